Background: an optimization exercise with open tools, aiming at small area, a short achievable clock period and few clock cycles per item. Do not read the settings as production practice. The RTL was checked by simulation tests, not by an equivalence proof against the original design. Runs are listed by start time; runs that overlapped did not see each other's results, and the first one shown may already differ from the original design. Not every run is shown, and edits may drop behaviour that the tests do not exercise. No activity file was given, so power comes from the tool's default toggle rates.

===== flow/constraint.sdc =====
create_clock -name core_clock -period 6.0 [get_ports {clk}]
set_input_delay 1.2000 -clock core_clock [delete_from_list [all_inputs] [get_ports {clk}]]
set_output_delay 1.2000 -clock core_clock [all_outputs]
set_load 0.01 [all_outputs]

===== flow/run.sh =====
#!/bin/bash
# synth_recipe.tcl (not shown) runs the flow's synth.tcl, then flattens the netlist and writes it again
# the make line also repeats each setting of config.mk as NAME=value (left out here)
make -C /OpenROAD-flow-scripts/flow DESIGN_CONFIG=/design/flow/config.mk WORK_HOME=/design/flow/orfs CLKGATE_MAP_FILE= SYNTH_SCRIPT=/design/flow/synth_recipe.tcl finish

===== flow/design.v =====
package tdpf_pkg;
	localparam int NUM_W    = 64;
	localparam int FACTOR_W = 21;
	localparam int STATUS_W = 2;
	localparam int CFG_W    = 21;
	localparam int TDATA_W  = 88;
	localparam int SLOTS    = 64;
	localparam int IDX_W    = 6;
	localparam int CNT_W    = 7;
	localparam int STEP_W   = 6;
	localparam logic [CFG_W-1:0] LIMIT_RESET = 21'd1048576;
	typedef enum logic [STATUS_W-1:0] {
		STAT_FACTOR = 2'd0,
		STAT_ONE    = 2'd1,
		STAT_ZERO   = 2'd2,
		STAT_COF    = 2'd3
	} status_t;
	typedef enum logic [2:0] {
		S_IDLE,
		S_LAUNCH,
		S_DIV,
		S_FINAL,
		S_COF,
		S_RD,
		S_OUT,
		S_SPECIAL
	} state_t;
	typedef struct packed {
		logic             done;
		logic             rem_zero;
		logic [NUM_W-1:0] quot;
	} div_rsp_t;
endpackage
module tdpf_div #(
	parameter int DW = 21
) (
	input  logic                       clk,
	input  logic                       arst_n,
	input  logic                       start,
	input  logic [tdpf_pkg::NUM_W-1:0] dividend,
	input  logic [DW-1:0]              divisor,
	output tdpf_pkg::div_rsp_t         rsp
);
	logic              busy_q;
	logic              done_q;
	logic [tdpf_pkg::STEP_W-1:0] step_q;
	logic [DW-1:0]     acc_q;
	logic [tdpf_pkg::NUM_W-1:0]  quo_q;
	logic [DW-1:0]     dvs_q;
	logic [DW:0]   trial;
	logic          ge;
	logic [DW-1:0] acc_d;
	always_comb begin
		trial = {acc_q, quo_q[tdpf_pkg::NUM_W-1]};
		ge    = trial >= {1'b0, dvs_q};
		acc_d = ge ? DW'(trial - {1'b0, dvs_q}) : DW'(trial);
	end
	always_ff @(posedge clk or negedge arst_n) begin
		if (!arst_n) begin
			busy_q <= 1'b0;
			done_q <= 1'b0;
			step_q <= '0;
		end else begin
			done_q <= 1'b0;
			if (start) begin
				busy_q <= 1'b1;
				step_q <= '0;
			end else if (busy_q) begin
				step_q <= step_q + 1'b1;
				if (&step_q) begin
					busy_q <= 1'b0;
					done_q <= 1'b1;
				end
			end
		end
	end
	always_ff @(posedge clk) begin
		if (start) begin
			acc_q <= '0;
			quo_q <= dividend;
			dvs_q <= divisor;
		end else if (busy_q) begin
			acc_q <= acc_d;
			quo_q <= {quo_q[tdpf_pkg::NUM_W-2:0], ge};
		end
	end
	assign rsp.done     = done_q;
	assign rsp.rem_zero = (acc_q == '0);
	assign rsp.quot     = quo_q;
endmodule
module tdpf_store #(
	parameter int DEPTH = 64,
	parameter int WIDTH = 21
) (
	input  logic                     clk,
	input  logic                     we,
	input  logic [$clog2(DEPTH)-1:0] waddr,
	input  logic [WIDTH-1:0]         wdata,
	input  logic [$clog2(DEPTH)-1:0] raddr,
	output logic [WIDTH-1:0]         rdata
);
	logic [WIDTH-1:0] mem [DEPTH];
	always_ff @(posedge clk) begin
		if (we) begin
			mem[waddr] <= wdata;
		end
	end
	always_ff @(posedge clk) begin
		rdata <= mem[raddr];
	end
endmodule
module trial_division_prime_factorizer_unit #(
	parameter int MAX_DIVISOR = 1048576
) (
	input  logic                         clk,
	input  logic                         arst_n,
	input  logic                         s_tvalid,
	output logic                         s_tready,
	input  logic [tdpf_pkg::NUM_W-1:0]   s_tdata,   
	output logic                         m_tvalid,
	input  logic                         m_tready,
	output logic [tdpf_pkg::TDATA_W-1:0] m_tdata,   
	output logic [tdpf_pkg::STATUS_W-1:0] m_tuser,  
	output logic                         m_tlast,
	input  logic                         cfg_valid,
	output logic                         cfg_ready,
	input  logic [tdpf_pkg::CFG_W-1:0]   cfg_data   
);
	localparam int LW = $clog2(MAX_DIVISOR + 1);
	tdpf_pkg::state_t               state_q, state_d;
	logic [tdpf_pkg::CFG_W-1:0]     cfg_q;
	logic [LW-1:0]        lim_q;
	logic [LW-1:0]        dvs_q;
	logic [tdpf_pkg::NUM_W-1:0]     rem_q;
	logic [tdpf_pkg::NUM_W-1:0]     cof_q;
	logic [tdpf_pkg::CNT_W-1:0]     cnt_q;
	logic [tdpf_pkg::IDX_W-1:0]     idx_q;
	tdpf_pkg::status_t              status_q;
	tdpf_pkg::div_rsp_t             rsp;
	logic                 div_start;
	logic                 mem_we;
	logic [LW-1:0]        mem_wdata;
	logic [LW-1:0]        rd_data;
	logic                 in_acc, out_acc;
	logic [31:0]          cfg_ext;
	logic [LW-1:0]        lim_next;
	logic                 d_past_root, d_at_lim, rem_gt1, rem_le_lim, left_store;
	logic [tdpf_pkg::CNT_W-1:0]     cnt_fin;
	logic [tdpf_pkg::FACTOR_W-1:0]  factor;
	logic [tdpf_pkg::NUM_W-1:0]     cofactor;
	assign in_acc    = s_tvalid && s_tready;
	assign out_acc   = m_tvalid && m_tready;
	assign cfg_ready = 1'b1;
	always_comb begin
		cfg_ext = 32'(cfg_q);
		if (cfg_ext < 32'd2) begin
			lim_next = LW'(2);
		end else if (cfg_ext > 32'(MAX_DIVISOR)) begin
			lim_next = LW'(MAX_DIVISOR);
		end else begin
			lim_next = LW'(cfg_ext);
		end
	end
	assign d_past_root = tdpf_pkg::NUM_W'(dvs_q) > rsp.quot;
	assign d_at_lim    = dvs_q >= lim_q;
	assign rem_gt1     = rem_q > tdpf_pkg::NUM_W'(1);
	assign rem_le_lim  = rem_q <= tdpf_pkg::NUM_W'(lim_q);
	assign left_store  = rem_gt1 && rem_le_lim;
	assign cnt_fin     = cnt_q + tdpf_pkg::CNT_W'(left_store && !cnt_q[tdpf_pkg::CNT_W-1]);
	tdpf_div #(.DW(LW)) u_div (
		.clk      (clk),
		.arst_n   (arst_n),
		.start    (div_start),
		.dividend (rem_q),
		.divisor  (dvs_q),
		.rsp      (rsp)
	);
	tdpf_store #(.DEPTH(tdpf_pkg::SLOTS), .WIDTH(LW)) u_store (
		.clk   (clk),
		.we    (mem_we),
		.waddr (cnt_q[tdpf_pkg::IDX_W-1:0]),
		.wdata (mem_wdata),
		.raddr (idx_q),
		.rdata (rd_data)
	);
	always_comb begin
		state_d = state_q;
		unique case (state_q)
			tdpf_pkg::S_IDLE: begin
				if (in_acc) begin
					if (s_tdata == tdpf_pkg::NUM_W'(0) || s_tdata == tdpf_pkg::NUM_W'(1)) begin
						state_d = tdpf_pkg::S_SPECIAL;
					end else begin
						state_d = tdpf_pkg::S_LAUNCH;
					end
				end
			end
			tdpf_pkg::S_LAUNCH: state_d = tdpf_pkg::S_DIV;
			tdpf_pkg::S_DIV: begin
				if (rsp.done) begin
					priority if (d_past_root) begin
						state_d = tdpf_pkg::S_FINAL;
					end else if (rsp.rem_zero) begin
						state_d = tdpf_pkg::S_LAUNCH;
					end else if (d_at_lim) begin
						state_d = tdpf_pkg::S_FINAL;
					end else begin
						state_d = tdpf_pkg::S_LAUNCH;
					end
				end
			end
			tdpf_pkg::S_FINAL: state_d = (rem_gt1 && !rem_le_lim) ? tdpf_pkg::S_COF : tdpf_pkg::S_RD;
			tdpf_pkg::S_COF: begin
				if (out_acc) begin
					state_d = (cnt_q == '0) ? tdpf_pkg::S_IDLE : tdpf_pkg::S_RD;
				end
			end
			tdpf_pkg::S_RD: state_d = tdpf_pkg::S_OUT;
			tdpf_pkg::S_OUT: begin
				if (out_acc) begin
					state_d = (idx_q == '0) ? tdpf_pkg::S_IDLE : tdpf_pkg::S_RD;
				end
			end
			tdpf_pkg::S_SPECIAL: begin
				if (out_acc) begin
					state_d = tdpf_pkg::S_IDLE;
				end
			end
			default: state_d = tdpf_pkg::S_IDLE;
		endcase
	end
	always_comb begin
		s_tready  = 1'b0;
		div_start = 1'b0;
		m_tvalid  = 1'b0;
		m_tuser   = tdpf_pkg::STAT_FACTOR;
		m_tlast   = 1'b0;
		factor    = '0;
		cofactor  = '0;
		mem_we    = 1'b0;
		mem_wdata = dvs_q;
		unique case (state_q)
			tdpf_pkg::S_IDLE:   s_tready = 1'b1;
			tdpf_pkg::S_LAUNCH: div_start = 1'b1;
			tdpf_pkg::S_DIV: begin
				mem_we = rsp.done && !d_past_root && rsp.rem_zero && !cnt_q[tdpf_pkg::CNT_W-1];
			end
			tdpf_pkg::S_FINAL: begin
				mem_we    = left_store && !cnt_q[tdpf_pkg::CNT_W-1];
				mem_wdata = LW'(rem_q);
			end
			tdpf_pkg::S_COF: begin
				m_tvalid = 1'b1;
				m_tuser  = tdpf_pkg::STAT_COF;
				m_tlast  = (cnt_q == '0);
				cofactor = cof_q;
			end
			tdpf_pkg::S_RD: ;
			tdpf_pkg::S_OUT: begin
				m_tvalid = 1'b1;
				m_tuser  = tdpf_pkg::STAT_FACTOR;
				m_tlast  = (idx_q == '0);
				factor   = tdpf_pkg::FACTOR_W'(rd_data);
			end
			tdpf_pkg::S_SPECIAL: begin
				m_tvalid = 1'b1;
				m_tuser  = status_q;
				m_tlast  = 1'b1;
			end
			default: ;
		endcase
	end
	assign m_tdata = {(tdpf_pkg::TDATA_W - tdpf_pkg::NUM_W - tdpf_pkg::FACTOR_W)'(0), cofactor, factor};
	always_ff @(posedge clk or negedge arst_n) begin
		if (!arst_n) begin
			state_q <= tdpf_pkg::S_IDLE;
			cfg_q   <= tdpf_pkg::LIMIT_RESET;
			cnt_q   <= '0;
			idx_q   <= '0;
		end else begin
			state_q <= state_d;
			if (cfg_valid && cfg_ready) begin
				cfg_q <= cfg_data;
			end
			unique case (state_q)
				tdpf_pkg::S_IDLE: begin
					if (in_acc) begin
						cnt_q <= '0;
					end
				end
				tdpf_pkg::S_DIV: begin
					if (rsp.done && !d_past_root && rsp.rem_zero && !cnt_q[tdpf_pkg::CNT_W-1]) begin
						cnt_q <= cnt_q + 1'b1;
					end
				end
				tdpf_pkg::S_FINAL: begin
					cnt_q <= cnt_fin;
					idx_q <= tdpf_pkg::IDX_W'(cnt_fin - 1'b1);
				end
				tdpf_pkg::S_COF: begin
					if (out_acc) begin
						idx_q <= tdpf_pkg::IDX_W'(cnt_q - 1'b1);
					end
				end
				tdpf_pkg::S_OUT: begin
					if (out_acc) begin
						idx_q <= idx_q - 1'b1;
					end
				end
				default: ;
			endcase
		end
	end
	always_ff @(posedge clk) begin
		unique case (state_q)
			tdpf_pkg::S_IDLE: begin
				if (in_acc) begin
					rem_q    <= s_tdata;
					dvs_q    <= LW'(2);
					lim_q    <= lim_next;
					status_q <= (s_tdata == tdpf_pkg::NUM_W'(0)) ? tdpf_pkg::STAT_ZERO : tdpf_pkg::STAT_ONE;
				end
			end
			tdpf_pkg::S_DIV: begin
				if (rsp.done && !d_past_root) begin
					if (rsp.rem_zero) begin
						rem_q <= rsp.quot;
					end else if (!d_at_lim) begin
						dvs_q <= dvs_q + 1'b1;
					end
				end
			end
			tdpf_pkg::S_FINAL: cof_q <= rem_q;
			default: ;
		endcase
	end
endmodule

===== flow/config.mk =====
export PLATFORM = sky130hd
export DESIGN_NAME = trial_division_prime_factorizer_unit
export DESIGN_NICKNAME = trial_division_prime_factorizer_unit
export VERILOG_FILES = /design/flow/design.v
export SDC_FILE = /design/flow/constraint.sdc
export NUM_CORES = 4
export LEC_CHECK = 0
export CAP_MARGIN = 20
export CORE_MARGIN = 2
export CORE_UTILIZATION = 40
export SLEW_MARGIN = 20

==> results_dict.tcl, run 1 <==
set metrics [dict create \
    outcome "complete, no violations" \
    ys_dominant_reg_cell "sky130_fd_sc_hd__edfxtp_1" \
    power.switching_w 0.0121 \
    hp-class "reg -> reg" \
    die_footprint_um2 175000 \
    share_of_the_synthesized_area_in_the_top_cell_type_pct 70.0 \
    finalCritPeriodShare_pct 81.5 \
    max-clock-path-buffers 3 \
    grt.total_usage_pct 20.5 \
    io_pins 184 \
    setup_repair_after_global_routing_missed_its_margin "false" \
    reg2reg_slack_ps 1330 \
    wire_per_inst_um 28.0 \
    cts_setup_buffers 0 \
    worst_r2r_endpoint "u_store.mem[28][9]$_DFFE_PP_" \
    layout-drive-gt1-share_pct 22.7 \
    post_synth_num_cell_types 68 \
    period_needed_ps 4890 \
    slowest_stage "sky130_fd_sc_hd__nor2_4" \
    drt_first_iter_violations 4083 \
    synth_edf_count 1601 \
    power.static_leakage_nw 26.3 \
    fin_nets 4184 \
    buffer_ports.inserted 179 \
    synthDominantAreaCellType "sky130_fd_sc_hd__edfxtp_1" \
    worstSetupStartpointType "flop" \
    timing.setup.critical_path_class "reg -> out" \
    place_congestion 0.882 \
    share_clk_of_total_power_pct 28.3 \
    cts_tree "built" \
    root_buffer "sky130_fd_sc_hd__clkbuf_16" \
    power_frac_comb_pct 29.9 \
    r2r.worst_path.cells 9 \
    layout.area.seq_um2 50100 \
    row_count 152 \
    grt_start_max_net_pins 136 \
    swShare_pct 32.3 \
    report.final.setup_viol 0 \
    ordered_cell_list_for_the_critical_path "nand2b_1 > nor2_4 > buf_4 > and2_1 > clkdlybuf4s50_1" \
    final_hold_viol_count 0 \
    multi_input_area_um2 17800 \
    relSlewSlack_pct 22.0 \
    die_width_um 418 \
    via_count 36100 \
    antenna_found_initial 20 \
    route.antenna.remaining_nets 0 \
    cts_hold_buffers 0 \
    reg2reg_from "dvs_q[10]$_SDFFCE_PN0P_" \
    cts_resized 0 \
    vdd_ir_drop_max_mv 0.357 \
    synth.yosys.seq_area_share_pct 72.9 \
    area_growth_syn_to_layout_pct 15.6 \
    filler_cell_count 14300 \
    synth.top_cells.by_area "sky130_fd_sc_hd__edfxtp_1 (70%), sky130_fd_sc_hd__mux4_2 (14%), sky130_fd_sc_hd__nand2_1 (2.4%), sky130_fd_sc_hd__ha_1 (1.7%), sky130_fd_sc_hd__dfrtp_1 (1.6%)" \
    initial_utilization_pct 40.1 \
    detail_route.drc_violations 0 \
    detail_route.first_pass.iterations 6 \
    postSynth.asyncResetShare_pct 2.67 \
    postSynthAreaPerCell_um2 18.5 \
    required_ps 4800 \
    final_slew_violations 0 \
    vias_in_the_first_global_route 35900 \
    synthesis.yosys.warnings 3 \
    maxCapViolCount 0 \
    worst_setup_path_end_kind "primary output" \
    htree_levels 4 \
    p_per_area_nw_per_um2 473 \
    detailedPlacementHpwl_um 110000 \
    floorplan.core_area_um2 171000 \
    timing.hold.worst.start "rem_q[25]$_DFFE_PP_" \
    power.share.sequential_pct 41.8 \
    synth_area_um2 68700 \
    p_int_w 0.0254 \
    cp_slowest_stage_delay_ps 730 \
    drt_wl_total_um 179000 \
    place_inst 6062 \
    wire_length_of_the_first_global_routing_pass_um 258000 \
    fmaxAchievable_mhz 205 \
    critical_path.startpoint "state_q[0]$_DFFE_PN0P_" \
    finalNonFillerCells 6388 \
    hold_ws_ps 479 \
    synth.ff_latch_count 1688 \
    postSynthCellCount 3711 \
    crit_path_max_fanout 34 \
    clock-skew-final_ps 48.3 \
    clk_pin_slew_worst_paths_ps 70 \
    setup-tns-final_ps 0 \
    detail_route.vias_per_cell 5.65 \
    grt_remaining_overflow 0 \
    cp.arrival_ps 3690 \
    crit_path_end "m_tdata[57]" \
    floorplan.die.height_um 418 \
    worst_skew_pair.late_latency_ps 830 \
    tightest_slew_ps 1170 \
    numClockSinks 1688 \
    cts_buffers 170 \
]
==> worst min path at each step <==
stage | endpoint | slack [ps] | cells after the start
2_1_floorplan | cof_q[28]$_DFFE_PN_ | 450 | 0
3_3_place_gp | cof_q[26]$_DFFE_PN_ | 460 | 0
3_5_place_dp | cof_q[25]$_DFFE_PN_ | 460 | 0
4_1_cts | cof_q[25]$_DFFE_PN_ | 480 | 0
5_1_grt | cof_q[30]$_DFFE_PN_ | 490 | 0
6_report | cof_q[25]$_DFFE_PN_ | 480 | 0
==> power by group through the flow <==
stage               sequential [W]  combinational (W)  clock, W
finish                      0.0157             0.0112    0.0106
global route                0.0158             0.0120    0.0113
CTS                         0.0157             0.0114    0.0108
detailed placement          0.0159             0.0113         0
global placement            0.0159             0.0113         0
floorplan                   0.0155            0.00711         0
==> cell families (layout without fill, tap and decap cells) <==
logic type,Yosys count,in the layout,synth area share (%)
buffers and inverters,266,701,1.59
AO/OA/AOI/OAI,252,252,2.31
adder cells (fa/ha/maj),92,92,1.69
flip-flops,1688,1688,72.9
XOR/XNOR,34,34,0.434
multiplexers,482,482,15.1
AND/OR/NAND/NOR,895,895,5.97
other,2,11,0.0109
==> final cells by class <==
cell class | instances | share of cell area [%]
tap | 2233 | 3.52
inverter | 77 | 0.369
multi-input combinational | 1759 | 22.5
clock buffer | 223 | 5.79
clock inverter | 95 | 1.27
sequential | 1688 | 63.1
timing repair buffer | 306 | 3.50
antenna | 7 | 0.0221
==> cell usage after synthesis, drive strengths merged, types with 6 or more instances <==
library cell	instances
nor2b	30
nand3	38
mux4	441
nor4	52
nor3	24
dfrtp	44
inv	76
and3	31
nand2b	18
nand4	26
o211ai	18
xnor2	12
o21ai	101
a22oi	6
buf	66
clkbuf	123
or3	11
a21o	18
edfxtp	1601
a22o	7
a211oi	12
nor2	148
dfxtp	42
mux2i	16
xor2	22
o21a	6
mux2	25
a21oi	44
nand2	431
ha	91
and2	70
==> cells in the final DEF, fill, tap and decap left out, drive strengths merged, types with 75 or more instances in the layout <==
cell type	count
mux4	441
nor2	148
clkdlybuf4s50	178
clkinv	75
clkbuf	224
nand2	431
inv	79
ha	91
buf	127
edfxtp	1601
o21ai	101
==> layer usage <==
layer	vias up	part of all wire (%)	global-route usage, %
met2	1340	48	33.1
li1	15400	-	-
met1	19100	42	28.5
met4	6	2.7	6.14
met3	231	6.5	3.36
met5	-	0.019	0
==> registers in the layout, indices dropped and copies added, names as in the netlist, 7 cells and up <==
signal and count:
u_store.mem 1344, cof_q 64, rem_q 64, u_div.quo_q 64, cfg_q 21, dvs_q 21, lim_q 21, u_div.acc_q 21
u_div.dvs_q 21, u_store.rdata 21, cnt_q 7
==> critical path, delay by kind of cell, from the launching register on <==
kind	cells	cell delay [ps]
flip-flops	1	570
buffers and inverters	2	970
AND/OR/NAND/NOR	3	1310
==> through the flow <==
| stage | total power, W | setup WS (ps) | area, µm² | util [%] |
|---|---|---|---|---|
| finish | 0.0375 | 1110 | 79400 | 46.4 |
| global placement | 0.0272 | 1170 | 73700 | 43.1 |
| detailed placement | 0.0273 | 1370 | 73700 | 43.1 |
| CTS | 0.0379 | 1070 | 79400 | 46.4 |
| global route | 0.0390 | 921 | 79400 | 46.4 |
| floorplan | 0.0226 | 1450 | 68700 | - |
Testbench counts, summed over its fixed seeds: cycles 4,505,370, items 320.
==> inputs of run 2 (changes only) <==
==> flow/design.v (replaced) <==
package tdpf_pkg;
	localparam int NUM_W    = 64;
	localparam int FACTOR_W = 21;
	localparam int STATUS_W = 2;
	localparam int CFG_W    = 21;
	localparam int TDATA_W  = 88;
	localparam logic [CFG_W-1:0] LIMIT_RESET = 21'd1048576;
	localparam logic [STATUS_W-1:0] STAT_FACTOR = 2'd0;
	localparam logic [STATUS_W-1:0] STAT_ONE    = 2'd1;
	localparam logic [STATUS_W-1:0] STAT_ZERO   = 2'd2;
	localparam logic [STATUS_W-1:0] STAT_COF    = 2'd3;
endpackage
module tdpf_div #(
	parameter int W = 20,
	parameter int K = 4
) (
	input  logic [W-1:0] s_in,
	input  logic [W-1:0] c_in,
	input  logic [W-1:0] d,
	input  logic [K-1:0] h,      
	output logic [W-1:0] s_out,
	output logic [W-1:0] c_out,
	output logic [K-1:0] b       
);
	logic [W-1:0] s [K+1];
	logic [W-1:0] c [K+1];
	always_comb begin
		s[0] = s_in;
		c[0] = c_in;
		for (int j = 0; j < K; j++) begin
			logic [W-1:0] a, sum, cy;
			b[j]  = s[j][0] ^ c[j][0];
			a     = b[j] ? d : '0;
			sum   = s[j] ^ c[j] ^ a;
			cy    = (s[j] & c[j]) | (s[j] & a) | (c[j] & a);
			s[j+1] = {h[j], sum[W-1:1]};
			c[j+1] = cy;
		end
		s_out = s[K];
		c_out = c[K];
	end
endmodule
module tdpf_store (
	input  logic        clk,
	input  logic        we_p,       
	input  logic        we_c,       
	input  logic [3:0]  waddr,
	input  logic [18:0] wprime,     
	input  logic [5:0]  wcnt,
	input  logic [3:0]  raddr,
	output logic [18:0] rprime,
	input  logic [3:0]  caddr,
	output logic [5:0]  rcnt
);
	localparam int NS = 15;
	logic [18:0] pr [NS];
	logic [5:0]  ct [NS];
	for (genvar i = 0; i < NS; i++) begin : g_slot
		localparam int PW = (i < 12) ? 19 : (i == 12) ? 16 : (i == 13) ? 11 : 5;
		localparam int CW = (i == 0) ? 6 : (i < 4) ? 5 : (i < 8) ? 4 : (i < 12) ? 3 : (i < 14) ? 2 : 1;
		logic [PW-1:0] p_q;
		logic [CW-1:0] c_q;
		always_ff @(posedge clk) begin
			if (we_p && waddr == 4'(i)) p_q <= wprime[PW-1:0];
			if (we_c && waddr == 4'(i)) c_q <= wcnt[CW-1:0];
		end
		assign pr[i] = 19'(p_q);
		assign ct[i] = 6'(c_q);
	end
	always_comb begin
		rprime = '0;
		rcnt   = '0;
		for (int i = 0; i < NS; i++) begin
			if (raddr == 4'(i)) rprime = pr[i];
			if (caddr == 4'(i)) rcnt = ct[i];
		end
	end
endmodule
module trial_division_prime_factorizer_unit #(
	parameter int MAX_DIVISOR = 1048576,
	parameter int K = 4
) (
	input  logic                         clk,
	input  logic                         arst_n,
	input  logic                         s_tvalid,
	output logic                         s_tready,
	input  logic [tdpf_pkg::NUM_W-1:0]   s_tdata,   
	output logic                         m_tvalid,
	input  logic                         m_tready,
	output logic [tdpf_pkg::TDATA_W-1:0] m_tdata,   
	output logic [tdpf_pkg::STATUS_W-1:0] m_tuser,  
	output logic                         m_tlast,
	input  logic                         cfg_valid,
	output logic                         cfg_ready,
	input  logic [tdpf_pkg::CFG_W-1:0]   cfg_data   
);
	localparam int W  = 20;                   
	localparam int NC = (64 + K - 1) / K;     
	localparam int CW = $clog2(NC);
	typedef enum logic [3:0] {
		S_IDLE, S_CHK, S_TWO, S_SEL, S_TEST, S_EVAL, S_WRITE, S_WB, S_FIN, S_OUT, S_SPEC
	} state_t;
	state_t        state_q;
	logic [20:0]   cfg_q;
	logic [63:0]   p_q;         
	logic [20:0]   lim_q;       
	logic [W-1:0]  s_q, c_q;    
	logic [W-1:0]  d_q;         
	logic [20:0]   ds_q;        
	logic          pv_q;        
	logic [1:0]    r3_q;
	logic [2:0]    r5_q, r7_q;
	logic [3:0]    r11_q, r13_q;
	logic [CW-1:0] cyc_q;       
	logic [7:0]    left_q;      
	logic          seen_q;      
	logic [5:0]    cnt2_q;
	logic [3:0]    top_q;
	logic          ne_q;        
	logic [5:0]    tcnt_q;      
	logic          same_q;      
	logic          extra_q;     
	logic          cof_q;
	logic          zero_q;
	function automatic logic [6:0] bitlen64(input logic [63:0] x);
		bitlen64 = '0;
		for (int i = 0; i < 64; i++) if (x[i]) bitlen64 = 7'(i + 1);
	endfunction
	function automatic logic [4:0] bitlen21(input logic [20:0] x);
		bitlen21 = '0;
		for (int i = 0; i < 21; i++) if (x[i]) bitlen21 = 5'(i + 1);
	endfunction
	logic        in_acc, out_acc;
	logic [6:0]  lp;
	logic [4:0]  bds, bdd;
	logic        stop_s;
	logic [20:0] lim_next;
	assign in_acc    = s_tvalid && s_tready;
	assign out_acc   = m_tvalid && m_tready;
	assign cfg_ready = 1'b1;
	assign lp     = bitlen64(p_q);
	assign bds    = bitlen21(ds_q);
	assign bdd    = bitlen21(21'(d_q));
	assign stop_s = (ds_q > lim_q) || ({1'b0, bds, 1'b0} >= lp + 7'd2);
	always_comb begin
		if (cfg_q < 21'd2) lim_next = 21'd2;
		else if (cfg_q > 21'(MAX_DIVISOR)) lim_next = 21'(MAX_DIVISOR);
		else lim_next = cfg_q;
	end
	logic [K-1:0]  h, b, q;
	logic [W-1:0]  s_st, c_st;
	logic          seen_n;
	logic [63+W+K*NC:0] pext;
	logic          hit;
	assign pext = (64+W+K*NC)'(p_q);
	assign h    = pext[W + K * cyc_q +: K];
	tdpf_div #(.W(W), .K(K)) u_div (
		.s_in  (s_q),
		.c_in  (c_q),
		.d     (d_q),
		.h     (h),
		.s_out (s_st),
		.c_out (c_st),
		.b     (b)
	);
	always_comb begin
		logic sn;
		sn = seen_q;
		for (int i = 0; i < K; i++) begin
			q[i] = b[i] ^ sn;
			sn   = sn | b[i];
		end
		seen_n = sn;
	end
	assign hit = W'(s_q + c_q) == d_q;
	logic        st_we_p, st_we_c;
	logic [3:0]  st_waddr, st_caddr;
	logic [5:0]  st_wcnt;
	logic [18:0] st_rprime;
	logic [5:0]  st_rcnt;
	assign st_we_p  = (state_q == S_WB) && !same_q;
	assign st_we_c  = (state_q == S_WB);
	assign st_waddr = same_q ? top_q : (ne_q ? top_q + 4'd1 : 4'd0);
	assign st_wcnt  = same_q ? tcnt_q + 6'd1 : 6'd1;
	assign st_caddr = top_q - 4'd1;
	tdpf_store u_store (
		.clk    (clk),
		.we_p   (st_we_p),
		.we_c   (st_we_c),
		.waddr  (st_waddr),
		.wprime (d_q[19:1]),
		.wcnt   (st_wcnt),
		.raddr  (top_q),
		.rprime (st_rprime),
		.caddr  (st_caddr),
		.rcnt   (st_rcnt)
	);
	logic last;
	always_comb begin
		m_tvalid = 1'b0;
		m_tuser  = tdpf_pkg::STAT_FACTOR;
		m_tlast  = 1'b0;
		m_tdata  = '0;
		last     = 1'b0;
		if (extra_q) last = !ne_q && cnt2_q == '0;
		else if (ne_q) last = tcnt_q == 6'd1 && top_q == '0 && cnt2_q == '0;
		else last = cnt2_q == 6'd1;
		if (state_q == S_OUT) begin
			m_tvalid = 1'b1;
			m_tlast  = last;
			if (extra_q) begin
				if (cof_q) begin
					m_tuser = tdpf_pkg::STAT_COF;
					m_tdata[84:21] = p_q;
				end else begin
					m_tdata[19:0] = p_q[19:0];
				end
			end else if (ne_q) begin
				m_tdata[19:0] = {st_rprime, 1'b1};
			end else begin
				m_tdata[1] = 1'b1;
			end
		end else if (state_q == S_SPEC) begin
			m_tvalid = 1'b1;
			m_tlast  = 1'b1;
			m_tuser  = zero_q ? tdpf_pkg::STAT_ZERO : tdpf_pkg::STAT_ONE;
		end
	end
	assign s_tready = (state_q == S_IDLE);
	logic       go_s;       
	logic       go_fin;
	logic       try_next;
	logic       pass_end;
	assign pass_end = left_q[7] || (left_q <= 8'(K));
	assign try_next = (state_q == S_SEL) || (state_q == S_EVAL && !hit);
	assign go_fin   = try_next && pv_q && stop_s;
	assign go_s     = try_next && pv_q && !stop_s;
	always_ff @(posedge clk or negedge arst_n) begin
		if (!arst_n) begin
			state_q <= S_IDLE;
			cfg_q   <= tdpf_pkg::LIMIT_RESET;
			pv_q    <= 1'b0;
			same_q  <= 1'b0;
			ne_q    <= 1'b0;
			extra_q <= 1'b0;
		end else begin
			if (cfg_valid) cfg_q <= cfg_data;
			if (state_q == S_CHK) begin
				pv_q <= 1'b1;
			end else if (go_s) begin
				pv_q <= 1'b0;
			end else if (!pv_q) begin
				pv_q <= (ds_q < 21'd14) ||
					(((r3_q == 2'd1) ? 1'b0 : 1'b1) &&
					 (r5_q != 3'd3) && (r7_q != 3'd5) && (r11_q != 4'd9) && (r13_q != 4'd11));
			end
			unique case (state_q)
				S_IDLE: if (in_acc) state_q <= S_CHK;
				S_CHK: begin
					ne_q   <= 1'b0;
					same_q <= 1'b0;
					state_q <= (p_q[63:1] == '0) ? S_SPEC : S_TWO;
				end
				S_TWO: if (p_q[0]) state_q <= S_SEL;
				S_SEL, S_EVAL: begin
					if (state_q == S_EVAL && hit) state_q <= S_WRITE;
					else if (go_fin) state_q <= S_FIN;
					else if (go_s) begin
						state_q <= S_TEST;
						same_q  <= 1'b0;
					end else state_q <= S_SEL;
				end
				S_TEST: if (pass_end) state_q <= S_EVAL;
				S_WRITE: if (pass_end) state_q <= S_WB;
				S_WB: begin
					state_q <= S_TEST;
					same_q  <= 1'b1;
					ne_q    <= 1'b1;
				end
				S_FIN: begin
					extra_q <= p_q[63:1] != '0;
					state_q <= S_OUT;
				end
				S_OUT: begin
					if (out_acc) begin
						if (extra_q) extra_q <= 1'b0;
						else if (ne_q && tcnt_q == 6'd1 && top_q == '0) ne_q <= 1'b0;
						if (last) state_q <= S_IDLE;
					end
				end
				S_SPEC: if (out_acc) state_q <= S_IDLE;
				default: state_q <= S_IDLE;
			endcase
		end
	end
	always_ff @(posedge clk) begin
		if (state_q == S_CHK) begin
			ds_q  <= 21'd3;
			r3_q  <= 2'd0;
			r5_q  <= 3'd3;
			r7_q  <= 3'd3;
			r11_q <= 4'd3;
			r13_q <= 4'd3;
		end else if (!pv_q) begin
			ds_q  <= ds_q + 21'd2;
			r3_q  <= (r3_q == 2'd0) ? 2'd2 : r3_q - 2'd1;
			r5_q  <= (r5_q >= 3'd3) ? r5_q - 3'd3 : r5_q + 3'd2;
			r7_q  <= (r7_q >= 3'd5) ? r7_q - 3'd5 : r7_q + 3'd2;
			r11_q <= (r11_q >= 4'd9) ? r11_q - 4'd9 : r11_q + 4'd2;
			r13_q <= (r13_q >= 4'd11) ? r13_q - 4'd11 : r13_q + 4'd2;
		end
		unique case (state_q)
			S_IDLE: begin
				p_q   <= s_tdata;
				lim_q <= lim_next;
			end
			S_CHK: begin
				zero_q <= p_q[0] == 1'b0;
				cnt2_q <= '0;
			end
			S_TWO: begin
				if (!p_q[0]) begin
					p_q    <= {1'b0, p_q[63:1]};
					cnt2_q <= cnt2_q + 6'd1;
				end
			end
			S_SEL, S_EVAL: begin
				s_q   <= p_q[W-1:0];
				c_q   <= '0;
				cyc_q <= '0;
				seen_q <= 1'b0;
				if (state_q == S_EVAL && hit) begin
					left_q <= 8'(lp);
				end else if (go_s) begin
					d_q    <= ds_q[W-1:0];
					left_q <= 8'(lp) - 8'(bds) + 8'd1;
				end
			end
			S_TEST: begin
				s_q   <= s_st;
				c_q   <= c_st;
				cyc_q <= cyc_q + 1'b1;
				left_q <= left_q - 8'(K);
			end
			S_WRITE: begin
				s_q   <= s_st;
				c_q   <= c_st;
				cyc_q <= cyc_q + 1'b1;
				left_q <= left_q - 8'(K);
				seen_q <= seen_n;
				for (int j = 0; j < 64; j++) begin
					if (cyc_q == CW'(j / K)) p_q[j] <= q[j % K];
				end
			end
			S_WB: begin
				s_q   <= p_q[W-1:0];
				c_q   <= '0;
				cyc_q <= '0;
				left_q <= 8'(lp) - 8'(bdd) + 8'd1;
				if (same_q) begin
					tcnt_q <= tcnt_q + 6'd1;
				end else begin
					tcnt_q <= 6'd1;
					top_q  <= ne_q ? top_q + 4'd1 : 4'd0;
				end
			end
			S_FIN: begin
				cof_q <= (p_q[63:21] != '0) || (p_q[20:0] > lim_q);
			end
			S_OUT: begin
				if (out_acc && !extra_q) begin
					if (ne_q) begin
						if (tcnt_q == 6'd1) begin
							top_q  <= top_q - 4'd1;
							tcnt_q <= st_rcnt;
						end else begin
							tcnt_q <= tcnt_q - 6'd1;
						end
					end else begin
						cnt2_q <= cnt2_q - 6'd1;
					end
				end
			end
			default: ;
		endcase
	end
endmodule
==> results_dict.tcl, run 2 <==
set metrics [dict create \
    fin_nets 3478 \
    wire_length_of_the_first_global_routing_pass_um 154000 \
    required_ps 4800 \
    filler_cell_count 7208 \
    via_count 25000 \
    period_needed_ps 5770 \
    finalCritPeriodShare_pct 96.2 \
    synth.top_cells.by_area "sky130_fd_sc_hd__edfxtp_1 (46%), sky130_fd_sc_hd__ha_1 (5.2%), sky130_fd_sc_hd__fa_1 (5.0%), sky130_fd_sc_hd__nand2_1 (3.8%), sky130_fd_sc_hd__a21oi_1 (3.7%)" \
    vias_in_the_first_global_route 24900 \
    postSynthCellCount 3023 \
    detail_route.drc_violations 0 \
    final_slew_violations 0 \
    drt_first_iter_violations 2689 \
    hp-class "reg -> reg" \
    layout-drive-gt1-share_pct 7.93 \
    grt_start_max_net_pins 66 \
    synth_edf_count 489 \
    route.antenna.remaining_nets 0 \
    synthTopCellsByCount "sky130_fd_sc_hd__edfxtp_1 (489), sky130_fd_sc_hd__nand2_1 (324), sky130_fd_sc_hd__nor2_1 (266)" \
    cts_setup_buffers 0 \
    die_width_um 286 \
    buffer_ports.inserted 178 \
    outcome "complete, no violations" \
    area_growth_syn_to_layout_pct 16.2 \
    synthDominantAreaCellType "sky130_fd_sc_hd__edfxtp_1" \
    ordered_cell_list_for_the_critical_path "inv_1 > ha_1 > nor3b_2 > buf_4 > a221o_1 > o211ai_1 > nand3_1 > o211ai_1 > a211o_1 > a21oi_1 > a21oi_1 > o21ai_1 > clkdlybuf4s50_1" \
    floorplan.core_area_um2 78700 \
    setup_repair_after_global_routing_missed_its_margin "false" \
    detailedPlacementHpwl_um 72700 \
    most_common_cell_in_the_synthesized_netlist "sky130_fd_sc_hd__edfxtp_1" \
    slowest_stage "sky130_fd_sc_hd__clkdlybuf4s50_1" \
    numClockSinks 554 \
    max-clock-path-buffers 3 \
    cts_hold_buffers 0 \
    cts_resized 2 \
    root_buffer "sky130_fd_sc_hd__clkbuf_16" \
    drt_wl_total_um 102000 \
    cts_tree "built" \
    die_footprint_um2 81600 \
    crit_path_max_fanout 19 \
    antenna_found_initial 3 \
    initial_utilization_pct 40.3 \
    share_of_the_synthesized_area_in_the_top_cell_type_pct 46.3 \
    cts_buffers 60 \
    report.final.setup_viol 0 \
    post_synth_num_cell_types 98 \
    htree_levels 2 \
    timing.setup.critical_path_class "reg -> out" \
    largest_registers "u_store.g_slot.p_q (260), p_q (64), u_store.g_slot.c_q (54)" \
    grt_remaining_overflow 0 \
    setup-tns-final_ps 0 \
    largest_register "u_store.g_slot.p_q" \
    synth.yosys.seq_area_share_pct 50.8 \
    detail_route.first_pass.iterations 7 \
    ys_dominant_reg_cell "sky130_fd_sc_hd__edfxtp_1" \
    synthesis.yosys.warnings 7 \
    row_count 103 \
    synth_area_um2 31700 \
    clock-skew-final_ps 41.2 \
    layout_commonest_cell "sky130_fd_sc_hd__edfxtp_1" \
    detail_route.vias_per_cell 5.83 \
    io_pins 184 \
    max_reg_flops 260 \
    worst_setup_path_end_kind "primary output" \
    place_congestion 0.924 \
    postSynth.asyncResetShare_pct 5.23 \
    worst_skew_pair.late_latency_ps 660 \
    tightest_slew_ps 1090 \
    final_cell_mix "sky130_fd_sc_hd__edfxtp_1 (489), sky130_fd_sc_hd__nand2_1 (323), sky130_fd_sc_hd__nor2_1 (264)" \
    maxCapViolCount 0 \
    wire_per_inst_um 23.7 \
    synth.ff_latch_count 554 \
    relSlewSlack_pct 26.6 \
    clk_pin_slew_worst_paths_ps 60 \
    grt.total_usage_pct 24.6 \
    fmaxAchievable_mhz 173 \
    worstSetupStartpointType "flop" \
    cp_slowest_stage_delay_ps 630 \
    final_hold_viol_count 0 \
    postSynthAreaPerCell_um2 10.5 \
    floorplan.die.height_um 286 \
    cp.arrival_ps 4570 \
]
## run 2: layer usage
layer  GRT usage, %  vias to the layer above  wire, µm
met5              0                        -        16
met4           8.14                        2      3470
met3           4.45                      210      8390
met2           38.7                     1169     46100
met1           34.4                    12300     43600
li1               -                    11300         -
## run 2: area by class of cell
class,instances,area (µm²),area share (%)
well taps,1050,1310,3.56
multi-input cells,2113,14300,38.8
clock buffers,82,1660,4.51
repair buffers,260,2400,6.51
flip-flops and latches,554,16100,43.7
clock inverters,30,357,0.967
inverters,189,709,1.92
diodes,1,2.50,0.00678
## run 2: path summary, 6_finish.rpt
check / start / end / slack [ps] / depth (start not counted)
min reg2reg: r13_q[3]$_SDFFE_PP0N_ / r13_q[3]$_SDFFE_PP0N_ / 510 / 2
max reg2reg: p_q[4]$_DFFE_PP_ / left_q[6]$_DFFE_PP_ / 380 / 16
max in group asynchronous: arst_n / state_q[3]$_DFFE_PN0P_ / 4690 / 2
min in group asynchronous: arst_n / cfg_q[12]$_DFFE_PN0P_ / 960 / 2
max: top_q[0]$_DFFE_PP_ / m_tdata[14] / 230 / 13
min: r13_q[3]$_SDFFE_PP0N_ / r13_q[3]$_SDFFE_PP0N_ / 510 / 2
## run 2: stage by stage
step                cell area [µm²]  worst slack [ps]  hold WS (ps)  std cells  utilization, %
detailed placement            34800               462           502       4165            44.2
global route                  36900              63.6           550       4278            46.8
floorplan                     31700               551           432       3026               -
finish                        36900               230           511       4279            46.8
CTS                           36900               107           517       4277            46.8
global placement              34800               593           485       4165            44.2
## run 2: kinds of logic (layout without fill, tap and decap cells)
group           after synthesis  in the layout  share of synthesized area [%]
compound gates              758            758                           15.4
simple gates               1018           1018                           15.2
flops                       554            554                           50.8
buf+inv                     359            561                           4.40
xor+xnor                     73             73                           2.01
mux                          49             49                           1.96
fa+ha+maj                   210            210                           10.1
other cells                   2              6                         0.0237
## run 2: worst max-delay path: cells and delay by family (launching register included)
kind,cells,cell delay (ps)
and+or+nand+nor,2,420
adders and majority gates,1,490
AOI/OAI and AO/OA,7,1290
DFF,1,530
buffers and inverters,3,1160
Testbench counts for the RTL of run 2, summed over its fixed seeds: cycles 208,603, items 320.
Power of run 2 is not shown: the default activity estimate is doubtful for this run.
==> inputs of run 3 (changes only) <==
==> flow/design.v (replaced) <==
package tdpf_pkg;
	localparam int NUM_W    = 64;
	localparam int FACTOR_W = 21;
	localparam int STATUS_W = 2;
	localparam int CFG_W    = 21;
	localparam int TDATA_W  = 88;
	localparam logic [CFG_W-1:0] LIMIT_RESET = 21'd1048576;
	localparam logic [STATUS_W-1:0] STAT_FACTOR = 2'd0;
	localparam logic [STATUS_W-1:0] STAT_ONE    = 2'd1;
	localparam logic [STATUS_W-1:0] STAT_ZERO   = 2'd2;
	localparam logic [STATUS_W-1:0] STAT_COF    = 2'd3;
endpackage
module tdpf_step_w20_k4 (
	input  logic [20:0] s,
	input  logic [20:0] c,
	input  logic        cin,
	input  logic [19:0] d,
	input  logic [3:0] h,
	output logic [20:0] s_n,
	output logic [20:0] c_n,
	output logic        cin_n,
	output logic [3:0] b
);
	logic [3:0] y;
	assign y = s[3:0] + c[3:0] + 4'(cin);
	always_comb begin
		unique case ({d[3:1], y})
			7'd0: b = 4'd0;
			7'd1: b = 4'd15;
			7'd2: b = 4'd14;
			7'd3: b = 4'd13;
			7'd4: b = 4'd12;
			7'd5: b = 4'd11;
			7'd6: b = 4'd10;
			7'd7: b = 4'd9;
			7'd8: b = 4'd8;
			7'd9: b = 4'd7;
			7'd10: b = 4'd6;
			7'd11: b = 4'd5;
			7'd12: b = 4'd4;
			7'd13: b = 4'd3;
			7'd14: b = 4'd2;
			7'd15: b = 4'd1;
			7'd16: b = 4'd0;
			7'd17: b = 4'd5;
			7'd18: b = 4'd10;
			7'd19: b = 4'd15;
			7'd20: b = 4'd4;
			7'd21: b = 4'd9;
			7'd22: b = 4'd14;
			7'd23: b = 4'd3;
			7'd24: b = 4'd8;
			7'd25: b = 4'd13;
			7'd26: b = 4'd2;
			7'd27: b = 4'd7;
			7'd28: b = 4'd12;
			7'd29: b = 4'd1;
			7'd30: b = 4'd6;
			7'd31: b = 4'd11;
			7'd32: b = 4'd0;
			7'd33: b = 4'd3;
			7'd34: b = 4'd6;
			7'd35: b = 4'd9;
			7'd36: b = 4'd12;
			7'd37: b = 4'd15;
			7'd38: b = 4'd2;
			7'd39: b = 4'd5;
			7'd40: b = 4'd8;
			7'd41: b = 4'd11;
			7'd42: b = 4'd14;
			7'd43: b = 4'd1;
			7'd44: b = 4'd4;
			7'd45: b = 4'd7;
			7'd46: b = 4'd10;
			7'd47: b = 4'd13;
			7'd48: b = 4'd0;
			7'd49: b = 4'd9;
			7'd50: b = 4'd2;
			7'd51: b = 4'd11;
			7'd52: b = 4'd4;
			7'd53: b = 4'd13;
			7'd54: b = 4'd6;
			7'd55: b = 4'd15;
			7'd56: b = 4'd8;
			7'd57: b = 4'd1;
			7'd58: b = 4'd10;
			7'd59: b = 4'd3;
			7'd60: b = 4'd12;
			7'd61: b = 4'd5;
			7'd62: b = 4'd14;
			7'd63: b = 4'd7;
			7'd64: b = 4'd0;
			7'd65: b = 4'd7;
			7'd66: b = 4'd14;
			7'd67: b = 4'd5;
			7'd68: b = 4'd12;
			7'd69: b = 4'd3;
			7'd70: b = 4'd10;
			7'd71: b = 4'd1;
			7'd72: b = 4'd8;
			7'd73: b = 4'd15;
			7'd74: b = 4'd6;
			7'd75: b = 4'd13;
			7'd76: b = 4'd4;
			7'd77: b = 4'd11;
			7'd78: b = 4'd2;
			7'd79: b = 4'd9;
			7'd80: b = 4'd0;
			7'd81: b = 4'd13;
			7'd82: b = 4'd10;
			7'd83: b = 4'd7;
			7'd84: b = 4'd4;
			7'd85: b = 4'd1;
			7'd86: b = 4'd14;
			7'd87: b = 4'd11;
			7'd88: b = 4'd8;
			7'd89: b = 4'd5;
			7'd90: b = 4'd2;
			7'd91: b = 4'd15;
			7'd92: b = 4'd12;
			7'd93: b = 4'd9;
			7'd94: b = 4'd6;
			7'd95: b = 4'd3;
			7'd96: b = 4'd0;
			7'd97: b = 4'd11;
			7'd98: b = 4'd6;
			7'd99: b = 4'd1;
			7'd100: b = 4'd12;
			7'd101: b = 4'd7;
			7'd102: b = 4'd2;
			7'd103: b = 4'd13;
			7'd104: b = 4'd8;
			7'd105: b = 4'd3;
			7'd106: b = 4'd14;
			7'd107: b = 4'd9;
			7'd108: b = 4'd4;
			7'd109: b = 4'd15;
			7'd110: b = 4'd10;
			7'd111: b = 4'd5;
			7'd112: b = 4'd0;
			7'd113: b = 4'd1;
			7'd114: b = 4'd2;
			7'd115: b = 4'd3;
			7'd116: b = 4'd4;
			7'd117: b = 4'd5;
			7'd118: b = 4'd6;
			7'd119: b = 4'd7;
			7'd120: b = 4'd8;
			7'd121: b = 4'd9;
			7'd122: b = 4'd10;
			7'd123: b = 4'd11;
			7'd124: b = 4'd12;
			7'd125: b = 4'd13;
			7'd126: b = 4'd14;
			7'd127: b = 4'd15;
			default: b = '0;
		endcase
	end
	logic t1;
	logic t2;
	logic t3;
	logic t4;
	logic t5;
	logic t6;
	logic t7;
	logic t8;
	logic t9;
	logic t10;
	logic t11;
	logic t12;
	logic t13;
	logic t14;
	logic t15;
	logic t16;
	logic t17;
	logic t18;
	logic t19;
	logic t20;
	logic t21;
	logic t22;
	logic t23;
	logic t24;
	logic t25;
	logic t26;
	logic t27;
	logic t28;
	logic t29;
	logic t30;
	logic t31;
	logic t32;
	logic t33;
	logic t34;
	logic t35;
	logic t36;
	logic t37;
	logic t38;
	logic t39;
	logic t40;
	logic t41;
	logic t42;
	logic t43;
	logic t44;
	logic t45;
	logic t46;
	logic t47;
	logic t48;
	logic t49;
	logic t50;
	logic t51;
	logic t52;
	logic t53;
	logic t54;
	logic t55;
	logic t56;
	logic t57;
	logic t58;
	logic t59;
	logic t60;
	logic t61;
	logic t62;
	logic t63;
	logic t64;
	logic t65;
	logic t66;
	logic t67;
	logic t68;
	logic t69;
	logic t70;
	logic t71;
	logic t72;
	logic t73;
	logic t74;
	logic t75;
	logic t76;
	logic t77;
	logic t78;
	logic t79;
	logic t80;
	logic t81;
	logic t82;
	logic t83;
	logic t84;
	logic t85;
	logic t86;
	logic t87;
	logic t88;
	logic t89;
	logic t90;
	logic t91;
	logic t92;
	logic t93;
	logic t94;
	logic t95;
	logic t96;
	logic t97;
	logic t98;
	logic t99;
	logic t100;
	logic t101;
	logic t102;
	logic t103;
	logic t104;
	logic t105;
	logic t106;
	logic t107;
	logic t108;
	logic t109;
	logic t110;
	logic t111;
	logic t112;
	logic t113;
	logic t114;
	logic t115;
	logic t116;
	logic t117;
	logic t118;
	logic t119;
	logic t120;
	logic t121;
	logic t122;
	logic t123;
	logic t124;
	logic t125;
	logic t126;
	logic t127;
	logic t128;
	logic t129;
	logic t130;
	logic t131;
	logic t132;
	logic t133;
	logic t134;
	logic t135;
	logic t136;
	logic t137;
	logic t138;
	logic t139;
	logic t140;
	logic t141;
	logic t142;
	logic t143;
	logic t144;
	logic t145;
	logic t146;
	logic t147;
	logic t148;
	logic t149;
	logic t150;
	logic t151;
	logic t152;
	logic t153;
	logic t154;
	logic t155;
	logic t156;
	logic t157;
	logic t158;
	logic t159;
	logic t160;
	logic t161;
	logic t162;
	logic t163;
	logic t164;
	logic t165;
	logic t166;
	logic t167;
	logic t168;
	logic t169;
	logic t170;
	assign t1 = s[2] ^ c[2];
	assign t2 = s[2] & c[2];
	assign t3 = s[3] ^ c[3] ^ (b[0] & d[3]);
	assign t4 = (s[3] & c[3]) | (s[3] & (b[0] & d[3])) | (c[3] & (b[0] & d[3]));
	assign t5 = (b[1] & d[2]) ^ (b[2] & d[1]);
	assign t6 = (b[1] & d[2]) & (b[2] & d[1]);
	assign t7 = s[4] ^ c[4] ^ (b[0] & d[4]);
	assign t8 = (s[4] & c[4]) | (s[4] & (b[0] & d[4])) | (c[4] & (b[0] & d[4]));
	assign t9 = (b[1] & d[3]) ^ (b[2] & d[2]) ^ (b[3] & d[1]);
	assign t10 = ((b[1] & d[3]) & (b[2] & d[2])) | ((b[1] & d[3]) & (b[3] & d[1])) | ((b[2] & d[2]) & (b[3] & d[1]));
	assign t11 = s[5] ^ c[5] ^ (b[0] & d[5]);
	assign t12 = (s[5] & c[5]) | (s[5] & (b[0] & d[5])) | (c[5] & (b[0] & d[5]));
	assign t13 = (b[1] & d[4]) ^ (b[2] & d[3]) ^ (b[3] & d[2]);
	assign t14 = ((b[1] & d[4]) & (b[2] & d[3])) | ((b[1] & d[4]) & (b[3] & d[2])) | ((b[2] & d[3]) & (b[3] & d[2]));
	assign t15 = s[6] ^ c[6] ^ (b[0] & d[6]);
	assign t16 = (s[6] & c[6]) | (s[6] & (b[0] & d[6])) | (c[6] & (b[0] & d[6]));
	assign t17 = (b[1] & d[5]) ^ (b[2] & d[4]) ^ (b[3] & d[3]);
	assign t18 = ((b[1] & d[5]) & (b[2] & d[4])) | ((b[1] & d[5]) & (b[3] & d[3])) | ((b[2] & d[4]) & (b[3] & d[3]));
	assign t19 = s[7] ^ c[7] ^ (b[0] & d[7]);
	assign t20 = (s[7] & c[7]) | (s[7] & (b[0] & d[7])) | (c[7] & (b[0] & d[7]));
	assign t21 = (b[1] & d[6]) ^ (b[2] & d[5]) ^ (b[3] & d[4]);
	assign t22 = ((b[1] & d[6]) & (b[2] & d[5])) | ((b[1] & d[6]) & (b[3] & d[4])) | ((b[2] & d[5]) & (b[3] & d[4]));
	assign t23 = s[8] ^ c[8] ^ (b[0] & d[8]);
	assign t24 = (s[8] & c[8]) | (s[8] & (b[0] & d[8])) | (c[8] & (b[0] & d[8]));
	assign t25 = (b[1] & d[7]) ^ (b[2] & d[6]) ^ (b[3] & d[5]);
	assign t26 = ((b[1] & d[7]) & (b[2] & d[6])) | ((b[1] & d[7]) & (b[3] & d[5])) | ((b[2] & d[6]) & (b[3] & d[5]));
	assign t27 = s[9] ^ c[9] ^ (b[0] & d[9]);
	assign t28 = (s[9] & c[9]) | (s[9] & (b[0] & d[9])) | (c[9] & (b[0] & d[9]));
	assign t29 = (b[1] & d[8]) ^ (b[2] & d[7]) ^ (b[3] & d[6]);
	assign t30 = ((b[1] & d[8]) & (b[2] & d[7])) | ((b[1] & d[8]) & (b[3] & d[6])) | ((b[2] & d[7]) & (b[3] & d[6]));
	assign t31 = s[10] ^ c[10] ^ (b[0] & d[10]);
	assign t32 = (s[10] & c[10]) | (s[10] & (b[0] & d[10])) | (c[10] & (b[0] & d[10]));
	assign t33 = (b[1] & d[9]) ^ (b[2] & d[8]) ^ (b[3] & d[7]);
	assign t34 = ((b[1] & d[9]) & (b[2] & d[8])) | ((b[1] & d[9]) & (b[3] & d[7])) | ((b[2] & d[8]) & (b[3] & d[7]));
	assign t35 = s[11] ^ c[11] ^ (b[0] & d[11]);
	assign t36 = (s[11] & c[11]) | (s[11] & (b[0] & d[11])) | (c[11] & (b[0] & d[11]));
	assign t37 = (b[1] & d[10]) ^ (b[2] & d[9]) ^ (b[3] & d[8]);
	assign t38 = ((b[1] & d[10]) & (b[2] & d[9])) | ((b[1] & d[10]) & (b[3] & d[8])) | ((b[2] & d[9]) & (b[3] & d[8]));
	assign t39 = s[12] ^ c[12] ^ (b[0] & d[12]);
	assign t40 = (s[12] & c[12]) | (s[12] & (b[0] & d[12])) | (c[12] & (b[0] & d[12]));
	assign t41 = (b[1] & d[11]) ^ (b[2] & d[10]) ^ (b[3] & d[9]);
	assign t42 = ((b[1] & d[11]) & (b[2] & d[10])) | ((b[1] & d[11]) & (b[3] & d[9])) | ((b[2] & d[10]) & (b[3] & d[9]));
	assign t43 = s[13] ^ c[13] ^ (b[0] & d[13]);
	assign t44 = (s[13] & c[13]) | (s[13] & (b[0] & d[13])) | (c[13] & (b[0] & d[13]));
	assign t45 = (b[1] & d[12]) ^ (b[2] & d[11]) ^ (b[3] & d[10]);
	assign t46 = ((b[1] & d[12]) & (b[2] & d[11])) | ((b[1] & d[12]) & (b[3] & d[10])) | ((b[2] & d[11]) & (b[3] & d[10]));
	assign t47 = s[14] ^ c[14] ^ (b[0] & d[14]);
	assign t48 = (s[14] & c[14]) | (s[14] & (b[0] & d[14])) | (c[14] & (b[0] & d[14]));
	assign t49 = (b[1] & d[13]) ^ (b[2] & d[12]) ^ (b[3] & d[11]);
	assign t50 = ((b[1] & d[13]) & (b[2] & d[12])) | ((b[1] & d[13]) & (b[3] & d[11])) | ((b[2] & d[12]) & (b[3] & d[11]));
	assign t51 = s[15] ^ c[15] ^ (b[0] & d[15]);
	assign t52 = (s[15] & c[15]) | (s[15] & (b[0] & d[15])) | (c[15] & (b[0] & d[15]));
	assign t53 = (b[1] & d[14]) ^ (b[2] & d[13]) ^ (b[3] & d[12]);
	assign t54 = ((b[1] & d[14]) & (b[2] & d[13])) | ((b[1] & d[14]) & (b[3] & d[12])) | ((b[2] & d[13]) & (b[3] & d[12]));
	assign t55 = s[16] ^ c[16] ^ (b[0] & d[16]);
	assign t56 = (s[16] & c[16]) | (s[16] & (b[0] & d[16])) | (c[16] & (b[0] & d[16]));
	assign t57 = (b[1] & d[15]) ^ (b[2] & d[14]) ^ (b[3] & d[13]);
	assign t58 = ((b[1] & d[15]) & (b[2] & d[14])) | ((b[1] & d[15]) & (b[3] & d[13])) | ((b[2] & d[14]) & (b[3] & d[13]));
	assign t59 = s[17] ^ c[17] ^ (b[0] & d[17]);
	assign t60 = (s[17] & c[17]) | (s[17] & (b[0] & d[17])) | (c[17] & (b[0] & d[17]));
	assign t61 = (b[1] & d[16]) ^ (b[2] & d[15]) ^ (b[3] & d[14]);
	assign t62 = ((b[1] & d[16]) & (b[2] & d[15])) | ((b[1] & d[16]) & (b[3] & d[14])) | ((b[2] & d[15]) & (b[3] & d[14]));
	assign t63 = s[18] ^ c[18] ^ (b[0] & d[18]);
	assign t64 = (s[18] & c[18]) | (s[18] & (b[0] & d[18])) | (c[18] & (b[0] & d[18]));
	assign t65 = (b[1] & d[17]) ^ (b[2] & d[16]) ^ (b[3] & d[15]);
	assign t66 = ((b[1] & d[17]) & (b[2] & d[16])) | ((b[1] & d[17]) & (b[3] & d[15])) | ((b[2] & d[16]) & (b[3] & d[15]));
	assign t67 = s[19] ^ c[19] ^ (b[0] & d[19]);
	assign t68 = (s[19] & c[19]) | (s[19] & (b[0] & d[19])) | (c[19] & (b[0] & d[19]));
	assign t69 = (b[1] & d[18]) ^ (b[2] & d[17]) ^ (b[3] & d[16]);
	assign t70 = ((b[1] & d[18]) & (b[2] & d[17])) | ((b[1] & d[18]) & (b[3] & d[16])) | ((b[2] & d[17]) & (b[3] & d[16]));
	assign t71 = s[20] ^ c[20] ^ (b[1] & d[19]);
	assign t72 = (s[20] & c[20]) | (s[20] & (b[1] & d[19])) | (c[20] & (b[1] & d[19]));
	assign t73 = (b[2] & d[18]) ^ (b[3] & d[17]) ^ h[0];
	assign t74 = ((b[2] & d[18]) & (b[3] & d[17])) | ((b[2] & d[18]) & h[0]) | ((b[3] & d[17]) & h[0]);
	assign t75 = (b[2] & d[19]) ^ (b[3] & d[18]);
	assign t76 = (b[2] & d[19]) & (b[3] & d[18]);
	assign t77 = s[0] ^ c[0];
	assign t78 = s[0] & c[0];
	assign t79 = s[1] ^ c[1] ^ (b[0] & d[1]);
	assign t80 = (s[1] & c[1]) | (s[1] & (b[0] & d[1])) | (c[1] & (b[0] & d[1]));
	assign t81 = t1 ^ (b[0] & d[2]) ^ (b[1] & d[1]);
	assign t82 = (t1 & (b[0] & d[2])) | (t1 & (b[1] & d[1])) | ((b[0] & d[2]) & (b[1] & d[1]));
	assign t83 = t2 ^ t3 ^ t5;
	assign t84 = (t2 & t3) | (t2 & t5) | (t3 & t5);
	assign t85 = t4 ^ t6 ^ t7;
	assign t86 = (t4 & t6) | (t4 & t7) | (t6 & t7);
	assign t87 = t8 ^ t10 ^ t11;
	assign t88 = (t8 & t10) | (t8 & t11) | (t10 & t11);
	assign t89 = t12 ^ t14 ^ t15;
	assign t90 = (t12 & t14) | (t12 & t15) | (t14 & t15);
	assign t91 = t16 ^ t18 ^ t19;
	assign t92 = (t16 & t18) | (t16 & t19) | (t18 & t19);
	assign t93 = t20 ^ t22 ^ t23;
	assign t94 = (t20 & t22) | (t20 & t23) | (t22 & t23);
	assign t95 = t24 ^ t26 ^ t27;
	assign t96 = (t24 & t26) | (t24 & t27) | (t26 & t27);
	assign t97 = t28 ^ t30 ^ t31;
	assign t98 = (t28 & t30) | (t28 & t31) | (t30 & t31);
	assign t99 = t32 ^ t34 ^ t35;
	assign t100 = (t32 & t34) | (t32 & t35) | (t34 & t35);
	assign t101 = t36 ^ t38 ^ t39;
	assign t102 = (t36 & t38) | (t36 & t39) | (t38 & t39);
	assign t103 = t40 ^ t42 ^ t43;
	assign t104 = (t40 & t42) | (t40 & t43) | (t42 & t43);
	assign t105 = t44 ^ t46 ^ t47;
	assign t106 = (t44 & t46) | (t44 & t47) | (t46 & t47);
	assign t107 = t48 ^ t50 ^ t51;
	assign t108 = (t48 & t50) | (t48 & t51) | (t50 & t51);
	assign t109 = t52 ^ t54 ^ t55;
	assign t110 = (t52 & t54) | (t52 & t55) | (t54 & t55);
	assign t111 = t56 ^ t58 ^ t59;
	assign t112 = (t56 & t58) | (t56 & t59) | (t58 & t59);
	assign t113 = t60 ^ t62 ^ t63;
	assign t114 = (t60 & t62) | (t60 & t63) | (t62 & t63);
	assign t115 = t64 ^ t66 ^ t67;
	assign t116 = (t64 & t66) | (t64 & t67) | (t66 & t67);
	assign t117 = t68 ^ t70 ^ t71;
	assign t118 = (t68 & t70) | (t68 & t71) | (t70 & t71);
	assign t119 = t72 ^ t74 ^ t75;
	assign t120 = (t72 & t74) | (t72 & t75) | (t74 & t75);
	assign t121 = t76 ^ (b[3] & d[19]);
	assign t122 = t76 & (b[3] & d[19]);
	assign t123 = t77 ^ cin;
	assign t124 = t77 & cin;
	assign t125 = t78 ^ t79 ^ b[1];
	assign t126 = (t78 & t79) | (t78 & b[1]) | (t79 & b[1]);
	assign t127 = t80 ^ t81 ^ b[2];
	assign t128 = (t80 & t81) | (t80 & b[2]) | (t81 & b[2]);
	assign t129 = t82 ^ t83 ^ b[3];
	assign t130 = (t82 & t83) | (t82 & b[3]) | (t83 & b[3]);
	assign t131 = t84 ^ t85 ^ t9;
	assign t132 = (t84 & t85) | (t84 & t9) | (t85 & t9);
	assign t133 = t86 ^ t87 ^ t13;
	assign t134 = (t86 & t87) | (t86 & t13) | (t87 & t13);
	assign t135 = t88 ^ t89 ^ t17;
	assign t136 = (t88 & t89) | (t88 & t17) | (t89 & t17);
	assign t137 = t90 ^ t91 ^ t21;
	assign t138 = (t90 & t91) | (t90 & t21) | (t91 & t21);
	assign t139 = t92 ^ t93 ^ t25;
	assign t140 = (t92 & t93) | (t92 & t25) | (t93 & t25);
	assign t141 = t94 ^ t95 ^ t29;
	assign t142 = (t94 & t95) | (t94 & t29) | (t95 & t29);
	assign t143 = t96 ^ t97 ^ t33;
	assign t144 = (t96 & t97) | (t96 & t33) | (t97 & t33);
	assign t145 = t98 ^ t99 ^ t37;
	assign t146 = (t98 & t99) | (t98 & t37) | (t99 & t37);
	assign t147 = t100 ^ t101 ^ t41;
	assign t148 = (t100 & t101) | (t100 & t41) | (t101 & t41);
	assign t149 = t102 ^ t103 ^ t45;
	assign t150 = (t102 & t103) | (t102 & t45) | (t103 & t45);
	assign t151 = t104 ^ t105 ^ t49;
	assign t152 = (t104 & t105) | (t104 & t49) | (t105 & t49);
	assign t153 = t106 ^ t107 ^ t53;
	assign t154 = (t106 & t107) | (t106 & t53) | (t107 & t53);
	assign t155 = t108 ^ t109 ^ t57;
	assign t156 = (t108 & t109) | (t108 & t57) | (t109 & t57);
	assign t157 = t110 ^ t111 ^ t61;
	assign t158 = (t110 & t111) | (t110 & t61) | (t111 & t61);
	assign t159 = t112 ^ t113 ^ t65;
	assign t160 = (t112 & t113) | (t112 & t65) | (t113 & t65);
	assign t161 = t114 ^ t115 ^ t69;
	assign t162 = (t114 & t115) | (t114 & t69) | (t115 & t69);
	assign t163 = t116 ^ t117 ^ t73;
	assign t164 = (t116 & t117) | (t116 & t73) | (t117 & t73);
	assign t165 = t118 ^ t119 ^ h[1];
	assign t166 = (t118 & t119) | (t118 & h[1]) | (t119 & h[1]);
	assign t167 = t120 ^ t121 ^ h[2];
	assign t168 = (t120 & t121) | (t120 & h[2]) | (t121 & h[2]);
	assign t169 = t122 ^ h[3];
	assign t170 = t122 & h[3];
	assign cin_n = t123 | b[0] | t124 | t125 | t126 | t127 | t128 | t129;
	assign s_n[0] = t130;
	assign c_n[0] = t131;
	assign s_n[1] = t132;
	assign c_n[1] = t133;
	assign s_n[2] = t134;
	assign c_n[2] = t135;
	assign s_n[3] = t136;
	assign c_n[3] = t137;
	assign s_n[4] = t138;
	assign c_n[4] = t139;
	assign s_n[5] = t140;
	assign c_n[5] = t141;
	assign s_n[6] = t142;
	assign c_n[6] = t143;
	assign s_n[7] = t144;
	assign c_n[7] = t145;
	assign s_n[8] = t146;
	assign c_n[8] = t147;
	assign s_n[9] = t148;
	assign c_n[9] = t149;
	assign s_n[10] = t150;
	assign c_n[10] = t151;
	assign s_n[11] = t152;
	assign c_n[11] = t153;
	assign s_n[12] = t154;
	assign c_n[12] = t155;
	assign s_n[13] = t156;
	assign c_n[13] = t157;
	assign s_n[14] = t158;
	assign c_n[14] = t159;
	assign s_n[15] = t160;
	assign c_n[15] = t161;
	assign s_n[16] = t162;
	assign c_n[16] = t163;
	assign s_n[17] = t164;
	assign c_n[17] = t165;
	assign s_n[18] = t166;
	assign c_n[18] = t167;
	assign s_n[19] = t168;
	assign c_n[19] = t169;
	assign s_n[20] = t170;
	assign c_n[20] = 1'b0;
endmodule
module tdpf_step_w10_k4 (
	input  logic [10:0] s,
	input  logic [10:0] c,
	input  logic        cin,
	input  logic [9:0] d,
	input  logic [3:0] h,
	output logic [10:0] s_n,
	output logic [10:0] c_n,
	output logic        cin_n,
	output logic [3:0] b
);
	logic [3:0] y;
	assign y = s[3:0] + c[3:0] + 4'(cin);
	always_comb begin
		unique case ({d[3:1], y})
			7'd0: b = 4'd0;
			7'd1: b = 4'd15;
			7'd2: b = 4'd14;
			7'd3: b = 4'd13;
			7'd4: b = 4'd12;
			7'd5: b = 4'd11;
			7'd6: b = 4'd10;
			7'd7: b = 4'd9;
			7'd8: b = 4'd8;
			7'd9: b = 4'd7;
			7'd10: b = 4'd6;
			7'd11: b = 4'd5;
			7'd12: b = 4'd4;
			7'd13: b = 4'd3;
			7'd14: b = 4'd2;
			7'd15: b = 4'd1;
			7'd16: b = 4'd0;
			7'd17: b = 4'd5;
			7'd18: b = 4'd10;
			7'd19: b = 4'd15;
			7'd20: b = 4'd4;
			7'd21: b = 4'd9;
			7'd22: b = 4'd14;
			7'd23: b = 4'd3;
			7'd24: b = 4'd8;
			7'd25: b = 4'd13;
			7'd26: b = 4'd2;
			7'd27: b = 4'd7;
			7'd28: b = 4'd12;
			7'd29: b = 4'd1;
			7'd30: b = 4'd6;
			7'd31: b = 4'd11;
			7'd32: b = 4'd0;
			7'd33: b = 4'd3;
			7'd34: b = 4'd6;
			7'd35: b = 4'd9;
			7'd36: b = 4'd12;
			7'd37: b = 4'd15;
			7'd38: b = 4'd2;
			7'd39: b = 4'd5;
			7'd40: b = 4'd8;
			7'd41: b = 4'd11;
			7'd42: b = 4'd14;
			7'd43: b = 4'd1;
			7'd44: b = 4'd4;
			7'd45: b = 4'd7;
			7'd46: b = 4'd10;
			7'd47: b = 4'd13;
			7'd48: b = 4'd0;
			7'd49: b = 4'd9;
			7'd50: b = 4'd2;
			7'd51: b = 4'd11;
			7'd52: b = 4'd4;
			7'd53: b = 4'd13;
			7'd54: b = 4'd6;
			7'd55: b = 4'd15;
			7'd56: b = 4'd8;
			7'd57: b = 4'd1;
			7'd58: b = 4'd10;
			7'd59: b = 4'd3;
			7'd60: b = 4'd12;
			7'd61: b = 4'd5;
			7'd62: b = 4'd14;
			7'd63: b = 4'd7;
			7'd64: b = 4'd0;
			7'd65: b = 4'd7;
			7'd66: b = 4'd14;
			7'd67: b = 4'd5;
			7'd68: b = 4'd12;
			7'd69: b = 4'd3;
			7'd70: b = 4'd10;
			7'd71: b = 4'd1;
			7'd72: b = 4'd8;
			7'd73: b = 4'd15;
			7'd74: b = 4'd6;
			7'd75: b = 4'd13;
			7'd76: b = 4'd4;
			7'd77: b = 4'd11;
			7'd78: b = 4'd2;
			7'd79: b = 4'd9;
			7'd80: b = 4'd0;
			7'd81: b = 4'd13;
			7'd82: b = 4'd10;
			7'd83: b = 4'd7;
			7'd84: b = 4'd4;
			7'd85: b = 4'd1;
			7'd86: b = 4'd14;
			7'd87: b = 4'd11;
			7'd88: b = 4'd8;
			7'd89: b = 4'd5;
			7'd90: b = 4'd2;
			7'd91: b = 4'd15;
			7'd92: b = 4'd12;
			7'd93: b = 4'd9;
			7'd94: b = 4'd6;
			7'd95: b = 4'd3;
			7'd96: b = 4'd0;
			7'd97: b = 4'd11;
			7'd98: b = 4'd6;
			7'd99: b = 4'd1;
			7'd100: b = 4'd12;
			7'd101: b = 4'd7;
			7'd102: b = 4'd2;
			7'd103: b = 4'd13;
			7'd104: b = 4'd8;
			7'd105: b = 4'd3;
			7'd106: b = 4'd14;
			7'd107: b = 4'd9;
			7'd108: b = 4'd4;
			7'd109: b = 4'd15;
			7'd110: b = 4'd10;
			7'd111: b = 4'd5;
			7'd112: b = 4'd0;
			7'd113: b = 4'd1;
			7'd114: b = 4'd2;
			7'd115: b = 4'd3;
			7'd116: b = 4'd4;
			7'd117: b = 4'd5;
			7'd118: b = 4'd6;
			7'd119: b = 4'd7;
			7'd120: b = 4'd8;
			7'd121: b = 4'd9;
			7'd122: b = 4'd10;
			7'd123: b = 4'd11;
			7'd124: b = 4'd12;
			7'd125: b = 4'd13;
			7'd126: b = 4'd14;
			7'd127: b = 4'd15;
			default: b = '0;
		endcase
	end
	logic t1;
	logic t2;
	logic t3;
	logic t4;
	logic t5;
	logic t6;
	logic t7;
	logic t8;
	logic t9;
	logic t10;
	logic t11;
	logic t12;
	logic t13;
	logic t14;
	logic t15;
	logic t16;
	logic t17;
	logic t18;
	logic t19;
	logic t20;
	logic t21;
	logic t22;
	logic t23;
	logic t24;
	logic t25;
	logic t26;
	logic t27;
	logic t28;
	logic t29;
	logic t30;
	logic t31;
	logic t32;
	logic t33;
	logic t34;
	logic t35;
	logic t36;
	logic t37;
	logic t38;
	logic t39;
	logic t40;
	logic t41;
	logic t42;
	logic t43;
	logic t44;
	logic t45;
	logic t46;
	logic t47;
	logic t48;
	logic t49;
	logic t50;
	logic t51;
	logic t52;
	logic t53;
	logic t54;
	logic t55;
	logic t56;
	logic t57;
	logic t58;
	logic t59;
	logic t60;
	logic t61;
	logic t62;
	logic t63;
	logic t64;
	logic t65;
	logic t66;
	logic t67;
	logic t68;
	logic t69;
	logic t70;
	logic t71;
	logic t72;
	logic t73;
	logic t74;
	logic t75;
	logic t76;
	logic t77;
	logic t78;
	logic t79;
	logic t80;
	logic t81;
	logic t82;
	logic t83;
	logic t84;
	logic t85;
	logic t86;
	logic t87;
	logic t88;
	logic t89;
	logic t90;
	assign t1 = s[2] ^ c[2];
	assign t2 = s[2] & c[2];
	assign t3 = s[3] ^ c[3] ^ (b[0] & d[3]);
	assign t4 = (s[3] & c[3]) | (s[3] & (b[0] & d[3])) | (c[3] & (b[0] & d[3]));
	assign t5 = (b[1] & d[2]) ^ (b[2] & d[1]);
	assign t6 = (b[1] & d[2]) & (b[2] & d[1]);
	assign t7 = s[4] ^ c[4] ^ (b[0] & d[4]);
	assign t8 = (s[4] & c[4]) | (s[4] & (b[0] & d[4])) | (c[4] & (b[0] & d[4]));
	assign t9 = (b[1] & d[3]) ^ (b[2] & d[2]) ^ (b[3] & d[1]);
	assign t10 = ((b[1] & d[3]) & (b[2] & d[2])) | ((b[1] & d[3]) & (b[3] & d[1])) | ((b[2] & d[2]) & (b[3] & d[1]));
	assign t11 = s[5] ^ c[5] ^ (b[0] & d[5]);
	assign t12 = (s[5] & c[5]) | (s[5] & (b[0] & d[5])) | (c[5] & (b[0] & d[5]));
	assign t13 = (b[1] & d[4]) ^ (b[2] & d[3]) ^ (b[3] & d[2]);
	assign t14 = ((b[1] & d[4]) & (b[2] & d[3])) | ((b[1] & d[4]) & (b[3] & d[2])) | ((b[2] & d[3]) & (b[3] & d[2]));
	assign t15 = s[6] ^ c[6] ^ (b[0] & d[6]);
	assign t16 = (s[6] & c[6]) | (s[6] & (b[0] & d[6])) | (c[6] & (b[0] & d[6]));
	assign t17 = (b[1] & d[5]) ^ (b[2] & d[4]) ^ (b[3] & d[3]);
	assign t18 = ((b[1] & d[5]) & (b[2] & d[4])) | ((b[1] & d[5]) & (b[3] & d[3])) | ((b[2] & d[4]) & (b[3] & d[3]));
	assign t19 = s[7] ^ c[7] ^ (b[0] & d[7]);
	assign t20 = (s[7] & c[7]) | (s[7] & (b[0] & d[7])) | (c[7] & (b[0] & d[7]));
	assign t21 = (b[1] & d[6]) ^ (b[2] & d[5]) ^ (b[3] & d[4]);
	assign t22 = ((b[1] & d[6]) & (b[2] & d[5])) | ((b[1] & d[6]) & (b[3] & d[4])) | ((b[2] & d[5]) & (b[3] & d[4]));
	assign t23 = s[8] ^ c[8] ^ (b[0] & d[8]);
	assign t24 = (s[8] & c[8]) | (s[8] & (b[0] & d[8])) | (c[8] & (b[0] & d[8]));
	assign t25 = (b[1] & d[7]) ^ (b[2] & d[6]) ^ (b[3] & d[5]);
	assign t26 = ((b[1] & d[7]) & (b[2] & d[6])) | ((b[1] & d[7]) & (b[3] & d[5])) | ((b[2] & d[6]) & (b[3] & d[5]));
	assign t27 = s[9] ^ c[9] ^ (b[0] & d[9]);
	assign t28 = (s[9] & c[9]) | (s[9] & (b[0] & d[9])) | (c[9] & (b[0] & d[9]));
	assign t29 = (b[1] & d[8]) ^ (b[2] & d[7]) ^ (b[3] & d[6]);
	assign t30 = ((b[1] & d[8]) & (b[2] & d[7])) | ((b[1] & d[8]) & (b[3] & d[6])) | ((b[2] & d[7]) & (b[3] & d[6]));
	assign t31 = s[10] ^ c[10] ^ (b[1] & d[9]);
	assign t32 = (s[10] & c[10]) | (s[10] & (b[1] & d[9])) | (c[10] & (b[1] & d[9]));
	assign t33 = (b[2] & d[8]) ^ (b[3] & d[7]) ^ h[0];
	assign t34 = ((b[2] & d[8]) & (b[3] & d[7])) | ((b[2] & d[8]) & h[0]) | ((b[3] & d[7]) & h[0]);
	assign t35 = (b[2] & d[9]) ^ (b[3] & d[8]);
	assign t36 = (b[2] & d[9]) & (b[3] & d[8]);
	assign t37 = s[0] ^ c[0];
	assign t38 = s[0] & c[0];
	assign t39 = s[1] ^ c[1] ^ (b[0] & d[1]);
	assign t40 = (s[1] & c[1]) | (s[1] & (b[0] & d[1])) | (c[1] & (b[0] & d[1]));
	assign t41 = t1 ^ (b[0] & d[2]) ^ (b[1] & d[1]);
	assign t42 = (t1 & (b[0] & d[2])) | (t1 & (b[1] & d[1])) | ((b[0] & d[2]) & (b[1] & d[1]));
	assign t43 = t2 ^ t3 ^ t5;
	assign t44 = (t2 & t3) | (t2 & t5) | (t3 & t5);
	assign t45 = t4 ^ t6 ^ t7;
	assign t46 = (t4 & t6) | (t4 & t7) | (t6 & t7);
	assign t47 = t8 ^ t10 ^ t11;
	assign t48 = (t8 & t10) | (t8 & t11) | (t10 & t11);
	assign t49 = t12 ^ t14 ^ t15;
	assign t50 = (t12 & t14) | (t12 & t15) | (t14 & t15);
	assign t51 = t16 ^ t18 ^ t19;
	assign t52 = (t16 & t18) | (t16 & t19) | (t18 & t19);
	assign t53 = t20 ^ t22 ^ t23;
	assign t54 = (t20 & t22) | (t20 & t23) | (t22 & t23);
	assign t55 = t24 ^ t26 ^ t27;
	assign t56 = (t24 & t26) | (t24 & t27) | (t26 & t27);
	assign t57 = t28 ^ t30 ^ t31;
	assign t58 = (t28 & t30) | (t28 & t31) | (t30 & t31);
	assign t59 = t32 ^ t34 ^ t35;
	assign t60 = (t32 & t34) | (t32 & t35) | (t34 & t35);
	assign t61 = t36 ^ (b[3] & d[9]);
	assign t62 = t36 & (b[3] & d[9]);
	assign t63 = t37 ^ cin;
	assign t64 = t37 & cin;
	assign t65 = t38 ^ t39 ^ b[1];
	assign t66 = (t38 & t39) | (t38 & b[1]) | (t39 & b[1]);
	assign t67 = t40 ^ t41 ^ b[2];
	assign t68 = (t40 & t41) | (t40 & b[2]) | (t41 & b[2]);
	assign t69 = t42 ^ t43 ^ b[3];
	assign t70 = (t42 & t43) | (t42 & b[3]) | (t43 & b[3]);
	assign t71 = t44 ^ t45 ^ t9;
	assign t72 = (t44 & t45) | (t44 & t9) | (t45 & t9);
	assign t73 = t46 ^ t47 ^ t13;
	assign t74 = (t46 & t47) | (t46 & t13) | (t47 & t13);
	assign t75 = t48 ^ t49 ^ t17;
	assign t76 = (t48 & t49) | (t48 & t17) | (t49 & t17);
	assign t77 = t50 ^ t51 ^ t21;
	assign t78 = (t50 & t51) | (t50 & t21) | (t51 & t21);
	assign t79 = t52 ^ t53 ^ t25;
	assign t80 = (t52 & t53) | (t52 & t25) | (t53 & t25);
	assign t81 = t54 ^ t55 ^ t29;
	assign t82 = (t54 & t55) | (t54 & t29) | (t55 & t29);
	assign t83 = t56 ^ t57 ^ t33;
	assign t84 = (t56 & t57) | (t56 & t33) | (t57 & t33);
	assign t85 = t58 ^ t59 ^ h[1];
	assign t86 = (t58 & t59) | (t58 & h[1]) | (t59 & h[1]);
	assign t87 = t60 ^ t61 ^ h[2];
	assign t88 = (t60 & t61) | (t60 & h[2]) | (t61 & h[2]);
	assign t89 = t62 ^ h[3];
	assign t90 = t62 & h[3];
	assign cin_n = t63 | b[0] | t64 | t65 | t66 | t67 | t68 | t69;
	assign s_n[0] = t70;
	assign c_n[0] = t71;
	assign s_n[1] = t72;
	assign c_n[1] = t73;
	assign s_n[2] = t74;
	assign c_n[2] = t75;
	assign s_n[3] = t76;
	assign c_n[3] = t77;
	assign s_n[4] = t78;
	assign c_n[4] = t79;
	assign s_n[5] = t80;
	assign c_n[5] = t81;
	assign s_n[6] = t82;
	assign c_n[6] = t83;
	assign s_n[7] = t84;
	assign c_n[7] = t85;
	assign s_n[8] = t86;
	assign c_n[8] = t87;
	assign s_n[9] = t88;
	assign c_n[9] = t89;
	assign s_n[10] = t90;
	assign c_n[10] = 1'b0;
endmodule
module tdpf_store (
	input  logic        clk,
	input  logic        we_p,       
	input  logic        we_c,       
	input  logic [3:0]  waddr,
	input  logic [18:0] wprime,     
	input  logic [5:0]  wcnt,
	input  logic [3:0]  raddr,
	output logic [18:0] rprime,
	input  logic [3:0]  caddr,
	output logic [5:0]  rcnt
);
	localparam int NS = 15;
	logic [18:0] pr [NS];
	logic [5:0]  ct [NS];
	for (genvar i = 0; i < NS; i++) begin : g_slot
		localparam int PW = (i < 12) ? 19 : (i == 12) ? 16 : (i == 13) ? 11 : 5;
		localparam int CW = (i == 0) ? 6 : (i < 4) ? 5 : (i < 8) ? 4 : (i < 12) ? 3 : (i < 14) ? 2 : 1;
		logic [PW-1:0] p_q;
		logic [CW-1:0] c_q;
		always_ff @(posedge clk) begin
			if (we_p && waddr == 4'(i)) p_q <= wprime[PW-1:0];
			if (we_c && waddr == 4'(i)) c_q <= wcnt[CW-1:0];
		end
		assign pr[i] = 19'(p_q);
		assign ct[i] = 6'(c_q);
	end
	always_comb begin
		rprime = '0;
		rcnt   = '0;
		for (int i = 0; i < NS; i++) begin
			if (raddr == 4'(i)) rprime = pr[i];
			if (caddr == 4'(i)) rcnt = ct[i];
		end
	end
endmodule
module trial_division_prime_factorizer_unit #(
	parameter int MAX_DIVISOR = 1048576
) (
	input  logic                         clk,
	input  logic                         arst_n,
	input  logic                         s_tvalid,
	output logic                         s_tready,
	input  logic [tdpf_pkg::NUM_W-1:0]   s_tdata,   
	output logic                         m_tvalid,
	input  logic                         m_tready,
	output logic [tdpf_pkg::TDATA_W-1:0] m_tdata,   
	output logic [tdpf_pkg::STATUS_W-1:0] m_tuser,  
	output logic                         m_tlast,
	input  logic                         cfg_valid,
	output logic                         cfg_ready,
	input  logic [tdpf_pkg::CFG_W-1:0]   cfg_data   
);
	localparam int K  = 4;                    
	localparam int W  = 20;                   
	localparam int WN = 10;                   
	localparam int M  = 2;                    
	localparam int NC = (64 + K - 1) / K;     
	localparam int CW = $clog2(NC);
	localparam int LI = (M > 1) ? $clog2(M) : 1;
	typedef enum logic [3:0] {
		S_IDLE, S_CHK, S_TWO, S_SEL, S_TEST, S_EVAL, S_WRITE, S_WB, S_FIN, S_OUT
	} state_t;
	state_t        state_q;
	logic [20:0]   cfg_q;
	logic [63:0]   p_q;         
	logic [6:0]    l_q;         
	logic [20:0]   lim_q;       
	logic [CW-1:0] cyc_q;       
	logic [7:0]    left_q;      
	logic          seen_q;      
	logic          retest_q;    
	logic [LI-1:0] sel_q;       
	logic [M-1:0]  en_q;        
	logic [M-1:0]  pend_q;      
	logic [20:0]   ds_q;
	logic          pv_q, gt_q;  
	logic          wheel_q;     
	logic [2:0]    widx_q;
	logic [2:0]    r7_q;
	logic [3:0]    r11_q, r13_q;
	logic [W-1:0]  q0_q;
	logic [WN-1:0] qn_q [M];
	logic [LI:0]   qcnt_q;
	logic [W:0]    s0_q, c0_q;
	logic          ci0_q;
	logic [W-1:0]  d0_q;
	logic [WN:0]   sn_q [M];
	logic [WN:0]   cn_q [M];
	logic          cin_q [M];
	logic [WN-1:0] dn_q [M];
	logic [5:0]    cnt2_q;
	logic [3:0]    top_q;
	logic          ne_q;        
	logic [5:0]    tcnt_q;      
	logic          same_q;      
	logic          ov_q, olast_q, ocof_q;
	logic [1:0]    ouser_q;
	logic [19:0]   ofac_q;
	function automatic logic [6:0] bitlen64(input logic [63:0] x);
		bitlen64 = '0;
		for (int i = 0; i < 64; i++) if (x[i]) bitlen64 = 7'(i + 1);
	endfunction
	function automatic logic [4:0] bitlen20(input logic [19:0] x);
		bitlen20 = '0;
		for (int i = 0; i < 20; i++) if (x[i]) bitlen20 = 5'(i + 1);
	endfunction
	function automatic logic [2:0] bitlenk(input logic [K-1:0] x);
		bitlenk = '0;
		for (int i = 0; i < K; i++) if (x[i]) bitlenk = 3'(i + 1);
	endfunction
	logic        in_acc, out_acc;
	logic [20:0] lim_next;
	assign in_acc    = s_tvalid && s_tready;
	assign out_acc   = m_tvalid && m_tready;
	assign cfg_ready = 1'b1;
	always_comb begin
		if (cfg_q < 21'd2) lim_next = 21'd2;
		else if (cfg_q > 21'(MAX_DIVISOR)) lim_next = 21'(MAX_DIVISOR);
		else lim_next = cfg_q;
	end
	logic [63+W+K*NC:0] pext;
	logic [K-1:0]  h0, hn;
	logic [W:0]    s0_st, c0_st;
	logic          ci0_st;
	logic [K-1:0]  b0;
	logic [WN:0]   sn_st [M];
	logic [WN:0]   cn_st [M];
	logic          cin_st [M];
	logic [K-1:0]  bn [M];
	logic [M-1:0]  hit;
	assign pext = (64+W+K*NC)'(p_q);
	assign h0   = pext[W + K * cyc_q +: K];
	assign hn   = pext[WN + K * cyc_q +: K];
	tdpf_step_w20_k4 u_lane0 (
		.s (s0_q), .c (c0_q), .cin (ci0_q), .d (d0_q), .h (h0),
		.s_n (s0_st), .c_n (c0_st), .cin_n (ci0_st), .b (b0)
	);
	function automatic logic eqd0(input logic [W:0] s, input logic [W:0] c, input logic ci,
		input logic [W-1:0] d);
		logic [W:0] nd, u, v;
		nd = ~{1'b0, d};
		u  = s ^ c ^ nd;
		v  = (s & c) | (s & nd) | (c & nd);
		eqd0 = &(u ^ {v[W-1:0], ci});
	endfunction
	function automatic logic eqdn(input logic [WN:0] s, input logic [WN:0] c, input logic ci,
		input logic [WN-1:0] d);
		logic [WN:0] nd, u, v;
		nd = ~{1'b0, d};
		u  = s ^ c ^ nd;
		v  = (s & c) | (s & nd) | (c & nd);
		eqdn = &(u ^ {v[WN-1:0], ci});
	endfunction
	assign hit[0] = eqd0(s0_q, c0_q, ci0_q, d0_q);
	for (genvar i = 1; i < M; i++) begin : g_lane
		tdpf_step_w10_k4 u_lane (
			.s (sn_q[i]), .c (cn_q[i]), .cin (cin_q[i]), .d (dn_q[i]), .h (hn),
			.s_n (sn_st[i]), .c_n (cn_st[i]), .cin_n (cin_st[i]), .b (bn[i])
		);
		assign hit[i] = eqdn(sn_q[i], cn_q[i], cin_q[i], dn_q[i]);
	end
	logic [K-1:0] bsel, q;
	logic         seen_n;
	logic [W-1:0] dsel;
	always_comb begin
		bsel = b0;
		dsel = d0_q;
		for (int i = 1; i < M; i++) begin
			if (sel_q == LI'(i)) begin
				bsel = bn[i];
				dsel = W'(dn_q[i]);
			end
		end
	end
	always_comb begin
		logic sn;
		sn = seen_q;
		for (int i = 0; i < K; i++) begin
			q[i] = bsel[i] ^ sn;
			sn   = sn | bsel[i];
		end
		seen_n = sn;
	end
	logic        st_we_p, st_we_c;
	logic [3:0]  st_waddr, st_caddr;
	logic [5:0]  st_wcnt;
	logic [18:0] st_rprime;
	logic [5:0]  st_rcnt;
	assign st_we_p  = (state_q == S_WB) && !same_q;
	assign st_we_c  = (state_q == S_WB);
	assign st_waddr = same_q ? top_q : (ne_q ? top_q + 4'd1 : 4'd0);
	assign st_wcnt  = same_q ? tcnt_q + 6'd1 : 6'd1;
	assign st_caddr = top_q - 4'd1;
	tdpf_store u_store (
		.clk    (clk),
		.we_p   (st_we_p),
		.we_c   (st_we_c),
		.waddr  (st_waddr),
		.wprime (dsel[19:1]),
		.wcnt   (st_wcnt),
		.raddr  (top_q),
		.rprime (st_rprime),
		.caddr  (st_caddr),
		.rcnt   (st_rcnt)
	);
	assign m_tvalid = ov_q;
	assign m_tlast  = olast_q;
	assign m_tuser  = ouser_q;
	assign m_tdata  = {3'b000, ocof_q ? p_q : 64'd0, 1'b0, ofac_q};
	assign s_tready = (state_q == S_IDLE);
	logic        produce;
	logic [19:0] nfac;
	logic        nlast;
	logic        extra_now, cof_now;
	assign extra_now = (state_q == S_FIN) && (p_q[63:1] != '0);
	assign cof_now   = (p_q[63:21] != '0) || (p_q[20:0] > lim_q);
	always_comb begin
		if (extra_now) begin
			nfac  = cof_now ? 20'd0 : p_q[19:0];
			nlast = !ne_q && cnt2_q == '0;
		end else if (ne_q) begin
			nfac  = {st_rprime, 1'b1};
			nlast = tcnt_q == 6'd1 && top_q == '0 && cnt2_q == '0;
		end else begin
			nfac  = 20'd2;
			nlast = cnt2_q == 6'd1;
		end
	end
	logic [W-1:0]  cand0;
	logic          have0, ds_ok, ds_fits, ds_use, fin_now, go_batch, try_batch;
	logic [M-1:0]  en_next;
	logic [4:0]    bd0;
	assign ds_ok   = pv_q && !gt_q;
	assign ds_fits = (qcnt_q == '0) || (ds_q[20:WN] == '0);
	assign ds_use  = ds_ok && ds_fits && (qcnt_q < (LI+1)'(M));
	assign have0   = (qcnt_q != '0) || ds_ok;
	assign cand0   = (qcnt_q != '0) ? q0_q : ds_q[W-1:0];
	assign bd0     = bitlen20(cand0);
	always_comb begin
		for (int i = 0; i < M; i++) begin
			en_next[i] = ((LI+1)'(i) < qcnt_q) || ((LI+1)'(i) == qcnt_q && ds_use);
		end
	end
	function automatic logic [LI-1:0] lowest(input logic [M-1:0] v);
		lowest = '0;
		for (int i = M - 1; i >= 0; i--) if (v[i]) lowest = LI'(i);
	endfunction
	logic [M-1:0] hits;
	logic         any_hit, pend_any;
	logic [LI-1:0] hit_lane, pend_lane;
	assign hits      = retest_q ? (hit & (M'(1) << sel_q)) : (hit & en_q);
	assign any_hit   = hits != '0;
	assign hit_lane  = lowest(hits);
	assign pend_any  = pend_q != '0;
	assign pend_lane = lowest(pend_q);
	assign try_batch = (state_q == S_SEL) || (state_q == S_EVAL && !any_hit && !pend_any);
	assign fin_now   = try_batch && (have0 ? ({bd0, 1'b0} >= {1'b0, l_q} + 7'd2) : gt_q);
	assign go_batch  = try_batch && have0 && !fin_now;
	logic [20:0] ds_nx;
	logic [2:0]  gap;
	logic [2:0]  r7_nx;
	logic [3:0]  r11_nx, r13_nx;
	logic        adv, wheel_nx;
	logic [4:0]  r7_sum, r11_sum, r13_sum;
	always_comb begin
		unique case (widx_q)
			3'd0: gap = 3'd6;
			3'd1: gap = 3'd4;
			3'd2: gap = 3'd2;
			3'd3: gap = 3'd4;
			3'd4: gap = 3'd2;
			3'd5: gap = 3'd4;
			3'd6: gap = 3'd6;
			default: gap = 3'd2;
		endcase
		if (!wheel_q) gap = 3'd2;
		ds_nx    = ds_q + 21'(gap);
		wheel_nx = wheel_q || ds_q == 21'd29;
		r7_sum   = {2'b00, r7_q} + {2'b00, gap};
		r11_sum  = {1'b0, r11_q} + {2'b00, gap};
		r13_sum  = {1'b0, r13_q} + {2'b00, gap};
		r7_nx    = (r7_sum >= 5'd7) ? 3'(r7_sum - 5'd7) : 3'(r7_sum);
		r11_nx   = (r11_sum >= 5'd11) ? 4'(r11_sum - 5'd11) : 4'(r11_sum);
		r13_nx   = (r13_sum >= 5'd13) ? 4'(r13_sum - 5'd13) : 4'(r13_sum);
		if (!wheel_q) begin
			r7_nx  = 3'd3;    
			r11_nx = 4'd9;    
			r13_nx = 4'd5;    
		end
	end
	logic enq;
	assign enq = ds_ok && !go_batch && (qcnt_q < (LI+1)'(M - 1)) &&
		(qcnt_q == '0 || ds_q[20:WN] == '0) && (state_q != S_IDLE) && (state_q != S_CHK);
	assign adv = (!pv_q || enq || (go_batch && ds_use)) && !gt_q;
	always_ff @(posedge clk or negedge arst_n) begin
		if (!arst_n) begin
			state_q <= S_IDLE;
			cfg_q   <= tdpf_pkg::LIMIT_RESET;
			ov_q    <= 1'b0;
		end else begin
			if (cfg_valid) cfg_q <= cfg_data;
			unique case (state_q)
				S_IDLE: if (in_acc) state_q <= S_CHK;
				S_CHK: begin
					if (p_q[63:1] == '0) begin
						state_q <= S_OUT;
						ov_q    <= 1'b1;
					end else begin
						state_q <= S_TWO;
					end
				end
				S_TWO: if (p_q[0]) state_q <= S_SEL;
				S_SEL, S_EVAL: begin
					if (state_q == S_EVAL && (any_hit || pend_any)) state_q <= S_WRITE;
					else if (fin_now) state_q <= S_FIN;
					else if (go_batch) state_q <= S_TEST;
					else state_q <= S_SEL;
				end
				S_TEST: if (left_q[7] || left_q <= 8'(K)) state_q <= S_EVAL;
				S_WRITE: if (left_q[7] || left_q <= 8'(K)) state_q <= S_WB;
				S_WB: state_q <= S_TEST;
				S_FIN: begin
					state_q <= S_OUT;
					ov_q    <= 1'b1;
				end
				S_OUT: begin
					if (out_acc && olast_q) begin
						state_q <= S_IDLE;
						ov_q    <= 1'b0;
					end
				end
				default: state_q <= S_IDLE;
			endcase
		end
	end
	assign produce = (state_q == S_FIN) || (state_q == S_OUT && out_acc && !olast_q);
	always_ff @(posedge clk) begin
		if (state_q == S_CHK) begin
			ds_q    <= 21'd3;
			pv_q    <= 1'b1;
			gt_q    <= lim_q < 21'd3;
			wheel_q <= 1'b0;
			widx_q  <= 3'd0;
			qcnt_q  <= '0;
		end else begin
			if (adv) begin
				ds_q    <= ds_nx;
				gt_q    <= ds_nx > lim_q;
				wheel_q <= wheel_nx;
				widx_q  <= wheel_q ? widx_q + 3'd1 : 3'd0;
				r7_q    <= r7_nx;
				r11_q   <= r11_nx;
				r13_q   <= r13_nx;
				pv_q    <= !wheel_nx || (r7_nx != '0 && r11_nx != '0 && r13_nx != '0);
			end
			if (go_batch) begin
				qcnt_q <= '0;
			end else if (enq) begin
				qcnt_q <= qcnt_q + 1'b1;
				if (qcnt_q == '0) q0_q <= ds_q[W-1:0];
				for (int i = 1; i < M - 1; i++) begin
					if (qcnt_q == (LI+1)'(i)) qn_q[i] <= ds_q[WN-1:0];
				end
			end
		end
		unique case (state_q)
			S_IDLE: begin
				p_q   <= s_tdata;
				lim_q <= lim_next;
			end
			S_CHK: begin
				cnt2_q  <= '0;
				ne_q    <= 1'b0;
				same_q  <= 1'b0;
				l_q     <= bitlen64(p_q);
				ouser_q <= p_q[0] ? tdpf_pkg::STAT_ONE : tdpf_pkg::STAT_ZERO;
				olast_q <= 1'b1;
				ocof_q  <= 1'b0;
				ofac_q  <= '0;
			end
			S_TWO: begin
				if (!p_q[0]) begin
					p_q    <= {1'b0, p_q[63:1]};
					cnt2_q <= cnt2_q + 6'd1;
					l_q    <= l_q - 7'd1;
				end
			end
			S_SEL, S_EVAL: begin
				cyc_q  <= '0;
				seen_q <= 1'b0;
				if (state_q == S_EVAL && (any_hit || pend_any)) begin
					left_q   <= 8'(l_q);
					l_q      <= '0;
					if (any_hit) begin
						sel_q  <= hit_lane;
						pend_q <= retest_q ? pend_q : (hits & ~(M'(1) << hit_lane));
						same_q <= retest_q;
					end else begin
						sel_q  <= pend_lane;
						pend_q <= pend_q & ~(M'(1) << pend_lane);
						same_q <= 1'b0;
					end
				end else if (go_batch) begin
					left_q   <= 8'(l_q) - 8'(bd0) + 8'd1;
					retest_q <= 1'b0;
					en_q     <= en_next;
					pend_q   <= '0;
					if (qcnt_q != '0) begin
						d0_q <= q0_q;
						for (int i = 1; i < M; i++) begin
							if ((LI+1)'(i) < qcnt_q) dn_q[i] <= qn_q[i];
							else if ((LI+1)'(i) == qcnt_q) dn_q[i] <= ds_q[WN-1:0];
						end
					end else begin
						d0_q <= ds_q[W-1:0];
					end
				end
			end
			S_TEST: begin
				cyc_q  <= cyc_q + 1'b1;
				left_q <= left_q - 8'(K);
			end
			S_WRITE: begin
				cyc_q  <= cyc_q + 1'b1;
				left_q <= left_q - 8'(K);
				seen_q <= seen_n;
				if (q != '0) l_q <= 7'(K * cyc_q) + 7'(bitlenk(q));
				for (int j = 0; j < 64; j++) begin
					if (cyc_q == CW'(j / K)) p_q[j] <= q[j % K];
				end
			end
			S_WB: begin
				cyc_q    <= '0;
				retest_q <= 1'b1;
				left_q   <= 8'(l_q) - 8'(bitlen20(dsel)) + 8'd1;
				same_q   <= 1'b1;
				ne_q     <= 1'b1;
				if (same_q) begin
					tcnt_q <= tcnt_q + 6'd1;
				end else begin
					tcnt_q <= 6'd1;
					top_q  <= ne_q ? top_q + 4'd1 : 4'd0;
				end
			end
			default: ;
		endcase
		if (state_q == S_TEST || state_q == S_WRITE) begin
			s0_q  <= s0_st;
			c0_q  <= c0_st;
			ci0_q <= ci0_st;
			for (int i = 1; i < M; i++) begin
				sn_q[i]  <= sn_st[i];
				cn_q[i]  <= cn_st[i];
				cin_q[i] <= cin_st[i];
			end
		end else begin
			s0_q  <= {1'b0, p_q[W-1:0]};
			c0_q  <= '0;
			ci0_q <= 1'b0;
			for (int i = 1; i < M; i++) begin
				sn_q[i]  <= {1'b0, p_q[WN-1:0]};
				cn_q[i]  <= '0;
				cin_q[i] <= 1'b0;
			end
		end
		if (produce) begin
			ofac_q  <= nfac;
			olast_q <= nlast;
			ocof_q  <= extra_now && cof_now;
			ouser_q <= (extra_now && cof_now) ? tdpf_pkg::STAT_COF : tdpf_pkg::STAT_FACTOR;
			if (!extra_now) begin
				if (ne_q) begin
					if (tcnt_q == 6'd1) begin
						if (top_q == '0) ne_q <= 1'b0;
						top_q  <= top_q - 4'd1;
						tcnt_q <= st_rcnt;
					end else begin
						tcnt_q <= tcnt_q - 6'd1;
					end
				end else begin
					cnt2_q <= cnt2_q - 6'd1;
				end
			end
		end
	end
endmodule
==> results_dict.tcl, run 3 <==
set metrics [dict create \
    setup_repair_after_global_routing_missed_its_margin "false" \
    cts_buffers 73 \
    antenna_cells_inserted 0 \
    floorplan.die.height_um 311 \
    detail_route.first_pass.iterations 6 \
    clk_pin_slew_worst_paths_ps 60 \
    floorplan.core_area_um2 93300 \
    cp_slowest_stage_delay_ps 620 \
    cts_setup_buffers 0 \
    tightest_slew_ps 1040 \
    worstPathBufferInverterCount 3 \
    cts_hold_buffers 0 \
    synth_xor_area_share_pct 2.54 \
    largest_registers "u_store.g_slot.p_q (260), p_q (64), u_store.g_slot.c_q (54)" \
    final_slew_violations 0 \
    synthTopCellsByCount "sky130_fd_sc_hd__edfxtp_1 (509), sky130_fd_sc_hd__nand2_1 (362), sky130_fd_sc_hd__inv_1 (289)" \
    post_synth_num_cell_types 95 \
    outcome "complete, no violations" \
    die_width_um 311 \
    numClockSinks 643 \
    synth_area_um2 37700 \
    initial_utilization_pct 40.3 \
    slowest_stage "sky130_fd_sc_hd__xor2_1" \
    synthesis.yosys.warnings 18 \
    timing.critical_path.depth 17 \
    detailedPlacementHpwl_um 80300 \
    wire_length_of_the_first_global_routing_pass_um 170000 \
    reg2reg_slack_ps 500 \
    reg2reg_from "s0_q[0]$_DFF_P_" \
    critical-path-top-cell-by-count "sky130_fd_sc_hd__fa_1" \
    final_hold_viol_count 0 \
    ys_dominant_reg_cell "sky130_fd_sc_hd__edfxtp_1" \
    finalCritPeriodShare_pct 91.7 \
    setup-tns-final_ps 0 \
    hp-class "reg -> reg" \
    worst_path_dominant_cell_family "adder cells" \
    crit_path_max_fanout 14 \
    grt_start_max_net_pins 79 \
    required_ps 6510 \
    grt.total_usage_pct 22.7 \
    max-clock-path-buffers 3 \
    share_of_the_synthesized_area_in_the_top_cell_type_pct 40.6 \
    row_count 112 \
    wire_per_inst_um 22.3 \
    place_congestion 0.938 \
    postSynth.asyncResetShare_pct 4.04 \
    worstSetupStartpointType "flop" \
    relSlewSlack_pct 30.7 \
    antenna_found_initial 1 \
    grt_remaining_overflow 0 \
    via_count 27900 \
    cp.arrival_ps 6020 \
    drt_first_iter_violations 2413 \
    detail_route.vias_per_cell 5.56 \
    vias_in_the_first_global_route 27700 \
    root_buffer "sky130_fd_sc_hd__clkbuf_16" \
    maxCapViolCount 0 \
    layout_commonest_cell "sky130_fd_sc_hd__edfxtp_1" \
    largest_family_of_logic_cells_by_synthesized_area "simple AND/OR/NAND/NOR gates" \
    detail_route.drc_violations 0 \
    synth_simple_gate_area_share_pct 14.4 \
    period_needed_ps 5500 \
    ordered_cell_list_for_the_critical_path "fa_1 > fa_1 > xor2_1 > mux2i_1 > xnor3_1 > and3_1 > a221o_1 > nand2_1 > a21boi_2 > buf_4 > and2_1 > fa_1 > inv_1 > fa_1 > inv_1 > fa_1 > and3_1" \
    fin_nets 4083 \
    report.final.setup_viol 0 \
    worst_skew_pair.late_latency_ps 650 \
    muxShareOfSynthArea_pct 3.28 \
    htree_levels 3 \
    synth-compound-area-share_pct 13.7 \
    io_pins 184 \
    worst_setup_path_end_kind "flop" \
    cts_resized 0 \
    synth.ff_latch_count 643 \
    area_growth_syn_to_layout_pct 15.6 \
    r2r.worst_path.cells 17 \
    most_common_cell_in_the_synthesized_netlist "sky130_fd_sc_hd__edfxtp_1" \
    synth-adder-area-share_pct 13.0 \
    crit_path_end "c0_q[4]$_SDFF_PP0_" \
    final_cell_mix "sky130_fd_sc_hd__edfxtp_1 (509), sky130_fd_sc_hd__nand2_1 (361), sky130_fd_sc_hd__inv_1 (289)" \
    die_footprint_um2 96600 \
    synth.yosys.seq_area_share_pct 48.1 \
    cts_tree "built" \
    clock-skew-final_ps 64.8 \
    drt_wl_total_um 111000 \
    fmaxAchievable_mhz 182 \
    timing.setup.critical_path_class "reg -> reg" \
    layout-drive-gt1-share_pct 8.74 \
    worst_r2r_endpoint "c0_q[4]$_SDFF_PP0_" \
    synthDominantAreaCellType "sky130_fd_sc_hd__edfxtp_1" \
    postSynthCellCount 3535 \
    critical_path.startpoint "s0_q[0]$_DFF_P_" \
    postSynthAreaPerCell_um2 10.7 \
    synth_edf_count 509 \
    largest_register "u_store.g_slot.p_q" \
    buffer_ports.inserted 178 \
    max_reg_flops 260 \
    route.antenna.remaining_nets 0 \
    synth.top_cells.by_area "sky130_fd_sc_hd__edfxtp_1 (41%), sky130_fd_sc_hd__fa_1 (8.1%), sky130_fd_sc_hd__dfxtp_1 (5.7%), sky130_fd_sc_hd__ha_1 (4.9%), sky130_fd_sc_hd__nand2_1 (3.6%)" \
]
==> run 3: changes by cell type after synthesis, moves of 31 or more <==
cell	change
sky130_fd_sc_hd__a221oi_1	+31
sky130_fd_sc_hd__mux2i_1	+34
sky130_fd_sc_hd__fa_1	+73
sky130_fd_sc_hd__and3_1	+43
sky130_fd_sc_hd__a21oi_1	-31
sky130_fd_sc_hd__dfxtp_1	+72
sky130_fd_sc_hd__and2_1	+34
sky130_fd_sc_hd__a22oi_1	-32
sky130_fd_sc_hd__inv_1	+104
sky130_fd_sc_hd__nand2_1	+38
==> run 3: how the worst min path moves through the flow <==
stage                                start                      to  slack (ps)  cells past startpoint
floorplan            ds_q[12]$_SDFFE_PP0P_      q0_q[12]$_DFFE_PP_         410                      0
global placement    widx_q[1]$_SDFFE_PP0P_  widx_q[1]$_SDFFE_PP0P_         480                      2
detailed placement  widx_q[1]$_SDFFE_PP0P_  widx_q[1]$_SDFFE_PP0P_         490                      2
CTS                 widx_q[1]$_SDFFE_PP0P_  widx_q[1]$_SDFFE_PP0P_         500                      2
global route        widx_q[1]$_SDFFE_PP0P_  widx_q[1]$_SDFFE_PP0P_         530                      2
finish              widx_q[1]$_SDFFE_PP0P_  widx_q[1]$_SDFFE_PP0P_         500                      2
==> run 3: layer usage <==
metal | vias up | GRT usage [%] | share of wire [%]
li1 | 13000 | - | -
met1 | 13700 | 30.4 | 43
met2 | 969 | 36.7 | 47
met3 | 195 | 3.57 | 6.4
met4 | 0 | 9.34 | 4.1
met5 | - | 0 | 0
==> run 3: logic make-up after synthesis <==
family,count (synthesis)
adder cells (fa/ha/maj),300
AO/OA/AOI/OAI,773
other,2
buffers and inverters,487
multiplexers,103
flip-flops,643
XOR/XNOR,105
AND/OR/NAND/NOR,1122
==> run 3: metrics by stage <==
step / cells / hold slack (ps) / cell area [µm²] / worst slack (ps) / utilization (%)
final: 5007 / 499 / 43500 / 497 / 46.6
after global routing: 5007 / 528 / 43500 / 169 / 46.6
after CTS: 5007 / 501 / 43500 / 520 / 46.6
after detailed placement: 4872 / 493 / 41000 / 510 / 43.9
after global placement: 4872 / 483 / 41000 / 610 / 43.9
after floorplan: 3539 / 406 / 37700 / 4.51 / -
==> run 3: area by class of cell <==
class | instances | area (µm²)
Fill cell | 8661 | 49800
Sequential cell | 643 | 18100
Clock inverter | 33 | 433
Clock buffer | 102 | 2080
Inverter | 292 | 1100
Timing Repair Buffer | 274 | 2500
Multi-Input combinational cell | 2409 | 17800
Tap cell | 1254 | 1570
==> run 3: worst register-to-register path: cells and delay by family, from the launching register on <==
family	cells	cell delay, ps
AND/OR/NAND/NOR	4	600
AO/OA/AOI/OAI	2	880
XOR/XNOR	2	850
adder cells (fa/ha/maj)	5	2070
flip-flops	1	330
multiplexers	1	300
buffers and inverters	3	380
Testbench counts for the RTL of run 3, summed over its fixed seeds: cycles 131,364, items 320.
Power of run 3 is not shown: the default activity estimate is doubtful for this run.
==> inputs of run 4 (changes only) <==
--- a/flow/config.mk
+++ b/flow/config.mk
@@ -8,4 +8,5 @@
 export CAP_MARGIN = 20
 export CORE_MARGIN = 2
 export CORE_UTILIZATION = 40
+export SETUP_SLACK_MARGIN = 2.5
 export SLEW_MARGIN = 20
==> results_dict.tcl, run 4 <==
set metrics [dict create \
    grt.total_usage_pct 23.7 \
    antenna_cells_inserted 0 \
    cts_tree "built" \
    synthDominantAreaCellType "sky130_fd_sc_hd__edfxtp_1" \
    synth.top_cells.by_area "sky130_fd_sc_hd__edfxtp_1 (41%), sky130_fd_sc_hd__fa_1 (8.1%), sky130_fd_sc_hd__dfxtp_1 (5.7%), sky130_fd_sc_hd__ha_1 (4.9%), sky130_fd_sc_hd__nand2_1 (3.6%)" \
    maxCapViolCount 0 \
    finalNonFillerCells 5171 \
    final_cell_mix "sky130_fd_sc_hd__edfxtp_1 (509), sky130_fd_sc_hd__nand2_1 (337), sky130_fd_sc_hd__nor2_1 (256)" \
    setup-tns-final_ps 0 \
    final_non_filler_cell_area_um2 47400 \
    worst_skew_pair.late_latency_ps 640 \
    buffer_ports.inserted 178 \
    max_reg_flops 260 \
    io_pins 184 \
    hp-class "reg -> reg" \
    synth_area_um2 37700 \
    postSynth.asyncResetShare_pct 4.04 \
    filler_cell_count 8328 \
    antenna_found_initial 0 \
    cts_buffers 74 \
    placedInstanceArea_um2 41600 \
    largest_register "u_store.g_slot.p_q" \
    grt_remaining_overflow 0 \
    detail_route.drc_violations 0 \
    reg2reg_slack_ps 1360 \
    detailedPlacementHpwl_um 79700 \
    min_path_cells 1 \
    layout-drive-gt1-share_pct 21.0 \
    place_inst 4861 \
    clock-skew-final_ps 44.8 \
    die_footprint_um2 96600 \
    synth.ff_latch_count 643 \
    root_buffer "sky130_fd_sc_hd__clkbuf_16" \
    worst_setup_path_end_kind "flop" \
    required_ps 6530 \
    post_synth_num_cell_types 95 \
    postSynthCellCount 3535 \
    synthesis.yosys.warnings 18 \
    vias_in_the_first_global_route 28500 \
    detail_route.first_pass.iterations 5 \
    wire_length_of_the_first_global_routing_pass_um 177000 \
    cp.arrival_ps 5160 \
    floorplan.core_area_um2 93300 \
    htree_levels 3 \
    most_common_cell_in_the_synthesized_netlist "sky130_fd_sc_hd__edfxtp_1" \
    route.antenna.remaining_nets 0 \
    tightest_slew_ps 1040 \
    place_congestion 0.912 \
    via_count 28900 \
    largest_registers "u_store.g_slot.p_q (260), p_q (64), u_store.g_slot.c_q (54)" \
    layout_commonest_cell "sky130_fd_sc_hd__edfxtp_1" \
    report.final.setup_viol 0 \
    setup_repair_after_global_routing_missed_its_margin "true" \
    relSlewSlack_pct 30.5 \
    clk_pin_slew_worst_paths_ps 60 \
    max-clock-path-buffers 3 \
    outcome "complete, no violations" \
    r2r.worst_path.cells 17 \
    share_of_the_synthesized_area_in_the_top_cell_type_pct 40.6 \
    wire_per_inst_um 22.8 \
    drt_wl_total_um 118000 \
    final_hold_viol_count 0 \
    crit_path_max_fanout 14 \
    fin_nets 4248 \
    synthTopCellsByCount "sky130_fd_sc_hd__edfxtp_1 (509), sky130_fd_sc_hd__nand2_1 (362), sky130_fd_sc_hd__inv_1 (289)" \
    die_width_um 311 \
    postSynthAreaPerCell_um2 10.7 \
    timing.setup.critical_path_class "reg -> reg" \
    synth.yosys.seq_area_share_pct 48.1 \
    ys_dominant_reg_cell "sky130_fd_sc_hd__edfxtp_1" \
    initial_utilization_pct 40.3 \
    numClockSinks 643 \
    fmaxAchievable_mhz 216 \
    synth_edf_count 509 \
    grt_start_max_net_pins 79 \
    finalCritPeriodShare_pct 77.3 \
    area_growth_syn_to_layout_pct 25.8 \
    final_slew_violations 0 \
    detail_route.vias_per_cell 5.60 \
    cts_hold_buffers 0 \
    floorplan.die.height_um 311 \
    worstSetupStartpointType "flop" \
    row_count 112 \
    period_needed_ps 4640 \
    drt_first_iter_violations 2462 \
]
==> run 4: worst paths after layout <==
check | to | start
worst min-delay path | cfg_q[8]$_DFFE_PN0P_ | cfg_q[8]$_DFFE_PN0P_
worst max register to register | c0_q[9]$_SDFF_PP0_ | ci0_q$_SDFF_PP0_
worst min register to register | cfg_q[8]$_DFFE_PN0P_ | cfg_q[8]$_DFFE_PN0P_
worst max-delay path | c0_q[9]$_SDFF_PP0_ | ci0_q$_SDFF_PP0_
min in group asynchronous | cfg_q[19]$_DFFE_PN0P_ | arst_n
max in group asynchronous | state_q[0]$_DFFE_PN0P_ | arst_n
==> run 4: critical path: stages, from the launching register on <==
cell and delay (ps):
sky130_fd_sc_hd__dfxtp_2 330, sky130_fd_sc_hd__fa_2 390, sky130_fd_sc_hd__fa_2 600, sky130_fd_sc_hd__ha_4 220
sky130_fd_sc_hd__and2_4 140, sky130_fd_sc_hd__or3_1 340, sky130_fd_sc_hd__mux2i_1 160, sky130_fd_sc_hd__a221o_1 220
sky130_fd_sc_hd__nand2_2 70, sky130_fd_sc_hd__a21boi_4 150, sky130_fd_sc_hd__buf_12 160, sky130_fd_sc_hd__and2_1 170
sky130_fd_sc_hd__fa_1 370, sky130_fd_sc_hd__inv_1 90, sky130_fd_sc_hd__fa_1 430, sky130_fd_sc_hd__inv_1 90
sky130_fd_sc_hd__fa_1 400, sky130_fd_sc_hd__and3_1 170
==> run 4: kinds of logic (layout without fill, tap and decap cells) <==
family / after synthesis / after routing / synth area share [%]
compound gates: 773 / 774 / 13.7
xor+xnor: 105 / 105 / 2.54
fa+ha+maj: 300 / 300 / 13.0
buf+inv: 487 / 862 / 4.96
flops: 643 / 643 / 48.1
mux: 103 / 103 / 3.28
other cells: 2 / 6 / 0.0199
simple gates: 1122 / 1124 / 14.4
==> run 4: layout make-up <==
class / instances / area [µm²] / area share [%]
timing repair buffer: 435 / 4400 / 9.30
inverter: 292 / 1120 / 2.37
tap: 1254 / 1570 / 3.31
multi-input combinational: 2412 / 19800 / 41.8
clock buffer: 96 / 1960 / 4.15
clock inverter: 39 / 403 / 0.851
sequential: 643 / 18100 / 38.3
==> run 4: through the flow <==
stage | hold WS, ps | setup WS, ps | utilization (%)
after floorplan | 406 | 1590 | -
after global placement | 474 | 894 | 44.6
after detailed placement | 477 | 846 | 44.6
after CTS | 486 | 1380 | 49.5
after global routing | 542 | 1260 | 50.8
final | 519 | 1360 | 50.8
==> run 4: routing by layer <==
| layer | vias to the layer above | GRT usage, % | routed length [µm] |
|---|---|---|---|
| met3 | 258 | 3.75 | 7300 |
| met4 | 0 | 10.7 | 5890 |
| met1 | 14300 | 31.7 | 49700 |
| met5 | - | 0 | 0 |
| li1 | 13300 | - | - |
| met2 | 1061 | 38.1 | 54800 |
==> run 4: repair_timing <==
item,CTS,global route
endpoints found under the hold margin,0,0
cloned,11,5
endpoints found under the setup margin,419,322
setup buffers,115,44
gates resized for setup,259,189
pin swaps,99,121
Power of run 4 is not shown: the default activity estimate is doubtful for this run.
==> inputs of run 5 (changes only) <==
--- a/flow/design.v
+++ b/flow/design.v
@@ -22,7 +22,523 @@
 	output logic [3:0] b
 );
 	logic [3:0] y;
-	assign y = s[3:0] + c[3:0] + 4'(cin);
+	always_comb begin
+		unique case ({s[3:0], c[3:0], cin})
+			9'd0: y = 4'd0;
+			9'd1: y = 4'd1;
+			9'd2: y = 4'd1;
+			9'd3: y = 4'd2;
+			9'd4: y = 4'd2;
+			9'd5: y = 4'd3;
+			9'd6: y = 4'd3;
+			9'd7: y = 4'd4;
+			9'd8: y = 4'd4;
+			9'd9: y = 4'd5;
+			9'd10: y = 4'd5;
+			9'd11: y = 4'd6;
+			9'd12: y = 4'd6;
+			9'd13: y = 4'd7;
+			9'd14: y = 4'd7;
+			9'd15: y = 4'd8;
+			9'd16: y = 4'd8;
+			9'd17: y = 4'd9;
+			9'd18: y = 4'd9;
+			9'd19: y = 4'd10;
+			9'd20: y = 4'd10;
+			9'd21: y = 4'd11;
+			9'd22: y = 4'd11;
+			9'd23: y = 4'd12;
+			9'd24: y = 4'd12;
+			9'd25: y = 4'd13;
+			9'd26: y = 4'd13;
+			9'd27: y = 4'd14;
+			9'd28: y = 4'd14;
+			9'd29: y = 4'd15;
+			9'd30: y = 4'd15;
+			9'd31: y = 4'd0;
+			9'd32: y = 4'd1;
+			9'd33: y = 4'd2;
+			9'd34: y = 4'd2;
+			9'd35: y = 4'd3;
+			9'd36: y = 4'd3;
+			9'd37: y = 4'd4;
+			9'd38: y = 4'd4;
+			9'd39: y = 4'd5;
+			9'd40: y = 4'd5;
+			9'd41: y = 4'd6;
+			9'd42: y = 4'd6;
+			9'd43: y = 4'd7;
+			9'd44: y = 4'd7;
+			9'd45: y = 4'd8;
+			9'd46: y = 4'd8;
+			9'd47: y = 4'd9;
+			9'd48: y = 4'd9;
+			9'd49: y = 4'd10;
+			9'd50: y = 4'd10;
+			9'd51: y = 4'd11;
+			9'd52: y = 4'd11;
+			9'd53: y = 4'd12;
+			9'd54: y = 4'd12;
+			9'd55: y = 4'd13;
+			9'd56: y = 4'd13;
+			9'd57: y = 4'd14;
+			9'd58: y = 4'd14;
+			9'd59: y = 4'd15;
+			9'd60: y = 4'd15;
+			9'd61: y = 4'd0;
+			9'd62: y = 4'd0;
+			9'd63: y = 4'd1;
+			9'd64: y = 4'd2;
+			9'd65: y = 4'd3;
+			9'd66: y = 4'd3;
+			9'd67: y = 4'd4;
+			9'd68: y = 4'd4;
+			9'd69: y = 4'd5;
+			9'd70: y = 4'd5;
+			9'd71: y = 4'd6;
+			9'd72: y = 4'd6;
+			9'd73: y = 4'd7;
+			9'd74: y = 4'd7;
+			9'd75: y = 4'd8;
+			9'd76: y = 4'd8;
+			9'd77: y = 4'd9;
+			9'd78: y = 4'd9;
+			9'd79: y = 4'd10;
+			9'd80: y = 4'd10;
+			9'd81: y = 4'd11;
+			9'd82: y = 4'd11;
+			9'd83: y = 4'd12;
+			9'd84: y = 4'd12;
+			9'd85: y = 4'd13;
+			9'd86: y = 4'd13;
+			9'd87: y = 4'd14;
+			9'd88: y = 4'd14;
+			9'd89: y = 4'd15;
+			9'd90: y = 4'd15;
+			9'd91: y = 4'd0;
+			9'd92: y = 4'd0;
+			9'd93: y = 4'd1;
+			9'd94: y = 4'd1;
+			9'd95: y = 4'd2;
+			9'd96: y = 4'd3;
+			9'd97: y = 4'd4;
+			9'd98: y = 4'd4;
+			9'd99: y = 4'd5;
+			9'd100: y = 4'd5;
+			9'd101: y = 4'd6;
+			9'd102: y = 4'd6;
+			9'd103: y = 4'd7;
+			9'd104: y = 4'd7;
+			9'd105: y = 4'd8;
+			9'd106: y = 4'd8;
+			9'd107: y = 4'd9;
+			9'd108: y = 4'd9;
+			9'd109: y = 4'd10;
+			9'd110: y = 4'd10;
+			9'd111: y = 4'd11;
+			9'd112: y = 4'd11;
+			9'd113: y = 4'd12;
+			9'd114: y = 4'd12;
+			9'd115: y = 4'd13;
+			9'd116: y = 4'd13;
+			9'd117: y = 4'd14;
+			9'd118: y = 4'd14;
+			9'd119: y = 4'd15;
+			9'd120: y = 4'd15;
+			9'd121: y = 4'd0;
+			9'd122: y = 4'd0;
+			9'd123: y = 4'd1;
+			9'd124: y = 4'd1;
+			9'd125: y = 4'd2;
+			9'd126: y = 4'd2;
+			9'd127: y = 4'd3;
+			9'd128: y = 4'd4;
+			9'd129: y = 4'd5;
+			9'd130: y = 4'd5;
+			9'd131: y = 4'd6;
+			9'd132: y = 4'd6;
+			9'd133: y = 4'd7;
+			9'd134: y = 4'd7;
+			9'd135: y = 4'd8;
+			9'd136: y = 4'd8;
+			9'd137: y = 4'd9;
+			9'd138: y = 4'd9;
+			9'd139: y = 4'd10;
+			9'd140: y = 4'd10;
+			9'd141: y = 4'd11;
+			9'd142: y = 4'd11;
+			9'd143: y = 4'd12;
+			9'd144: y = 4'd12;
+			9'd145: y = 4'd13;
+			9'd146: y = 4'd13;
+			9'd147: y = 4'd14;
+			9'd148: y = 4'd14;
+			9'd149: y = 4'd15;
+			9'd150: y = 4'd15;
+			9'd151: y = 4'd0;
+			9'd152: y = 4'd0;
+			9'd153: y = 4'd1;
+			9'd154: y = 4'd1;
+			9'd155: y = 4'd2;
+			9'd156: y = 4'd2;
+			9'd157: y = 4'd3;
+			9'd158: y = 4'd3;
+			9'd159: y = 4'd4;
+			9'd160: y = 4'd5;
+			9'd161: y = 4'd6;
+			9'd162: y = 4'd6;
+			9'd163: y = 4'd7;
+			9'd164: y = 4'd7;
+			9'd165: y = 4'd8;
+			9'd166: y = 4'd8;
+			9'd167: y = 4'd9;
+			9'd168: y = 4'd9;
+			9'd169: y = 4'd10;
+			9'd170: y = 4'd10;
+			9'd171: y = 4'd11;
+			9'd172: y = 4'd11;
+			9'd173: y = 4'd12;
+			9'd174: y = 4'd12;
+			9'd175: y = 4'd13;
+			9'd176: y = 4'd13;
+			9'd177: y = 4'd14;
+			9'd178: y = 4'd14;
+			9'd179: y = 4'd15;
+			9'd180: y = 4'd15;
+			9'd181: y = 4'd0;
+			9'd182: y = 4'd0;
+			9'd183: y = 4'd1;
+			9'd184: y = 4'd1;
+			9'd185: y = 4'd2;
+			9'd186: y = 4'd2;
+			9'd187: y = 4'd3;
+			9'd188: y = 4'd3;
+			9'd189: y = 4'd4;
+			9'd190: y = 4'd4;
+			9'd191: y = 4'd5;
+			9'd192: y = 4'd6;
+			9'd193: y = 4'd7;
+			9'd194: y = 4'd7;
+			9'd195: y = 4'd8;
+			9'd196: y = 4'd8;
+			9'd197: y = 4'd9;
+			9'd198: y = 4'd9;
+			9'd199: y = 4'd10;
+			9'd200: y = 4'd10;
+			9'd201: y = 4'd11;
+			9'd202: y = 4'd11;
+			9'd203: y = 4'd12;
+			9'd204: y = 4'd12;
+			9'd205: y = 4'd13;
+			9'd206: y = 4'd13;
+			9'd207: y = 4'd14;
+			9'd208: y = 4'd14;
+			9'd209: y = 4'd15;
+			9'd210: y = 4'd15;
+			9'd211: y = 4'd0;
+			9'd212: y = 4'd0;
+			9'd213: y = 4'd1;
+			9'd214: y = 4'd1;
+			9'd215: y = 4'd2;
+			9'd216: y = 4'd2;
+			9'd217: y = 4'd3;
+			9'd218: y = 4'd3;
+			9'd219: y = 4'd4;
+			9'd220: y = 4'd4;
+			9'd221: y = 4'd5;
+			9'd222: y = 4'd5;
+			9'd223: y = 4'd6;
+			9'd224: y = 4'd7;
+			9'd225: y = 4'd8;
+			9'd226: y = 4'd8;
+			9'd227: y = 4'd9;
+			9'd228: y = 4'd9;
+			9'd229: y = 4'd10;
+			9'd230: y = 4'd10;
+			9'd231: y = 4'd11;
+			9'd232: y = 4'd11;
+			9'd233: y = 4'd12;
+			9'd234: y = 4'd12;
+			9'd235: y = 4'd13;
+			9'd236: y = 4'd13;
+			9'd237: y = 4'd14;
+			9'd238: y = 4'd14;
+			9'd239: y = 4'd15;
+			9'd240: y = 4'd15;
+			9'd241: y = 4'd0;
+			9'd242: y = 4'd0;
+			9'd243: y = 4'd1;
+			9'd244: y = 4'd1;
+			9'd245: y = 4'd2;
+			9'd246: y = 4'd2;
+			9'd247: y = 4'd3;
+			9'd248: y = 4'd3;
+			9'd249: y = 4'd4;
+			9'd250: y = 4'd4;
+			9'd251: y = 4'd5;
+			9'd252: y = 4'd5;
+			9'd253: y = 4'd6;
+			9'd254: y = 4'd6;
+			9'd255: y = 4'd7;
+			9'd256: y = 4'd8;
+			9'd257: y = 4'd9;
+			9'd258: y = 4'd9;
+			9'd259: y = 4'd10;
+			9'd260: y = 4'd10;
+			9'd261: y = 4'd11;
+			9'd262: y = 4'd11;
+			9'd263: y = 4'd12;
+			9'd264: y = 4'd12;
+			9'd265: y = 4'd13;
+			9'd266: y = 4'd13;
+			9'd267: y = 4'd14;
+			9'd268: y = 4'd14;
+			9'd269: y = 4'd15;
+			9'd270: y = 4'd15;
+			9'd271: y = 4'd0;
+			9'd272: y = 4'd0;
+			9'd273: y = 4'd1;
+			9'd274: y = 4'd1;
+			9'd275: y = 4'd2;
+			9'd276: y = 4'd2;
+			9'd277: y = 4'd3;
+			9'd278: y = 4'd3;
+			9'd279: y = 4'd4;
+			9'd280: y = 4'd4;
+			9'd281: y = 4'd5;
+			9'd282: y = 4'd5;
+			9'd283: y = 4'd6;
+			9'd284: y = 4'd6;
+			9'd285: y = 4'd7;
+			9'd286: y = 4'd7;
+			9'd287: y = 4'd8;
+			9'd288: y = 4'd9;
+			9'd289: y = 4'd10;
+			9'd290: y = 4'd10;
+			9'd291: y = 4'd11;
+			9'd292: y = 4'd11;
+			9'd293: y = 4'd12;
+			9'd294: y = 4'd12;
+			9'd295: y = 4'd13;
+			9'd296: y = 4'd13;
+			9'd297: y = 4'd14;
+			9'd298: y = 4'd14;
+			9'd299: y = 4'd15;
+			9'd300: y = 4'd15;
+			9'd301: y = 4'd0;
+			9'd302: y = 4'd0;
+			9'd303: y = 4'd1;
+			9'd304: y = 4'd1;
+			9'd305: y = 4'd2;
+			9'd306: y = 4'd2;
+			9'd307: y = 4'd3;
+			9'd308: y = 4'd3;
+			9'd309: y = 4'd4;
+			9'd310: y = 4'd4;
+			9'd311: y = 4'd5;
+			9'd312: y = 4'd5;
+			9'd313: y = 4'd6;
+			9'd314: y = 4'd6;
+			9'd315: y = 4'd7;
+			9'd316: y = 4'd7;
+			9'd317: y = 4'd8;
+			9'd318: y = 4'd8;
+			9'd319: y = 4'd9;
+			9'd320: y = 4'd10;
+			9'd321: y = 4'd11;
+			9'd322: y = 4'd11;
+			9'd323: y = 4'd12;
+			9'd324: y = 4'd12;
+			9'd325: y = 4'd13;
+			9'd326: y = 4'd13;
+			9'd327: y = 4'd14;
+			9'd328: y = 4'd14;
+			9'd329: y = 4'd15;
+			9'd330: y = 4'd15;
+			9'd331: y = 4'd0;
+			9'd332: y = 4'd0;
+			9'd333: y = 4'd1;
+			9'd334: y = 4'd1;
+			9'd335: y = 4'd2;
+			9'd336: y = 4'd2;
+			9'd337: y = 4'd3;
+			9'd338: y = 4'd3;
+			9'd339: y = 4'd4;
+			9'd340: y = 4'd4;
+			9'd341: y = 4'd5;
+			9'd342: y = 4'd5;
+			9'd343: y = 4'd6;
+			9'd344: y = 4'd6;
+			9'd345: y = 4'd7;
+			9'd346: y = 4'd7;
+			9'd347: y = 4'd8;
+			9'd348: y = 4'd8;
+			9'd349: y = 4'd9;
+			9'd350: y = 4'd9;
+			9'd351: y = 4'd10;
+			9'd352: y = 4'd11;
+			9'd353: y = 4'd12;
+			9'd354: y = 4'd12;
+			9'd355: y = 4'd13;
+			9'd356: y = 4'd13;
+			9'd357: y = 4'd14;
+			9'd358: y = 4'd14;
+			9'd359: y = 4'd15;
+			9'd360: y = 4'd15;
+			9'd361: y = 4'd0;
+			9'd362: y = 4'd0;
+			9'd363: y = 4'd1;
+			9'd364: y = 4'd1;
+			9'd365: y = 4'd2;
+			9'd366: y = 4'd2;
+			9'd367: y = 4'd3;
+			9'd368: y = 4'd3;
+			9'd369: y = 4'd4;
+			9'd370: y = 4'd4;
+			9'd371: y = 4'd5;
+			9'd372: y = 4'd5;
+			9'd373: y = 4'd6;
+			9'd374: y = 4'd6;
+			9'd375: y = 4'd7;
+			9'd376: y = 4'd7;
+			9'd377: y = 4'd8;
+			9'd378: y = 4'd8;
+			9'd379: y = 4'd9;
+			9'd380: y = 4'd9;
+			9'd381: y = 4'd10;
+			9'd382: y = 4'd10;
+			9'd383: y = 4'd11;
+			9'd384: y = 4'd12;
+			9'd385: y = 4'd13;
+			9'd386: y = 4'd13;
+			9'd387: y = 4'd14;
+			9'd388: y = 4'd14;
+			9'd389: y = 4'd15;
+			9'd390: y = 4'd15;
+			9'd391: y = 4'd0;
+			9'd392: y = 4'd0;
+			9'd393: y = 4'd1;
+			9'd394: y = 4'd1;
+			9'd395: y = 4'd2;
+			9'd396: y = 4'd2;
+			9'd397: y = 4'd3;
+			9'd398: y = 4'd3;
+			9'd399: y = 4'd4;
+			9'd400: y = 4'd4;
+			9'd401: y = 4'd5;
+			9'd402: y = 4'd5;
+			9'd403: y = 4'd6;
+			9'd404: y = 4'd6;
+			9'd405: y = 4'd7;
+			9'd406: y = 4'd7;
+			9'd407: y = 4'd8;
+			9'd408: y = 4'd8;
+			9'd409: y = 4'd9;
+			9'd410: y = 4'd9;
+			9'd411: y = 4'd10;
+			9'd412: y = 4'd10;
+			9'd413: y = 4'd11;
+			9'd414: y = 4'd11;
+			9'd415: y = 4'd12;
+			9'd416: y = 4'd13;
+			9'd417: y = 4'd14;
+			9'd418: y = 4'd14;
+			9'd419: y = 4'd15;
+			9'd420: y = 4'd15;
+			9'd421: y = 4'd0;
+			9'd422: y = 4'd0;
+			9'd423: y = 4'd1;
+			9'd424: y = 4'd1;
+			9'd425: y = 4'd2;
+			9'd426: y = 4'd2;
+			9'd427: y = 4'd3;
+			9'd428: y = 4'd3;
+			9'd429: y = 4'd4;
+			9'd430: y = 4'd4;
+			9'd431: y = 4'd5;
+			9'd432: y = 4'd5;
+			9'd433: y = 4'd6;
+			9'd434: y = 4'd6;
+			9'd435: y = 4'd7;
+			9'd436: y = 4'd7;
+			9'd437: y = 4'd8;
+			9'd438: y = 4'd8;
+			9'd439: y = 4'd9;
+			9'd440: y = 4'd9;
+			9'd441: y = 4'd10;
+			9'd442: y = 4'd10;
+			9'd443: y = 4'd11;
+			9'd444: y = 4'd11;
+			9'd445: y = 4'd12;
+			9'd446: y = 4'd12;
+			9'd447: y = 4'd13;
+			9'd448: y = 4'd14;
+			9'd449: y = 4'd15;
+			9'd450: y = 4'd15;
+			9'd451: y = 4'd0;
+			9'd452: y = 4'd0;
+			9'd453: y = 4'd1;
+			9'd454: y = 4'd1;
+			9'd455: y = 4'd2;
+			9'd456: y = 4'd2;
+			9'd457: y = 4'd3;
+			9'd458: y = 4'd3;
+			9'd459: y = 4'd4;
+			9'd460: y = 4'd4;
+			9'd461: y = 4'd5;
+			9'd462: y = 4'd5;
+			9'd463: y = 4'd6;
+			9'd464: y = 4'd6;
+			9'd465: y = 4'd7;
+			9'd466: y = 4'd7;
+			9'd467: y = 4'd8;
+			9'd468: y = 4'd8;
+			9'd469: y = 4'd9;
+			9'd470: y = 4'd9;
+			9'd471: y = 4'd10;
+			9'd472: y = 4'd10;
+			9'd473: y = 4'd11;
+			9'd474: y = 4'd11;
+			9'd475: y = 4'd12;
+			9'd476: y = 4'd12;
+			9'd477: y = 4'd13;
+			9'd478: y = 4'd13;
+			9'd479: y = 4'd14;
+			9'd480: y = 4'd15;
+			9'd481: y = 4'd0;
+			9'd482: y = 4'd0;
+			9'd483: y = 4'd1;
+			9'd484: y = 4'd1;
+			9'd485: y = 4'd2;
+			9'd486: y = 4'd2;
+			9'd487: y = 4'd3;
+			9'd488: y = 4'd3;
+			9'd489: y = 4'd4;
+			9'd490: y = 4'd4;
+			9'd491: y = 4'd5;
+			9'd492: y = 4'd5;
+			9'd493: y = 4'd6;
+			9'd494: y = 4'd6;
+			9'd495: y = 4'd7;
+			9'd496: y = 4'd7;
+			9'd497: y = 4'd8;
+			9'd498: y = 4'd8;
+			9'd499: y = 4'd9;
+			9'd500: y = 4'd9;
+			9'd501: y = 4'd10;
+			9'd502: y = 4'd10;
+			9'd503: y = 4'd11;
+			9'd504: y = 4'd11;
+			9'd505: y = 4'd12;
+			9'd506: y = 4'd12;
+			9'd507: y = 4'd13;
+			9'd508: y = 4'd13;
+			9'd509: y = 4'd14;
+			9'd510: y = 4'd14;
+			9'd511: y = 4'd15;
+			default: y = '0;
+		endcase
+	end
 	always_comb begin
 		unique case ({d[3:1], y})
 			7'd0: b = 4'd0;
@@ -552,7 +1068,523 @@
 	output logic [3:0] b
 );
 	logic [3:0] y;
-	assign y = s[3:0] + c[3:0] + 4'(cin);
+	always_comb begin
+		unique case ({s[3:0], c[3:0], cin})
+			9'd0: y = 4'd0;
+			9'd1: y = 4'd1;
+			9'd2: y = 4'd1;
+			9'd3: y = 4'd2;
+			9'd4: y = 4'd2;
+			9'd5: y = 4'd3;
+			9'd6: y = 4'd3;
+			9'd7: y = 4'd4;
+			9'd8: y = 4'd4;
+			9'd9: y = 4'd5;
+			9'd10: y = 4'd5;
+			9'd11: y = 4'd6;
+			9'd12: y = 4'd6;
+			9'd13: y = 4'd7;
+			9'd14: y = 4'd7;
+			9'd15: y = 4'd8;
+			9'd16: y = 4'd8;
+			9'd17: y = 4'd9;
+			9'd18: y = 4'd9;
+			9'd19: y = 4'd10;
+			9'd20: y = 4'd10;
+			9'd21: y = 4'd11;
+			9'd22: y = 4'd11;
+			9'd23: y = 4'd12;
+			9'd24: y = 4'd12;
+			9'd25: y = 4'd13;
+			9'd26: y = 4'd13;
+			9'd27: y = 4'd14;
+			9'd28: y = 4'd14;
+			9'd29: y = 4'd15;
+			9'd30: y = 4'd15;
+			9'd31: y = 4'd0;
+			9'd32: y = 4'd1;
+			9'd33: y = 4'd2;
+			9'd34: y = 4'd2;
+			9'd35: y = 4'd3;
+			9'd36: y = 4'd3;
+			9'd37: y = 4'd4;
+			9'd38: y = 4'd4;
+			9'd39: y = 4'd5;
+			9'd40: y = 4'd5;
+			9'd41: y = 4'd6;
+			9'd42: y = 4'd6;
+			9'd43: y = 4'd7;
+			9'd44: y = 4'd7;
+			9'd45: y = 4'd8;
+			9'd46: y = 4'd8;
+			9'd47: y = 4'd9;
+			9'd48: y = 4'd9;
+			9'd49: y = 4'd10;
+			9'd50: y = 4'd10;
+			9'd51: y = 4'd11;
+			9'd52: y = 4'd11;
+			9'd53: y = 4'd12;
+			9'd54: y = 4'd12;
+			9'd55: y = 4'd13;
+			9'd56: y = 4'd13;
+			9'd57: y = 4'd14;
+			9'd58: y = 4'd14;
+			9'd59: y = 4'd15;
+			9'd60: y = 4'd15;
+			9'd61: y = 4'd0;
+			9'd62: y = 4'd0;
+			9'd63: y = 4'd1;
+			9'd64: y = 4'd2;
+			9'd65: y = 4'd3;
+			9'd66: y = 4'd3;
+			9'd67: y = 4'd4;
+			9'd68: y = 4'd4;
+			9'd69: y = 4'd5;
+			9'd70: y = 4'd5;
+			9'd71: y = 4'd6;
+			9'd72: y = 4'd6;
+			9'd73: y = 4'd7;
+			9'd74: y = 4'd7;
+			9'd75: y = 4'd8;
+			9'd76: y = 4'd8;
+			9'd77: y = 4'd9;
+			9'd78: y = 4'd9;
+			9'd79: y = 4'd10;
+			9'd80: y = 4'd10;
+			9'd81: y = 4'd11;
+			9'd82: y = 4'd11;
+			9'd83: y = 4'd12;
+			9'd84: y = 4'd12;
+			9'd85: y = 4'd13;
+			9'd86: y = 4'd13;
+			9'd87: y = 4'd14;
+			9'd88: y = 4'd14;
+			9'd89: y = 4'd15;
+			9'd90: y = 4'd15;
+			9'd91: y = 4'd0;
+			9'd92: y = 4'd0;
+			9'd93: y = 4'd1;
+			9'd94: y = 4'd1;
+			9'd95: y = 4'd2;
+			9'd96: y = 4'd3;
+			9'd97: y = 4'd4;
+			9'd98: y = 4'd4;
+			9'd99: y = 4'd5;
+			9'd100: y = 4'd5;
+			9'd101: y = 4'd6;
+			9'd102: y = 4'd6;
+			9'd103: y = 4'd7;
+			9'd104: y = 4'd7;
+			9'd105: y = 4'd8;
+			9'd106: y = 4'd8;
+			9'd107: y = 4'd9;
+			9'd108: y = 4'd9;
+			9'd109: y = 4'd10;
+			9'd110: y = 4'd10;
+			9'd111: y = 4'd11;
+			9'd112: y = 4'd11;
+			9'd113: y = 4'd12;
+			9'd114: y = 4'd12;
+			9'd115: y = 4'd13;
+			9'd116: y = 4'd13;
+			9'd117: y = 4'd14;
+			9'd118: y = 4'd14;
+			9'd119: y = 4'd15;
+			9'd120: y = 4'd15;
+			9'd121: y = 4'd0;
+			9'd122: y = 4'd0;
+			9'd123: y = 4'd1;
+			9'd124: y = 4'd1;
+			9'd125: y = 4'd2;
+			9'd126: y = 4'd2;
+			9'd127: y = 4'd3;
+			9'd128: y = 4'd4;
+			9'd129: y = 4'd5;
+			9'd130: y = 4'd5;
+			9'd131: y = 4'd6;
+			9'd132: y = 4'd6;
+			9'd133: y = 4'd7;
+			9'd134: y = 4'd7;
+			9'd135: y = 4'd8;
+			9'd136: y = 4'd8;
+			9'd137: y = 4'd9;
+			9'd138: y = 4'd9;
+			9'd139: y = 4'd10;
+			9'd140: y = 4'd10;
+			9'd141: y = 4'd11;
+			9'd142: y = 4'd11;
+			9'd143: y = 4'd12;
+			9'd144: y = 4'd12;
+			9'd145: y = 4'd13;
+			9'd146: y = 4'd13;
+			9'd147: y = 4'd14;
+			9'd148: y = 4'd14;
+			9'd149: y = 4'd15;
+			9'd150: y = 4'd15;
+			9'd151: y = 4'd0;
+			9'd152: y = 4'd0;
+			9'd153: y = 4'd1;
+			9'd154: y = 4'd1;
+			9'd155: y = 4'd2;
+			9'd156: y = 4'd2;
+			9'd157: y = 4'd3;
+			9'd158: y = 4'd3;
+			9'd159: y = 4'd4;
+			9'd160: y = 4'd5;
+			9'd161: y = 4'd6;
+			9'd162: y = 4'd6;
+			9'd163: y = 4'd7;
+			9'd164: y = 4'd7;
+			9'd165: y = 4'd8;
+			9'd166: y = 4'd8;
+			9'd167: y = 4'd9;
+			9'd168: y = 4'd9;
+			9'd169: y = 4'd10;
+			9'd170: y = 4'd10;
+			9'd171: y = 4'd11;
+			9'd172: y = 4'd11;
+			9'd173: y = 4'd12;
+			9'd174: y = 4'd12;
+			9'd175: y = 4'd13;
+			9'd176: y = 4'd13;
+			9'd177: y = 4'd14;
+			9'd178: y = 4'd14;
+			9'd179: y = 4'd15;
+			9'd180: y = 4'd15;
+			9'd181: y = 4'd0;
+			9'd182: y = 4'd0;
+			9'd183: y = 4'd1;
+			9'd184: y = 4'd1;
+			9'd185: y = 4'd2;
+			9'd186: y = 4'd2;
+			9'd187: y = 4'd3;
+			9'd188: y = 4'd3;
+			9'd189: y = 4'd4;
+			9'd190: y = 4'd4;
+			9'd191: y = 4'd5;
+			9'd192: y = 4'd6;
+			9'd193: y = 4'd7;
+			9'd194: y = 4'd7;
+			9'd195: y = 4'd8;
+			9'd196: y = 4'd8;
+			9'd197: y = 4'd9;
+			9'd198: y = 4'd9;
+			9'd199: y = 4'd10;
+			9'd200: y = 4'd10;
+			9'd201: y = 4'd11;
+			9'd202: y = 4'd11;
+			9'd203: y = 4'd12;
+			9'd204: y = 4'd12;
+			9'd205: y = 4'd13;
+			9'd206: y = 4'd13;
+			9'd207: y = 4'd14;
+			9'd208: y = 4'd14;
+			9'd209: y = 4'd15;
+			9'd210: y = 4'd15;
+			9'd211: y = 4'd0;
+			9'd212: y = 4'd0;
+			9'd213: y = 4'd1;
+			9'd214: y = 4'd1;
+			9'd215: y = 4'd2;
+			9'd216: y = 4'd2;
+			9'd217: y = 4'd3;
+			9'd218: y = 4'd3;
+			9'd219: y = 4'd4;
+			9'd220: y = 4'd4;
+			9'd221: y = 4'd5;
+			9'd222: y = 4'd5;
+			9'd223: y = 4'd6;
+			9'd224: y = 4'd7;
+			9'd225: y = 4'd8;
+			9'd226: y = 4'd8;
+			9'd227: y = 4'd9;
+			9'd228: y = 4'd9;
+			9'd229: y = 4'd10;
+			9'd230: y = 4'd10;
+			9'd231: y = 4'd11;
+			9'd232: y = 4'd11;
+			9'd233: y = 4'd12;
+			9'd234: y = 4'd12;
+			9'd235: y = 4'd13;
+			9'd236: y = 4'd13;
+			9'd237: y = 4'd14;
+			9'd238: y = 4'd14;
+			9'd239: y = 4'd15;
+			9'd240: y = 4'd15;
+			9'd241: y = 4'd0;
+			9'd242: y = 4'd0;
+			9'd243: y = 4'd1;
+			9'd244: y = 4'd1;
+			9'd245: y = 4'd2;
+			9'd246: y = 4'd2;
+			9'd247: y = 4'd3;
+			9'd248: y = 4'd3;
+			9'd249: y = 4'd4;
+			9'd250: y = 4'd4;
+			9'd251: y = 4'd5;
+			9'd252: y = 4'd5;
+			9'd253: y = 4'd6;
+			9'd254: y = 4'd6;
+			9'd255: y = 4'd7;
+			9'd256: y = 4'd8;
+			9'd257: y = 4'd9;
+			9'd258: y = 4'd9;
+			9'd259: y = 4'd10;
+			9'd260: y = 4'd10;
+			9'd261: y = 4'd11;
+			9'd262: y = 4'd11;
+			9'd263: y = 4'd12;
+			9'd264: y = 4'd12;
+			9'd265: y = 4'd13;
+			9'd266: y = 4'd13;
+			9'd267: y = 4'd14;
+			9'd268: y = 4'd14;
+			9'd269: y = 4'd15;
+			9'd270: y = 4'd15;
+			9'd271: y = 4'd0;
+			9'd272: y = 4'd0;
+			9'd273: y = 4'd1;
+			9'd274: y = 4'd1;
+			9'd275: y = 4'd2;
+			9'd276: y = 4'd2;
+			9'd277: y = 4'd3;
+			9'd278: y = 4'd3;
+			9'd279: y = 4'd4;
+			9'd280: y = 4'd4;
+			9'd281: y = 4'd5;
+			9'd282: y = 4'd5;
+			9'd283: y = 4'd6;
+			9'd284: y = 4'd6;
+			9'd285: y = 4'd7;
+			9'd286: y = 4'd7;
+			9'd287: y = 4'd8;
+			9'd288: y = 4'd9;
+			9'd289: y = 4'd10;
+			9'd290: y = 4'd10;
+			9'd291: y = 4'd11;
+			9'd292: y = 4'd11;
+			9'd293: y = 4'd12;
+			9'd294: y = 4'd12;
+			9'd295: y = 4'd13;
+			9'd296: y = 4'd13;
+			9'd297: y = 4'd14;
+			9'd298: y = 4'd14;
+			9'd299: y = 4'd15;
+			9'd300: y = 4'd15;
+			9'd301: y = 4'd0;
+			9'd302: y = 4'd0;
+			9'd303: y = 4'd1;
+			9'd304: y = 4'd1;
+			9'd305: y = 4'd2;
+			9'd306: y = 4'd2;
+			9'd307: y = 4'd3;
+			9'd308: y = 4'd3;
+			9'd309: y = 4'd4;
+			9'd310: y = 4'd4;
+			9'd311: y = 4'd5;
+			9'd312: y = 4'd5;
+			9'd313: y = 4'd6;
+			9'd314: y = 4'd6;
+			9'd315: y = 4'd7;
+			9'd316: y = 4'd7;
+			9'd317: y = 4'd8;
+			9'd318: y = 4'd8;
+			9'd319: y = 4'd9;
+			9'd320: y = 4'd10;
+			9'd321: y = 4'd11;
+			9'd322: y = 4'd11;
+			9'd323: y = 4'd12;
+			9'd324: y = 4'd12;
+			9'd325: y = 4'd13;
+			9'd326: y = 4'd13;
+			9'd327: y = 4'd14;
+			9'd328: y = 4'd14;
+			9'd329: y = 4'd15;
+			9'd330: y = 4'd15;
+			9'd331: y = 4'd0;
+			9'd332: y = 4'd0;
+			9'd333: y = 4'd1;
+			9'd334: y = 4'd1;
+			9'd335: y = 4'd2;
+			9'd336: y = 4'd2;
+			9'd337: y = 4'd3;
+			9'd338: y = 4'd3;
+			9'd339: y = 4'd4;
+			9'd340: y = 4'd4;
+			9'd341: y = 4'd5;
+			9'd342: y = 4'd5;
+			9'd343: y = 4'd6;
+			9'd344: y = 4'd6;
+			9'd345: y = 4'd7;
+			9'd346: y = 4'd7;
+			9'd347: y = 4'd8;
+			9'd348: y = 4'd8;
+			9'd349: y = 4'd9;
+			9'd350: y = 4'd9;
+			9'd351: y = 4'd10;
+			9'd352: y = 4'd11;
+			9'd353: y = 4'd12;
+			9'd354: y = 4'd12;
+			9'd355: y = 4'd13;
+			9'd356: y = 4'd13;
+			9'd357: y = 4'd14;
+			9'd358: y = 4'd14;
+			9'd359: y = 4'd15;
+			9'd360: y = 4'd15;
+			9'd361: y = 4'd0;
+			9'd362: y = 4'd0;
+			9'd363: y = 4'd1;
+			9'd364: y = 4'd1;
+			9'd365: y = 4'd2;
+			9'd366: y = 4'd2;
+			9'd367: y = 4'd3;
+			9'd368: y = 4'd3;
+			9'd369: y = 4'd4;
+			9'd370: y = 4'd4;
+			9'd371: y = 4'd5;
+			9'd372: y = 4'd5;
+			9'd373: y = 4'd6;
+			9'd374: y = 4'd6;
+			9'd375: y = 4'd7;
+			9'd376: y = 4'd7;
+			9'd377: y = 4'd8;
+			9'd378: y = 4'd8;
+			9'd379: y = 4'd9;
+			9'd380: y = 4'd9;
+			9'd381: y = 4'd10;
+			9'd382: y = 4'd10;
+			9'd383: y = 4'd11;
+			9'd384: y = 4'd12;
+			9'd385: y = 4'd13;
+			9'd386: y = 4'd13;
+			9'd387: y = 4'd14;
+			9'd388: y = 4'd14;
+			9'd389: y = 4'd15;
+			9'd390: y = 4'd15;
+			9'd391: y = 4'd0;
+			9'd392: y = 4'd0;
+			9'd393: y = 4'd1;
+			9'd394: y = 4'd1;
+			9'd395: y = 4'd2;
+			9'd396: y = 4'd2;
+			9'd397: y = 4'd3;
+			9'd398: y = 4'd3;
+			9'd399: y = 4'd4;
+			9'd400: y = 4'd4;
+			9'd401: y = 4'd5;
+			9'd402: y = 4'd5;
+			9'd403: y = 4'd6;
+			9'd404: y = 4'd6;
+			9'd405: y = 4'd7;
+			9'd406: y = 4'd7;
+			9'd407: y = 4'd8;
+			9'd408: y = 4'd8;
+			9'd409: y = 4'd9;
+			9'd410: y = 4'd9;
+			9'd411: y = 4'd10;
+			9'd412: y = 4'd10;
+			9'd413: y = 4'd11;
+			9'd414: y = 4'd11;
+			9'd415: y = 4'd12;
+			9'd416: y = 4'd13;
+			9'd417: y = 4'd14;
+			9'd418: y = 4'd14;
+			9'd419: y = 4'd15;
+			9'd420: y = 4'd15;
+			9'd421: y = 4'd0;
+			9'd422: y = 4'd0;
+			9'd423: y = 4'd1;
+			9'd424: y = 4'd1;
+			9'd425: y = 4'd2;
+			9'd426: y = 4'd2;
+			9'd427: y = 4'd3;
+			9'd428: y = 4'd3;
+			9'd429: y = 4'd4;
+			9'd430: y = 4'd4;
+			9'd431: y = 4'd5;
+			9'd432: y = 4'd5;
+			9'd433: y = 4'd6;
+			9'd434: y = 4'd6;
+			9'd435: y = 4'd7;
+			9'd436: y = 4'd7;
+			9'd437: y = 4'd8;
+			9'd438: y = 4'd8;
+			9'd439: y = 4'd9;
+			9'd440: y = 4'd9;
+			9'd441: y = 4'd10;
+			9'd442: y = 4'd10;
+			9'd443: y = 4'd11;
+			9'd444: y = 4'd11;
+			9'd445: y = 4'd12;
+			9'd446: y = 4'd12;
+			9'd447: y = 4'd13;
+			9'd448: y = 4'd14;
+			9'd449: y = 4'd15;
+			9'd450: y = 4'd15;
+			9'd451: y = 4'd0;
+			9'd452: y = 4'd0;
+			9'd453: y = 4'd1;
+			9'd454: y = 4'd1;
+			9'd455: y = 4'd2;
+			9'd456: y = 4'd2;
+			9'd457: y = 4'd3;
+			9'd458: y = 4'd3;
+			9'd459: y = 4'd4;
+			9'd460: y = 4'd4;
+			9'd461: y = 4'd5;
+			9'd462: y = 4'd5;
+			9'd463: y = 4'd6;
+			9'd464: y = 4'd6;
+			9'd465: y = 4'd7;
+			9'd466: y = 4'd7;
+			9'd467: y = 4'd8;
+			9'd468: y = 4'd8;
+			9'd469: y = 4'd9;
+			9'd470: y = 4'd9;
+			9'd471: y = 4'd10;
+			9'd472: y = 4'd10;
+			9'd473: y = 4'd11;
+			9'd474: y = 4'd11;
+			9'd475: y = 4'd12;
+			9'd476: y = 4'd12;
+			9'd477: y = 4'd13;
+			9'd478: y = 4'd13;
+			9'd479: y = 4'd14;
+			9'd480: y = 4'd15;
+			9'd481: y = 4'd0;
+			9'd482: y = 4'd0;
+			9'd483: y = 4'd1;
+			9'd484: y = 4'd1;
+			9'd485: y = 4'd2;
+			9'd486: y = 4'd2;
+			9'd487: y = 4'd3;
+			9'd488: y = 4'd3;
+			9'd489: y = 4'd4;
+			9'd490: y = 4'd4;
+			9'd491: y = 4'd5;
+			9'd492: y = 4'd5;
+			9'd493: y = 4'd6;
+			9'd494: y = 4'd6;
+			9'd495: y = 4'd7;
+			9'd496: y = 4'd7;
+			9'd497: y = 4'd8;
+			9'd498: y = 4'd8;
+			9'd499: y = 4'd9;
+			9'd500: y = 4'd9;
+			9'd501: y = 4'd10;
+			9'd502: y = 4'd10;
+			9'd503: y = 4'd11;
+			9'd504: y = 4'd11;
+			9'd505: y = 4'd12;
+			9'd506: y = 4'd12;
+			9'd507: y = 4'd13;
+			9'd508: y = 4'd13;
+			9'd509: y = 4'd14;
+			9'd510: y = 4'd14;
+			9'd511: y = 4'd15;
+			default: y = '0;
+		endcase
+	end
 	always_comb begin
 		unique case ({d[3:1], y})
 			7'd0: b = 4'd0;
@@ -946,7 +1978,7 @@
 	localparam int K  = 4;                    
 	localparam int W  = 20;                   
 	localparam int WN = 10;                   
-	localparam int M  = 2;                    
+	localparam int M  = 4;                    
 	localparam int NC = (64 + K - 1) / K;     
 	localparam int CW = $clog2(NC);
 	localparam int LI = (M > 1) ? $clog2(M) : 1;
@@ -971,7 +2003,9 @@
 	logic [2:0]    widx_q;
 	logic [2:0]    r7_q;
 	logic [3:0]    r11_q, r13_q;
+	logic [4:0]    bds_q;       
 	logic [W-1:0]  q0_q;
+	logic [4:0]    bq0_q;       
 	logic [WN-1:0] qn_q [M];
 	logic [LI:0]   qcnt_q;
 	logic [W:0]    s0_q, c0_q;
@@ -1128,7 +2162,7 @@
 	assign ds_use  = ds_ok && ds_fits && (qcnt_q < (LI+1)'(M));
 	assign have0   = (qcnt_q != '0) || ds_ok;
 	assign cand0   = (qcnt_q != '0) ? q0_q : ds_q[W-1:0];
-	assign bd0     = bitlen20(cand0);
+	assign bd0     = (qcnt_q != '0) ? bq0_q : bds_q;
 	always_comb begin
 		for (int i = 0; i < M; i++) begin
 			en_next[i] = ((LI+1)'(i) < qcnt_q) || ((LI+1)'(i) == qcnt_q && ds_use);
@@ -1138,15 +2172,13 @@
 		lowest = '0;
 		for (int i = M - 1; i >= 0; i--) if (v[i]) lowest = LI'(i);
 	endfunction
-	logic [M-1:0] hits;
-	logic         any_hit, pend_any;
-	logic [LI-1:0] hit_lane, pend_lane;
-	assign hits      = retest_q ? (hit & (M'(1) << sel_q)) : (hit & en_q);
-	assign any_hit   = hits != '0;
-	assign hit_lane  = lowest(hits);
-	assign pend_any  = pend_q != '0;
-	assign pend_lane = lowest(pend_q);
-	assign try_batch = (state_q == S_SEL) || (state_q == S_EVAL && !any_hit && !pend_any);
+	logic [M-1:0]  hits;
+	logic          any_hit;
+	logic [LI-1:0] hit_lane;
+	assign hits     = hit & en_q;
+	assign any_hit  = hits != '0;
+	assign hit_lane = lowest(hits);
+	assign try_batch = (state_q == S_SEL) || (state_q == S_EVAL && !any_hit);
 	assign fin_now   = try_batch && (have0 ? ({bd0, 1'b0} >= {1'b0, l_q} + 7'd2) : gt_q);
 	assign go_batch  = try_batch && have0 && !fin_now;
 	logic [20:0] ds_nx;
@@ -1182,8 +2214,8 @@
 		end
 	end
 	logic enq;
-	assign enq = ds_ok && !go_batch && (qcnt_q < (LI+1)'(M - 1)) &&
-		(qcnt_q == '0 || ds_q[20:WN] == '0) && (state_q != S_IDLE) && (state_q != S_CHK);
+	assign enq = ds_ok && (qcnt_q < (LI+1)'(M - 1)) && (qcnt_q == '0 || ds_q[20:WN] == '0) &&
+		(state_q == S_TWO || state_q == S_TEST || state_q == S_WRITE || state_q == S_WB);
 	assign adv = (!pv_q || enq || (go_batch && ds_use)) && !gt_q;
 	always_ff @(posedge clk or negedge arst_n) begin
 		if (!arst_n) begin
@@ -1204,7 +2236,7 @@
 				end
 				S_TWO: if (p_q[0]) state_q <= S_SEL;
 				S_SEL, S_EVAL: begin
-					if (state_q == S_EVAL && (any_hit || pend_any)) state_q <= S_WRITE;
+					if (state_q == S_EVAL && any_hit) state_q <= S_WRITE;
 					else if (fin_now) state_q <= S_FIN;
 					else if (go_batch) state_q <= S_TEST;
 					else state_q <= S_SEL;
@@ -1230,6 +2262,7 @@
 	always_ff @(posedge clk) begin
 		if (state_q == S_CHK) begin
 			ds_q    <= 21'd3;
+			bds_q   <= 5'd2;
 			pv_q    <= 1'b1;
 			gt_q    <= lim_q < 21'd3;
 			wheel_q <= 1'b0;
@@ -1238,6 +2271,7 @@
 		end else begin
 			if (adv) begin
 				ds_q    <= ds_nx;
+				bds_q   <= bitlen20(ds_nx[19:0]);
 				gt_q    <= ds_nx > lim_q;
 				wheel_q <= wheel_nx;
 				widx_q  <= wheel_q ? widx_q + 3'd1 : 3'd0;
@@ -1250,7 +2284,10 @@
 				qcnt_q <= '0;
 			end else if (enq) begin
 				qcnt_q <= qcnt_q + 1'b1;
-				if (qcnt_q == '0) q0_q <= ds_q[W-1:0];
+				if (qcnt_q == '0) begin
+					q0_q  <= ds_q[W-1:0];
+					bq0_q <= bds_q;
+				end
 				for (int i = 1; i < M - 1; i++) begin
 					if (qcnt_q == (LI+1)'(i)) qn_q[i] <= ds_q[WN-1:0];
 				end
@@ -1281,18 +2318,12 @@
 			S_SEL, S_EVAL: begin
 				cyc_q  <= '0;
 				seen_q <= 1'b0;
-				if (state_q == S_EVAL && (any_hit || pend_any)) begin
-					left_q   <= 8'(l_q);
-					l_q      <= '0;
-					if (any_hit) begin
-						sel_q  <= hit_lane;
-						pend_q <= retest_q ? pend_q : (hits & ~(M'(1) << hit_lane));
-						same_q <= retest_q;
-					end else begin
-						sel_q  <= pend_lane;
-						pend_q <= pend_q & ~(M'(1) << pend_lane);
-						same_q <= 1'b0;
-					end
+				if (state_q == S_EVAL && any_hit) begin
+					left_q <= 8'(l_q);
+					l_q    <= '0;
+					sel_q  <= hit_lane;
+					pend_q <= hits & ~(M'(1) << hit_lane);
+					same_q <= retest_q && hit_lane == sel_q;
 				end else if (go_batch) begin
 					left_q   <= 8'(l_q) - 8'(bd0) + 8'd1;
 					retest_q <= 1'b0;
@@ -1325,7 +2356,8 @@
 			S_WB: begin
 				cyc_q    <= '0;
 				retest_q <= 1'b1;
-				left_q   <= 8'(l_q) - 8'(bitlen20(dsel)) + 8'd1;
+				en_q     <= pend_q | (M'(1) << sel_q);
+				left_q   <= 8'(l_q) - 8'(bitlen20(dsel)) + 8'd1;   
 				same_q   <= 1'b1;
 				ne_q     <= 1'b1;
 				if (same_q) begin
==> results_dict.tcl, run 5 <==
set metrics [dict create \
    max-clock-path-buffers 3 \
    drt_wl_total_um 148000 \
    wire_per_inst_um 23.1 \
    htree_levels 3 \
    min_to "bq0_q[2]$_DFFE_PP_" \
    initial_utilization_pct 40.2 \
    setup-tns-final_ps 0 \
    numClockSinks 739 \
    hp-class "reg -> reg" \
    row_count 124 \
    via_count 35900 \
    slowest_stage "sky130_fd_sc_hd__fa_1" \
    crit_path_max_fanout 5 \
    outcome "complete, no violations" \
    period_needed_ps 4540 \
    clock-skew-final_ps 18.5 \
    post_synth_num_cell_types 99 \
    cts_buffers 84 \
    reg2reg_from "cin_q[2]$_SDFF_PP0_" \
    finalCritPeriodShare_pct 75.7 \
    detail_route.vias_per_cell 5.59 \
    root_buffer "sky130_fd_sc_hd__clkbuf_16" \
    buffer_ports.inserted 178 \
    synth.top_cells.by_area "sky130_fd_sc_hd__edfxtp_1 (36%), sky130_fd_sc_hd__fa_1 (10%), sky130_fd_sc_hd__dfxtp_1 (6.9%), sky130_fd_sc_hd__ha_1 (5.0%), sky130_fd_sc_hd__nand2_1 (4.6%)" \
    wire_length_of_the_first_global_routing_pass_um 220000 \
    worst_setup_path_end_kind "flop" \
    synthTopCellsByCount "sky130_fd_sc_hd__nand2_1 (567), sky130_fd_sc_hd__edfxtp_1 (555), sky130_fd_sc_hd__inv_1 (435)" \
    synth.ff_latch_count 739 \
    worst_r2r_endpoint "cn_q[2][6]$_SDFF_PP0_" \
    required_ps 6550 \
    max_reg_flops 260 \
    largest_register "u_store.g_slot.p_q" \
    vias_in_the_first_global_route 35400 \
    place_congestion 0.890 \
    cp_slowest_stage_delay_ps 520 \
    relSlewSlack_pct 35.0 \
    postSynth.asyncResetShare_pct 3.52 \
    min_path_cells 0 \
    setup_repair_after_global_routing_missed_its_margin "true" \
    layout_commonest_cell "sky130_fd_sc_hd__edfxtp_1" \
    maxCapViolCount 0 \
    drt_first_iter_violations 3310 \
    cp.arrival_ps 5090 \
    detail_route.drc_violations 0 \
    clk_pin_slew_worst_paths_ps 60 \
    layout-drive-gt1-share_pct 25.3 \
    reg2reg_slack_ps 1460 \
    final_cell_mix "sky130_fd_sc_hd__edfxtp_1 (555), sky130_fd_sc_hd__nand2_1 (512), sky130_fd_sc_hd__inv_1 (350)" \
    synth.yosys.seq_area_share_pct 44.7 \
    fmaxAchievable_mhz 220 \
    r2r.worst_path.cells 20 \
    final_hold_viol_count 0 \
    synth_edf_count 555 \
    fin_nets 5353 \
    critical-path-top-cell-by-count "sky130_fd_sc_hd__fa_2" \
    floorplan.die.height_um 343 \
    grt_start_max_net_pins 97 \
    ordered_cell_list_for_the_critical_path "inv_4 > ha_4 > buf_4 > nand2b_1 > a2111oi_1 > a31oi_2 > o211a_4 > o2111a_1 > a31oi_1 > mux2i_1 > a22o_1 > o21ba_4 > clkinv_4 > buf_6 > nand2_2 > fa_2 > inv_2 > fa_1 > fa_2 > and2_1" \
    worst_skew_pair.late_latency_ps 670 \
    largest_registers "u_store.g_slot.p_q (260), p_q (64), u_store.g_slot.c_q (54)" \
    report.final.setup_viol 0 \
    io_pins 184 \
    route.antenna.remaining_nets 0 \
    worstSetupStartpointType "flop" \
    grt.total_usage_pct 24.6 \
    share_of_the_synthesized_area_in_the_top_cell_type_pct 36.4 \
    postSynthAreaPerCell_um2 10.4 \
    ys_dominant_reg_cell "sky130_fd_sc_hd__edfxtp_1" \
    timing.setup.critical_path_class "reg -> reg" \
    die_footprint_um2 117000 \
    area_growth_syn_to_layout_pct 26.9 \
    final_slew_violations 0 \
    timing.hold.worst.start "bds_q[2]$_SDFFE_PP0P_" \
    floorplan.core_area_um2 114000 \
    synthDominantAreaCellType "sky130_fd_sc_hd__edfxtp_1" \
    synth_area_um2 45800 \
    detailedPlacementHpwl_um 100000 \
    most_common_cell_in_the_synthesized_netlist "sky130_fd_sc_hd__nand2_1" \
    antenna_found_initial 7 \
    detail_route.first_pass.iterations 6 \
    synthesis.yosys.warnings 30 \
    filler_cell_count 10100 \
    tightest_slew_ps 975 \
    grt_remaining_overflow 0 \
    postSynthCellCount 4410 \
    die_width_um 343 \
    cts_tree "built" \
]
## run 5: cell types whose count changed after synthesis, moves of 31 or more
cell,before,now
sky130_fd_sc_hd__dfxtp_1,108,158
sky130_fd_sc_hd__edfxtp_1,509,555
sky130_fd_sc_hd__and3_1,59,16
sky130_fd_sc_hd__a21oi_1,202,253
sky130_fd_sc_hd__nand2_1,362,567
sky130_fd_sc_hd__inv_1,289,435
sky130_fd_sc_hd__a221oi_1,54,20
sky130_fd_sc_hd__o21ai_0,168,204
sky130_fd_sc_hd__nand3_1,45,84
sky130_fd_sc_hd__fa_1,152,240
sky130_fd_sc_hd__xnor2_1,37,85
sky130_fd_sc_hd__ha_1,148,185
sky130_fd_sc_hd__nor2_1,281,250
## run 5: worst max path at each step
stage                           from                     to  slack (ps)  cells after the start
2_1_floorplan    cin_q[2]$_SDFF_PP0_  cn_q[2][4]$_SDFF_PP0_        1800                     18
3_3_place_gp      c0_q[1]$_SDFF_PP0_     c0_q[1]$_SDFF_PP0_        1190                     16
5_1_grt          cin_q[2]$_SDFF_PP0_       l_q[3]$_DFFE_PP_        1280                     18
3_5_place_dp      c0_q[1]$_SDFF_PP0_     c0_q[1]$_SDFF_PP0_        1080                     16
4_1_cts        cn_q[1][0]$_SDFF_PP0_  cn_q[1][1]$_SDFF_PP0_        1530                     18
6_report         cin_q[2]$_SDFF_PP0_  cn_q[2][6]$_SDFF_PP0_        1460                     20
## run 5: cells by family (layout without fill, tap and decap cells)
logic type | after synthesis | after routing | synth area share (%)
AND/OR/NAND/NOR | 1396 | 1401 | 14.3
AO/OA/AOI/OAI | 878 | 878 | 12.4
flip-flops | 739 | 739 | 44.7
buffers and inverters | 668 | 1155 | 5.64
adder cells (fa/ha/maj) | 442 | 442 | 15.9
XOR/XNOR | 143 | 143 | 2.73
multiplexers | 142 | 142 | 4.27
other | 2 | 11 | 0.0164
## run 5: routing by layer
layer  up-vias  part of all wire (%)  GRT usage [%]
met5         -                0.0095              0
met4         2                   4.4           10.1
met3       311                   7.3           4.24
met2      1365                    48           40.8
met1     17900                    40           31.9
li1      16300                     -              -
## run 5: metrics by stage
stage	setup slack (ps)	instances	area [µm²]	utilization [%]	hold slack, ps
2_1_floorplan	1800	4414	47000	-	403
3_3_place_gp	1190	5967	50300	44.1	445
3_5_place_dp	1080	5968	50300	44.1	452
4_1_cts	1530	6318	56100	49.2	462
5_1_grt	1280	6419	58200	51.0	508
6_report	1460	6423	58200	51.0	487
## run 5: worst max-delay path, delay by kind of cell, from the launching register on
family / cells / cell delay, ps
fa+ha+maj: 4 / 1320
flops: 1 / 400
compound gates: 7 / 1780
simple gates: 3 / 360
buf+inv: 5 / 480
mux: 1 / 100
## run 5: layout make-up
| class | instances | area [µm²] | area share [%] |
|---|---|---|---|
| Antenna cell | 5 | 12.5 | 0.0215 |
| Clock buffer | 123 | 2360 | 4.06 |
| Clock inverter | 31 | 334 | 0.574 |
| Inverter | 442 | 1750 | 3.01 |
| Multi-Input combinational cell | 3012 | 25900 | 44.5 |
| Sequential cell | 739 | 20600 | 35.4 |
| Tap cell | 1512 | 1890 | 3.25 |
| Timing Repair Buffer | 559 | 5350 | 9.20 |
## run 5: repair_timing
item	4_1_cts	5_1_grt
pin swaps	184	122
setup endpoints to repair	479	322
resized for setup	369	331
hold buffers	0	0
cloned	8	5
endpoints found under the hold margin	0	0
setup buffers	188	95
Testbench counts for the RTL of run 5, summed over its fixed seeds: cycles 89,953, items 320.
Power of run 5 is not shown: the default activity estimate is doubtful for this run.
==> inputs of run 6 (changes only) <==
--- a/flow/config.mk
+++ b/flow/config.mk
@@ -8,5 +8,5 @@
 export CAP_MARGIN = 20
 export CORE_MARGIN = 2
 export CORE_UTILIZATION = 40
-export SETUP_SLACK_MARGIN = 2.5
+export SETUP_SLACK_MARGIN = 3.5
 export SLEW_MARGIN = 20
==> results_dict.tcl, run 6 <==
set metrics [dict create \
    cp_slowest_stage_delay_ps 540 \
    fin_nets 5591 \
    ordered_cell_list_for_the_critical_path "inv_4 > ha_4 > or2b_1 > mux4_2 > nor2_4 > a31oi_4 > mux2i_2 > nor3_2 > a31o_1 > a2111oi_4 > a211oi_4 > inv_2 > buf_6 > nand2_4 > fa_2 > fa_2 > inv_2 > fa_2 > and2_1" \
    largest_register "u_store.g_slot.p_q" \
    worstPathBufferInverterCount 4 \
    grt.total_usage_pct 26.3 \
    htree_levels 3 \
    wire_length_of_the_first_global_routing_pass_um 233000 \
    synth_simple_gate_area_share_pct 14.3 \
    final_slew_violations 0 \
    filler_cell_count 9495 \
    report.final.setup_viol 0 \
    synth_xor_area_share_pct 2.73 \
    wire_per_inst_um 23.9 \
    grt_start_max_net_pins 96 \
    layout-drive-gt1-share_pct 35.4 \
    detail_route.first_pass.iterations 6 \
    numClockSinks 739 \
    antenna_found_initial 4 \
    synth_edf_count 555 \
    io_pins 184 \
    synthDominantAreaCellType "sky130_fd_sc_hd__edfxtp_1" \
    maxCapViolCount 0 \
    outcome "complete, no violations" \
    postSynthAreaPerCell_um2 10.4 \
    synth-compound-area-share_pct 12.4 \
    most_common_cell_in_the_synthesized_netlist "sky130_fd_sc_hd__nand2_1" \
    share_of_the_synthesized_area_in_the_top_cell_type_pct 36.4 \
    cts_tree "built" \
    max-clock-path-buffers 3 \
    place_congestion 0.912 \
    reg2reg_slack_ps 1370 \
    muxShareOfSynthArea_pct 4.27 \
    worst_path_dominant_cell_family "adder cells" \
    slowest_stage "sky130_fd_sc_hd__fa_2" \
    worst_setup_path_end_kind "flop" \
    route.antenna.remaining_nets 0 \
    tightest_slew_ps 1100 \
    timing.setup.critical_path_class "reg -> reg" \
    ys_dominant_reg_cell "sky130_fd_sc_hd__edfxtp_1" \
    detail_route.drc_violations 0 \
    largest_registers "u_store.g_slot.p_q (260), p_q (64), u_store.g_slot.c_q (54)" \
    setup-tns-final_ps 0 \
    clock-skew-final_ps 28.3 \
    period_needed_ps 4630 \
    detail_route.vias_per_cell 5.66 \
    crit_path_max_fanout 7 \
    timing.critical_path.depth 19 \
    setup_repair_after_global_routing_missed_its_margin "true" \
    final_hold_viol_count 0 \
    die_width_um 343 \
    area_growth_syn_to_layout_pct 36.8 \
    synth.ff_latch_count 739 \
    min_path_cells 1 \
    clk_pin_slew_worst_paths_ps 60 \
    worstSetupStartpointType "flop" \
    required_ps 6600 \
    floorplan.core_area_um2 114000 \
    floorplan.die.height_um 343 \
    buffer_ports.inserted 178 \
    synthesis.yosys.warnings 30 \
    max_reg_flops 260 \
    cp.arrival_ps 5230 \
    relSlewSlack_pct 27.0 \
    final_cell_mix "sky130_fd_sc_hd__edfxtp_1 (555), sky130_fd_sc_hd__nand2_1 (484), sky130_fd_sc_hd__buf_4 (357)" \
    drt_first_iter_violations 3439 \
    via_count 37700 \
    root_buffer "sky130_fd_sc_hd__clkbuf_16" \
    grt_remaining_overflow 0 \
    drt_wl_total_um 159000 \
    die_footprint_um2 117000 \
    synth-adder-area-share_pct 15.9 \
    post_synth_num_cell_types 99 \
    synth.yosys.seq_area_share_pct 44.7 \
    fmaxAchievable_mhz 216 \
    vias_in_the_first_global_route 37600 \
    antenna_cells_inserted 0 \
    largest_family_of_logic_cells_by_synthesized_area "adder cells" \
    initial_utilization_pct 40.2 \
    synth.top_cells.by_area "sky130_fd_sc_hd__edfxtp_1 (36%), sky130_fd_sc_hd__fa_1 (10%), sky130_fd_sc_hd__dfxtp_1 (6.9%), sky130_fd_sc_hd__ha_1 (5.0%), sky130_fd_sc_hd__nand2_1 (4.6%)" \
    synth_area_um2 45800 \
    finalCritPeriodShare_pct 77.2 \
    critical-path-top-cell-by-count "sky130_fd_sc_hd__fa_2" \
    worst_skew_pair.late_latency_ps 680 \
    layout_commonest_cell "sky130_fd_sc_hd__edfxtp_1" \
    postSynthCellCount 4410 \
    cts_buffers 85 \
    detailedPlacementHpwl_um 101000 \
    synthTopCellsByCount "sky130_fd_sc_hd__nand2_1 (567), sky130_fd_sc_hd__edfxtp_1 (555), sky130_fd_sc_hd__inv_1 (435)" \
    r2r.worst_path.cells 19 \
    postSynth.asyncResetShare_pct 3.52 \
    hp-class "reg -> reg" \
    row_count 124 \
]
[run 6: changes by cell type in the layout (fill, tap and decap cells not counted), sizes merged, moves of 5 or more]
cell	change
clkdlybuf4s15	+5
bufbuf	+7
clkinvlp	+6
buf	+305
clkbuf	-18
diode	-5
bufinv	+6
clkdlybuf4s50	-88
[run 6: worst register-to-register path, delay by kind of cell, from the launching register on]
family                   cells  cell delay (ps)
AO/OA/AOI/OAI                4              860
adder cells (fa/ha/maj)      4             1570
flip-flops                   1              400
multiplexers                 2              750
buffers and inverters        4              430
AND/OR/NAND/NOR              5              570
[run 6: layer usage]
| metal | global-route usage (%) | part of all wire [%] | wire [µm] | up-vias |
|---|---|---|---|---|
| met5 | 0 | 0.0050 | 8 | - |
| met4 | 13.0 | 5.2 | 8280 | 2 |
| met3 | 4.81 | 7.6 | 12000 | 391 |
| met2 | 43.1 | 48 | 75600 | 1679 |
| met1 | 33.4 | 40 | 63000 | 18800 |
| li1 | - | - | - | 16800 |
[run 6: what timing repair did]
item,4_1_cts,5_1_grt
setup buffers,397,116
setup endpoints to repair,912,847
pin swaps,268,179
gates resized for setup,1035,425
gates cloned,30,5
hold buffers,0,0
[run 6: area by class of cell]
type	count	area, µm²	share of cell area, %
sequential	739	20600	32.8
timing repair buffer	788	8230	13.1
tap	1512	1890	3.02
clock inverter	51	567	0.904
inverter	442	1770	2.82
clock buffer	104	2240	3.57
multi-input combinational	3020	27400	43.7
[run 6: metrics by stage]
stage	setup slack (ps)	hold WS (ps)	cells	util (%)	area (µm²)
after floorplan	1800	403	4414	-	47800
final	1370	487	6656	55.0	62700
after global placement	1200	443	5952	44.6	50900
after detailed placement	1160	450	5953	44.7	50900
after global routing	1240	494	6656	55.0	62700
after CTS	1470	489	6535	52.6	60000
[run 6: path summary, 6_finish.rpt]
check | start | to
max reg2reg | cin_q[1]$_SDFF_PP0_ | cn_q[1][2]$_SDFF_PP0_
min | cnt2_q[5]$_DFF_P_ | cnt2_q[5]$_DFF_P_
max | cin_q[1]$_SDFF_PP0_ | cn_q[1][2]$_SDFF_PP0_
max in group asynchronous | arst_n | state_q[2]$_DFFE_PN0P_
min reg2reg | cnt2_q[5]$_DFF_P_ | cnt2_q[5]$_DFF_P_
min in group asynchronous | arst_n | state_q[0]$_DFFE_PN0P_
[run 6: logic make-up after synthesis]
kind of cell | Yosys count
AO/OA/AOI/OAI | 878
XOR/XNOR | 143
adder cells (fa/ha/maj) | 442
buffers and inverters | 668
flip-flops | 739
multiplexers | 142
other | 2
AND/OR/NAND/NOR | 1396
Power of run 6 is not shown: the default activity estimate is doubtful for this run.
==> inputs of run 7 (changes only) <==
--- a/flow/design.v
+++ b/flow/design.v
@@ -15,7 +15,7 @@
 	input  logic [20:0] c,
 	input  logic        cin,
 	input  logic [19:0] d,
-	input  logic [3:0] h,
+	input  logic [3:0] h,       
 	output logic [20:0] s_n,
 	output logic [20:0] c_n,
 	output logic        cin_n,
@@ -1061,7 +1061,7 @@
 	input  logic [10:0] c,
 	input  logic        cin,
 	input  logic [9:0] d,
-	input  logic [3:0] h,
+	input  logic [3:0] h,       
 	output logic [10:0] s_n,
 	output logic [10:0] c_n,
 	output logic        cin_n,
@@ -1922,6 +1922,604 @@
 	assign s_n[10] = t90;
 	assign c_n[10] = 1'b0;
 endmodule
+module tdpf_rstep_w20_k4 (
+	input  logic [20:0] s,
+	input  logic [20:0] c,
+	input  logic        cin,
+	input  logic [19:0] d,
+	input  logic [3:0] h,       
+	output logic [20:0] s_n,
+	output logic [20:0] c_n,
+	output logic        cin_n,
+	output logic [3:0] b
+);
+	logic [3:0] y;
+	assign y = s[3:0] + c[3:0] + 4'(cin) + h;
+	always_comb begin
+		unique case ({d[3:1], y})
+			7'd0: b = 4'd0;
+			7'd1: b = 4'd15;
+			7'd2: b = 4'd14;
+			7'd3: b = 4'd13;
+			7'd4: b = 4'd12;
+			7'd5: b = 4'd11;
+			7'd6: b = 4'd10;
+			7'd7: b = 4'd9;
+			7'd8: b = 4'd8;
+			7'd9: b = 4'd7;
+			7'd10: b = 4'd6;
+			7'd11: b = 4'd5;
+			7'd12: b = 4'd4;
+			7'd13: b = 4'd3;
+			7'd14: b = 4'd2;
+			7'd15: b = 4'd1;
+			7'd16: b = 4'd0;
+			7'd17: b = 4'd5;
+			7'd18: b = 4'd10;
+			7'd19: b = 4'd15;
+			7'd20: b = 4'd4;
+			7'd21: b = 4'd9;
+			7'd22: b = 4'd14;
+			7'd23: b = 4'd3;
+			7'd24: b = 4'd8;
+			7'd25: b = 4'd13;
+			7'd26: b = 4'd2;
+			7'd27: b = 4'd7;
+			7'd28: b = 4'd12;
+			7'd29: b = 4'd1;
+			7'd30: b = 4'd6;
+			7'd31: b = 4'd11;
+			7'd32: b = 4'd0;
+			7'd33: b = 4'd3;
+			7'd34: b = 4'd6;
+			7'd35: b = 4'd9;
+			7'd36: b = 4'd12;
+			7'd37: b = 4'd15;
+			7'd38: b = 4'd2;
+			7'd39: b = 4'd5;
+			7'd40: b = 4'd8;
+			7'd41: b = 4'd11;
+			7'd42: b = 4'd14;
+			7'd43: b = 4'd1;
+			7'd44: b = 4'd4;
+			7'd45: b = 4'd7;
+			7'd46: b = 4'd10;
+			7'd47: b = 4'd13;
+			7'd48: b = 4'd0;
+			7'd49: b = 4'd9;
+			7'd50: b = 4'd2;
+			7'd51: b = 4'd11;
+			7'd52: b = 4'd4;
+			7'd53: b = 4'd13;
+			7'd54: b = 4'd6;
+			7'd55: b = 4'd15;
+			7'd56: b = 4'd8;
+			7'd57: b = 4'd1;
+			7'd58: b = 4'd10;
+			7'd59: b = 4'd3;
+			7'd60: b = 4'd12;
+			7'd61: b = 4'd5;
+			7'd62: b = 4'd14;
+			7'd63: b = 4'd7;
+			7'd64: b = 4'd0;
+			7'd65: b = 4'd7;
+			7'd66: b = 4'd14;
+			7'd67: b = 4'd5;
+			7'd68: b = 4'd12;
+			7'd69: b = 4'd3;
+			7'd70: b = 4'd10;
+			7'd71: b = 4'd1;
+			7'd72: b = 4'd8;
+			7'd73: b = 4'd15;
+			7'd74: b = 4'd6;
+			7'd75: b = 4'd13;
+			7'd76: b = 4'd4;
+			7'd77: b = 4'd11;
+			7'd78: b = 4'd2;
+			7'd79: b = 4'd9;
+			7'd80: b = 4'd0;
+			7'd81: b = 4'd13;
+			7'd82: b = 4'd10;
+			7'd83: b = 4'd7;
+			7'd84: b = 4'd4;
+			7'd85: b = 4'd1;
+			7'd86: b = 4'd14;
+			7'd87: b = 4'd11;
+			7'd88: b = 4'd8;
+			7'd89: b = 4'd5;
+			7'd90: b = 4'd2;
+			7'd91: b = 4'd15;
+			7'd92: b = 4'd12;
+			7'd93: b = 4'd9;
+			7'd94: b = 4'd6;
+			7'd95: b = 4'd3;
+			7'd96: b = 4'd0;
+			7'd97: b = 4'd11;
+			7'd98: b = 4'd6;
+			7'd99: b = 4'd1;
+			7'd100: b = 4'd12;
+			7'd101: b = 4'd7;
+			7'd102: b = 4'd2;
+			7'd103: b = 4'd13;
+			7'd104: b = 4'd8;
+			7'd105: b = 4'd3;
+			7'd106: b = 4'd14;
+			7'd107: b = 4'd9;
+			7'd108: b = 4'd4;
+			7'd109: b = 4'd15;
+			7'd110: b = 4'd10;
+			7'd111: b = 4'd5;
+			7'd112: b = 4'd0;
+			7'd113: b = 4'd1;
+			7'd114: b = 4'd2;
+			7'd115: b = 4'd3;
+			7'd116: b = 4'd4;
+			7'd117: b = 4'd5;
+			7'd118: b = 4'd6;
+			7'd119: b = 4'd7;
+			7'd120: b = 4'd8;
+			7'd121: b = 4'd9;
+			7'd122: b = 4'd10;
+			7'd123: b = 4'd11;
+			7'd124: b = 4'd12;
+			7'd125: b = 4'd13;
+			7'd126: b = 4'd14;
+			7'd127: b = 4'd15;
+			default: b = '0;
+		endcase
+	end
+	logic t1;
+	logic t2;
+	logic t3;
+	logic t4;
+	logic t5;
+	logic t6;
+	logic t7;
+	logic t8;
+	logic t9;
+	logic t10;
+	logic t11;
+	logic t12;
+	logic t13;
+	logic t14;
+	logic t15;
+	logic t16;
+	logic t17;
+	logic t18;
+	logic t19;
+	logic t20;
+	logic t21;
+	logic t22;
+	logic t23;
+	logic t24;
+	logic t25;
+	logic t26;
+	logic t27;
+	logic t28;
+	logic t29;
+	logic t30;
+	logic t31;
+	logic t32;
+	logic t33;
+	logic t34;
+	logic t35;
+	logic t36;
+	logic t37;
+	logic t38;
+	logic t39;
+	logic t40;
+	logic t41;
+	logic t42;
+	logic t43;
+	logic t44;
+	logic t45;
+	logic t46;
+	logic t47;
+	logic t48;
+	logic t49;
+	logic t50;
+	logic t51;
+	logic t52;
+	logic t53;
+	logic t54;
+	logic t55;
+	logic t56;
+	logic t57;
+	logic t58;
+	logic t59;
+	logic t60;
+	logic t61;
+	logic t62;
+	logic t63;
+	logic t64;
+	logic t65;
+	logic t66;
+	logic t67;
+	logic t68;
+	logic t69;
+	logic t70;
+	logic t71;
+	logic t72;
+	logic t73;
+	logic t74;
+	logic t75;
+	logic t76;
+	logic t77;
+	logic t78;
+	logic t79;
+	logic t80;
+	logic t81;
+	logic t82;
+	logic t83;
+	logic t84;
+	logic t85;
+	logic t86;
+	logic t87;
+	logic t88;
+	logic t89;
+	logic t90;
+	logic t91;
+	logic t92;
+	logic t93;
+	logic t94;
+	logic t95;
+	logic t96;
+	logic t97;
+	logic t98;
+	logic t99;
+	logic t100;
+	logic t101;
+	logic t102;
+	logic t103;
+	logic t104;
+	logic t105;
+	logic t106;
+	logic t107;
+	logic t108;
+	logic t109;
+	logic t110;
+	logic t111;
+	logic t112;
+	logic t113;
+	logic t114;
+	logic t115;
+	logic t116;
+	logic t117;
+	logic t118;
+	logic t119;
+	logic t120;
+	logic t121;
+	logic t122;
+	logic t123;
+	logic t124;
+	logic t125;
+	logic t126;
+	logic t127;
+	logic t128;
+	logic t129;
+	logic t130;
+	logic t131;
+	logic t132;
+	logic t133;
+	logic t134;
+	logic t135;
+	logic t136;
+	logic t137;
+	logic t138;
+	logic t139;
+	logic t140;
+	logic t141;
+	logic t142;
+	logic t143;
+	logic t144;
+	logic t145;
+	logic t146;
+	logic t147;
+	logic t148;
+	logic t149;
+	logic t150;
+	logic t151;
+	logic t152;
+	logic t153;
+	logic t154;
+	logic t155;
+	logic t156;
+	logic t157;
+	logic t158;
+	logic t159;
+	logic t160;
+	logic t161;
+	logic t162;
+	logic t163;
+	logic t164;
+	logic t165;
+	logic t166;
+	logic t167;
+	logic t168;
+	logic t169;
+	logic t170;
+	logic t171;
+	logic t172;
+	logic t173;
+	logic t174;
+	logic t175;
+	logic t176;
+	logic t177;
+	logic t178;
+	logic t179;
+	logic t180;
+	logic t181;
+	logic t182;
+	logic t183;
+	logic t184;
+	logic t185;
+	logic t186;
+	logic t187;
+	logic t188;
+	logic t189;
+	logic t190;
+	logic t191;
+	logic t192;
+	logic t193;
+	logic t194;
+	logic t195;
+	logic t196;
+	logic t197;
+	logic t198;
+	logic t199;
+	logic t200;
+	logic t201;
+	logic t202;
+	logic t203;
+	logic t204;
+	assign t1 = s[3] ^ c[3];
+	assign t2 = s[3] & c[3];
+	assign t3 = s[4] ^ c[4];
+	assign t4 = s[4] & c[4];
+	assign t5 = s[5] ^ c[5];
+	assign t6 = s[5] & c[5];
+	assign t7 = s[6] ^ c[6];
+	assign t8 = s[6] & c[6];
+	assign t9 = s[7] ^ c[7];
+	assign t10 = s[7] & c[7];
+	assign t11 = s[8] ^ c[8];
+	assign t12 = s[8] & c[8];
+	assign t13 = s[9] ^ c[9];
+	assign t14 = s[9] & c[9];
+	assign t15 = s[10] ^ c[10];
+	assign t16 = s[10] & c[10];
+	assign t17 = s[11] ^ c[11];
+	assign t18 = s[11] & c[11];
+	assign t19 = s[12] ^ c[12];
+	assign t20 = s[12] & c[12];
+	assign t21 = s[13] ^ c[13];
+	assign t22 = s[13] & c[13];
+	assign t23 = s[14] ^ c[14];
+	assign t24 = s[14] & c[14];
+	assign t25 = s[15] ^ c[15];
+	assign t26 = s[15] & c[15];
+	assign t27 = s[16] ^ c[16];
+	assign t28 = s[16] & c[16];
+	assign t29 = s[17] ^ c[17];
+	assign t30 = s[17] & c[17];
+	assign t31 = s[18] ^ c[18];
+	assign t32 = s[18] & c[18];
+	assign t33 = s[19] ^ c[19];
+	assign t34 = s[19] & c[19];
+	assign t35 = s[0] ^ c[0];
+	assign t36 = s[0] & c[0];
+	assign t37 = s[1] ^ c[1] ^ (b[0] & d[1]);
+	assign t38 = (s[1] & c[1]) | (s[1] & (b[0] & d[1])) | (c[1] & (b[0] & d[1]));
+	assign t39 = s[2] ^ c[2] ^ (b[0] & d[2]);
+	assign t40 = (s[2] & c[2]) | (s[2] & (b[0] & d[2])) | (c[2] & (b[0] & d[2]));
+	assign t41 = (b[1] & d[1]) ^ b[2];
+	assign t42 = (b[1] & d[1]) & b[2];
+	assign t43 = t1 ^ (b[0] & d[3]) ^ (b[1] & d[2]);
+	assign t44 = (t1 & (b[0] & d[3])) | (t1 & (b[1] & d[2])) | ((b[0] & d[3]) & (b[1] & d[2]));
+	assign t45 = (b[2] & d[1]) ^ b[3] ^ h[3];
+	assign t46 = ((b[2] & d[1]) & b[3]) | ((b[2] & d[1]) & h[3]) | (b[3] & h[3]);
+	assign t47 = t2 ^ t3 ^ (b[0] & d[4]);
+	assign t48 = (t2 & t3) | (t2 & (b[0] & d[4])) | (t3 & (b[0] & d[4]));
+	assign t49 = (b[1] & d[3]) ^ (b[2] & d[2]) ^ (b[3] & d[1]);
+	assign t50 = ((b[1] & d[3]) & (b[2] & d[2])) | ((b[1] & d[3]) & (b[3] & d[1])) | ((b[2] & d[2]) & (b[3] & d[1]));
+	assign t51 = t4 ^ t5 ^ (b[0] & d[5]);
+	assign t52 = (t4 & t5) | (t4 & (b[0] & d[5])) | (t5 & (b[0] & d[5]));
+	assign t53 = (b[1] & d[4]) ^ (b[2] & d[3]) ^ (b[3] & d[2]);
+	assign t54 = ((b[1] & d[4]) & (b[2] & d[3])) | ((b[1] & d[4]) & (b[3] & d[2])) | ((b[2] & d[3]) & (b[3] & d[2]));
+	assign t55 = t6 ^ t7 ^ (b[0] & d[6]);
+	assign t56 = (t6 & t7) | (t6 & (b[0] & d[6])) | (t7 & (b[0] & d[6]));
+	assign t57 = (b[1] & d[5]) ^ (b[2] & d[4]) ^ (b[3] & d[3]);
+	assign t58 = ((b[1] & d[5]) & (b[2] & d[4])) | ((b[1] & d[5]) & (b[3] & d[3])) | ((b[2] & d[4]) & (b[3] & d[3]));
+	assign t59 = t8 ^ t9 ^ (b[0] & d[7]);
+	assign t60 = (t8 & t9) | (t8 & (b[0] & d[7])) | (t9 & (b[0] & d[7]));
+	assign t61 = (b[1] & d[6]) ^ (b[2] & d[5]) ^ (b[3] & d[4]);
+	assign t62 = ((b[1] & d[6]) & (b[2] & d[5])) | ((b[1] & d[6]) & (b[3] & d[4])) | ((b[2] & d[5]) & (b[3] & d[4]));
+	assign t63 = t10 ^ t11 ^ (b[0] & d[8]);
+	assign t64 = (t10 & t11) | (t10 & (b[0] & d[8])) | (t11 & (b[0] & d[8]));
+	assign t65 = (b[1] & d[7]) ^ (b[2] & d[6]) ^ (b[3] & d[5]);
+	assign t66 = ((b[1] & d[7]) & (b[2] & d[6])) | ((b[1] & d[7]) & (b[3] & d[5])) | ((b[2] & d[6]) & (b[3] & d[5]));
+	assign t67 = t12 ^ t13 ^ (b[0] & d[9]);
+	assign t68 = (t12 & t13) | (t12 & (b[0] & d[9])) | (t13 & (b[0] & d[9]));
+	assign t69 = (b[1] & d[8]) ^ (b[2] & d[7]) ^ (b[3] & d[6]);
+	assign t70 = ((b[1] & d[8]) & (b[2] & d[7])) | ((b[1] & d[8]) & (b[3] & d[6])) | ((b[2] & d[7]) & (b[3] & d[6]));
+	assign t71 = t14 ^ t15 ^ (b[0] & d[10]);
+	assign t72 = (t14 & t15) | (t14 & (b[0] & d[10])) | (t15 & (b[0] & d[10]));
+	assign t73 = (b[1] & d[9]) ^ (b[2] & d[8]) ^ (b[3] & d[7]);
+	assign t74 = ((b[1] & d[9]) & (b[2] & d[8])) | ((b[1] & d[9]) & (b[3] & d[7])) | ((b[2] & d[8]) & (b[3] & d[7]));
+	assign t75 = t16 ^ t17 ^ (b[0] & d[11]);
+	assign t76 = (t16 & t17) | (t16 & (b[0] & d[11])) | (t17 & (b[0] & d[11]));
+	assign t77 = (b[1] & d[10]) ^ (b[2] & d[9]) ^ (b[3] & d[8]);
+	assign t78 = ((b[1] & d[10]) & (b[2] & d[9])) | ((b[1] & d[10]) & (b[3] & d[8])) | ((b[2] & d[9]) & (b[3] & d[8]));
+	assign t79 = t18 ^ t19 ^ (b[0] & d[12]);
+	assign t80 = (t18 & t19) | (t18 & (b[0] & d[12])) | (t19 & (b[0] & d[12]));
+	assign t81 = (b[1] & d[11]) ^ (b[2] & d[10]) ^ (b[3] & d[9]);
+	assign t82 = ((b[1] & d[11]) & (b[2] & d[10])) | ((b[1] & d[11]) & (b[3] & d[9])) | ((b[2] & d[10]) & (b[3] & d[9]));
+	assign t83 = t20 ^ t21 ^ (b[0] & d[13]);
+	assign t84 = (t20 & t21) | (t20 & (b[0] & d[13])) | (t21 & (b[0] & d[13]));
+	assign t85 = (b[1] & d[12]) ^ (b[2] & d[11]) ^ (b[3] & d[10]);
+	assign t86 = ((b[1] & d[12]) & (b[2] & d[11])) | ((b[1] & d[12]) & (b[3] & d[10])) | ((b[2] & d[11]) & (b[3] & d[10]));
+	assign t87 = t22 ^ t23 ^ (b[0] & d[14]);
+	assign t88 = (t22 & t23) | (t22 & (b[0] & d[14])) | (t23 & (b[0] & d[14]));
+	assign t89 = (b[1] & d[13]) ^ (b[2] & d[12]) ^ (b[3] & d[11]);
+	assign t90 = ((b[1] & d[13]) & (b[2] & d[12])) | ((b[1] & d[13]) & (b[3] & d[11])) | ((b[2] & d[12]) & (b[3] & d[11]));
+	assign t91 = t24 ^ t25 ^ (b[0] & d[15]);
+	assign t92 = (t24 & t25) | (t24 & (b[0] & d[15])) | (t25 & (b[0] & d[15]));
+	assign t93 = (b[1] & d[14]) ^ (b[2] & d[13]) ^ (b[3] & d[12]);
+	assign t94 = ((b[1] & d[14]) & (b[2] & d[13])) | ((b[1] & d[14]) & (b[3] & d[12])) | ((b[2] & d[13]) & (b[3] & d[12]));
+	assign t95 = t26 ^ t27 ^ (b[0] & d[16]);
+	assign t96 = (t26 & t27) | (t26 & (b[0] & d[16])) | (t27 & (b[0] & d[16]));
+	assign t97 = (b[1] & d[15]) ^ (b[2] & d[14]) ^ (b[3] & d[13]);
+	assign t98 = ((b[1] & d[15]) & (b[2] & d[14])) | ((b[1] & d[15]) & (b[3] & d[13])) | ((b[2] & d[14]) & (b[3] & d[13]));
+	assign t99 = t28 ^ t29 ^ (b[0] & d[17]);
+	assign t100 = (t28 & t29) | (t28 & (b[0] & d[17])) | (t29 & (b[0] & d[17]));
+	assign t101 = (b[1] & d[16]) ^ (b[2] & d[15]) ^ (b[3] & d[14]);
+	assign t102 = ((b[1] & d[16]) & (b[2] & d[15])) | ((b[1] & d[16]) & (b[3] & d[14])) | ((b[2] & d[15]) & (b[3] & d[14]));
+	assign t103 = t30 ^ t31 ^ (b[0] & d[18]);
+	assign t104 = (t30 & t31) | (t30 & (b[0] & d[18])) | (t31 & (b[0] & d[18]));
+	assign t105 = (b[1] & d[17]) ^ (b[2] & d[16]) ^ (b[3] & d[15]);
+	assign t106 = ((b[1] & d[17]) & (b[2] & d[16])) | ((b[1] & d[17]) & (b[3] & d[15])) | ((b[2] & d[16]) & (b[3] & d[15]));
+	assign t107 = t32 ^ t33 ^ (b[0] & d[19]);
+	assign t108 = (t32 & t33) | (t32 & (b[0] & d[19])) | (t33 & (b[0] & d[19]));
+	assign t109 = (b[1] & d[18]) ^ (b[2] & d[17]) ^ (b[3] & d[16]);
+	assign t110 = ((b[1] & d[18]) & (b[2] & d[17])) | ((b[1] & d[18]) & (b[3] & d[16])) | ((b[2] & d[17]) & (b[3] & d[16]));
+	assign t111 = t34 ^ s[20] ^ c[20];
+	assign t112 = (t34 & s[20]) | (t34 & c[20]) | (s[20] & c[20]);
+	assign t113 = (b[1] & d[19]) ^ (b[2] & d[18]) ^ (b[3] & d[17]);
+	assign t114 = ((b[1] & d[19]) & (b[2] & d[18])) | ((b[1] & d[19]) & (b[3] & d[17])) | ((b[2] & d[18]) & (b[3] & d[17]));
+	assign t115 = t35 ^ cin;
+	assign t116 = t35 & cin;
+	assign t117 = t36 ^ t37 ^ b[1];
+	assign t118 = (t36 & t37) | (t36 & b[1]) | (t37 & b[1]);
+	assign t119 = t38 ^ t39 ^ t41;
+	assign t120 = (t38 & t39) | (t38 & t41) | (t39 & t41);
+	assign t121 = t40 ^ t42 ^ t43;
+	assign t122 = (t40 & t42) | (t40 & t43) | (t42 & t43);
+	assign t123 = t44 ^ t46 ^ t47;
+	assign t124 = (t44 & t46) | (t44 & t47) | (t46 & t47);
+	assign t125 = t48 ^ t50 ^ t51;
+	assign t126 = (t48 & t50) | (t48 & t51) | (t50 & t51);
+	assign t127 = t52 ^ t54 ^ t55;
+	assign t128 = (t52 & t54) | (t52 & t55) | (t54 & t55);
+	assign t129 = t56 ^ t58 ^ t59;
+	assign t130 = (t56 & t58) | (t56 & t59) | (t58 & t59);
+	assign t131 = t60 ^ t62 ^ t63;
+	assign t132 = (t60 & t62) | (t60 & t63) | (t62 & t63);
+	assign t133 = t64 ^ t66 ^ t67;
+	assign t134 = (t64 & t66) | (t64 & t67) | (t66 & t67);
+	assign t135 = t68 ^ t70 ^ t71;
+	assign t136 = (t68 & t70) | (t68 & t71) | (t70 & t71);
+	assign t137 = t72 ^ t74 ^ t75;
+	assign t138 = (t72 & t74) | (t72 & t75) | (t74 & t75);
+	assign t139 = t76 ^ t78 ^ t79;
+	assign t140 = (t76 & t78) | (t76 & t79) | (t78 & t79);
+	assign t141 = t80 ^ t82 ^ t83;
+	assign t142 = (t80 & t82) | (t80 & t83) | (t82 & t83);
+	assign t143 = t84 ^ t86 ^ t87;
+	assign t144 = (t84 & t86) | (t84 & t87) | (t86 & t87);
+	assign t145 = t88 ^ t90 ^ t91;
+	assign t146 = (t88 & t90) | (t88 & t91) | (t90 & t91);
+	assign t147 = t92 ^ t94 ^ t95;
+	assign t148 = (t92 & t94) | (t92 & t95) | (t94 & t95);
+	assign t149 = t96 ^ t98 ^ t99;
+	assign t150 = (t96 & t98) | (t96 & t99) | (t98 & t99);
+	assign t151 = t100 ^ t102 ^ t103;
+	assign t152 = (t100 & t102) | (t100 & t103) | (t102 & t103);
+	assign t153 = t104 ^ t106 ^ t107;
+	assign t154 = (t104 & t106) | (t104 & t107) | (t106 & t107);
+	assign t155 = t108 ^ t110 ^ t111;
+	assign t156 = (t108 & t110) | (t108 & t111) | (t110 & t111);
+	assign t157 = t112 ^ t114 ^ (b[2] & d[19]);
+	assign t158 = (t112 & t114) | (t112 & (b[2] & d[19])) | (t114 & (b[2] & d[19]));
+	assign t159 = t115 ^ b[0];
+	assign t160 = t115 & b[0];
+	assign t161 = t116 ^ t117 ^ h[1];
+	assign t162 = (t116 & t117) | (t116 & h[1]) | (t117 & h[1]);
+	assign t163 = t118 ^ t119 ^ h[2];
+	assign t164 = (t118 & t119) | (t118 & h[2]) | (t119 & h[2]);
+	assign t165 = t120 ^ t121 ^ t45;
+	assign t166 = (t120 & t121) | (t120 & t45) | (t121 & t45);
+	assign t167 = t122 ^ t123 ^ t49;
+	assign t168 = (t122 & t123) | (t122 & t49) | (t123 & t49);
+	assign t169 = t124 ^ t125 ^ t53;
+	assign t170 = (t124 & t125) | (t124 & t53) | (t125 & t53);
+	assign t171 = t126 ^ t127 ^ t57;
+	assign t172 = (t126 & t127) | (t126 & t57) | (t127 & t57);
+	assign t173 = t128 ^ t129 ^ t61;
+	assign t174 = (t128 & t129) | (t128 & t61) | (t129 & t61);
+	assign t175 = t130 ^ t131 ^ t65;
+	assign t176 = (t130 & t131) | (t130 & t65) | (t131 & t65);
+	assign t177 = t132 ^ t133 ^ t69;
+	assign t178 = (t132 & t133) | (t132 & t69) | (t133 & t69);
+	assign t179 = t134 ^ t135 ^ t73;
+	assign t180 = (t134 & t135) | (t134 & t73) | (t135 & t73);
+	assign t181 = t136 ^ t137 ^ t77;
+	assign t182 = (t136 & t137) | (t136 & t77) | (t137 & t77);
+	assign t183 = t138 ^ t139 ^ t81;
+	assign t184 = (t138 & t139) | (t138 & t81) | (t139 & t81);
+	assign t185 = t140 ^ t141 ^ t85;
+	assign t186 = (t140 & t141) | (t140 & t85) | (t141 & t85);
+	assign t187 = t142 ^ t143 ^ t89;
+	assign t188 = (t142 & t143) | (t142 & t89) | (t143 & t89);
+	assign t189 = t144 ^ t145 ^ t93;
+	assign t190 = (t144 & t145) | (t144 & t93) | (t145 & t93);
+	assign t191 = t146 ^ t147 ^ t97;
+	assign t192 = (t146 & t147) | (t146 & t97) | (t147 & t97);
+	assign t193 = t148 ^ t149 ^ t101;
+	assign t194 = (t148 & t149) | (t148 & t101) | (t149 & t101);
+	assign t195 = t150 ^ t151 ^ t105;
+	assign t196 = (t150 & t151) | (t150 & t105) | (t151 & t105);
+	assign t197 = t152 ^ t153 ^ t109;
+	assign t198 = (t152 & t153) | (t152 & t109) | (t153 & t109);
+	assign t199 = t154 ^ t155 ^ t113;
+	assign t200 = (t154 & t155) | (t154 & t113) | (t155 & t113);
+	assign t201 = t156 ^ t157 ^ (b[3] & d[18]);
+	assign t202 = (t156 & t157) | (t156 & (b[3] & d[18])) | (t157 & (b[3] & d[18]));
+	assign t203 = t158 ^ (b[3] & d[19]);
+	assign t204 = t158 & (b[3] & d[19]);
+	assign cin_n = t159 | h[0] | t160 | t161 | t162 | t163 | t164 | t165;
+	assign s_n[0] = t166;
+	assign c_n[0] = t167;
+	assign s_n[1] = t168;
+	assign c_n[1] = t169;
+	assign s_n[2] = t170;
+	assign c_n[2] = t171;
+	assign s_n[3] = t172;
+	assign c_n[3] = t173;
+	assign s_n[4] = t174;
+	assign c_n[4] = t175;
+	assign s_n[5] = t176;
+	assign c_n[5] = t177;
+	assign s_n[6] = t178;
+	assign c_n[6] = t179;
+	assign s_n[7] = t180;
+	assign c_n[7] = t181;
+	assign s_n[8] = t182;
+	assign c_n[8] = t183;
+	assign s_n[9] = t184;
+	assign c_n[9] = t185;
+	assign s_n[10] = t186;
+	assign c_n[10] = t187;
+	assign s_n[11] = t188;
+	assign c_n[11] = t189;
+	assign s_n[12] = t190;
+	assign c_n[12] = t191;
+	assign s_n[13] = t192;
+	assign c_n[13] = t193;
+	assign s_n[14] = t194;
+	assign c_n[14] = t195;
+	assign s_n[15] = t196;
+	assign c_n[15] = t197;
+	assign s_n[16] = t198;
+	assign c_n[16] = t199;
+	assign s_n[17] = t200;
+	assign c_n[17] = t201;
+	assign s_n[18] = t202;
+	assign c_n[18] = t203;
+	assign s_n[19] = t204;
+	assign c_n[19] = 1'b0;
+	assign s_n[20] = 1'b0;
+	assign c_n[20] = 1'b0;
+endmodule
 module tdpf_store (
 	input  logic        clk,
 	input  logic        we_p,       
@@ -2006,7 +2604,8 @@
 	logic [4:0]    bds_q;       
 	logic [W-1:0]  q0_q;
 	logic [4:0]    bq0_q;       
-	logic [WN-1:0] qn_q [M];
+	logic [WN-1:0] qn_q [M];     
+	logic [WN-1:0] qslot [M];
 	logic [LI:0]   qcnt_q;
 	logic [W:0]    s0_q, c0_q;
 	logic          ci0_q;
@@ -2086,6 +2685,14 @@
 		);
 		assign hit[i] = eqdn(sn_q[i], cn_q[i], cin_q[i], dn_q[i]);
 	end
+	logic [W:0]    sr_q, cr_q, sr_st, cr_st;
+	logic          cir_q, cir_st, rhit;
+	logic [K-1:0]  qr_q;
+	tdpf_rstep_w20_k4 u_rlane (
+		.s (sr_q), .c (cr_q), .cin (cir_q), .d (dsel), .h (qr_q),
+		.s_n (sr_st), .c_n (cr_st), .cin_n (cir_st), .b ()
+	);
+	assign rhit = eqd0(sr_q, cr_q, cir_q, dsel);
 	logic [K-1:0] bsel, q;
 	logic         seen_n;
 	logic [W-1:0] dsel;
@@ -2108,6 +2715,13 @@
 		end
 		seen_n = sn;
 	end
+	for (genvar i = 1; i < M; i++) begin : g_qs
+		if (i < M - 1) begin : g_q
+			assign qslot[i] = qn_q[i];
+		end else begin : g_n
+			assign qslot[i] = '0;
+		end
+	end
 	logic        st_we_p, st_we_c;
 	logic [3:0]  st_waddr, st_caddr;
 	logic [5:0]  st_wcnt;
@@ -2173,12 +2787,20 @@
 		for (int i = M - 1; i >= 0; i--) if (v[i]) lowest = LI'(i);
 	endfunction
 	logic [M-1:0]  hits;
-	logic          any_hit;
-	logic [LI-1:0] hit_lane;
-	assign hits     = hit & en_q;
-	assign any_hit  = hits != '0;
-	assign hit_lane = lowest(hits);
-	assign try_batch = (state_q == S_SEL) || (state_q == S_EVAL && !any_hit);
+	logic          any_hit, pend_any, wr_go, wr_same;
+	logic [LI-1:0] hit_lane, pend_lane, wr_lane;
+	logic [M-1:0]  pend_next;
+	assign hits      = hit & en_q;
+	assign any_hit   = hits != '0;
+	assign hit_lane  = lowest(hits);
+	assign pend_any  = pend_q != '0;
+	assign pend_lane = lowest(pend_q);
+	assign wr_go     = (state_q == S_EVAL) && (retest_q ? (rhit || pend_any) : any_hit);
+	assign wr_lane   = retest_q ? (rhit ? sel_q : pend_lane) : hit_lane;
+	assign wr_same   = retest_q && rhit;
+	assign pend_next = retest_q ? (rhit ? pend_q : (pend_q & ~(M'(1) << pend_lane)))
+	                            : (hits & ~(M'(1) << hit_lane));
+	assign try_batch = (state_q == S_SEL) || (state_q == S_EVAL && !wr_go);
 	assign fin_now   = try_batch && (have0 ? ({bd0, 1'b0} >= {1'b0, l_q} + 7'd2) : gt_q);
 	assign go_batch  = try_batch && have0 && !fin_now;
 	logic [20:0] ds_nx;
@@ -2198,7 +2820,13 @@
 			3'd6: gap = 3'd6;
 			default: gap = 3'd2;
 		endcase
-		if (!wheel_q) gap = 3'd2;
+		if (!wheel_q) begin
+			unique case (ds_q[4:0])
+				5'd7, 5'd13, 5'd19: gap = 3'd4;
+				5'd23: gap = 3'd6;
+				default: gap = 3'd2;
+			endcase
+		end
 		ds_nx    = ds_q + 21'(gap);
 		wheel_nx = wheel_q || ds_q == 21'd29;
 		r7_sum   = {2'b00, r7_q} + {2'b00, gap};
@@ -2236,14 +2864,14 @@
 				end
 				S_TWO: if (p_q[0]) state_q <= S_SEL;
 				S_SEL, S_EVAL: begin
-					if (state_q == S_EVAL && any_hit) state_q <= S_WRITE;
+					if (wr_go) state_q <= S_WRITE;
 					else if (fin_now) state_q <= S_FIN;
 					else if (go_batch) state_q <= S_TEST;
 					else state_q <= S_SEL;
 				end
 				S_TEST: if (left_q[7] || left_q <= 8'(K)) state_q <= S_EVAL;
 				S_WRITE: if (left_q[7] || left_q <= 8'(K)) state_q <= S_WB;
-				S_WB: state_q <= S_TEST;
+				S_WB: state_q <= S_EVAL;
 				S_FIN: begin
 					state_q <= S_OUT;
 					ov_q    <= 1'b1;
@@ -2318,12 +2946,12 @@
 			S_SEL, S_EVAL: begin
 				cyc_q  <= '0;
 				seen_q <= 1'b0;
-				if (state_q == S_EVAL && any_hit) begin
+				if (wr_go) begin
 					left_q <= 8'(l_q);
 					l_q    <= '0;
-					sel_q  <= hit_lane;
-					pend_q <= hits & ~(M'(1) << hit_lane);
-					same_q <= retest_q && hit_lane == sel_q;
+					sel_q  <= wr_lane;
+					pend_q <= pend_next;
+					same_q <= wr_same;
 				end else if (go_batch) begin
 					left_q   <= 8'(l_q) - 8'(bd0) + 8'd1;
 					retest_q <= 1'b0;
@@ -2332,7 +2960,7 @@
 					if (qcnt_q != '0) begin
 						d0_q <= q0_q;
 						for (int i = 1; i < M; i++) begin
-							if ((LI+1)'(i) < qcnt_q) dn_q[i] <= qn_q[i];
+							if ((LI+1)'(i) < qcnt_q) dn_q[i] <= qslot[i];
 							else if ((LI+1)'(i) == qcnt_q) dn_q[i] <= ds_q[WN-1:0];
 						end
 					end else begin
@@ -2354,10 +2982,7 @@
 				end
 			end
 			S_WB: begin
-				cyc_q    <= '0;
 				retest_q <= 1'b1;
-				en_q     <= pend_q | (M'(1) << sel_q);
-				left_q   <= 8'(l_q) - 8'(bitlen20(dsel)) + 8'd1;   
 				same_q   <= 1'b1;
 				ne_q     <= 1'b1;
 				if (same_q) begin
@@ -2388,6 +3013,17 @@
 				cin_q[i] <= 1'b0;
 			end
 		end
+		if (state_q == S_WRITE || state_q == S_WB) begin
+			sr_q  <= sr_st;
+			cr_q  <= cr_st;
+			cir_q <= cir_st;
+			qr_q  <= q;
+		end else begin
+			sr_q  <= '0;
+			cr_q  <= '0;
+			cir_q <= 1'b0;
+			qr_q  <= '0;
+		end
 		if (produce) begin
 			ofac_q  <= nfac;
 			olast_q <= nlast;
--- a/flow/config.mk
+++ b/flow/config.mk
@@ -8,5 +8,5 @@
 export CAP_MARGIN = 20
 export CORE_MARGIN = 2
 export CORE_UTILIZATION = 40
-export SETUP_SLACK_MARGIN = 3.5
+export SETUP_SLACK_MARGIN = 2.5
 export SLEW_MARGIN = 20
==> results_dict.tcl, run 7 <==
set metrics [dict create \
    vias_in_the_first_global_route 39400 \
    cp.arrival_ps 5430 \
    ys_dominant_reg_cell "sky130_fd_sc_hd__edfxtp_1" \
    htree_levels 3 \
    placedInstanceArea_um2 55300 \
    detail_route.drc_violations 0 \
    clock-skew-final_ps 62.3 \
    drt_first_iter_violations 3731 \
    hp-class "reg -> reg" \
    place_congestion 0.936 \
    report.final.setup_viol 0 \
    detail_route.vias_per_cell 5.61 \
    synth.yosys.seq_area_share_pct 42.4 \
    detailedPlacementHpwl_um 114000 \
    grt.total_usage_pct 25.6 \
    drt_wl_total_um 170000 \
    filler_cell_count 11000 \
    cts_buffers 88 \
    tightest_slew_ps 1080 \
    fmaxAchievable_mhz 209 \
    synth.ff_latch_count 784 \
    share_of_the_synthesized_area_in_the_top_cell_type_pct 33.1 \
    buffer_ports.inserted 178 \
    most_common_cell_in_the_synthesized_netlist "sky130_fd_sc_hd__nand2_1" \
    fin_nets 5988 \
    cp_slowest_stage_delay_ps 570 \
    synthTopCellsByCount "sky130_fd_sc_hd__nand2_1 (617), sky130_fd_sc_hd__edfxtp_1 (556), sky130_fd_sc_hd__inv_1 (555)" \
    synth_simple_gate_area_share_pct 15.0 \
    synth_xor_area_share_pct 3.23 \
    initial_utilization_pct 40.2 \
    required_ps 6650 \
    postLayoutCoreUtil_pct 51.6 \
    grt_start_max_net_pins 76 \
    final_hold_viol_count 0 \
    die_footprint_um2 129000 \
    numClockSinks 784 \
    via_count 39700 \
    antenna_found_initial 10 \
    wire_length_of_the_first_global_routing_pass_um 251000 \
    largest_family_of_logic_cells_by_synthesized_area "adder cells" \
    timing.setup.critical_path_class "reg -> reg" \
    synth-adder-area-share_pct 18.9 \
    die_width_um 359 \
    worst_setup_path_end_kind "flop" \
    synth-compound-area-share_pct 11.3 \
    muxShareOfSynthArea_pct 2.94 \
    finalCritPeriodShare_pct 79.7 \
    largest_registers "u_store.g_slot.p_q (260), p_q (64), u_store.g_slot.c_q (54)" \
    synthesis.yosys.warnings 23 \
    synth_edf_count 556 \
    floorplan.die.height_um 359 \
    critical-path-top-cell-by-count "sky130_fd_sc_hd__fa_2" \
    postSynthCellCount 4888 \
    hold_ws_ps 475 \
    layout-drive-gt1-share_pct 27.2 \
    layout_commonest_cell "sky130_fd_sc_hd__edfxtp_1" \
    postSynthAreaPerCell_um2 10.3 \
    cts_tree "built" \
    layout.area.seq_um2 21500 \
    setup_repair_after_global_routing_missed_its_margin "true" \
    cts_hold_buffers 0 \
    final_non_filler_cell_area_um2 64600 \
    route.antenna.remaining_nets 0 \
    synthDominantAreaCellType "sky130_fd_sc_hd__edfxtp_1" \
    worstSetupStartpointType "flop" \
    floorplan.core_area_um2 125000 \
    slowest_stage "sky130_fd_sc_hd__fa_1" \
    postSynth.asyncResetShare_pct 3.32 \
    outcome "complete, no violations" \
    worst_skew_pair.late_latency_ps 700 \
    synth_area_um2 50400 \
    multi_input_area_um2 29800 \
    setup-tns-final_ps 0 \
    period_needed_ps 4780 \
    maxCapViolCount 0 \
    max_reg_flops 260 \
    final_slew_violations 0 \
    detail_route.first_pass.iterations 6 \
    largest_register "u_store.g_slot.p_q" \
    wire_per_inst_um 24.0 \
    grt_remaining_overflow 0 \
    root_buffer "sky130_fd_sc_hd__clkbuf_16" \
    clk_pin_slew_worst_paths_ps 60 \
    max-clock-path-buffers 3 \
    area_growth_syn_to_layout_pct 28.1 \
    ordered_cell_list_for_the_critical_path "fa_1 > ha_4 > inv_2 > fa_2 > inv_4 > ha_4 > nand2_2 > o211a_1 > a211oi_2 > a21oi_2 > a21oi_2 > nand2b_4 > o21ai_4 > or2_4 > fa_2 > fa_1 > inv_1 > fa_2 > and2_1" \
    post_synth_num_cell_types 115 \
    crit_path_max_fanout 4 \
    relSlewSlack_pct 27.8 \
    final_cell_mix "sky130_fd_sc_hd__edfxtp_1 (556), sky130_fd_sc_hd__nand2_1 (521), sky130_fd_sc_hd__inv_1 (446)" \
    io_pins 184 \
    reg2reg_slack_ps 1220 \
    synth.top_cells.by_area "sky130_fd_sc_hd__edfxtp_1 (33%), sky130_fd_sc_hd__fa_1 (14%), sky130_fd_sc_hd__dfxtp_1 (8.0%), sky130_fd_sc_hd__ha_1 (5.2%), sky130_fd_sc_hd__nand2_1 (4.6%)" \
    row_count 130 \
]
==> run 7: critical path, delay by kind of cell, from the launching register on <==
family          cells  cell delay, ps
compound gates      5             680
fa+ha+maj           7            2950
buf+inv             3             150
flops               1             330
simple gates        4             620
==> run 7: final timing paths <==
path	startpoint	endpoint	cells past startpoint
max in group asynchronous	arst_n	state_q[0]$_DFFE_PN0P_	2
max reg2reg	qr_q[0]$_SDFF_PN0_	cr_q[2]$_SDFF_PN0_	19
min	bds_q[0]$_SDFFE_PP0P_	bq0_q[0]$_DFFE_PP_	0
min in group asynchronous	arst_n	cfg_q[1]$_DFFE_PN0P_	2
max	qr_q[0]$_SDFF_PN0_	cr_q[2]$_SDFF_PN0_	19
min reg2reg	bds_q[0]$_SDFFE_PP0P_	bq0_q[0]$_DFFE_PP_	0
==> run 7: cell type report <==
class	instances	share of cell area (%)
tap	1650	3.20
clock inverter	51	0.862
inverter	560	3.39
timing repair inverter	1	0.0116
timing repair buffer	594	9.26
antenna	5	0.0194
multi-input combinational	3319	46.2
sequential	784	33.3
clock buffer	114	3.78
==> run 7: logic make-up after synthesis <==
kind of cell / count (synthesis)
DFF: 784
muxes: 106
buffers and inverters: 800
xor gates and xnor gates: 184
AOI/OAI and AO/OA: 865
adders and majority gates: 557
other: 2
and+or+nand+nor: 1590
==> run 7: metal layers <==
metal | GRT usage (%) | wire [µm] | vias to the layer above
met5 | 0 | 77 | -
met4 | 12.2 | 8960 | 10
met3 | 4.87 | 14100 | 408
met2 | 40.2 | 76700 | 1778
met1 | 34.2 | 70000 | 19700
li1 | - | - | 17800
==> run 7: what timing repair did <==
action / CTS / global route
endpoints found under the setup margin: 733 / 567
setup buffers: 207 / 90
cloned: 28 / 0
pin swaps: 177 / 130
resized for setup: 493 / 281
==> run 7: stage by stage <==
| step | setup WS [ps] | instances |
|---|---|---|
| floorplan | 1400 | 4892 |
| global placement | 930 | 6582 |
| detailed placement | 736 | 6583 |
| CTS | 1290 | 6983 |
| global route | 1100 | 7073 |
| finish | 1220 | 7078 |
Testbench counts for the RTL of run 7, summed over its fixed seeds: cycles 70,139, items 320.
Power of run 7 is not shown: the default activity estimate is doubtful for this run.
==> inputs of run 8 (changes only) <==
--- a/flow/config.mk
+++ b/flow/config.mk
@@ -8,5 +8,5 @@
 export CAP_MARGIN = 20
 export CORE_MARGIN = 2
 export CORE_UTILIZATION = 40
-export SETUP_SLACK_MARGIN = 2.5
+export SETUP_SLACK_MARGIN = 1.5
 export SLEW_MARGIN = 20
==> results_dict.tcl, run 8 <==
set metrics [dict create \
    ordered_cell_list_for_the_critical_path "fa_1 > ha_4 > inv_2 > fa_2 > inv_4 > ha_1 > a2111oi_2 > nor4b_4 > a21oi_2 > nand2b_4 > o21ai_4 > or2_4 > fa_2 > fa_1 > inv_1 > fa_1 > and2_1" \
    postSynthCellCount 4888 \
    slowest_stage "sky130_fd_sc_hd__fa_1" \
    maxCapViolCount 0 \
    fmaxAchievable_mhz 211 \
    worst_skew_pair.late_latency_ps 690 \
    die_footprint_um2 129000 \
    synth.ff_latch_count 784 \
    period_needed_ps 4740 \
    area_growth_syn_to_layout_pct 18.0 \
    synth.yosys.seq_area_share_pct 42.4 \
    synth-compound-area-share_pct 11.3 \
    worst_path_dominant_cell_family "adder cells" \
    final_hold_viol_count 0 \
    place_congestion 0.942 \
    timing.critical_path.depth 17 \
    tightest_slew_ps 1230 \
    cts_tree "built" \
    detailedPlacementHpwl_um 110000 \
    setup-tns-final_ps 0 \
    multi_input_area_um2 27500 \
    grt_remaining_overflow 0 \
    root_buffer "sky130_fd_sc_hd__clkbuf_16" \
    share_of_the_synthesized_area_in_the_top_cell_type_pct 33.1 \
    postSynth.asyncResetShare_pct 3.32 \
    row_count 130 \
    final_cell_mix "sky130_fd_sc_hd__nand2_1 (598), sky130_fd_sc_hd__edfxtp_1 (556), sky130_fd_sc_hd__inv_1 (509)" \
    timing.setup.critical_path_class "reg -> reg" \
    worstPathBufferInverterCount 3 \
    die_width_um 359 \
    drt_first_iter_violations 3457 \
    cp.arrival_ps 5310 \
    floorplan.die.height_um 359 \
    initial_utilization_pct 40.2 \
    finalCritPeriodShare_pct 78.9 \
    hp-class "reg -> reg" \
    worst_setup_path_end_kind "flop" \
    min_path_cells 0 \
    crit_path_max_fanout 5 \
    cts_buffers 87 \
    io_pins 184 \
    wire_length_of_the_first_global_routing_pass_um 235000 \
    synth-adder-area-share_pct 18.9 \
    final_slew_violations 0 \
    setup_repair_after_global_routing_missed_its_margin "true" \
    post_synth_num_cell_types 115 \
    synth_xor_area_share_pct 3.23 \
    outcome "complete, no violations" \
    largest_registers "u_store.g_slot.p_q (260), p_q (64), u_store.g_slot.c_q (54)" \
    buffer_ports.inserted 178 \
    synthDominantAreaCellType "sky130_fd_sc_hd__edfxtp_1" \
    grt.total_usage_pct 23.8 \
    layout-drive-gt1-share_pct 15.4 \
    worstSetupStartpointType "flop" \
    max-clock-path-buffers 3 \
    postSynthAreaPerCell_um2 10.3 \
    synth.top_cells.by_area "sky130_fd_sc_hd__edfxtp_1 (33%), sky130_fd_sc_hd__fa_1 (14%), sky130_fd_sc_hd__dfxtp_1 (8.0%), sky130_fd_sc_hd__ha_1 (5.2%), sky130_fd_sc_hd__nand2_1 (4.6%)" \
    largest_family_of_logic_cells_by_synthesized_area "adder cells" \
    layout.area.seq_um2 21500 \
    synthTopCellsByCount "sky130_fd_sc_hd__nand2_1 (617), sky130_fd_sc_hd__edfxtp_1 (556), sky130_fd_sc_hd__inv_1 (555)" \
    clk_pin_slew_worst_paths_ps 70 \
    synth_area_um2 50400 \
    largest_register "u_store.g_slot.p_q" \
    fin_nets 5762 \
    r2r.worst_path.cells 17 \
    drt_wl_total_um 156000 \
    route.antenna.remaining_nets 0 \
    detail_route.drc_violations 0 \
    wire_per_inst_um 22.8 \
    reg2reg_slack_ps 1260 \
    ys_dominant_reg_cell "sky130_fd_sc_hd__edfxtp_1" \
    synthesis.yosys.warnings 23 \
    filler_cell_count 11500 \
    max_reg_flops 260 \
    synth_edf_count 556 \
    htree_levels 3 \
    cts_hold_buffers 0 \
    relSlewSlack_pct 18.1 \
    grt_start_max_net_pins 76 \
    most_common_cell_in_the_synthesized_netlist "sky130_fd_sc_hd__nand2_1" \
    vias_in_the_first_global_route 37800 \
    report.final.setup_viol 0 \
    required_ps 6580 \
    via_count 38100 \
    synth_simple_gate_area_share_pct 15.0 \
    antenna_found_initial 13 \
    layout_commonest_cell "sky130_fd_sc_hd__nand2_1" \
    numClockSinks 784 \
    cp_slowest_stage_delay_ps 580 \
    muxShareOfSynthArea_pct 2.94 \
    detail_route.first_pass.iterations 6 \
    floorplan.core_area_um2 125000 \
    clock-skew-final_ps 33.2 \
    critical-path-top-cell-by-count "sky130_fd_sc_hd__fa_1" \
    detail_route.vias_per_cell 5.56 \
]
run 8: final timing paths:
check                                            from                     end
worst max-delay path               qr_q[0]$_SDFF_PN0_      cr_q[2]$_SDFF_PN0_
worst min-delay path            bds_q[1]$_SDFFE_PP1P_      bq0_q[1]$_DFFE_PP_
worst min register to register  bds_q[1]$_SDFFE_PP1P_      bq0_q[1]$_DFFE_PP_
worst max register to register     qr_q[0]$_SDFF_PN0_      cr_q[2]$_SDFF_PN0_
max in group asynchronous                      arst_n   cfg_q[20]$_DFFE_PN1P_
min in group asynchronous                      arst_n  state_q[0]$_DFFE_PN0P_
run 8: layout make-up:
cell class / instances / share of cell area, %
Sequential cell: 784 / 36.1
Inverter: 560 / 3.58
Antenna cell: 2 / 0.00842
Clock buffer: 118 / 4.10
Tap cell: 1650 / 3.47
Clock inverter: 46 / 0.751
Timing Repair Buffer: 378 / 5.82
Multi-Input combinational cell: 3311 / 46.2
run 8: cells by family (layout without fill, tap and decap cells):
family / count (synthesis) / after routing
AND/OR/NAND/NOR: 1590 / 1590
buffers and inverters: 800 / 1102
XOR/XNOR: 184 / 184
flip-flops: 784 / 784
other: 2 / 8
AO/OA/AOI/OAI: 865 / 867
multiplexers: 106 / 107
adder cells (fa/ha/maj): 557 / 557
run 8: routing by layer:
layer  routed length [µm]  GRT usage (%)  share of wire [%]  vias to the layer above
met5                   74              0              0.047                        -
met1                64200           31.3                 41                    18800
li1                     -              -                  -                    17300
met3                13200           5.27                8.5                      378
met2                70700           37.7                 45                     1569
met4                 7930           10.7                5.1                       10
run 8: worst register-to-register path, stage by stage (launching register included):
cell and delay (ps):
sky130_fd_sc_hd__dfxtp_2 330, sky130_fd_sc_hd__fa_1 580, sky130_fd_sc_hd__ha_4 170, sky130_fd_sc_hd__inv_2 40, sky130_fd_sc_hd__fa_2 560, sky130_fd_sc_hd__inv_4 60, sky130_fd_sc_hd__ha_1 220, sky130_fd_sc_hd__a2111oi_2 430
sky130_fd_sc_hd__nor4b_4 80, sky130_fd_sc_hd__a21oi_2 150, sky130_fd_sc_hd__nand2b_4 210, sky130_fd_sc_hd__o21ai_4 120, sky130_fd_sc_hd__or2_4 260, sky130_fd_sc_hd__fa_2 340, sky130_fd_sc_hd__fa_1 480, sky130_fd_sc_hd__inv_1 50
sky130_fd_sc_hd__fa_1 410, sky130_fd_sc_hd__and2_1 150
run 8: through the flow:
step	util, %	cell area (µm²)	instances	hold slack, ps	setup WS (ps)
after detailed placement	43.3	54200	6579	452	785
after global routing	47.5	59500	6847	471	1090
after global placement	43.3	54200	6579	444	950
after CTS	46.6	58400	6815	450	1240
final	47.5	59500	6849	438	1260
after floorplan	-	50500	4892	403	1400
run 8: what timing repair did:
item	4_1_cts	5_1_grt
pin swaps	46	78
setup endpoints to repair	288	258
setup buffers	67	30
resized for setup	191	197
cloned	5	2
Power of run 8 is not shown: the default activity estimate is doubtful for this run.
==> inputs of run 9 (changes only) <==
--- a/flow/design.v
+++ b/flow/design.v
@@ -2576,12 +2576,12 @@
 	localparam int K  = 4;                    
 	localparam int W  = 20;                   
 	localparam int WN = 10;                   
-	localparam int M  = 4;                    
+	localparam int M  = 5;                    
 	localparam int NC = (64 + K - 1) / K;     
 	localparam int CW = $clog2(NC);
 	localparam int LI = (M > 1) ? $clog2(M) : 1;
 	typedef enum logic [3:0] {
-		S_IDLE, S_CHK, S_TWO, S_SEL, S_TEST, S_EVAL, S_WRITE, S_WB, S_FIN, S_OUT
+		S_IDLE, S_TWO, S_SEL, S_TEST, S_EVAL, S_WRITE, S_WB, S_OUT
 	} state_t;
 	state_t        state_q;
 	logic [20:0]   cfg_q;
@@ -2595,6 +2595,7 @@
 	logic [LI-1:0] sel_q;       
 	logic [M-1:0]  en_q;        
 	logic [M-1:0]  pend_q;      
+	logic [4:0]    bdb_q;       
 	logic [20:0]   ds_q;
 	logic          pv_q, gt_q;  
 	logic          wheel_q;     
@@ -2753,7 +2754,7 @@
 	logic [19:0] nfac;
 	logic        nlast;
 	logic        extra_now, cof_now;
-	assign extra_now = (state_q == S_FIN) && (p_q[63:1] != '0);
+	assign extra_now = (state_q != S_OUT) && (p_q[63:1] != '0);
 	assign cof_now   = (p_q[63:21] != '0) || (p_q[20:0] > lim_q);
 	always_comb begin
 		if (extra_now) begin
@@ -2800,7 +2801,7 @@
 	assign wr_same   = retest_q && rhit;
 	assign pend_next = retest_q ? (rhit ? pend_q : (pend_q & ~(M'(1) << pend_lane)))
 	                            : (hits & ~(M'(1) << hit_lane));
-	assign try_batch = (state_q == S_SEL) || (state_q == S_EVAL && !wr_go);
+	assign try_batch = (state_q == S_SEL) || (state_q == S_TWO && p_q[0]) || (state_q == S_EVAL && !wr_go);
 	assign fin_now   = try_batch && (have0 ? ({bd0, 1'b0} >= {1'b0, l_q} + 7'd2) : gt_q);
 	assign go_batch  = try_batch && have0 && !fin_now;
 	logic [20:0] ds_nx;
@@ -2843,7 +2844,7 @@
 	end
 	logic enq;
 	assign enq = ds_ok && (qcnt_q < (LI+1)'(M - 1)) && (qcnt_q == '0 || ds_q[20:WN] == '0) &&
-		(state_q == S_TWO || state_q == S_TEST || state_q == S_WRITE || state_q == S_WB);
+		((state_q == S_TWO && !p_q[0]) || state_q == S_TEST || state_q == S_WRITE || state_q == S_WB);
 	assign adv = (!pv_q || enq || (go_batch && ds_use)) && !gt_q;
 	always_ff @(posedge clk or negedge arst_n) begin
 		if (!arst_n) begin
@@ -2853,29 +2854,28 @@
 		end else begin
 			if (cfg_valid) cfg_q <= cfg_data;
 			unique case (state_q)
-				S_IDLE: if (in_acc) state_q <= S_CHK;
-				S_CHK: begin
-					if (p_q[63:1] == '0) begin
-						state_q <= S_OUT;
-						ov_q    <= 1'b1;
-					end else begin
-						state_q <= S_TWO;
+				S_IDLE: begin
+					if (in_acc) begin
+						if (s_tdata[63:1] == '0) begin
+							state_q <= S_OUT;
+							ov_q    <= 1'b1;
+						end else begin
+							state_q <= S_TWO;
+						end
 					end
 				end
-				S_TWO: if (p_q[0]) state_q <= S_SEL;
-				S_SEL, S_EVAL: begin
+				S_TWO, S_SEL, S_EVAL: begin
 					if (wr_go) state_q <= S_WRITE;
-					else if (fin_now) state_q <= S_FIN;
+					else if (fin_now) begin
+						state_q <= S_OUT;
+						ov_q    <= 1'b1;
+					end
 					else if (go_batch) state_q <= S_TEST;
-					else state_q <= S_SEL;
+					else if (try_batch) state_q <= S_SEL;
 				end
 				S_TEST: if (left_q[7] || left_q <= 8'(K)) state_q <= S_EVAL;
 				S_WRITE: if (left_q[7] || left_q <= 8'(K)) state_q <= S_WB;
 				S_WB: state_q <= S_EVAL;
-				S_FIN: begin
-					state_q <= S_OUT;
-					ov_q    <= 1'b1;
-				end
 				S_OUT: begin
 					if (out_acc && olast_q) begin
 						state_q <= S_IDLE;
@@ -2886,13 +2886,13 @@
 			endcase
 		end
 	end
-	assign produce = (state_q == S_FIN) || (state_q == S_OUT && out_acc && !olast_q);
+	assign produce = fin_now || (state_q == S_OUT && out_acc && !olast_q);
 	always_ff @(posedge clk) begin
-		if (state_q == S_CHK) begin
+		if (state_q == S_IDLE) begin
 			ds_q    <= 21'd3;
 			bds_q   <= 5'd2;
 			pv_q    <= 1'b1;
-			gt_q    <= lim_q < 21'd3;
+			gt_q    <= lim_next < 21'd3;
 			wheel_q <= 1'b0;
 			widx_q  <= 3'd0;
 			qcnt_q  <= '0;
@@ -2923,15 +2923,13 @@
 		end
 		unique case (state_q)
 			S_IDLE: begin
-				p_q   <= s_tdata;
-				lim_q <= lim_next;
-			end
-			S_CHK: begin
+				p_q     <= s_tdata;
+				lim_q   <= lim_next;
 				cnt2_q  <= '0;
 				ne_q    <= 1'b0;
 				same_q  <= 1'b0;
-				l_q     <= bitlen64(p_q);
-				ouser_q <= p_q[0] ? tdpf_pkg::STAT_ONE : tdpf_pkg::STAT_ZERO;
+				l_q     <= bitlen64(s_tdata);
+				ouser_q <= s_tdata[0] ? tdpf_pkg::STAT_ONE : tdpf_pkg::STAT_ZERO;
 				olast_q <= 1'b1;
 				ocof_q  <= 1'b0;
 				ofac_q  <= '0;
@@ -2943,31 +2941,6 @@
 					l_q    <= l_q - 7'd1;
 				end
 			end
-			S_SEL, S_EVAL: begin
-				cyc_q  <= '0;
-				seen_q <= 1'b0;
-				if (wr_go) begin
-					left_q <= 8'(l_q);
-					l_q    <= '0;
-					sel_q  <= wr_lane;
-					pend_q <= pend_next;
-					same_q <= wr_same;
-				end else if (go_batch) begin
-					left_q   <= 8'(l_q) - 8'(bd0) + 8'd1;
-					retest_q <= 1'b0;
-					en_q     <= en_next;
-					pend_q   <= '0;
-					if (qcnt_q != '0) begin
-						d0_q <= q0_q;
-						for (int i = 1; i < M; i++) begin
-							if ((LI+1)'(i) < qcnt_q) dn_q[i] <= qslot[i];
-							else if ((LI+1)'(i) == qcnt_q) dn_q[i] <= ds_q[WN-1:0];
-						end
-					end else begin
-						d0_q <= ds_q[W-1:0];
-					end
-				end
-			end
 			S_TEST: begin
 				cyc_q  <= cyc_q + 1'b1;
 				left_q <= left_q - 8'(K);
@@ -2979,6 +2952,7 @@
 				if (q != '0) l_q <= 7'(K * cyc_q) + 7'(bitlenk(q));
 				for (int j = 0; j < 64; j++) begin
 					if (cyc_q == CW'(j / K)) p_q[j] <= q[j % K];
+					else if (cyc_q < CW'(j / K) && (left_q[7] || left_q <= 8'(K))) p_q[j] <= 1'b0;
 				end
 			end
 			S_WB: begin
@@ -2994,6 +2968,32 @@
 			end
 			default: ;
 		endcase
+		if (try_batch || wr_go) begin
+			cyc_q  <= '0;
+			seen_q <= 1'b0;
+			if (wr_go) begin
+				left_q <= 8'(l_q) - 8'(bdb_q) + 8'd1;
+				l_q    <= '0;
+				sel_q  <= wr_lane;
+				pend_q <= pend_next;
+				same_q <= wr_same;
+			end else if (go_batch) begin
+				left_q   <= 8'(l_q) - 8'(bd0) + 8'd1;
+				bdb_q    <= bd0;
+				retest_q <= 1'b0;
+				en_q     <= en_next;
+				pend_q   <= '0;
+				if (qcnt_q != '0) begin
+					d0_q <= q0_q;
+					for (int i = 1; i < M; i++) begin
+						if ((LI+1)'(i) < qcnt_q) dn_q[i] <= qslot[i];
+						else if ((LI+1)'(i) == qcnt_q) dn_q[i] <= ds_q[WN-1:0];
+					end
+				end else begin
+					d0_q <= ds_q[W-1:0];
+				end
+			end
+		end
 		if (state_q == S_TEST || state_q == S_WRITE) begin
 			s0_q  <= s0_st;
 			c0_q  <= c0_st;
==> results_dict.tcl, run 9 <==
set metrics [dict create \
    synth.top_cells.by_area "sky130_fd_sc_hd__edfxtp_1 (30%), sky130_fd_sc_hd__fa_1 (14%), sky130_fd_sc_hd__dfxtp_1 (8.8%), sky130_fd_sc_hd__ha_1 (5.4%), sky130_fd_sc_hd__inv_1 (4.3%)" \
    hp-class "reg -> reg" \
    initial_utilization_pct 40.3 \
    htree_levels 3 \
    detail_route.vias_per_cell 5.64 \
    via_count 43300 \
    wire_per_inst_um 23.0 \
    worstSetupStartpointType "flop" \
    period_needed_ps 4890 \
    synthDominantAreaCellType "sky130_fd_sc_hd__edfxtp_1" \
    grt_start_max_net_pins 66 \
    grt.total_usage_pct 24.3 \
    row_count 136 \
    most_common_cell_in_the_synthesized_netlist "sky130_fd_sc_hd__inv_1" \
    setup_repair_after_global_routing_missed_its_margin "true" \
    floorplan.core_area_um2 137000 \
    cts_hold_buffers 0 \
    relSlewSlack_pct 16.7 \
    synth.yosys.seq_area_share_pct 40.4 \
    required_ps 6630 \
    worst_skew_pair.late_latency_ps 770 \
    final_cell_mix "sky130_fd_sc_hd__edfxtp_1 (562), sky130_fd_sc_hd__inv_1 (549), sky130_fd_sc_hd__nand2_1 (452)" \
    cts_buffers 94 \
    die_footprint_um2 142000 \
    cp.arrival_ps 5520 \
    drt_first_iter_violations 4301 \
    maxCapViolCount 0 \
    numClockSinks 832 \
    clock-skew-final_ps 77.1 \
    final_slew_violations 0 \
    vias_in_the_first_global_route 42900 \
    largest_register "u_store.g_slot.p_q" \
    tightest_slew_ps 1240 \
    route.antenna.remaining_nets 0 \
    wire_length_of_the_first_global_routing_pass_um 264000 \
    drt_wl_total_um 176000 \
    place_inst 7240 \
    fin_nets 6500 \
    place_congestion 0.916 \
    postSynthCellCount 5440 \
    crit_path_max_fanout 5 \
    detail_route.drc_violations 0 \
    clk_pin_slew_worst_paths_ps 70 \
    largest_registers "u_store.g_slot.p_q (260), p_q (64), u_store.g_slot.c_q (54)" \
    max-clock-path-buffers 3 \
    fmaxAchievable_mhz 205 \
    synth_area_um2 55500 \
    postSynth.asyncResetShare_pct 3.00 \
    postLayoutCoreUtil_pct 49.5 \
    max_reg_flops 260 \
    report.final.setup_viol 0 \
    share_of_the_synthesized_area_in_the_top_cell_type_pct 30.4 \
    grt_remaining_overflow 0 \
    postSynthAreaPerCell_um2 10.2 \
    synth.ff_latch_count 832 \
    io_pins 184 \
    root_buffer "sky130_fd_sc_hd__clkbuf_16" \
    setup-tns-final_ps 0 \
    die_width_um 376 \
    synthesis.yosys.warnings 23 \
    area_growth_syn_to_layout_pct 22.8 \
    finalNonFillerCells 7666 \
    ys_dominant_reg_cell "sky130_fd_sc_hd__edfxtp_1" \
    final_hold_viol_count 0 \
    cts_tree "built" \
    outcome "complete, no violations" \
    antenna_found_initial 12 \
    layout_commonest_cell "sky130_fd_sc_hd__edfxtp_1" \
    layout-drive-gt1-share_pct 21.0 \
    timing.setup.critical_path_class "reg -> reg" \
    detailedPlacementHpwl_um 124000 \
    synth_edf_count 562 \
    buffer_ports.inserted 178 \
    finalCritPeriodShare_pct 81.4 \
    floorplan.die.height_um 376 \
    post_synth_num_cell_types 100 \
    worst_setup_path_end_kind "flop" \
    synthTopCellsByCount "sky130_fd_sc_hd__inv_1 (635), sky130_fd_sc_hd__edfxtp_1 (562), sky130_fd_sc_hd__nand2_1 (495)" \
    detail_route.first_pass.iterations 6 \
]
==> run 9: cell count changes after synthesis, sizes merged, moves of 29 or more <==
cell	previous run	this run
clkbuf	186	240
nor2b	78	40
a221oi	22	92
inv	557	637
a21o	35	84
nand2	620	504
fa	340	387
ha	210	239
dfxtp	202	245
a21oi	263	227
and2	148	210
nor2	339	442
==> run 9: kinds of logic after synthesis <==
family / Yosys count / share of synthesized area, %
xor+xnor: 185 / 2.92
fa+ha+maj: 633 / 19.5
buf+inv: 939 / 6.50
other cells: 2 / 0.0135
mux: 151 / 3.55
simple gates: 1660 / 14.3
compound gates: 1038 / 12.8
flops: 832 / 40.4
==> run 9: area by class of cell <==
cell class | count | area (µm²)
diodes | 10 | 25.0
clock buffers | 111 | 2460
clock inverters | 63 | 708
fillers | 12200 | 69400
inverters | 645 | 2510
multi-input cells | 3682 | 32400
flip-flops and latches | 832 | 22500
well taps | 1794 | 2240
repair buffers | 525 | 5190
repair inverters | 4 | 55.1
==> run 9: routing by layer <==
metal / global-route usage (%) / part of all wire [%]
met1: 33.1 / 42
met2: 39.2 / 47
met3: 3.15 / 7.3
met4: 10.0 / 4.1
met5: 0 / 0
==> run 9: critical path, cell delays in order (launching register included) <==
cell                        delay, ps
sky130_fd_sc_hd__edfxtp_1         480
sky130_fd_sc_hd__buf_4            180
sky130_fd_sc_hd__nand2b_4         170
sky130_fd_sc_hd__a2bb2oi_4        210
sky130_fd_sc_hd__o22ai_2          120
sky130_fd_sc_hd__a22oi_2          190
sky130_fd_sc_hd__o21ai_2           90
sky130_fd_sc_hd__a31oi_4          250
sky130_fd_sc_hd__fa_1             500
sky130_fd_sc_hd__xnor2_2          160
sky130_fd_sc_hd__nor4_2           280
sky130_fd_sc_hd__nand4_1          190
sky130_fd_sc_hd__nor4_4           400
sky130_fd_sc_hd__o22ai_4          180
sky130_fd_sc_hd__o31ai_4          230
sky130_fd_sc_hd__buf_4            160
sky130_fd_sc_hd__nand3b_1         110
sky130_fd_sc_hd__buf_6            150
sky130_fd_sc_hd__buf_6            130
sky130_fd_sc_hd__o21a_4           160
sky130_fd_sc_hd__buf_6            110
sky130_fd_sc_hd__a311oi_2          40
sky130_fd_sc_hd__a211o_1          280
==> run 9: path summary, 6_finish.rpt <==
check / startpoint / endpoint / slack [ps] / cells after the start
min in group asynchronous: arst_n / ov_q$_DFFE_PN0P_ / 890 / 2
max in group asynchronous: arst_n / cfg_q[20]$_DFFE_PN1P_ / 4730 / 2
worst max-delay path: sel_q[1]$_DFFE_PP_ / bds_q[1]$_SDFFE_PP1P_ / 1110 / 22
worst max register to register: sel_q[1]$_DFFE_PP_ / bds_q[1]$_SDFFE_PP1P_ / 1110 / 22
worst min-delay path: widx_q[1]$_SDFFE_PP0P_ / widx_q[1]$_SDFFE_PP0P_ / 490 / 2
worst min register to register: widx_q[1]$_SDFFE_PP0P_ / widx_q[1]$_SDFFE_PP0P_ / 490 / 2
==> run 9: what timing repair did <==
action / CTS / global route
setup buffers: 123 / 93
resized for setup: 425 / 457
gates cloned: 15 / 11
setup endpoints to repair: 406 / 365
pin swaps: 161 / 224
==> run 9: through the flow <==
step / hold WS [ps] / setup WS (ps) / cell area, µm²
3_5_place_dp: 448 / 216 / 59500
6_report: 486 / 1110 / 68100
2_1_floorplan: 406 / 1280 / 55800
3_3_place_gp: 454 / 428 / 59500
5_1_grt: 503 / 959 / 68100
4_1_cts: 485 / 1240 / 65500
Testbench counts for the RTL of run 9, summed over its fixed seeds: cycles 61,660, items 320.
Power of run 9 is not shown: the default activity estimate is doubtful for this run.
==> inputs of run 10 (changes only) <==
--- a/flow/config.mk
+++ b/flow/config.mk
@@ -8,5 +8,5 @@
 export CAP_MARGIN = 20
 export CORE_MARGIN = 2
 export CORE_UTILIZATION = 40
-export SETUP_SLACK_MARGIN = 1.5
+export SETUP_SLACK_MARGIN = 0.8
 export SLEW_MARGIN = 20
==> results_dict.tcl, run 10 <==
set metrics [dict create \
    detail_route.vias_per_cell 5.62 \
    placedInstanceArea_um2 59400 \
    outcome "complete, no violations" \
    worst_skew_pair.late_latency_ps 770 \
    synth_edf_count 562 \
    ordered_cell_list_for_the_critical_path "inv_1 > ha_1 > nand2b_1 > a21boi_0 > mux4_2 > inv_1 > ha_1 > inv_1 > mux4_2 > a21o_1 > a221oi_1 > a2bb2oi_2 > ha_2 > buf_4 > nor2_1 > nor2_1 > a221oi_1 > o21ai_2 > a211oi_2 > nor3_1" \
    worstSetupStartpointType "flop" \
    synthDominantAreaCellType "sky130_fd_sc_hd__edfxtp_1" \
    multi_input_area_um2 29800 \
    buffer_ports.inserted 178 \
    timing.hold.worst.start "bds_q[2]$_SDFFE_PP0P_" \
    synthesis.yosys.warnings 23 \
    detail_route.first_pass.iterations 6 \
    fmaxAchievable_mhz 194 \
    postSynthCellCount 5440 \
    area_growth_syn_to_layout_pct 13.8 \
    postSynth.asyncResetShare_pct 3.00 \
    relSlewSlack_pct 28.4 \
    drt_first_iter_violations 3744 \
    io_pins 184 \
    grt_start_max_net_pins 70 \
    cp_slowest_stage_delay_ps 570 \
    r2r.worst_path.cells 20 \
    post_synth_num_cell_types 100 \
    cts_buffers 95 \
    tightest_slew_ps 1070 \
    synth.yosys.seq_area_share_pct 40.4 \
    reg2reg_slack_ps 860 \
    final_non_filler_cell_area_um2 63200 \
    numClockSinks 832 \
    most_common_cell_in_the_synthesized_netlist "sky130_fd_sc_hd__inv_1" \
    layout.area.seq_um2 22400 \
    slowest_stage "sky130_fd_sc_hd__mux4_2" \
    synth.ff_latch_count 832 \
    root_buffer "sky130_fd_sc_hd__clkbuf_16" \
    post-place-ws_ps 387 \
    detail_route.drc_violations 0 \
    wire_per_inst_um 22.4 \
    via_count 41800 \
    setup-tns-final_ps 0 \
    max_reg_flops 260 \
    vias_in_the_first_global_route 41700 \
    cts_tree "built" \
    clock-skew-final_ps 72.1 \
    report.final.setup_viol 0 \
    synth_area_um2 55500 \
    maxCapViolCount 0 \
    share_of_the_synthesized_area_in_the_top_cell_type_pct 30.4 \
    wire_length_of_the_first_global_routing_pass_um 254000 \
    finalCritPeriodShare_pct 85.7 \
    grt_remaining_overflow 0 \
    final_slew_violations 0 \
    filler_cell_count 12900 \
    reg2reg_from "ci0_q$_SDFF_PP0_" \
    cp.arrival_ps 5750 \
    timing.setup.critical_path_class "reg -> reg" \
    initial_utilization_pct 40.3 \
    ys_dominant_reg_cell "sky130_fd_sc_hd__edfxtp_1" \
    die_footprint_um2 142000 \
    htree_levels 3 \
    grt.total_usage_pct 23.4 \
    required_ps 6610 \
    postSynthAreaPerCell_um2 10.2 \
    route.antenna.remaining_nets 0 \
    layout-drive-gt1-share_pct 8.82 \
    worst_r2r_endpoint "l_q[1]$_DFF_P_" \
    row_count 136 \
    largest_register "u_store.g_slot.p_q" \
    crit_path_max_fanout 6 \
    hp-class "reg -> reg" \
    min_path_cells 0 \
    floorplan.core_area_um2 137000 \
    die_width_um 376 \
    final_cell_mix "sky130_fd_sc_hd__inv_1 (633), sky130_fd_sc_hd__edfxtp_1 (562), sky130_fd_sc_hd__nand2_1 (492)" \
    drt_wl_total_um 167000 \
    layout_commonest_cell "sky130_fd_sc_hd__inv_1" \
    post-route-worst-setup-slack_ps 857 \
    antenna_found_initial 8 \
    synthTopCellsByCount "sky130_fd_sc_hd__inv_1 (635), sky130_fd_sc_hd__edfxtp_1 (562), sky130_fd_sc_hd__nand2_1 (495)" \
    clk_pin_slew_worst_paths_ps 60 \
    largest_registers "u_store.g_slot.p_q (260), p_q (64), u_store.g_slot.c_q (54)" \
    detailedPlacementHpwl_um 123000 \
    max-clock-path-buffers 3 \
    fin_nets 6286 \
    place_congestion 0.927 \
    setup_repair_after_global_routing_missed_its_margin "true" \
    worst_setup_path_end_kind "flop" \
    floorplan.die.height_um 376 \
    cts_hold_buffers 0 \
    final_hold_viol_count 0 \
    period_needed_ps 5140 \
    worstPathBufferInverterCount 4 \
    synth.top_cells.by_area "sky130_fd_sc_hd__edfxtp_1 (30%), sky130_fd_sc_hd__fa_1 (14%), sky130_fd_sc_hd__dfxtp_1 (8.8%), sky130_fd_sc_hd__ha_1 (5.4%), sky130_fd_sc_hd__inv_1 (4.3%)" \
    worst_path_dominant_cell_family "compound AO/OA/AOI/OAI gates" \
    min_to "bq0_q[2]$_DFFE_PP_" \
    critical-path-top-cell-by-count "sky130_fd_sc_hd__inv_1" \
]
run 10: cell counts after synthesis:
No cell type changed its count.
run 10: cell type report:
class	count	area share, %
Clock inverter	61	1.31
Clock buffer	115	3.95
Multi-Input combinational cell	3673	47.2
Sequential cell	832	35.5
Inverter	645	3.85
Antenna cell	7	0.0277
Tap cell	1794	3.55
Timing Repair Buffer	323	4.63
run 10: repair_timing:
item | 4_1_cts | 5_1_grt
pin swaps | 3 | 9
setup buffers | 5 | 9
cloned | 0 | 1
endpoints found under the setup margin | 174 | 188
gates resized for setup | 17 | 50
run 10: metrics by stage:
stage / hold WS (ps) / util [%] / instances
global placement: 449 / 43.2 / 7252
global route: 478 / 45.9 / 7445
detailed placement: 446 / 43.2 / 7252
floorplan: 406 / - / 5444
finish: 468 / 45.9 / 7450
CTS: 463 / 45.7 / 7433
run 10: logic make-up after synthesis:
group / count (synthesis) / synth area share (%)
simple gates: 1660 / 14.3
compound gates: 1038 / 12.8
buf+inv: 939 / 6.50
flops: 832 / 40.4
fa+ha+maj: 633 / 19.5
xor+xnor: 185 / 2.92
mux: 151 / 3.55
other cells: 2 / 0.0135
run 10: worst max-delay path by stage:
stage | from | end | slack [ps] | cells after the start
4_1_cts | c0_q[0]$_SDFF_PP0_ | c0_q[17]$_SDFF_PP0_ | 790 | 17
3_5_place_dp | cn_q[2][1]$_SDFF_PP0_ | l_q[1]$_DFF_P_ | 390 | 20
2_1_floorplan | sr_q[0]$_SDFF_PN0_ | cir_q$_SDFF_PN0_ | 920 | 20
3_3_place_gp | cn_q[2][1]$_SDFF_PP0_ | l_q[1]$_DFF_P_ | 380 | 20
6_report | ci0_q$_SDFF_PP0_ | l_q[1]$_DFF_P_ | 860 | 20
5_1_grt | cn_q[1][0]$_SDFF_PP0_ | l_q[1]$_DFF_P_ | 710 | 19
run 10: per-layer routing:
layer,up-vias,track usage (%),wire [µm]
met4,4,9.09,6130
met1,20800,31.6,70700
li1,19100,-,-
met5,-,0,27
met3,296,3.55,11900
met2,1631,38.0,78200
Power of run 10 is not shown: the default activity estimate is doubtful for this run.
==> inputs of run 11 (changes only) <==
--- a/flow/design.v
+++ b/flow/design.v
@@ -2576,7 +2576,7 @@
 	localparam int K  = 4;                    
 	localparam int W  = 20;                   
 	localparam int WN = 10;                   
-	localparam int M  = 5;                    
+	localparam int M  = 4;                    
 	localparam int NC = (64 + K - 1) / K;     
 	localparam int CW = $clog2(NC);
 	localparam int LI = (M > 1) ? $clog2(M) : 1;
@@ -2592,9 +2592,9 @@
 	logic [7:0]    left_q;      
 	logic          seen_q;      
 	logic          retest_q;    
-	logic [LI-1:0] sel_q;       
 	logic [M-1:0]  en_q;        
 	logic [M-1:0]  pend_q;      
+	logic [M-1:0]  pn_q;        
 	logic [4:0]    bdb_q;       
 	logic [20:0]   ds_q;
 	logic          pv_q, gt_q;  
@@ -2690,23 +2690,13 @@
 	logic          cir_q, cir_st, rhit;
 	logic [K-1:0]  qr_q;
 	tdpf_rstep_w20_k4 u_rlane (
-		.s (sr_q), .c (cr_q), .cin (cir_q), .d (dsel), .h (qr_q),
+		.s (sr_q), .c (cr_q), .cin (cir_q), .d (d0_q), .h (qr_q),
 		.s_n (sr_st), .c_n (cr_st), .cin_n (cir_st), .b ()
 	);
-	assign rhit = eqd0(sr_q, cr_q, cir_q, dsel);
+	assign rhit = eqd0(sr_q, cr_q, cir_q, d0_q);
 	logic [K-1:0] bsel, q;
 	logic         seen_n;
-	logic [W-1:0] dsel;
-	always_comb begin
-		bsel = b0;
-		dsel = d0_q;
-		for (int i = 1; i < M; i++) begin
-			if (sel_q == LI'(i)) begin
-				bsel = bn[i];
-				dsel = W'(dn_q[i]);
-			end
-		end
-	end
+	assign bsel = b0;
 	always_comb begin
 		logic sn;
 		sn = seen_q;
@@ -2738,7 +2728,7 @@
 		.we_p   (st_we_p),
 		.we_c   (st_we_c),
 		.waddr  (st_waddr),
-		.wprime (dsel[19:1]),
+		.wprime (d0_q[19:1]),
 		.wcnt   (st_wcnt),
 		.raddr  (top_q),
 		.rprime (st_rprime),
@@ -2787,20 +2777,47 @@
 		lowest = '0;
 		for (int i = M - 1; i >= 0; i--) if (v[i]) lowest = LI'(i);
 	endfunction
-	logic [M-1:0]  hits;
-	logic          any_hit, pend_any, wr_go, wr_same;
-	logic [LI-1:0] hit_lane, pend_lane, wr_lane;
-	logic [M-1:0]  pend_next;
+	logic [M-1:0]  hits, pn_all, pn_nx;
+	logic          any_hit, pend_any, wr_go, wr_same, asg_w, w_ok, ds_use_w;
+	logic [LI-1:0] hit_lane, pend_lane, pn_lane, wr_lane;
+	logic [M-1:0]  pend_next, en_w;
 	assign hits      = hit & en_q;
 	assign any_hit   = hits != '0;
 	assign hit_lane  = lowest(hits);
 	assign pend_any  = pend_q != '0;
 	assign pend_lane = lowest(pend_q);
-	assign wr_go     = (state_q == S_EVAL) && (retest_q ? (rhit || pend_any) : any_hit);
-	assign wr_lane   = retest_q ? (rhit ? sel_q : pend_lane) : hit_lane;
+	assign pn_all    = pn_q | hits;
+	assign pn_lane   = lowest(pn_all);
+	assign wr_go     = (state_q == S_EVAL) && (retest_q ? (rhit || pend_any || pn_all != '0) : any_hit);
+	always_comb begin
+		if (!retest_q) begin
+			wr_lane   = hit_lane;
+			pend_next = hits & ~(M'(1) << hit_lane);
+			pn_nx     = '0;
+		end else if (rhit) begin
+			wr_lane   = '0;
+			pend_next = pend_q;
+			pn_nx     = pn_all;
+		end else if (pend_any) begin
+			wr_lane   = pend_lane;
+			pend_next = pend_q & ~(M'(1) << pend_lane);
+			pn_nx     = pn_all;
+		end else begin
+			wr_lane   = pn_lane;
+			pend_next = pn_all & ~(M'(1) << pn_lane);
+			pn_nx     = '0;
+		end
+	end
 	assign wr_same   = retest_q && rhit;
-	assign pend_next = retest_q ? (rhit ? pend_q : (pend_q & ~(M'(1) << pend_lane)))
-	                            : (hits & ~(M'(1) << hit_lane));
+	assign w_ok     = (qcnt_q == '0) || (q0_q[W-1:WN] == '0);
+	assign ds_use_w = ds_ok && (ds_q[20:WN] == '0) && (qcnt_q < (LI+1)'(M - 1));
+	always_comb begin
+		en_w[0] = 1'b0;
+		for (int i = 1; i < M; i++) begin
+			en_w[i] = ((LI+1)'(i - 1) < qcnt_q) || ((LI+1)'(i - 1) == qcnt_q && ds_use_w);
+		end
+	end
+	assign asg_w = wr_go && pend_next == '0 && pn_nx == '0 && w_ok && en_w != '0;
 	assign try_batch = (state_q == S_SEL) || (state_q == S_TWO && p_q[0]) || (state_q == S_EVAL && !wr_go);
 	assign fin_now   = try_batch && (have0 ? ({bd0, 1'b0} >= {1'b0, l_q} + 7'd2) : gt_q);
 	assign go_batch  = try_batch && have0 && !fin_now;
@@ -2845,7 +2862,7 @@
 	logic enq;
 	assign enq = ds_ok && (qcnt_q < (LI+1)'(M - 1)) && (qcnt_q == '0 || ds_q[20:WN] == '0) &&
 		((state_q == S_TWO && !p_q[0]) || state_q == S_TEST || state_q == S_WRITE || state_q == S_WB);
-	assign adv = (!pv_q || enq || (go_batch && ds_use)) && !gt_q;
+	assign adv = (!pv_q || enq || (go_batch && ds_use) || (asg_w && ds_use_w)) && !gt_q;
 	always_ff @(posedge clk or negedge arst_n) begin
 		if (!arst_n) begin
 			state_q <= S_IDLE;
@@ -2908,7 +2925,7 @@
 				r13_q   <= r13_nx;
 				pv_q    <= !wheel_nx || (r7_nx != '0 && r11_nx != '0 && r13_nx != '0);
 			end
-			if (go_batch) begin
+			if (go_batch || asg_w) begin
 				qcnt_q <= '0;
 			end else if (enq) begin
 				qcnt_q <= qcnt_q + 1'b1;
@@ -2974,15 +2991,24 @@
 			if (wr_go) begin
 				left_q <= 8'(l_q) - 8'(bdb_q) + 8'd1;
 				l_q    <= '0;
-				sel_q  <= wr_lane;
 				pend_q <= pend_next;
+				pn_q   <= pn_nx;
 				same_q <= wr_same;
+				en_q   <= asg_w ? en_w : '0;
+				for (int i = 1; i < M; i++) begin
+					if (wr_lane == LI'(i)) d0_q <= W'(dn_q[i]);
+					if (asg_w) begin
+						if ((LI+1)'(i - 1) < qcnt_q) dn_q[i] <= (i == 1) ? q0_q[WN-1:0] : qslot[i - 1];
+						else if ((LI+1)'(i - 1) == qcnt_q) dn_q[i] <= ds_q[WN-1:0];
+					end
+				end
 			end else if (go_batch) begin
 				left_q   <= 8'(l_q) - 8'(bd0) + 8'd1;
 				bdb_q    <= bd0;
 				retest_q <= 1'b0;
 				en_q     <= en_next;
 				pend_q   <= '0;
+				pn_q     <= '0;
 				if (qcnt_q != '0) begin
 					d0_q <= q0_q;
 					for (int i = 1; i < M; i++) begin
@@ -3003,7 +3029,7 @@
 				cn_q[i]  <= cn_st[i];
 				cin_q[i] <= cin_st[i];
 			end
-		end else begin
+		end else if (state_q != S_WB) begin
 			s0_q  <= {1'b0, p_q[W-1:0]};
 			c0_q  <= '0;
 			ci0_q <= 1'b0;
--- a/flow/config.mk
+++ b/flow/config.mk
@@ -8,5 +8,5 @@
 export CAP_MARGIN = 20
 export CORE_MARGIN = 2
 export CORE_UTILIZATION = 40
-export SETUP_SLACK_MARGIN = 0.8
+export SETUP_SLACK_MARGIN = 1.5
 export SLEW_MARGIN = 20
==> results_dict.tcl, run 11 <==
set metrics [dict create \
    setup-tns-final_ps 0 \
    cp.arrival_ps 5620 \
    worstSetupStartpointType "flop" \
    crit_path_max_fanout 5 \
    ys_dominant_reg_cell "sky130_fd_sc_hd__edfxtp_1" \
    fmaxAchievable_mhz 201 \
    synth.yosys.seq_area_share_pct 42.4 \
    place_congestion 0.939 \
    reg2reg_from "sr_q[0]$_SDFF_PN0_" \
    most_common_cell_in_the_synthesized_netlist "sky130_fd_sc_hd__edfxtp_1" \
    final_cell_mix "sky130_fd_sc_hd__edfxtp_1 (652), sky130_fd_sc_hd__nand2_1 (482), sky130_fd_sc_hd__inv_1 (474)" \
    root_buffer "sky130_fd_sc_hd__clkbuf_16" \
    numClockSinks 807 \
    worst_path_dominant_cell_family "adder cells" \
    antenna_found_initial 10 \
    synth_area_um2 53800 \
    postSynthAreaPerCell_um2 10.2 \
    critical_path.startpoint "sr_q[0]$_SDFF_PN0_" \
    drt_first_iter_violations 4399 \
    grt_start_max_net_pins 72 \
    tightest_slew_ps 1200 \
    postSynthCellCount 5257 \
    synth_edf_count 652 \
    outcome "complete, no violations" \
    postSynth.asyncResetShare_pct 3.10 \
    synthTopCellsByCount "sky130_fd_sc_hd__edfxtp_1 (652), sky130_fd_sc_hd__inv_1 (543), sky130_fd_sc_hd__nor2_1 (499)" \
    slowest_stage "sky130_fd_sc_hd__fa_2" \
    setup_repair_after_global_routing_missed_its_margin "true" \
    post_synth_num_cell_types 92 \
    cts_tree "built" \
    die_footprint_um2 137000 \
    largest_registers "u_store.g_slot.p_q (260), p_q (64), u_store.g_slot.c_q (54)" \
    worst_skew_pair.late_latency_ps 740 \
    floorplan.die.height_um 371 \
    largest_register "u_store.g_slot.p_q" \
    layout-drive-gt1-share_pct 15.8 \
    buffer_ports.inserted 178 \
    finalCritPeriodShare_pct 82.9 \
    critical-path-top-cell-by-count "sky130_fd_sc_hd__fa_2" \
    synthesis.yosys.warnings 23 \
    grt_remaining_overflow 0 \
    detailedPlacementHpwl_um 120000 \
    timing.hold.worst.start "bds_q[1]$_SDFFE_PP1P_" \
    timing.setup.critical_path_class "reg -> reg" \
    report.final.setup_viol 0 \
    wire_per_inst_um 22.8 \
    htree_levels 3 \
    worstPathBufferInverterCount 6 \
    cp_slowest_stage_delay_ps 590 \
    initial_utilization_pct 40.3 \
    area_growth_syn_to_layout_pct 19.3 \
    detail_route.first_pass.iterations 7 \
    row_count 134 \
    filler_cell_count 12300 \
    grt.total_usage_pct 24.2 \
    synthDominantAreaCellType "sky130_fd_sc_hd__edfxtp_1" \
    hp-class "reg -> reg" \
    route.antenna.remaining_nets 0 \
    required_ps 6640 \
    via_count 42100 \
    final_slew_violations 0 \
    relSlewSlack_pct 19.1 \
    share_of_the_synthesized_area_in_the_top_cell_type_pct 36.4 \
    cts_buffers 93 \
    cts_hold_buffers 0 \
    detail_route.vias_per_cell 5.68 \
    max-clock-path-buffers 3 \
    clock-skew-final_ps 58.9 \
    layout_commonest_cell "sky130_fd_sc_hd__edfxtp_1" \
    synth.ff_latch_count 807 \
    fin_nets 6224 \
    synth.top_cells.by_area "sky130_fd_sc_hd__edfxtp_1 (36%), sky130_fd_sc_hd__fa_1 (13%), sky130_fd_sc_hd__ha_1 (5.3%), sky130_fd_sc_hd__dfxtp_1 (4.8%), sky130_fd_sc_hd__inv_1 (3.8%)" \
    detail_route.drc_violations 0 \
    die_width_um 371 \
    worst_setup_path_end_kind "flop" \
    vias_in_the_first_global_route 41500 \
    clk_pin_slew_worst_paths_ps 60 \
    max_reg_flops 260 \
    maxCapViolCount 0 \
    io_pins 184 \
    wire_length_of_the_first_global_routing_pass_um 255000 \
    period_needed_ps 4980 \
    ordered_cell_list_for_the_critical_path "fa_1 > ha_2 > inv_2 > fa_2 > inv_4 > ha_4 > nor2_2 > a21oi_2 > xnor2_1 > nand2_1 > o21ai_2 > mux4_2 > buf_6 > buf_6 > and2_4 > fa_2 > inv_2 > fa_2 > inv_2 > fa_2 > and2_4" \
    floorplan.core_area_um2 133000 \
    drt_wl_total_um 169000 \
    final_hold_viol_count 0 \
]
==> run 11: changes by cell type after synthesis, moves of 21 or more <==
cell / before / now
sky130_fd_sc_hd__dfxtp_1: 245 / 130
sky130_fd_sc_hd__inv_1: 635 / 543
sky130_fd_sc_hd__edfxtp_1: 562 / 652
sky130_fd_sc_hd__a21oi_1: 226 / 306
sky130_fd_sc_hd__nor2_1: 441 / 499
sky130_fd_sc_hd__a21o_1: 84 / 34
sky130_fd_sc_hd__fa_1: 387 / 342
sky130_fd_sc_hd__o21ai_1: 1 / 36
sky130_fd_sc_hd__and2_1: 205 / 230
sky130_fd_sc_hd__mux2_2: 57 / 33
sky130_fd_sc_hd__o211ai_1: 37 / 60
sky130_fd_sc_hd__a211oi_1: 53 / 32
==> run 11: layout make-up <==
type | instances | area [µm²] | share of cell area [%]
Timing Repair Buffer | 469 | 4310 | 6.71
Clock buffer | 118 | 2490 | 3.88
Sequential cell | 807 | 22900 | 35.6
Tap cell | 1768 | 2210 | 3.45
Antenna cell | 2 | 5.00 | 0.00780
Inverter | 549 | 2110 | 3.29
Clock inverter | 57 | 795 | 1.24
Multi-Input combinational cell | 3643 | 29400 | 45.8
==> run 11: final timing paths <==
check,cells past startpoint,end,slack [ps]
min in group asynchronous,2,cfg_q[4]$_DFFE_PN0P_,840
max in group asynchronous,2,cfg_q[20]$_DFFE_PN1P_,4860
max,21,cr_q[6]$_SDFF_PN0_,1020
max reg2reg,21,cr_q[6]$_SDFF_PN0_,1020
min,0,bq0_q[1]$_DFFE_PP_,480
min reg2reg,0,bq0_q[1]$_DFFE_PP_,480
==> run 11: metrics by stage <==
stage	util (%)	setup slack, ps	hold slack, ps	std cells	cell area (µm²)
2_1_floorplan	-	1180	406	5260	54100
3_3_place_gp	43.5	600	468	7078	58100
3_5_place_dp	43.5	374	475	7078	58100
4_1_cts	47.2	1110	489	7344	62900
5_1_grt	48.1	835	507	7411	64200
6_report	48.1	1020	485	7413	64200
==> run 11: kinds of logic (layout without fill, tap and decap cells) <==
group,after synthesis,after routing,share of synthesized area [%]
muxes,135,135,3.12
DFF,807,807,42.4
adders and majority gates,577,577,18.2
buffers and inverters,814,1193,5.75
AOI/OAI and AO/OA,1082,1086,13.2
xor gates and xnor gates,169,169,2.75
and+or+nand+nor,1671,1671,14.6
other,2,7,0.0140
==> run 11: what timing repair did <==
item	CTS	global route
setup endpoints to repair	262	224
gates resized for setup	219	214
pin swaps	76	101
cloned	5	2
setup buffers	86	65
==> run 11: per-layer routing <==
layer / part of all wire (%) / up-vias / global-route usage (%)
met5: 0 / - / 0
met4: 3.3 / 0 / 7.48
met3: 8.6 / 322 / 5.03
met2: 47 / 1787 / 39.5
met1: 41 / 20900 / 32.3
li1: - / 19100 / -
Testbench counts for the RTL of run 11, summed over its fixed seeds: cycles 64,180, items 320.
Power of run 11 is not shown: the default activity estimate is doubtful for this run.
==> inputs of run 12 (changes only) <==
--- a/flow/config.mk
+++ b/flow/config.mk
@@ -8,5 +8,5 @@
 export CAP_MARGIN = 20
 export CORE_MARGIN = 2
 export CORE_UTILIZATION = 40
-export SETUP_SLACK_MARGIN = 1.5
+export SETUP_SLACK_MARGIN = 2.0
 export SLEW_MARGIN = 20
==> results_dict.tcl, run 12 <==
set metrics [dict create \
    clock-skew-final_ps 38.6 \
    fmaxAchievable_mhz 202 \
    max-clock-path-buffers 3 \
    grt.total_usage_pct 24.5 \
    largest_registers "u_store.g_slot.p_q (260), p_q (64), u_store.g_slot.c_q (54)" \
    detail_route.drc_violations 0 \
    synth.yosys.seq_area_share_pct 42.4 \
    synth_edf_count 652 \
    cts_buffers 93 \
    die_footprint_um2 137000 \
    most_common_cell_in_the_synthesized_netlist "sky130_fd_sc_hd__edfxtp_1" \
    cts_tree "built" \
    synthesis.yosys.warnings 23 \
    finalCritPeriodShare_pct 82.4 \
    setup_repair_after_global_routing_missed_its_margin "true" \
    reg2reg_from "qr_q[0]$_SDFF_PN0_" \
    ordered_cell_list_for_the_critical_path "fa_1 > ha_4 > inv_2 > fa_2 > inv_4 > ha_4 > nor2_4 > a21oi_2 > xnor2_1 > nand2_1 > o21ai_2 > mux4_2 > buf_6 > buf_8 > and2_4 > fa_2 > inv_2 > fa_2 > inv_2 > fa_2 > and2_1" \
    maxCapViolCount 0 \
    detailedPlacementHpwl_um 121000 \
    synth.top_cells.by_area "sky130_fd_sc_hd__edfxtp_1 (36%), sky130_fd_sc_hd__fa_1 (13%), sky130_fd_sc_hd__ha_1 (5.3%), sky130_fd_sc_hd__dfxtp_1 (4.8%), sky130_fd_sc_hd__inv_1 (3.8%)" \
    timing.setup.critical_path_class "reg -> reg" \
    worst_setup_path_end_kind "flop" \
    share_of_the_synthesized_area_in_the_top_cell_type_pct 36.4 \
    period_needed_ps 4950 \
    grt_start_max_net_pins 91 \
    io_pins 184 \
    grt_remaining_overflow 0 \
    setup-tns-final_ps 0 \
    outcome "complete, no violations" \
    buffer_ports.inserted 178 \
    worstSetupStartpointType "flop" \
    timing.hold.worst.start "widx_q[1]$_SDFFE_PP0P_" \
    layout_commonest_cell "sky130_fd_sc_hd__edfxtp_1" \
    ys_dominant_reg_cell "sky130_fd_sc_hd__edfxtp_1" \
    detail_route.first_pass.iterations 5 \
    via_count 43300 \
    worst_path_dominant_cell_family "adder cells" \
    floorplan.core_area_um2 133000 \
    largest_register "u_store.g_slot.p_q" \
    die_width_um 371 \
    initial_utilization_pct 40.3 \
    fin_nets 6371 \
    relSlewSlack_pct 13.6 \
    postSynthAreaPerCell_um2 10.2 \
    required_ps 6620 \
    detail_route.vias_per_cell 5.73 \
    hp-class "reg -> reg" \
    cp_slowest_stage_delay_ps 590 \
    floorplan.die.height_um 371 \
    synth.ff_latch_count 807 \
    final_cell_mix "sky130_fd_sc_hd__edfxtp_1 (652), sky130_fd_sc_hd__nand2_1 (470), sky130_fd_sc_hd__nor2_1 (446)" \
    drt_first_iter_violations 4005 \
    row_count 134 \
    max_reg_flops 260 \
    filler_cell_count 11900 \
    post_synth_num_cell_types 92 \
    postSynth.asyncResetShare_pct 3.10 \
    antenna_found_initial 9 \
    synthDominantAreaCellType "sky130_fd_sc_hd__edfxtp_1" \
    clk_pin_slew_worst_paths_ps 60 \
    htree_levels 3 \
    final_slew_violations 0 \
    report.final.setup_viol 0 \
    crit_path_max_fanout 7 \
    synthTopCellsByCount "sky130_fd_sc_hd__edfxtp_1 (652), sky130_fd_sc_hd__inv_1 (543), sky130_fd_sc_hd__nor2_1 (499)" \
    slowest_stage "sky130_fd_sc_hd__fa_2" \
    final_hold_viol_count 0 \
    drt_wl_total_um 176000 \
    postSynthCellCount 5257 \
    numClockSinks 807 \
    worstPathBufferInverterCount 6 \
    area_growth_syn_to_layout_pct 24.9 \
    place_congestion 0.947 \
    vias_in_the_first_global_route 41800 \
    critical_path.startpoint "qr_q[0]$_SDFF_PN0_" \
    critical-path-top-cell-by-count "sky130_fd_sc_hd__fa_2" \
    route.antenna.remaining_nets 0 \
    cp.arrival_ps 5560 \
    worst_skew_pair.late_latency_ps 730 \
    wire_per_inst_um 23.3 \
    synth_area_um2 53800 \
    tightest_slew_ps 1300 \
    root_buffer "sky130_fd_sc_hd__clkbuf_16" \
    layout-drive-gt1-share_pct 22.1 \
    wire_length_of_the_first_global_routing_pass_um 257000 \
]
-- run 12: cell counts after synthesis --
No cell type changed its count.
-- run 12: worst reg2reg max path: cells and delay by family, from the launching register on --
| family | cells | cell delay (ps) |
|---|---|---|
| AO/OA/AOI/OAI | 2 | 180 |
| XOR/XNOR | 1 | 80 |
| adder cells (fa/ha/maj) | 7 | 2830 |
| buffers and inverters | 6 | 530 |
| flip-flops | 1 | 330 |
| multiplexers | 1 | 510 |
| AND/OR/NAND/NOR | 4 | 430 |
-- run 12: timing repair --
item / CTS / global route
cloned: 3 / 24
endpoints found under the hold margin: 0 / 0
pin swaps: 75 / 216
endpoints found under the setup margin: 347 / 338
setup buffers: 116 / 172
hold buffers: 0 / 0
gates resized for setup: 214 / 518
-- run 12: area by class of cell --
| cell class | instances | area, µm² | area share [%] |
|---|---|---|---|
| clock inverter | 64 | 813 | 1.21 |
| antenna | 2 | 5.00 | 0.00745 |
| sequential | 807 | 22900 | 34.1 |
| multi-input combinational | 3649 | 30700 | 45.8 |
| inverter | 549 | 2180 | 3.24 |
| clock buffer | 108 | 2440 | 3.64 |
| timing repair buffer | 610 | 5910 | 8.80 |
| tap | 1768 | 2210 | 3.29 |
-- run 12: cells by family after synthesis --
group | synth area share (%)
AOI/OAI and AO/OA | 13.2
DFF | 42.4
muxes | 3.12
adders and majority gates | 18.2
buffers and inverters | 5.75
other | 0.0140
and+or+nand+nor | 14.6
xor gates and xnor gates | 2.75
-- run 12: final timing paths --
path                                          end  cells past startpoint  slack, ps
max in group asynchronous  state_q[0]$_DFFE_PN0P_                      2       4800
min                        widx_q[1]$_SDFFE_PP0P_                      2        490
max reg2reg                   cr_q[11]$_SDFF_PN0_                     21       1050
min in group asynchronous   cfg_q[11]$_DFFE_PN0P_                      2        860
max                           cr_q[11]$_SDFF_PN0_                     21       1050
min reg2reg                widx_q[1]$_SDFFE_PP0P_                      2        490
-- run 12: metal layers --
metal	GRT usage, %	vias up	wire length (µm)
li1	-	19400	-
met1	32.4	21700	70900
met2	40.0	1914	83400
met3	5.23	361	15500
met4	7.88	2	6440
met5	0	-	13
-- run 12: per-stage QoR --
| step | hold WS [ps] | instances | setup WS [ps] | utilization (%) | area, µm² |
|---|---|---|---|---|---|
| after global placement | 458 | 7068 | 893 | 43.7 | 58300 |
| final | 491 | 7557 | 1050 | 50.3 | 67200 |
| after CTS | 473 | 7359 | 1080 | 47.4 | 63300 |
| after global routing | 520 | 7555 | 899 | 50.3 | 67200 |
| after detailed placement | 458 | 7068 | 791 | 43.7 | 58300 |
| after floorplan | 406 | 5260 | 1200 | - | 54500 |
Power of run 12 is not shown: the default activity estimate is doubtful for this run.
==> inputs of run 13 (changes only) <==
--- a/flow/design.v
+++ b/flow/design.v
@@ -2620,9 +2620,11 @@
 	logic          ne_q;        
 	logic [5:0]    tcnt_q;      
 	logic          same_q;      
-	logic          ov_q, olast_q, ocof_q;
-	logic [1:0]    ouser_q;
-	logic [19:0]   ofac_q;
+	logic          ov_q;
+	logic          spec_q;      
+	logic          one_q;       
+	logic          extra_q;     
+	logic          cof_q;       
 	function automatic logic [6:0] bitlen64(input logic [63:0] x);
 		bitlen64 = '0;
 		for (int i = 0; i < 64; i++) if (x[i]) bitlen64 = 7'(i + 1);
@@ -2656,8 +2658,8 @@
 	logic [K-1:0]  bn [M];
 	logic [M-1:0]  hit;
 	assign pext = (64+W+K*NC)'(p_q);
-	assign h0   = pext[W + K * cyc_q +: K];
-	assign hn   = pext[WN + K * cyc_q +: K];
+	assign h0   = (state_q == S_WB) ? '0 : pext[W + K * cyc_q +: K];
+	assign hn   = (state_q == S_WB) ? '0 : pext[WN + K * cyc_q +: K];
 	tdpf_step_w20_k4 u_lane0 (
 		.s (s0_q), .c (c0_q), .cin (ci0_q), .d (d0_q), .h (h0),
 		.s_n (s0_st), .c_n (c0_st), .cin_n (ci0_st), .b (b0)
@@ -2736,28 +2738,31 @@
 		.rcnt   (st_rcnt)
 	);
 	assign m_tvalid = ov_q;
-	assign m_tlast  = olast_q;
-	assign m_tuser  = ouser_q;
-	assign m_tdata  = {3'b000, ocof_q ? p_q : 64'd0, 1'b0, ofac_q};
-	assign s_tready = (state_q == S_IDLE);
-	logic        produce;
-	logic [19:0] nfac;
-	logic        nlast;
-	logic        extra_now, cof_now;
-	assign extra_now = (state_q != S_OUT) && (p_q[63:1] != '0);
+	logic        last;
+	logic [19:0] fac;
+	logic        cof_now, fin_extra;
 	assign cof_now   = (p_q[63:21] != '0) || (p_q[20:0] > lim_q);
+	assign fin_extra = p_q[63:1] != '0;
 	always_comb begin
-		if (extra_now) begin
-			nfac  = cof_now ? 20'd0 : p_q[19:0];
-			nlast = !ne_q && cnt2_q == '0;
+		if (spec_q) begin
+			fac  = '0;
+			last = 1'b1;
+		end else if (extra_q) begin
+			fac  = cof_q ? 20'd0 : p_q[19:0];
+			last = !ne_q && cnt2_q == '0;
 		end else if (ne_q) begin
-			nfac  = {st_rprime, 1'b1};
-			nlast = tcnt_q == 6'd1 && top_q == '0 && cnt2_q == '0;
+			fac  = {st_rprime, 1'b1};
+			last = tcnt_q == 6'd1 && top_q == '0 && cnt2_q == '0;
 		end else begin
-			nfac  = 20'd2;
-			nlast = cnt2_q == 6'd1;
+			fac  = 20'd2;
+			last = cnt2_q == 6'd1;
 		end
 	end
+	assign m_tlast  = last;
+	assign m_tuser  = spec_q ? (one_q ? tdpf_pkg::STAT_ONE : tdpf_pkg::STAT_ZERO) :
+	                  (extra_q && cof_q) ? tdpf_pkg::STAT_COF : tdpf_pkg::STAT_FACTOR;
+	assign m_tdata  = {3'b000, (extra_q && cof_q) ? p_q : 64'd0, 1'b0, fac};
+	assign s_tready = (state_q == S_IDLE);
 	logic [W-1:0]  cand0;
 	logic          have0, ds_ok, ds_fits, ds_use, fin_now, go_batch, try_batch;
 	logic [M-1:0]  en_next;
@@ -2894,7 +2899,7 @@
 				S_WRITE: if (left_q[7] || left_q <= 8'(K)) state_q <= S_WB;
 				S_WB: state_q <= S_EVAL;
 				S_OUT: begin
-					if (out_acc && olast_q) begin
+					if (out_acc && last) begin
 						state_q <= S_IDLE;
 						ov_q    <= 1'b0;
 					end
@@ -2903,7 +2908,6 @@
 			endcase
 		end
 	end
-	assign produce = fin_now || (state_q == S_OUT && out_acc && !olast_q);
 	always_ff @(posedge clk) begin
 		if (state_q == S_IDLE) begin
 			ds_q    <= 21'd3;
@@ -2946,10 +2950,8 @@
 				ne_q    <= 1'b0;
 				same_q  <= 1'b0;
 				l_q     <= bitlen64(s_tdata);
-				ouser_q <= s_tdata[0] ? tdpf_pkg::STAT_ONE : tdpf_pkg::STAT_ZERO;
-				olast_q <= 1'b1;
-				ocof_q  <= 1'b0;
-				ofac_q  <= '0;
+				spec_q  <= s_tdata[63:1] == '0;
+				one_q   <= s_tdata[0];
 			end
 			S_TWO: begin
 				if (!p_q[0]) begin
@@ -3020,7 +3022,7 @@
 				end
 			end
 		end
-		if (state_q == S_TEST || state_q == S_WRITE) begin
+		if (state_q == S_TEST || state_q == S_WRITE || state_q == S_WB) begin
 			s0_q  <= s0_st;
 			c0_q  <= c0_st;
 			ci0_q <= ci0_st;
@@ -3029,7 +3031,7 @@
 				cn_q[i]  <= cn_st[i];
 				cin_q[i] <= cin_st[i];
 			end
-		end else if (state_q != S_WB) begin
+		end else begin
 			s0_q  <= {1'b0, p_q[W-1:0]};
 			c0_q  <= '0;
 			ci0_q <= 1'b0;
@@ -3050,23 +3052,22 @@
 			cir_q <= 1'b0;
 			qr_q  <= '0;
 		end
-		if (produce) begin
-			ofac_q  <= nfac;
-			olast_q <= nlast;
-			ocof_q  <= extra_now && cof_now;
-			ouser_q <= (extra_now && cof_now) ? tdpf_pkg::STAT_COF : tdpf_pkg::STAT_FACTOR;
-			if (!extra_now) begin
-				if (ne_q) begin
-					if (tcnt_q == 6'd1) begin
-						if (top_q == '0) ne_q <= 1'b0;
-						top_q  <= top_q - 4'd1;
-						tcnt_q <= st_rcnt;
-					end else begin
-						tcnt_q <= tcnt_q - 6'd1;
-					end
+		if (fin_now) begin
+			extra_q <= fin_extra;
+			cof_q   <= cof_now;
+		end else if (state_q == S_OUT && out_acc) begin
+			if (extra_q) begin
+				extra_q <= 1'b0;
+			end else if (ne_q) begin
+				if (tcnt_q == 6'd1) begin
+					if (top_q == '0) ne_q <= 1'b0;
+					top_q  <= top_q - 4'd1;
+					tcnt_q <= st_rcnt;
 				end else begin
-					cnt2_q <= cnt2_q - 6'd1;
+					tcnt_q <= tcnt_q - 6'd1;
 				end
+			end else begin
+				cnt2_q <= cnt2_q - 6'd1;
 			end
 		end
 	end
--- a/flow/config.mk
+++ b/flow/config.mk
@@ -8,5 +8,5 @@
 export CAP_MARGIN = 20
 export CORE_MARGIN = 2
 export CORE_UTILIZATION = 40
-export SETUP_SLACK_MARGIN = 2.0
+export SETUP_SLACK_MARGIN = 1.5
 export SLEW_MARGIN = 20
==> results_dict.tcl, run 13 <==
set metrics [dict create \
    floorplan.die.height_um 362 \
    outcome "complete, no violations" \
    relSlewSlack_pct 31.5 \
    grt_remaining_overflow 0 \
    route.antenna.remaining_nets 0 \
    layout-drive-gt1-share_pct 18.9 \
    synthesis.yosys.warnings 23 \
    synth_edf_count 524 \
    cts_tree "built" \
    setup_repair_after_global_routing_missed_its_margin "true" \
    cp.arrival_ps 5330 \
    worst_setup_path_end_kind "flop" \
    area_growth_syn_to_layout_pct 20.6 \
    required_ps 6560 \
    finalCritPeriodShare_pct 79.5 \
    ordered_cell_list_for_the_critical_path "fa_1 > ha_2 > inv_2 > fa_2 > inv_4 > ha_4 > nand2_2 > o211ai_1 > o21ai_1 > xor2_1 > a21oi_2 > nor2_4 > a21oi_4 > clkbuf_16 > nor2_4 > fa_2 > inv_2 > fa_1 > inv_2 > fa_2 > and2_1" \
    wire_per_inst_um 23.2 \
    reg2reg_from "sr_q[0]$_SDFF_PN0_" \
    htree_levels 3 \
    timing.setup.critical_path_class "reg -> reg" \
    fin_nets 6002 \
    cts_buffers 88 \
    ys_dominant_reg_cell "sky130_fd_sc_hd__edfxtp_1" \
    tightest_slew_ps 1000 \
    io_pins 184 \
    postLayoutCoreUtil_pct 48.5 \
    post_synth_num_cell_types 101 \
    synth_area_um2 51200 \
    drt_wl_total_um 164000 \
    report.final.setup_viol 0 \
    detail_route.vias_per_cell 5.70 \
    grt_start_max_net_pins 101 \
    fmaxAchievable_mhz 210 \
    grt.total_usage_pct 24.6 \
    crit_path_max_fanout 7 \
    critical_path.startpoint "sr_q[0]$_SDFF_PN0_" \
    finalNonFillerCells 7089 \
    place_congestion 0.943 \
    detail_route.drc_violations 0 \
    final_slew_violations 0 \
    period_needed_ps 4770 \
    place_inst 6778 \
    clk_pin_slew_worst_paths_ps 70 \
    vias_in_the_first_global_route 39900 \
    wire_length_of_the_first_global_routing_pass_um 248000 \
    initial_utilization_pct 40.2 \
    largest_register "u_store.g_slot.p_q" \
    share_of_the_synthesized_area_in_the_top_cell_type_pct 30.8 \
    detail_route.first_pass.iterations 8 \
    die_width_um 362 \
    max_reg_flops 260 \
    postSynthCellCount 5051 \
    synth.ff_latch_count 771 \
    clock-skew-final_ps 61.9 \
    final_cell_mix "sky130_fd_sc_hd__edfxtp_1 (524), sky130_fd_sc_hd__inv_1 (490), sky130_fd_sc_hd__nand2_1 (482)" \
    setup-tns-final_ps 0 \
    numClockSinks 771 \
    slowest_stage "sky130_fd_sc_hd__fa_2" \
    hp-class "reg -> reg" \
    buffer_ports.inserted 178 \
    synth.yosys.seq_area_share_pct 40.7 \
    layout_commonest_cell "sky130_fd_sc_hd__edfxtp_1" \
    via_count 40400 \
    antenna_found_initial 0 \
    max-clock-path-buffers 3 \
    synthDominantAreaCellType "sky130_fd_sc_hd__edfxtp_1" \
    postSynthAreaPerCell_um2 10.1 \
    floorplan.core_area_um2 127000 \
    final_hold_viol_count 0 \
    maxCapViolCount 0 \
    timing.hold.worst.start "bds_q[0]$_SDFFE_PP0P_" \
    most_common_cell_in_the_synthesized_netlist "sky130_fd_sc_hd__inv_1" \
    worst_skew_pair.late_latency_ps 710 \
    detailedPlacementHpwl_um 116000 \
    synth.top_cells.by_area "sky130_fd_sc_hd__edfxtp_1 (31%), sky130_fd_sc_hd__fa_1 (13%), sky130_fd_sc_hd__dfxtp_1 (8.7%), sky130_fd_sc_hd__ha_1 (5.4%), sky130_fd_sc_hd__inv_1 (4.0%)" \
    worstSetupStartpointType "flop" \
    die_footprint_um2 131000 \
    postSynth.asyncResetShare_pct 3.24 \
    drt_first_iter_violations 4068 \
    largest_registers "u_store.g_slot.p_q (260), p_q (64), u_store.g_slot.c_q (54)" \
    row_count 131 \
    synthTopCellsByCount "sky130_fd_sc_hd__inv_1 (549), sky130_fd_sc_hd__edfxtp_1 (524), sky130_fd_sc_hd__nand2_1 (515)" \
    root_buffer "sky130_fd_sc_hd__clkbuf_16" \
    cp_slowest_stage_delay_ps 600 \
]
run 13: changes by cell type after synthesis, sizes merged, moves of 24 or more:
cell and change:
dfxtp +92, a22oi -24, edfxtp -128, a221oi +27
o211ai -32, and2 -33, nor2 -54, a21oi -89
run 13: per-layer routing:
layer	track usage [%]	part of all wire (%)	up-vias
met5	0	0	-
met4	8.01	3.3	0
met3	4.66	9.1	277
met2	37.9	45	1831
met1	35.0	43	20100
li1	-	-	18200
run 13: worst paths after layout:
path                                           to  slack (ps)  cells past startpoint
setup / recovery               cr_q[4]$_SDFF_PN0_        1230                     21
hold / removal                 bq0_q[0]$_DFFE_PP_         410                      0
setup reg to reg               cr_q[4]$_SDFF_PN0_        1230                     21
hold reg to reg                bq0_q[0]$_DFFE_PP_         410                      0
max in group asynchronous   cfg_q[20]$_DFFE_PN1P_        4750                      2
min in group asynchronous  state_q[0]$_DFFE_PN0P_         910                      2
run 13: final cells by class:
cell class / instances / area, µm²
fillers: 11600 / 65500
multi-input cells: 3460 / 29300
flip-flops and latches: 771 / 20900
repair buffers: 465 / 4270
clock buffers: 117 / 2410
inverters: 563 / 2160
well taps: 1662 / 2080
clock inverters: 49 / 618
diodes: 2 / 5.00
run 13: kinds of logic after synthesis:
kind of cell | after synthesis | share of synthesized area [%]
xor+xnor | 170 | 2.91
fa+ha+maj | 573 | 19.0
buf+inv | 823 | 6.15
flops | 771 | 40.7
other cells | 2 | 0.0147
mux | 138 | 3.55
simple gates | 1629 | 15.1
compound gates | 945 | 12.7
run 13: what timing repair did:
item	in CTS	in global routing
setup buffers	74	63
pin swaps	144	147
hold buffers	0	0
gates cloned	3	3
endpoints found under the setup margin	247	297
resized for setup	375	310
run 13: critical path: cells and delay by family, from the launching register on:
family	cells	cell delay [ps]
buffers and inverters	5	470
and+or+nand+nor	4	300
AOI/OAI and AO/OA	4	590
DFF	1	340
adders and majority gates	7	2800
xor gates and xnor gates	1	160
run 13: metrics by stage:
stage | hold WS, ps | instance area, µm² | worst slack [ps]
after floorplan | 403 | 51300 | 1360
after global placement | 445 | 55300 | 811
after detailed placement | 447 | 55300 | 756
after CTS | 417 | 60000 | 1280
after global routing | 425 | 61700 | 1050
final | 407 | 61700 | 1230
Testbench counts for the RTL of run 13, summed over its fixed seeds: cycles 64,180, items 320.
Power of run 13 is not shown: the default activity estimate is doubtful for this run.
==> inputs of run 14 (changes only) <==
--- a/flow/design.v
+++ b/flow/design.v
@@ -10,6 +10,145 @@
 	localparam logic [STATUS_W-1:0] STAT_ZERO   = 2'd2;
 	localparam logic [STATUS_W-1:0] STAT_COF    = 2'd3;
 endpackage
+module tdpf_digit_k4 (
+	input  logic [3:0] y,
+	input  logic [3:0] d,
+	output logic [3:0] b
+);
+	always_comb begin
+		unique case ({d[3:1], y})
+			7'd0: b = 4'd0;
+			7'd1: b = 4'd15;
+			7'd2: b = 4'd14;
+			7'd3: b = 4'd13;
+			7'd4: b = 4'd12;
+			7'd5: b = 4'd11;
+			7'd6: b = 4'd10;
+			7'd7: b = 4'd9;
+			7'd8: b = 4'd8;
+			7'd9: b = 4'd7;
+			7'd10: b = 4'd6;
+			7'd11: b = 4'd5;
+			7'd12: b = 4'd4;
+			7'd13: b = 4'd3;
+			7'd14: b = 4'd2;
+			7'd15: b = 4'd1;
+			7'd16: b = 4'd0;
+			7'd17: b = 4'd5;
+			7'd18: b = 4'd10;
+			7'd19: b = 4'd15;
+			7'd20: b = 4'd4;
+			7'd21: b = 4'd9;
+			7'd22: b = 4'd14;
+			7'd23: b = 4'd3;
+			7'd24: b = 4'd8;
+			7'd25: b = 4'd13;
+			7'd26: b = 4'd2;
+			7'd27: b = 4'd7;
+			7'd28: b = 4'd12;
+			7'd29: b = 4'd1;
+			7'd30: b = 4'd6;
+			7'd31: b = 4'd11;
+			7'd32: b = 4'd0;
+			7'd33: b = 4'd3;
+			7'd34: b = 4'd6;
+			7'd35: b = 4'd9;
+			7'd36: b = 4'd12;
+			7'd37: b = 4'd15;
+			7'd38: b = 4'd2;
+			7'd39: b = 4'd5;
+			7'd40: b = 4'd8;
+			7'd41: b = 4'd11;
+			7'd42: b = 4'd14;
+			7'd43: b = 4'd1;
+			7'd44: b = 4'd4;
+			7'd45: b = 4'd7;
+			7'd46: b = 4'd10;
+			7'd47: b = 4'd13;
+			7'd48: b = 4'd0;
+			7'd49: b = 4'd9;
+			7'd50: b = 4'd2;
+			7'd51: b = 4'd11;
+			7'd52: b = 4'd4;
+			7'd53: b = 4'd13;
+			7'd54: b = 4'd6;
+			7'd55: b = 4'd15;
+			7'd56: b = 4'd8;
+			7'd57: b = 4'd1;
+			7'd58: b = 4'd10;
+			7'd59: b = 4'd3;
+			7'd60: b = 4'd12;
+			7'd61: b = 4'd5;
+			7'd62: b = 4'd14;
+			7'd63: b = 4'd7;
+			7'd64: b = 4'd0;
+			7'd65: b = 4'd7;
+			7'd66: b = 4'd14;
+			7'd67: b = 4'd5;
+			7'd68: b = 4'd12;
+			7'd69: b = 4'd3;
+			7'd70: b = 4'd10;
+			7'd71: b = 4'd1;
+			7'd72: b = 4'd8;
+			7'd73: b = 4'd15;
+			7'd74: b = 4'd6;
+			7'd75: b = 4'd13;
+			7'd76: b = 4'd4;
+			7'd77: b = 4'd11;
+			7'd78: b = 4'd2;
+			7'd79: b = 4'd9;
+			7'd80: b = 4'd0;
+			7'd81: b = 4'd13;
+			7'd82: b = 4'd10;
+			7'd83: b = 4'd7;
+			7'd84: b = 4'd4;
+			7'd85: b = 4'd1;
+			7'd86: b = 4'd14;
+			7'd87: b = 4'd11;
+			7'd88: b = 4'd8;
+			7'd89: b = 4'd5;
+			7'd90: b = 4'd2;
+			7'd91: b = 4'd15;
+			7'd92: b = 4'd12;
+			7'd93: b = 4'd9;
+			7'd94: b = 4'd6;
+			7'd95: b = 4'd3;
+			7'd96: b = 4'd0;
+			7'd97: b = 4'd11;
+			7'd98: b = 4'd6;
+			7'd99: b = 4'd1;
+			7'd100: b = 4'd12;
+			7'd101: b = 4'd7;
+			7'd102: b = 4'd2;
+			7'd103: b = 4'd13;
+			7'd104: b = 4'd8;
+			7'd105: b = 4'd3;
+			7'd106: b = 4'd14;
+			7'd107: b = 4'd9;
+			7'd108: b = 4'd4;
+			7'd109: b = 4'd15;
+			7'd110: b = 4'd10;
+			7'd111: b = 4'd5;
+			7'd112: b = 4'd0;
+			7'd113: b = 4'd1;
+			7'd114: b = 4'd2;
+			7'd115: b = 4'd3;
+			7'd116: b = 4'd4;
+			7'd117: b = 4'd5;
+			7'd118: b = 4'd6;
+			7'd119: b = 4'd7;
+			7'd120: b = 4'd8;
+			7'd121: b = 4'd9;
+			7'd122: b = 4'd10;
+			7'd123: b = 4'd11;
+			7'd124: b = 4'd12;
+			7'd125: b = 4'd13;
+			7'd126: b = 4'd14;
+			7'd127: b = 4'd15;
+			default: b = '0;
+		endcase
+	end
+endmodule
 module tdpf_step_w20_k4 (
 	input  logic [20:0] s,
 	input  logic [20:0] c,
@@ -21,7 +160,7 @@
 	output logic        cin_n,
 	output logic [3:0] b
 );
-	logic [3:0] y;
+	logic [3:0] y, bt;
 	always_comb begin
 		unique case ({s[3:0], c[3:0], cin})
 			9'd0: y = 4'd0;
@@ -541,137 +680,138 @@
 	end
 	always_comb begin
 		unique case ({d[3:1], y})
-			7'd0: b = 4'd0;
-			7'd1: b = 4'd15;
-			7'd2: b = 4'd14;
-			7'd3: b = 4'd13;
-			7'd4: b = 4'd12;
-			7'd5: b = 4'd11;
-			7'd6: b = 4'd10;
-			7'd7: b = 4'd9;
-			7'd8: b = 4'd8;
-			7'd9: b = 4'd7;
-			7'd10: b = 4'd6;
-			7'd11: b = 4'd5;
-			7'd12: b = 4'd4;
-			7'd13: b = 4'd3;
-			7'd14: b = 4'd2;
-			7'd15: b = 4'd1;
-			7'd16: b = 4'd0;
-			7'd17: b = 4'd5;
-			7'd18: b = 4'd10;
-			7'd19: b = 4'd15;
-			7'd20: b = 4'd4;
-			7'd21: b = 4'd9;
-			7'd22: b = 4'd14;
-			7'd23: b = 4'd3;
-			7'd24: b = 4'd8;
-			7'd25: b = 4'd13;
-			7'd26: b = 4'd2;
-			7'd27: b = 4'd7;
-			7'd28: b = 4'd12;
-			7'd29: b = 4'd1;
-			7'd30: b = 4'd6;
-			7'd31: b = 4'd11;
-			7'd32: b = 4'd0;
-			7'd33: b = 4'd3;
-			7'd34: b = 4'd6;
-			7'd35: b = 4'd9;
-			7'd36: b = 4'd12;
-			7'd37: b = 4'd15;
-			7'd38: b = 4'd2;
-			7'd39: b = 4'd5;
-			7'd40: b = 4'd8;
-			7'd41: b = 4'd11;
-			7'd42: b = 4'd14;
-			7'd43: b = 4'd1;
-			7'd44: b = 4'd4;
-			7'd45: b = 4'd7;
-			7'd46: b = 4'd10;
-			7'd47: b = 4'd13;
-			7'd48: b = 4'd0;
-			7'd49: b = 4'd9;
-			7'd50: b = 4'd2;
-			7'd51: b = 4'd11;
-			7'd52: b = 4'd4;
-			7'd53: b = 4'd13;
-			7'd54: b = 4'd6;
-			7'd55: b = 4'd15;
-			7'd56: b = 4'd8;
-			7'd57: b = 4'd1;
-			7'd58: b = 4'd10;
-			7'd59: b = 4'd3;
-			7'd60: b = 4'd12;
-			7'd61: b = 4'd5;
-			7'd62: b = 4'd14;
-			7'd63: b = 4'd7;
-			7'd64: b = 4'd0;
-			7'd65: b = 4'd7;
-			7'd66: b = 4'd14;
-			7'd67: b = 4'd5;
-			7'd68: b = 4'd12;
-			7'd69: b = 4'd3;
-			7'd70: b = 4'd10;
-			7'd71: b = 4'd1;
-			7'd72: b = 4'd8;
-			7'd73: b = 4'd15;
-			7'd74: b = 4'd6;
-			7'd75: b = 4'd13;
-			7'd76: b = 4'd4;
-			7'd77: b = 4'd11;
-			7'd78: b = 4'd2;
-			7'd79: b = 4'd9;
-			7'd80: b = 4'd0;
-			7'd81: b = 4'd13;
-			7'd82: b = 4'd10;
-			7'd83: b = 4'd7;
-			7'd84: b = 4'd4;
-			7'd85: b = 4'd1;
-			7'd86: b = 4'd14;
-			7'd87: b = 4'd11;
-			7'd88: b = 4'd8;
-			7'd89: b = 4'd5;
-			7'd90: b = 4'd2;
-			7'd91: b = 4'd15;
-			7'd92: b = 4'd12;
-			7'd93: b = 4'd9;
-			7'd94: b = 4'd6;
-			7'd95: b = 4'd3;
-			7'd96: b = 4'd0;
-			7'd97: b = 4'd11;
-			7'd98: b = 4'd6;
-			7'd99: b = 4'd1;
-			7'd100: b = 4'd12;
-			7'd101: b = 4'd7;
-			7'd102: b = 4'd2;
-			7'd103: b = 4'd13;
-			7'd104: b = 4'd8;
-			7'd105: b = 4'd3;
-			7'd106: b = 4'd14;
-			7'd107: b = 4'd9;
-			7'd108: b = 4'd4;
-			7'd109: b = 4'd15;
-			7'd110: b = 4'd10;
-			7'd111: b = 4'd5;
-			7'd112: b = 4'd0;
-			7'd113: b = 4'd1;
-			7'd114: b = 4'd2;
-			7'd115: b = 4'd3;
-			7'd116: b = 4'd4;
-			7'd117: b = 4'd5;
-			7'd118: b = 4'd6;
-			7'd119: b = 4'd7;
-			7'd120: b = 4'd8;
-			7'd121: b = 4'd9;
-			7'd122: b = 4'd10;
-			7'd123: b = 4'd11;
-			7'd124: b = 4'd12;
-			7'd125: b = 4'd13;
-			7'd126: b = 4'd14;
-			7'd127: b = 4'd15;
-			default: b = '0;
+			7'd0: bt = 4'd0;
+			7'd1: bt = 4'd15;
+			7'd2: bt = 4'd14;
+			7'd3: bt = 4'd13;
+			7'd4: bt = 4'd12;
+			7'd5: bt = 4'd11;
+			7'd6: bt = 4'd10;
+			7'd7: bt = 4'd9;
+			7'd8: bt = 4'd8;
+			7'd9: bt = 4'd7;
+			7'd10: bt = 4'd6;
+			7'd11: bt = 4'd5;
+			7'd12: bt = 4'd4;
+			7'd13: bt = 4'd3;
+			7'd14: bt = 4'd2;
+			7'd15: bt = 4'd1;
+			7'd16: bt = 4'd0;
+			7'd17: bt = 4'd5;
+			7'd18: bt = 4'd10;
+			7'd19: bt = 4'd15;
+			7'd20: bt = 4'd4;
+			7'd21: bt = 4'd9;
+			7'd22: bt = 4'd14;
+			7'd23: bt = 4'd3;
+			7'd24: bt = 4'd8;
+			7'd25: bt = 4'd13;
+			7'd26: bt = 4'd2;
+			7'd27: bt = 4'd7;
+			7'd28: bt = 4'd12;
+			7'd29: bt = 4'd1;
+			7'd30: bt = 4'd6;
+			7'd31: bt = 4'd11;
+			7'd32: bt = 4'd0;
+			7'd33: bt = 4'd3;
+			7'd34: bt = 4'd6;
+			7'd35: bt = 4'd9;
+			7'd36: bt = 4'd12;
+			7'd37: bt = 4'd15;
+			7'd38: bt = 4'd2;
+			7'd39: bt = 4'd5;
+			7'd40: bt = 4'd8;
+			7'd41: bt = 4'd11;
+			7'd42: bt = 4'd14;
+			7'd43: bt = 4'd1;
+			7'd44: bt = 4'd4;
+			7'd45: bt = 4'd7;
+			7'd46: bt = 4'd10;
+			7'd47: bt = 4'd13;
+			7'd48: bt = 4'd0;
+			7'd49: bt = 4'd9;
+			7'd50: bt = 4'd2;
+			7'd51: bt = 4'd11;
+			7'd52: bt = 4'd4;
+			7'd53: bt = 4'd13;
+			7'd54: bt = 4'd6;
+			7'd55: bt = 4'd15;
+			7'd56: bt = 4'd8;
+			7'd57: bt = 4'd1;
+			7'd58: bt = 4'd10;
+			7'd59: bt = 4'd3;
+			7'd60: bt = 4'd12;
+			7'd61: bt = 4'd5;
+			7'd62: bt = 4'd14;
+			7'd63: bt = 4'd7;
+			7'd64: bt = 4'd0;
+			7'd65: bt = 4'd7;
+			7'd66: bt = 4'd14;
+			7'd67: bt = 4'd5;
+			7'd68: bt = 4'd12;
+			7'd69: bt = 4'd3;
+			7'd70: bt = 4'd10;
+			7'd71: bt = 4'd1;
+			7'd72: bt = 4'd8;
+			7'd73: bt = 4'd15;
+			7'd74: bt = 4'd6;
+			7'd75: bt = 4'd13;
+			7'd76: bt = 4'd4;
+			7'd77: bt = 4'd11;
+			7'd78: bt = 4'd2;
+			7'd79: bt = 4'd9;
+			7'd80: bt = 4'd0;
+			7'd81: bt = 4'd13;
+			7'd82: bt = 4'd10;
+			7'd83: bt = 4'd7;
+			7'd84: bt = 4'd4;
+			7'd85: bt = 4'd1;
+			7'd86: bt = 4'd14;
+			7'd87: bt = 4'd11;
+			7'd88: bt = 4'd8;
+			7'd89: bt = 4'd5;
+			7'd90: bt = 4'd2;
+			7'd91: bt = 4'd15;
+			7'd92: bt = 4'd12;
+			7'd93: bt = 4'd9;
+			7'd94: bt = 4'd6;
+			7'd95: bt = 4'd3;
+			7'd96: bt = 4'd0;
+			7'd97: bt = 4'd11;
+			7'd98: bt = 4'd6;
+			7'd99: bt = 4'd1;
+			7'd100: bt = 4'd12;
+			7'd101: bt = 4'd7;
+			7'd102: bt = 4'd2;
+			7'd103: bt = 4'd13;
+			7'd104: bt = 4'd8;
+			7'd105: bt = 4'd3;
+			7'd106: bt = 4'd14;
+			7'd107: bt = 4'd9;
+			7'd108: bt = 4'd4;
+			7'd109: bt = 4'd15;
+			7'd110: bt = 4'd10;
+			7'd111: bt = 4'd5;
+			7'd112: bt = 4'd0;
+			7'd113: bt = 4'd1;
+			7'd114: bt = 4'd2;
+			7'd115: bt = 4'd3;
+			7'd116: bt = 4'd4;
+			7'd117: bt = 4'd5;
+			7'd118: bt = 4'd6;
+			7'd119: bt = 4'd7;
+			7'd120: bt = 4'd8;
+			7'd121: bt = 4'd9;
+			7'd122: bt = 4'd10;
+			7'd123: bt = 4'd11;
+			7'd124: bt = 4'd12;
+			7'd125: bt = 4'd13;
+			7'd126: bt = 4'd14;
+			7'd127: bt = 4'd15;
+			default: bt = '0;
 		endcase
 	end
+	assign b = bt;
 	logic t1;
 	logic t2;
 	logic t3;
@@ -1067,7 +1207,7 @@
 	output logic        cin_n,
 	output logic [3:0] b
 );
-	logic [3:0] y;
+	logic [3:0] y, bt;
 	always_comb begin
 		unique case ({s[3:0], c[3:0], cin})
 			9'd0: y = 4'd0;
@@ -1587,137 +1727,138 @@
 	end
 	always_comb begin
 		unique case ({d[3:1], y})
-			7'd0: b = 4'd0;
-			7'd1: b = 4'd15;
-			7'd2: b = 4'd14;
-			7'd3: b = 4'd13;
-			7'd4: b = 4'd12;
-			7'd5: b = 4'd11;
-			7'd6: b = 4'd10;
-			7'd7: b = 4'd9;
-			7'd8: b = 4'd8;
-			7'd9: b = 4'd7;
-			7'd10: b = 4'd6;
-			7'd11: b = 4'd5;
-			7'd12: b = 4'd4;
-			7'd13: b = 4'd3;
-			7'd14: b = 4'd2;
-			7'd15: b = 4'd1;
-			7'd16: b = 4'd0;
-			7'd17: b = 4'd5;
-			7'd18: b = 4'd10;
-			7'd19: b = 4'd15;
-			7'd20: b = 4'd4;
-			7'd21: b = 4'd9;
-			7'd22: b = 4'd14;
-			7'd23: b = 4'd3;
-			7'd24: b = 4'd8;
-			7'd25: b = 4'd13;
-			7'd26: b = 4'd2;
-			7'd27: b = 4'd7;
-			7'd28: b = 4'd12;
-			7'd29: b = 4'd1;
-			7'd30: b = 4'd6;
-			7'd31: b = 4'd11;
-			7'd32: b = 4'd0;
-			7'd33: b = 4'd3;
-			7'd34: b = 4'd6;
-			7'd35: b = 4'd9;
-			7'd36: b = 4'd12;
-			7'd37: b = 4'd15;
-			7'd38: b = 4'd2;
-			7'd39: b = 4'd5;
-			7'd40: b = 4'd8;
-			7'd41: b = 4'd11;
-			7'd42: b = 4'd14;
-			7'd43: b = 4'd1;
-			7'd44: b = 4'd4;
-			7'd45: b = 4'd7;
-			7'd46: b = 4'd10;
-			7'd47: b = 4'd13;
-			7'd48: b = 4'd0;
-			7'd49: b = 4'd9;
-			7'd50: b = 4'd2;
-			7'd51: b = 4'd11;
-			7'd52: b = 4'd4;
-			7'd53: b = 4'd13;
-			7'd54: b = 4'd6;
-			7'd55: b = 4'd15;
-			7'd56: b = 4'd8;
-			7'd57: b = 4'd1;
-			7'd58: b = 4'd10;
-			7'd59: b = 4'd3;
-			7'd60: b = 4'd12;
-			7'd61: b = 4'd5;
-			7'd62: b = 4'd14;
-			7'd63: b = 4'd7;
-			7'd64: b = 4'd0;
-			7'd65: b = 4'd7;
-			7'd66: b = 4'd14;
-			7'd67: b = 4'd5;
-			7'd68: b = 4'd12;
-			7'd69: b = 4'd3;
-			7'd70: b = 4'd10;
-			7'd71: b = 4'd1;
-			7'd72: b = 4'd8;
-			7'd73: b = 4'd15;
-			7'd74: b = 4'd6;
-			7'd75: b = 4'd13;
-			7'd76: b = 4'd4;
-			7'd77: b = 4'd11;
-			7'd78: b = 4'd2;
-			7'd79: b = 4'd9;
-			7'd80: b = 4'd0;
-			7'd81: b = 4'd13;
-			7'd82: b = 4'd10;
-			7'd83: b = 4'd7;
-			7'd84: b = 4'd4;
-			7'd85: b = 4'd1;
-			7'd86: b = 4'd14;
-			7'd87: b = 4'd11;
-			7'd88: b = 4'd8;
-			7'd89: b = 4'd5;
-			7'd90: b = 4'd2;
-			7'd91: b = 4'd15;
-			7'd92: b = 4'd12;
-			7'd93: b = 4'd9;
-			7'd94: b = 4'd6;
-			7'd95: b = 4'd3;
-			7'd96: b = 4'd0;
-			7'd97: b = 4'd11;
-			7'd98: b = 4'd6;
-			7'd99: b = 4'd1;
-			7'd100: b = 4'd12;
-			7'd101: b = 4'd7;
-			7'd102: b = 4'd2;
-			7'd103: b = 4'd13;
-			7'd104: b = 4'd8;
-			7'd105: b = 4'd3;
-			7'd106: b = 4'd14;
-			7'd107: b = 4'd9;
-			7'd108: b = 4'd4;
-			7'd109: b = 4'd15;
-			7'd110: b = 4'd10;
-			7'd111: b = 4'd5;
-			7'd112: b = 4'd0;
-			7'd113: b = 4'd1;
-			7'd114: b = 4'd2;
-			7'd115: b = 4'd3;
-			7'd116: b = 4'd4;
-			7'd117: b = 4'd5;
-			7'd118: b = 4'd6;
-			7'd119: b = 4'd7;
-			7'd120: b = 4'd8;
-			7'd121: b = 4'd9;
-			7'd122: b = 4'd10;
-			7'd123: b = 4'd11;
-			7'd124: b = 4'd12;
-			7'd125: b = 4'd13;
-			7'd126: b = 4'd14;
-			7'd127: b = 4'd15;
-			default: b = '0;
+			7'd0: bt = 4'd0;
+			7'd1: bt = 4'd15;
+			7'd2: bt = 4'd14;
+			7'd3: bt = 4'd13;
+			7'd4: bt = 4'd12;
+			7'd5: bt = 4'd11;
+			7'd6: bt = 4'd10;
+			7'd7: bt = 4'd9;
+			7'd8: bt = 4'd8;
+			7'd9: bt = 4'd7;
+			7'd10: bt = 4'd6;
+			7'd11: bt = 4'd5;
+			7'd12: bt = 4'd4;
+			7'd13: bt = 4'd3;
+			7'd14: bt = 4'd2;
+			7'd15: bt = 4'd1;
+			7'd16: bt = 4'd0;
+			7'd17: bt = 4'd5;
+			7'd18: bt = 4'd10;
+			7'd19: bt = 4'd15;
+			7'd20: bt = 4'd4;
+			7'd21: bt = 4'd9;
+			7'd22: bt = 4'd14;
+			7'd23: bt = 4'd3;
+			7'd24: bt = 4'd8;
+			7'd25: bt = 4'd13;
+			7'd26: bt = 4'd2;
+			7'd27: bt = 4'd7;
+			7'd28: bt = 4'd12;
+			7'd29: bt = 4'd1;
+			7'd30: bt = 4'd6;
+			7'd31: bt = 4'd11;
+			7'd32: bt = 4'd0;
+			7'd33: bt = 4'd3;
+			7'd34: bt = 4'd6;
+			7'd35: bt = 4'd9;
+			7'd36: bt = 4'd12;
+			7'd37: bt = 4'd15;
+			7'd38: bt = 4'd2;
+			7'd39: bt = 4'd5;
+			7'd40: bt = 4'd8;
+			7'd41: bt = 4'd11;
+			7'd42: bt = 4'd14;
+			7'd43: bt = 4'd1;
+			7'd44: bt = 4'd4;
+			7'd45: bt = 4'd7;
+			7'd46: bt = 4'd10;
+			7'd47: bt = 4'd13;
+			7'd48: bt = 4'd0;
+			7'd49: bt = 4'd9;
+			7'd50: bt = 4'd2;
+			7'd51: bt = 4'd11;
+			7'd52: bt = 4'd4;
+			7'd53: bt = 4'd13;
+			7'd54: bt = 4'd6;
+			7'd55: bt = 4'd15;
+			7'd56: bt = 4'd8;
+			7'd57: bt = 4'd1;
+			7'd58: bt = 4'd10;
+			7'd59: bt = 4'd3;
+			7'd60: bt = 4'd12;
+			7'd61: bt = 4'd5;
+			7'd62: bt = 4'd14;
+			7'd63: bt = 4'd7;
+			7'd64: bt = 4'd0;
+			7'd65: bt = 4'd7;
+			7'd66: bt = 4'd14;
+			7'd67: bt = 4'd5;
+			7'd68: bt = 4'd12;
+			7'd69: bt = 4'd3;
+			7'd70: bt = 4'd10;
+			7'd71: bt = 4'd1;
+			7'd72: bt = 4'd8;
+			7'd73: bt = 4'd15;
+			7'd74: bt = 4'd6;
+			7'd75: bt = 4'd13;
+			7'd76: bt = 4'd4;
+			7'd77: bt = 4'd11;
+			7'd78: bt = 4'd2;
+			7'd79: bt = 4'd9;
+			7'd80: bt = 4'd0;
+			7'd81: bt = 4'd13;
+			7'd82: bt = 4'd10;
+			7'd83: bt = 4'd7;
+			7'd84: bt = 4'd4;
+			7'd85: bt = 4'd1;
+			7'd86: bt = 4'd14;
+			7'd87: bt = 4'd11;
+			7'd88: bt = 4'd8;
+			7'd89: bt = 4'd5;
+			7'd90: bt = 4'd2;
+			7'd91: bt = 4'd15;
+			7'd92: bt = 4'd12;
+			7'd93: bt = 4'd9;
+			7'd94: bt = 4'd6;
+			7'd95: bt = 4'd3;
+			7'd96: bt = 4'd0;
+			7'd97: bt = 4'd11;
+			7'd98: bt = 4'd6;
+			7'd99: bt = 4'd1;
+			7'd100: bt = 4'd12;
+			7'd101: bt = 4'd7;
+			7'd102: bt = 4'd2;
+			7'd103: bt = 4'd13;
+			7'd104: bt = 4'd8;
+			7'd105: bt = 4'd3;
+			7'd106: bt = 4'd14;
+			7'd107: bt = 4'd9;
+			7'd108: bt = 4'd4;
+			7'd109: bt = 4'd15;
+			7'd110: bt = 4'd10;
+			7'd111: bt = 4'd5;
+			7'd112: bt = 4'd0;
+			7'd113: bt = 4'd1;
+			7'd114: bt = 4'd2;
+			7'd115: bt = 4'd3;
+			7'd116: bt = 4'd4;
+			7'd117: bt = 4'd5;
+			7'd118: bt = 4'd6;
+			7'd119: bt = 4'd7;
+			7'd120: bt = 4'd8;
+			7'd121: bt = 4'd9;
+			7'd122: bt = 4'd10;
+			7'd123: bt = 4'd11;
+			7'd124: bt = 4'd12;
+			7'd125: bt = 4'd13;
+			7'd126: bt = 4'd14;
+			7'd127: bt = 4'd15;
+			default: bt = '0;
 		endcase
 	end
+	assign b = bt;
 	logic t1;
 	logic t2;
 	logic t3;
@@ -1928,146 +2069,664 @@
 	input  logic        cin,
 	input  logic [19:0] d,
 	input  logic [3:0] h,       
+	input  logic [3:0] th,      
 	output logic [20:0] s_n,
 	output logic [20:0] c_n,
 	output logic        cin_n,
 	output logic [3:0] b
 );
-	logic [3:0] y;
-	assign y = s[3:0] + c[3:0] + 4'(cin) + h;
+	logic [3:0] y, bt;
+	always_comb begin
+		unique case ({s[3:0], c[3:0], cin})
+			9'd0: y = 4'd0;
+			9'd1: y = 4'd1;
+			9'd2: y = 4'd1;
+			9'd3: y = 4'd2;
+			9'd4: y = 4'd2;
+			9'd5: y = 4'd3;
+			9'd6: y = 4'd3;
+			9'd7: y = 4'd4;
+			9'd8: y = 4'd4;
+			9'd9: y = 4'd5;
+			9'd10: y = 4'd5;
+			9'd11: y = 4'd6;
+			9'd12: y = 4'd6;
+			9'd13: y = 4'd7;
+			9'd14: y = 4'd7;
+			9'd15: y = 4'd8;
+			9'd16: y = 4'd8;
+			9'd17: y = 4'd9;
+			9'd18: y = 4'd9;
+			9'd19: y = 4'd10;
+			9'd20: y = 4'd10;
+			9'd21: y = 4'd11;
+			9'd22: y = 4'd11;
+			9'd23: y = 4'd12;
+			9'd24: y = 4'd12;
+			9'd25: y = 4'd13;
+			9'd26: y = 4'd13;
+			9'd27: y = 4'd14;
+			9'd28: y = 4'd14;
+			9'd29: y = 4'd15;
+			9'd30: y = 4'd15;
+			9'd31: y = 4'd0;
+			9'd32: y = 4'd1;
+			9'd33: y = 4'd2;
+			9'd34: y = 4'd2;
+			9'd35: y = 4'd3;
+			9'd36: y = 4'd3;
+			9'd37: y = 4'd4;
+			9'd38: y = 4'd4;
+			9'd39: y = 4'd5;
+			9'd40: y = 4'd5;
+			9'd41: y = 4'd6;
+			9'd42: y = 4'd6;
+			9'd43: y = 4'd7;
+			9'd44: y = 4'd7;
+			9'd45: y = 4'd8;
+			9'd46: y = 4'd8;
+			9'd47: y = 4'd9;
+			9'd48: y = 4'd9;
+			9'd49: y = 4'd10;
+			9'd50: y = 4'd10;
+			9'd51: y = 4'd11;
+			9'd52: y = 4'd11;
+			9'd53: y = 4'd12;
+			9'd54: y = 4'd12;
+			9'd55: y = 4'd13;
+			9'd56: y = 4'd13;
+			9'd57: y = 4'd14;
+			9'd58: y = 4'd14;
+			9'd59: y = 4'd15;
+			9'd60: y = 4'd15;
+			9'd61: y = 4'd0;
+			9'd62: y = 4'd0;
+			9'd63: y = 4'd1;
+			9'd64: y = 4'd2;
+			9'd65: y = 4'd3;
+			9'd66: y = 4'd3;
+			9'd67: y = 4'd4;
+			9'd68: y = 4'd4;
+			9'd69: y = 4'd5;
+			9'd70: y = 4'd5;
+			9'd71: y = 4'd6;
+			9'd72: y = 4'd6;
+			9'd73: y = 4'd7;
+			9'd74: y = 4'd7;
+			9'd75: y = 4'd8;
+			9'd76: y = 4'd8;
+			9'd77: y = 4'd9;
+			9'd78: y = 4'd9;
+			9'd79: y = 4'd10;
+			9'd80: y = 4'd10;
+			9'd81: y = 4'd11;
+			9'd82: y = 4'd11;
+			9'd83: y = 4'd12;
+			9'd84: y = 4'd12;
+			9'd85: y = 4'd13;
+			9'd86: y = 4'd13;
+			9'd87: y = 4'd14;
+			9'd88: y = 4'd14;
+			9'd89: y = 4'd15;
+			9'd90: y = 4'd15;
+			9'd91: y = 4'd0;
+			9'd92: y = 4'd0;
+			9'd93: y = 4'd1;
+			9'd94: y = 4'd1;
+			9'd95: y = 4'd2;
+			9'd96: y = 4'd3;
+			9'd97: y = 4'd4;
+			9'd98: y = 4'd4;
+			9'd99: y = 4'd5;
+			9'd100: y = 4'd5;
+			9'd101: y = 4'd6;
+			9'd102: y = 4'd6;
+			9'd103: y = 4'd7;
+			9'd104: y = 4'd7;
+			9'd105: y = 4'd8;
+			9'd106: y = 4'd8;
+			9'd107: y = 4'd9;
+			9'd108: y = 4'd9;
+			9'd109: y = 4'd10;
+			9'd110: y = 4'd10;
+			9'd111: y = 4'd11;
+			9'd112: y = 4'd11;
+			9'd113: y = 4'd12;
+			9'd114: y = 4'd12;
+			9'd115: y = 4'd13;
+			9'd116: y = 4'd13;
+			9'd117: y = 4'd14;
+			9'd118: y = 4'd14;
+			9'd119: y = 4'd15;
+			9'd120: y = 4'd15;
+			9'd121: y = 4'd0;
+			9'd122: y = 4'd0;
+			9'd123: y = 4'd1;
+			9'd124: y = 4'd1;
+			9'd125: y = 4'd2;
+			9'd126: y = 4'd2;
+			9'd127: y = 4'd3;
+			9'd128: y = 4'd4;
+			9'd129: y = 4'd5;
+			9'd130: y = 4'd5;
+			9'd131: y = 4'd6;
+			9'd132: y = 4'd6;
+			9'd133: y = 4'd7;
+			9'd134: y = 4'd7;
+			9'd135: y = 4'd8;
+			9'd136: y = 4'd8;
+			9'd137: y = 4'd9;
+			9'd138: y = 4'd9;
+			9'd139: y = 4'd10;
+			9'd140: y = 4'd10;
+			9'd141: y = 4'd11;
+			9'd142: y = 4'd11;
+			9'd143: y = 4'd12;
+			9'd144: y = 4'd12;
+			9'd145: y = 4'd13;
+			9'd146: y = 4'd13;
+			9'd147: y = 4'd14;
+			9'd148: y = 4'd14;
+			9'd149: y = 4'd15;
+			9'd150: y = 4'd15;
+			9'd151: y = 4'd0;
+			9'd152: y = 4'd0;
+			9'd153: y = 4'd1;
+			9'd154: y = 4'd1;
+			9'd155: y = 4'd2;
+			9'd156: y = 4'd2;
+			9'd157: y = 4'd3;
+			9'd158: y = 4'd3;
+			9'd159: y = 4'd4;
+			9'd160: y = 4'd5;
+			9'd161: y = 4'd6;
+			9'd162: y = 4'd6;
+			9'd163: y = 4'd7;
+			9'd164: y = 4'd7;
+			9'd165: y = 4'd8;
+			9'd166: y = 4'd8;
+			9'd167: y = 4'd9;
+			9'd168: y = 4'd9;
+			9'd169: y = 4'd10;
+			9'd170: y = 4'd10;
+			9'd171: y = 4'd11;
+			9'd172: y = 4'd11;
+			9'd173: y = 4'd12;
+			9'd174: y = 4'd12;
+			9'd175: y = 4'd13;
+			9'd176: y = 4'd13;
+			9'd177: y = 4'd14;
+			9'd178: y = 4'd14;
+			9'd179: y = 4'd15;
+			9'd180: y = 4'd15;
+			9'd181: y = 4'd0;
+			9'd182: y = 4'd0;
+			9'd183: y = 4'd1;
+			9'd184: y = 4'd1;
+			9'd185: y = 4'd2;
+			9'd186: y = 4'd2;
+			9'd187: y = 4'd3;
+			9'd188: y = 4'd3;
+			9'd189: y = 4'd4;
+			9'd190: y = 4'd4;
+			9'd191: y = 4'd5;
+			9'd192: y = 4'd6;
+			9'd193: y = 4'd7;
+			9'd194: y = 4'd7;
+			9'd195: y = 4'd8;
+			9'd196: y = 4'd8;
+			9'd197: y = 4'd9;
+			9'd198: y = 4'd9;
+			9'd199: y = 4'd10;
+			9'd200: y = 4'd10;
+			9'd201: y = 4'd11;
+			9'd202: y = 4'd11;
+			9'd203: y = 4'd12;
+			9'd204: y = 4'd12;
+			9'd205: y = 4'd13;
+			9'd206: y = 4'd13;
+			9'd207: y = 4'd14;
+			9'd208: y = 4'd14;
+			9'd209: y = 4'd15;
+			9'd210: y = 4'd15;
+			9'd211: y = 4'd0;
+			9'd212: y = 4'd0;
+			9'd213: y = 4'd1;
+			9'd214: y = 4'd1;
+			9'd215: y = 4'd2;
+			9'd216: y = 4'd2;
+			9'd217: y = 4'd3;
+			9'd218: y = 4'd3;
+			9'd219: y = 4'd4;
+			9'd220: y = 4'd4;
+			9'd221: y = 4'd5;
+			9'd222: y = 4'd5;
+			9'd223: y = 4'd6;
+			9'd224: y = 4'd7;
+			9'd225: y = 4'd8;
+			9'd226: y = 4'd8;
+			9'd227: y = 4'd9;
+			9'd228: y = 4'd9;
+			9'd229: y = 4'd10;
+			9'd230: y = 4'd10;
+			9'd231: y = 4'd11;
+			9'd232: y = 4'd11;
+			9'd233: y = 4'd12;
+			9'd234: y = 4'd12;
+			9'd235: y = 4'd13;
+			9'd236: y = 4'd13;
+			9'd237: y = 4'd14;
+			9'd238: y = 4'd14;
+			9'd239: y = 4'd15;
+			9'd240: y = 4'd15;
+			9'd241: y = 4'd0;
+			9'd242: y = 4'd0;
+			9'd243: y = 4'd1;
+			9'd244: y = 4'd1;
+			9'd245: y = 4'd2;
+			9'd246: y = 4'd2;
+			9'd247: y = 4'd3;
+			9'd248: y = 4'd3;
+			9'd249: y = 4'd4;
+			9'd250: y = 4'd4;
+			9'd251: y = 4'd5;
+			9'd252: y = 4'd5;
+			9'd253: y = 4'd6;
+			9'd254: y = 4'd6;
+			9'd255: y = 4'd7;
+			9'd256: y = 4'd8;
+			9'd257: y = 4'd9;
+			9'd258: y = 4'd9;
+			9'd259: y = 4'd10;
+			9'd260: y = 4'd10;
+			9'd261: y = 4'd11;
+			9'd262: y = 4'd11;
+			9'd263: y = 4'd12;
+			9'd264: y = 4'd12;
+			9'd265: y = 4'd13;
+			9'd266: y = 4'd13;
+			9'd267: y = 4'd14;
+			9'd268: y = 4'd14;
+			9'd269: y = 4'd15;
+			9'd270: y = 4'd15;
+			9'd271: y = 4'd0;
+			9'd272: y = 4'd0;
+			9'd273: y = 4'd1;
+			9'd274: y = 4'd1;
+			9'd275: y = 4'd2;
+			9'd276: y = 4'd2;
+			9'd277: y = 4'd3;
+			9'd278: y = 4'd3;
+			9'd279: y = 4'd4;
+			9'd280: y = 4'd4;
+			9'd281: y = 4'd5;
+			9'd282: y = 4'd5;
+			9'd283: y = 4'd6;
+			9'd284: y = 4'd6;
+			9'd285: y = 4'd7;
+			9'd286: y = 4'd7;
+			9'd287: y = 4'd8;
+			9'd288: y = 4'd9;
+			9'd289: y = 4'd10;
+			9'd290: y = 4'd10;
+			9'd291: y = 4'd11;
+			9'd292: y = 4'd11;
+			9'd293: y = 4'd12;
+			9'd294: y = 4'd12;
+			9'd295: y = 4'd13;
+			9'd296: y = 4'd13;
+			9'd297: y = 4'd14;
+			9'd298: y = 4'd14;
+			9'd299: y = 4'd15;
+			9'd300: y = 4'd15;
+			9'd301: y = 4'd0;
+			9'd302: y = 4'd0;
+			9'd303: y = 4'd1;
+			9'd304: y = 4'd1;
+			9'd305: y = 4'd2;
+			9'd306: y = 4'd2;
+			9'd307: y = 4'd3;
+			9'd308: y = 4'd3;
+			9'd309: y = 4'd4;
+			9'd310: y = 4'd4;
+			9'd311: y = 4'd5;
+			9'd312: y = 4'd5;
+			9'd313: y = 4'd6;
+			9'd314: y = 4'd6;
+			9'd315: y = 4'd7;
+			9'd316: y = 4'd7;
+			9'd317: y = 4'd8;
+			9'd318: y = 4'd8;
+			9'd319: y = 4'd9;
+			9'd320: y = 4'd10;
+			9'd321: y = 4'd11;
+			9'd322: y = 4'd11;
+			9'd323: y = 4'd12;
+			9'd324: y = 4'd12;
+			9'd325: y = 4'd13;
+			9'd326: y = 4'd13;
+			9'd327: y = 4'd14;
+			9'd328: y = 4'd14;
+			9'd329: y = 4'd15;
+			9'd330: y = 4'd15;
+			9'd331: y = 4'd0;
+			9'd332: y = 4'd0;
+			9'd333: y = 4'd1;
+			9'd334: y = 4'd1;
+			9'd335: y = 4'd2;
+			9'd336: y = 4'd2;
+			9'd337: y = 4'd3;
+			9'd338: y = 4'd3;
+			9'd339: y = 4'd4;
+			9'd340: y = 4'd4;
+			9'd341: y = 4'd5;
+			9'd342: y = 4'd5;
+			9'd343: y = 4'd6;
+			9'd344: y = 4'd6;
+			9'd345: y = 4'd7;
+			9'd346: y = 4'd7;
+			9'd347: y = 4'd8;
+			9'd348: y = 4'd8;
+			9'd349: y = 4'd9;
+			9'd350: y = 4'd9;
+			9'd351: y = 4'd10;
+			9'd352: y = 4'd11;
+			9'd353: y = 4'd12;
+			9'd354: y = 4'd12;
+			9'd355: y = 4'd13;
+			9'd356: y = 4'd13;
+			9'd357: y = 4'd14;
+			9'd358: y = 4'd14;
+			9'd359: y = 4'd15;
+			9'd360: y = 4'd15;
+			9'd361: y = 4'd0;
+			9'd362: y = 4'd0;
+			9'd363: y = 4'd1;
+			9'd364: y = 4'd1;
+			9'd365: y = 4'd2;
+			9'd366: y = 4'd2;
+			9'd367: y = 4'd3;
+			9'd368: y = 4'd3;
+			9'd369: y = 4'd4;
+			9'd370: y = 4'd4;
+			9'd371: y = 4'd5;
+			9'd372: y = 4'd5;
+			9'd373: y = 4'd6;
+			9'd374: y = 4'd6;
+			9'd375: y = 4'd7;
+			9'd376: y = 4'd7;
+			9'd377: y = 4'd8;
+			9'd378: y = 4'd8;
+			9'd379: y = 4'd9;
+			9'd380: y = 4'd9;
+			9'd381: y = 4'd10;
+			9'd382: y = 4'd10;
+			9'd383: y = 4'd11;
+			9'd384: y = 4'd12;
+			9'd385: y = 4'd13;
+			9'd386: y = 4'd13;
+			9'd387: y = 4'd14;
+			9'd388: y = 4'd14;
+			9'd389: y = 4'd15;
+			9'd390: y = 4'd15;
+			9'd391: y = 4'd0;
+			9'd392: y = 4'd0;
+			9'd393: y = 4'd1;
+			9'd394: y = 4'd1;
+			9'd395: y = 4'd2;
+			9'd396: y = 4'd2;
+			9'd397: y = 4'd3;
+			9'd398: y = 4'd3;
+			9'd399: y = 4'd4;
+			9'd400: y = 4'd4;
+			9'd401: y = 4'd5;
+			9'd402: y = 4'd5;
+			9'd403: y = 4'd6;
+			9'd404: y = 4'd6;
+			9'd405: y = 4'd7;
+			9'd406: y = 4'd7;
+			9'd407: y = 4'd8;
+			9'd408: y = 4'd8;
+			9'd409: y = 4'd9;
+			9'd410: y = 4'd9;
+			9'd411: y = 4'd10;
+			9'd412: y = 4'd10;
+			9'd413: y = 4'd11;
+			9'd414: y = 4'd11;
+			9'd415: y = 4'd12;
+			9'd416: y = 4'd13;
+			9'd417: y = 4'd14;
+			9'd418: y = 4'd14;
+			9'd419: y = 4'd15;
+			9'd420: y = 4'd15;
+			9'd421: y = 4'd0;
+			9'd422: y = 4'd0;
+			9'd423: y = 4'd1;
+			9'd424: y = 4'd1;
+			9'd425: y = 4'd2;
+			9'd426: y = 4'd2;
+			9'd427: y = 4'd3;
+			9'd428: y = 4'd3;
+			9'd429: y = 4'd4;
+			9'd430: y = 4'd4;
+			9'd431: y = 4'd5;
+			9'd432: y = 4'd5;
+			9'd433: y = 4'd6;
+			9'd434: y = 4'd6;
+			9'd435: y = 4'd7;
+			9'd436: y = 4'd7;
+			9'd437: y = 4'd8;
+			9'd438: y = 4'd8;
+			9'd439: y = 4'd9;
+			9'd440: y = 4'd9;
+			9'd441: y = 4'd10;
+			9'd442: y = 4'd10;
+			9'd443: y = 4'd11;
+			9'd444: y = 4'd11;
+			9'd445: y = 4'd12;
+			9'd446: y = 4'd12;
+			9'd447: y = 4'd13;
+			9'd448: y = 4'd14;
+			9'd449: y = 4'd15;
+			9'd450: y = 4'd15;
+			9'd451: y = 4'd0;
+			9'd452: y = 4'd0;
+			9'd453: y = 4'd1;
+			9'd454: y = 4'd1;
+			9'd455: y = 4'd2;
+			9'd456: y = 4'd2;
+			9'd457: y = 4'd3;
+			9'd458: y = 4'd3;
+			9'd459: y = 4'd4;
+			9'd460: y = 4'd4;
+			9'd461: y = 4'd5;
+			9'd462: y = 4'd5;
+			9'd463: y = 4'd6;
+			9'd464: y = 4'd6;
+			9'd465: y = 4'd7;
+			9'd466: y = 4'd7;
+			9'd467: y = 4'd8;
+			9'd468: y = 4'd8;
+			9'd469: y = 4'd9;
+			9'd470: y = 4'd9;
+			9'd471: y = 4'd10;
+			9'd472: y = 4'd10;
+			9'd473: y = 4'd11;
+			9'd474: y = 4'd11;
+			9'd475: y = 4'd12;
+			9'd476: y = 4'd12;
+			9'd477: y = 4'd13;
+			9'd478: y = 4'd13;
+			9'd479: y = 4'd14;
+			9'd480: y = 4'd15;
+			9'd481: y = 4'd0;
+			9'd482: y = 4'd0;
+			9'd483: y = 4'd1;
+			9'd484: y = 4'd1;
+			9'd485: y = 4'd2;
+			9'd486: y = 4'd2;
+			9'd487: y = 4'd3;
+			9'd488: y = 4'd3;
+			9'd489: y = 4'd4;
+			9'd490: y = 4'd4;
+			9'd491: y = 4'd5;
+			9'd492: y = 4'd5;
+			9'd493: y = 4'd6;
+			9'd494: y = 4'd6;
+			9'd495: y = 4'd7;
+			9'd496: y = 4'd7;
+			9'd497: y = 4'd8;
+			9'd498: y = 4'd8;
+			9'd499: y = 4'd9;
+			9'd500: y = 4'd9;
+			9'd501: y = 4'd10;
+			9'd502: y = 4'd10;
+			9'd503: y = 4'd11;
+			9'd504: y = 4'd11;
+			9'd505: y = 4'd12;
+			9'd506: y = 4'd12;
+			9'd507: y = 4'd13;
+			9'd508: y = 4'd13;
+			9'd509: y = 4'd14;
+			9'd510: y = 4'd14;
+			9'd511: y = 4'd15;
+			default: y = '0;
+		endcase
+	end
 	always_comb begin
 		unique case ({d[3:1], y})
-			7'd0: b = 4'd0;
-			7'd1: b = 4'd15;
-			7'd2: b = 4'd14;
-			7'd3: b = 4'd13;
-			7'd4: b = 4'd12;
-			7'd5: b = 4'd11;
-			7'd6: b = 4'd10;
-			7'd7: b = 4'd9;
-			7'd8: b = 4'd8;
-			7'd9: b = 4'd7;
-			7'd10: b = 4'd6;
-			7'd11: b = 4'd5;
-			7'd12: b = 4'd4;
-			7'd13: b = 4'd3;
-			7'd14: b = 4'd2;
-			7'd15: b = 4'd1;
-			7'd16: b = 4'd0;
-			7'd17: b = 4'd5;
-			7'd18: b = 4'd10;
-			7'd19: b = 4'd15;
-			7'd20: b = 4'd4;
-			7'd21: b = 4'd9;
-			7'd22: b = 4'd14;
-			7'd23: b = 4'd3;
-			7'd24: b = 4'd8;
-			7'd25: b = 4'd13;
-			7'd26: b = 4'd2;
-			7'd27: b = 4'd7;
-			7'd28: b = 4'd12;
-			7'd29: b = 4'd1;
-			7'd30: b = 4'd6;
-			7'd31: b = 4'd11;
-			7'd32: b = 4'd0;
-			7'd33: b = 4'd3;
-			7'd34: b = 4'd6;
-			7'd35: b = 4'd9;
-			7'd36: b = 4'd12;
-			7'd37: b = 4'd15;
-			7'd38: b = 4'd2;
-			7'd39: b = 4'd5;
-			7'd40: b = 4'd8;
-			7'd41: b = 4'd11;
-			7'd42: b = 4'd14;
-			7'd43: b = 4'd1;
-			7'd44: b = 4'd4;
-			7'd45: b = 4'd7;
-			7'd46: b = 4'd10;
-			7'd47: b = 4'd13;
-			7'd48: b = 4'd0;
-			7'd49: b = 4'd9;
-			7'd50: b = 4'd2;
-			7'd51: b = 4'd11;
-			7'd52: b = 4'd4;
-			7'd53: b = 4'd13;
-			7'd54: b = 4'd6;
-			7'd55: b = 4'd15;
-			7'd56: b = 4'd8;
-			7'd57: b = 4'd1;
-			7'd58: b = 4'd10;
-			7'd59: b = 4'd3;
-			7'd60: b = 4'd12;
-			7'd61: b = 4'd5;
-			7'd62: b = 4'd14;
-			7'd63: b = 4'd7;
-			7'd64: b = 4'd0;
-			7'd65: b = 4'd7;
-			7'd66: b = 4'd14;
-			7'd67: b = 4'd5;
-			7'd68: b = 4'd12;
-			7'd69: b = 4'd3;
-			7'd70: b = 4'd10;
-			7'd71: b = 4'd1;
-			7'd72: b = 4'd8;
-			7'd73: b = 4'd15;
-			7'd74: b = 4'd6;
-			7'd75: b = 4'd13;
-			7'd76: b = 4'd4;
-			7'd77: b = 4'd11;
-			7'd78: b = 4'd2;
-			7'd79: b = 4'd9;
-			7'd80: b = 4'd0;
-			7'd81: b = 4'd13;
-			7'd82: b = 4'd10;
-			7'd83: b = 4'd7;
-			7'd84: b = 4'd4;
-			7'd85: b = 4'd1;
-			7'd86: b = 4'd14;
-			7'd87: b = 4'd11;
-			7'd88: b = 4'd8;
-			7'd89: b = 4'd5;
-			7'd90: b = 4'd2;
-			7'd91: b = 4'd15;
-			7'd92: b = 4'd12;
-			7'd93: b = 4'd9;
-			7'd94: b = 4'd6;
-			7'd95: b = 4'd3;
-			7'd96: b = 4'd0;
-			7'd97: b = 4'd11;
-			7'd98: b = 4'd6;
-			7'd99: b = 4'd1;
-			7'd100: b = 4'd12;
-			7'd101: b = 4'd7;
-			7'd102: b = 4'd2;
-			7'd103: b = 4'd13;
-			7'd104: b = 4'd8;
-			7'd105: b = 4'd3;
-			7'd106: b = 4'd14;
-			7'd107: b = 4'd9;
-			7'd108: b = 4'd4;
-			7'd109: b = 4'd15;
-			7'd110: b = 4'd10;
-			7'd111: b = 4'd5;
-			7'd112: b = 4'd0;
-			7'd113: b = 4'd1;
-			7'd114: b = 4'd2;
-			7'd115: b = 4'd3;
-			7'd116: b = 4'd4;
-			7'd117: b = 4'd5;
-			7'd118: b = 4'd6;
-			7'd119: b = 4'd7;
-			7'd120: b = 4'd8;
-			7'd121: b = 4'd9;
-			7'd122: b = 4'd10;
-			7'd123: b = 4'd11;
-			7'd124: b = 4'd12;
-			7'd125: b = 4'd13;
-			7'd126: b = 4'd14;
-			7'd127: b = 4'd15;
-			default: b = '0;
+			7'd0: bt = 4'd0;
+			7'd1: bt = 4'd15;
+			7'd2: bt = 4'd14;
+			7'd3: bt = 4'd13;
+			7'd4: bt = 4'd12;
+			7'd5: bt = 4'd11;
+			7'd6: bt = 4'd10;
+			7'd7: bt = 4'd9;
+			7'd8: bt = 4'd8;
+			7'd9: bt = 4'd7;
+			7'd10: bt = 4'd6;
+			7'd11: bt = 4'd5;
+			7'd12: bt = 4'd4;
+			7'd13: bt = 4'd3;
+			7'd14: bt = 4'd2;
+			7'd15: bt = 4'd1;
+			7'd16: bt = 4'd0;
+			7'd17: bt = 4'd5;
+			7'd18: bt = 4'd10;
+			7'd19: bt = 4'd15;
+			7'd20: bt = 4'd4;
+			7'd21: bt = 4'd9;
+			7'd22: bt = 4'd14;
+			7'd23: bt = 4'd3;
+			7'd24: bt = 4'd8;
+			7'd25: bt = 4'd13;
+			7'd26: bt = 4'd2;
+			7'd27: bt = 4'd7;
+			7'd28: bt = 4'd12;
+			7'd29: bt = 4'd1;
+			7'd30: bt = 4'd6;
+			7'd31: bt = 4'd11;
+			7'd32: bt = 4'd0;
+			7'd33: bt = 4'd3;
+			7'd34: bt = 4'd6;
+			7'd35: bt = 4'd9;
+			7'd36: bt = 4'd12;
+			7'd37: bt = 4'd15;
+			7'd38: bt = 4'd2;
+			7'd39: bt = 4'd5;
+			7'd40: bt = 4'd8;
+			7'd41: bt = 4'd11;
+			7'd42: bt = 4'd14;
+			7'd43: bt = 4'd1;
+			7'd44: bt = 4'd4;
+			7'd45: bt = 4'd7;
+			7'd46: bt = 4'd10;
+			7'd47: bt = 4'd13;
+			7'd48: bt = 4'd0;
+			7'd49: bt = 4'd9;
+			7'd50: bt = 4'd2;
+			7'd51: bt = 4'd11;
+			7'd52: bt = 4'd4;
+			7'd53: bt = 4'd13;
+			7'd54: bt = 4'd6;
+			7'd55: bt = 4'd15;
+			7'd56: bt = 4'd8;
+			7'd57: bt = 4'd1;
+			7'd58: bt = 4'd10;
+			7'd59: bt = 4'd3;
+			7'd60: bt = 4'd12;
+			7'd61: bt = 4'd5;
+			7'd62: bt = 4'd14;
+			7'd63: bt = 4'd7;
+			7'd64: bt = 4'd0;
+			7'd65: bt = 4'd7;
+			7'd66: bt = 4'd14;
+			7'd67: bt = 4'd5;
+			7'd68: bt = 4'd12;
+			7'd69: bt = 4'd3;
+			7'd70: bt = 4'd10;
+			7'd71: bt = 4'd1;
+			7'd72: bt = 4'd8;
+			7'd73: bt = 4'd15;
+			7'd74: bt = 4'd6;
+			7'd75: bt = 4'd13;
+			7'd76: bt = 4'd4;
+			7'd77: bt = 4'd11;
+			7'd78: bt = 4'd2;
+			7'd79: bt = 4'd9;
+			7'd80: bt = 4'd0;
+			7'd81: bt = 4'd13;
+			7'd82: bt = 4'd10;
+			7'd83: bt = 4'd7;
+			7'd84: bt = 4'd4;
+			7'd85: bt = 4'd1;
+			7'd86: bt = 4'd14;
+			7'd87: bt = 4'd11;
+			7'd88: bt = 4'd8;
+			7'd89: bt = 4'd5;
+			7'd90: bt = 4'd2;
+			7'd91: bt = 4'd15;
+			7'd92: bt = 4'd12;
+			7'd93: bt = 4'd9;
+			7'd94: bt = 4'd6;
+			7'd95: bt = 4'd3;
+			7'd96: bt = 4'd0;
+			7'd97: bt = 4'd11;
+			7'd98: bt = 4'd6;
+			7'd99: bt = 4'd1;
+			7'd100: bt = 4'd12;
+			7'd101: bt = 4'd7;
+			7'd102: bt = 4'd2;
+			7'd103: bt = 4'd13;
+			7'd104: bt = 4'd8;
+			7'd105: bt = 4'd3;
+			7'd106: bt = 4'd14;
+			7'd107: bt = 4'd9;
+			7'd108: bt = 4'd4;
+			7'd109: bt = 4'd15;
+			7'd110: bt = 4'd10;
+			7'd111: bt = 4'd5;
+			7'd112: bt = 4'd0;
+			7'd113: bt = 4'd1;
+			7'd114: bt = 4'd2;
+			7'd115: bt = 4'd3;
+			7'd116: bt = 4'd4;
+			7'd117: bt = 4'd5;
+			7'd118: bt = 4'd6;
+			7'd119: bt = 4'd7;
+			7'd120: bt = 4'd8;
+			7'd121: bt = 4'd9;
+			7'd122: bt = 4'd10;
+			7'd123: bt = 4'd11;
+			7'd124: bt = 4'd12;
+			7'd125: bt = 4'd13;
+			7'd126: bt = 4'd14;
+			7'd127: bt = 4'd15;
+			default: bt = '0;
 		endcase
 	end
+	assign b = bt + th;
 	logic t1;
 	logic t2;
 	logic t3;
@@ -2690,12 +3349,13 @@
 	end
 	logic [W:0]    sr_q, cr_q, sr_st, cr_st;
 	logic          cir_q, cir_st, rhit;
-	logic [K-1:0]  qr_q;
+	logic [K-1:0]  qr_q, thr_q, thq;
 	tdpf_rstep_w20_k4 u_rlane (
-		.s (sr_q), .c (cr_q), .cin (cir_q), .d (d0_q), .h (qr_q),
+		.s (sr_q), .c (cr_q), .cin (cir_q), .d (d0_q), .h (qr_q), .th (thr_q),
 		.s_n (sr_st), .c_n (cr_st), .cin_n (cir_st), .b ()
 	);
 	assign rhit = eqd0(sr_q, cr_q, cir_q, d0_q);
+	tdpf_digit_k4 u_qdig (.y (q), .d (d0_q[K-1:0]), .b (thq));
 	logic [K-1:0] bsel, q;
 	logic         seen_n;
 	assign bsel = b0;
@@ -2867,7 +3527,9 @@
 	logic enq;
 	assign enq = ds_ok && (qcnt_q < (LI+1)'(M - 1)) && (qcnt_q == '0 || ds_q[20:WN] == '0) &&
 		((state_q == S_TWO && !p_q[0]) || state_q == S_TEST || state_q == S_WRITE || state_q == S_WB);
-	assign adv = (!pv_q || enq || (go_batch && ds_use) || (asg_w && ds_use_w)) && !gt_q;
+	assign adv = (!pv_q || enq) && !gt_q;
+	logic ds_take;
+	assign ds_take = (go_batch && ds_use) || (asg_w && ds_use_w);
 	always_ff @(posedge clk or negedge arst_n) begin
 		if (!arst_n) begin
 			state_q <= S_IDLE;
@@ -2928,6 +3590,8 @@
 				r11_q   <= r11_nx;
 				r13_q   <= r13_nx;
 				pv_q    <= !wheel_nx || (r7_nx != '0 && r11_nx != '0 && r13_nx != '0);
+			end else if (ds_take) begin
+				pv_q    <= 1'b0;
 			end
 			if (go_batch || asg_w) begin
 				qcnt_q <= '0;
@@ -3046,11 +3710,13 @@
 			cr_q  <= cr_st;
 			cir_q <= cir_st;
 			qr_q  <= q;
+			thr_q <= thq;
 		end else begin
 			sr_q  <= '0;
 			cr_q  <= '0;
 			cir_q <= 1'b0;
 			qr_q  <= '0;
+			thr_q <= '0;
 		end
 		if (fin_now) begin
 			extra_q <= fin_extra;
==> results_dict.tcl, run 14 <==
set metrics [dict create \
    outcome "complete, no violations" \
    detail_route.vias_per_cell 5.66 \
    floorplan.die.height_um 366 \
    fmaxAchievable_mhz 199 \
    cp.arrival_ps 5650 \
    wire_length_of_the_first_global_routing_pass_um 253000 \
    synth_edf_count 524 \
    tightest_slew_ps 1060 \
    period_needed_ps 5040 \
    ys_dominant_reg_cell "sky130_fd_sc_hd__edfxtp_1" \
    slowest_stage "sky130_fd_sc_hd__fa_1" \
    post_synth_num_cell_types 99 \
    timing.setup.critical_path_class "reg -> reg" \
    postLayoutCoreUtil_pct 49.0 \
    initial_utilization_pct 40.4 \
    reg2reg_slack_ps 960 \
    largest_register "u_store.g_slot.p_q" \
    final_cell_mix "sky130_fd_sc_hd__edfxtp_1 (524), sky130_fd_sc_hd__inv_1 (522), sky130_fd_sc_hd__nand2_1 (508)" \
    drt_wl_total_um 168000 \
    wire_per_inst_um 22.7 \
    setup-tns-final_ps 0 \
    worstSetupStartpointType "flop" \
    layout-drive-gt1-share_pct 18.1 \
    placedInstanceArea_um2 56600 \
    max-clock-path-buffers 3 \
    postSynthCellCount 5262 \
    postSynthAreaPerCell_um2 9.97 \
    most_common_cell_in_the_synthesized_netlist "sky130_fd_sc_hd__inv_1" \
    synth.ff_latch_count 778 \
    report.final.setup_viol 0 \
    clock-skew-final_ps 37.8 \
    antenna_found_initial 5 \
    route.antenna.remaining_nets 0 \
    die_width_um 366 \
    grt_start_max_net_pins 95 \
    multi_input_area_um2 30600 \
    maxCapViolCount 0 \
    row_count 132 \
    detailedPlacementHpwl_um 119000 \
    worstPathBufferInverterCount 6 \
    relSlewSlack_pct 28.7 \
    die_footprint_um2 134000 \
    final_slew_violations 0 \
    synthTopCellsByCount "sky130_fd_sc_hd__inv_1 (564), sky130_fd_sc_hd__nand2_1 (539), sky130_fd_sc_hd__edfxtp_1 (524)" \
    fin_nets 6230 \
    antenna_cells_inserted 0 \
    synth.yosys.seq_area_share_pct 39.9 \
    floorplan.core_area_um2 130000 \
    detail_route.drc_violations 0 \
    required_ps 6610 \
    layout.area.seq_um2 21000 \
    vias_in_the_first_global_route 41100 \
    synthesis.yosys.warnings 24 \
    via_count 41800 \
    synth_area_um2 52400 \
    numClockSinks 778 \
    buffer_ports.inserted 178 \
    critical-path-top-cell-by-count "sky130_fd_sc_hd__ha_4" \
    grt.total_usage_pct 24.3 \
    worst_setup_path_end_kind "flop" \
    cts_hold_buffers 0 \
    detail_route.first_pass.iterations 9 \
    finalCritPeriodShare_pct 84.0 \
    share_of_the_synthesized_area_in_the_top_cell_type_pct 30.0 \
    synth.top_cells.by_area "sky130_fd_sc_hd__edfxtp_1 (30%), sky130_fd_sc_hd__fa_1 (13%), sky130_fd_sc_hd__dfxtp_1 (8.7%), sky130_fd_sc_hd__ha_1 (5.5%), sky130_fd_sc_hd__inv_1 (4.0%)" \
    htree_levels 3 \
    area_growth_syn_to_layout_pct 21.3 \
    clk_pin_slew_worst_paths_ps 60 \
    worst_path_dominant_cell_family "adder cells" \
    final_non_filler_cell_area_um2 63600 \
    synthDominantAreaCellType "sky130_fd_sc_hd__edfxtp_1" \
    setup_repair_after_global_routing_missed_its_margin "true" \
    cts_tree "built" \
    postSynth.asyncResetShare_pct 3.21 \
    cp_slowest_stage_delay_ps 530 \
    grt_remaining_overflow 0 \
    max_reg_flops 260 \
    root_buffer "sky130_fd_sc_hd__clkbuf_16" \
    io_pins 184 \
    drt_first_iter_violations 4070 \
    layout_commonest_cell "sky130_fd_sc_hd__edfxtp_1" \
    hp-class "reg -> reg" \
    cts_buffers 89 \
    crit_path_max_fanout 5 \
    filler_cell_count 11800 \
    ordered_cell_list_for_the_critical_path "inv_4 > ha_4 > inv_2 > mux4_2 > nor2_2 > a21oi_2 > ha_4 > buf_6 > xor2_2 > buf_6 > ha_4 > fa_1 > fa_1 > nor4_4 > a21oi_4 > inv_2 > ha_4 > buf_4 > nor3_1 > a311oi_1 > a21oi_1 > a21oi_2 > a21oi_1 > nor2_1" \
    largest_registers "u_store.g_slot.p_q (260), p_q (64), u_store.g_slot.c_q (54)" \
    worst_skew_pair.late_latency_ps 720 \
    place_congestion 0.947 \
    final_hold_viol_count 0 \
]
[run 14: cell count changes after synthesis, sizes merged, moves of 19 or more]
cell / previous run / this run
o31ai: 21 / 41
clkbuf: 211 / 230
and3: 94 / 124
nand2: 515 / 549
nor3: 65 / 101
[run 14: cells by family (layout without fill, tap and decap cells)]
group	Yosys count	in the layout	synth area share, %
other	2	5	0.0143
multiplexers	125	126	3.21
flip-flops	778	778	39.9
adder cells (fa/ha/maj)	582	582	18.7
AO/OA/AOI/OAI	982	982	12.9
XOR/XNOR	184	184	3.07
AND/OR/NAND/NOR	1755	1755	15.9
buffers and inverters	854	1235	6.23
[run 14: path summary, 6_finish.rpt]
path | from | end | cells past startpoint
setup / recovery | u_rlane.y[1]$_DFF_P_ | u_rlane.y[2]$_DFF_P_ | 24
hold / removal | bds_q[3]$_SDFFE_PP0P_ | bq0_q[3]$_DFFE_PP_ | 0
setup reg to reg | u_rlane.y[1]$_DFF_P_ | u_rlane.y[2]$_DFF_P_ | 24
hold reg to reg | bds_q[3]$_SDFFE_PP0P_ | bq0_q[3]$_DFFE_PP_ | 0
max in group asynchronous | arst_n | state_q[2]$_DFFE_PN0P_ | 2
min in group asynchronous | arst_n | cfg_q[8]$_DFFE_PN0P_ | 2
[run 14: repair_timing]
action,4_1_cts,5_1_grt
pin swaps,115,216
cloned,4,5
setup endpoints to repair,248,228
gates resized for setup,381,347
setup buffers,55,102
[run 14: stage by stage]
step | hold slack (ps) | std cells | worst slack [ps]
floorplan | 406 | 5265 | 772
global placement | 453 | 7055 | 458
detailed placement | 446 | 7055 | 434
CTS | 460 | 7282 | 987
global route | 485 | 7389 | 778
finish | 459 | 7389 | 962
[run 14: area by class of cell]
cell class / count / area share (%)
multi-input combinational: 3634 / 48.1
sequential: 778 / 33.0
timing repair buffer: 492 / 7.25
clock buffer: 114 / 3.78
inverter: 575 / 3.49
tap: 1742 / 3.43
clock inverter: 54 / 0.895
[run 14: routing by layer]
layer	wire length, µm	GRT usage (%)	up-vias
met5	0	0	-
met4	6270	8.01	0
met3	13500	4.55	315
met2	79000	39.6	1787
met1	69100	32.7	20700
li1	-	-	19000
Testbench counts for the RTL of run 14, summed over its fixed seeds: cycles 64,881, items 320.
Power of run 14 is not shown: default switching activity piles up to over one toggle a cycle in this logic, so the estimate is an artifact.
--- run 15: outline of the changes from run 14 ---
flow/design.v: 3740 -> 3078 lines; modules unchanged: 1
  tdpf_step_w20_k4: edited, 1047 -> 1046 lines
  tdpf_step_w10_k4: edited, 867 -> 866 lines
  tdpf_rstep_w20_k4: edited, 1116 -> 598 lines, shown in part
  trial_division_prime_factorizer_unit: edited, 523 -> 520 lines
  removed: tdpf_digit_k4
==> module tdpf_step_w20_k4, changes in run 15 <==
@@ -9,7 +9,7 @@
 	output logic        cin_n,
 	output logic [3:0] b
 );
-	logic [3:0] y, bt;
+	logic [3:0] y;
 	always_comb begin
 		unique case ({s[3:0], c[3:0], cin})
 			9'd0: y = 4'd0;
@@ -529,138 +529,137 @@
 	end
 	always_comb begin
 		unique case ({d[3:1], y})
-			7'd0: bt = 4'd0;
-			7'd1: bt = 4'd15;
-			7'd2: bt = 4'd14;
-			7'd3: bt = 4'd13;
-			7'd4: bt = 4'd12;
-			7'd5: bt = 4'd11;
-			7'd6: bt = 4'd10;
-			7'd7: bt = 4'd9;
-			7'd8: bt = 4'd8;
-			7'd9: bt = 4'd7;
-			7'd10: bt = 4'd6;
-			7'd11: bt = 4'd5;
-			7'd12: bt = 4'd4;
-			7'd13: bt = 4'd3;
-			7'd14: bt = 4'd2;
-			7'd15: bt = 4'd1;
-			7'd16: bt = 4'd0;
-			7'd17: bt = 4'd5;
-			7'd18: bt = 4'd10;
-			7'd19: bt = 4'd15;
-			7'd20: bt = 4'd4;
-			7'd21: bt = 4'd9;
-			7'd22: bt = 4'd14;
-			7'd23: bt = 4'd3;
-			7'd24: bt = 4'd8;
-			7'd25: bt = 4'd13;
-			7'd26: bt = 4'd2;
-			7'd27: bt = 4'd7;
-			7'd28: bt = 4'd12;
-			7'd29: bt = 4'd1;
-			7'd30: bt = 4'd6;
-			7'd31: bt = 4'd11;
-			7'd32: bt = 4'd0;
-			7'd33: bt = 4'd3;
-			7'd34: bt = 4'd6;
-			7'd35: bt = 4'd9;
-			7'd36: bt = 4'd12;
-			7'd37: bt = 4'd15;
-			7'd38: bt = 4'd2;
-			7'd39: bt = 4'd5;
-			7'd40: bt = 4'd8;
-			7'd41: bt = 4'd11;
-			7'd42: bt = 4'd14;
-			7'd43: bt = 4'd1;
-			7'd44: bt = 4'd4;
-			7'd45: bt = 4'd7;
-			7'd46: bt = 4'd10;
-			7'd47: bt = 4'd13;
-			7'd48: bt = 4'd0;
-			7'd49: bt = 4'd9;
-			7'd50: bt = 4'd2;
-			7'd51: bt = 4'd11;
-			7'd52: bt = 4'd4;
-			7'd53: bt = 4'd13;
-			7'd54: bt = 4'd6;
-			7'd55: bt = 4'd15;
-			7'd56: bt = 4'd8;
-			7'd57: bt = 4'd1;
-			7'd58: bt = 4'd10;
-			7'd59: bt = 4'd3;
-			7'd60: bt = 4'd12;
-			7'd61: bt = 4'd5;
-			7'd62: bt = 4'd14;
-			7'd63: bt = 4'd7;
-			7'd64: bt = 4'd0;
-			7'd65: bt = 4'd7;
-			7'd66: bt = 4'd14;
-			7'd67: bt = 4'd5;
-			7'd68: bt = 4'd12;
-			7'd69: bt = 4'd3;
-			7'd70: bt = 4'd10;
-			7'd71: bt = 4'd1;
-			7'd72: bt = 4'd8;
-			7'd73: bt = 4'd15;
-			7'd74: bt = 4'd6;
-			7'd75: bt = 4'd13;
-			7'd76: bt = 4'd4;
-			7'd77: bt = 4'd11;
-			7'd78: bt = 4'd2;
-			7'd79: bt = 4'd9;
-			7'd80: bt = 4'd0;
-			7'd81: bt = 4'd13;
-			7'd82: bt = 4'd10;
-			7'd83: bt = 4'd7;
-			7'd84: bt = 4'd4;
-			7'd85: bt = 4'd1;
-			7'd86: bt = 4'd14;
-			7'd87: bt = 4'd11;
-			7'd88: bt = 4'd8;
-			7'd89: bt = 4'd5;
-			7'd90: bt = 4'd2;
-			7'd91: bt = 4'd15;
-			7'd92: bt = 4'd12;
-			7'd93: bt = 4'd9;
-			7'd94: bt = 4'd6;
-			7'd95: bt = 4'd3;
-			7'd96: bt = 4'd0;
-			7'd97: bt = 4'd11;
-			7'd98: bt = 4'd6;
-			7'd99: bt = 4'd1;
-			7'd100: bt = 4'd12;
-			7'd101: bt = 4'd7;
-			7'd102: bt = 4'd2;
-			7'd103: bt = 4'd13;
-			7'd104: bt = 4'd8;
-			7'd105: bt = 4'd3;
-			7'd106: bt = 4'd14;
-			7'd107: bt = 4'd9;
-			7'd108: bt = 4'd4;
-			7'd109: bt = 4'd15;
-			7'd110: bt = 4'd10;
-			7'd111: bt = 4'd5;
-			7'd112: bt = 4'd0;
-			7'd113: bt = 4'd1;
-			7'd114: bt = 4'd2;
-			7'd115: bt = 4'd3;
-			7'd116: bt = 4'd4;
-			7'd117: bt = 4'd5;
-			7'd118: bt = 4'd6;
-			7'd119: bt = 4'd7;
-			7'd120: bt = 4'd8;
-			7'd121: bt = 4'd9;
-			7'd122: bt = 4'd10;
-			7'd123: bt = 4'd11;
-			7'd124: bt = 4'd12;
-			7'd125: bt = 4'd13;
-			7'd126: bt = 4'd14;
-			7'd127: bt = 4'd15;
-			default: bt = '0;
+			7'd0: b = 4'd0;
+			7'd1: b = 4'd15;
+			7'd2: b = 4'd14;
+			7'd3: b = 4'd13;
+			7'd4: b = 4'd12;
+			7'd5: b = 4'd11;
+			7'd6: b = 4'd10;
+			7'd7: b = 4'd9;
+			7'd8: b = 4'd8;
+			7'd9: b = 4'd7;
+			7'd10: b = 4'd6;
+			7'd11: b = 4'd5;
+			7'd12: b = 4'd4;
+			7'd13: b = 4'd3;
+			7'd14: b = 4'd2;
+			7'd15: b = 4'd1;
+			7'd16: b = 4'd0;
+			7'd17: b = 4'd5;
+			7'd18: b = 4'd10;
+			7'd19: b = 4'd15;
+			7'd20: b = 4'd4;
+			7'd21: b = 4'd9;
+			7'd22: b = 4'd14;
+			7'd23: b = 4'd3;
+			7'd24: b = 4'd8;
+			7'd25: b = 4'd13;
+			7'd26: b = 4'd2;
+			7'd27: b = 4'd7;
+			7'd28: b = 4'd12;
+			7'd29: b = 4'd1;
+			7'd30: b = 4'd6;
+			7'd31: b = 4'd11;
+			7'd32: b = 4'd0;
+			7'd33: b = 4'd3;
+			7'd34: b = 4'd6;
+			7'd35: b = 4'd9;
+			7'd36: b = 4'd12;
+			7'd37: b = 4'd15;
+			7'd38: b = 4'd2;
+			7'd39: b = 4'd5;
+			7'd40: b = 4'd8;
+			7'd41: b = 4'd11;
+			7'd42: b = 4'd14;
+			7'd43: b = 4'd1;
+			7'd44: b = 4'd4;
+			7'd45: b = 4'd7;
+			7'd46: b = 4'd10;
+			7'd47: b = 4'd13;
+			7'd48: b = 4'd0;
+			7'd49: b = 4'd9;
+			7'd50: b = 4'd2;
+			7'd51: b = 4'd11;
+			7'd52: b = 4'd4;
+			7'd53: b = 4'd13;
+			7'd54: b = 4'd6;
+			7'd55: b = 4'd15;
+			7'd56: b = 4'd8;
+			7'd57: b = 4'd1;
+			7'd58: b = 4'd10;
+			7'd59: b = 4'd3;
+			7'd60: b = 4'd12;
+			7'd61: b = 4'd5;
+			7'd62: b = 4'd14;
+			7'd63: b = 4'd7;
+			7'd64: b = 4'd0;
+			7'd65: b = 4'd7;
+			7'd66: b = 4'd14;
+			7'd67: b = 4'd5;
+			7'd68: b = 4'd12;
+			7'd69: b = 4'd3;
+			7'd70: b = 4'd10;
+			7'd71: b = 4'd1;
+			7'd72: b = 4'd8;
+			7'd73: b = 4'd15;
+			7'd74: b = 4'd6;
+			7'd75: b = 4'd13;
+			7'd76: b = 4'd4;
+			7'd77: b = 4'd11;
+			7'd78: b = 4'd2;
+			7'd79: b = 4'd9;
+			7'd80: b = 4'd0;
+			7'd81: b = 4'd13;
+			7'd82: b = 4'd10;
+			7'd83: b = 4'd7;
+			7'd84: b = 4'd4;
+			7'd85: b = 4'd1;
+			7'd86: b = 4'd14;
+			7'd87: b = 4'd11;
+			7'd88: b = 4'd8;
+			7'd89: b = 4'd5;
+			7'd90: b = 4'd2;
+			7'd91: b = 4'd15;
+			7'd92: b = 4'd12;
+			7'd93: b = 4'd9;
+			7'd94: b = 4'd6;
+			7'd95: b = 4'd3;
+			7'd96: b = 4'd0;
+			7'd97: b = 4'd11;
+			7'd98: b = 4'd6;
+			7'd99: b = 4'd1;
+			7'd100: b = 4'd12;
+			7'd101: b = 4'd7;
+			7'd102: b = 4'd2;
+			7'd103: b = 4'd13;
+			7'd104: b = 4'd8;
+			7'd105: b = 4'd3;
+			7'd106: b = 4'd14;
+			7'd107: b = 4'd9;
+			7'd108: b = 4'd4;
+			7'd109: b = 4'd15;
+			7'd110: b = 4'd10;
+			7'd111: b = 4'd5;
+			7'd112: b = 4'd0;
+			7'd113: b = 4'd1;
+			7'd114: b = 4'd2;
+			7'd115: b = 4'd3;
+			7'd116: b = 4'd4;
+			7'd117: b = 4'd5;
+			7'd118: b = 4'd6;
+			7'd119: b = 4'd7;
+			7'd120: b = 4'd8;
+			7'd121: b = 4'd9;
+			7'd122: b = 4'd10;
+			7'd123: b = 4'd11;
+			7'd124: b = 4'd12;
+			7'd125: b = 4'd13;
+			7'd126: b = 4'd14;
+			7'd127: b = 4'd15;
+			default: b = '0;
 		endcase
 	end
-	assign b = bt;
 	logic t1;
 	logic t2;
 	logic t3;
==> module tdpf_step_w10_k4, changes in run 15 <==
@@ -9,7 +9,7 @@
 	output logic        cin_n,
 	output logic [3:0] b
 );
-	logic [3:0] y, bt;
+	logic [3:0] y;
 	always_comb begin
 		unique case ({s[3:0], c[3:0], cin})
 			9'd0: y = 4'd0;
@@ -529,138 +529,137 @@
 	end
 	always_comb begin
 		unique case ({d[3:1], y})
-			7'd0: bt = 4'd0;
-			7'd1: bt = 4'd15;
-			7'd2: bt = 4'd14;
-			7'd3: bt = 4'd13;
-			7'd4: bt = 4'd12;
-			7'd5: bt = 4'd11;
-			7'd6: bt = 4'd10;
-			7'd7: bt = 4'd9;
-			7'd8: bt = 4'd8;
-			7'd9: bt = 4'd7;
-			7'd10: bt = 4'd6;
-			7'd11: bt = 4'd5;
-			7'd12: bt = 4'd4;
-			7'd13: bt = 4'd3;
-			7'd14: bt = 4'd2;
-			7'd15: bt = 4'd1;
-			7'd16: bt = 4'd0;
-			7'd17: bt = 4'd5;
-			7'd18: bt = 4'd10;
-			7'd19: bt = 4'd15;
-			7'd20: bt = 4'd4;
-			7'd21: bt = 4'd9;
-			7'd22: bt = 4'd14;
-			7'd23: bt = 4'd3;
-			7'd24: bt = 4'd8;
-			7'd25: bt = 4'd13;
-			7'd26: bt = 4'd2;
-			7'd27: bt = 4'd7;
-			7'd28: bt = 4'd12;
-			7'd29: bt = 4'd1;
-			7'd30: bt = 4'd6;
-			7'd31: bt = 4'd11;
-			7'd32: bt = 4'd0;
-			7'd33: bt = 4'd3;
-			7'd34: bt = 4'd6;
-			7'd35: bt = 4'd9;
-			7'd36: bt = 4'd12;
-			7'd37: bt = 4'd15;
-			7'd38: bt = 4'd2;
-			7'd39: bt = 4'd5;
-			7'd40: bt = 4'd8;
-			7'd41: bt = 4'd11;
-			7'd42: bt = 4'd14;
-			7'd43: bt = 4'd1;
-			7'd44: bt = 4'd4;
-			7'd45: bt = 4'd7;
-			7'd46: bt = 4'd10;
-			7'd47: bt = 4'd13;
-			7'd48: bt = 4'd0;
-			7'd49: bt = 4'd9;
-			7'd50: bt = 4'd2;
-			7'd51: bt = 4'd11;
-			7'd52: bt = 4'd4;
-			7'd53: bt = 4'd13;
-			7'd54: bt = 4'd6;
-			7'd55: bt = 4'd15;
-			7'd56: bt = 4'd8;
-			7'd57: bt = 4'd1;
-			7'd58: bt = 4'd10;
-			7'd59: bt = 4'd3;
-			7'd60: bt = 4'd12;
-			7'd61: bt = 4'd5;
-			7'd62: bt = 4'd14;
-			7'd63: bt = 4'd7;
-			7'd64: bt = 4'd0;
-			7'd65: bt = 4'd7;
-			7'd66: bt = 4'd14;
-			7'd67: bt = 4'd5;
-			7'd68: bt = 4'd12;
-			7'd69: bt = 4'd3;
-			7'd70: bt = 4'd10;
-			7'd71: bt = 4'd1;
-			7'd72: bt = 4'd8;
-			7'd73: bt = 4'd15;
-			7'd74: bt = 4'd6;
-			7'd75: bt = 4'd13;
-			7'd76: bt = 4'd4;
-			7'd77: bt = 4'd11;
-			7'd78: bt = 4'd2;
-			7'd79: bt = 4'd9;
-			7'd80: bt = 4'd0;
-			7'd81: bt = 4'd13;
-			7'd82: bt = 4'd10;
-			7'd83: bt = 4'd7;
-			7'd84: bt = 4'd4;
-			7'd85: bt = 4'd1;
-			7'd86: bt = 4'd14;
-			7'd87: bt = 4'd11;
-			7'd88: bt = 4'd8;
-			7'd89: bt = 4'd5;
-			7'd90: bt = 4'd2;
-			7'd91: bt = 4'd15;
-			7'd92: bt = 4'd12;
-			7'd93: bt = 4'd9;
-			7'd94: bt = 4'd6;
-			7'd95: bt = 4'd3;
-			7'd96: bt = 4'd0;
-			7'd97: bt = 4'd11;
-			7'd98: bt = 4'd6;
-			7'd99: bt = 4'd1;
-			7'd100: bt = 4'd12;
-			7'd101: bt = 4'd7;
-			7'd102: bt = 4'd2;
-			7'd103: bt = 4'd13;
-			7'd104: bt = 4'd8;
-			7'd105: bt = 4'd3;
-			7'd106: bt = 4'd14;
-			7'd107: bt = 4'd9;
-			7'd108: bt = 4'd4;
-			7'd109: bt = 4'd15;
-			7'd110: bt = 4'd10;
-			7'd111: bt = 4'd5;
-			7'd112: bt = 4'd0;
-			7'd113: bt = 4'd1;
-			7'd114: bt = 4'd2;
-			7'd115: bt = 4'd3;
-			7'd116: bt = 4'd4;
-			7'd117: bt = 4'd5;
-			7'd118: bt = 4'd6;
-			7'd119: bt = 4'd7;
-			7'd120: bt = 4'd8;
-			7'd121: bt = 4'd9;
-			7'd122: bt = 4'd10;
-			7'd123: bt = 4'd11;
-			7'd124: bt = 4'd12;
-			7'd125: bt = 4'd13;
-			7'd126: bt = 4'd14;
-			7'd127: bt = 4'd15;
-			default: bt = '0;
+			7'd0: b = 4'd0;
+			7'd1: b = 4'd15;
+			7'd2: b = 4'd14;
+			7'd3: b = 4'd13;
+			7'd4: b = 4'd12;
+			7'd5: b = 4'd11;
+			7'd6: b = 4'd10;
+			7'd7: b = 4'd9;
+			7'd8: b = 4'd8;
+			7'd9: b = 4'd7;
+			7'd10: b = 4'd6;
+			7'd11: b = 4'd5;
+			7'd12: b = 4'd4;
+			7'd13: b = 4'd3;
+			7'd14: b = 4'd2;
+			7'd15: b = 4'd1;
+			7'd16: b = 4'd0;
+			7'd17: b = 4'd5;
+			7'd18: b = 4'd10;
+			7'd19: b = 4'd15;
+			7'd20: b = 4'd4;
+			7'd21: b = 4'd9;
+			7'd22: b = 4'd14;
+			7'd23: b = 4'd3;
+			7'd24: b = 4'd8;
+			7'd25: b = 4'd13;
+			7'd26: b = 4'd2;
+			7'd27: b = 4'd7;
+			7'd28: b = 4'd12;
+			7'd29: b = 4'd1;
+			7'd30: b = 4'd6;
+			7'd31: b = 4'd11;
+			7'd32: b = 4'd0;
+			7'd33: b = 4'd3;
+			7'd34: b = 4'd6;
+			7'd35: b = 4'd9;
+			7'd36: b = 4'd12;
+			7'd37: b = 4'd15;
+			7'd38: b = 4'd2;
+			7'd39: b = 4'd5;
+			7'd40: b = 4'd8;
+			7'd41: b = 4'd11;
+			7'd42: b = 4'd14;
+			7'd43: b = 4'd1;
+			7'd44: b = 4'd4;
+			7'd45: b = 4'd7;
+			7'd46: b = 4'd10;
+			7'd47: b = 4'd13;
+			7'd48: b = 4'd0;
+			7'd49: b = 4'd9;
+			7'd50: b = 4'd2;
+			7'd51: b = 4'd11;
+			7'd52: b = 4'd4;
+			7'd53: b = 4'd13;
+			7'd54: b = 4'd6;
+			7'd55: b = 4'd15;
+			7'd56: b = 4'd8;
+			7'd57: b = 4'd1;
+			7'd58: b = 4'd10;
+			7'd59: b = 4'd3;
+			7'd60: b = 4'd12;
+			7'd61: b = 4'd5;
+			7'd62: b = 4'd14;
+			7'd63: b = 4'd7;
+			7'd64: b = 4'd0;
+			7'd65: b = 4'd7;
+			7'd66: b = 4'd14;
+			7'd67: b = 4'd5;
+			7'd68: b = 4'd12;
+			7'd69: b = 4'd3;
+			7'd70: b = 4'd10;
+			7'd71: b = 4'd1;
+			7'd72: b = 4'd8;
+			7'd73: b = 4'd15;
+			7'd74: b = 4'd6;
+			7'd75: b = 4'd13;
+			7'd76: b = 4'd4;
+			7'd77: b = 4'd11;
+			7'd78: b = 4'd2;
+			7'd79: b = 4'd9;
+			7'd80: b = 4'd0;
+			7'd81: b = 4'd13;
+			7'd82: b = 4'd10;
+			7'd83: b = 4'd7;
+			7'd84: b = 4'd4;
+			7'd85: b = 4'd1;
+			7'd86: b = 4'd14;
+			7'd87: b = 4'd11;
+			7'd88: b = 4'd8;
+			7'd89: b = 4'd5;
+			7'd90: b = 4'd2;
+			7'd91: b = 4'd15;
+			7'd92: b = 4'd12;
+			7'd93: b = 4'd9;
+			7'd94: b = 4'd6;
+			7'd95: b = 4'd3;
+			7'd96: b = 4'd0;
+			7'd97: b = 4'd11;
+			7'd98: b = 4'd6;
+			7'd99: b = 4'd1;
+			7'd100: b = 4'd12;
+			7'd101: b = 4'd7;
+			7'd102: b = 4'd2;
+			7'd103: b = 4'd13;
+			7'd104: b = 4'd8;
+			7'd105: b = 4'd3;
+			7'd106: b = 4'd14;
+			7'd107: b = 4'd9;
+			7'd108: b = 4'd4;
+			7'd109: b = 4'd15;
+			7'd110: b = 4'd10;
+			7'd111: b = 4'd5;
+			7'd112: b = 4'd0;
+			7'd113: b = 4'd1;
+			7'd114: b = 4'd2;
+			7'd115: b = 4'd3;
+			7'd116: b = 4'd4;
+			7'd117: b = 4'd5;
+			7'd118: b = 4'd6;
+			7'd119: b = 4'd7;
+			7'd120: b = 4'd8;
+			7'd121: b = 4'd9;
+			7'd122: b = 4'd10;
+			7'd123: b = 4'd11;
+			7'd124: b = 4'd12;
+			7'd125: b = 4'd13;
+			7'd126: b = 4'd14;
+			7'd127: b = 4'd15;
+			default: b = '0;
 		endcase
 	end
-	assign b = bt;
 	logic t1;
 	logic t2;
 	logic t3;
==> module tdpf_rstep_w20_k4 as of run 15, first 85 of 598 lines <==
module tdpf_rstep_w20_k4 (
	input  logic [20:0] s,
	input  logic [20:0] c,
	input  logic        cin,
	input  logic [19:0] d,
	input  logic [3:0] h,       
	output logic [20:0] s_n,
	output logic [20:0] c_n,
	output logic        cin_n,
	output logic [3:0] b
);
	logic [3:0] y;
	assign y = s[3:0] + c[3:0] + 4'(cin) + h;
	always_comb begin
		unique case ({d[3:1], y})
			7'd0: b = 4'd0;
			7'd1: b = 4'd15;
			7'd2: b = 4'd14;
			7'd3: b = 4'd13;
			7'd4: b = 4'd12;
			7'd5: b = 4'd11;
			7'd6: b = 4'd10;
			7'd7: b = 4'd9;
			7'd8: b = 4'd8;
			7'd9: b = 4'd7;
			7'd10: b = 4'd6;
			7'd11: b = 4'd5;
			7'd12: b = 4'd4;
			7'd13: b = 4'd3;
			7'd14: b = 4'd2;
			7'd15: b = 4'd1;
			7'd16: b = 4'd0;
			7'd17: b = 4'd5;
			7'd18: b = 4'd10;
			7'd19: b = 4'd15;
			7'd20: b = 4'd4;
			7'd21: b = 4'd9;
			7'd22: b = 4'd14;
			7'd23: b = 4'd3;
			7'd24: b = 4'd8;
			7'd25: b = 4'd13;
			7'd26: b = 4'd2;
			7'd27: b = 4'd7;
			7'd28: b = 4'd12;
			7'd29: b = 4'd1;
			7'd30: b = 4'd6;
			7'd31: b = 4'd11;
			7'd32: b = 4'd0;
			7'd33: b = 4'd3;
			7'd34: b = 4'd6;
			7'd35: b = 4'd9;
			7'd36: b = 4'd12;
			7'd37: b = 4'd15;
			7'd38: b = 4'd2;
			7'd39: b = 4'd5;
			7'd40: b = 4'd8;
			7'd41: b = 4'd11;
			7'd42: b = 4'd14;
			7'd43: b = 4'd1;
			7'd44: b = 4'd4;
			7'd45: b = 4'd7;
			7'd46: b = 4'd10;
			7'd47: b = 4'd13;
			7'd48: b = 4'd0;
			7'd49: b = 4'd9;
			7'd50: b = 4'd2;
			7'd51: b = 4'd11;
			7'd52: b = 4'd4;
			7'd53: b = 4'd13;
			7'd54: b = 4'd6;
			7'd55: b = 4'd15;
			7'd56: b = 4'd8;
			7'd57: b = 4'd1;
			7'd58: b = 4'd10;
			7'd59: b = 4'd3;
			7'd60: b = 4'd12;
			7'd61: b = 4'd5;
			7'd62: b = 4'd14;
			7'd63: b = 4'd7;
			7'd64: b = 4'd0;
			7'd65: b = 4'd7;
			7'd66: b = 4'd14;
			7'd67: b = 4'd5;
			7'd68: b = 4'd12;
			7'd69: b = 4'd3;
==> module trial_division_prime_factorizer_unit, changes in run 15 <==
@@ -132,13 +132,12 @@
 	end
 	logic [W:0]    sr_q, cr_q, sr_st, cr_st;
 	logic          cir_q, cir_st, rhit;
-	logic [K-1:0]  qr_q, thr_q, thq;
+	logic [K-1:0]  qr_q;
 	tdpf_rstep_w20_k4 u_rlane (
-		.s (sr_q), .c (cr_q), .cin (cir_q), .d (d0_q), .h (qr_q), .th (thr_q),
+		.s (sr_q), .c (cr_q), .cin (cir_q), .d (d0_q), .h (qr_q),
 		.s_n (sr_st), .c_n (cr_st), .cin_n (cir_st), .b ()
 	);
 	assign rhit = eqd0(sr_q, cr_q, cir_q, d0_q);
-	tdpf_digit_k4 u_qdig (.y (q), .d (d0_q[K-1:0]), .b (thq));
 	logic [K-1:0] bsel, q;
 	logic         seen_n;
 	assign bsel = b0;
@@ -310,9 +309,7 @@
 	logic enq;
 	assign enq = ds_ok && (qcnt_q < (LI+1)'(M - 1)) && (qcnt_q == '0 || ds_q[20:WN] == '0) &&
 		((state_q == S_TWO && !p_q[0]) || state_q == S_TEST || state_q == S_WRITE || state_q == S_WB);
-	assign adv = (!pv_q || enq) && !gt_q;
-	logic ds_take;
-	assign ds_take = (go_batch && ds_use) || (asg_w && ds_use_w);
+	assign adv = (!pv_q || enq || (go_batch && ds_use) || (asg_w && ds_use_w)) && !gt_q;
 	always_ff @(posedge clk or negedge arst_n) begin
 		if (!arst_n) begin
 			state_q <= S_IDLE;
@@ -373,8 +370,6 @@
 				r11_q   <= r11_nx;
 				r13_q   <= r13_nx;
 				pv_q    <= !wheel_nx || (r7_nx != '0 && r11_nx != '0 && r13_nx != '0);
-			end else if (ds_take) begin
-				pv_q    <= 1'b0;
 			end
 			if (go_batch || asg_w) begin
 				qcnt_q <= '0;
@@ -401,7 +396,11 @@
 				one_q   <= s_tdata[0];
 			end
 			S_TWO: begin
-				if (!p_q[0]) begin
+				if (p_q[3:0] == '0) begin
+					p_q    <= {4'd0, p_q[63:4]};
+					cnt2_q <= cnt2_q + 6'd4;
+					l_q    <= l_q - 7'd4;
+				end else if (!p_q[0]) begin
 					p_q    <= {1'b0, p_q[63:1]};
 					cnt2_q <= cnt2_q + 6'd1;
 					l_q    <= l_q - 7'd1;
@@ -493,13 +492,11 @@
 			cr_q  <= cr_st;
 			cir_q <= cir_st;
 			qr_q  <= q;
-			thr_q <= thq;
 		end else begin
 			sr_q  <= '0;
 			cr_q  <= '0;
 			cir_q <= 1'b0;
 			qr_q  <= '0;
-			thr_q <= '0;
 		end
 		if (fin_now) begin
 			extra_q <= fin_extra;
==> results_dict.tcl, run 15 <==
set metrics [dict create \
    postSynthAreaPerCell_um2 10.2 \
    slowest_stage "sky130_fd_sc_hd__fa_2" \
    io_pins 184 \
    layout-drive-gt1-share_pct 18.8 \
    vias_in_the_first_global_route 39700 \
    required_ps 6570 \
    numClockSinks 771 \
    synth.yosys.seq_area_share_pct 40.2 \
    die_width_um 364 \
    reg2reg_from "sr_q[0]$_SDFF_PN0_" \
    global_route.peak_usage_layer "met2" \
    relSlewSlack_pct 22.7 \
    max_reg_flops 260 \
    synth_area_um2 51700 \
    final_cell_mix "sky130_fd_sc_hd__nand2_1 (557), sky130_fd_sc_hd__edfxtp_1 (524), sky130_fd_sc_hd__inv_1 (492)" \
    detail_route.drc_violations 0 \
    share_of_the_synthesized_area_in_the_top_cell_type_pct 30.4 \
    synthDominantAreaCellType "sky130_fd_sc_hd__edfxtp_1" \
    grt_util_met1_pct 33.1 \
    worst_skew_pair.late_latency_ps 700 \
    ordered_cell_list_for_the_critical_path "fa_1 > ha_4 > inv_2 > fa_2 > inv_4 > ha_4 > nand2_2 > o21ai_2 > xnor2_1 > a21oi_1 > nor2_1 > a211o_1 > o21a_4 > fa_1 > fa_1 > or4_4 > nor4_4 > a21oi_1" \
    tightest_slew_ps 1160 \
    htree_levels 3 \
    detailedPlacementHpwl_um 114000 \
    synth.top_cells.by_area "sky130_fd_sc_hd__edfxtp_1 (30%), sky130_fd_sc_hd__fa_1 (13%), sky130_fd_sc_hd__dfxtp_1 (8.6%), sky130_fd_sc_hd__ha_1 (5.4%), sky130_fd_sc_hd__nand2_1 (4.4%)" \
    detail_route.vias_per_cell 5.63 \
    crit_path_end "cir_q$_SDFF_PN0_" \
    drt_first_iter_violations 3828 \
    layout_commonest_cell "sky130_fd_sc_hd__nand2_1" \
    grt_util_met2_pct 37.9 \
    floorplan.die.height_um 364 \
    worstPathBufferInverterCount 2 \
    max-clock-path-buffers 3 \
    grt_remaining_overflow 0 \
    outcome "complete, no violations" \
    antenna_found_initial 2 \
    clock-skew-final_ps 51.6 \
    grtUsageMet3_pct 4.16 \
    hp-class "reg -> reg" \
    drt_wl_total_um 161000 \
    largest_registers "u_store.g_slot.p_q (260), p_q (64), u_store.g_slot.c_q (54)" \
    critical_path.startpoint "sr_q[0]$_SDFF_PN0_" \
    final_slew_violations 0 \
    area_growth_syn_to_layout_pct 20.7 \
    largest_register "u_store.g_slot.p_q" \
    floorplan.core_area_um2 128000 \
    post_synth_num_cell_types 105 \
    initial_utilization_pct 40.4 \
    timing.setup.critical_path_class "reg -> reg" \
    synthesis.yosys.warnings 23 \
    synth.ff_latch_count 771 \
    cp.arrival_ps 5440 \
    fin_nets 6022 \
    grt_start_max_net_pins 99 \
    row_count 131 \
    synth_edf_count 524 \
    route.antenna.remaining_nets 0 \
    worst_r2r_endpoint "cir_q$_SDFF_PN0_" \
    setup_repair_after_global_routing_missed_its_margin "true" \
    critical-path-top-cell-by-count "sky130_fd_sc_hd__fa_1" \
    cts_buffers 88 \
    wire_length_of_the_first_global_routing_pass_um 243000 \
    timing.critical_path.depth 18 \
    r2r.worst_path.cells 18 \
    worstSetupStartpointType "flop" \
    buffer_ports.inserted 178 \
    cp_slowest_stage_delay_ps 610 \
    worst_path_dominant_cell_family "adder cells" \
    final_hold_viol_count 0 \
    filler_cell_count 11600 \
    period_needed_ps 4870 \
    synthTopCellsByCount "sky130_fd_sc_hd__nand2_1 (602), sky130_fd_sc_hd__inv_1 (549), sky130_fd_sc_hd__edfxtp_1 (524)" \
    detail_route.first_pass.iterations 8 \
    root_buffer "sky130_fd_sc_hd__clkbuf_16" \
    finalCritPeriodShare_pct 81.2 \
    most_common_cell_in_the_synthesized_netlist "sky130_fd_sc_hd__nand2_1" \
    ys_dominant_reg_cell "sky130_fd_sc_hd__edfxtp_1" \
    die_footprint_um2 132000 \
    clk_pin_slew_worst_paths_ps 60 \
    report.final.setup_viol 0 \
    maxCapViolCount 0 \
    place_congestion 0.896 \
    postSynthCellCount 5068 \
    fmaxAchievable_mhz 205 \
    grt.total_usage_pct 23.9 \
    wire_per_inst_um 22.5 \
    setup-tns-final_ps 0 \
    worst_setup_path_end_kind "flop" \
    reg2reg_slack_ps 1130 \
    via_count 40300 \
    postSynth.asyncResetShare_pct 3.24 \
    crit_path_max_fanout 7 \
    cts_tree "built" \
]
## run 15: cell count changes after synthesis, moves of 24 or more
cell / previous run / this run
sky130_fd_sc_hd__nor2_1: 465 / 333
sky130_fd_sc_hd__a221oi_1: 125 / 38
sky130_fd_sc_hd__nand2_1: 539 / 602
sky130_fd_sc_hd__o21ai_0: 170 / 224
sky130_fd_sc_hd__mux2i_1: 67 / 116
sky130_fd_sc_hd__o22a_1: 4 / 44
sky130_fd_sc_hd__and3_1: 124 / 85
sky130_fd_sc_hd__nor3_1: 101 / 65
sky130_fd_sc_hd__clkbuf_1: 230 / 200
sky130_fd_sc_hd__xnor2_1: 123 / 96
sky130_fd_sc_hd__o22ai_1: 38 / 64
sky130_fd_sc_hd__a21oi_1: 228 / 203
sky130_fd_sc_hd__o31ai_1: 40 / 16
## run 15: stage by stage
step	cell area, µm²	hold slack [ps]	worst slack (ps)	utilization, %	std cells
3_3_place_gp	55800	444	830	43.6	6860
5_1_grt	62400	452	1040	48.7	7169
6_report	62400	442	1130	48.7	7170
4_1_cts	60700	427	1210	47.4	7105
2_1_floorplan	51900	406	1360	-	5071
3_5_place_dp	55800	452	739	43.6	6860
## run 15: cell families (layout without fill, tap and decap cells)
kind of cell	Yosys count	in the layout	share of synthesized area, %
other	2	6	0.0145
XOR/XNOR	175	175	2.96
buffers and inverters	806	1174	6.02
flip-flops	771	771	40.2
AO/OA/AOI/OAI	984	984	13.0
AND/OR/NAND/NOR	1568	1568	14.4
multiplexers	178	179	4.39
adder cells (fa/ha/maj)	584	584	19.0
## run 15: layout make-up
type	instances	area (µm²)	share of cell area, %
Clock buffer	127	2520	4.04
Multi-Input combinational cell	3495	30000	48.0
Sequential cell	771	20900	33.5
Antenna cell	1	2.50	0.00401
Timing Repair Buffer	453	4200	6.74
Clock inverter	38	551	0.882
Inverter	556	2120	3.40
Tap cell	1729	2160	3.47
## run 15: worst min-delay path by stage
stage	start	endpoint	slack, ps	cells after the start
after floorplan	ds_q[10]$_SDFFE_PP0P_	q0_q[10]$_DFFE_PP_	410	0
after global placement	bds_q[2]$_SDFFE_PP0P_	bq0_q[2]$_DFFE_PP_	440	0
after detailed placement	bds_q[2]$_SDFFE_PP0P_	bq0_q[2]$_DFFE_PP_	450	0
after CTS	bds_q[2]$_SDFFE_PP0P_	bq0_q[2]$_DFFE_PP_	430	0
after global routing	bds_q[2]$_SDFFE_PP0P_	bq0_q[2]$_DFFE_PP_	450	0
final	bds_q[2]$_SDFFE_PP0P_	bq0_q[2]$_DFFE_PP_	440	0
## run 15: timing repair
item                                    in CTS  in global routing
setup buffers                               76                 62
pin swaps                                  137                204
resized for setup                          418                332
hold buffers                                 0                  0
endpoints found under the setup margin     234                212
gates cloned                                 4                  1
## run 15: worst reg2reg max path: cells and delay by family (launching register included)
family	cells	cell delay [ps]
fa+ha+maj	6	2600
xor+xnor	1	130
flops	1	330
buf+inv	2	110
compound gates	5	710
simple gates	4	840
## run 15: layer usage
| metal | vias up | routed length, µm |
|---|---|---|
| met5 | - | 0 |
| met4 | 0 | 5520 |
| met3 | 309 | 13100 |
| met2 | 1658 | 74100 |
| met1 | 20100 | 68700 |
| li1 | 18300 | - |
Testbench counts for the RTL of run 15, summed over its fixed seeds: cycles 63,615, items 320.
Power of run 15 is left out for the same reason.
==> inputs of run 16 (changes only) <==
--- a/flow/config.mk
+++ b/flow/config.mk
@@ -7,6 +7,6 @@
 export LEC_CHECK = 0
 export CAP_MARGIN = 20
 export CORE_MARGIN = 2
-export CORE_UTILIZATION = 40
-export SETUP_SLACK_MARGIN = 1.5
+export CORE_UTILIZATION = 55
+export SETUP_SLACK_MARGIN = 1.2
 export SLEW_MARGIN = 20
==> results_dict.tcl, run 16 <==
set metrics [dict create \
    root_buffer "sky130_fd_sc_hd__clkbuf_16" \
    required_ps 4800 \
    die_footprint_um2 96500 \
    clk_pin_slew_worst_paths_ps 60 \
    post_synth_num_cell_types 105 \
    layout-drive-gt1-share_pct 12.9 \
    max-clock-path-buffers 3 \
    drt_first_iter_violations 3632 \
    floorplan.die.height_um 311 \
    synthesis.yosys.warnings 23 \
    wire_length_of_the_first_global_routing_pass_um 240000 \
    cts_tree "built" \
    grt_remaining_overflow 0 \
    cts_buffers 88 \
    postLayoutCoreUtil_pct 64.1 \
    postSynthCellCount 5068 \
    layout.area.seq_um2 20900 \
    timing.setup.critical_path_class "reg -> out" \
    setup-tns-final_ps 0 \
    largest_register "u_store.g_slot.p_q" \
    share_of_the_synthesized_area_in_the_top_cell_type_pct 30.4 \
    worst_skew_pair.late_latency_ps 690 \
    io_pins 184 \
    floorplan.core_area_um2 93200 \
    place_congestion 0.920 \
    row_count 112 \
    via_count 39800 \
    setup_repair_after_global_routing_missed_its_margin "true" \
    relSlewSlack_pct 23.9 \
    buffer_ports.inserted 178 \
    synthTopCellsByCount "sky130_fd_sc_hd__nand2_1 (602), sky130_fd_sc_hd__inv_1 (549), sky130_fd_sc_hd__edfxtp_1 (524)" \
    vias_in_the_first_global_route 38600 \
    fmaxAchievable_mhz 208 \
    final_hold_viol_count 0 \
    critical_path.startpoint "top_q[2]$_DFF_P_" \
    drt_wl_total_um 158000 \
    final_slew_violations 0 \
    maxCapViolCount 0 \
    synth_edf_count 524 \
    wire_per_inst_um 23.8 \
    detailedPlacementHpwl_um 114000 \
    reg2reg_slack_ps 1290 \
    final_non_filler_cell_area_um2 59800 \
    area_growth_syn_to_layout_pct 15.6 \
    crit_path_end "m_tdata[1]" \
    report.final.setup_viol 0 \
    synth.top_cells.by_area "sky130_fd_sc_hd__edfxtp_1 (30%), sky130_fd_sc_hd__fa_1 (13%), sky130_fd_sc_hd__dfxtp_1 (8.6%), sky130_fd_sc_hd__ha_1 (5.4%), sky130_fd_sc_hd__nand2_1 (4.4%)" \
    detail_route.vias_per_cell 6.01 \
    final_cell_mix "sky130_fd_sc_hd__nand2_1 (591), sky130_fd_sc_hd__edfxtp_1 (524), sky130_fd_sc_hd__inv_1 (514)" \
    ys_dominant_reg_cell "sky130_fd_sc_hd__edfxtp_1" \
    timing.hold.worst.start "bds_q[1]$_SDFFE_PP1P_" \
    outcome "complete, no violations" \
    crit_path_max_fanout 25 \
    most_common_cell_in_the_synthesized_netlist "sky130_fd_sc_hd__nand2_1" \
    synthDominantAreaCellType "sky130_fd_sc_hd__edfxtp_1" \
    largest_registers "u_store.g_slot.p_q (260), p_q (64), u_store.g_slot.c_q (54)" \
    layout_commonest_cell "sky130_fd_sc_hd__nand2_1" \
    antenna_found_initial 6 \
    worst_setup_path_end_kind "primary output" \
    clock-skew-final_ps 27.0 \
    placedInstanceArea_um2 55100 \
    synth.ff_latch_count 771 \
    cts_hold_buffers 0 \
    hp-class "reg -> reg" \
    grt.total_usage_pct 32.3 \
    detail_route.drc_violations 0 \
    detail_route.first_pass.iterations 7 \
    finalCritPeriodShare_pct 80.1 \
    worst_r2r_endpoint "cir_q$_SDFF_PN0_" \
    initial_utilization_pct 55.5 \
    numClockSinks 771 \
    filler_cell_count 7666 \
    route.antenna.remaining_nets 0 \
    htree_levels 3 \
    synth_area_um2 51700 \
    grt_start_max_net_pins 97 \
    tightest_slew_ps 1140 \
    postSynth.asyncResetShare_pct 3.24 \
    reg2reg_from "qr_q[0]$_SDFF_PN0_" \
    postSynthAreaPerCell_um2 10.2 \
    period_needed_ps 4810 \
    fin_nets 5942 \
    die_width_um 311 \
    multi_input_area_um2 28800 \
    max_reg_flops 260 \
    worstSetupStartpointType "flop" \
    hold_ws_ps 466 \
    cp.arrival_ps 3610 \
    synth.yosys.seq_area_share_pct 40.2 \
    r2r.worst_path.cells 18 \
]
==> run 16: timing repair <==
action | in CTS | in global routing
setup buffers | 29 | 38
resized for setup | 167 | 178
gates cloned | 3 | 2
pin swaps | 45 | 73
hold endpoints to repair | 0 | 0
setup endpoints to repair | 151 | 220
==> run 16: cell type report <==
cell class / instances / share of cell area [%]
antenna: 4 / 0.0167
timing repair buffer: 371 / 5.47
inverter: 556 / 3.51
multi-input combinational: 3497 / 48.2
tap: 1254 / 2.62
clock inverter: 61 / 1.39
sequential: 771 / 34.9
clock buffer: 105 / 3.91
==> run 16: critical path: stages (launching register included) <==
cell and delay [ps]:
sky130_fd_sc_hd__dfxtp_4 560, sky130_fd_sc_hd__nor2b_4 330, sky130_fd_sc_hd__and2_1 470, sky130_fd_sc_hd__a21oi_1 80
sky130_fd_sc_hd__o211ai_1 120, sky130_fd_sc_hd__o211ai_1 150, sky130_fd_sc_hd__a21oi_1 190, sky130_fd_sc_hd__a221oi_1 70
sky130_fd_sc_hd__o21ai_1 260, sky130_fd_sc_hd__a21oi_1 180, sky130_fd_sc_hd__a2111oi_2 290, sky130_fd_sc_hd__buf_2 220
==> run 16: per-stage QoR <==
| stage | setup WS [ps] | cells |
|---|---|---|
| floorplan | 1140 | 5071 |
| finish | 1190 | 6619 |
| global placement | 647 | 6377 |
| detailed placement | 617 | 6377 |
| global route | 1040 | 6616 |
| CTS | 1160 | 6575 |
==> run 16: how the worst min path moves through the flow <==
| stage | to | depth (start not counted) | slack, ps |
|---|---|---|---|
| floorplan | q0_q[10]$_DFFE_PP_ | 0 | 410 |
| global placement | bq0_q[1]$_DFFE_PP_ | 0 | 450 |
| detailed placement | bq0_q[1]$_DFFE_PP_ | 0 | 450 |
| CTS | bq0_q[2]$_DFFE_PP_ | 0 | 470 |
| global route | bq0_q[1]$_DFFE_PP_ | 0 | 490 |
| finish | bq0_q[1]$_DFFE_PP_ | 0 | 470 |
==> run 16: logic make-up after synthesis <==
logic type      count (synthesis)  synth area share, %
xor+xnor                      175                 2.96
other cells                     2               0.0145
compound gates                984                 13.0
mux                           178                 4.39
simple gates                 1568                 14.4
buf+inv                       806                 6.02
flops                         771                 40.2
fa+ha+maj                     584                 19.0
==> run 16: layer usage <==
metal / track usage [%] / up-vias / wire [µm]
li1: - / 18100 / -
met1: 46.5 / 19700 / 68600
met2: 49.9 / 1634 / 71600
met3: 5.38 / 311 / 12000
met4: 10.9 / 4 / 5580
met5: 0 / - / 27
Power of run 16 is not shown: the default activity estimate is doubtful for this run.
==> inputs of run 17 (changes only) <==
--- a/flow/design.v
+++ b/flow/design.v
@@ -2576,7 +2576,7 @@
 	localparam int K  = 4;                    
 	localparam int W  = 20;                   
 	localparam int WN = 10;                   
-	localparam int M  = 4;                    
+	localparam int M  = 5;                    
 	localparam int NC = (64 + K - 1) / K;     
 	localparam int CW = $clog2(NC);
 	localparam int LI = (M > 1) ? $clog2(M) : 1;
==> results_dict.tcl, run 17 <==
set metrics [dict create \
    post_synth_num_cell_types 98 \
    fmaxAchievable_mhz 202 \
    io_pins 184 \
    layout_commonest_cell "sky130_fd_sc_hd__nand2_1" \
    ys_dominant_reg_cell "sky130_fd_sc_hd__edfxtp_1" \
    grt_remaining_overflow 0 \
    floorplan.die.height_um 322 \
    min_path_cells 0 \
    detail_route.vias_per_cell 6.10 \
    layout-drive-gt1-share_pct 13.4 \
    worstSetupStartpointType "flop" \
    finalNonFillerCells 7132 \
    synthesis.yosys.warnings 23 \
    root_buffer "sky130_fd_sc_hd__clkbuf_16" \
    numClockSinks 815 \
    period_needed_ps 4950 \
    floorplan.core_area_um2 100000 \
    place_congestion 0.914 \
    worst_setup_path_end_kind "flop" \
    place_inst 6858 \
    drt_wl_total_um 173000 \
    ordered_cell_list_for_the_critical_path "fa_1 > ha_4 > inv_2 > fa_2 > inv_4 > ha_4 > nor2_4 > a21oi_1 > a211oi_2 > a221oi_2 > a21oi_2 > buf_6 > buf_4 > fa_2 > fa_1 > or4_1 > nor4_2 > a21oi_1" \
    grt.total_usage_pct 33.2 \
    most_common_cell_in_the_synthesized_netlist "sky130_fd_sc_hd__nand2_1" \
    synth_edf_count 545 \
    layout.area.seq_um2 22000 \
    critical_path.startpoint "cr_q[0]$_SDFF_PN0_" \
    row_count 116 \
    hp-class "reg -> reg" \
    final_hold_viol_count 0 \
    setup-tns-final_ps 0 \
    slowest_stage "sky130_fd_sc_hd__fa_2" \
    maxCapViolCount 0 \
    largest_registers "u_store.g_slot.p_q (260), p_q (64), u_store.g_slot.c_q (54)" \
    multi_input_area_um2 31400 \
    initial_utilization_pct 55.6 \
    r2r.worst_path.cells 18 \
    detailedPlacementHpwl_um 126000 \
    cp_slowest_stage_delay_ps 610 \
    synth.top_cells.by_area "sky130_fd_sc_hd__edfxtp_1 (29%), sky130_fd_sc_hd__fa_1 (14%), sky130_fd_sc_hd__dfxtp_1 (8.8%), sky130_fd_sc_hd__ha_1 (5.5%), sky130_fd_sc_hd__nand2_1 (4.6%)" \
    worstPathBufferInverterCount 4 \
    postSynth.asyncResetShare_pct 3.07 \
    max_reg_flops 260 \
    postSynthCellCount 5515 \
    synth.ff_latch_count 815 \
    tightest_slew_ps 1130 \
    wire_per_inst_um 24.3 \
    final_slew_violations 0 \
    cts_tree "built" \
    reg2reg_from "cr_q[0]$_SDFF_PN0_" \
    buffer_ports.inserted 178 \
    clock-skew-final_ps 86.7 \
    crit_path_max_fanout 5 \
    share_of_the_synthesized_area_in_the_top_cell_type_pct 29.4 \
    synthDominantAreaCellType "sky130_fd_sc_hd__edfxtp_1" \
    postLayoutCoreUtil_pct 64.2 \
    detail_route.drc_violations 0 \
    required_ps 6560 \
    detail_route.first_pass.iterations 7 \
    max-clock-path-buffers 3 \
    filler_cell_count 8304 \
    worst_path_dominant_cell_family "adder cells" \
    cts_buffers 93 \
    crit_path_end "cir_q$_SDFF_PN0_" \
    drt_first_iter_violations 4877 \
    synth.yosys.seq_area_share_pct 39.4 \
    cts_hold_buffers 0 \
    vias_in_the_first_global_route 42200 \
    postSynthAreaPerCell_um2 10.1 \
    timing.critical_path.depth 18 \
    finalCritPeriodShare_pct 82.5 \
    report.final.setup_viol 0 \
    largest_register "u_store.g_slot.p_q" \
    timing.setup.critical_path_class "reg -> reg" \
    htree_levels 3 \
    grt_start_max_net_pins 85 \
    clk_pin_slew_worst_paths_ps 70 \
    synthTopCellsByCount "sky130_fd_sc_hd__nand2_1 (676), sky130_fd_sc_hd__inv_1 (626), sky130_fd_sc_hd__edfxtp_1 (545)" \
    cp.arrival_ps 5510 \
    wire_length_of_the_first_global_routing_pass_um 260000 \
    area_growth_syn_to_layout_pct 15.5 \
    die_width_um 322 \
    antenna_found_initial 6 \
    outcome "complete, no violations" \
    reg2reg_slack_ps 1050 \
    via_count 43500 \
    worst_skew_pair.late_latency_ps 730 \
    fin_nets 6470 \
    synth_area_um2 55600 \
    die_footprint_um2 104000 \
    final_cell_mix "sky130_fd_sc_hd__nand2_1 (663), sky130_fd_sc_hd__inv_1 (585), sky130_fd_sc_hd__edfxtp_1 (545)" \
    setup_repair_after_global_routing_missed_its_margin "true" \
    route.antenna.remaining_nets 0 \
    relSlewSlack_pct 24.3 \
    worst_r2r_endpoint "cir_q$_SDFF_PN0_" \
]
-- run 17: timing repair --
item,in CTS,in global routing
resized for setup,164,227
cloned,3,2
setup endpoints to repair,213,284
pin swaps,40,90
setup buffers,37,52
-- run 17: cell type report --
class | instances | share of cell area (%)
clock inverters | 48 | 1.06
diodes | 8 | 0.0311
multi-input cells | 3790 | 48.8
flip-flops and latches | 815 | 34.2
inverters | 638 | 3.77
clock buffers | 124 | 3.91
repair buffers | 411 | 5.71
well taps | 1298 | 2.53
-- run 17: per-stage QoR --
stage	hold WS (ps)	worst slack, ps	cell area [µm²]
finish	460	1050	64300
floorplan	406	1050	55700
CTS	459	1060	63100
global route	485	924	64300
detailed placement	444	646	59100
global placement	440	704	59100
-- run 17: worst min-delay path by stage --
| stage | start | endpoint | slack [ps] |
|---|---|---|---|
| 2_1_floorplan | ds_q[10]$_SDFFE_PP0P_ | q0_q[10]$_DFFE_PP_ | 410 |
| 3_3_place_gp | bds_q[1]$_SDFFE_PP1P_ | bq0_q[1]$_DFFE_PP_ | 440 |
| 3_5_place_dp | bds_q[1]$_SDFFE_PP1P_ | bq0_q[1]$_DFFE_PP_ | 440 |
| 4_1_cts | bds_q[1]$_SDFFE_PP1P_ | bq0_q[1]$_DFFE_PP_ | 460 |
| 5_1_grt | bds_q[4]$_SDFFE_PP0P_ | bq0_q[4]$_DFFE_PP_ | 490 |
| 6_report | bds_q[1]$_SDFFE_PP1P_ | bq0_q[1]$_DFFE_PP_ | 460 |
-- run 17: routing by layer --
layer	up-vias	track usage [%]	routed length [µm]
li1	19600	-	-
met1	21600	48.7	74800
met2	1955	50.3	77300
met3	331	5.86	15800
met4	0	10.5	5570
met5	-	0	0
-- run 17: cells by family (layout without fill, tap and decap cells) --
logic type | count (synthesis) | after routing | synth area share (%)
XOR/XNOR | 201 | 201 | 3.16
AO/OA/AOI/OAI | 1018 | 1018 | 12.3
multiplexers | 182 | 183 | 4.21
buffers and inverters | 914 | 1221 | 6.31
flip-flops | 815 | 815 | 39.4
other | 2 | 13 | 0.0135
adder cells (fa/ha/maj) | 660 | 660 | 20.0
AND/OR/NAND/NOR | 1723 | 1723 | 14.7
Testbench counts for the RTL of run 17, summed over its fixed seeds: cycles 56,858, items 320.
Power of run 17 is not shown: the default activity estimate is doubtful for this run.
==> inputs of run 18 (changes only) <==
--- a/flow/design.v
+++ b/flow/design.v
@@ -2576,7 +2576,7 @@
 	localparam int K  = 4;                    
 	localparam int W  = 20;                   
 	localparam int WN = 10;                   
-	localparam int M  = 5;                    
+	localparam int M  = 4;                    
 	localparam int NC = (64 + K - 1) / K;     
 	localparam int CW = $clog2(NC);
 	localparam int LI = (M > 1) ? $clog2(M) : 1;
--- a/flow/config.mk
+++ b/flow/config.mk
@@ -7,6 +7,6 @@
 export LEC_CHECK = 0
 export CAP_MARGIN = 20
 export CORE_MARGIN = 2
-export CORE_UTILIZATION = 55
-export SETUP_SLACK_MARGIN = 1.2
+export CORE_UTILIZATION = 65
+export SETUP_SLACK_MARGIN = 1.0
 export SLEW_MARGIN = 20
==> results_dict.tcl, run 18 <==
set metrics [dict create \
    postLayoutCoreUtil_pct 74.1 \
    synth.top_cells.by_area "sky130_fd_sc_hd__edfxtp_1 (30%), sky130_fd_sc_hd__fa_1 (13%), sky130_fd_sc_hd__dfxtp_1 (8.6%), sky130_fd_sc_hd__ha_1 (5.4%), sky130_fd_sc_hd__nand2_1 (4.4%)" \
    place_congestion 0.961 \
    area_growth_syn_to_layout_pct 13.0 \
    clk_pin_slew_worst_paths_ps 60 \
    cts_buffers 84 \
    layout_commonest_cell "sky130_fd_sc_hd__nand2_1" \
    drt_wl_total_um 151000 \
    initial_utilization_pct 65.6 \
    vias_in_the_first_global_route 39800 \
    setup_repair_after_global_routing_missed_its_margin "true" \
    synth.ff_latch_count 771 \
    max_reg_flops 260 \
    cp.arrival_ps 3870 \
    htree_levels 3 \
    postSynthAreaPerCell_um2 10.2 \
    placedInstanceArea_um2 54800 \
    detail_route.drc_violations 0 \
    synth_edf_count 524 \
    floorplan.core_area_um2 78900 \
    grt_util_met2_pct 57.2 \
    fmaxAchievable_mhz 197 \
    filler_cell_count 5628 \
    cts_tree "built" \
    final_hold_viol_count 0 \
    final_cell_mix "sky130_fd_sc_hd__nand2_1 (598), sky130_fd_sc_hd__inv_1 (538), sky130_fd_sc_hd__edfxtp_1 (524)" \
    period_needed_ps 5070 \
    die_footprint_um2 81800 \
    most_common_cell_in_the_synthesized_netlist "sky130_fd_sc_hd__nand2_1" \
    fin_nets 5885 \
    row_count 103 \
    finalCritPeriodShare_pct 84.5 \
    synth_area_um2 51700 \
    largest_registers "u_store.g_slot.p_q (260), p_q (64), u_store.g_slot.c_q (54)" \
    buffer_ports.inserted 178 \
    synthesis.yosys.warnings 23 \
    die_width_um 286 \
    synth.yosys.seq_area_share_pct 40.2 \
    root_buffer "sky130_fd_sc_hd__clkbuf_16" \
    clock-skew-final_ps 58.8 \
    setup-tns-final_ps 0 \
    hold_ws_ps 480 \
    numClockSinks 771 \
    crit_path_max_fanout 11 \
    required_ps 4800 \
    wire_per_inst_um 23.7 \
    ys_dominant_reg_cell "sky130_fd_sc_hd__edfxtp_1" \
    timing.setup.critical_path_class "reg -> out" \
    postSynthCellCount 5068 \
    detail_route.vias_per_cell 6.36 \
    worstSetupStartpointType "flop" \
    drt_first_iter_violations 4696 \
    report.final.setup_viol 0 \
    max-clock-path-buffers 3 \
    post_synth_num_cell_types 105 \
    global_route.peak_usage_layer "met2" \
    worst_setup_path_end_kind "primary output" \
    route.antenna.remaining_nets 0 \
    tightest_slew_ps 1140 \
    relSlewSlack_pct 24.2 \
    grtUsageMet3_pct 6.98 \
    grt_util_met1_pct 51.9 \
    grt_remaining_overflow 0 \
    io_pins 184 \
    antenna_found_initial 2 \
    maxCapViolCount 0 \
    final_non_filler_cell_area_um2 58400 \
    floorplan.die.height_um 286 \
    layout-drive-gt1-share_pct 9.55 \
    wire_length_of_the_first_global_routing_pass_um 232000 \
    cts_hold_buffers 0 \
    synthDominantAreaCellType "sky130_fd_sc_hd__edfxtp_1" \
    final_slew_violations 0 \
    hp-class "reg -> reg" \
    grt.total_usage_pct 36.9 \
    via_count 40400 \
    outcome "complete, no violations" \
    share_of_the_synthesized_area_in_the_top_cell_type_pct 30.4 \
    synthTopCellsByCount "sky130_fd_sc_hd__nand2_1 (602), sky130_fd_sc_hd__inv_1 (549), sky130_fd_sc_hd__edfxtp_1 (524)" \
    detail_route.first_pass.iterations 6 \
    postSynth.asyncResetShare_pct 3.24 \
    antenna_cells_inserted 0 \
    grt_start_max_net_pins 99 \
    detailedPlacementHpwl_um 108000 \
    worst_skew_pair.late_latency_ps 680 \
    largest_register "u_store.g_slot.p_q" \
]
## run 18: cell type report
class / count / area [µm²] / area share (%)
clock inverter: 52 / 734 / 1.26
tap: 1050 / 1310 / 2.25
multi-input combinational: 3498 / 28400 / 48.7
inverter: 556 / 2100 / 3.59
timing repair buffer: 317 / 2810 / 4.81
sequential: 771 / 20800 / 35.6
clock buffer: 104 / 2230 / 3.81
## run 18: path summary, 6_finish.rpt
kind | start | to | slack, ps | depth (start not counted)
max in group asynchronous | arst_n | cfg_q[20]$_DFFE_PN1P_ | 4760 | 2
setup / recovery | top_q[0]$_DFF_P_ | m_tdata[12] | 930 | 15
setup reg to reg | cr_q[1]$_SDFF_PN0_ | cr_q[4]$_SDFF_PN0_ | 1110 | 19
hold / removal | cnt2_q[5]$_DFF_P_ | cnt2_q[5]$_DFF_P_ | 480 | 1
min in group asynchronous | arst_n | ov_q$_DFFE_PN0P_ | 900 | 2
hold reg to reg | cnt2_q[5]$_DFF_P_ | cnt2_q[5]$_DFF_P_ | 480 | 1
## run 18: layer usage
| layer | part of all wire (%) | wire, µm |
|---|---|---|
| met4 | 4.1 | 6220 |
| met2 | 45 | 68500 |
| met1 | 40 | 60400 |
| met3 | 10 | 15600 |
| met5 | 0.0086 | 13 |
## run 18: logic make-up after synthesis
group	synth area share, %
AO/OA/AOI/OAI	13.0
XOR/XNOR	2.96
adder cells (fa/ha/maj)	19.0
buffers and inverters	6.02
flip-flops	40.2
multiplexers	4.39
other	0.0145
AND/OR/NAND/NOR	14.4
## run 18: per-stage QoR
stage / instances / setup WS [ps]
after floorplan: 5071 / 1030
after global placement: 6171 / 621
after detailed placement: 6171 / 533
after CTS: 6333 / 809
after global routing: 6348 / 744
final: 6348 / 932
## run 18: timing repair
item | in CTS | in global routing
gates cloned | 2 | 4
resized for setup | 93 | 75
endpoints found under the setup margin | 111 | 152
setup buffers | 4 | 11
pin swaps | 21 | 34
## run 18: worst max-delay path, stage by stage (launching register included)
cell	delay, ps
sky130_fd_sc_hd__dfxtp_4	370
sky130_fd_sc_hd__inv_2	120
sky130_fd_sc_hd__ha_4	170
sky130_fd_sc_hd__buf_6	140
sky130_fd_sc_hd__nor4b_4	190
sky130_fd_sc_hd__buf_4	190
sky130_fd_sc_hd__buf_4	190
sky130_fd_sc_hd__a221oi_1	120
sky130_fd_sc_hd__nor3_1	210
sky130_fd_sc_hd__a221oi_2	70
sky130_fd_sc_hd__nand2_1	100
sky130_fd_sc_hd__o21ai_0	80
sky130_fd_sc_hd__a21oi_1	230
sky130_fd_sc_hd__a21oi_1	140
sky130_fd_sc_hd__o21ai_2	280
sky130_fd_sc_hd__clkdlybuf4s50_1	590
Testbench counts for the RTL of run 18, summed over its fixed seeds: cycles 63,615, items 320.
Power of run 18 is not shown: the default activity estimate is doubtful for this run.
==> inputs of run 19 (changes only) <==
--- a/flow/design.v
+++ b/flow/design.v
@@ -2576,7 +2576,7 @@
 	localparam int K  = 4;                    
 	localparam int W  = 20;                   
 	localparam int WN = 10;                   
-	localparam int M  = 4;                    
+	localparam int M  = 6;                    
 	localparam int NC = (64 + K - 1) / K;     
 	localparam int CW = $clog2(NC);
 	localparam int LI = (M > 1) ? $clog2(M) : 1;
--- a/flow/config.mk
+++ b/flow/config.mk
@@ -7,6 +7,6 @@
 export LEC_CHECK = 0
 export CAP_MARGIN = 20
 export CORE_MARGIN = 2
-export CORE_UTILIZATION = 65
-export SETUP_SLACK_MARGIN = 1.0
+export CORE_UTILIZATION = 55
+export SETUP_SLACK_MARGIN = 1.2
 export SLEW_MARGIN = 20
==> results_dict.tcl, run 19 <==
set metrics [dict create \
    muxShareOfSynthArea_pct 4.05 \
    antenna_found_initial 3 \
    cp.arrival_ps 3660 \
    post_synth_num_cell_types 96 \
    worst_skew_pair.late_latency_ps 700 \
    postSynthAreaPerCell_um2 10.0 \
    final_hold_viol_count 0 \
    postSynth.asyncResetShare_pct 2.91 \
    place_congestion 0.941 \
    cp_slowest_stage_delay_ps 370 \
    synth_area_um2 59300 \
    largest_family_of_logic_cells_by_synthesized_area "adder cells" \
    floorplan.die.height_um 332 \
    worst_path_dominant_cell_family "compound AO/OA/AOI/OAI gates" \
    setup_repair_after_global_routing_missed_its_margin "true" \
    hp-class "reg -> reg" \
    ordered_cell_list_for_the_critical_path "clkinvlp_4 > ha_4 > nor4b_4 > buf_6 > buf_4 > a221o_1 > o21ai_0 > o211ai_1 > o21ai_0 > a211oi_1 > a221oi_1 > o2111ai_1 > a21oi_1 > a2111oi_2 > buf_2" \
    synth.ff_latch_count 858 \
    fmaxAchievable_mhz 206 \
    detail_route.vias_per_cell 6.06 \
    relSlewSlack_pct 25.6 \
    worstSetupStartpointType "flop" \
    tightest_slew_ps 1120 \
    detail_route.first_pass.iterations 8 \
    cts_tree "built" \
    global_route.peak_usage_layer "met2" \
    drt_wl_total_um 186000 \
    required_ps 4800 \
    finalCritPeriodShare_pct 81.0 \
    clock-skew-final_ps 31.2 \
    synthesis.yosys.warnings 23 \
    detailedPlacementHpwl_um 134000 \
    outcome "complete, no violations" \
    antenna_cells_inserted 0 \
    wire_length_of_the_first_global_routing_pass_um 281000 \
    fin_nets 6913 \
    row_count 120 \
    synth-adder-area-share_pct 20.6 \
    clk_pin_slew_worst_paths_ps 60 \
    setup-tns-final_ps 0 \
    largest_register "u_store.g_slot.p_q" \
    numClockSinks 858 \
    synth-compound-area-share_pct 12.6 \
    buffer_ports.inserted 178 \
    worst_setup_path_end_kind "primary output" \
    grtUsageMet3_pct 6.63 \
    root_buffer "sky130_fd_sc_hd__clkbuf_16" \
    critical-path-top-cell-by-count "sky130_fd_sc_hd__o21ai_0" \
    ys_dominant_reg_cell "sky130_fd_sc_hd__edfxtp_1" \
    synth_xor_area_share_pct 3.13 \
    synthTopCellsByCount "sky130_fd_sc_hd__nand2_1 (733), sky130_fd_sc_hd__inv_1 (684), sky130_fd_sc_hd__edfxtp_1 (566)" \
    area_growth_syn_to_layout_pct 15.3 \
    htree_levels 3 \
    max_reg_flops 260 \
    route.antenna.remaining_nets 0 \
    wire_per_inst_um 24.4 \
    grt_start_max_net_pins 84 \
    timing.setup.critical_path_class "reg -> out" \
    maxCapViolCount 0 \
    vias_in_the_first_global_route 45400 \
    slowest_stage "sky130_fd_sc_hd__dfxtp_4" \
    grt_remaining_overflow 0 \
    layout_commonest_cell "sky130_fd_sc_hd__nand2_1" \
    final_slew_violations 0 \
    final_cell_mix "sky130_fd_sc_hd__nand2_1 (725), sky130_fd_sc_hd__inv_1 (650), sky130_fd_sc_hd__edfxtp_1 (566)" \
    grt_util_met1_pct 48.0 \
    period_needed_ps 4860 \
    die_width_um 332 \
    synth_edf_count 566 \
    layout-drive-gt1-share_pct 12.9 \
    synth.top_cells.by_area "sky130_fd_sc_hd__edfxtp_1 (29%), sky130_fd_sc_hd__fa_1 (15%), sky130_fd_sc_hd__dfxtp_1 (9.0%), sky130_fd_sc_hd__ha_1 (5.5%), sky130_fd_sc_hd__nand2_1 (4.6%)" \
    initial_utilization_pct 55.4 \
    drt_first_iter_violations 4563 \
    die_footprint_um2 110000 \
    report.final.setup_viol 0 \
    share_of_the_synthesized_area_in_the_top_cell_type_pct 28.7 \
    cts_buffers 97 \
    via_count 46200 \
    crit_path_max_fanout 5 \
    grt.total_usage_pct 33.2 \
    largest_registers "u_store.g_slot.p_q (260), p_q (64), sn_q (55)" \
    synthDominantAreaCellType "sky130_fd_sc_hd__edfxtp_1" \
    floorplan.core_area_um2 107000 \
    postSynthCellCount 5899 \
    synth.yosys.seq_area_share_pct 38.7 \
    most_common_cell_in_the_synthesized_netlist "sky130_fd_sc_hd__nand2_1" \
    synth_simple_gate_area_share_pct 14.6 \
    worstPathBufferInverterCount 4 \
    io_pins 184 \
    grt_util_met2_pct 50.7 \
    detail_route.drc_violations 0 \
    max-clock-path-buffers 3 \
]
## run 19: kinds of logic (layout without fill, tap and decap cells)
logic type      after synthesis  count (layout)
compound gates             1121            1121
xor+xnor                    212             212
fa+ha+maj                   722             722
buf+inv                     982            1292
flops                       858             858
mux                         187             188
other cells                   2               5
simple gates               1815            1815
## run 19: metrics by stage
| step | std cells | utilization (%) | instance area [µm²] | setup WS [ps] | hold WS, ps |
|---|---|---|---|---|---|
| 3_5_place_dp | 7353 | 58.9 | 63000 | 675 | 461 |
| 2_1_floorplan | 5902 | - | 59300 | 1200 | 403 |
| 4_1_cts | 7582 | 62.8 | 67300 | 960 | 476 |
| 6_report | 7616 | 63.8 | 68300 | 1140 | 481 |
| 3_3_place_gp | 7352 | 58.9 | 63000 | 730 | 447 |
| 5_1_grt | 7616 | 63.8 | 68300 | 945 | 515 |
## run 19: per-layer routing
layer | vias to the layer above | share of wire [%]
met4 | 0 | 3.1
met5 | - | 0
met1 | 23100 | 44
met3 | 312 | 8.7
li1 | 20800 | -
met2 | 1974 | 45
## run 19: what timing repair did
item,4_1_cts,5_1_grt
setup buffers,42,31
cloned,3,3
hold buffers,0,0
pin swaps,47,103
gates resized for setup,173,250
setup endpoints to repair,277,259
## run 19: cell type report
type | instances | area [µm²]
fillers | 8828 | 38700
flip-flops and latches | 858 | 23000
multi-input cells | 4063 | 33800
clock buffers | 118 | 2560
inverters | 689 | 2600
well taps | 1403 | 1760
repair buffers | 419 | 3740
clock inverters | 66 | 836
## run 19: worst min-delay path, cell delays in order, from the launching register on
cell                      delay [ps]
sky130_fd_sc_hd__dfxtp_1         320
sky130_fd_sc_hd__nand2_1          50
sky130_fd_sc_hd__o21ai_0          60
## run 19: worst paths after layout
kind | slack [ps] | start | end | cells past startpoint
worst min-delay path | 480 | cnt2_q[5]$_DFF_P_ | cnt2_q[5]$_DFF_P_ | 2
worst max register to register | 1150 | sr_q[0]$_SDFF_PN0_ | cr_q[2]$_SDFF_PN0_ | 20
min in group asynchronous | 870 | arst_n | cfg_q[6]$_DFFE_PN0P_ | 2
worst min register to register | 480 | cnt2_q[5]$_DFF_P_ | cnt2_q[5]$_DFF_P_ | 2
worst max-delay path | 1140 | top_q[1]$_DFF_P_ | m_tdata[1] | 15
max in group asynchronous | 4820 | arst_n | cfg_q[20]$_DFFE_PN1P_ | 2
Testbench counts for the RTL of run 19, summed over its fixed seeds: cycles 52,381, items 320.
Power of run 19 is not shown: the default activity estimate is doubtful for this run.
==> inputs of run 20 (changes only) <==
--- a/flow/design.v
+++ b/flow/design.v
@@ -2576,7 +2576,7 @@
 	localparam int K  = 4;                    
 	localparam int W  = 20;                   
 	localparam int WN = 10;                   
-	localparam int M  = 6;                    
+	localparam int M  = 5;                    
 	localparam int NC = (64 + K - 1) / K;     
 	localparam int CW = $clog2(NC);
 	localparam int LI = (M > 1) ? $clog2(M) : 1;
--- a/flow/config.mk
+++ b/flow/config.mk
@@ -8,5 +8,5 @@
 export CAP_MARGIN = 20
 export CORE_MARGIN = 2
 export CORE_UTILIZATION = 55
-export SETUP_SLACK_MARGIN = 1.2
+export SETUP_SLACK_MARGIN = 1.5
 export SLEW_MARGIN = 20
==> results_dict.tcl, run 20 <==
set metrics [dict create \
    grt.total_usage_pct 34.0 \
    cp_slowest_stage_delay_ps 590 \
    worstPathBufferInverterCount 3 \
    grt_remaining_overflow 0 \
    htree_levels 3 \
    synthesis.yosys.warnings 23 \
    timing.setup.critical_path_class "reg -> reg" \
    postSynthCellCount 5515 \
    wl_met2_um 78200 \
    largest_register "u_store.g_slot.p_q" \
    critical-path-top-cell-by-count "sky130_fd_sc_hd__fa_1" \
    tightest_slew_ps 1070 \
    antenna_found_initial 6 \
    buffer_ports.inserted 178 \
    setup-tns-final_ps 0 \
    place_congestion 0.906 \
    fin_nets 6589 \
    timing.hold.worst.start "bds_q[2]$_SDFFE_PP0P_" \
    floorplan.core_area_um2 100000 \
    worst_setup_path_end_kind "flop" \
    critical_path.startpoint "sr_q[0]$_SDFF_PN0_" \
    detailedPlacementHpwl_um 127000 \
    worst_path_dominant_cell_family "adder cells" \
    fmaxAchievable_mhz 204 \
    final_hold_viol_count 0 \
    detail_route.vias_per_cell 6.08 \
    cp.arrival_ps 5460 \
    maxCapViolCount 0 \
    ordered_cell_list_for_the_critical_path "fa_1 > ha_4 > inv_2 > fa_2 > inv_4 > ha_4 > buf_4 > a21o_4 > and2_4 > fa_1 > fa_1 > fa_1 > or4_4 > nor4_4 > a21oi_1" \
    most_common_cell_in_the_synthesized_netlist "sky130_fd_sc_hd__nand2_1" \
    final_cell_mix "sky130_fd_sc_hd__nand2_1 (616), sky130_fd_sc_hd__edfxtp_1 (545), sky130_fd_sc_hd__inv_1 (542)" \
    share_of_the_synthesized_area_in_the_top_cell_type_pct 29.4 \
    grt_start_max_net_pins 99 \
    layout-drive-gt1-share_pct 20.2 \
    wire_length_of_the_first_global_routing_pass_um 265000 \
    clock-skew-final_ps 47.2 \
    clk_pin_slew_worst_paths_ps 60 \
    postSynthAreaPerCell_um2 10.1 \
    synth.yosys.seq_area_share_pct 39.4 \
    drt_wl_total_um 178000 \
    final_slew_violations 0 \
    max_reg_flops 260 \
    synth.ff_latch_count 815 \
    drt_first_iter_violations 4845 \
    die_footprint_um2 104000 \
    finalCritPeriodShare_pct 81.5 \
    reg2reg_from "sr_q[0]$_SDFF_PN0_" \
    postSynth.asyncResetShare_pct 3.07 \
    largest_registers "u_store.g_slot.p_q (260), p_q (64), u_store.g_slot.c_q (54)" \
    detail_route.first_pass.iterations 6 \
    via_count 44000 \
    filler_cell_count 7946 \
    wl_met3_um 16800 \
    setup_repair_after_global_routing_missed_its_margin "true" \
    floorplan.die.height_um 322 \
    ys_dominant_reg_cell "sky130_fd_sc_hd__edfxtp_1" \
    row_count 116 \
    vias_in_the_first_global_route 42700 \
    slowest_stage "sky130_fd_sc_hd__fa_1" \
    synth_edf_count 545 \
    synthDominantAreaCellType "sky130_fd_sc_hd__edfxtp_1" \
    root_buffer "sky130_fd_sc_hd__clkbuf_16" \
    synth_area_um2 55600 \
    area_growth_syn_to_layout_pct 20.0 \
    outcome "complete, no violations" \
    synthTopCellsByCount "sky130_fd_sc_hd__nand2_1 (676), sky130_fd_sc_hd__inv_1 (626), sky130_fd_sc_hd__edfxtp_1 (545)" \
    initial_utilization_pct 55.6 \
    cts_buffers 94 \
    relSlewSlack_pct 28.3 \
    numClockSinks 815 \
    post_synth_num_cell_types 98 \
    max-clock-path-buffers 3 \
    wirelength_met1_um 76600 \
    hp-class "reg -> reg" \
    crit_path_max_fanout 4 \
    highest_metal_layer_with_signal_wires "met4" \
    wire_per_inst_um 24.6 \
    io_pins 184 \
    report.final.setup_viol 0 \
    die_width_um 322 \
    worstSetupStartpointType "flop" \
    synth.top_cells.by_area "sky130_fd_sc_hd__edfxtp_1 (29%), sky130_fd_sc_hd__fa_1 (14%), sky130_fd_sc_hd__dfxtp_1 (8.8%), sky130_fd_sc_hd__ha_1 (5.5%), sky130_fd_sc_hd__nand2_1 (4.6%)" \
    detail_route.drc_violations 0 \
    worst_skew_pair.late_latency_ps 720 \
    layout_commonest_cell "sky130_fd_sc_hd__nand2_1" \
    period_needed_ps 4890 \
    cts_hold_buffers 0 \
    cts_tree "built" \
    required_ps 6570 \
    route.antenna.remaining_nets 0 \
]
## run 20: cell count changes in the layout (fill, tap and decap cells not counted), sizes merged, moves of 19 or more
cell	change
dfxtp	-22
a211oi	-19
and2	-19
inv	-59
o21ai	-73
a21oi	-26
fa	-46
nand3	+32
nand2	-57
nor2	-26
edfxtp	-21
buf	+114
## run 20: what timing repair did
| action | in CTS | in global routing |
|---|---|---|
| resized for setup | 406 | 415 |
| endpoints found under the setup margin | 345 | 330 |
| cloned | 5 | 2 |
| pin swaps | 140 | 224 |
| setup buffers | 113 | 94 |
## run 20: layer usage
| layer | global-route usage (%) | vias to the layer above |
|---|---|---|
| li1 | - | 19800 |
| met3 | 7.23 | 363 |
| met2 | 51.0 | 1951 |
| met5 | 0 | - |
| met4 | 11.4 | 0 |
| met1 | 48.9 | 21900 |
## run 20: metrics by stage
stage	hold WS, ps	setup WS [ps]	utilization [%]	std cells	cell area [µm²]
after detailed placement	459	743	59.2	6856	59300
after floorplan	406	1160	-	5518	55900
after CTS	474	1150	64.6	7151	64700
after global routing	492	1010	66.7	7249	66800
after global placement	455	847	59.2	6856	59300
final	469	1110	66.7	7249	66800
## run 20: final timing paths
kind | to | slack (ps) | cells after the start
max | cir_q$_SDFF_PN0_ | 1110 | 15
min | bq0_q[2]$_DFFE_PP_ | 470 | 0
max reg2reg | cir_q$_SDFF_PN0_ | 1110 | 15
min reg2reg | bq0_q[2]$_DFFE_PP_ | 470 | 0
max in group asynchronous | cfg_q[20]$_DFFE_PN1P_ | 4810 | 2
min in group asynchronous | cfg_q[5]$_DFFE_PN0P_ | 870 | 2
## run 20: area by class of cell
cell class                      instances  area [µm²]  share of cell area, %
Timing Repair Buffer                  529        4840                   7.25
Antenna cell                            2        5.00                0.00750
Clock buffer                          132        2590                   3.89
Sequential cell                       815       22000                   32.9
Inverter                              638        2460                   3.69
Clock inverter                         45         621                  0.929
Multi-Input combinational cell       3790       32600                   48.9
Tap cell                             1298        1620                   2.43
## run 20: cells by family after synthesis
kind of cell             synth area share (%)
flip-flops                               39.4
adder cells (fa/ha/maj)                  20.0
AO/OA/AOI/OAI                            12.3
multiplexers                             4.21
buffers and inverters                    6.31
other                                  0.0135
AND/OR/NAND/NOR                          14.7
XOR/XNOR                                 3.16
## run 20: worst register-to-register path, cell delays in order (launching register included)
cell and delay [ps]:
sky130_fd_sc_hd__dfxtp_2 330, sky130_fd_sc_hd__fa_1 590, sky130_fd_sc_hd__ha_4 160, sky130_fd_sc_hd__inv_2 40, sky130_fd_sc_hd__fa_2 580, sky130_fd_sc_hd__inv_4 60, sky130_fd_sc_hd__ha_4 260, sky130_fd_sc_hd__buf_4 130
sky130_fd_sc_hd__a21o_4 200, sky130_fd_sc_hd__and2_4 150, sky130_fd_sc_hd__fa_1 450, sky130_fd_sc_hd__fa_1 540, sky130_fd_sc_hd__fa_1 450, sky130_fd_sc_hd__or4_4 450, sky130_fd_sc_hd__nor4_4 310, sky130_fd_sc_hd__a21oi_1 70
Testbench counts for the RTL of run 20, summed over its fixed seeds: cycles 56,858, items 320.
Power of run 20 is not shown: the default activity estimate is doubtful for this run.
==> inputs of run 21 (changes only) <==
--- a/flow/design.v
+++ b/flow/design.v
@@ -2576,7 +2576,7 @@
 	localparam int K  = 4;                    
 	localparam int W  = 20;                   
 	localparam int WN = 10;                   
-	localparam int M  = 5;                    
+	localparam int M  = 7;                    
 	localparam int NC = (64 + K - 1) / K;     
 	localparam int CW = $clog2(NC);
 	localparam int LI = (M > 1) ? $clog2(M) : 1;
--- a/flow/config.mk
+++ b/flow/config.mk
@@ -8,5 +8,5 @@
 export CAP_MARGIN = 20
 export CORE_MARGIN = 2
 export CORE_UTILIZATION = 55
-export SETUP_SLACK_MARGIN = 1.5
+export SETUP_SLACK_MARGIN = 1.2
 export SLEW_MARGIN = 20
==> results_dict.tcl, run 21 <==
set metrics [dict create \
    area_growth_syn_to_layout_pct 17.2 \
    most_common_cell_in_the_synthesized_netlist "sky130_fd_sc_hd__nand2_1" \
    largest_register "u_store.g_slot.p_q" \
    postSynth.asyncResetShare_pct 2.77 \
    detailedPlacementHpwl_um 141000 \
    grt_remaining_overflow 0 \
    detail_route.vias_per_cell 6.09 \
    grt.total_usage_pct 33.4 \
    antenna_found_initial 8 \
    cp_slowest_stage_delay_ps 530 \
    ordered_cell_list_for_the_critical_path "ha_4 > or2_4 > mux4_2 > a21boi_4 > buf_4 > mux4_2 > o21ai_2 > xnor2_1 > mux2_2 > o311ai_4 > buf_12 > buf_4 > nand2_4 > fa_2 > fa_1 > inv_2 > fa_2 > and2_1" \
    synth.ff_latch_count 901 \
    drt_first_iter_violations 5426 \
    via_count 49900 \
    row_count 124 \
    cts_buffers 102 \
    floorplan.core_area_um2 114000 \
    worstPathBufferInverterCount 4 \
    synth_simple_gate_area_share_pct 14.7 \
    postSynthCellCount 6289 \
    io_pins 184 \
    outcome "complete, no violations" \
    final_slew_violations 0 \
    largest_family_of_logic_cells_by_synthesized_area "adder cells" \
    required_ps 6620 \
    root_buffer "sky130_fd_sc_hd__clkbuf_16" \
    antenna_cells_inserted 0 \
    synth_area_um2 63200 \
    die_width_um 343 \
    initial_utilization_pct 55.4 \
    drt_wl_total_um 200000 \
    postSynthAreaPerCell_um2 10.1 \
    cp.arrival_ps 5560 \
    worst_skew_pair.late_latency_ps 740 \
    tightest_slew_ps 1130 \
    detail_route.drc_violations 0 \
    numClockSinks 901 \
    worst_path_dominant_cell_family "adder cells" \
    max-clock-path-buffers 3 \
    grt_start_max_net_pins 85 \
    final_cell_mix "sky130_fd_sc_hd__nand2_1 (726), sky130_fd_sc_hd__inv_1 (700), sky130_fd_sc_hd__edfxtp_1 (587)" \
    die_footprint_um2 118000 \
    detail_route.first_pass.iterations 8 \
    finalCritPeriodShare_pct 82.5 \
    post_synth_num_cell_types 97 \
    buffer_ports.inserted 178 \
    synth-adder-area-share_pct 21.1 \
    share_of_the_synthesized_area_in_the_top_cell_type_pct 27.9 \
    ys_dominant_reg_cell "sky130_fd_sc_hd__edfxtp_1" \
    route.antenna.remaining_nets 0 \
    htree_levels 3 \
    floorplan.die.height_um 343 \
    layout-drive-gt1-share_pct 15.8 \
    synthDominantAreaCellType "sky130_fd_sc_hd__edfxtp_1" \
    worstSetupStartpointType "flop" \
    reg2reg_slack_ps 1050 \
    clock-skew-final_ps 67.4 \
    wire_per_inst_um 24.4 \
    place_congestion 0.949 \
    synth_edf_count 587 \
    vias_in_the_first_global_route 48600 \
    timing.setup.critical_path_class "reg -> reg" \
    synthTopCellsByCount "sky130_fd_sc_hd__nand2_1 (758), sky130_fd_sc_hd__inv_1 (746), sky130_fd_sc_hd__edfxtp_1 (587)" \
    crit_path_max_fanout 8 \
    slowest_stage "sky130_fd_sc_hd__mux4_2" \
    max_reg_flops 260 \
    largest_registers "u_store.g_slot.p_q (260), sn_q (66), p_q (64)" \
    muxShareOfSynthArea_pct 4.41 \
    synthesis.yosys.warnings 23 \
    clk_pin_slew_worst_paths_ps 70 \
    period_needed_ps 4950 \
    fin_nets 7441 \
    cts_tree "built" \
    setup_repair_after_global_routing_missed_its_margin "true" \
    layout_commonest_cell "sky130_fd_sc_hd__nand2_1" \
    synth.top_cells.by_area "sky130_fd_sc_hd__edfxtp_1 (28%), sky130_fd_sc_hd__fa_1 (15%), sky130_fd_sc_hd__dfxtp_1 (9.2%), sky130_fd_sc_hd__ha_1 (5.5%), sky130_fd_sc_hd__nand2_1 (4.5%)" \
    synth-compound-area-share_pct 12.1 \
    fmaxAchievable_mhz 202 \
    setup-tns-final_ps 0 \
    wire_length_of_the_first_global_routing_pass_um 300000 \
    final_hold_viol_count 0 \
    synth.yosys.seq_area_share_pct 38.0 \
    maxCapViolCount 0 \
    synth_xor_area_share_pct 3.26 \
    filler_cell_count 9229 \
    cts_hold_buffers 0 \
    worst_setup_path_end_kind "flop" \
    report.final.setup_viol 0 \
    hp-class "reg -> reg" \
    relSlewSlack_pct 24.3 \
]
-- run 21: changes by cell type after synthesis, moves of 28 or more --
cell / previous run / this run
sky130_fd_sc_hd__inv_1: 626 / 746
sky130_fd_sc_hd__fa_1: 388 / 480
sky130_fd_sc_hd__nor2_1: 317 / 402
sky130_fd_sc_hd__nand2_1: 676 / 758
sky130_fd_sc_hd__a22oi_1: 64 / 19
sky130_fd_sc_hd__dfxtp_1: 245 / 289
sky130_fd_sc_hd__edfxtp_1: 545 / 587
sky130_fd_sc_hd__a221oi_1: 24 / 65
sky130_fd_sc_hd__and2_1: 216 / 252
sky130_fd_sc_hd__ha_1: 243 / 279
sky130_fd_sc_hd__clkbuf_1: 226 / 259
sky130_fd_sc_hd__o21ai_0: 182 / 212
sky130_fd_sc_hd__o211ai_1: 53 / 25
sky130_fd_sc_hd__xnor2_1: 117 / 145
-- run 21: kinds of logic after synthesis --
logic type,after synthesis
AO/OA/AOI/OAI,1126
multiplexers,216
flip-flops,901
buffers and inverters,1060
AND/OR/NAND/NOR,1966
other,2
adder cells (fa/ha/maj),783
XOR/XNOR,235
-- run 21: final cells by class --
cell class	instances	area (µm²)	area share, %
clock buffers	122	2730	3.68
clock inverters	69	776	1.05
inverters	754	2850	3.84
multi-input cells	4340	37300	50.4
flip-flops and latches	901	24100	32.5
well taps	1512	1890	2.55
repair buffers	493	4400	5.94
-- run 21: path summary, 6_finish.rpt --
check	cells past startpoint	endpoint	startpoint
max in group asynchronous	2	cfg_q[20]$_DFFE_PN1P_	arst_n
worst max-delay path	18	c0_q[1]$_SDFF_PP0_	ci0_q$_SDFF_PP0_
worst max register to register	18	c0_q[1]$_SDFF_PP0_	ci0_q$_SDFF_PP0_
worst min register to register	0	bq0_q[2]$_DFFE_PP_	bds_q[2]$_SDFFE_PP0P_
worst min-delay path	0	bq0_q[2]$_DFFE_PP_	bds_q[2]$_SDFFE_PP0P_
min in group asynchronous	2	cfg_q[4]$_DFFE_PN0P_	arst_n
-- run 21: routing by layer --
| layer | GRT usage (%) | routed length, µm | up-vias | part of all wire, % |
|---|---|---|---|---|
| li1 | - | - | 22300 | - |
| met1 | 49.2 | 86100 | 24800 | 43 |
| met2 | 50.7 | 88600 | 2352 | 44 |
| met3 | 5.78 | 18700 | 368 | 9.4 |
| met4 | 10.3 | 6510 | 6 | 3.3 |
| met5 | 0 | 43 | - | 0.022 |
-- run 21: per-stage QoR --
stage               util [%]  hold WS [ps]  instance area [µm²]  instances  setup slack (ps)
floorplan                  -           406                63300       6292              1090
global placement        58.8           446                67200       7848               759
detailed placement      58.8           455                67200       7848               686
CTS                     63.5           464                72500       8121              1030
global route            64.9           500                74100       8191               906
finish                  64.9           467                74100       8191              1050
-- run 21: timing repair --
item                                    CTS  global route
pin swaps                               150           150
resized for setup                       388           258
gates cloned                              8             7
setup buffers                            74            63
endpoints found under the setup margin  385           358
Testbench counts for the RTL of run 21, summed over its fixed seeds: cycles 49,337, items 320.
Power of run 21 is not shown: the default activity estimate is doubtful for this run.
==> inputs of run 22 (changes only) <==
--- a/flow/design.v
+++ b/flow/design.v
@@ -2576,7 +2576,7 @@
 	localparam int K  = 4;                    
 	localparam int W  = 20;                   
 	localparam int WN = 10;                   
-	localparam int M  = 7;                    
+	localparam int M  = 6;                    
 	localparam int NC = (64 + K - 1) / K;     
 	localparam int CW = $clog2(NC);
 	localparam int LI = (M > 1) ? $clog2(M) : 1;
--- a/flow/config.mk
+++ b/flow/config.mk
@@ -7,6 +7,6 @@
 export LEC_CHECK = 0
 export CAP_MARGIN = 20
 export CORE_MARGIN = 2
-export CORE_UTILIZATION = 55
-export SETUP_SLACK_MARGIN = 1.2
+export CORE_UTILIZATION = 60
+export SETUP_SLACK_MARGIN = 1.3
 export SLEW_MARGIN = 20
==> results_dict.tcl, run 22 <==
set metrics [dict create \
    outcome "complete, no violations" \
    detailedPlacementHpwl_um 131000 \
    via_count 46900 \
    worst_setup_path_end_kind "flop" \
    postSynthAreaPerCell_um2 10.0 \
    numClockSinks 858 \
    grt.total_usage_pct 35.9 \
    cts_buffers 95 \
    buffer_ports.inserted 178 \
    synth_area_um2 59300 \
    antenna_found_initial 6 \
    synth.yosys.seq_area_share_pct 38.7 \
    cts_tree "built" \
    setup-tns-final_ps 0 \
    synth.ff_latch_count 858 \
    synth_edf_count 566 \
    grt_remaining_overflow 0 \
    share_of_the_synthesized_area_in_the_top_cell_type_pct 28.7 \
    finalCritPeriodShare_pct 81.1 \
    layout-drive-gt1-share_pct 14.0 \
    htree_levels 3 \
    worstSetupStartpointType "flop" \
    die_footprint_um2 101000 \
    synthTopCellsByCount "sky130_fd_sc_hd__nand2_1 (733), sky130_fd_sc_hd__inv_1 (684), sky130_fd_sc_hd__edfxtp_1 (566)" \
    largest_register "u_store.g_slot.p_q" \
    max-clock-path-buffers 3 \
    crit_path_max_fanout 8 \
    cp_slowest_stage_delay_ps 540 \
    root_buffer "sky130_fd_sc_hd__clkbuf_16" \
    floorplan.die.height_um 318 \
    clock-skew-final_ps 29.0 \
    post_synth_num_cell_types 96 \
    relSlewSlack_pct 24.9 \
    most_common_cell_in_the_synthesized_netlist "sky130_fd_sc_hd__nand2_1" \
    detail_route.first_pass.iterations 9 \
    synthDominantAreaCellType "sky130_fd_sc_hd__edfxtp_1" \
    postSynthCellCount 5899 \
    hold_ws_ps 470 \
    fin_nets 6945 \
    detail_route.drc_violations 0 \
    drt_first_iter_violations 5156 \
    synth.top_cells.by_area "sky130_fd_sc_hd__edfxtp_1 (29%), sky130_fd_sc_hd__fa_1 (15%), sky130_fd_sc_hd__dfxtp_1 (9.0%), sky130_fd_sc_hd__ha_1 (5.5%), sky130_fd_sc_hd__nand2_1 (4.6%)" \
    postSynth.asyncResetShare_pct 2.91 \
    worst_skew_pair.late_latency_ps 710 \
    layout_commonest_cell "sky130_fd_sc_hd__nand2_1" \
    report.final.setup_viol 0 \
    required_ps 6600 \
    die_width_um 318 \
    place_congestion 0.967 \
    maxCapViolCount 0 \
    area_growth_syn_to_layout_pct 16.0 \
    final_cell_mix "sky130_fd_sc_hd__nand2_1 (716), sky130_fd_sc_hd__inv_1 (650), sky130_fd_sc_hd__edfxtp_1 (566)" \
    io_pins 184 \
    drt_wl_total_um 184000 \
    initial_utilization_pct 60.4 \
    route.antenna.remaining_nets 0 \
    vias_in_the_first_global_route 45900 \
    synthesis.yosys.warnings 23 \
    largest_registers "u_store.g_slot.p_q (260), p_q (64), sn_q (55)" \
    cp.arrival_ps 5470 \
    row_count 115 \
    grt_start_max_net_pins 140 \
    ys_dominant_reg_cell "sky130_fd_sc_hd__edfxtp_1" \
    slowest_stage "sky130_fd_sc_hd__fa_1" \
    hp-class "reg -> reg" \
    wire_per_inst_um 24.4 \
    max_reg_flops 260 \
    final_hold_viol_count 0 \
    period_needed_ps 4860 \
    tightest_slew_ps 1130 \
    wire_length_of_the_first_global_routing_pass_um 279000 \
    final_slew_violations 0 \
    timing.setup.critical_path_class "reg -> reg" \
    clk_pin_slew_worst_paths_ps 60 \
    cts_hold_buffers 0 \
    detail_route.vias_per_cell 6.23 \
    ordered_cell_list_for_the_critical_path "fa_1 > ha_2 > inv_2 > fa_2 > xor2_4 > buf_4 > buf_4 > a211oi_2 > a211oi_2 > a221oi_2 > a21oi_4 > buf_12 > buf_16 > and2_4 > fa_2 > inv_2 > fa_1 > inv_2 > fa_2 > and2_1" \
    floorplan.core_area_um2 98100 \
    fmaxAchievable_mhz 206 \
    setup_repair_after_global_routing_missed_its_margin "true" \
]
## run 22: worst max-delay path, delay by kind of cell (launching register included)
kind	cells	cell delay [ps]
buf+inv	7	810
xor+xnor	1	190
fa+ha+maj	6	2260
flops	1	330
simple gates	2	300
compound gates	4	860
## run 22: metal layers
layer / track usage [%] / wire (µm) / up-vias
met1: 51.5 / 76400 / 23100
li1: - / - / 20900
met5: 0 / 37 / -
met4: 14.4 / 7940 / 6
met2: 53.5 / 80900 / 2418
met3: 7.47 / 18700 / 452
## run 22: worst paths after layout
path | start | to | depth (start not counted) | slack, ps
worst max-delay path | sr_q[0]$_SDFF_PN0_ | cr_q[13]$_SDFF_PN0_ | 20 | 1140
worst min-delay path | bds_q[2]$_SDFFE_PP0P_ | bq0_q[2]$_DFFE_PP_ | 0 | 470
worst max register to register | sr_q[0]$_SDFF_PN0_ | cr_q[13]$_SDFF_PN0_ | 20 | 1140
worst min register to register | bds_q[2]$_SDFFE_PP0P_ | bq0_q[2]$_DFFE_PP_ | 0 | 470
max in group asynchronous | arst_n | cfg_q[20]$_DFFE_PN1P_ | 2 | 4830
min in group asynchronous | arst_n | cfg_q[6]$_DFFE_PN0P_ | 2 | 870
## run 22: logic make-up (layout without fill, tap and decap cells)
logic type / Yosys count / in the layout / share of synthesized area [%]
muxes: 187 / 188 / 4.05
AOI/OAI and AO/OA: 1121 / 1126 / 12.6
and+or+nand+nor: 1815 / 1815 / 14.6
other: 2 / 6 / 0.0127
adders and majority gates: 722 / 722 / 20.6
xor gates and xnor gates: 212 / 212 / 3.13
buffers and inverters: 982 / 1317 / 6.32
DFF: 858 / 858 / 38.7
## run 22: cell type report
cell class                 count  area, µm²
inverter                     689       2610
tap                         1287       1610
clock buffer                 126       2660
fill                        7518      29300
sequential                   858      23000
multi-input combinational   4068      34100
clock inverter                54        751
antenna                        1       2.50
timing repair buffer         448       4080
## run 22: repair_timing
| action | CTS | global route |
|---|---|---|
| gates cloned | 4 | 7 |
| setup endpoints to repair | 343 | 335 |
| pin swaps | 60 | 141 |
| gates resized for setup | 262 | 273 |
| setup buffers | 47 | 64 |
## run 22: metrics by stage
step | area [µm²] | instances | utilization, % | setup slack, ps
floorplan | 59300 | 5902 | - | 1300
global placement | 62800 | 7228 | 64.0 | 795
detailed placement | 62800 | 7228 | 64.0 | 641
CTS | 67400 | 7459 | 68.7 | 1150
global route | 68800 | 7530 | 70.1 | 969
finish | 68800 | 7531 | 70.1 | 1140
Testbench counts for the RTL of run 22, summed over its fixed seeds: cycles 52,381, items 320.
Power of run 22 is left out: the tool's default activity adds up to more than one toggle a clock period on the data nets, which glitch-free logic cannot reach.
==> inputs of run 23 (changes only) <==
--- a/flow/design.v
+++ b/flow/design.v
@@ -1056,14 +1056,14 @@
 	assign s_n[20] = t170;
 	assign c_n[20] = 1'b0;
 endmodule
-module tdpf_step_w10_k4 (
-	input  logic [10:0] s,
-	input  logic [10:0] c,
+module tdpf_step_w9_k4 (
+	input  logic [9:0] s,
+	input  logic [9:0] c,
 	input  logic        cin,
-	input  logic [9:0] d,
+	input  logic [8:0] d,
 	input  logic [3:0] h,       
-	output logic [10:0] s_n,
-	output logic [10:0] c_n,
+	output logic [9:0] s_n,
+	output logic [9:0] c_n,
 	output logic        cin_n,
 	output logic [3:0] b
 );
@@ -1800,14 +1800,6 @@
 	logic t80;
 	logic t81;
 	logic t82;
-	logic t83;
-	logic t84;
-	logic t85;
-	logic t86;
-	logic t87;
-	logic t88;
-	logic t89;
-	logic t90;
 	assign t1 = s[2] ^ c[2];
 	assign t2 = s[2] & c[2];
 	assign t3 = s[3] ^ c[3] ^ (b[0] & d[3]);
@@ -1834,93 +1826,83 @@
 	assign t24 = (s[8] & c[8]) | (s[8] & (b[0] & d[8])) | (c[8] & (b[0] & d[8]));
 	assign t25 = (b[1] & d[7]) ^ (b[2] & d[6]) ^ (b[3] & d[5]);
 	assign t26 = ((b[1] & d[7]) & (b[2] & d[6])) | ((b[1] & d[7]) & (b[3] & d[5])) | ((b[2] & d[6]) & (b[3] & d[5]));
-	assign t27 = s[9] ^ c[9] ^ (b[0] & d[9]);
-	assign t28 = (s[9] & c[9]) | (s[9] & (b[0] & d[9])) | (c[9] & (b[0] & d[9]));
-	assign t29 = (b[1] & d[8]) ^ (b[2] & d[7]) ^ (b[3] & d[6]);
-	assign t30 = ((b[1] & d[8]) & (b[2] & d[7])) | ((b[1] & d[8]) & (b[3] & d[6])) | ((b[2] & d[7]) & (b[3] & d[6]));
-	assign t31 = s[10] ^ c[10] ^ (b[1] & d[9]);
-	assign t32 = (s[10] & c[10]) | (s[10] & (b[1] & d[9])) | (c[10] & (b[1] & d[9]));
-	assign t33 = (b[2] & d[8]) ^ (b[3] & d[7]) ^ h[0];
-	assign t34 = ((b[2] & d[8]) & (b[3] & d[7])) | ((b[2] & d[8]) & h[0]) | ((b[3] & d[7]) & h[0]);
-	assign t35 = (b[2] & d[9]) ^ (b[3] & d[8]);
-	assign t36 = (b[2] & d[9]) & (b[3] & d[8]);
-	assign t37 = s[0] ^ c[0];
-	assign t38 = s[0] & c[0];
-	assign t39 = s[1] ^ c[1] ^ (b[0] & d[1]);
-	assign t40 = (s[1] & c[1]) | (s[1] & (b[0] & d[1])) | (c[1] & (b[0] & d[1]));
-	assign t41 = t1 ^ (b[0] & d[2]) ^ (b[1] & d[1]);
-	assign t42 = (t1 & (b[0] & d[2])) | (t1 & (b[1] & d[1])) | ((b[0] & d[2]) & (b[1] & d[1]));
-	assign t43 = t2 ^ t3 ^ t5;
-	assign t44 = (t2 & t3) | (t2 & t5) | (t3 & t5);
-	assign t45 = t4 ^ t6 ^ t7;
-	assign t46 = (t4 & t6) | (t4 & t7) | (t6 & t7);
-	assign t47 = t8 ^ t10 ^ t11;
-	assign t48 = (t8 & t10) | (t8 & t11) | (t10 & t11);
-	assign t49 = t12 ^ t14 ^ t15;
-	assign t50 = (t12 & t14) | (t12 & t15) | (t14 & t15);
-	assign t51 = t16 ^ t18 ^ t19;
-	assign t52 = (t16 & t18) | (t16 & t19) | (t18 & t19);
-	assign t53 = t20 ^ t22 ^ t23;
-	assign t54 = (t20 & t22) | (t20 & t23) | (t22 & t23);
-	assign t55 = t24 ^ t26 ^ t27;
-	assign t56 = (t24 & t26) | (t24 & t27) | (t26 & t27);
-	assign t57 = t28 ^ t30 ^ t31;
-	assign t58 = (t28 & t30) | (t28 & t31) | (t30 & t31);
-	assign t59 = t32 ^ t34 ^ t35;
-	assign t60 = (t32 & t34) | (t32 & t35) | (t34 & t35);
-	assign t61 = t36 ^ (b[3] & d[9]);
-	assign t62 = t36 & (b[3] & d[9]);
-	assign t63 = t37 ^ cin;
-	assign t64 = t37 & cin;
-	assign t65 = t38 ^ t39 ^ b[1];
-	assign t66 = (t38 & t39) | (t38 & b[1]) | (t39 & b[1]);
-	assign t67 = t40 ^ t41 ^ b[2];
-	assign t68 = (t40 & t41) | (t40 & b[2]) | (t41 & b[2]);
-	assign t69 = t42 ^ t43 ^ b[3];
-	assign t70 = (t42 & t43) | (t42 & b[3]) | (t43 & b[3]);
-	assign t71 = t44 ^ t45 ^ t9;
-	assign t72 = (t44 & t45) | (t44 & t9) | (t45 & t9);
-	assign t73 = t46 ^ t47 ^ t13;
-	assign t74 = (t46 & t47) | (t46 & t13) | (t47 & t13);
-	assign t75 = t48 ^ t49 ^ t17;
-	assign t76 = (t48 & t49) | (t48 & t17) | (t49 & t17);
-	assign t77 = t50 ^ t51 ^ t21;
-	assign t78 = (t50 & t51) | (t50 & t21) | (t51 & t21);
-	assign t79 = t52 ^ t53 ^ t25;
-	assign t80 = (t52 & t53) | (t52 & t25) | (t53 & t25);
-	assign t81 = t54 ^ t55 ^ t29;
-	assign t82 = (t54 & t55) | (t54 & t29) | (t55 & t29);
-	assign t83 = t56 ^ t57 ^ t33;
-	assign t84 = (t56 & t57) | (t56 & t33) | (t57 & t33);
-	assign t85 = t58 ^ t59 ^ h[1];
-	assign t86 = (t58 & t59) | (t58 & h[1]) | (t59 & h[1]);
-	assign t87 = t60 ^ t61 ^ h[2];
-	assign t88 = (t60 & t61) | (t60 & h[2]) | (t61 & h[2]);
-	assign t89 = t62 ^ h[3];
-	assign t90 = t62 & h[3];
-	assign cin_n = t63 | b[0] | t64 | t65 | t66 | t67 | t68 | t69;
-	assign s_n[0] = t70;
-	assign c_n[0] = t71;
-	assign s_n[1] = t72;
-	assign c_n[1] = t73;
-	assign s_n[2] = t74;
-	assign c_n[2] = t75;
-	assign s_n[3] = t76;
-	assign c_n[3] = t77;
-	assign s_n[4] = t78;
-	assign c_n[4] = t79;
-	assign s_n[5] = t80;
-	assign c_n[5] = t81;
-	assign s_n[6] = t82;
-	assign c_n[6] = t83;
-	assign s_n[7] = t84;
-	assign c_n[7] = t85;
-	assign s_n[8] = t86;
-	assign c_n[8] = t87;
-	assign s_n[9] = t88;
-	assign c_n[9] = t89;
-	assign s_n[10] = t90;
-	assign c_n[10] = 1'b0;
+	assign t27 = s[9] ^ c[9] ^ (b[1] & d[8]);
+	assign t28 = (s[9] & c[9]) | (s[9] & (b[1] & d[8])) | (c[9] & (b[1] & d[8]));
+	assign t29 = (b[2] & d[7]) ^ (b[3] & d[6]) ^ h[0];
+	assign t30 = ((b[2] & d[7]) & (b[3] & d[6])) | ((b[2] & d[7]) & h[0]) | ((b[3] & d[6]) & h[0]);
+	assign t31 = (b[2] & d[8]) ^ (b[3] & d[7]);
+	assign t32 = (b[2] & d[8]) & (b[3] & d[7]);
+	assign t33 = s[0] ^ c[0];
+	assign t34 = s[0] & c[0];
+	assign t35 = s[1] ^ c[1] ^ (b[0] & d[1]);
+	assign t36 = (s[1] & c[1]) | (s[1] & (b[0] & d[1])) | (c[1] & (b[0] & d[1]));
+	assign t37 = t1 ^ (b[0] & d[2]) ^ (b[1] & d[1]);
+	assign t38 = (t1 & (b[0] & d[2])) | (t1 & (b[1] & d[1])) | ((b[0] & d[2]) & (b[1] & d[1]));
+	assign t39 = t2 ^ t3 ^ t5;
+	assign t40 = (t2 & t3) | (t2 & t5) | (t3 & t5);
+	assign t41 = t4 ^ t6 ^ t7;
+	assign t42 = (t4 & t6) | (t4 & t7) | (t6 & t7);
+	assign t43 = t8 ^ t10 ^ t11;
+	assign t44 = (t8 & t10) | (t8 & t11) | (t10 & t11);
+	assign t45 = t12 ^ t14 ^ t15;
+	assign t46 = (t12 & t14) | (t12 & t15) | (t14 & t15);
+	assign t47 = t16 ^ t18 ^ t19;
+	assign t48 = (t16 & t18) | (t16 & t19) | (t18 & t19);
+	assign t49 = t20 ^ t22 ^ t23;
+	assign t50 = (t20 & t22) | (t20 & t23) | (t22 & t23);
+	assign t51 = t24 ^ t26 ^ t27;
+	assign t52 = (t24 & t26) | (t24 & t27) | (t26 & t27);
+	assign t53 = t28 ^ t30 ^ t31;
+	assign t54 = (t28 & t30) | (t28 & t31) | (t30 & t31);
+	assign t55 = t32 ^ (b[3] & d[8]);
+	assign t56 = t32 & (b[3] & d[8]);
+	assign t57 = t33 ^ cin;
+	assign t58 = t33 & cin;
+	assign t59 = t34 ^ t35 ^ b[1];
+	assign t60 = (t34 & t35) | (t34 & b[1]) | (t35 & b[1]);
+	assign t61 = t36 ^ t37 ^ b[2];
+	assign t62 = (t36 & t37) | (t36 & b[2]) | (t37 & b[2]);
+	assign t63 = t38 ^ t39 ^ b[3];
+	assign t64 = (t38 & t39) | (t38 & b[3]) | (t39 & b[3]);
+	assign t65 = t40 ^ t41 ^ t9;
+	assign t66 = (t40 & t41) | (t40 & t9) | (t41 & t9);
+	assign t67 = t42 ^ t43 ^ t13;
+	assign t68 = (t42 & t43) | (t42 & t13) | (t43 & t13);
+	assign t69 = t44 ^ t45 ^ t17;
+	assign t70 = (t44 & t45) | (t44 & t17) | (t45 & t17);
+	assign t71 = t46 ^ t47 ^ t21;
+	assign t72 = (t46 & t47) | (t46 & t21) | (t47 & t21);
+	assign t73 = t48 ^ t49 ^ t25;
+	assign t74 = (t48 & t49) | (t48 & t25) | (t49 & t25);
+	assign t75 = t50 ^ t51 ^ t29;
+	assign t76 = (t50 & t51) | (t50 & t29) | (t51 & t29);
+	assign t77 = t52 ^ t53 ^ h[1];
+	assign t78 = (t52 & t53) | (t52 & h[1]) | (t53 & h[1]);
+	assign t79 = t54 ^ t55 ^ h[2];
+	assign t80 = (t54 & t55) | (t54 & h[2]) | (t55 & h[2]);
+	assign t81 = t56 ^ h[3];
+	assign t82 = t56 & h[3];
+	assign cin_n = t57 | b[0] | t58 | t59 | t60 | t61 | t62 | t63;
+	assign s_n[0] = t64;
+	assign c_n[0] = t65;
+	assign s_n[1] = t66;
+	assign c_n[1] = t67;
+	assign s_n[2] = t68;
+	assign c_n[2] = t69;
+	assign s_n[3] = t70;
+	assign c_n[3] = t71;
+	assign s_n[4] = t72;
+	assign c_n[4] = t73;
+	assign s_n[5] = t74;
+	assign c_n[5] = t75;
+	assign s_n[6] = t76;
+	assign c_n[6] = t77;
+	assign s_n[7] = t78;
+	assign c_n[7] = t79;
+	assign s_n[8] = t80;
+	assign c_n[8] = t81;
+	assign s_n[9] = t82;
+	assign c_n[9] = 1'b0;
 endmodule
 module tdpf_rstep_w20_k4 (
 	input  logic [20:0] s,
@@ -2575,7 +2557,7 @@
 );
 	localparam int K  = 4;                    
 	localparam int W  = 20;                   
-	localparam int WN = 10;                   
+	localparam int WN = 9;                    
 	localparam int M  = 6;                    
 	localparam int NC = (64 + K - 1) / K;     
 	localparam int CW = $clog2(NC);
@@ -2682,7 +2664,7 @@
 	endfunction
 	assign hit[0] = eqd0(s0_q, c0_q, ci0_q, d0_q);
 	for (genvar i = 1; i < M; i++) begin : g_lane
-		tdpf_step_w10_k4 u_lane (
+		tdpf_step_w9_k4 u_lane (
 			.s (sn_q[i]), .c (cn_q[i]), .cin (cin_q[i]), .d (dn_q[i]), .h (hn),
 			.s_n (sn_st[i]), .c_n (cn_st[i]), .cin_n (cin_st[i]), .b (bn[i])
 		);
@@ -2972,7 +2954,6 @@
 				cyc_q  <= cyc_q + 1'b1;
 				left_q <= left_q - 8'(K);
 				seen_q <= seen_n;
-				if (q != '0) l_q <= 7'(K * cyc_q) + 7'(bitlenk(q));
 				for (int j = 0; j < 64; j++) begin
 					if (cyc_q == CW'(j / K)) p_q[j] <= q[j % K];
 					else if (cyc_q < CW'(j / K) && (left_q[7] || left_q <= 8'(K))) p_q[j] <= 1'b0;
@@ -3050,6 +3031,7 @@
 			cr_q  <= cr_st;
 			cir_q <= cir_st;
 			qr_q  <= q;
+			if (qr_q != '0) l_q <= 7'(K * CW'(cyc_q - 1'b1)) + 7'(bitlenk(qr_q));
 		end else begin
 			sr_q  <= '0;
 			cr_q  <= '0;
--- a/flow/config.mk
+++ b/flow/config.mk
@@ -7,6 +7,6 @@
 export LEC_CHECK = 0
 export CAP_MARGIN = 20
 export CORE_MARGIN = 2
-export CORE_UTILIZATION = 60
-export SETUP_SLACK_MARGIN = 1.3
+export CORE_UTILIZATION = 55
+export SETUP_SLACK_MARGIN = 1.2
 export SLEW_MARGIN = 20
==> results_dict.tcl, run 23 <==
set metrics [dict create \
    multi_input_area_um2 33100 \
    die_footprint_um2 108000 \
    synth.ff_latch_count 839 \
    synth_area_um2 57900 \
    filler_cell_count 8724 \
    r2r.worst_path.cells 17 \
    largest_registers "u_store.g_slot.p_q (260), p_q (64), u_store.g_slot.c_q (54)" \
    cp.arrival_ps 3620 \
    largest_register "u_store.g_slot.p_q" \
    tightest_slew_ps 1060 \
    max_reg_flops 260 \
    floorplan.core_area_um2 105000 \
    synth.top_cells.by_area "sky130_fd_sc_hd__edfxtp_1 (29%), sky130_fd_sc_hd__fa_1 (14%), sky130_fd_sc_hd__dfxtp_1 (8.9%), sky130_fd_sc_hd__ha_1 (5.6%), sky130_fd_sc_hd__inv_1 (4.3%)" \
    layout-drive-gt1-share_pct 12.4 \
    antenna_found_initial 5 \
    final_slew_violations 0 \
    postSynthCellCount 5723 \
    place_inst 7146 \
    hold_ws_ps 468 \
    relSlewSlack_pct 28.7 \
    most_common_cell_in_the_synthesized_netlist "sky130_fd_sc_hd__inv_1" \
    max-clock-path-buffers 3 \
    period_needed_ps 4820 \
    worst_r2r_endpoint "cr_q[2]$_SDFF_PP0_" \
    place_congestion 0.943 \
    min_to "bq0_q[2]$_DFFE_PP_" \
    crit_path_max_fanout 6 \
    hp-class "reg -> reg" \
    grt.total_usage_pct 33.2 \
    postSynth.asyncResetShare_pct 2.98 \
    reg2reg_from "cr_q[0]$_SDFF_PP0_" \
    detail_route.drc_violations 0 \
    floorplan.die.height_um 328 \
    detail_route.vias_per_cell 6.08 \
    synthTopCellsByCount "sky130_fd_sc_hd__inv_1 (668), sky130_fd_sc_hd__nand2_1 (590), sky130_fd_sc_hd__edfxtp_1 (557)" \
    post_synth_num_cell_types 93 \
    worst_setup_path_end_kind "primary output" \
    detail_route.first_pass.iterations 9 \
    timing.setup.critical_path_class "reg -> out" \
    share_of_the_synthesized_area_in_the_top_cell_type_pct 28.9 \
    synthesis.yosys.warnings 23 \
    cts_tree "built" \
    htree_levels 3 \
    fin_nets 6706 \
    timing.hold.worst.start "bds_q[2]$_SDFFE_PP0P_" \
    maxCapViolCount 0 \
    drt_wl_total_um 182000 \
    cts_buffers 94 \
    final_cell_mix "sky130_fd_sc_hd__inv_1 (641), sky130_fd_sc_hd__nand2_1 (577), sky130_fd_sc_hd__edfxtp_1 (557)" \
    root_buffer "sky130_fd_sc_hd__clkbuf_16" \
    cts_hold_buffers 0 \
    vias_in_the_first_global_route 43800 \
    postSynthAreaPerCell_um2 10.1 \
    detailedPlacementHpwl_um 131000 \
    area_growth_syn_to_layout_pct 15.1 \
    io_pins 184 \
    wire_per_inst_um 24.5 \
    route.antenna.remaining_nets 0 \
    finalNonFillerCells 7419 \
    worstSetupStartpointType "flop" \
    finalCritPeriodShare_pct 80.4 \
    min_path_cells 0 \
    grt_start_max_net_pins 70 \
    outcome "complete, no violations" \
    reg2reg_slack_ps 1220 \
    row_count 119 \
    wire_length_of_the_first_global_routing_pass_um 272000 \
    via_count 45100 \
    buffer_ports.inserted 178 \
    numClockSinks 839 \
    synth_edf_count 557 \
    setup_repair_after_global_routing_missed_its_margin "true" \
    report.final.setup_viol 0 \
    clock-skew-final_ps 38.9 \
    grt_remaining_overflow 0 \
    layout_commonest_cell "sky130_fd_sc_hd__inv_1" \
    required_ps 4800 \
    layout.area.seq_um2 22600 \
    synth.yosys.seq_area_share_pct 38.9 \
    initial_utilization_pct 55.2 \
    die_width_um 328 \
    synthDominantAreaCellType "sky130_fd_sc_hd__edfxtp_1" \
    worst_skew_pair.late_latency_ps 700 \
    clk_pin_slew_worst_paths_ps 60 \
    setup-tns-final_ps 0 \
    final_hold_viol_count 0 \
    fmaxAchievable_mhz 207 \
    ys_dominant_reg_cell "sky130_fd_sc_hd__edfxtp_1" \
    drt_first_iter_violations 4389 \
]
==> run 23: changes by cell type in the layout (fill, tap and decap cells not counted), moves of 15 or more <==
cell	previous run	this run
sky130_fd_sc_hd__a21o_1	29	90
sky130_fd_sc_hd__fa_2	51	16
sky130_fd_sc_hd__nor2b_1	46	80
sky130_fd_sc_hd__o21ai_1	45	23
sky130_fd_sc_hd__buf_6	31	15
sky130_fd_sc_hd__clkbuf_1	19	34
sky130_fd_sc_hd__mux2i_1	116	132
sky130_fd_sc_hd__nand3_1	57	82
sky130_fd_sc_hd__o221ai_1	29	45
sky130_fd_sc_hd__and2_1	216	164
sky130_fd_sc_hd__and2_4	18	1
sky130_fd_sc_hd__nand2_1	716	577
==> run 23: worst max-delay path by stage <==
stage / to / start / cells past startpoint / slack (ps)
final: m_tdata[1] / top_q[1]$_DFF_P_ / 16 / 1180
after global routing: m_tdata[1] / top_q[1]$_DFF_P_ / 15 / 1040
after CTS: m_tdata[1] / top_q[1]$_DFF_P_ / 15 / 1070
after detailed placement: cr_q[0]$_SDFF_PP0_ / sr_q[0]$_SDFF_PP0_ / 19 / 550
after global placement: cr_q[2]$_SDFF_PP0_ / sr_q[0]$_SDFF_PP0_ / 17 / 650
after floorplan: cr_q[0]$_SDFF_PP0_ / sr_q[0]$_SDFF_PP0_ / 21 / 1190
==> run 23: cell type report <==
| cell class | count | share of cell area [%] |
|---|---|---|
| Antenna cell | 1 | 0.00376 |
| Clock buffer | 139 | 3.97 |
| Clock inverter | 37 | 0.753 |
| Inverter | 674 | 3.84 |
| Multi-Input combinational cell | 3932 | 49.7 |
| Sequential cell | 839 | 33.8 |
| Tap cell | 1391 | 2.61 |
| Timing Repair Buffer | 406 | 5.28 |
==> run 23: logic make-up after synthesis <==
group / synth area share [%]
AND/OR/NAND/NOR: 13.9
AO/OA/AOI/OAI: 13.6
buffers and inverters: 6.29
flip-flops: 38.9
adder cells (fa/ha/maj): 20.1
multiplexers: 4.22
XOR/XNOR: 2.92
other: 0.0130
==> run 23: per-stage QoR <==
step / worst slack, ps / utilization (%) / cell area (µm²)
finish: 1180 / 63.6 / 66600
global route: 1040 / 63.6 / 66600
CTS: 1070 / 62.5 / 65500
detailed placement: 551 / 58.6 / 61500
global placement: 646 / 58.6 / 61500
floorplan: 1190 / - / 57900
==> run 23: repair_timing <==
item | in CTS | in global routing
setup endpoints to repair | 279 | 295
cloned | 6 | 3
gates resized for setup | 245 | 186
hold endpoints to repair | 0 | 0
setup buffers | 28 | 59
pin swaps | 68 | 75
==> run 23: metal layers <==
layer / global-route usage (%) / wire [µm] / part of all wire, % / vias to the layer above
met5: 0 / 0 / 0 / -
met1: 48.5 / 78500 / 43 / 22400
met2: 51.5 / 82600 / 45 / 1973
li1: - / - / - / 20400
met3: 4.90 / 15400 / 8.4 / 305
met4: 10.0 / 5510 / 3.0 / 0
==> run 23: worst max-delay path: stages (launching register included) <==
cell	delay (ps)
sky130_fd_sc_hd__dfxtp_4	360
sky130_fd_sc_hd__buf_4	160
sky130_fd_sc_hd__ha_4	170
sky130_fd_sc_hd__buf_8	110
sky130_fd_sc_hd__nor3b_4	150
sky130_fd_sc_hd__buf_4	150
sky130_fd_sc_hd__buf_6	120
sky130_fd_sc_hd__a221o_1	260
sky130_fd_sc_hd__o211ai_1	130
sky130_fd_sc_hd__nand3_1	120
sky130_fd_sc_hd__o211ai_1	140
sky130_fd_sc_hd__nand3_1	140
sky130_fd_sc_hd__o21ai_2	130
sky130_fd_sc_hd__a41oi_2	160
sky130_fd_sc_hd__a211oi_2	340
sky130_fd_sc_hd__a2111oi_2	90
sky130_fd_sc_hd__buf_2	190
Testbench counts for the RTL of run 23, summed over its fixed seeds: cycles 53,202, items 320.
Power of run 23 is not shown: the default activity estimate is doubtful for this run.
==> inputs of run 24 (changes only) <==
--- a/flow/design.v
+++ b/flow/design.v
@@ -1056,14 +1056,14 @@
 	assign s_n[20] = t170;
 	assign c_n[20] = 1'b0;
 endmodule
-module tdpf_step_w9_k4 (
-	input  logic [9:0] s,
-	input  logic [9:0] c,
+module tdpf_step_w10_k4 (
+	input  logic [10:0] s,
+	input  logic [10:0] c,
 	input  logic        cin,
-	input  logic [8:0] d,
+	input  logic [9:0] d,
 	input  logic [3:0] h,       
-	output logic [9:0] s_n,
-	output logic [9:0] c_n,
+	output logic [10:0] s_n,
+	output logic [10:0] c_n,
 	output logic        cin_n,
 	output logic [3:0] b
 );
@@ -1800,6 +1800,14 @@
 	logic t80;
 	logic t81;
 	logic t82;
+	logic t83;
+	logic t84;
+	logic t85;
+	logic t86;
+	logic t87;
+	logic t88;
+	logic t89;
+	logic t90;
 	assign t1 = s[2] ^ c[2];
 	assign t2 = s[2] & c[2];
 	assign t3 = s[3] ^ c[3] ^ (b[0] & d[3]);
@@ -1826,83 +1834,93 @@
 	assign t24 = (s[8] & c[8]) | (s[8] & (b[0] & d[8])) | (c[8] & (b[0] & d[8]));
 	assign t25 = (b[1] & d[7]) ^ (b[2] & d[6]) ^ (b[3] & d[5]);
 	assign t26 = ((b[1] & d[7]) & (b[2] & d[6])) | ((b[1] & d[7]) & (b[3] & d[5])) | ((b[2] & d[6]) & (b[3] & d[5]));
-	assign t27 = s[9] ^ c[9] ^ (b[1] & d[8]);
-	assign t28 = (s[9] & c[9]) | (s[9] & (b[1] & d[8])) | (c[9] & (b[1] & d[8]));
-	assign t29 = (b[2] & d[7]) ^ (b[3] & d[6]) ^ h[0];
-	assign t30 = ((b[2] & d[7]) & (b[3] & d[6])) | ((b[2] & d[7]) & h[0]) | ((b[3] & d[6]) & h[0]);
-	assign t31 = (b[2] & d[8]) ^ (b[3] & d[7]);
-	assign t32 = (b[2] & d[8]) & (b[3] & d[7]);
-	assign t33 = s[0] ^ c[0];
-	assign t34 = s[0] & c[0];
-	assign t35 = s[1] ^ c[1] ^ (b[0] & d[1]);
-	assign t36 = (s[1] & c[1]) | (s[1] & (b[0] & d[1])) | (c[1] & (b[0] & d[1]));
-	assign t37 = t1 ^ (b[0] & d[2]) ^ (b[1] & d[1]);
-	assign t38 = (t1 & (b[0] & d[2])) | (t1 & (b[1] & d[1])) | ((b[0] & d[2]) & (b[1] & d[1]));
-	assign t39 = t2 ^ t3 ^ t5;
-	assign t40 = (t2 & t3) | (t2 & t5) | (t3 & t5);
-	assign t41 = t4 ^ t6 ^ t7;
-	assign t42 = (t4 & t6) | (t4 & t7) | (t6 & t7);
-	assign t43 = t8 ^ t10 ^ t11;
-	assign t44 = (t8 & t10) | (t8 & t11) | (t10 & t11);
-	assign t45 = t12 ^ t14 ^ t15;
-	assign t46 = (t12 & t14) | (t12 & t15) | (t14 & t15);
-	assign t47 = t16 ^ t18 ^ t19;
-	assign t48 = (t16 & t18) | (t16 & t19) | (t18 & t19);
-	assign t49 = t20 ^ t22 ^ t23;
-	assign t50 = (t20 & t22) | (t20 & t23) | (t22 & t23);
-	assign t51 = t24 ^ t26 ^ t27;
-	assign t52 = (t24 & t26) | (t24 & t27) | (t26 & t27);
-	assign t53 = t28 ^ t30 ^ t31;
-	assign t54 = (t28 & t30) | (t28 & t31) | (t30 & t31);
-	assign t55 = t32 ^ (b[3] & d[8]);
-	assign t56 = t32 & (b[3] & d[8]);
-	assign t57 = t33 ^ cin;
-	assign t58 = t33 & cin;
-	assign t59 = t34 ^ t35 ^ b[1];
-	assign t60 = (t34 & t35) | (t34 & b[1]) | (t35 & b[1]);
-	assign t61 = t36 ^ t37 ^ b[2];
-	assign t62 = (t36 & t37) | (t36 & b[2]) | (t37 & b[2]);
-	assign t63 = t38 ^ t39 ^ b[3];
-	assign t64 = (t38 & t39) | (t38 & b[3]) | (t39 & b[3]);
-	assign t65 = t40 ^ t41 ^ t9;
-	assign t66 = (t40 & t41) | (t40 & t9) | (t41 & t9);
-	assign t67 = t42 ^ t43 ^ t13;
-	assign t68 = (t42 & t43) | (t42 & t13) | (t43 & t13);
-	assign t69 = t44 ^ t45 ^ t17;
-	assign t70 = (t44 & t45) | (t44 & t17) | (t45 & t17);
-	assign t71 = t46 ^ t47 ^ t21;
-	assign t72 = (t46 & t47) | (t46 & t21) | (t47 & t21);
-	assign t73 = t48 ^ t49 ^ t25;
-	assign t74 = (t48 & t49) | (t48 & t25) | (t49 & t25);
-	assign t75 = t50 ^ t51 ^ t29;
-	assign t76 = (t50 & t51) | (t50 & t29) | (t51 & t29);
-	assign t77 = t52 ^ t53 ^ h[1];
-	assign t78 = (t52 & t53) | (t52 & h[1]) | (t53 & h[1]);
-	assign t79 = t54 ^ t55 ^ h[2];
-	assign t80 = (t54 & t55) | (t54 & h[2]) | (t55 & h[2]);
-	assign t81 = t56 ^ h[3];
-	assign t82 = t56 & h[3];
-	assign cin_n = t57 | b[0] | t58 | t59 | t60 | t61 | t62 | t63;
-	assign s_n[0] = t64;
-	assign c_n[0] = t65;
-	assign s_n[1] = t66;
-	assign c_n[1] = t67;
-	assign s_n[2] = t68;
-	assign c_n[2] = t69;
-	assign s_n[3] = t70;
-	assign c_n[3] = t71;
-	assign s_n[4] = t72;
-	assign c_n[4] = t73;
-	assign s_n[5] = t74;
-	assign c_n[5] = t75;
-	assign s_n[6] = t76;
-	assign c_n[6] = t77;
-	assign s_n[7] = t78;
-	assign c_n[7] = t79;
-	assign s_n[8] = t80;
-	assign c_n[8] = t81;
-	assign s_n[9] = t82;
-	assign c_n[9] = 1'b0;
+	assign t27 = s[9] ^ c[9] ^ (b[0] & d[9]);
+	assign t28 = (s[9] & c[9]) | (s[9] & (b[0] & d[9])) | (c[9] & (b[0] & d[9]));
+	assign t29 = (b[1] & d[8]) ^ (b[2] & d[7]) ^ (b[3] & d[6]);
+	assign t30 = ((b[1] & d[8]) & (b[2] & d[7])) | ((b[1] & d[8]) & (b[3] & d[6])) | ((b[2] & d[7]) & (b[3] & d[6]));
+	assign t31 = s[10] ^ c[10] ^ (b[1] & d[9]);
+	assign t32 = (s[10] & c[10]) | (s[10] & (b[1] & d[9])) | (c[10] & (b[1] & d[9]));
+	assign t33 = (b[2] & d[8]) ^ (b[3] & d[7]) ^ h[0];
+	assign t34 = ((b[2] & d[8]) & (b[3] & d[7])) | ((b[2] & d[8]) & h[0]) | ((b[3] & d[7]) & h[0]);
+	assign t35 = (b[2] & d[9]) ^ (b[3] & d[8]);
+	assign t36 = (b[2] & d[9]) & (b[3] & d[8]);
+	assign t37 = s[0] ^ c[0];
+	assign t38 = s[0] & c[0];
+	assign t39 = s[1] ^ c[1] ^ (b[0] & d[1]);
+	assign t40 = (s[1] & c[1]) | (s[1] & (b[0] & d[1])) | (c[1] & (b[0] & d[1]));
+	assign t41 = t1 ^ (b[0] & d[2]) ^ (b[1] & d[1]);
+	assign t42 = (t1 & (b[0] & d[2])) | (t1 & (b[1] & d[1])) | ((b[0] & d[2]) & (b[1] & d[1]));
+	assign t43 = t2 ^ t3 ^ t5;
+	assign t44 = (t2 & t3) | (t2 & t5) | (t3 & t5);
+	assign t45 = t4 ^ t6 ^ t7;
+	assign t46 = (t4 & t6) | (t4 & t7) | (t6 & t7);
+	assign t47 = t8 ^ t10 ^ t11;
+	assign t48 = (t8 & t10) | (t8 & t11) | (t10 & t11);
+	assign t49 = t12 ^ t14 ^ t15;
+	assign t50 = (t12 & t14) | (t12 & t15) | (t14 & t15);
+	assign t51 = t16 ^ t18 ^ t19;
+	assign t52 = (t16 & t18) | (t16 & t19) | (t18 & t19);
+	assign t53 = t20 ^ t22 ^ t23;
+	assign t54 = (t20 & t22) | (t20 & t23) | (t22 & t23);
+	assign t55 = t24 ^ t26 ^ t27;
+	assign t56 = (t24 & t26) | (t24 & t27) | (t26 & t27);
+	assign t57 = t28 ^ t30 ^ t31;
+	assign t58 = (t28 & t30) | (t28 & t31) | (t30 & t31);
+	assign t59 = t32 ^ t34 ^ t35;
+	assign t60 = (t32 & t34) | (t32 & t35) | (t34 & t35);
+	assign t61 = t36 ^ (b[3] & d[9]);
+	assign t62 = t36 & (b[3] & d[9]);
+	assign t63 = t37 ^ cin;
+	assign t64 = t37 & cin;
+	assign t65 = t38 ^ t39 ^ b[1];
+	assign t66 = (t38 & t39) | (t38 & b[1]) | (t39 & b[1]);
+	assign t67 = t40 ^ t41 ^ b[2];
+	assign t68 = (t40 & t41) | (t40 & b[2]) | (t41 & b[2]);
+	assign t69 = t42 ^ t43 ^ b[3];
+	assign t70 = (t42 & t43) | (t42 & b[3]) | (t43 & b[3]);
+	assign t71 = t44 ^ t45 ^ t9;
+	assign t72 = (t44 & t45) | (t44 & t9) | (t45 & t9);
+	assign t73 = t46 ^ t47 ^ t13;
+	assign t74 = (t46 & t47) | (t46 & t13) | (t47 & t13);
+	assign t75 = t48 ^ t49 ^ t17;
+	assign t76 = (t48 & t49) | (t48 & t17) | (t49 & t17);
+	assign t77 = t50 ^ t51 ^ t21;
+	assign t78 = (t50 & t51) | (t50 & t21) | (t51 & t21);
+	assign t79 = t52 ^ t53 ^ t25;
+	assign t80 = (t52 & t53) | (t52 & t25) | (t53 & t25);
+	assign t81 = t54 ^ t55 ^ t29;
+	assign t82 = (t54 & t55) | (t54 & t29) | (t55 & t29);
+	assign t83 = t56 ^ t57 ^ t33;
+	assign t84 = (t56 & t57) | (t56 & t33) | (t57 & t33);
+	assign t85 = t58 ^ t59 ^ h[1];
+	assign t86 = (t58 & t59) | (t58 & h[1]) | (t59 & h[1]);
+	assign t87 = t60 ^ t61 ^ h[2];
+	assign t88 = (t60 & t61) | (t60 & h[2]) | (t61 & h[2]);
+	assign t89 = t62 ^ h[3];
+	assign t90 = t62 & h[3];
+	assign cin_n = t63 | b[0] | t64 | t65 | t66 | t67 | t68 | t69;
+	assign s_n[0] = t70;
+	assign c_n[0] = t71;
+	assign s_n[1] = t72;
+	assign c_n[1] = t73;
+	assign s_n[2] = t74;
+	assign c_n[2] = t75;
+	assign s_n[3] = t76;
+	assign c_n[3] = t77;
+	assign s_n[4] = t78;
+	assign c_n[4] = t79;
+	assign s_n[5] = t80;
+	assign c_n[5] = t81;
+	assign s_n[6] = t82;
+	assign c_n[6] = t83;
+	assign s_n[7] = t84;
+	assign c_n[7] = t85;
+	assign s_n[8] = t86;
+	assign c_n[8] = t87;
+	assign s_n[9] = t88;
+	assign c_n[9] = t89;
+	assign s_n[10] = t90;
+	assign c_n[10] = 1'b0;
 endmodule
 module tdpf_rstep_w20_k4 (
 	input  logic [20:0] s,
@@ -2557,7 +2575,7 @@
 );
 	localparam int K  = 4;                    
 	localparam int W  = 20;                   
-	localparam int WN = 9;                    
+	localparam int WN = 10;                   
 	localparam int M  = 6;                    
 	localparam int NC = (64 + K - 1) / K;     
 	localparam int CW = $clog2(NC);
@@ -2664,7 +2682,7 @@
 	endfunction
 	assign hit[0] = eqd0(s0_q, c0_q, ci0_q, d0_q);
 	for (genvar i = 1; i < M; i++) begin : g_lane
-		tdpf_step_w9_k4 u_lane (
+		tdpf_step_w10_k4 u_lane (
 			.s (sn_q[i]), .c (cn_q[i]), .cin (cin_q[i]), .d (dn_q[i]), .h (hn),
 			.s_n (sn_st[i]), .c_n (cn_st[i]), .cin_n (cin_st[i]), .b (bn[i])
 		);
==> results_dict.tcl, run 24 <==
set metrics [dict create \
    tightest_slew_ps 1080 \
    ys_dominant_reg_cell "sky130_fd_sc_hd__edfxtp_1" \
    final_cell_mix "sky130_fd_sc_hd__nand2_1 (753), sky130_fd_sc_hd__inv_1 (638), sky130_fd_sc_hd__edfxtp_1 (566)" \
    maxCapViolCount 0 \
    root_buffer "sky130_fd_sc_hd__clkbuf_16" \
    worst_setup_path_end_kind "flop" \
    setup-tns-final_ps 0 \
    cts_buffers 96 \
    detail_route.drc_violations 0 \
    reg2reg_from "cr_q[0]$_SDFF_PP0_" \
    area_growth_syn_to_layout_pct 15.2 \
    floorplan.die.height_um 331 \
    finalCritPeriodShare_pct 80.3 \
    clock-skew-final_ps 58.0 \
    filler_cell_count 8804 \
    finalNonFillerCells 7604 \
    reg2reg_slack_ps 1180 \
    outcome "complete, no violations" \
    hold_ws_ps 469 \
    cts_tree "built" \
    row_count 120 \
    grt_start_max_net_pins 99 \
    htree_levels 3 \
    required_ps 6600 \
    max_reg_flops 260 \
    fin_nets 6900 \
    route.antenna.remaining_nets 0 \
    synth.ff_latch_count 858 \
    layout_commonest_cell "sky130_fd_sc_hd__nand2_1" \
    synth_edf_count 566 \
    synthesis.yosys.warnings 23 \
    multi_input_area_um2 33600 \
    clk_pin_slew_worst_paths_ps 60 \
    place_congestion 0.945 \
    drt_first_iter_violations 4851 \
    buffer_ports.inserted 178 \
    synth.yosys.seq_area_share_pct 38.9 \
    final_non_filler_cell_area_um2 68000 \
    via_count 46100 \
    detailedPlacementHpwl_um 134000 \
    crit_path_max_fanout 7 \
    worst_skew_pair.late_latency_ps 710 \
    largest_register "u_store.g_slot.p_q" \
    die_footprint_um2 110000 \
    wire_length_of_the_first_global_routing_pass_um 278000 \
    antenna_found_initial 6 \
    r2r.worst_path.cells 20 \
    report.final.setup_viol 0 \
    synthDominantAreaCellType "sky130_fd_sc_hd__edfxtp_1" \
    worstSetupStartpointType "flop" \
    place_inst 7319 \
    hp-class "reg -> reg" \
    grt_remaining_overflow 0 \
    detail_route.vias_per_cell 6.06 \
    timing.setup.critical_path_class "reg -> reg" \
    synth_area_um2 59000 \
    share_of_the_synthesized_area_in_the_top_cell_type_pct 28.8 \
    most_common_cell_in_the_synthesized_netlist "sky130_fd_sc_hd__nand2_1" \
    detail_route.first_pass.iterations 8 \
    grt.total_usage_pct 33.3 \
    drt_wl_total_um 185000 \
    fmaxAchievable_mhz 208 \
    worst_r2r_endpoint "cr_q[2]$_SDFF_PP0_" \
    layout-drive-gt1-share_pct 12.6 \
    largest_registers "u_store.g_slot.p_q (260), p_q (64), sn_q (55)" \
    wire_per_inst_um 24.3 \
    synth.top_cells.by_area "sky130_fd_sc_hd__edfxtp_1 (29%), sky130_fd_sc_hd__fa_1 (15%), sky130_fd_sc_hd__dfxtp_1 (9.1%), sky130_fd_sc_hd__ha_1 (5.5%), sky130_fd_sc_hd__nand2_1 (4.9%)" \
    io_pins 184 \
    post_synth_num_cell_types 91 \
    numClockSinks 858 \
    relSlewSlack_pct 28.3 \
    postSynthAreaPerCell_um2 10.0 \
    vias_in_the_first_global_route 45200 \
    floorplan.core_area_um2 107000 \
    synthTopCellsByCount "sky130_fd_sc_hd__nand2_1 (769), sky130_fd_sc_hd__inv_1 (676), sky130_fd_sc_hd__edfxtp_1 (566)" \
    period_needed_ps 4820 \
    cp.arrival_ps 5410 \
    critical_path.startpoint "cr_q[0]$_SDFF_PP0_" \
    setup_repair_after_global_routing_missed_its_margin "true" \
    postSynth.asyncResetShare_pct 2.91 \
    final_slew_violations 0 \
    die_width_um 331 \
    max-clock-path-buffers 3 \
    layout.area.seq_um2 23000 \
    final_hold_viol_count 0 \
    placedInstanceArea_um2 62700 \
    initial_utilization_pct 55.3 \
    crit_path_end "cr_q[2]$_SDFF_PP0_" \
    postSynthCellCount 5871 \
]
[run 24: cell types whose count changed in the layout (fill, tap and decap cells not counted), sizes merged, moves of 18 or more]
cell	delta
nor2b	-50
a21o	-46
a21oi	+37
fa	+25
and2	+64
inv	+18
nand2	+179
nor2	-32
[run 24: area by class of cell]
type	count	area share, %
well taps	1403	2.58
clock inverters	51	0.987
multi-input cells	4056	49.4
flip-flops and latches	858	33.9
diodes	1	0.00368
clock buffers	131	3.96
inverters	683	3.81
repair buffers	421	5.41
[run 24: timing repair]
| action | 4_1_cts | 5_1_grt |
|---|---|---|
| hold buffers | 0 | 0 |
| setup endpoints to repair | 260 | 299 |
| pin swaps | 50 | 91 |
| setup buffers | 45 | 51 |
| resized for setup | 161 | 237 |
| cloned | 3 | 3 |
[run 24: cells by family (layout without fill, tap and decap cells)]
family          Yosys count  in the layout  share of synthesized area [%]
simple gates           1817           1817                           14.5
compound gates         1122           1125                           12.6
buf+inv                 965           1286                           6.21
flops                   858            858                           38.9
fa+ha+maj               717            717                           20.6
xor+xnor                205            205                           3.04
mux                     185            187                           4.01
other cells               2              6                         0.0127
[run 24: worst min path at each step]
| stage | startpoint | end | depth (start not counted) |
|---|---|---|---|
| finish | bds_q[3]$_SDFFE_PP0P_ | bq0_q[3]$_DFFE_PP_ | 0 |
| global route | bds_q[3]$_SDFFE_PP0P_ | bq0_q[3]$_DFFE_PP_ | 0 |
| CTS | bds_q[3]$_SDFFE_PP0P_ | bq0_q[3]$_DFFE_PP_ | 0 |
| detailed placement | bds_q[3]$_SDFFE_PP0P_ | bq0_q[3]$_DFFE_PP_ | 0 |
| global placement | bds_q[3]$_SDFFE_PP0P_ | bq0_q[3]$_DFFE_PP_ | 0 |
| floorplan | ds_q[10]$_SDFFE_PP0P_ | q0_q[10]$_DFFE_PP_ | 0 |
[run 24: routing by layer]
layer / track usage, % / up-vias / part of all wire, %
met5: 0 / - / 0.011
met4: 11.0 / 4 / 3.5
met3: 5.12 / 336 / 8.6
met2: 52.2 / 2021 / 45
met1: 47.4 / 22900 / 43
li1: - / 20800 / -
[run 24: critical path, cell delays in order (launching register included)]
cell and delay [ps]:
sky130_fd_sc_hd__dfxtp_2 340, sky130_fd_sc_hd__fa_1 550, sky130_fd_sc_hd__ha_2 190, sky130_fd_sc_hd__inv_2 40, sky130_fd_sc_hd__fa_2 580, sky130_fd_sc_hd__inv_4 60
sky130_fd_sc_hd__ha_4 280, sky130_fd_sc_hd__nand2_2 50, sky130_fd_sc_hd__o21ai_2 80, sky130_fd_sc_hd__xnor2_1 130, sky130_fd_sc_hd__a21oi_1 80, sky130_fd_sc_hd__nor2_1 120
sky130_fd_sc_hd__a211o_1 190, sky130_fd_sc_hd__o21a_4 230, sky130_fd_sc_hd__buf_6 130, sky130_fd_sc_hd__nand2_4 50, sky130_fd_sc_hd__fa_2 410, sky130_fd_sc_hd__fa_1 510
sky130_fd_sc_hd__inv_2 40, sky130_fd_sc_hd__fa_1 480, sky130_fd_sc_hd__and2_1 150
[run 24: through the flow]
step                worst slack (ps)  util [%]
floorplan                       1200         -
global placement                 695      58.7
detailed placement               612      58.7
CTS                             1090      62.6
global route                    1010      63.7
finish                          1180      63.7
Testbench counts for the RTL of run 24, summed over its fixed seeds: cycles 52,381, items 320.
Power of run 24 is not shown: the default activity estimate is doubtful for this run.
==> inputs of run 25 (changes only) <==
==> flow/design.v: back to that of run 23 <==
--- a/flow/config.mk
+++ b/flow/config.mk
@@ -7,6 +7,6 @@
 export LEC_CHECK = 0
 export CAP_MARGIN = 20
 export CORE_MARGIN = 2
-export CORE_UTILIZATION = 55
-export SETUP_SLACK_MARGIN = 1.2
+export CORE_UTILIZATION = 60
+export SETUP_SLACK_MARGIN = 1.3
 export SLEW_MARGIN = 20
==> results_dict.tcl, run 25 <==
set metrics [dict create \
    outcome "complete, no violations" \
    postSynth.asyncResetShare_pct 2.98 \
    worst_skew_pair.late_latency_ps 710 \
    layout_commonest_cell "sky130_fd_sc_hd__inv_1" \
    area_growth_syn_to_layout_pct 16.9 \
    grt_remaining_overflow 0 \
    setup_repair_after_global_routing_missed_its_margin "true" \
    clk_pin_slew_worst_paths_ps 60 \
    detail_route.vias_per_cell 6.29 \
    grt_util_met2_pct 54.5 \
    route.antenna.remaining_nets 0 \
    grt_start_max_net_pins 79 \
    setup-tns-final_ps 0 \
    ys_dominant_reg_cell "sky130_fd_sc_hd__edfxtp_1" \
    synthesis.yosys.warnings 23 \
    floorplan.core_area_um2 95300 \
    buffer_ports.inserted 178 \
    max-clock-path-buffers 3 \
    synth.yosys.seq_area_share_pct 38.9 \
    htree_levels 3 \
    cts_hold_buffers 0 \
    floorplan.die.height_um 315 \
    max_reg_flops 260 \
    grt.total_usage_pct 36.4 \
    grtUsageMet3_pct 7.19 \
    postLayoutCoreUtil_pct 71.0 \
    clock-skew-final_ps 36.1 \
    synthTopCellsByCount "sky130_fd_sc_hd__inv_1 (668), sky130_fd_sc_hd__nand2_1 (590), sky130_fd_sc_hd__edfxtp_1 (557)" \
    period_needed_ps 4870 \
    row_count 113 \
    finalNonFillerCells 7340 \
    global_route.peak_usage_layer "met2" \
    timing.setup.critical_path_class "reg -> reg" \
    synth.top_cells.by_area "sky130_fd_sc_hd__edfxtp_1 (29%), sky130_fd_sc_hd__fa_1 (14%), sky130_fd_sc_hd__dfxtp_1 (8.9%), sky130_fd_sc_hd__ha_1 (5.6%), sky130_fd_sc_hd__inv_1 (4.3%)" \
    synth.ff_latch_count 839 \
    via_count 46200 \
    detail_route.first_pass.iterations 6 \
    root_buffer "sky130_fd_sc_hd__clkbuf_16" \
    min_path_cells 0 \
    place_inst 7016 \
    largest_register "u_store.g_slot.p_q" \
    place_congestion 0.964 \
    io_pins 184 \
    required_ps 6560 \
    final_hold_viol_count 0 \
    antenna_found_initial 7 \
    cts_buffers 95 \
    relSlewSlack_pct 24.2 \
    numClockSinks 839 \
    cts_tree "built" \
    vias_in_the_first_global_route 44900 \
    detailedPlacementHpwl_um 129000 \
    filler_cell_count 7134 \
    maxCapViolCount 0 \
    most_common_cell_in_the_synthesized_netlist "sky130_fd_sc_hd__inv_1" \
    fmaxAchievable_mhz 205 \
    postSynthAreaPerCell_um2 10.1 \
    initial_utilization_pct 60.7 \
    hp-class "reg -> reg" \
    post-place-ws_ps 634 \
    drt_first_iter_violations 5320 \
    worstSetupStartpointType "flop" \
    finalCritPeriodShare_pct 81.1 \
    synthDominantAreaCellType "sky130_fd_sc_hd__edfxtp_1" \
    final_cell_mix "sky130_fd_sc_hd__inv_1 (627), sky130_fd_sc_hd__nand2_1 (569), sky130_fd_sc_hd__edfxtp_1 (557)" \
    worst_setup_path_end_kind "flop" \
    largest_registers "u_store.g_slot.p_q (260), p_q (64), u_store.g_slot.c_q (54)" \
    grt_util_met1_pct 52.8 \
    final_slew_violations 0 \
    drt_wl_total_um 182000 \
    report.final.setup_viol 0 \
    multi_input_area_um2 33600 \
    post-route-worst-setup-slack_ps 1130 \
    synth_edf_count 557 \
    die_footprint_um2 99000 \
    wire_length_of_the_first_global_routing_pass_um 273000 \
    fin_nets 6749 \
    share_of_the_synthesized_area_in_the_top_cell_type_pct 28.9 \
    synth_area_um2 57900 \
    tightest_slew_ps 1130 \
    r2r.worst_path.cells 21 \
    post_synth_num_cell_types 93 \
    postSynthCellCount 5723 \
    crit_path_max_fanout 5 \
    layout-drive-gt1-share_pct 15.3 \
    detail_route.drc_violations 0 \
    die_width_um 315 \
    wire_per_inst_um 24.8 \
    layout.area.seq_um2 22600 \
    cp.arrival_ps 5420 \
]
[run 25: timing repair]
item                                    4_1_cts  5_1_grt
gates cloned                                  5        3
gates resized for setup                     278      326
pin swaps                                    97      143
setup buffers                                47       87
endpoints found under the setup margin      302      353
hold endpoints to repair                      0        0
[run 25: per-stage QoR]
stage	area (µm²)	hold WS, ps
2_1_floorplan	57900	406
3_3_place_gp	61300	462
3_5_place_dp	61300	461
4_1_cts	65900	461
5_1_grt	67700	475
6_report	67700	470
[run 25: worst max-delay path, stage by stage, from the launching register on]
cell,delay (ps)
sky130_fd_sc_hd__dfxtp_2,330
sky130_fd_sc_hd__fa_1,530
sky130_fd_sc_hd__ha_2,180
sky130_fd_sc_hd__inv_2,40
sky130_fd_sc_hd__fa_2,610
sky130_fd_sc_hd__inv_4,80
sky130_fd_sc_hd__buf_6,130
sky130_fd_sc_hd__ha_4,150
sky130_fd_sc_hd__nand2_2,50
sky130_fd_sc_hd__o21ai_2,50
sky130_fd_sc_hd__a211oi_2,320
sky130_fd_sc_hd__a211oi_2,90
sky130_fd_sc_hd__o21ai_2,250
sky130_fd_sc_hd__o21a_4,240
sky130_fd_sc_hd__buf_12,150
sky130_fd_sc_hd__nor2_4,50
sky130_fd_sc_hd__fa_2,360
sky130_fd_sc_hd__inv_2,60
sky130_fd_sc_hd__fa_1,410
sky130_fd_sc_hd__inv_1,90
sky130_fd_sc_hd__fa_2,410
sky130_fd_sc_hd__nor2b_1,130
[run 25: cells by family (layout without fill, tap and decap cells)]
group / Yosys count / in the layout / share of synthesized area, %
flip-flops: 839 / 839 / 38.9
adder cells (fa/ha/maj): 691 / 691 / 20.1
AO/OA/AOI/OAI: 1164 / 1168 / 13.6
multiplexers: 195 / 197 / 4.22
buffers and inverters: 960 / 1300 / 6.29
other: 2 / 8 / 0.0130
AND/OR/NAND/NOR: 1679 / 1679 / 13.9
XOR/XNOR: 193 / 193 / 2.92
[run 25: layout make-up]
cell class	count	area share, %
multi-input cells	3933	49.6
repair buffers	447	5.83
clock inverters	54	1.15
diodes	3	0.0111
flip-flops and latches	839	33.4
well taps	1265	2.34
clock buffers	125	3.88
inverters	674	3.81
[run 25: path summary, 6_finish.rpt]
check | startpoint | to | slack (ps)
worst max-delay path | sr_q[0]$_SDFF_PP0_ | cr_q[11]$_SDFF_PP0_ | 1130
worst min-delay path | bds_q[0]$_SDFFE_PP0P_ | bq0_q[0]$_DFFE_PP_ | 470
worst max register to register | sr_q[0]$_SDFF_PP0_ | cr_q[11]$_SDFF_PP0_ | 1130
worst min register to register | bds_q[0]$_SDFFE_PP0P_ | bq0_q[0]$_DFFE_PP_ | 470
max in group asynchronous | arst_n | cfg_q[20]$_DFFE_PN1P_ | 4780
min in group asynchronous | arst_n | cfg_q[2]$_DFFE_PN0P_ | 890
[run 25: per-layer routing]
metal	wire, µm	vias to the layer above
li1	-	20500
met1	75100	22900
met2	80600	2425
met3	19300	389
met4	7100	6
met5	34	-
Testbench counts for the RTL of run 25, summed over its fixed seeds: cycles 53,202, items 320.
Power of run 25 is left out: the tool's default activity adds up to more than one toggle a clock period on the data nets, which glitch-free logic cannot reach.

-- port drivers added, routing unchanged --
The results above use ideal ports. As a check the final layouts listed here were re-extracted and re-timed, cells and wires unchanged.
Step 1: set_driving_cell puts a clkbuf_16 on clk and a buf_2 on each other input, an assumption about the parent block.
Step 2, shift: input delay + t, output delay - t, t = (earliest + latest rising clock arrival at the registers) / 2. This alone moves slack from input paths to output paths.
a / b / c = ideal / step 1 / step 2; a / b = the first two.
run | t, ns | slack for setup (ns) | worst hold slack (ns) | worst data-port slew with drivers (ns)
run 1 | 0.887 | 1.111 / 1.024 / 1.330 | 0.479 / 0.441 / 0.479 | 0.06
run 2 | 0.708 | 0.230 / 0.160 / 0.379 | 0.511 / 0.511 / 0.511 | 0.05
run 3 | 0.685 | 0.497 / 0.497 / 0.497 | 0.499 / 0.499 / 0.499 | 0.06
run 4 | 0.691 | 1.364 / 1.364 / 1.364 | 0.519 / 0.519 / 0.519 | 0.06
run 5 | 0.734 | 1.461 / 1.461 / 1.461 | 0.487 / 0.487 / 0.487 | 0.09
run 6 | 0.740 | 1.370 / 1.370 / 1.370 | 0.487 / 0.487 / 0.487 | 0.10
run 7 | 0.746 | 1.219 / 1.219 / 1.219 | 0.475 / 0.475 / 0.475 | 0.12
run 8 | 0.743 | 1.264 / 1.264 / 1.264 | 0.438 / 0.438 / 0.438 | 0.11
run 9 | 0.805 | 1.114 / 1.114 / 1.114 | 0.486 / 0.486 / 0.486 | 0.14
run 10 | 0.804 | 0.857 / 0.857 / 0.857 | 0.468 / 0.468 / 0.468 | 0.14
run 11 | 0.791 | 1.023 / 1.023 / 1.023 | 0.485 / 0.485 / 0.485 | 0.05
run 12 | 0.793 | 1.055 / 1.055 / 1.055 | 0.491 / 0.491 / 0.491 | 0.05
run 13 | 0.757 | 1.228 / 1.228 / 1.228 | 0.407 / 0.407 / 0.407 | 0.06
run 14 | 0.782 | 0.962 / 0.962 / 0.962 | 0.459 / 0.459 / 0.459 | 0.05
run 15 | 0.746 | 1.129 / 1.129 / 1.129 | 0.442 / 0.442 / 0.442 | 0.07
run 16 | 0.754 | 1.195 / 1.117 / 1.287 | 0.466 / 0.466 / 0.466 | 0.05
run 17 | 0.756 | 1.049 / 1.049 / 1.049 | 0.460 / 0.460 / 0.460 | 0.10
run 18 | 0.722 | 0.932 / 0.865 / 1.110 | 0.480 / 0.480 / 0.480 | 0.05
run 19 | 0.769 | 1.143 / 1.062 / 1.148 | 0.481 / 0.481 / 0.481 | 0.04
run 20 | 0.768 | 1.108 / 1.108 / 1.108 | 0.469 / 0.469 / 0.469 | 0.08
run 21 | 0.783 | 1.051 / 1.038 / 1.051 | 0.467 / 0.467 / 0.467 | 0.04
run 22 | 0.768 | 1.137 / 1.137 / 1.137 | 0.470 / 0.470 / 0.470 | 0.04
run 23 | 0.752 | 1.175 / 1.107 / 1.221 | 0.468 / 0.468 / 0.468 | 0.09
run 24 | 0.760 | 1.184 / 1.167 / 1.184 | 0.469 / 0.442 / 0.469 | 0.07
run 25 | 0.760 | 1.132 / 1.132 / 1.132 | 0.470 / 0.470 / 0.470 | 0.07
After both steps every run listed still meets setup and hold.
